This is an optimization exercise on Yosys and OpenROAD, whose aim is small area, not a production implementation.
RTL that was checked went through simulation tests only; none was proved equivalent to the original.
Order is by start time. A run may have started before the one above it ended, and the first run may already hold edits.
Some runs may be left out. An edit can pass the tests and still lose a function that they never use.
No functional check of the RTL was part of runs 7, 14, 18, 19, 26, 29 and 49.
Power figures rest on the tool's default switching activity, not on a simulated workload. The clock port is modelled as an ideal driver; clocking choices that lean on that would not hold on a real chip.

<file path="design/flow/run.sh">
#!/bin/bash
# synth_recipe.tcl (not shown) runs the flow's synth.tcl, then flattens the netlist and writes it again
# the make line also repeats each setting of config.mk as NAME=value (left out here)
make -C /OpenROAD-flow-scripts/flow DESIGN_CONFIG=/design/flow/config.mk WORK_HOME=/design/flow/orfs CLKGATE_MAP_FILE= SYNTH_SCRIPT=/design/flow/synth_recipe.tcl finish
</file>
<file path="design/flow/config.mk">
export PLATFORM = sky130hd
export DESIGN_NAME = bp_top
export DESIGN_NICKNAME = bp_top
export VERILOG_FILES = /design/flow/design.v
export SDC_FILE = /design/flow/constraint.sdc
export NUM_CORES = 4
export LEC_CHECK = 0
export CAP_MARGIN = 20
export CORE_MARGIN = 2
export CORE_UTILIZATION = 40
export SETUP_SLACK_MARGIN = 0.2
export SLEW_MARGIN = 20
</file>
<file path="design/flow/constraint.sdc">
create_clock -name core_clock -period 7.0 [get_ports {clk}]
set_input_delay 1.4000 -clock core_clock [delete_from_list [all_inputs] [get_ports {clk}]]
set_output_delay 1.4000 -clock core_clock [all_outputs]
set_load 0.01 [all_outputs]
</file>
<file path="design/flow/design.v">
`timescale 1ns/1ps
package bp_pkg;
	typedef logic [5:0] alu_op_t;
	localparam alu_op_t OP_BEQ = 6'b001011;
	localparam alu_op_t OP_BLT = 6'b001100;
	localparam alu_op_t OP_BGE = 6'b001101;
	localparam int PC_W = 32;
	typedef logic [PC_W-1:0] pc_t;
	localparam int MAX_IDX_W = 8;
	localparam int TAG_W = 4;
	localparam int MAX_HIST = 32;
	typedef logic [1:0] ctr2_t;
	localparam ctr2_t BASE_INIT = 2'd2;
	typedef logic [2:0] ctr3_t;
	localparam ctr3_t CTR3_TAKEN_MIN = 3'd4;
	localparam ctr3_t ALLOC_TAKEN = 3'd4;
	localparam ctr3_t ALLOC_NOT_TAKEN = 3'd3;
	typedef enum logic [1:0] {
		PROV_BASE = 2'd0,
		PROV_T1 = 2'd1,
		PROV_T2 = 2'd2
	} provider_e;
	typedef struct packed {
		logic valid;
		logic [TAG_W-1:0] tag;
		ctr3_t ctr;
	} tage_entry_t;
	typedef struct packed {
		logic hit;
		ctr3_t ctr;
	} tag_lookup_t;
	typedef struct packed {
		logic valid;
		logic [MAX_IDX_W-1:0] base_idx;
		logic [MAX_IDX_W-1:0] t1_idx;
		logic [TAG_W-1:0] t1_tag;
		logic [MAX_IDX_W-1:0] t2_idx;
		logic [TAG_W-1:0] t2_tag;
		provider_e provider;
		logic pred_taken;
		ctr3_t prov_ctr;
	} branch_rec_t;
	function automatic ctr2_t ctr2_next(input ctr2_t c, input logic up);
		if (up && (c != 2'd3))
			ctr2_next = c + 2'd1;
		else if (!up && (c != 2'd0))
			ctr2_next = c - 2'd1;
		else
			ctr2_next = c;
	endfunction
	function automatic ctr3_t ctr3_next(input ctr3_t c, input logic up);
		if (up && (c != 3'd7))
			ctr3_next = c + 3'd1;
		else if (!up && (c != 3'd0))
			ctr3_next = c - 3'd1;
		else
			ctr3_next = c;
	endfunction
	function automatic logic [MAX_IDX_W-1:0] fold_hist(input logic [MAX_HIST-1:0] hist,
			input int len, input int width);
		logic [MAX_IDX_W-1:0] res;
		res = '0;
		for (int i = 0; i < MAX_HIST; i++) begin
			if (i < len)
				res[i % width] = res[i % width] ^ hist[i];
		end
		fold_hist = res;
	endfunction
endpackage
`timescale 1ns/1ps
module branch_history #(
	parameter int TAG_IDX_W = 5,
	parameter int T1_HIST = 8,
	parameter int T2_HIST = 16
) (
	input logic clk,
	input logic rst_n,
	input logic i_resolve,
	input logic i_taken,
	input bp_pkg::pc_t i_pc,
	output logic [TAG_IDX_W-1:0] o_t1_idx,
	output logic [bp_pkg::TAG_W-1:0] o_t1_tag,
	output logic [TAG_IDX_W-1:0] o_t2_idx,
	output logic [bp_pkg::TAG_W-1:0] o_t2_tag
);
	logic [T2_HIST-1:0] hist_q;
	logic [bp_pkg::MAX_HIST-1:0] hist_ext;
	logic [bp_pkg::MAX_IDX_W-1:0] t1_idx_fold;
	logic [bp_pkg::MAX_IDX_W-1:0] t1_tag_fold;
	logic [bp_pkg::MAX_IDX_W-1:0] t2_idx_fold;
	logic [bp_pkg::MAX_IDX_W-1:0] t2_tag_fold;
	always_ff @(posedge clk or negedge rst_n) begin
		if (!rst_n)
			hist_q <= '0;
		else if (i_resolve)
			hist_q <= {hist_q[T2_HIST-2:0], i_taken};
	end
	assign hist_ext = bp_pkg::MAX_HIST'(hist_q);
	assign t1_idx_fold = bp_pkg::fold_hist(hist_ext, T1_HIST, TAG_IDX_W);
	assign t1_tag_fold = bp_pkg::fold_hist(hist_ext, T1_HIST, bp_pkg::TAG_W);
	assign t2_idx_fold = bp_pkg::fold_hist(hist_ext, T2_HIST, TAG_IDX_W);
	assign t2_tag_fold = bp_pkg::fold_hist(hist_ext, T2_HIST, bp_pkg::TAG_W);
	assign o_t1_idx = i_pc[2 +: TAG_IDX_W] ^ t1_idx_fold[TAG_IDX_W-1:0];
	assign o_t2_idx = i_pc[2 +: TAG_IDX_W] ^ t2_idx_fold[TAG_IDX_W-1:0];
	assign o_t1_tag = i_pc[2 + TAG_IDX_W +: bp_pkg::TAG_W] ^ t1_tag_fold[bp_pkg::TAG_W-1:0];
	assign o_t2_tag = i_pc[2 + TAG_IDX_W +: bp_pkg::TAG_W] ^ t2_tag_fold[bp_pkg::TAG_W-1:0];
endmodule
`timescale 1ns/1ps
module base_table #(
	parameter int BASE_IDX_W = 6
) (
	input logic clk,
	input logic rst_n,
	input logic [BASE_IDX_W-1:0] i_rd_idx,
	output bp_pkg::ctr2_t o_ctr,
	input logic i_wr_en,
	input logic [BASE_IDX_W-1:0] i_wr_idx,
	input bp_pkg::ctr2_t i_wr_ctr
);
	localparam int DEPTH = 2 ** BASE_IDX_W;
	bp_pkg::ctr2_t ctr_q [DEPTH];
	always_ff @(posedge clk or negedge rst_n) begin
		if (!rst_n) begin
			for (int i = 0; i < DEPTH; i++)
				ctr_q[i] <= bp_pkg::BASE_INIT;
		end else if (i_wr_en) begin
			ctr_q[i_wr_idx] <= i_wr_ctr;
		end
	end
	assign o_ctr = ctr_q[i_rd_idx];
endmodule
`timescale 1ns/1ps
module tagged_table #(
	parameter int TAG_IDX_W = 5
) (
	input logic clk,
	input logic rst_n,
	input logic [TAG_IDX_W-1:0] i_rd_idx,
	input logic [bp_pkg::TAG_W-1:0] i_rd_tag,
	output bp_pkg::tag_lookup_t o_lookup,
	input logic i_wr_en,
	input logic [TAG_IDX_W-1:0] i_wr_idx,
	input bp_pkg::tage_entry_t i_wr_entry
);
	localparam int DEPTH = 2 ** TAG_IDX_W;
	logic [DEPTH-1:0] valid_q;
	logic [bp_pkg::TAG_W-1:0] tag_q [DEPTH];
	bp_pkg::ctr3_t ctr_q [DEPTH];
	always_ff @(posedge clk or negedge rst_n) begin
		if (!rst_n)
			valid_q <= '0;
		else if (i_wr_en)
			valid_q[i_wr_idx] <= i_wr_entry.valid;
	end
	always_ff @(posedge clk) begin
		if (i_wr_en) begin
			tag_q[i_wr_idx] <= i_wr_entry.tag;
			ctr_q[i_wr_idx] <= i_wr_entry.ctr;
		end
	end
	always_comb begin
		o_lookup.hit = valid_q[i_rd_idx] && (tag_q[i_rd_idx] == i_rd_tag);
		o_lookup.ctr = ctr_q[i_rd_idx];
	end
endmodule
`timescale 1ns/1ps
module predict_select (
	input bp_pkg::alu_op_t i_alu_op,
	input bp_pkg::pc_t i_pc,
	input bp_pkg::pc_t i_imm,
	input bp_pkg::ctr2_t i_base_ctr,
	input bp_pkg::tag_lookup_t i_t1,
	input bp_pkg::tag_lookup_t i_t2,
	output logic o_is_branch,
	output bp_pkg::provider_e o_provider,
	output logic o_pred_taken,
	output bp_pkg::pc_t o_next_pc
);
	logic prov_taken;
	assign o_is_branch = (i_alu_op == bp_pkg::OP_BEQ) || (i_alu_op == bp_pkg::OP_BLT) ||
		(i_alu_op == bp_pkg::OP_BGE);
	always_comb begin
		if (i_t2.hit) begin
			o_provider = bp_pkg::PROV_T2;
			prov_taken = i_t2.ctr >= bp_pkg::CTR3_TAKEN_MIN;
		end else if (i_t1.hit) begin
			o_provider = bp_pkg::PROV_T1;
			prov_taken = i_t1.ctr >= bp_pkg::CTR3_TAKEN_MIN;
		end else begin
			o_provider = bp_pkg::PROV_BASE;
			prov_taken = i_base_ctr[1];
		end
	end
	assign o_pred_taken = o_is_branch && prov_taken;
	assign o_next_pc = o_pred_taken ? (i_pc + i_imm) : i_pc;
endmodule
`timescale 1ns/1ps
module update_ctrl #(
	parameter int BASE_IDX_W = 6,
	parameter int TAG_IDX_W = 5
) (
	input logic clk,
	input logic rst_n,
	input logic i_is_branch,
	input bp_pkg::provider_e i_provider,
	input logic i_pred_taken,
	input logic [BASE_IDX_W-1:0] i_base_idx,
	input logic [TAG_IDX_W-1:0] i_t1_idx,
	input logic [bp_pkg::TAG_W-1:0] i_t1_tag,
	input logic [TAG_IDX_W-1:0] i_t2_idx,
	input logic [bp_pkg::TAG_W-1:0] i_t2_tag,
	input bp_pkg::ctr2_t i_base_ctr,
	input bp_pkg::tag_lookup_t i_t1,
	input bp_pkg::tag_lookup_t i_t2,
	input logic i_resolve,
	input logic i_taken,
	output logic o_base_wr_en,
	output logic [BASE_IDX_W-1:0] o_base_wr_idx,
	output bp_pkg::ctr2_t o_base_wr_ctr,
	output logic o_t1_wr_en,
	output logic [TAG_IDX_W-1:0] o_t1_wr_idx,
	output bp_pkg::tage_entry_t o_t1_wr_entry,
	output logic o_t2_wr_en,
	output logic [TAG_IDX_W-1:0] o_t2_wr_idx,
	output bp_pkg::tage_entry_t o_t2_wr_entry
);
	bp_pkg::branch_rec_t rec_d;
	bp_pkg::branch_rec_t rec_q;
	logic upd;
	logic mispred;
	bp_pkg::ctr3_t alloc_ctr;
	always_comb begin
		rec_d.valid = 1'b1;
		rec_d.base_idx = bp_pkg::MAX_IDX_W'(i_base_idx);
		rec_d.t1_idx = bp_pkg::MAX_IDX_W'(i_t1_idx);
		rec_d.t1_tag = i_t1_tag;
		rec_d.t2_idx = bp_pkg::MAX_IDX_W'(i_t2_idx);
		rec_d.t2_tag = i_t2_tag;
		rec_d.provider = i_provider;
		rec_d.pred_taken = i_pred_taken;
		case (i_provider)
			bp_pkg::PROV_T2: rec_d.prov_ctr = i_t2.ctr;
			bp_pkg::PROV_T1: rec_d.prov_ctr = i_t1.ctr;
			default: rec_d.prov_ctr = {1'b0, i_base_ctr};
		endcase
	end
	always_ff @(posedge clk or negedge rst_n) begin
		if (!rst_n)
			rec_q <= '0;
		else if (i_is_branch)
			rec_q <= rec_d;
		else if (i_resolve)
			rec_q.valid <= 1'b0;
	end
	assign upd = i_resolve && rec_q.valid;
	assign mispred = rec_q.pred_taken != i_taken;
	assign alloc_ctr = i_taken ? bp_pkg::ALLOC_TAKEN : bp_pkg::ALLOC_NOT_TAKEN;
	always_comb begin
		o_base_wr_en = upd && (rec_q.provider == bp_pkg::PROV_BASE);
		o_base_wr_idx = rec_q.base_idx[BASE_IDX_W-1:0];
		o_base_wr_ctr = bp_pkg::ctr2_next(rec_q.prov_ctr[1:0], i_taken);
		o_t1_wr_en = upd && ((rec_q.provider == bp_pkg::PROV_T1) ||
			((rec_q.provider == bp_pkg::PROV_BASE) && mispred));
		o_t1_wr_idx = rec_q.t1_idx[TAG_IDX_W-1:0];
		o_t1_wr_entry.valid = 1'b1;
		o_t1_wr_entry.tag = rec_q.t1_tag;
		if (rec_q.provider == bp_pkg::PROV_T1)
			o_t1_wr_entry.ctr = bp_pkg::ctr3_next(rec_q.prov_ctr, i_taken);
		else
			o_t1_wr_entry.ctr = alloc_ctr;
		o_t2_wr_en = upd && ((rec_q.provider == bp_pkg::PROV_T2) ||
			((rec_q.provider == bp_pkg::PROV_T1) && mispred));
		o_t2_wr_idx = rec_q.t2_idx[TAG_IDX_W-1:0];
		o_t2_wr_entry.valid = 1'b1;
		o_t2_wr_entry.tag = rec_q.t2_tag;
		if (rec_q.provider == bp_pkg::PROV_T2)
			o_t2_wr_entry.ctr = bp_pkg::ctr3_next(rec_q.prov_ctr, i_taken);
		else
			o_t2_wr_entry.ctr = alloc_ctr;
	end
endmodule
`timescale 1ns/1ps
module bp_top #(
	parameter int BASE_IDX_W = 6,
	parameter int TAG_IDX_W = 5,
	parameter int T1_HIST = 8,
	parameter int T2_HIST = 16
) (
	input logic clk,
	input logic rst_n,
	input bp_pkg::alu_op_t i_alu_op,
	input bp_pkg::pc_t i_pc,
	input bp_pkg::pc_t i_imm,
	input logic i_resolve,
	input logic i_taken,
	output logic o_pred_taken,
	output bp_pkg::pc_t o_next_pc
);
	logic [BASE_IDX_W-1:0] base_idx;
	logic [TAG_IDX_W-1:0] t1_idx;
	logic [TAG_IDX_W-1:0] t2_idx;
	logic [bp_pkg::TAG_W-1:0] t1_tag;
	logic [bp_pkg::TAG_W-1:0] t2_tag;
	bp_pkg::ctr2_t base_ctr;
	bp_pkg::tag_lookup_t t1_lookup;
	bp_pkg::tag_lookup_t t2_lookup;
	logic is_branch;
	bp_pkg::provider_e provider;
	logic base_wr_en;
	logic [BASE_IDX_W-1:0] base_wr_idx;
	bp_pkg::ctr2_t base_wr_ctr;
	logic t1_wr_en;
	logic [TAG_IDX_W-1:0] t1_wr_idx;
	bp_pkg::tage_entry_t t1_wr_entry;
	logic t2_wr_en;
	logic [TAG_IDX_W-1:0] t2_wr_idx;
	bp_pkg::tage_entry_t t2_wr_entry;
	assign base_idx = i_pc[2 +: BASE_IDX_W];
	branch_history #(
		.TAG_IDX_W(TAG_IDX_W),
		.T1_HIST(T1_HIST),
		.T2_HIST(T2_HIST)
	) u_hist (
		.clk(clk),
		.rst_n(rst_n),
		.i_resolve(i_resolve),
		.i_taken(i_taken),
		.i_pc(i_pc),
		.o_t1_idx(t1_idx),
		.o_t1_tag(t1_tag),
		.o_t2_idx(t2_idx),
		.o_t2_tag(t2_tag)
	);
	base_table #(.BASE_IDX_W(BASE_IDX_W)) u_base (
		.clk(clk),
		.rst_n(rst_n),
		.i_rd_idx(base_idx),
		.o_ctr(base_ctr),
		.i_wr_en(base_wr_en),
		.i_wr_idx(base_wr_idx),
		.i_wr_ctr(base_wr_ctr)
	);
	tagged_table #(.TAG_IDX_W(TAG_IDX_W)) u_t1 (
		.clk(clk),
		.rst_n(rst_n),
		.i_rd_idx(t1_idx),
		.i_rd_tag(t1_tag),
		.o_lookup(t1_lookup),
		.i_wr_en(t1_wr_en),
		.i_wr_idx(t1_wr_idx),
		.i_wr_entry(t1_wr_entry)
	);
	tagged_table #(.TAG_IDX_W(TAG_IDX_W)) u_t2 (
		.clk(clk),
		.rst_n(rst_n),
		.i_rd_idx(t2_idx),
		.i_rd_tag(t2_tag),
		.o_lookup(t2_lookup),
		.i_wr_en(t2_wr_en),
		.i_wr_idx(t2_wr_idx),
		.i_wr_entry(t2_wr_entry)
	);
	predict_select u_sel (
		.i_alu_op(i_alu_op),
		.i_pc(i_pc),
		.i_imm(i_imm),
		.i_base_ctr(base_ctr),
		.i_t1(t1_lookup),
		.i_t2(t2_lookup),
		.o_is_branch(is_branch),
		.o_provider(provider),
		.o_pred_taken(o_pred_taken),
		.o_next_pc(o_next_pc)
	);
	update_ctrl #(
		.BASE_IDX_W(BASE_IDX_W),
		.TAG_IDX_W(TAG_IDX_W)
	) u_upd (
		.clk(clk),
		.rst_n(rst_n),
		.i_is_branch(is_branch),
		.i_provider(provider),
		.i_pred_taken(o_pred_taken),
		.i_base_idx(base_idx),
		.i_t1_idx(t1_idx),
		.i_t1_tag(t1_tag),
		.i_t2_idx(t2_idx),
		.i_t2_tag(t2_tag),
		.i_base_ctr(base_ctr),
		.i_t1(t1_lookup),
		.i_t2(t2_lookup),
		.i_resolve(i_resolve),
		.i_taken(i_taken),
		.o_base_wr_en(base_wr_en),
		.o_base_wr_idx(base_wr_idx),
		.o_base_wr_ctr(base_wr_ctr),
		.o_t1_wr_en(t1_wr_en),
		.o_t1_wr_idx(t1_wr_idx),
		.o_t1_wr_entry(t1_wr_entry),
		.o_t2_wr_en(t2_wr_en),
		.o_t2_wr_idx(t2_wr_idx),
		.o_t2_wr_entry(t2_wr_entry)
	);
endmodule
</file>
==> metrics.md, run 1 <==
| Metric | Value |
|---|---|
| Crit path required time | `5600 ps` |
| Share of the synthesized area in the top cell type | `42.1%` |
| Clk Latency, worst-skew pair | `640 ps` |
| Clk buf depth | `3` |
| Vias in the first global route | `21800` |
| Root Buffer | `clkbuf_16` |
| Sequential share of power | `30.6%` |
| Gpl congestion | `0.876` |
| Synth warnings | `6` |
| Hold Vio Cnt, Final | `0` |
| PwrDens | `450 nW/um^2` |
| Routed wire length | `90100 um` |
| Kind of critical path | `input port to primary output` |
| Core Box Area | `79000 um^2` |
| Initial Utilization | `40.5%` |
| Detail Placement HPWL | `60500 um` |
| Synth area leader | `edfxtp_1` |
| Status | `complete, no violations` |
| Via-per-instance ratio | `5.68` |
| Antenna violations before repair | `0` |
| Hold Crit Class | `flip-flop to flip-flop` |
| Remaining DRCs | `0` |
| Routed len/inst | `23.9 um` |
| Cell variety after synth | `82` |
| CP Max Fanout | `2` |
| Initial detailed-routing violation count | `2168` |
| Die area | `82200 um^2` |
| Final setup violation count | `0` |
| Clock power frac | `21.6%` |
| IO Pins | `107` |
| Top cells by area, synth | `edfxtp_1, dfrtp_1, mux2_2, mux4_2, dfstp_2` |
| Register area share after synthesis | `61.1%` |
| Slew @ Worst Pin | `1100 ps` |
| Layout Skew | `31.3 ps` |
| Nets | `2786` |
| Maximum clock frequency | `0.147 GHz` |
| First-pass GRT wire length | `136000 um` |
| Final worst path period need | `6790 ps` |
| Share of cells above drive strength 1 | `30.1%` |
| Die extent in x | `287 um` |
| Combinational share of power | `47.8%` |
| H-tree depth | `3` |
| GRT overflow | `0` |
| Synth Flop Type | `edfxtp_1` |
| CTS tree | `done` |
| Post-synthesis register bit count | `687` |
| Max IR drop VDD | `403 uV` |
| IO buf count | `106` |
| Startpoint Class | `input port` |
| Crit. End Element | `primary output` |
| Sw Ratio | `38.1%` |
| Internal power | `10900 uW` |
| Number of flops mapped to enable cells by yosys | `448` |
| Clock sinks | `687` |
| Final max-slew violation count | `0` |
| Sw power | `6690 uW` |
| Antenna viol nets, final | `0` |
| CTS Buf Count | `72` |
| Vias | `21400` |
| # Max-Cap Violations | `0` |
| Pre-antenna DRT Iters | `6` |
| Pin count of the biggest net entering global routing | `194` |
| Final worst-path cycle share | `97.0%` |
| Share of synthesized registers carrying an async set or reset | `34.8%` |
| Cell Area, Synth | `32000 um^2` |
| Final setup TNS | `0 ps` |
| GRT Util Overall | `21.8%` |
| Arr. time, crit path | `5390 ps` |
| Max-slew headroom | `26.6%` |
| Worst r2r path cells | `19` |
| Area of placed instances | `35600 um^2` |
| CTS clk-pin slew, worst paths | `60 ps` |
| Unrepaired setup endpoints after global routing | `yes` |
| Post-Synthesis Cells | `2350` |
| Final instance area | `39000 um^2` |
| Die Height | `287 um` |
| Layout area overhead | `22.0%` |
| Syn Area/Cell | `13.6 um^2` |
| Pleak | `0.0152 uW` |
| N_diodes | `0` |
| Min-Delay Path Depth | `1` |
| Num rows | `103` |
==> power by group through the flow <==
stage          registers (uW)  clock network, uW  logic, uW
2_1_floorplan            5190                  0       4320
3_3_place_gp             5430                  0       7290
3_5_place_dp             5450                  0       7350
4_1_cts                  5380               3870       7720
5_1_grt                  5410               4020       8900
6_report                 5370               3800       8390
==> cell usage after synthesis, types with 5 or more instances <==
cell type  number
and3_1         16
mux2i_1        86
xor2_1         26
nand2_1       295
ha_1           44
and2_1         10
edfxtp_1      448
o21ai_0        61
a21oi_1        47
nor4_1          9
a31oi_1        24
nor3_1         37
mux2_1         24
nor2b_1        10
or2_2           5
dfrtp_1       175
nand3b_1       13
a22oi_1        24
a311oi_1       11
mux4_2         79
nand3_1        68
a32oi_1        18
mux2_2        163
a221oi_1        8
a211oi_1       10
inv_1          27
buf_4           8
a21o_1         53
nor2_1        142
buf_2          32
xnor2_1        51
clkbuf_1       76
nand4_1        22
nand2b_1       15
o21bai_1       33
dfstp_2        64
or3_1           5
buf_1          12
==> critical path: stages <==
cell and delay [ps]:
clkdlybuf4s50_1 480, ha_2 200, inv_1 60, fa_2 350, nand2b_4 170, a211oi_4 320, o21bai_2 120, buf_4 150
buf_4 120, buf_4 120, buf_4 120, buf_4 120, buf_4 120, buf_4 120, buf_4 120, buf_4 120
buf_4 120, buf_4 120, buf_4 120, buf_4 110, nand2_1 50, a21o_1 130, xor2_1 80, mux2_1 300
clkbuf_2 130
==> layout make-up <==
type,count,area (um^2)
Clock buffer,95,1930
Clock inverter,37,413
Fill cell,6748,40000
Inverter,27,101
Multi-Input combinational cell,1505,12200
Sequential cell,687,19500
Tap cell,1050,1310
Timing Repair Buffer,374,3470
==> what timing repair did <==
action / CTS / global route
hold buffers: 0 / 0
hold endpoints to repair: 0 / 0
setup buffers: 33 / 15
pin swaps: 18 / 16
endpoints found under the setup margin: 33 / 33
gates cloned: 4 / 4
gates resized for setup: 135 / 91
==> cell families after synthesis <==
group,after synthesis,synth area share [%]
buf+inv,159,2.18
xor+xnor,90,3.01
fa+ha+maj,45,1.79
flops,687,61.1
mux,352,14.8
compound gates,352,7.75
simple gates,665,9.38
==> sequential cells by signal (all words and copies together), names as in the netlist <==
register	count
u_base.ctr_q	128
u_t1.ctr_q	96
u_hist.hist_q	16
u_t1.tag_q	128
u_upd.rec_q	31
u_t2.tag_q	128
u_t2.valid_q	32
u_t2.ctr_q	96
u_t1.valid_q	32
==> final timing paths <==
| check | startpoint | end | slack [ps] |
|---|---|---|---|
| max | i_pc[0] | o_next_pc[12] | 210 |
| min | u_t2.valid_q[15]$_DFFE_PN0P_ | u_t2.valid_q[15]$_DFFE_PN0P_ | 450 |
| max reg2reg | u_hist.hist_q[5]$_DFFE_PN0P_ | u_upd.rec_q[3]$_DFFE_PN0P_ | 2560 |
| min reg2reg | u_t2.valid_q[15]$_DFFE_PN0P_ | u_t2.valid_q[15]$_DFFE_PN0P_ | 450 |
| max in group asynchronous | rst_n | u_base.ctr_q[2][1]$_DFFE_PN1P_ | 4970 |
| min in group asynchronous | rst_n | u_t2.valid_q[9]$_DFFE_PN0P_ | 680 |
==> cells in the final DEF (no fill, tap or decap), types with 41 or more instances in the layout <==
master | netlist | routed
a21o_1 | 53 | 53
a21oi_1 | 47 | 41
buf_4 | 8 | 219
clkbuf_16 | 0 | 76
clkdlybuf4s50_1 | 0 | 66
dfrtp_1 | 175 | 171
dfstp_2 | 64 | 64
edfxtp_1 | 448 | 448
mux2_2 | 163 | 162
mux2i_1 | 86 | 82
mux4_2 | 79 | 79
nand2_1 | 295 | 294
nand3_1 | 68 | 65
nor2_1 | 142 | 137
o21ai_0 | 61 | 54
xnor2_1 | 51 | 42
==> metal layers <==
metal,up-vias,wire [um],track usage (%)
met5,-,0,0
met4,0,2730,7.15
met3,154,5870,2.98
met2,831,42700,35.3
met1,11000,38700,30.3
li1,9491,-,-
==> metrics by stage <==
step / worst slack [ps] / total power (uW) / hold WS, ps / utilization, % / instances
floorplan: 661 / 9510 / 423 / - / 2350
global placement: -840 / 12700 / 433 / 45.1 / 3585
detailed placement: -852 / 12800 / 442 / 45.1 / 3585
CTS: 80.1 / 17000 / 455 / 48.8 / 3754
global route: 100 / 18300 / 473 / 49.4 / 3775
finish: 213 / 17600 / 452 / 49.4 / 3775
==> inputs of run 2 (changes only) <==
==> design/flow/design.v (replaced) <==
`timescale 1ns/1ps
package bp_pkg;
	typedef logic [5:0] alu_op_t;
	localparam alu_op_t OP_BEQ = 6'b001011;
	localparam alu_op_t OP_BLT = 6'b001100;
	localparam alu_op_t OP_BGE = 6'b001101;
	localparam int PC_W = 32;
	typedef logic [PC_W-1:0] pc_t;
	localparam int MAX_IDX_W = 8;
	localparam int TAG_W = 4;
	localparam int MAX_HIST = 32;
	typedef logic [1:0] ctr2_t;
	localparam ctr2_t BASE_INIT = 2'd2;
	typedef logic [2:0] ctr3_t;
	localparam ctr3_t CTR3_TAKEN_MIN = 3'd4;
	localparam ctr3_t ALLOC_TAKEN = 3'd4;
	localparam ctr3_t ALLOC_NOT_TAKEN = 3'd3;
	typedef enum logic [1:0] {
		PROV_BASE = 2'd0,
		PROV_T1 = 2'd1,
		PROV_T2 = 2'd2
	} provider_e;
	typedef struct packed {
		logic valid;
		logic [TAG_W-1:0] tag;
		ctr3_t ctr;
	} tage_entry_t;
	typedef struct packed {
		logic hit;
		ctr3_t ctr;
	} tag_lookup_t;
	typedef struct packed {
		logic valid;
		logic [MAX_IDX_W-1:0] base_idx;
		logic [MAX_IDX_W-1:0] t1_idx;
		logic [TAG_W-1:0] t1_tag;
		logic [MAX_IDX_W-1:0] t2_idx;
		logic [TAG_W-1:0] t2_tag;
		provider_e provider;
		logic pred_taken;
		ctr3_t prov_ctr;
	} branch_rec_t;
	function automatic ctr2_t ctr2_next(input ctr2_t c, input logic up);
		if (up && (c != 2'd3))
			ctr2_next = c + 2'd1;
		else if (!up && (c != 2'd0))
			ctr2_next = c - 2'd1;
		else
			ctr2_next = c;
	endfunction
	function automatic ctr3_t ctr3_next(input ctr3_t c, input logic up);
		if (up && (c != 3'd7))
			ctr3_next = c + 3'd1;
		else if (!up && (c != 3'd0))
			ctr3_next = c - 3'd1;
		else
			ctr3_next = c;
	endfunction
	function automatic logic [MAX_IDX_W-1:0] fold_hist(input logic [MAX_HIST-1:0] hist,
			input int len, input int width);
		logic [MAX_IDX_W-1:0] res;
		res = '0;
		for (int i = 0; i < MAX_HIST; i++) begin
			if (i < len)
				res[i % width] = res[i % width] ^ hist[i];
		end
		fold_hist = res;
	endfunction
endpackage
`timescale 1ns/1ps
`timescale 1ns/1ps
`timescale 1ns/1ps
`timescale 1ns/1ps
`timescale 1ns/1ps
`timescale 1ns/1ps
module bp_top (
	input logic clk,
	input logic rst_n,
	input bp_pkg::alu_op_t i_alu_op,
	input bp_pkg::pc_t i_pc,
	input bp_pkg::pc_t i_imm,
	input logic i_resolve,
	input logic i_taken,
	output logic o_pred_taken,
	output bp_pkg::pc_t o_next_pc
);
	logic [15:0] hist_q;
	logic [1:0] base_q [64];
	logic [31:0] t1_v_q;
	logic [3:0] t1_tag_q [32];
	logic [2:0] t1_ctr_q [32];
	logic [31:0] t2_v_q;
	logic [3:0] t2_tag_q [32];
	logic [2:0] t2_ctr_q [32];
	logic rec_v_q;
	logic [5:0] rec_base_idx_q;
	logic [4:0] rec_t1_idx_q;
	logic [3:0] rec_t1_tag_q;
	logic [4:0] rec_t2_idx_q;
	logic [3:0] rec_t2_tag_q;
	logic rec_p1_q;    
	logic rec_p2_q;    
	logic [2:0] rec_ctr_q;
	logic [4:0] f1_idx, f2_idx;
	logic [3:0] f1_tag, f2_tag;
	assign f1_idx = {hist_q[4], hist_q[3], hist_q[2] ^ hist_q[7], hist_q[1] ^ hist_q[6],
		hist_q[0] ^ hist_q[5]};
	assign f1_tag = {hist_q[3] ^ hist_q[7], hist_q[2] ^ hist_q[6], hist_q[1] ^ hist_q[5],
		hist_q[0] ^ hist_q[4]};
	assign f2_idx = {hist_q[4] ^ hist_q[9] ^ hist_q[14],
		hist_q[3] ^ hist_q[8] ^ hist_q[13],
		hist_q[2] ^ hist_q[7] ^ hist_q[12],
		hist_q[1] ^ hist_q[6] ^ hist_q[11],
		hist_q[0] ^ hist_q[5] ^ hist_q[10] ^ hist_q[15]};
	assign f2_tag = {hist_q[3] ^ hist_q[7] ^ hist_q[11] ^ hist_q[15],
		hist_q[2] ^ hist_q[6] ^ hist_q[10] ^ hist_q[14],
		hist_q[1] ^ hist_q[5] ^ hist_q[9] ^ hist_q[13],
		hist_q[0] ^ hist_q[4] ^ hist_q[8] ^ hist_q[12]};
	logic [5:0] base_idx;
	logic [4:0] t1_idx, t2_idx;
	logic [3:0] t1_tag, t2_tag;
	assign base_idx = i_pc[7:2];
	assign t1_idx = i_pc[6:2] ^ f1_idx;
	assign t2_idx = i_pc[6:2] ^ f2_idx;
	assign t1_tag = i_pc[10:7] ^ f1_tag;
	assign t2_tag = i_pc[10:7] ^ f2_tag;
	logic [1:0] base_rd;
	logic [2:0] t1_ctr, t2_ctr;
	logic t1_hit, t2_hit;
	assign base_rd = base_q[base_idx];
	assign t1_ctr = t1_ctr_q[t1_idx];
	assign t2_ctr = t2_ctr_q[t2_idx];
	assign t1_hit = t1_v_q[t1_idx] && (t1_tag_q[t1_idx] == t1_tag);
	assign t2_hit = t2_v_q[t2_idx] && (t2_tag_q[t2_idx] == t2_tag);
	logic is_branch;
	logic prov_dir;
	logic [2:0] prov_ctr;
	assign is_branch = (i_alu_op == bp_pkg::OP_BEQ) || (i_alu_op == bp_pkg::OP_BLT) ||
		(i_alu_op == bp_pkg::OP_BGE);
	always_comb begin
		if (t2_hit)
			prov_ctr = t2_ctr;
		else if (t1_hit)
			prov_ctr = t1_ctr;
		else
			prov_ctr = {1'b0, ~base_rd[1], base_rd[0]};
	end
	assign prov_dir = (t2_hit || t1_hit) ? prov_ctr[2] : prov_ctr[1];
	assign o_pred_taken = is_branch && prov_dir;
	assign o_next_pc = o_pred_taken ? (i_pc + i_imm) : i_pc;
	logic upd, rec_dir, mispred;
	logic base_we, t1_we, t2_we;
	logic [1:0] base_wd;
	logic [2:0] t1_wd, t2_wd;
	logic [2:0] alloc_ctr;
	logic [2:0] step3;
	logic [1:0] step2;
	assign upd = i_resolve && rec_v_q;
	assign rec_dir = (rec_p1_q || rec_p2_q) ? rec_ctr_q[2] : rec_ctr_q[1];
	assign mispred = rec_dir != i_taken;
	assign alloc_ctr = i_taken ? 3'd4 : 3'd3;
	assign step3 = bp_pkg::ctr3_next(rec_ctr_q, i_taken);
	assign step2 = bp_pkg::ctr2_next(rec_ctr_q[1:0], i_taken);
	assign base_we = upd && !rec_p1_q && !rec_p2_q;
	assign t1_we = upd && (rec_p1_q || (!rec_p2_q && mispred));
	assign t2_we = upd && (rec_p2_q || (rec_p1_q && mispred));
	assign base_wd = {~step2[1], step2[0]};
	assign t1_wd = rec_p1_q ? step3 : alloc_ctr;
	assign t2_wd = rec_p2_q ? step3 : alloc_ctr;
	always_ff @(posedge clk or negedge rst_n) begin
		if (!rst_n) begin
			for (int i = 0; i < 64; i++)
				base_q[i] <= 2'd0;
		end else if (base_we) begin
			base_q[rec_base_idx_q] <= base_wd;
		end
	end
	always_ff @(posedge clk or negedge rst_n) begin
		if (!rst_n) begin
			t1_v_q <= '0;
			t2_v_q <= '0;
		end else begin
			for (int i = 0; i < 32; i++) begin
				if (t1_we && (rec_t1_idx_q == 5'(i)))
					t1_v_q[i] <= 1'b1;
				if (t2_we && (rec_t2_idx_q == 5'(i)))
					t2_v_q[i] <= 1'b1;
			end
		end
	end
	always_ff @(posedge clk) begin
		if (t1_we) begin
			t1_tag_q[rec_t1_idx_q] <= rec_t1_tag_q;
			t1_ctr_q[rec_t1_idx_q] <= t1_wd;
		end
		if (t2_we) begin
			t2_tag_q[rec_t2_idx_q] <= rec_t2_tag_q;
			t2_ctr_q[rec_t2_idx_q] <= t2_wd;
		end
	end
	always_ff @(posedge clk or negedge rst_n) begin
		if (!rst_n)
			hist_q <= '0;
		else if (i_resolve)
			hist_q <= {hist_q[14:0], i_taken};
	end
	always_ff @(posedge clk or negedge rst_n) begin
		if (!rst_n)
			rec_v_q <= 1'b0;
		else if (is_branch)
			rec_v_q <= 1'b1;
		else if (i_resolve)
			rec_v_q <= 1'b0;
	end
	always_ff @(posedge clk) begin
		if (is_branch) begin
			rec_base_idx_q <= base_idx;
			rec_t1_idx_q <= t1_idx;
			rec_t1_tag_q <= t1_tag;
			rec_t2_idx_q <= t2_idx;
			rec_t2_tag_q <= t2_tag;
			rec_p1_q <= t1_hit && !t2_hit;
			rec_p2_q <= t2_hit;
			rec_ctr_q <= prov_ctr;
		end
	end
endmodule
--- a/design/flow/config.mk
+++ b/design/flow/config.mk
@@ -8,5 +8,5 @@
 export CAP_MARGIN = 20
 export CORE_MARGIN = 2
 export CORE_UTILIZATION = 40
-export SETUP_SLACK_MARGIN = 0.2
+export SETUP_SLACK_MARGIN = 0
 export SLEW_MARGIN = 20
==> metrics.md, run 2 <==
| Metric | Value |
|---|---|
| Initial detailed-routing violation count | `1826 (-16%)` |
| Antenna viol nets, final | `0 (unchanged)` |
| Clk buf depth | `3 (unchanged)` |
| Die extent in x | `281 um (-2.1%)` |
| Post-synthesis adder-cell area fraction | `1.49% (-0.29 points)` |
| CP peak stage delay | `520 ps (+40 ps)` |
| Critical-path top delay cell | `mux4_2` |
| Status | `complete, no violations` |
| Routed len/inst | `23.0 um (-3.5%)` |
| Die area | `78800 um^2 (-4.1%)` |
| Kind of critical path | `input port to primary output` |
| Worst hold margin | `463 ps (+10.8 ps)` |
| Crit path required time | `5600 ps (about the same)` |
| Top cells by area, synth | `edfxtp_1, dfrtp_1, mux4_2, mux2i_1, nand2_1` |
| Synth Flop Type | `edfxtp_1` |
| Arr. time, crit path | `5540 ps (+150 ps)` |
| IO Pins | `107 (unchanged)` |
| IO buf count | `106 (unchanged)` |
| CTS Buf Count | `75 (+4.2%)` |
| Share of the synthesized area in the top cell type | `46.8% (+4.7 points)` |
| Regs by FF count | `base_q x128, t1_tag_q x128, t2_tag_q x128` |
| Most common cell after layout, fill and taps aside | `edfxtp_1` |
| Layout Skew | `38.9 ps (+7.58 ps)` |
| Cell variety after synth | `75 (-8.5%)` |
| Vias | `20200 (-5.8%)` |
| Post-Synthesis Cells | `2329 (-0.89%)` |
| CTS Hold Bufs | `0 (unchanged)` |
| Via-per-instance ratio | `5.53 (-2.6%)` |
| Final max-slew violation count | `0 (unchanged)` |
| N_diodes | `0 (unchanged)` |
| Hold Vio Cnt, Final | `0 (unchanged)` |
| Startpoint Class | `input port` |
| Final worst setup slack | `60.1 ps (-153 ps)` |
| Bufs and invs on worst path | `6 (-10)` |
| First-pass GRT wire length | `127000 um (-7.1%)` |
| Routed wire length | `84100 um (-6.6%)` |
| Share of synthesized registers carrying an async set or reset | `30.5% (-4.3 points)` |
| Cell Area, Synth | `30600 um^2 (-4.2%)` |
| GRT overflow | `0 (unchanged)` |
| Clk Latency, worst-skew pair | `640 ps (about the same)` |
| CTS clk-pin slew, worst paths | `60 ps (about the same)` |
| Worst setup path startpoint | `i_pc[2]` |
| Num rows | `101 (-1.9%)` |
| CTS tree | `done` |
| Nets | `2723 (-2.3%)` |
| Slew @ Worst Pin | `1110 ps (+7.02 ps)` |
| Pleak | `0.0143 uW (-5.6%)` |
| Antenna violations before repair | `0 (unchanged)` |
| Syn Area/Cell | `13.2 um^2 (-3.3%)` |
| Fill count | `6595 (-2.3%)` |
| Most frequent cell after synthesis | `edfxtp_1` |
| Hold Crit Class | `flip-flop to flip-flop` |
| Setup slack at placement | `-572 ps (+280 ps)` |
| Post-synthesis register bit count | `686 (-0.15%)` |
| H-tree depth | `3 (unchanged)` |
| Final worst-path cycle share | `99.1% (+2.2 points)` |
| Main combinational cell family by area after synthesis | `simple AND/OR/NAND/NOR gates` |
| Most frequent cells after synthesis | `edfxtp_1, nand2_1, dfrtp_1, nor2_1, mux2i_1` |
| CP Max Fanout | `44 (+42)` |
| Vias in the first global route | `20600 (-5.7%)` |
| Die Height | `281 um (-2.1%)` |
| Worst path cell trace | `clkdlybuf4s15_2 > xnor3_4 > xor2_4 > clkinv_2 > buf_12 > buf_12 > mux4_2 > mux2i_2 > o22ai_1 > nor2_1 > or3_1 > and4bb_1 > o21ai_4 > buf_12 > mux2_1 > clkdlybuf4s50_1` |
| Layout area overhead | `21.0%` |
| GRT Util Overall | `21.4% (-0.40 points)` |
| Core Box Area | `75800 um^2 (-4.0%)` |
| Clock sinks | `686 (-0.15%)` |
| Final setup violation count | `0 (unchanged)` |
| Register area share after synthesis | `63.8% (+2.8 points)` |
| Gpl congestion | `0.918 (+4.9%)` |
| Pin count of the biggest net entering global routing | `95 (-51%)` |
| Most frequent cells in the layout | `edfxtp_1, nand2_1, dfrtp_1` |
| Synth area leader | `edfxtp_1` |
| PwrDens | `396 nW/um^2 (-12%)` |
| Most frequent CP cell | `buf_12` |
| # Max-Cap Violations | `0 (unchanged)` |
| Max IR drop VDD | `289 uV (-28%)` |
| Final worst path period need | `6940 ps (+153 ps)` |
| Max-slew headroom | `25.9% (-0.74 points)` |
| Remaining DRCs | `0 (unchanged)` |
| Detail Placement HPWL | `57500 um (-5.0%)` |
| Share of cells above drive strength 1 | `20.8% (-9.3 points)` |
| Top delay family on crit path | `buffers and inverters` |
| Complex-gate fraction of the synthesized area | `8.06% (+0.32 points)` |
| Pre-antenna DRT Iters | `6 (unchanged)` |
| Initial Utilization | `40.4% (-0.059 points)` |
| Maximum clock frequency | `0.144 GHz (-2.2%)` |
| Number of flops mapped to enable cells by yosys | `477 (+6.5%)` |
| Root Buffer | `clkbuf_16` |
| Simple-Gate Fraction of Synth Area | `11.4% (+2.0 points)` |
| XOR/XNOR Fraction of Synth Area | `2.25% (-0.76 points)` |
| RR Startpoint | `hist_q[5]$_DFFE_PN0P_` |
| Synth warnings | `2 (-4)` |
| Post-synthesis mux area share | `11.0% (-3.9 points)` |
| Hold path startpoint | `t2_v_q[21]$_DFFE_PN0P_` |
| Crit. End Element | `primary output` |
| Unrepaired setup endpoints after global routing | `yes` |
==> run 2: cell count changes in the layout (fill, tap and decap cells not counted), sizes merged, moves of 25 or more <==
cell and change:
clkdlybuf4s50 +25, dfrtp +34, o21ai +71, nor2 +38, o21bai -32, a21oi +50, edfxtp +29, dfstp -64
mux2i +34, mux2 -153, or2 +65, buf -69, a21o -44
==> run 2: worst paths after layout <==
| path | end | slack [ps] | cells after the start |
|---|---|---|---|
| max in group asynchronous | t2_v_q[13]$_DFFE_PN0P_ | 4820 | 2 |
| min in group asynchronous | base_q[18][1]$_DFFE_PN0P_ | 800 | 1 |
| worst min-delay path | t2_v_q[21]$_DFFE_PN0P_ | 460 | 1 |
| worst max register to register | rec_ctr_q[2]$_DFFE_PP_ | 3310 | 12 |
| worst max-delay path | o_next_pc[9] | 60 | 16 |
| worst min register to register | t2_v_q[21]$_DFFE_PN0P_ | 460 | 1 |
==> run 2: metal layers <==
layer / global-route usage (%) / share of wire [%] / routed length, um
met2: 34.6 / 48 / 40300
met3: 2.58 / 5.0 / 4240
met1: 29.9 / 44 / 37000
met4: 7.53 / 3.0 / 2490
met5: 0 / 0 / 0
==> run 2: final cells by class <==
type	count	area [um^2]	area share, %
timing repair buffer	318	2970	8.00
clock inverter	41	463	1.25
clock buffer	99	2060	5.56
inverter	35	138	0.371
multi-input combinational	1497	10700	28.8
tap	978	1220	3.30
sequential	686	19600	52.8
==> run 2: kinds of logic after synthesis <==
kind of cell,Yosys count
AND/OR/NAND/NOR,760
flip-flops,686
AO/OA/AOI/OAI,399
multiplexers,233
buffers and inverters,146
XOR/XNOR,69
adder cells (fa/ha/maj),36
==> run 2: repair_timing <==
action	4_1_cts	5_1_grt
pin swaps	4	3
setup buffers	2	2
resized for setup	24	24
endpoints found under the setup margin	33	32
==> run 2: where the power goes <==
group	switching, uW	internal (uW)
combinational	3240	2880
sequential	98.6	4470
clock	1690	2300
total	5030	9650
==> run 2: metrics by stage <==
step	utilization, %	std cells	power (uW)	area [um^2]	TNS, ps
floorplan	-	2329	8060	30600	0
global placement	45.2	3505	10600	34300	-13970
detailed placement	45.2	3506	10600	34300	-14920
CTS	48.7	3648	14700	36900	0
global route	48.9	3654	15300	37100	-168
finish	48.9	3654	14700	37100	0
==> inputs of run 3 (changes only) <==
--- a/design/flow/config.mk
+++ b/design/flow/config.mk
@@ -7,6 +7,7 @@
 export LEC_CHECK = 0
 export CAP_MARGIN = 20
 export CORE_MARGIN = 2
-export CORE_UTILIZATION = 40
+export CORE_UTILIZATION = 55
+export CTS_BUF_LIST = sky130_fd_sc_hd__clkbuf_4 sky130_fd_sc_hd__clkbuf_8
 export SETUP_SLACK_MARGIN = 0
 export SLEW_MARGIN = 20
==> metrics.md, run 3 <==
| Metric | Value |
|---|---|
| H-tree depth | `3 (unchanged)` |
| IO Pins | `107 (unchanged)` |
| Via-per-instance ratio | `5.96 (+7.8%)` |
| Hold Vio Cnt, Final | `0 (unchanged)` |
| Gpl congestion | `0.960 (+4.6%)` |
| Post-synthesis adder-cell area fraction | `1.49% (unchanged)` |
| GRT overflow | `0 (unchanged)` |
| Initial Utilization | `55.6% (+15 points)` |
| Nets | `2764 (+1.5%)` |
| Crit path required time | `5600 ps (about the same)` |
| Core Box Area | `55100 um^2 (-27%)` |
| RR Startpoint | `hist_q[7]$_DFFE_PN0P_` |
| Post-synthesis mux area share | `11.0% (unchanged)` |
| Register-to-register setup slack | `3210 ps (-100 ps)` |
| Final worst-path cycle share | `98.4% (-0.72 points)` |
| Kind of critical path | `input port to primary output` |
| PwrDens | `399 nW/um^2 (+0.72%)` |
| Routed wire length | `83500 um (-0.66%)` |
| Sequential share of power | `31.1% (about the same)` |
| Multi-input gate area | `10700 um^2 (+0.61%)` |
| Bufs and invs on worst path | `6 (unchanged)` |
| Fin cells | `3495 (-4.4%)` |
| CTS tree | `done` |
| Arr. time, crit path | `5490 ps (-50 ps)` |
| Hold path startpoint | `t2_v_q[20]$_DFFE_PN0P_` |
| Status | `complete, no violations` |
| Synth Flop Type | `edfxtp_1` |
| Clk buf depth | `3 (unchanged)` |
| Max-slew headroom | `23.8% (-2.1 points)` |
| Antenna viol nets, final | `0 (unchanged)` |
| Complex-gate fraction of the synthesized area | `8.06% (unchanged)` |
| Critical-path top delay cell | `clkdlybuf4s50_1` |
| Levels on crit path | `16 (unchanged)` |
| Main combinational cell family by area after synthesis | `simple AND/OR/NAND/NOR gates` |
| Share of the synthesized area in the top cell type | `46.8% (unchanged)` |
| Die extent in x | `240 um (-15%)` |
| CTS Hold Bufs | `0 (unchanged)` |
| CTS Buf Count | `108 (+44%)` |
| Vias in the first global route | `20700 (+0.54%)` |
| Share of cells above drive strength 1 | `23.8% (+3.0 points)` |
| Startpoint Class | `input port` |
| Post-Synthesis Cells | `2329 (unchanged)` |
| Cell Area, Synth | `30600 um^2 (unchanged)` |
| Most frequent cells in the layout | `edfxtp_1, nand2_1, dfrtp_1` |
| GRT Util Overall | `29.3% (+7.9 points)` |
| Most frequent CP cell | `buf_12` |
| Layout area overhead | `20.4%` |
| Most common cell after layout, fill and taps aside | `edfxtp_1` |
| Pre-antenna DRT Iters | `6 (unchanged)` |
| Final setup violation count | `0 (unchanged)` |
| IO buf count | `106 (unchanged)` |
| Cell variety after synth | `75 (unchanged)` |
| Pin count of the biggest net entering global routing | `121 (+27%)` |
| Final instance area | `36900 um^2 (-0.48%)` |
| Fill count | `4151 (-37%)` |
| Syn Area/Cell | `13.2 um^2 (unchanged)` |
| Detail Placement HPWL | `56200 um (-2.3%)` |
| Top delay family on crit path | `buffers and inverters` |
| Critical Path Sink | `o_next_pc[7]` |
| Synth area leader | `edfxtp_1` |
| Antenna violations before repair | `2 (+2)` |
| Clock power frac | `24.8% (-2.4 points)` |
| Register area | `19600 um^2 (unchanged)` |
| Top cells by area, synth | `edfxtp_1, dfrtp_1, mux4_2, mux2i_1, nand2_1` |
| Worst path cell trace | `clkdlybuf4s15_2 > xnor3_4 > xor2_4 > inv_4 > buf_12 > buf_12 > mux4_2 > a32oi_2 > and3_2 > xor2_2 > a41oi_4 > o21ai_4 > buf_12 > nand2_1 > o21ai_1 > clkdlybuf4s50_1` |
| Sw Ratio | `35.2% (+0.92 points)` |
| Most frequent cell after synthesis | `edfxtp_1` |
| CP peak stage delay | `550 ps (+30 ps)` |
| Placed Cells | `3276 (-6.6%)` |
| Synth warnings | `2 (unchanged)` |
| Vias | `20800 (+3.1%)` |
run 3: what timing repair did:
action	CTS	global route
setup buffers	1	7
pin swaps	6	9
gates cloned	0	3
resized for setup	33	52
hold endpoints to repair	0	0
setup endpoints to repair	33	31
run 3: worst min path at each step:
| stage | endpoint | cells after the start | slack (ps) |
|---|---|---|---|
| after floorplan | t1_v_q[9]$_DFFE_PN0P_ | 1 | 430 |
| after global placement | t1_v_q[2]$_DFFE_PN0P_ | 1 | 440 |
| after detailed placement | t2_v_q[20]$_DFFE_PN0P_ | 1 | 450 |
| after CTS | t2_v_q[20]$_DFFE_PN0P_ | 1 | 460 |
| after global routing | t2_v_q[20]$_DFFE_PN0P_ | 1 | 480 |
| final | t2_v_q[20]$_DFFE_PN0P_ | 1 | 460 |
run 3: final cells by class:
class / instances / share of cell area (%)
Antenna cell: 2 / 0.0136
Clock buffer: 170 / 5.53
Clock inverter: 31 / 0.879
Inverter: 35 / 0.363
Multi-Input combinational cell: 1497 / 29.1
Sequential cell: 686 / 53.0
Tap cell: 748 / 2.54
Timing Repair Buffer: 326 / 8.59
run 3: power groups by stage:
stage | clock (uW) | sequential (uW) | combinational, uW
after floorplan | 0 | 4610 | 3440
after global placement | 0 | 4650 | 5900
after detailed placement | 0 | 4660 | 5900
after CTS | 3710 | 4580 | 6120
after global routing | 3890 | 4580 | 6830
final | 3650 | 4570 | 6490
run 3: metrics by stage:
stage | setup slack (ps) | hold WS, ps
2_1_floorplan | 781 | 430
3_3_place_gp | -542 | 444
3_5_place_dp | -582 | 447
4_1_cts | 1.49 | 461
5_1_grt | -43.0 | 478
6_report | 110 | 461
run 3: logic make-up after synthesis:
| family | Yosys count |
|---|---|
| adders and majority gates | 36 |
| and+or+nand+nor | 760 |
| muxes | 233 |
| AOI/OAI and AO/OA | 399 |
| buffers and inverters | 146 |
| DFF | 686 |
| xor gates and xnor gates | 69 |
run 3: per-layer routing:
metal | GRT usage [%] | vias up | share of wire, %
met4 | 8.70 | 0 | 2.3
li1 | - | 9346 | -
met5 | 0 | - | 0
met3 | 5.11 | 147 | 8.2
met2 | 45.1 | 911 | 46
met1 | 43.2 | 10400 | 44
==> inputs of run 4 (changes only) <==
==> design/flow/config.mk (replaced) <==
export PLATFORM = sky130hd
export DESIGN_NAME = bp_top
export DESIGN_NICKNAME = bp_top
export VERILOG_FILES = /design/flow/design.v
export SDC_FILE = /design/flow/constraint.sdc
export NUM_CORES = 4
export LEC_CHECK = 0
export CAP_MARGIN = 20
export CORE_MARGIN = 2
export CORE_UTILIZATION = 40
export CTS_BUF_LIST = sky130_fd_sc_hd__clkbuf_16
export CTS_CLUSTER_DIAMETER = 60
export CTS_CLUSTER_SIZE = 20
export GPL_TIMING_DRIVEN = 0
export SETUP_SLACK_MARGIN = 0.05
export SLEW_MARGIN = 20
==> metrics.md, run 4 <==
| Metric | Value |
|---|---|
| Routed len/inst | `25.5 um` |
| Layout Skew | `57.3 ps` |
| Initial detailed-routing violation count | `1992` |
| Antenna viol nets, final | `0 (unchanged)` |
| Most frequent cells in the layout | `edfxtp_1, nand2_1, dfrtp_1` |
| Final setup TNS | `0 ps` |
| Final worst path period need | `6890 ps` |
| Initial Utilization | `40.4% (-15 points)` |
| Crit path required time | `5600 ps (about the same)` |
| Gpl congestion | `1.01 (+5.0%)` |
| Number of flops mapped to enable cells by yosys | `477` |
| CTS clk-pin slew, worst paths | `80 ps` |
| Post-synthesis mux area share | `11.0% (unchanged)` |
| Post-synthesis adder-cell area fraction | `1.49% (unchanged)` |
| Synth warnings | `2 (unchanged)` |
| Synth area leader | `edfxtp_1` |
| CP Max Fanout | `7` |
| Hold Crit Class | `flip-flop to flip-flop` |
| Post-Synthesis Cells | `2329 (unchanged)` |
| Hold Crit Endpoint | `t1_v_q[3]$_DFFE_PN0P_` |
| Placed Cells | `3424 (+4.5%)` |
| Clk Latency, worst-skew pair | `660 ps` |
| CP peak stage delay | `420 ps (-130 ps)` |
| IO Pins | `107 (unchanged)` |
| Antenna violations before repair | `3 (+1)` |
| Simple-Gate Fraction of Synth Area | `11.4%` |
| Max IR drop VDD | `285 uV` |
| Share of cells above drive strength 1 | `18.1% (-5.7 points)` |
| XOR/XNOR Fraction of Synth Area | `2.25%` |
| Final max-slew violation count | `0` |
| First-pass GRT wire length | `132000 um` |
| Share of synthesized registers carrying an async set or reset | `30.5%` |
| CTS Hold Bufs | `0 (unchanged)` |
| Final worst-path cycle share | `98.4% (about the same)` |
| GRT overflow | `0 (unchanged)` |
| Clock sinks | `686` |
| Post-synthesis register bit count | `686` |
| Fin cells | `3556 (+1.7%)` |
| Regs by FF count | `base_q x128, t1_tag_q x128, t2_tag_q x128` |
| Most frequent cell after synthesis | `edfxtp_1` |
| Detail Placement HPWL | `63200 um (+12%)` |
| Min-Delay Path Depth | `1 (unchanged)` |
| Pre-antenna DRT Iters | `5 (-1)` |
| Vias | `20300 (-2.5%)` |
| Die extent in x | `281 um (+17%)` |
| Worst path cell trace | `buf_2 > xnor3_2 > xnor2_4 > buf_4 > buf_4 > mux4_2 > a22o_1 > a211oi_4 > xnor2_1 > or3_1 > and4bb_1 > o21ai_4 > buf_6 > buf_12 > o31ai_4 > clkdlybuf4s15_2` |
| Register area share after synthesis | `63.8%` |
| Die Height | `281 um` |
| Remaining DRCs | `0` |
| Final worst setup slack | `109 ps (-1.06 ps)` |
| Die area | `78800 um^2` |
| Final instance area | `35700 um^2 (-3.1%)` |
| Most frequent cells after synthesis | `edfxtp_1, nand2_1, dfrtp_1, nor2_1, mux2i_1` |
| Register-to-register setup slack | `2590 ps (-620 ps)` |
| Nets | `2645 (-4.3%)` |
| Vias in the first global route | `20000 (-3.4%)` |
| Syn Area/Cell | `13.2 um^2 (unchanged)` |
| Setup slack at placement | `-2580 ps (-1990 ps)` |
| Critical-path top delay cell | `xnor3_2` |
| Most frequent CP cell | `buf_4` |
| Status | `complete, no violations` |
| Cell variety after synth | `75 (unchanged)` |
| Startpoint Class | `input port` |
| R2R Path End | `rec_ctr_q[1]$_DFFE_PP_` |
| Via-per-instance ratio | `5.71 (-4.2%)` |
| GR Layer Usage met1 | `31.6% (-12 points)` |
| Hold Vio Cnt, Final | `0 (unchanged)` |
| GRT Util Overall | `22.9% (-6.4 points)` |
| Cell Area, Synth | `30600 um^2 (unchanged)` |
| Worst r2r path cells | `11` |
| Unrepaired setup endpoints after global routing | `no` |
| Final setup violation count | `0 (unchanged)` |
| Num rows | `101` |
| Total Power | `13800 uW` |
| Busiest layer in global routing | `met2` |
| PwrDens | `387 nW/um^2 (-2.9%)` |
| Root Buffer | `clkbuf_16` |
| Met3 Use GR | `3.36% (-1.8 points)` |
| CTS Buf Count | `49 (-55%)` |
| Share of the synthesized area in the top cell type | `46.8% (unchanged)` |
| Most common cell after layout, fill and taps aside | `edfxtp_1` |
| RR Startpoint | `hist_q[6]$_DFFE_PN0P_` |
| Complex-gate fraction of the synthesized area | `8.06% (unchanged)` |
| Pleak | `0.0135 uW` |
| Top cells by area, synth | `edfxtp_1, dfrtp_1, mux4_2, mux2i_1, nand2_1` |
| Worst setup path startpoint | `i_pc[3]` |
| Kind of critical path | `input port to primary output` |
| Pin count of the biggest net entering global routing | `85 (-30%)` |
| Crit. End Element | `primary output` |
| Max-slew headroom | `15.0% (-8.8 points)` |
| Met2 usage | `37.2% (-7.9 points)` |
| Hold path startpoint | `t1_v_q[3]$_DFFE_PN0P_` |
| Area of placed instances | `33200 um^2` |
| Slew @ Worst Pin | `1260 ps` |
| IO buf count | `105 (-0.94%)` |
| Routed wire length | `90900 um (+8.8%)` |
| H-tree depth | `2 (-1)` |
| Main combinational cell family by area after synthesis | `simple AND/OR/NAND/NOR gates` |
| Clk buf depth | `3 (unchanged)` |
| Core Box Area | `75800 um^2 (+38%)` |
| # Max-Cap Violations | `0` |
| CTS tree | `done` |
| Synth Flop Type | `edfxtp_1` |
| Layout area overhead | `16.7%` |
| Maximum clock frequency | `0.145 GHz` |
| Arr. time, crit path | `5490 ps (about the same)` |
==> run 4: per-layer routing <==
layer  vias up  wire (um)
li1       9089          -
met1     10300      38500
met2       764      43300
met3       154       6000
met4         2       3010
met5         -         13
==> run 4: kinds of logic after synthesis <==
group           count (synthesis)
simple gates                  760
flops                         686
compound gates                399
mux                           233
buf+inv                       146
xor+xnor                       69
fa+ha+maj                      36
==> run 4: report_power, final <==
part           total [uW]  internal, uW  switching, uW
Sequential           4560          4460           94.8
Combinational        6360          2640           3720
Clock                2920          1370           1550
==> run 4: worst max-delay path by stage <==
stage | to | depth (start not counted)
CTS | o_next_pc[28] | 22
global placement | t2_v_q[16]$_DFFE_PN0P_ | 1
global route | o_next_pc[19] | 21
detailed placement | o_next_pc[4] | 19
finish | o_next_pc[4] | 16
floorplan | o_next_pc[14] | 16
==> run 4: through the flow <==
stage / hold slack, ps / utilization (%)
floorplan: 430 / -
global placement: 444 / 43.4
detailed placement: 448 / 43.8
CTS: 467 / 46.8
global route: 483 / 47.1
finish: 463 / 47.1
==> run 4: worst max-delay path, delay by kind of cell <==
family | cells | cell delay (ps)
buffers and inverters | 6 | 1280
AO/OA/AOI/OAI | 4 | 950
multiplexers | 1 | 360
AND/OR/NAND/NOR | 2 | 690
XOR/XNOR | 3 | 800
==> run 4: what timing repair did <==
item | 4_1_cts | 5_1_grt
setup buffers | 26 | 7
endpoints found under the setup margin | 33 | 26
gates resized for setup | 211 | 49
hold endpoints to repair | 0 | 0
pin swaps | 17 | 21
cloned | 1 | 2
==> run 4: cell type report <==
cell class	instances	area, um^2
diodes	2	5.00
plain buffers	108	704
clock buffers	50	1250
clock inverters	42	350
fillers	6638	40100
inverters	35	144
multi-input cells	1497	10900
flip-flops and latches	686	19600
well taps	978	1220
repair buffers	157	1570
repair inverters	1	3.75
==> inputs of run 5 (changes only) <==
--- a/design/flow/config.mk
+++ b/design/flow/config.mk
@@ -9,8 +9,8 @@
 export CORE_MARGIN = 2
 export CORE_UTILIZATION = 40
 export CTS_BUF_LIST = sky130_fd_sc_hd__clkbuf_16
-export CTS_CLUSTER_DIAMETER = 60
-export CTS_CLUSTER_SIZE = 20
+export CTS_CLUSTER_DIAMETER = 80
+export CTS_CLUSTER_SIZE = 30
 export GPL_TIMING_DRIVEN = 0
 export SETUP_SLACK_MARGIN = 0.05
 export SLEW_MARGIN = 20
==> metrics.md, run 5 <==
| Metric | Value |
|---|---|
| Die Height | `281 um (unchanged)` |
| Total Power | `13200 uW (-4.7%)` |
| Layout Skew | `45.5 ps (-11.8 ps)` |
| Syn Area/Cell | `13.2 um^2 (unchanged)` |
| CP Max Fanout | `10 (+3)` |
| H-tree depth | `2 (unchanged)` |
| CTS clk-pin slew, worst paths | `90 ps (about the same)` |
| Sw Ratio | `39.2% (+0.48 points)` |
| Top cells by area, synth | `edfxtp_1, dfrtp_1, mux4_2, mux2i_1, nand2_1` |
| Bufs and invs on worst path | `7 (+1)` |
| Most frequent CP cell | `buf_4` |
| Antenna violations before repair | `3 (unchanged)` |
| Cell variety after synth | `75 (unchanged)` |
| Worst path cell trace | `clkdlybuf4s15_2 > clkbuf_4 > buf_2 > mux2_2 > a222oi_1 > o31ai_1 > nor4_2 > mux4_2 > a21oi_2 > mux2_4 > a41oi_2 > o21ai_4 > buf_6 > buf_4 > buf_4 > nand2_1 > o21ai_1 > clkdlybuf4s15_1` |
| Most frequent cells after synthesis | `edfxtp_1, nand2_1, dfrtp_1, nor2_1, mux2i_1` |
| Most common cell after layout, fill and taps aside | `edfxtp_1` |
| Clock power frac | `18.1% (-3.0 points)` |
| Most frequent cell after synthesis | `edfxtp_1` |
| Register area share after synthesis | `63.8% (unchanged)` |
| Nets | `2627 (-0.68%)` |
| Clock sinks | `686 (unchanged)` |
| Post-Synthesis Cells | `2329 (unchanged)` |
| Initial Utilization | `40.4% (unchanged)` |
| Antenna viol nets, final | `0 (unchanged)` |
| CTS Buf Count | `34 (-31%)` |
| Sw power | `5170 uW (-3.5%)` |
| Vias in the first global route | `19900 (-0.67%)` |
| Fin cells | `3524 (-0.90%)` |
| Routed len/inst | `25.6 um (+0.12%)` |
| Root Buffer | `clkbuf_16` |
| Clk buf depth | `3 (unchanged)` |
| Critical-path top delay cell | `clkdlybuf4s15_2` |
| IO Pins | `107 (unchanged)` |
| Synth area leader | `edfxtp_1` |
| Crit. End Element | `primary output` |
| Gpl congestion | `1.01 (unchanged)` |
| Slew @ Worst Pin | `1200 ps (-67.8 ps)` |
| Maximum clock frequency | `0.146 GHz (+0.48%)` |
| Final worst path period need | `6860 ps (-33.2 ps)` |
| Cell Area, Synth | `30600 um^2 (unchanged)` |
| GRT Util Overall | `22.8% (-0.17 points)` |
| Final max-slew violation count | `0 (unchanged)` |
| Final worst-path cycle share | `98.0% (-0.47 points)` |
| Area of placed instances | `33200 um^2 (unchanged)` |
| Final setup violation count | `0 (unchanged)` |
| Levels on crit path | `18 (+2)` |
| Most frequent cells in the layout | `edfxtp_1, nand2_1, dfrtp_1` |
| PwrDens | `376 nW/um^2 (-3.0%)` |
| CP peak stage delay | `400 ps (-20 ps)` |
| Final worst setup slack | `143 ps (+33.2 ps)` |
| Worst r2r path cells | `11 (unchanged)` |
| Pre-antenna DRT Iters | `5 (unchanged)` |
| Post-synthesis register bit count | `686 (unchanged)` |
| Core Box Area | `75800 um^2 (unchanged)` |
| Share of synthesized registers carrying an async set or reset | `30.5% (unchanged)` |
| Crit path required time | `5600 ps (about the same)` |
| Num rows | `101 (unchanged)` |
| # Max-Cap Violations | `0 (unchanged)` |
| Synth warnings | `2 (unchanged)` |
| Worst hold margin | `469 ps (+6.57 ps)` |
| Via-per-instance ratio | `5.75 (+0.69%)` |
| Arr. time, crit path | `5460 ps (-30 ps)` |
| Initial detailed-routing violation count | `2123 (+6.6%)` |
| Die extent in x | `281 um (unchanged)` |
| Remaining DRCs | `0 (unchanged)` |
| Max IR drop VDD | `312 uV (+9.4%)` |
| Max-slew headroom | `19.6% (+4.6 points)` |
| Combinational share of power | `47.4% (+1.4 points)` |
| Kind of critical path | `input port to primary output` |
| Pleak | `0.0132 uW (-2.4%)` |
| Min-Delay Path Depth | `1 (unchanged)` |
| Sequential share of power | `34.5% (+1.6 points)` |
| Status | `complete, no violations` |
| Placed Cells | `3424 (unchanged)` |
| GRT overflow | `0 (unchanged)` |
| Setup slack at placement | `-2580 ps (unchanged)` |
| Regs by FF count | `base_q x128, t1_tag_q x128, t2_tag_q x128` |
| CTS tree | `done` |
| Hold Vio Cnt, Final | `0 (unchanged)` |
| Share of the synthesized area in the top cell type | `46.8% (unchanged)` |
| Clk Latency, worst-skew pair | `610 ps (-50 ps)` |
| IO buf count | `105 (unchanged)` |
| Top delay family on crit path | `buffers and inverters` |
| Die area | `78800 um^2 (unchanged)` |
| First-pass GRT wire length | `132000 um (-0.54%)` |
| Startpoint Class | `input port` |
| Final instance area | `35100 um^2 (-1.7%)` |
| Detail Placement HPWL | `63200 um (unchanged)` |
| Hold Crit Class | `flip-flop to flip-flop` |
| Number of flops mapped to enable cells by yosys | `477 (unchanged)` |
| Layout area overhead | `14.6%` |
| Share of cells above drive strength 1 | `17.6% (-0.47 points)` |
| Vias | `20300 (-0.21%)` |
| Routed wire length | `90100 um (-0.78%)` |
| Pin count of the biggest net entering global routing | `85 (unchanged)` |
| Internal power | `8020 uW (-5.4%)` |
| Synth Flop Type | `edfxtp_1` |
| Unrepaired setup endpoints after global routing | `yes` |
[run 5: per-layer routing]
metal	wire [um]	up-vias	global-route usage, %
li1	-	9024	-
met1	38300	10300	31.6
met2	42700	748	36.7
met3	5910	174	3.14
met4	3200	2	8.13
met5	16	-	0
[run 5: what timing repair did]
| item | in CTS | in global routing |
|---|---|---|
| gates resized for setup | 213 | 50 |
| setup endpoints to repair | 33 | 28 |
| pin swaps | 17 | 12 |
| gates cloned | 1 | 0 |
| hold buffers | 0 | 0 |
| setup buffers | 27 | 4 |
[run 5: logic make-up (layout without fill, tap and decap cells)]
family,Yosys count,in the layout,share of synthesized area [%]
AOI/OAI and AO/OA,399,399,8.06
adders and majority gates,36,36,1.49
and+or+nand+nor,760,760,11.4
other,0,3,0
xor gates and xnor gates,69,69,2.25
muxes,233,233,11.0
buffers and inverters,146,360,1.99
DFF,686,686,63.8
[run 5: worst paths after layout]
kind / from / endpoint / slack, ps
worst min register to register: t1_v_q[3]$_DFFE_PN0P_ / t1_v_q[3]$_DFFE_PN0P_ / 470
worst min-delay path: t1_v_q[3]$_DFFE_PN0P_ / t1_v_q[3]$_DFFE_PN0P_ / 470
worst max register to register: hist_q[5]$_DFFE_PN0P_ / rec_ctr_q[1]$_DFFE_PP_ / 2500
worst max-delay path: i_pc[5] / o_next_pc[17] / 140
min in group asynchronous: rst_n / t1_v_q[15]$_DFFE_PN0P_ / 790
max in group asynchronous: rst_n / t2_v_q[18]$_DFFE_PN0P_ / 5020
[run 5: layout make-up]
type                       count  area (um^2)
fill                        6688        40700
sequential                   686        19600
multi-input combinational   1497        10900
timing repair buffer         153         1470
tap                          978         1220
clock buffer                  34          851
buffer                       109          693
clock inverter                28          269
inverter                      35          144
antenna                        3         7.51
timing repair inverter         1         3.75
[run 5: power groups by stage]
stage	logic, uW	clock network (uW)	registers, uW
floorplan	3440	0	4610
global placement	5210	0	4650
detailed placement	5280	0	4650
CTS	6060	2430	4560
global route	6580	2570	4570
finish	6250	2390	4550
[run 5: stage by stage]
stage	util, %	setup TNS, ps
floorplan	-	0
finish	46.3	0
global placement	43.4	-1046890
global route	46.3	0
detailed placement	43.8	-75370
CTS	46.2	0
==> inputs of run 6 (changes only) <==
--- a/design/flow/config.mk
+++ b/design/flow/config.mk
@@ -11,6 +11,6 @@
 export CTS_BUF_LIST = sky130_fd_sc_hd__clkbuf_16
 export CTS_CLUSTER_DIAMETER = 80
 export CTS_CLUSTER_SIZE = 30
-export GPL_TIMING_DRIVEN = 0
+export GPL_TIMING_DRIVEN = 1
 export SETUP_SLACK_MARGIN = 0.05
 export SLEW_MARGIN = 20
==> metrics.md, run 6 <==
| Metric | Value |
|---|---|
| Placed Cells | `3506 (+2.4%)` |
| Synth warnings | `2 (unchanged)` |
| Slew @ Worst Pin | `1190 ps (-7.10 ps)` |
| Final setup TNS | `0 ps (unchanged)` |
| Clk Latency, worst-skew pair | `640 ps (+30 ps)` |
| Vias | `19900 (-1.7%)` |
| Initial detailed-routing violation count | `1789 (-16%)` |
| Seq pwr | `4560 uW (about the same)` |
| Most common cell after layout, fill and taps aside | `edfxtp_1` |
| Regs by FF count | `base_q x128, t1_tag_q x128, t2_tag_q x128` |
| Pleak | `0.0139 uW (+5.8%)` |
| Status | `complete, no violations` |
| Antenna viol nets, final | `0 (unchanged)` |
| IO Pins | `107 (unchanged)` |
| Clock power frac | `19.1% (+1.0 points)` |
| Die extent in x | `281 um (unchanged)` |
| Max-slew headroom | `19.9% (+0.36 points)` |
| Max IR drop VDD | `286 uV (-8.4%)` |
| GRT overflow | `0 (unchanged)` |
| Cell Area, Synth | `30600 um^2 (unchanged)` |
| Final core occ | `47.3% (+1.0 points)` |
| Area of placed instances | `34300 um^2 (+3.2%)` |
| Pre-antenna DRT Iters | `5 (unchanged)` |
| Initial Utilization | `40.4% (unchanged)` |
| Num rows | `101 (unchanged)` |
| Detail Placement HPWL | `57500 um (-9.0%)` |
| Pin count of the biggest net entering global routing | `95 (+12%)` |
| # Max-Cap Violations | `0 (unchanged)` |
| Synth area leader | `edfxtp_1` |
| Hold Crit Class | `flip-flop to flip-flop` |
| H-tree depth | `2 (unchanged)` |
| Vias in the first global route | `20200 (+1.5%)` |
| IO buf count | `106 (+0.95%)` |
| Layout area overhead | `17.2%` |
| CP Max Fanout | `22 (+12)` |
| Sw power | `4790 uW (-7.5%)` |
| Via-per-instance ratio | `5.55 (-3.4%)` |
| Clk buf depth | `3 (unchanged)` |
| Fin cells | `3589 (+1.8%)` |
| CTS Hold Bufs | `0 (unchanged)` |
| Total Power | `13200 uW (+0.20%)` |
| CTS clk-pin slew, worst paths | `110 ps (+20 ps)` |
| First-pass GRT wire length | `125000 um (-5.3%)` |
| Kind of critical path | `input port to primary output` |
| Final worst setup slack | `200 ps (+57.6 ps)` |
| Share of the synthesized area in the top cell type | `46.8% (unchanged)` |
| Number of flops mapped to enable cells by yosys | `477 (unchanged)` |
| Worst hold margin | `472 ps (+2.80 ps)` |
| Startpoint Class | `input port` |
| Root Buffer | `clkbuf_16` |
| Crit. End Element | `primary output` |
| Hold Vio Cnt, Final | `0 (unchanged)` |
| Comb pwr | `6130 uW (-2%)` |
| Internal power | `8430 uW (+5.2%)` |
| Final setup violation count | `0 (unchanged)` |
| Crit path required time | `5600 ps (about the same)` |
| Cell variety after synth | `75 (unchanged)` |
| Routed wire length | `82900 um (-8.0%)` |
| Synth Flop Type | `edfxtp_1` |
| Maximum clock frequency | `0.147 GHz (+0.85%)` |
| Setup slack at placement | `-572 ps (+2000 ps)` |
| Nets | `2692 (+2.5%)` |
| Layout Skew | `59.4 ps (+13.9 ps)` |
| Sw Ratio | `36.2% (-3.0 points)` |
| CP peak stage delay | `380 ps (-20 ps)` |
| CTS Buf Count | `37 (+8.8%)` |
| N_diodes | `0 (-3)` |
| GRT Util Overall | `21.0% (-1.7 points)` |
| Share of synthesized registers carrying an async set or reset | `30.5% (unchanged)` |
| Critical-path top delay cell | `xnor3_4` |
| Fill count | `6691 (+0.045%)` |
[run 6: what timing repair did]
action                                  CTS  global route
gates resized for setup                  33            57
endpoints found under the setup margin   33            27
setup buffers                             6             4
cloned                                    1             0
pin swaps                                 3             6
[run 6: path summary, 6_finish.rpt]
kind / startpoint / endpoint / slack [ps] / cells past startpoint
worst max-delay path: i_pc[4] / o_next_pc[1] / 200 / 19
worst max register to register: hist_q[7]$_DFFE_PN0P_ / rec_ctr_q[2]$_DFFE_PP_ / 3230 / 16
worst min register to register: t1_v_q[9]$_DFFE_PN0P_ / t1_v_q[9]$_DFFE_PN0P_ / 470 / 1
min in group asynchronous: rst_n / base_q[19][0]$_DFFE_PN0P_ / 830 / 1
worst min-delay path: t1_v_q[9]$_DFFE_PN0P_ / t1_v_q[9]$_DFFE_PN0P_ / 470 / 1
max in group asynchronous: rst_n / t1_v_q[27]$_DFFE_PN0P_ / 4780 / 2
[run 6: layer usage]
metal / track usage (%) / part of all wire, % / vias up / routed length [um]
li1: - / - / 9155 / -
met1: 29.3 / 44 / 9969 / 36400
met2: 33.5 / 47 / 636 / 38800
met3: 2.81 / 5.3 / 168 / 4420
met4: 8.25 / 3.9 / 2 / 3250
met5: 0 / 0.018 / - / 15
[run 6: layout make-up]
cell class / count / area [um^2] / area share (%)
clock inverter: 31 / 349 / 0.972
sequential: 686 / 19600 / 54.5
inverter: 35 / 138 / 0.383
clock buffer: 37 / 926 / 2.58
timing repair buffer: 325 / 3050 / 8.51
tap: 978 / 1220 / 3.41
multi-input combinational: 1497 / 10700 / 29.7
[run 6: worst reg2reg max path, stage by stage (launching register included)]
cell,delay (ps)
dfrtp_1,420
xnor3_4,550
buf_12,160
xor2_4,220
inv_6,120
buf_4,160
buf_4,150
and3_1,170
a31oi_1,140
a31oi_1,90
o21a_1,210
o31ai_2,200
buf_4,160
xnor2_1,160
nand4_1,310
nand2b_1,190
o22ai_1,80
[run 6: kinds of logic (layout without fill, tap and decap cells)]
logic type                 after synthesis  after routing  synth area share [%]
AOI/OAI and AO/OA                      399            399                  8.06
xor gates and xnor gates                69             69                  2.25
buffers and inverters                  146            428                  1.99
adders and majority gates               36             36                  1.49
DFF                                    686            686                  63.8
muxes                                  233            233                  11.0
and+or+nand+nor                        760            760                  11.4
==> run 7: too many edits to list; what changed since run 6 <==
design/flow/design.v: 227 -> 514 lines; modules unchanged: 0
  bp_fold: new, 12 lines
  bp_dec5: new, 12 lines
  bp_aor32: new, 11 lines
  bp_pick: new, 30 lines
  bp_add32: new, 213 lines, shown in part
  bp_nextpc: new, 8 lines
  bp_top: edited, 152 -> 153 lines, not shown
==> module bp_fold as of run 7 <==
module bp_fold (
	input logic [15:0] i_hist,
	output logic [4:0] o_f1_idx,
	output logic [3:0] o_f1_tag,
	output logic [4:0] o_f2_idx,
	output logic [3:0] o_f2_tag
);
	assign o_f1_idx = bp_pkg::fold_hist(32'(i_hist[7:0]), 8, 5);
	assign o_f1_tag = bp_pkg::fold_hist(32'(i_hist[7:0]), 8, 4);
	assign o_f2_idx = bp_pkg::fold_hist(32'(i_hist), 16, 5);
	assign o_f2_tag = bp_pkg::fold_hist(32'(i_hist), 16, 4);
endmodule
==> module bp_dec5 as of run 7 <==
module bp_dec5 (
	input logic [4:0] i_a,
	input logic [4:0] i_b,
	output logic [31:0] o_y
);
	logic [4:0] idx;
	assign idx = i_a ^ i_b;
	always_comb begin
		for (int i = 0; i < 32; i++)
			o_y[i] = (idx == 5'(i));
	end
endmodule
==> module bp_aor32 as of run 7 <==
module bp_aor32 (
	input logic [31:0] i_sel,
	input logic [255:0] i_d,
	output logic [7:0] o_y
);
	always_comb begin
		o_y = '0;
		for (int i = 0; i < 32; i++)
			o_y = o_y | ({8{i_sel[i]}} & i_d[i*8 +: 8]);
	end
endmodule
==> module bp_pick as of run 7 <==
module bp_pick (
	input logic [7:0] i_t1_ent,    
	input logic [7:0] i_t2_ent,
	input logic [3:0] i_t1_tag,
	input logic [3:0] i_t2_tag,
	input logic [1:0] i_base,      
	input logic [5:0] i_alu_op,
	output logic o_is_branch,
	output logic o_pred,
	output logic o_p1,
	output logic o_p2,
	output logic [2:0] o_ctr
);
	logic t1_hit, t2_hit;
	assign t1_hit = i_t1_ent[7] && (i_t1_ent[6:3] == i_t1_tag);
	assign t2_hit = i_t2_ent[7] && (i_t2_ent[6:3] == i_t2_tag);
	assign o_is_branch = (i_alu_op == bp_pkg::OP_BEQ) || (i_alu_op == bp_pkg::OP_BLT) ||
		(i_alu_op == bp_pkg::OP_BGE);
	always_comb begin
		if (t2_hit)
			o_ctr = i_t2_ent[2:0];
		else if (t1_hit)
			o_ctr = i_t1_ent[2:0];
		else
			o_ctr = {1'b0, ~i_base[1], i_base[0]};
	end
	assign o_p2 = t2_hit;
	assign o_p1 = t1_hit && !t2_hit;
	assign o_pred = o_is_branch && (t2_hit ? i_t2_ent[2] : (t1_hit ? i_t1_ent[2] : ~i_base[1]));
endmodule
==> module bp_add32 as of run 7, first 82 of 213 lines <==
module bp_add32 (
	input logic [31:0] i_a,
	input logic [31:0] i_b,
	output logic [31:0] o_s
);
	logic [31:0] g, p, c;
	assign g = i_a & i_b;
	assign p = i_a ^ i_b;
	logic gg0, pp0;
	logic gg1, pp1;
	logic gg2, pp2;
	logic gg3, pp3;
	logic gg4, pp4;
	logic gg5, pp5;
	logic gg6, pp6;
	logic gg7, pp7;
	logic gg8, pp8;
	logic gg9, pp9;
	logic gg10, pp10;
	logic gg11, pp11;
	logic gg12, pp12;
	logic gg13, pp13;
	logic gg14, pp14;
	logic gg15, pp15;
	logic gg16, pp16;
	logic gg17, pp17;
	logic gg18, pp18;
	logic gg19, pp19;
	logic gg20, pp20;
	logic gg21, pp21;
	logic gg22, pp22;
	logic gg23, pp23;
	logic gg24, pp24;
	logic gg25, pp25;
	logic gg26, pp26;
	logic gg27, pp27;
	logic gg28, pp28;
	logic gg29, pp29;
	logic gg30, pp30;
	logic gg31, pp31;
	logic gg32, pp32;
	logic gg33, pp33;
	logic gg34, pp34;
	logic gg35, pp35;
	logic gg36, pp36;
	logic gg37, pp37;
	logic gg38, pp38;
	logic gg39, pp39;
	logic gg40, pp40;
	logic gg41, pp41;
	logic gg42, pp42;
	logic gg43, pp43;
	logic gg44, pp44;
	logic gg45, pp45;
	logic gg46, pp46;
	logic gg47, pp47;
	logic gg48, pp48;
	logic gg49, pp49;
	logic gg50, pp50;
	logic gg51, pp51;
	logic gg52, pp52;
	logic gg53, pp53;
	logic gg54, pp54;
	logic gg55, pp55;
	logic gg56, pp56;
	assign gg0 = g[1] | (p[1] & g[0]);
	assign pp0 = p[1] & p[0];
	assign gg1 = g[3] | (p[3] & g[2]);
	assign pp1 = p[3] & p[2];
	assign gg2 = g[5] | (p[5] & g[4]);
	assign pp2 = p[5] & p[4];
	assign gg3 = g[7] | (p[7] & g[6]);
	assign pp3 = p[7] & p[6];
	assign gg4 = g[9] | (p[9] & g[8]);
	assign pp4 = p[9] & p[8];
	assign gg5 = g[11] | (p[11] & g[10]);
	assign pp5 = p[11] & p[10];
	assign gg6 = g[13] | (p[13] & g[12]);
	assign pp6 = p[13] & p[12];
	assign gg7 = g[15] | (p[15] & g[14]);
	assign pp7 = p[15] & p[14];
	assign gg8 = g[17] | (p[17] & g[16]);
==> module bp_nextpc as of run 7 <==
module bp_nextpc (
	input logic i_sel,
	input logic [31:0] i_taken_pc,
	input logic [31:0] i_pc,
	output logic [31:0] o_pc
);
	assign o_pc = i_sel ? i_taken_pc : i_pc;
endmodule
--- a/design/flow/config.mk
+++ b/design/flow/config.mk
@@ -7,10 +7,11 @@
 export LEC_CHECK = 0
 export CAP_MARGIN = 20
 export CORE_MARGIN = 2
-export CORE_UTILIZATION = 40
+export CORE_UTILIZATION = 60
 export CTS_BUF_LIST = sky130_fd_sc_hd__clkbuf_16
 export CTS_CLUSTER_DIAMETER = 80
 export CTS_CLUSTER_SIZE = 30
-export GPL_TIMING_DRIVEN = 1
+export GPL_TIMING_DRIVEN = 0
 export SETUP_SLACK_MARGIN = 0.05
 export SLEW_MARGIN = 20
+export SYNTH_HIERARCHICAL = 1
==> metrics.md, run 7 <==
| Metric | Value |
|---|---|
| Max IR drop VDD | `340 uV (+19%)` |
| Die Height | `230 um` |
| Sw power | `3740 uW (-22%)` |
| Top delay family on crit path | `simple AND/OR/NAND/NOR gates` |
| Highest Signal Layer | `met5` |
| # Max-Cap Violations | `0 (unchanged)` |
| CTS clk-pin slew, worst paths | `100 ps (about the same)` |
| H-tree depth | `2 (unchanged)` |
| Most frequent cell after synthesis | `edfxtp_1` |
| Final setup violation count | `0 (unchanged)` |
| Sequential share of power | `42.7%` |
| Sw Ratio | `35.0% (-1.2 points)` |
| Vias | `20100 (+0.85%)` |
| M1 wire length | `34000 um (-6.7%)` |
| Num rows | `82 (-19%)` |
| Fill count | `3501 (-48%)` |
| Share of the synthesized area in the top cell type | `46.8% (about the same)` |
| RR Startpoint | `hist_q[7]$_DFFE_PN0P_` |
| Post-CTS Setup Inserts | `12 (+6)` |
| Most common cell after layout, fill and taps aside | `edfxtp_1` |
| GRT Util Overall | `32.0% (+11 points)` |
| Final worst-path cycle share | `99.2%` |
| Most frequent cells after synthesis | `edfxtp_1, a22oi_1, dfrtp_1, mux2_2, nor2_1` |
| Bufs and invs on worst path | `7` |
| Die extent in x | `230 um (-18%)` |
| Worst setup path startpoint | `i_pc[6]` |
| Clk buf depth | `3 (unchanged)` |
| Top cells by area, synth | `edfxtp_1, dfrtp_1, a22oi_1, mux2_2, nor2_1` |
| Remaining DRCs | `0` |
| CTS tree | `done` |
| Synth warnings | `12 (+10)` |
| Startpoint Class | `input port` |
| PwrDens | `307 nW/um^2` |
| Cell variety after synth | `91 (+21%)` |
| Worst path cell trace | `buf_8 > xor2_4 > nand3_4 > buf_4 > nor2_1 > buf_4 > a22oi_2 > nand4_1 > or4_4 > a221o_1 > or3_4 > buf_4 > a311oi_4 > buf_6 > bufbuf_16 > mux2_4 > dlygate4sd2_1` |
| Comb pwr | `3760 uW (-39%)` |
| Nets | `2491 (-7.5%)` |
| Hold Crit Class | `flip-flop to flip-flop` |
| Cell Area, Synth | `30600 um^2 (about the same)` |
| IO buf count | `104 (-1.9%)` |
| CTS Buf Count | `34 (-8.1%)` |
| Clk Latency, worst-skew pair | `600 ps (-40 ps)` |
| Most frequent cells in the layout | `edfxtp_1, a22oi_1, dfrtp_1` |
| Routed wire length | `84100 um (+1.5%)` |
| Pleak | `0.0129 uW (-7.2%)` |
| Antenna violations before repair | `4` |
| CP Max Fanout | `12 (-45%)` |
| Post-Synthesis Cells | `2198` |
| Slew @ Worst Pin | `1220 ps (+30.4 ps)` |
| Number of flops mapped to enable cells by yosys | `477 (unchanged)` |
| Hold path startpoint | `t2_v_q[14]$_DFFE_PN0P_` |
| Crit. End Element | `primary output` |
| Pre-antenna DRT Iters | `7 (+2)` |
| Core Box Area | `50300 um^2` |
| Gpl congestion | `0.956` |
| Vias in the first global route | `20100 (-0.44%)` |
| IO Pins | `107 (unchanged)` |
| Layout Skew | `46.2 ps (-13.3 ps)` |
| Seq pwr | `4570 uW (about the same)` |
| Regs by FF count | `base_q x128, t1_tag_q x128, t2_tag_q x128` |
| CTS Hold Bufs | `0 (unchanged)` |
| Hold Vio Cnt, Final | `0 (unchanged)` |
| Detail Placement HPWL | `59500 um (+3.4%)` |
| Maximum clock frequency | `0.144 GHz (-2.1%)` |
| Synth area leader | `edfxtp_1` |
| Root Buffer | `clkbuf_16` |
| Clock distribution power | `2370 uW` |
| Worst hold margin | `479 ps (+6.93 ps)` |
| Final max-slew violation count | `0` |
| Metal3 WL | `7080 um (+60%)` |
| Status | `complete, no violations` |
| Pin count of the biggest net entering global routing | `78 (-18%)` |
| Critical-path top delay cell | `or4_4` |
| Final worst path period need | `6940 ps` |
| Via-per-instance ratio | `6.55 (+18%)` |
| Synth Flop Type | `edfxtp_1` |
| Register area share after synthesis | `63.8%` |
| GRT overflow | `0 (unchanged)` |
| Busiest layer in global routing | `met2` |
| Share of synthesized registers carrying an async set or reset | `30.5% (unchanged)` |
| Resize count post-CTS | `125 (+280%)` |
| Met2 usage | `51.0% (+18 points)` |
| Post-synthesis register bit count | `686` |
| Combinational share of power | `35.1%` |
| Routed len/inst | `27.4 um` |
| Clock power frac | `22.1% (+3.0 points)` |
| Met3 Use GR | `5.36% (+2.5 points)` |
| Layout area overhead | `13.8%` |
| Kind of critical path | `input port to primary output` |
| First-pass GRT wire length | `126000 um (+0.76%)` |
| Initial detailed-routing violation count | `2375 (+33%)` |
| Max-slew headroom | `18.0% (-1.9 points)` |
| Initial Utilization | `60.9% (+21 points)` |
| Routed wire length on met2 | `39500 um (+1.8%)` |
| Antenna viol nets, final | `0 (unchanged)` |
| Pwr top | `registers` |
| Final core occ | `69.3% (+22 points)` |
| GR Layer Usage met1 | `44.6% (+15 points)` |
| Internal power | `6960 uW (-17%)` |
| Clock sinks | `686` |
| Crit path required time | `5600 ps (about the same)` |
| CP peak stage delay | `600 ps (+220 ps)` |
==> run 7: changes by cell type after synthesis, sizes merged, moves of 28 or more <==
cell    before  now
nand4       24   76
o21bai       1   29
mux4        79    0
a22oi       24  264
mux2        34  181
nand2      291  100
buf         46   95
or2         70   33
mux2i      120   18
nand3       59   30
a21oi       97   26
o21ai      134   21
nor2       180  141
==> run 7: stage by stage <==
| step | setup TNS, ps | power [uW] | cell area, um^2 | std cells | worst slack, ps |
|---|---|---|---|---|---|
| finish | 0 | 10700 | 34900 | 3067 | 55.3 |
| global placement | -989310 | 7450 | 32500 | 2974 | -4490 |
| CTS | 0 | 10100 | 34300 | 3050 | 55.9 |
| detailed placement | -57900 | 7530 | 32800 | 2987 | -1830 |
| floorplan | 0 | 6460 | 30600 | 2198 | 983 |
| global route | -21.0 | 11100 | 34800 | 3066 | -13.5 |
==> run 7: path summary, 6_finish.rpt <==
kind,cells past startpoint,to,slack [ps]
setup / recovery,17,o_next_pc[4],60
hold / removal,1,t2_v_q[14]$_DFFE_PN0P_,480
setup reg to reg,16,rec_p1_q$_DFFE_PP_,2990
hold reg to reg,1,t2_v_q[14]$_DFFE_PN0P_,480
max in group asynchronous,3,base_q[34][1]$_DFFE_PN0P_,5060
min in group asynchronous,1,t1_v_q[26]$_DFFE_PN0P_,700
==> run 7: cells by family (layout without fill, tap and decap cells) <==
| family | Yosys count | count (layout) | synth area share (%) |
|---|---|---|---|
| muxes | 199 | 199 | 7.61 |
| xor gates and xnor gates | 85 | 85 | 2.43 |
| AOI/OAI and AO/OA | 436 | 436 | 10.8 |
| and+or+nand+nor | 552 | 552 | 9.58 |
| other | 0 | 2 | 0 |
| adders and majority gates | 49 | 49 | 2.39 |
| DFF | 686 | 686 | 63.8 |
| buffers and inverters | 191 | 386 | 3.31 |
==> run 7: worst register-to-register path, stage by stage, from the launching register on <==
cell and delay, ps:
dfrtp_2 450, xor2_4 210, xor2_4 170, buf_12 150, xor2_4 210, nand3_2 170, nor2_1 60, clkbuf_4 180
a22oi_2 160, nand4_1 240, or4_4 600, nor2b_1 140, a221o_1 300, or3_4 410, buf_4 170, inv_1 80
nor4_1 60
==> run 7: final cells by class <==
class                      instances  area [um^2]  area share [%]
clock inverter                    26          275           0.790
antenna                            2         5.00          0.0144
inverter                          54          203           0.582
timing repair buffer             147         1580            4.54
buffer                           124          785            2.25
clock buffer                      35          876            2.51
tap                              672          841            2.41
sequential                       686        19600            56.1
multi-input combinational       1321        10700            30.8
==> inputs of run 8 (changes only) <==
==> design/flow/design.v: back to that of run 2 <==
--- a/design/flow/config.mk
+++ b/design/flow/config.mk
@@ -14,4 +14,3 @@
 export GPL_TIMING_DRIVEN = 0
 export SETUP_SLACK_MARGIN = 0.05
 export SLEW_MARGIN = 20
-export SYNTH_HIERARCHICAL = 1
==> metrics.md, run 8 <==
| Metric | Value |
|---|---|
| Status | `complete, no violations` |
| Cell Area, Synth | `30600 um^2 (about the same)` |
| Register-to-register setup slack | `2800 ps (-190 ps)` |
| Hold Vio Cnt, Final | `0 (unchanged)` |
| Die area | `52900 um^2` |
| Combinational share of power | `47.7% (+13 points)` |
| Share of the synthesized area in the top cell type | `46.8% (about the same)` |
| Vias | `20500 (+2.2%)` |
| CTS clk-pin slew, worst paths | `100 ps (about the same)` |
| Final worst setup slack | `116 ps (+60.7 ps)` |
| Post-Synthesis Cells | `2329 (+6.0%)` |
| Max-slew headroom | `28.1% (+10 points)` |
| Worst path cell trace | `buf_4 > clkbuf_1 > nor2b_1 > a22o_1 > nand2_1 > nand4_1 > a221oi_1 > mux4_2 > a21oi_2 > mux2_2 > a41oi_4 > o21ai_4 > buf_6 > buf_4 > mux2_1 > dlygate4sd2_1` |
| Routed wire length | `84500 um (+0.50%)` |
| Final setup violation count | `0 (unchanged)` |
| CTS tree | `done` |
| CTS Hold Bufs | `0 (unchanged)` |
| Sw power | `5110 uW (+36%)` |
| IO Pins | `107 (unchanged)` |
| Worst hold margin | `470 ps (-9.31 ps)` |
| Hold Crit Class | `flip-flop to flip-flop` |
| GRT Util Overall | `32.2% (+0.19 points)` |
| Most frequent cells in the layout | `edfxtp_1, nand2_1, dfrtp_1` |
| Multi-input gate area | `10900 um^2 (+1.2%)` |
| Regs by FF count | `base_q x128, t1_tag_q x128, t2_tag_q x128` |
| Max IR drop VDD | `390 uV (+15%)` |
| Final setup TNS | `0 ps (unchanged)` |
| GRT overflow | `0 (unchanged)` |
| Share of synthesized registers carrying an async set or reset | `30.5% (unchanged)` |
| Gpl congestion | `0.987 (+3.2%)` |
| Via-per-instance ratio | `6.42 (-2.1%)` |
| PwrDens | `377 nW/um^2 (+23%)` |
| Pleak | `0.0131 uW (+1.5%)` |
| Synth Flop Type | `edfxtp_1` |
| Top cells by area, synth | `edfxtp_1, dfrtp_1, mux4_2, mux2i_1, nand2_1` |
| CP Max Fanout | `10 (-2)` |
| Most frequent cell after synthesis | `edfxtp_1` |
| # Max-Cap Violations | `0 (unchanged)` |
| Crit. End Element | `primary output` |
| Die extent in x | `230 um (about the same)` |
| CP peak stage delay | `610 ps (about the same)` |
| Synth area leader | `edfxtp_1` |
| Kind of critical path | `input port to primary output` |
| Arr. time, crit path | `5480 ps` |
| Post-synthesis register bit count | `686 (unchanged)` |
| Syn Area/Cell | `13.2 um^2` |
| Final max-slew violation count | `0 (unchanged)` |
| Routed len/inst | `26.4 um (-3.7%)` |
| Slew @ Worst Pin | `1070 ps (-150 ps)` |
| Initial Utilization | `60.9% (about the same)` |
| Pre-antenna DRT Iters | `6 (-1)` |
| Maximum clock frequency | `0.145 GHz (+0.88%)` |
| Vias in the first global route | `20200 (+0.49%)` |
| Final worst-path cycle share | `98.3% (-0.87 points)` |
| Most frequent CP cell | `buf_4` |
| Clock power frac | `17.4% (-4.7 points)` |
| Pin count of the biggest net entering global routing | `83 (+6.4%)` |
| Antenna viol nets, final | `0 (unchanged)` |
| Nets | `2615 (+5.0%)` |
| Core Box Area | `50300 um^2 (unchanged)` |
| Number of flops mapped to enable cells by yosys | `477 (unchanged)` |
| Layout Skew | `30.3 ps (-15.9 ps)` |
| H-tree depth | `1 (-1)` |
| Share of cells above drive strength 1 | `15.7%` |
| Sequential share of power | `34.9% (-7.8 points)` |
| Final worst path period need | `6880 ps (-60.7 ps)` |
| Detail Placement HPWL | `59300 um (-0.34%)` |
| First-pass GRT wire length | `126000 um (+0.12%)` |
| Startpoint Class | `input port` |
| Internal power | `7940 uW (+14%)` |
| Antenna violations before repair | `1 (-3)` |
| CTS Buf Count | `31 (-8.8%)` |
| Area of placed instances | `32800 um^2 (+0.17%)` |
| Register area share after synthesis | `63.8% (about the same)` |
| Clk buf depth | `3 (unchanged)` |
| Root Buffer | `clkbuf_16` |
| Register area | `19600 um^2 (about the same)` |
| Clock sinks | `686 (unchanged)` |
| Cell variety after synth | `75 (-18%)` |
| Setup slack at placement | `-2050 ps (-215 ps)` |
| Die Height | `230 um (about the same)` |
| Sw Ratio | `39.1% (+4.2 points)` |
| Synth warnings | `2 (-10)` |
| Num rows | `82 (unchanged)` |
| Unrepaired setup endpoints after global routing | `yes` |
| Clk Latency, worst-skew pair | `650 ps (+50 ps)` |
| Crit path required time | `5600 ps (about the same)` |
| Most frequent cells after synthesis | `edfxtp_1, nand2_1, dfrtp_1, nor2_1, mux2i_1` |
| Remaining DRCs | `0 (unchanged)` |
| Fill count | `3626 (+3.6%)` |
| IO buf count | `105 (+0.96%)` |
| Initial detailed-routing violation count | `2466 (+3.8%)` |
| N_diodes | `0 (-2)` |
| Most common cell after layout, fill and taps aside | `edfxtp_1` |
| Final instance area | `34600 um^2 (-0.61%)` |
| Layout area overhead | `13.1%` |
| Critical-path top delay cell | `nor2b_1` |
==> run 8: stage by stage <==
step                utilization (%)  power [uW]  cells
finish                         68.9       13000   3202
detailed placement             65.3        9820   3118
global route                   68.9       13500   3202
floorplan                         -        8060   2329
global placement               64.7        9750   3106
CTS                            68.5       12700   3198
==> run 8: kinds of logic (layout without fill, tap and decap cells) <==
family,Yosys count,count (layout),synth area share (%)
buf+inv,146,347,1.99
compound gates,399,399,8.06
xor+xnor,69,69,2.25
mux,233,233,11.0
fa+ha+maj,36,36,1.49
flops,686,686,63.8
simple gates,760,760,11.4
==> run 8: what timing repair did <==
item	in CTS	in global routing
pin swaps	12	7
setup endpoints to repair	33	33
setup buffers	23	0
resized for setup	169	32
hold endpoints to repair	0	0
==> run 8: power by group through the flow <==
stage               sequential [uW]  combinational [uW]  clock (uW)
global placement               4640                5100           0
detailed placement             4650                5170           0
CTS                            4560                5860        2280
finish                         4560                6220        2270
floorplan                      4610                3440           0
global route                   4570                6520        2420
==> run 8: area by class of cell <==
| type | count | share of cell area (%) |
|---|---|---|
| sequential | 686 | 56.4 |
| multi-input combinational | 1497 | 31.3 |
| timing repair buffer | 144 | 4.26 |
| tap | 672 | 2.43 |
| clock buffer | 32 | 2.31 |
| buffer | 110 | 2.04 |
| clock inverter | 26 | 0.748 |
| inverter | 35 | 0.437 |
==> run 8: per-layer routing <==
metal	global-route usage [%]	vias up	part of all wire [%]
met3	7.02	176	10
met2	50.3	1147	46
met1	45.7	10200	40
met4	9.92	2	3.4
met5	0	-	0.012
li1	-	8997	-
==> run 8: worst paths after layout <==
check                                            from                   endpoint  depth (start not counted)
worst min register to register  t1_v_q[2]$_DFFE_PN0P_      t1_v_q[2]$_DFFE_PN0P_                          1
worst max register to register  hist_q[6]$_DFFE_PN0P_     rec_ctr_q[1]$_DFFE_PP_                         11
worst max-delay path                          i_pc[2]               o_next_pc[0]                         16
max in group asynchronous                       rst_n     t2_v_q[24]$_DFFE_PN0P_                          3
min in group asynchronous                       rst_n  base_q[54][0]$_DFFE_PN0P_                          1
worst min-delay path            t1_v_q[2]$_DFFE_PN0P_      t1_v_q[2]$_DFFE_PN0P_                          1
==> run 8: worst max-delay path: cells and delay by family <==
kind,cells,cell delay (ps)
buffers and inverters,5,1180
muxes,3,1110
AOI/OAI and AO/OA,5,970
and+or+nand+nor,3,800
==> inputs of run 9 (changes only) <==
==> design/flow/flow/run.sh (new file) <==
#!/bin/bash
# Standard ORFS layout with three changes: yosys/abc buffers are removed at floorplan
# (repair_design re-buffers what needs it), ports get the smallest buffer cell, and
# CTS adds no dummy loads. Each tool's output stays in orfs/logs; make's own output
# goes to standard.log.
set -euo pipefail
export REMOVE_ABC_BUFFERS=1
export BUFFER_PORTS_ARGS="-buffer_cell sky130_fd_sc_hd__buf_1"
export CTS_ARGS="-sink_clustering_enable -repair_clock_nets -sink_clustering_size 30 -sink_clustering_max_diameter 80 -buf_list sky130_fd_sc_hd__clkbuf_16 -dont_use_dummy_load"
bash standard.sh > standard.log 2>&1
==> design/flow/standard.sh (new file) <==
#!/bin/bash
# synth_recipe.tcl (not shown) runs the flow's synth.tcl, then flattens the netlist and writes it again
# the make line also repeats each setting of config.mk as NAME=value (left out here)
make -C /OpenROAD-flow-scripts/flow DESIGN_CONFIG=/design/flow/config.mk WORK_HOME=/design/flow/orfs CLKGATE_MAP_FILE= SYNTH_SCRIPT=/design/flow/synth_recipe.tcl "${@:-finish}"
removed: design/flow/run.sh
==> metrics.md, run 9 <==
| Metric | Value |
|---|---|
| N_diodes | `0 (unchanged)` |
| Vias in the first global route | `19100 (-5.3%)` |
| H-tree depth | `1 (unchanged)` |
| Arr. time, crit path | `5490 ps (about the same)` |
| Combinational share of power | `47.5% (-0.2 points)` |
| Status | `complete, no violations` |
| Pre-antenna DRT Iters | `6 (unchanged)` |
| Synth area leader | `edfxtp_1` |
| Via-per-instance ratio | `6.38 (-0.65%)` |
| Final worst-path cycle share | `98.4% (about the same)` |
| Top delay family on crit path | `XOR/XNOR gates` |
| Setup slack at placement | `-1890 ps (+160 ps)` |
| Clock power frac | `15.8% (-1.6 points)` |
| Crit. End Element | `primary output` |
| Vias | `19900 (-3.3%)` |
| Final setup TNS | `0 ps (unchanged)` |
| Synth Flop Type | `edfxtp_1` |
| GRT Util Overall | `29.6% (-2.6 points)` |
| Nets | `2556 (-2.3%)` |
| IO buf count | `106 (+0.95%)` |
| Share of cells above drive strength 1 | `14.9% (-0.80 points)` |
| Number of flops mapped to enable cells by yosys | `477 (unchanged)` |
| IO Pins | `107 (unchanged)` |
| Initial Utilization | `60.9% (unchanged)` |
| Root Buffer | `clkbuf_16` |
| Routed wire length | `77700 um (-8.1%)` |
| Max IR drop VDD | `317 uV (-19%)` |
| Internal power | `7780 uW (-1.9%)` |
| Num rows | `82 (unchanged)` |
| GRT overflow | `0 (unchanged)` |
| Pleak | `0.0127 uW (-3.1%)` |
| Regs by FF count | `base_q x128, t1_tag_q x128, t2_tag_q x128` |
| Post-synthesis register bit count | `686 (unchanged)` |
| Sw power | `4700 uW (-8.0%)` |
| Total Power | `12500 uW (-4.3%)` |
| Maximum clock frequency | `0.145 GHz (about the same)` |
| PwrDens | `369 nW/um^2 (-2.1%)` |
| Final worst path period need | `6890 ps (+2.92 ps)` |
| Core Box Area | `50300 um^2 (unchanged)` |
| Sequential share of power | `36.7% (+1.8 points)` |
| CTS clk-pin slew, worst paths | `60 ps (-40 ps)` |
| Hold Vio Cnt, Final | `0 (unchanged)` |
| Most frequent cell after synthesis | `edfxtp_1` |
| Final setup violation count | `0 (unchanged)` |
| Hold Crit Class | `flip-flop to flip-flop` |
| Clk buf depth | `3 (unchanged)` |
| Worst path cell trace | `buf_12 > xnor3_4 > xor2_4 > clkbuf_16 > inv_16 > mux2i_1 > mux4_2 > o22ai_2 > a211oi_4 > xnor2_1 > or3_1 > and4bb_4 > o21ai_4 > buf_16 > nor4_4 > xor2_1 > buf_2` |
| Die area | `52900 um^2 (unchanged)` |
| Most frequent cells in the layout | `edfxtp_1, nand2_1, dfrtp_1` |
| CP peak stage delay | `560 ps (-50 ps)` |
| Final worst setup slack | `113 ps (-2.92 ps)` |
| Bufs and invs on worst path | `5 (unchanged)` |
| Fill count | `3668 (+1.2%)` |
| Pin count of the biggest net entering global routing | `47 (-43%)` |
| Slew @ Worst Pin | `1120 ps (+46.2 ps)` |
| Kind of critical path | `input port to primary output` |
| Share of the synthesized area in the top cell type | `46.8% (unchanged)` |
| Layout Skew | `99.7 ps (+69.4 ps)` |
| Placed Cells | `3041 (-2.5%)` |
| First-pass GRT wire length | `118000 um (-5.9%)` |
| Post-Synthesis Cells | `2329 (unchanged)` |
| Top cells by area, synth | `edfxtp_1, dfrtp_1, mux4_2, mux2i_1, nand2_1` |
| Max-slew headroom | `25.3% (-2.8 points)` |
| Die Height | `230 um (unchanged)` |
| # Max-Cap Violations | `0 (unchanged)` |
| CP Max Fanout | `46 (+36)` |
| Critical-path top delay cell | `mux4_2` |
| Initial detailed-routing violation count | `2425 (-1.7%)` |
| Most frequent cells after synthesis | `edfxtp_1, nand2_1, dfrtp_1, nor2_1, mux2i_1` |
| Share of synthesized registers carrying an async set or reset | `30.5% (unchanged)` |
| Clock sinks | `686 (unchanged)` |
| Worst hold margin | `462 ps (-7.16 ps)` |
| Layout area overhead | `10.5%` |
| CTS Buf Count | `31 (unchanged)` |
| Fin cells | `3116 (-2.7%)` |
| Die extent in x | `230 um (unchanged)` |
| Syn Area/Cell | `13.2 um^2 (unchanged)` |
| Routed len/inst | `24.9 um (-5.6%)` |
| Gpl congestion | `0.925 (-6.3%)` |
| Detail Placement HPWL | `50300 um (-15%)` |
| Register area share after synthesis | `63.8% (unchanged)` |
| Startpoint Class | `input port` |
| Most common cell after layout, fill and taps aside | `edfxtp_1` |
| Unrepaired setup endpoints after global routing | `yes` |
| Crit path required time | `5600 ps (about the same)` |
| Antenna viol nets, final | `0 (unchanged)` |
| CTS tree | `done` |
| Remaining DRCs | `0 (unchanged)` |
| Antenna violations before repair | `2 (+1)` |
| Cell variety after synth | `75 (unchanged)` |
| Final max-slew violation count | `0 (unchanged)` |
| Clk Latency, worst-skew pair | `660 ps (about the same)` |
| Synth warnings | `2 (unchanged)` |
| Sw Ratio | `37.6% (-1.5 points)` |
| Cell Area, Synth | `30600 um^2 (unchanged)` |
## run 9: routing by layer
layer	vias to the layer above	track usage [%]	part of all wire [%]
met1	9947	45.8	44
li1	8856	-	-
met4	4	7.50	2.8
met3	126	4.56	8.4
met2	934	44.4	45
met5	-	0	0.026
## run 9: path summary, 6_finish.rpt
kind | cells after the start | slack [ps] | from | to
max in group asynchronous | 4 | 5110 | rst_n | rec_v_q$_DFFE_PN0P_
worst max register to register | 13 | 2790 | hist_q[7]$_DFFE_PN0P_ | rec_ctr_q[2]$_DFFE_PP_
worst max-delay path | 17 | 110 | i_pc[4] | o_next_pc[31]
min in group asynchronous | 1 | 840 | rst_n | base_q[2][0]$_DFFE_PN0P_
worst min register to register | 1 | 460 | t1_v_q[3]$_DFFE_PN0P_ | t1_v_q[3]$_DFFE_PN0P_
worst min-delay path | 1 | 460 | t1_v_q[3]$_DFFE_PN0P_ | t1_v_q[3]$_DFFE_PN0P_
## run 9: stage by stage
stage	util (%)	cell area (um^2)
final	67.3	33900
after global routing	67.3	33900
after CTS	66.9	33700
after detailed placement	64.4	32400
after global placement	62.4	31400
after floorplan	-	30200
## run 9: power by group through the flow
| stage | registers, uW | logic, uW | clock network, uW |
|---|---|---|---|
| global placement | 4650 | 4840 | 0 |
| finish | 4580 | 5930 | 1980 |
| CTS | 4580 | 5620 | 2010 |
| detailed placement | 4660 | 5090 | 0 |
| floorplan | 4620 | 3330 | 0 |
| global route | 4590 | 6260 | 2150 |
## run 9: layout make-up
type | instances | area (um^2) | share of cell area [%]
Clock buffer | 31 | 776 | 2.29
Inverter | 35 | 176 | 0.521
Multi-Input combinational cell | 1500 | 10800 | 32.0
Sequential cell | 686 | 19600 | 57.8
Tap cell | 672 | 841 | 2.48
Timing Repair Buffer | 190 | 1670 | 4.93
Timing Repair inverter | 2 | 17.5 | 0.0517
## run 9: what timing repair did
| action | CTS | global route |
|---|---|---|
| cloned | 9 | 2 |
| pin swaps | 8 | 5 |
| hold buffers | 0 | 0 |
| gates resized for setup | 38 | 15 |
| setup buffers | 22 | 10 |
| setup endpoints to repair | 33 | 31 |
## run 9: logic make-up after synthesis
| group | share of synthesized area, % |
|---|---|
| AND/OR/NAND/NOR | 11.4 |
| multiplexers | 11.0 |
| AO/OA/AOI/OAI | 8.06 |
| buffers and inverters | 1.99 |
| flip-flops | 63.8 |
| adder cells (fa/ha/maj) | 1.49 |
| XOR/XNOR | 2.25 |
==> inputs of run 10 (changes only) <==
--- a/design/flow/flow/run.sh
+++ b/design/flow/flow/run.sh
@@ -5,6 +5,6 @@
 # goes to standard.log.
 set -euo pipefail
 export REMOVE_ABC_BUFFERS=1
-export BUFFER_PORTS_ARGS="-buffer_cell sky130_fd_sc_hd__buf_1"
+export BUFFER_PORTS_ARGS="-buffer_cell sky130_fd_sc_hd__buf_2"
 export CTS_ARGS="-sink_clustering_enable -repair_clock_nets -sink_clustering_size 30 -sink_clustering_max_diameter 80 -buf_list sky130_fd_sc_hd__clkbuf_16 -dont_use_dummy_load"
 bash standard.sh > standard.log 2>&1
==> metrics.md, run 10 <==
| Metric | Value |
|---|---|
| Num rows | `82 (unchanged)` |
| Antenna viol nets, final | `0 (unchanged)` |
| Slew @ Worst Pin | `1110 ps (-5.17 ps)` |
| Sw Ratio | `37.3% (-0.37 points)` |
| Nets | `2549 (-0.27%)` |
| Hold Vio Cnt, Final | `0 (unchanged)` |
| Arr. time, crit path | `5450 ps (-40 ps)` |
| Vias | `19600 (-1.5%)` |
| Crit. End Element | `primary output` |
| Fin cells | `3110 (-0.19%)` |
| Complex-gate fraction of the synthesized area | `8.06% (unchanged)` |
| Placed Cells | `3032 (-0.30%)` |
| Routed len/inst | `24.6 um (-1.5%)` |
| Most frequent cells after synthesis | `edfxtp_1, nand2_1, dfrtp_1, nor2_1, mux2i_1` |
| XOR/XNOR Fraction of Synth Area | `2.25% (unchanged)` |
| Number of flops mapped to enable cells by yosys | `477 (unchanged)` |
| Initial Utilization | `60.9% (unchanged)` |
| Cell Area, Synth | `30600 um^2 (unchanged)` |
| Final setup TNS | `0 ps (unchanged)` |
| Register area share after synthesis | `63.8% (unchanged)` |
| H-tree depth | `1 (unchanged)` |
| Main combinational cell family by area after synthesis | `simple AND/OR/NAND/NOR gates` |
| Post-synthesis adder-cell area fraction | `1.49% (unchanged)` |
| Clk Latency, worst-skew pair | `640 ps (-20 ps)` |
| Routed wire length | `76400 um (-1.7%)` |
| Post-Synthesis Cells | `2329 (unchanged)` |
| Pleak | `0.0130 uW (+2.0%)` |
| Pin count of the biggest net entering global routing | `96 (+100%)` |
| PwrDens | `373 nW/um^2 (+1.1%)` |
| Clock power frac | `15.5% (-0.3 points)` |
| GRT Util Overall | `29.0% (-0.59 points)` |
| Layout area overhead | `10.9%` |
| Sw power | `4720 uW (+0.44%)` |
| Final worst path period need | `6850 ps (-38.3 ps)` |
| # Max-Cap Violations | `0 (unchanged)` |
| Post-synthesis mux area share | `11.0% (unchanged)` |
| Final max-slew violation count | `0 (unchanged)` |
| Top cells by area, synth | `edfxtp_1, dfrtp_1, mux4_2, mux2i_1, nand2_1` |
| Gpl congestion | `0.909 (-1.7%)` |
| Sequential share of power | `36.1% (-0.6 points)` |
| Initial detailed-routing violation count | `2140 (-12%)` |
| Combinational share of power | `48.4% (+0.9 points)` |
| Cell variety after synth | `75 (unchanged)` |
| Final setup violation count | `0 (unchanged)` |
| Synth warnings | `2 (unchanged)` |
| Core Box Area | `50300 um^2 (unchanged)` |
| Synth Flop Type | `edfxtp_1` |
| Syn Area/Cell | `13.2 um^2 (unchanged)` |
| Pre-antenna DRT Iters | `6 (unchanged)` |
| Kind of critical path | `input port to primary output` |
| Antenna violations before repair | `1 (-1)` |
| Remaining DRCs | `0 (unchanged)` |
| Share of the synthesized area in the top cell type | `46.8% (unchanged)` |
| Maximum clock frequency | `0.146 GHz (+0.56%)` |
| Final worst-path cycle share | `97.8% (-0.55 points)` |
| CTS clk-pin slew, worst paths | `80 ps (+20 ps)` |
| CTS tree | `done` |
| Most frequent cell after synthesis | `edfxtp_1` |
| Startpoint Class | `input port` |
| Final worst setup slack | `151 ps (+38.3 ps)` |
| Status | `complete, no violations` |
| Synth area leader | `edfxtp_1` |
| Root Buffer | `clkbuf_16` |
| Most common cell after layout, fill and taps aside | `edfxtp_1` |
| Die Height | `230 um (unchanged)` |
| Max-slew headroom | `25.9% (+0.62 points)` |
| Layout Skew | `60.9 ps (-38.8 ps)` |
| Die area | `52900 um^2 (unchanged)` |
| Setup slack at placement | `-1910 ps (-23.7 ps)` |
| Most frequent cells in the layout | `edfxtp_1, nand2_1, dfrtp_1` |
| Via-per-instance ratio | `6.29 (-1.3%)` |
| Clock sinks | `686 (unchanged)` |
| First-pass GRT wire length | `116000 um (-1.7%)` |
| IO buf count | `106 (unchanged)` |
| Regs by FF count | `base_q x128, t1_tag_q x128, t2_tag_q x128` |
| Register-to-register setup slack | `2770 ps (-20 ps)` |
| GRT overflow | `0 (unchanged)` |
| Max IR drop VDD | `380 uV (+20%)` |
| Crit path required time | `5600 ps (about the same)` |
| Worst hold margin | `467 ps (+4.46 ps)` |
| Total Power | `12700 uW (+1.4%)` |
| CP Max Fanout | `35 (-24%)` |
| Unrepaired setup endpoints after global routing | `no` |
| Share of synthesized registers carrying an async set or reset | `30.5% (unchanged)` |
| CTS Hold Bufs | `0 (unchanged)` |
| Die extent in x | `230 um (unchanged)` |
| Clk buf depth | `3 (unchanged)` |
| Internal power | `7940 uW (+2.0%)` |
| CTS Buf Count | `31 (unchanged)` |
| Share of cells above drive strength 1 | `18.6% (+3.8 points)` |
| Detail Placement HPWL | `49500 um (-1.5%)` |
| Post-synthesis register bit count | `686 (unchanged)` |
| Vias in the first global route | `19200 (+0.67%)` |
| Simple-Gate Fraction of Synth Area | `11.4% (unchanged)` |
| Hold Crit Class | `flip-flop to flip-flop` |
| IO Pins | `107 (unchanged)` |
==> run 10: what timing repair did <==
action	CTS	global route
cloned	7	3
gates resized for setup	46	13
endpoints found under the hold margin	0	0
setup endpoints to repair	33	14
setup buffers	23	9
pin swaps	9	9
==> run 10: logic make-up after synthesis <==
kind of cell,after synthesis
muxes,233
buffers and inverters,146
and+or+nand+nor,760
adders and majority gates,36
AOI/OAI and AO/OA,399
xor gates and xnor gates,69
DFF,686
==> run 10: power groups by stage <==
stage / sequential [uW] / clock [uW] / combinational (uW)
after global placement: 4650 / 0 / 4830
after floorplan: 4620 / 0 / 3330
after detailed placement: 4660 / 0 / 5110
final: 4570 / 1960 / 6130
after global routing: 4590 / 2120 / 6470
after CTS: 4580 / 1980 / 5840
==> run 10: critical path: stages <==
cell      delay [ps]
buf_16           180
xnor3_4          450
xor2_4           280
buf_4            320
and2_2           340
a32oi_1          160
and3_1           240
a31oi_1          190
and3_1           280
xor2_1           360
and4bb_4         320
o21ai_4           70
buf_12           170
buf_16           160
nor4_4           160
xor2_1           160
buf_2            150
==> run 10: area by class of cell <==
| cell class | count | area, um^2 |
|---|---|---|
| repair inverters | 2 | 17.5 |
| fillers | 3600 | 16300 |
| flip-flops and latches | 686 | 19600 |
| inverters | 35 | 195 |
| repair buffers | 183 | 1740 |
| diodes | 1 | 2.50 |
| multi-input cells | 1500 | 10800 |
| well taps | 672 | 841 |
| clock buffers | 31 | 776 |
==> run 10: final timing paths <==
check	startpoint	to	depth (start not counted)
min in group asynchronous	rst_n	base_q[57][0]$_DFFE_PN0P_	1
max	i_pc[4]	o_next_pc[31]	17
max reg2reg	hist_q[5]$_DFFE_PN0P_	rec_ctr_q[2]$_DFFE_PP_	14
min reg2reg	t1_v_q[2]$_DFFE_PN0P_	t1_v_q[2]$_DFFE_PN0P_	1
min	t1_v_q[2]$_DFFE_PN0P_	t1_v_q[2]$_DFFE_PN0P_	1
max in group asynchronous	rst_n	t2_v_q[12]$_DFFE_PN0P_	2
==> run 10: per-stage QoR <==
stage          instance area [um^2]  utilization (%)
2_1_floorplan                 30200                -
3_3_place_gp                  31500             62.7
3_5_place_dp                  32400             64.4
4_1_cts                       33700             67.1
5_1_grt                       34000             67.6
6_report                      34000             67.6
==> run 10: metal layers <==
layer | track usage, % | vias up | part of all wire, %
li1 | - | 8823 | -
met1 | 43.9 | 9769 | 43
met2 | 44.5 | 849 | 45
met3 | 4.69 | 127 | 8.8
met4 | 7.44 | 0 | 2.8
met5 | 0 | - | 0
==> inputs of run 11 (changes only) <==
--- a/design/flow/flow/run.sh
+++ b/design/flow/flow/run.sh
@@ -5,6 +5,6 @@
 # goes to standard.log.
 set -euo pipefail
 export REMOVE_ABC_BUFFERS=1
-export BUFFER_PORTS_ARGS="-buffer_cell sky130_fd_sc_hd__buf_2"
+export BUFFER_PORTS_ARGS="-buffer_cell sky130_fd_sc_hd__buf_1"
 export CTS_ARGS="-sink_clustering_enable -repair_clock_nets -sink_clustering_size 30 -sink_clustering_max_diameter 80 -buf_list sky130_fd_sc_hd__clkbuf_16 -dont_use_dummy_load"
 bash standard.sh > standard.log 2>&1
--- a/design/flow/config.mk
+++ b/design/flow/config.mk
@@ -5,7 +5,7 @@
 export SDC_FILE = /design/flow/constraint.sdc
 export NUM_CORES = 4
 export LEC_CHECK = 0
-export CAP_MARGIN = 20
+export CAP_MARGIN = 0
 export CORE_MARGIN = 2
 export CORE_UTILIZATION = 60
 export CTS_BUF_LIST = sky130_fd_sc_hd__clkbuf_16
@@ -13,4 +13,4 @@
 export CTS_CLUSTER_SIZE = 30
 export GPL_TIMING_DRIVEN = 0
 export SETUP_SLACK_MARGIN = 0.05
-export SLEW_MARGIN = 20
+export SLEW_MARGIN = 0
==> metrics.md, run 11 <==
| Metric | Value |
|---|---|
| Max-slew headroom | `7.55% (-18 points)` |
| Detail Placement HPWL | `49400 um (-0.36%)` |
| Fin cells | `3107 (-0.096%)` |
| Post-Synthesis Cells | `2329 (unchanged)` |
| Total Power | `12600 uW (-0.59%)` |
| Clk buf depth | `3 (unchanged)` |
| Arr. time, crit path | `5430 ps (-20 ps)` |
| First-pass GRT wire length | `119000 um (+1.9%)` |
| Share of the synthesized area in the top cell type | `46.8% (unchanged)` |
| Layout area overhead | `10.4%` |
| Nets | `2547 (-0.078%)` |
| Startpoint Class | `input port` |
| Root Buffer | `clkbuf_16` |
| Number of flops mapped to enable cells by yosys | `477 (unchanged)` |
| # Max-Cap Violations | `0 (unchanged)` |
| H-tree depth | `2 (+1)` |
| Critical-path top delay cell | `mux4_2` |
| CTS Hold Bufs | `0 (unchanged)` |
| Hold Vio Cnt, Final | `0 (unchanged)` |
| Sw Ratio | `37.3% (+0.063 points)` |
| Most frequent cell after synthesis | `edfxtp_1` |
| Cell Area, Synth | `30600 um^2 (unchanged)` |
| Synth Flop Type | `edfxtp_1` |
| Initial Utilization | `60.9% (unchanged)` |
| Unrepaired setup endpoints after global routing | `no` |
| Combinational share of power | `47.1% (-1.3 points)` |
| Worst setup path startpoint | `i_pc[2]` |
| GRT Util Overall | `29.9% (+0.86 points)` |
| IO buf count | `106 (unchanged)` |
| Fill count | `3659 (+1.6%)` |
| Routed len/inst | `25.1 um (+2.3%)` |
| Antenna violations before repair | `0 (-1)` |
| Final setup violation count | `0 (unchanged)` |
| Hold Crit Endpoint | `t1_v_q[19]$_DFFE_PN0P_` |
| Sw power | `4700 uW (-0.42%)` |
| Synth warnings | `2 (unchanged)` |
| Crit path required time | `5600 ps (about the same)` |
| Remaining DRCs | `0 (unchanged)` |
| Hold path startpoint | `t1_v_q[19]$_DFFE_PN0P_` |
| Placed Cells | `3028 (-0.13%)` |
| Worst r2r path cells | `13 (-1)` |
| GRT overflow | `0 (unchanged)` |
| Critical Path Sink | `o_next_pc[31]` |
| Share of cells above drive strength 1 | `14.5% (-4.1 points)` |
| CTS clk-pin slew, worst paths | `40 ps (-40 ps)` |
| Most common cell after layout, fill and taps aside | `edfxtp_1` |
| Maximum clock frequency | `0.146 GHz (+0.28%)` |
| Vias in the first global route | `19200 (+0.031%)` |
| Final max-slew violation count | `0 (unchanged)` |
| Post-synthesis register bit count | `686 (unchanged)` |
| Setup slack at placement | `-2300 ps (-388 ps)` |
| Most frequent cells after synthesis | `edfxtp_1, nand2_1, dfrtp_1, nor2_1, mux2i_1` |
| Status | `complete, no violations` |
| Final worst setup slack | `170 ps (+19.0 ps)` |
| Vias | `19800 (+1.3%)` |
| Die area | `52900 um^2 (unchanged)` |
| CP peak stage delay | `510 ps (+60 ps)` |
| Min-Delay Path Depth | `1 (unchanged)` |
| Routed wire length | `78000 um (+2.2%)` |
| Synth area leader | `edfxtp_1` |
| Final worst path period need | `6830 ps (-19.0 ps)` |
| Die extent in x | `230 um (unchanged)` |
| Hold Crit Class | `flip-flop to flip-flop` |
| Pin count of the biggest net entering global routing | `47 (-51%)` |
| Most frequent cells in the layout | `edfxtp_1, nand2_1, dfrtp_1` |
| Clk Latency, worst-skew pair | `580 ps (-60 ps)` |
| Regs by FF count | `base_q x128, t1_tag_q x128, t2_tag_q x128` |
| R2R Path End | `rec_ctr_q[2]$_DFFE_PP_` |
| IO Pins | `107 (unchanged)` |
| Worst path cell trace | `buf_16 > xnor3_4 > xor2_4 > inv_8 > buf_16 > mux4_2 > a22o_4 > a211oi_4 > xnor2_1 > or3_1 > and4bb_4 > o21ai_4 > buf_12 > nor4_4 > xor2_1 > clkbuf_2` |
| CTS tree | `done` |
-- run 11: changes by cell type in the layout (fill, tap and decap cells not counted), moves of 3 or more --
cell       before  now
o22ai_2         0    3
bufbuf_16       3    7
buf_8           7   12
o22ai_4         3    0
buf_1           0   99
buf_6          12    5
buf_12          5   12
buf_16         18    6
buf_2         104    2
-- run 11: layout make-up --
cell class              instances  share of cell area [%]
flip-flops and latches        686                    57.8
multi-input cells            1501                    32.1
inverters                      35                   0.559
well taps                     672                    2.49
repair inverters                2                  0.0444
clock buffers                  34                    2.52
repair buffers                177                    4.50
-- run 11: per-layer routing --
| metal | global-route usage, % | up-vias | routed length [um] |
|---|---|---|---|
| met5 | 0 | - | 0 |
| met4 | 7.84 | 0 | 1880 |
| met3 | 4.64 | 117 | 6400 |
| met2 | 45.4 | 830 | 35700 |
| met1 | 45.6 | 10000 | 34000 |
| li1 | - | 8826 | - |
-- run 11: repair_timing --
action,4_1_cts,5_1_grt
cloned,12,2
endpoints found under the hold margin,0,0
pin swaps,8,7
setup buffers,15,16
endpoints found under the setup margin,33,29
resized for setup,54,17
-- run 11: critical path, delay by kind of cell --
family,cells,cell delay [ps]
AO/OA/AOI/OAI,3,670
XOR/XNOR,4,1060
multiplexers,1,510
buffers and inverters,5,770
AND/OR/NAND/NOR,3,1000
-- run 11: power by group through the flow --
stage / registers (uW) / logic (uW) / clock network [uW]
finish: 4580 / 5930 / 2070
global route: 4600 / 6260 / 2240
CTS: 4580 / 5610 / 2110
detailed placement: 4660 / 4920 / 0
global placement: 4650 / 4840 / 0
floorplan: 4620 / 3330 / 0
-- run 11: logic make-up (layout without fill, tap and decap cells) --
group | count (synthesis) | after routing | share of synthesized area [%]
DFF | 686 | 686 | 63.8
AOI/OAI and AO/OA | 399 | 400 | 8.06
xor gates and xnor gates | 69 | 72 | 2.25
and+or+nand+nor | 760 | 760 | 11.4
muxes | 233 | 233 | 11.0
adders and majority gates | 36 | 36 | 1.49
buffers and inverters | 146 | 248 | 1.99
-- run 11: metrics by stage --
| stage | hold slack [ps] | setup TNS (ps) | instance area (um^2) |
|---|---|---|---|
| 2_1_floorplan | 430 | -105450 | 30200 |
| 3_3_place_gp | 444 | -1525330 | 31400 |
| 3_5_place_dp | 449 | -66950 | 32100 |
| 4_1_cts | 463 | 0 | 33600 |
| 5_1_grt | 478 | 0 | 33800 |
| 6_report | 458 | 0 | 33800 |
==> inputs of run 12 (changes only) <==
--- a/design/flow/flow/run.sh
+++ b/design/flow/flow/run.sh
@@ -6,5 +6,5 @@
 set -euo pipefail
 export REMOVE_ABC_BUFFERS=1
 export BUFFER_PORTS_ARGS="-buffer_cell sky130_fd_sc_hd__buf_1"
-export CTS_ARGS="-sink_clustering_enable -repair_clock_nets -sink_clustering_size 30 -sink_clustering_max_diameter 80 -buf_list sky130_fd_sc_hd__clkbuf_16 -dont_use_dummy_load"
+export CTS_ARGS="-sink_clustering_enable -repair_clock_nets -sink_clustering_size 40 -sink_clustering_max_diameter 60 -buf_list sky130_fd_sc_hd__clkbuf_16 -dont_use_dummy_load"
 bash standard.sh > standard.log 2>&1
==> design/flow/config.mk (replaced) <==
export PLATFORM = sky130hd
export DESIGN_NAME = bp_top
export DESIGN_NICKNAME = bp_top
export VERILOG_FILES = /design/flow/design.v
export SDC_FILE = /design/flow/constraint.sdc
export NUM_CORES = 4
export LEC_CHECK = 0
export CAP_MARGIN = 0
export CORE_MARGIN = 2
export CORE_UTILIZATION = 70
export GPL_TIMING_DRIVEN = 0
export SETUP_SLACK_MARGIN = 0.05
export SLEW_MARGIN = 0
==> metrics.md, run 12 <==
| Metric | Value |
|---|---|
| R2R Path End | `rec_ctr_q[2]$_DFFE_PP_` |
| N_diodes | `0` |
| Cell Area, Synth | `30600 um^2 (unchanged)` |
| Most frequent cells after synthesis | `edfxtp_1, nand2_1, dfrtp_1, nor2_1, mux2i_1` |
| Final worst path period need | `6870 ps (+38.1 ps)` |
| Register-to-register setup slack | `2690 ps` |
| Maximum clock frequency | `0.146 GHz (-0.55%)` |
| Via-per-instance ratio | `6.69` |
| Max-slew headroom | `5.40% (-2.2 points)` |
| Die Height | `213 um` |
| Core Box Area | `43200 um^2` |
| Share of synthesized registers carrying an async set or reset | `30.5%` |
| Nets | `2551 (+0.16%)` |
| Cell variety after synth | `75` |
| Most frequent cell after synthesis | `edfxtp_1` |
| Arr. time, crit path | `5470 ps (+40 ps)` |
| Crit. End Element | `primary output` |
| Max IR drop VDD | `299 uV` |
| RR Startpoint | `hist_q[10]$_DFFE_PN0P_` |
| Post-synthesis mux area share | `11.0% (unchanged)` |
| Die area | `45500 um^2 (-14%)` |
| Detail Placement HPWL | `48800 um (-1.2%)` |
| Clk Latency, worst-skew pair | `610 ps (+30 ps)` |
| CTS Buf Count | `39` |
| Hold path startpoint | `t1_v_q[25]$_DFFE_PN0P_` |
| Pleak | `0.0127 uW` |
| Vias | `20200 (+2.1%)` |
| Slew @ Worst Pin | `1410 ps` |
| Root Buffer | `clkbuf_16` |
| Most common cell after layout, fill and taps aside | `edfxtp_1` |
| Regs by FF count | `base_q x128, t1_tag_q x128, t2_tag_q x128` |
| GRT Util Overall | `34.9% (+5.1 points)` |
| # Max-Cap Violations | `0 (unchanged)` |
| Pin count of the biggest net entering global routing | `47 (unchanged)` |
| Register area share after synthesis | `63.8%` |
| CTS tree | `done` |
| Routed wire length | `77600 um (-0.58%)` |
| Share of cells above drive strength 1 | `14.5% (-0.024 points)` |
| Area of placed instances | `31900 um^2 (-0.60%)` |
| H-tree depth | `2 (unchanged)` |
| Share of the synthesized area in the top cell type | `46.8% (unchanged)` |
| First-pass GRT wire length | `117000 um (-1.7%)` |
| Worst setup path startpoint | `i_pc[4]` |
| Simple-Gate Fraction of Synth Area | `11.4% (unchanged)` |
| Top cells by area, synth | `edfxtp_1, dfrtp_1, mux4_2, mux2i_1, nand2_1` |
| Hold Vio Cnt, Final | `0 (unchanged)` |
| Final worst-path cycle share | `98.1%` |
| Synth warnings | `2 (unchanged)` |
| GRT overflow | `0 (unchanged)` |
| CTS clk-pin slew, worst paths | `90 ps (+50 ps)` |
| Unrepaired setup endpoints after global routing | `no` |
| Gpl congestion | `0.922` |
| CP Max Fanout | `46` |
| PwrDens | `378 nW/um^2` |
| Remaining DRCs | `0 (unchanged)` |
| Pre-antenna DRT Iters | `6` |
| Final max-slew violation count | `0 (unchanged)` |
| Hold Crit Endpoint | `t1_v_q[25]$_DFFE_PN0P_` |
| Antenna viol nets, final | `0` |
| Complex-gate fraction of the synthesized area | `8.06% (unchanged)` |
| Final setup violation count | `0 (unchanged)` |
| Die extent in x | `213 um (-7.3%)` |
| IO buf count | `106 (unchanged)` |
| Routed len/inst | `25.7 um (+2.1%)` |
| Synth Flop Type | `edfxtp_1` |
| Post-Synthesis Cells | `2329 (unchanged)` |
| Status | `complete, no violations` |
| Post-synthesis adder-cell area fraction | `1.49% (unchanged)` |
| Clk buf depth | `3 (unchanged)` |
| Min-Delay Path Depth | `1 (unchanged)` |
| Post-synthesis register bit count | `686 (unchanged)` |
| Clock sinks | `686` |
| Layout Skew | `60.7 ps` |
| Placed Cells | `2935 (-3.1%)` |
| Kind of critical path | `input port to primary output` |
| Crit path required time | `5600 ps (about the same)` |
| Syn Area/Cell | `13.2 um^2` |
| Most frequent cells in the layout | `edfxtp_1, nand2_1, dfrtp_1` |
| Layout area overhead | `10.1%` |
| Num rows | `76` |
| XOR/XNOR Fraction of Synth Area | `2.25% (unchanged)` |
| CTS Hold Bufs | `0 (unchanged)` |
| Synth area leader | `edfxtp_1` |
| Hold Crit Class | `flip-flop to flip-flop` |
| Initial Utilization | `71.0% (+10 points)` |
| IO Pins | `107 (unchanged)` |
| Final instance area | `33700 um^2 (-0.31%)` |
| Number of flops mapped to enable cells by yosys | `477 (unchanged)` |
| Worst r2r path cells | `12 (-1)` |
| Vias in the first global route | `19700 (+2.3%)` |
| Startpoint Class | `input port` |
| Initial detailed-routing violation count | `2796` |
| Antenna violations before repair | `0 (unchanged)` |
| Main combinational cell family by area after synthesis | `simple AND/OR/NAND/NOR gates` |
| Fin cells | `3024 (-2.7%)` |
## run 12: changes by cell type in the layout (fill, tap and decap cells not counted), moves of 3 or more
cell       previous run  this run
buf_4                32        40
buf_6                 5         2
bufbuf_16             7         4
clkbuf_16            35        40
## run 12: final cells by class
cell class,instances,area [um^2]
repair buffers,176,1430
repair inverters,2,15.0
multi-input cells,1501,10800
fillers,2649,9450
flip-flops and latches,686,19600
inverters,35,186
clock buffers,39,976
well taps,585,732
## run 12: metrics by stage
stage / setup WS [ps] / hold WS (ps) / TNS [ps] / utilization (%) / power [uW]
floorplan: -3240 / 430 / -105450 / - / 7950
global placement: -8430 / 444 / -1474160 / 72.5 / 9390
detailed placement: -2340 / 448 / -66100 / 73.9 / 9510
CTS: 41.4 / 469 / 0 / 77.5 / 12300
global route: 50.0 / 485 / 0 / 78.1 / 13200
finish: 132 / 468 / 0 / 78.1 / 12800
## run 12: where the power goes
part / leakage (uW) / switching, uW / internal, uW / total (uW)
Combinational: 0.00508 / 3450 / 2510 / 5960
Clock: 0.000481 / 1210 / 994 / 2200
Sequential: 0.00716 / 130 / 4460 / 4590
Total: 0.0127 / 4790 / 7970 / 12800
## run 12: what timing repair did
item / in CTS / in global routing
gates resized for setup: 43 / 22
pin swaps: 8 / 8
cloned: 11 / 1
endpoints found under the setup margin: 33 / 32
setup buffers: 19 / 19
## run 12: how the worst max path moves through the flow
stage / to / depth (start not counted) / slack [ps]
after floorplan: o_next_pc[0] / 12 / -3240
after global placement: o_next_pc[9] / 14 / -8430
after detailed placement: o_next_pc[31] / 16 / -2340
after CTS: o_next_pc[31] / 15 / 40
after global routing: o_next_pc[31] / 17 / 50
final: o_next_pc[31] / 17 / 130
## run 12: layer usage
layer / global-route usage, % / wire length, um / vias to the layer above
li1: - / - / 8845
met1: 51.5 / 31000 / 10000
met2: 53.7 / 35800 / 1202
met3: 5.94 / 8400 / 170
met4: 12.3 / 2400 / 0
met5: 0 / 0 / -
## run 12: worst max-delay path, cell delays in order
cell and delay [ps]:
buf_12 200, xnor3_4 430, xor2_4 200, buf_12 150
inv_16 170, mux2i_1 130, mux4_2 560, o22ai_2 230
a211oi_4 80, xnor2_1 170, or3_1 400, and4bb_1 340
o21ai_4 130, buf_12 230, nor4_4 270, xor2_1 160
buf_2 140
==> inputs of run 13 (changes only) <==
--- a/design/flow/flow/run.sh
+++ b/design/flow/flow/run.sh
@@ -6,5 +6,5 @@
 set -euo pipefail
 export REMOVE_ABC_BUFFERS=1
 export BUFFER_PORTS_ARGS="-buffer_cell sky130_fd_sc_hd__buf_1"
-export CTS_ARGS="-sink_clustering_enable -repair_clock_nets -sink_clustering_size 40 -sink_clustering_max_diameter 60 -buf_list sky130_fd_sc_hd__clkbuf_16 -dont_use_dummy_load"
+export CTS_ARGS="-sink_clustering_enable -repair_clock_nets -sink_clustering_size 20 -sink_clustering_max_diameter 50 -buf_list sky130_fd_sc_hd__clkbuf_8 -dont_use_dummy_load"
 bash standard.sh > standard.log 2>&1
--- a/design/flow/config.mk
+++ b/design/flow/config.mk
@@ -7,7 +7,10 @@
 export LEC_CHECK = 0
 export CAP_MARGIN = 0
 export CORE_MARGIN = 2
-export CORE_UTILIZATION = 70
+export CORE_UTILIZATION = 60
+export CTS_BUF_LIST = sky130_fd_sc_hd__clkbuf_16
+export CTS_CLUSTER_DIAMETER = 80
+export CTS_CLUSTER_SIZE = 30
 export GPL_TIMING_DRIVEN = 0
 export SETUP_SLACK_MARGIN = 0.05
 export SLEW_MARGIN = 0
==> metrics.md, run 13 <==
| Metric | Value |
|---|---|
| Status | `complete, no violations` |
| Post-synthesis adder-cell area fraction | `1.49% (unchanged)` |
| GRT overflow | `0 (unchanged)` |
| CTS clk-pin slew, worst paths | `70 ps (-20 ps)` |
| Regs by FF count | `base_q x128, t1_tag_q x128, t2_tag_q x128` |
| Cell Area, Synth | `30600 um^2 (unchanged)` |
| Vias in the first global route | `19300 (-1.8%)` |
| Number of flops mapped to enable cells by yosys | `477 (unchanged)` |
| Post-Synthesis Cells | `2329 (unchanged)` |
| Synth warnings | `2 (unchanged)` |
| Most frequent cell after synthesis | `edfxtp_1` |
| Placed Cells | `3028 (+3.2%)` |
| Critical-path top delay cell | `mux4_2` |
| Clock power frac | `15.9% (-1.4 points)` |
| Crit path required time | `5600 ps (about the same)` |
| IO Pins | `107 (unchanged)` |
| Final max-slew violation count | `0 (unchanged)` |
| Final worst path period need | `6840 ps (-31.1 ps)` |
| Startpoint Class | `input port` |
| CP peak stage delay | `580 ps (+20 ps)` |
| Most common cell after layout, fill and taps aside | `edfxtp_1` |
| CTS Buf Count | `59 (+51%)` |
| Fin cells | `3131 (+3.5%)` |
| Routed len/inst | `25.1 um (-2.3%)` |
| Root Buffer | `clkbuf_8` |
| Share of synthesized registers carrying an async set or reset | `30.5% (unchanged)` |
| Layout Skew | `64.7 ps (+4.01 ps)` |
| Layout area overhead | `10.2%` |
| Vias | `19900 (-1.5%)` |
| Main combinational cell family by area after synthesis | `simple AND/OR/NAND/NOR gates` |
| Max-slew headroom | `9.13% (+3.7 points)` |
| Final worst-path cycle share | `97.7% (-0.44 points)` |
| Syn Area/Cell | `13.2 um^2 (unchanged)` |
| IO buf count | `106 (unchanged)` |
| Initial detailed-routing violation count | `2339 (-16%)` |
| Sw power | `4790 uW (about the same)` |
| CTS Hold Bufs | `0 (unchanged)` |
| CTS tree | `done` |
| Total Power | `12500 uW (-2.0%)` |
| Post-synthesis register bit count | `686 (unchanged)` |
| GRT Util Overall | `29.8% (-5.1 points)` |
| Gpl congestion | `0.925 (+0.27%)` |
| Share of cells above drive strength 1 | `15.3% (+0.82 points)` |
| Num rows | `82 (+7.9%)` |
| Register-to-register setup slack | `2860 ps (+170 ps)` |
| Pre-antenna DRT Iters | `5 (-1)` |
| Clock sinks | `686 (unchanged)` |
| Hold Crit Class | `flip-flop to flip-flop` |
| Cell variety after synth | `75 (unchanged)` |
| Most frequent cells in the layout | `edfxtp_1, nand2_1, dfrtp_1` |
| Combinational share of power | `47.4% (+0.7 points)` |
| Kind of critical path | `input port to primary output` |
| Worst path cell trace | `buf_16 > xnor3_4 > xor2_4 > inv_8 > buf_16 > mux4_2 > a22o_1 > a211oi_4 > xnor2_1 > or3_1 > and4bb_4 > o21ai_4 > buf_12 > nor4_4 > xor2_1 > clkbuf_2` |
| Die Height | `230 um (+7.9%)` |
| Routed wire length | `78400 um (+1.1%)` |
| Nets | `2570 (+0.74%)` |
| Most frequent CP cell | `buf_16` |
| Clk buf depth | `3 (unchanged)` |
| H-tree depth | `2 (unchanged)` |
| Antenna viol nets, final | `0 (unchanged)` |
| Register area share after synthesis | `63.8% (unchanged)` |
| Die area | `52900 um^2 (+16%)` |
| Die extent in x | `230 um (+7.9%)` |
| Remaining DRCs | `0 (unchanged)` |
| Core Box Area | `50300 um^2 (+16%)` |
| Max IR drop VDD | `278 uV (-6.8%)` |
| Clk Latency, worst-skew pair | `720 ps (+110 ps)` |
| Most frequent cells after synthesis | `edfxtp_1, nand2_1, dfrtp_1, nor2_1, mux2i_1` |
| Complex-gate fraction of the synthesized area | `8.06% (unchanged)` |
| Internal power | `7700 uW (-3.3%)` |
| Pleak | `0.0127 uW (-0.16%)` |
## run 13: cell families after synthesis
group	Yosys count
DFF	686
and+or+nand+nor	760
adders and majority gates	36
muxes	233
xor gates and xnor gates	69
AOI/OAI and AO/OA	399
buffers and inverters	146
## run 13: stage by stage
stage               setup slack (ps)  util [%]
floorplan                      -3240         -
global placement               -8720      62.4
detailed placement             -2300      63.8
CTS                             56.3      66.6
global route                    31.8      67.1
finish                           163      67.1
## run 13: power by group through the flow
stage / clock, uW / combinational, uW / sequential [uW]
3_5_place_dp: 0 / 4920 / 4660
2_1_floorplan: 0 / 3330 / 4620
6_report: 1990 / 5920 / 4580
5_1_grt: 2160 / 6230 / 4600
4_1_cts: 2020 / 5560 / 4580
3_3_place_gp: 0 / 4840 / 4650
## run 13: final cells by class
| type | count | area, um^2 | share of cell area, % |
|---|---|---|---|
| flip-flops and latches | 686 | 19600 | 57.9 |
| multi-input cells | 1501 | 10800 | 32.1 |
| repair buffers | 174 | 1490 | 4.40 |
| well taps | 672 | 841 | 2.49 |
| clock buffers | 59 | 812 | 2.41 |
| inverters | 35 | 196 | 0.582 |
| repair inverters | 3 | 26.3 | 0.0778 |
| diodes | 1 | 2.50 | 0.00741 |
## run 13: what timing repair did
action,in CTS,in global routing
endpoints found under the setup margin,33,32
gates cloned,11,4
gates resized for setup,52,17
setup buffers,14,14
pin swaps,7,8
endpoints found under the hold margin,0,0
## run 13: critical path, delay by kind of cell
family / cells / cell delay, ps
mux: 1 / 580
simple gates: 3 / 1000
buf+inv: 5 / 830
xor+xnor: 4 / 950
compound gates: 3 / 620
## run 13: routing by layer
layer  GRT usage (%)  share of wire [%]  vias up
met2            44.5                 45      968
met1            45.5                 43     9933
met3            5.21                9.2      158
met5               0                  0        -
met4            8.77                3.0        0
li1                -                  -     8872
## run 13: path summary, 6_finish.rpt
check                      cells past startpoint                    from                endpoint
min reg2reg                                    1  t2_v_q[22]$_DFFE_PN0P_  t2_v_q[22]$_DFFE_PN0P_
min in group asynchronous                      1                   rst_n   t1_v_q[0]$_DFFE_PN0P_
max                                           16                 i_pc[2]           o_next_pc[31]
min                                            1  t2_v_q[22]$_DFFE_PN0P_  t2_v_q[22]$_DFFE_PN0P_
max reg2reg                                   13   hist_q[7]$_DFFE_PN0P_  rec_ctr_q[2]$_DFFE_PP_
max in group asynchronous                      4                   rst_n   t2_v_q[8]$_DFFE_PN0P_
==> inputs of run 14 (changes only) <==
--- a/design/flow/design.v
+++ b/design/flow/design.v
@@ -68,8 +68,43 @@
 	endfunction
 endpackage
 `timescale 1ns/1ps
-`timescale 1ns/1ps
-`timescale 1ns/1ps
+module bp_fold (
+	input logic [15:0] i_hist,
+	output logic [4:0] o_f1_idx,
+	output logic [3:0] o_f1_tag,
+	output logic [4:0] o_f2_idx,
+	output logic [3:0] o_f2_tag
+);
+	assign o_f1_idx = bp_pkg::fold_hist(32'(i_hist[7:0]), 8, 5);
+	assign o_f1_tag = bp_pkg::fold_hist(32'(i_hist[7:0]), 8, 4);
+	assign o_f2_idx = bp_pkg::fold_hist(32'(i_hist), 16, 5);
+	assign o_f2_tag = bp_pkg::fold_hist(32'(i_hist), 16, 4);
+endmodule
+`timescale 1ns/1ps
+`timescale 1ns/1ps
+module bp_dec5 (
+	input logic [4:0] i_a,
+	input logic [4:0] i_b,
+	output logic [31:0] o_y
+);
+	logic [4:0] idx;
+	assign idx = i_a ^ i_b;
+	always_comb begin
+		for (int i = 0; i < 32; i++)
+			o_y[i] = (idx == 5'(i));
+	end
+endmodule
+module bp_aor32 (
+	input logic [31:0] i_sel,
+	input logic [255:0] i_d,
+	output logic [7:0] o_y
+);
+	always_comb begin
+		o_y = '0;
+		for (int i = 0; i < 32; i++)
+			o_y = o_y | ({8{i_sel[i]}} & i_d[i*8 +: 8]);
+	end
+endmodule
 `timescale 1ns/1ps
 `timescale 1ns/1ps
 `timescale 1ns/1ps
@@ -103,19 +138,13 @@
 	logic [2:0] rec_ctr_q;
 	logic [4:0] f1_idx, f2_idx;
 	logic [3:0] f1_tag, f2_tag;
-	assign f1_idx = {hist_q[4], hist_q[3], hist_q[2] ^ hist_q[7], hist_q[1] ^ hist_q[6],
-		hist_q[0] ^ hist_q[5]};
-	assign f1_tag = {hist_q[3] ^ hist_q[7], hist_q[2] ^ hist_q[6], hist_q[1] ^ hist_q[5],
-		hist_q[0] ^ hist_q[4]};
-	assign f2_idx = {hist_q[4] ^ hist_q[9] ^ hist_q[14],
-		hist_q[3] ^ hist_q[8] ^ hist_q[13],
-		hist_q[2] ^ hist_q[7] ^ hist_q[12],
-		hist_q[1] ^ hist_q[6] ^ hist_q[11],
-		hist_q[0] ^ hist_q[5] ^ hist_q[10] ^ hist_q[15]};
-	assign f2_tag = {hist_q[3] ^ hist_q[7] ^ hist_q[11] ^ hist_q[15],
-		hist_q[2] ^ hist_q[6] ^ hist_q[10] ^ hist_q[14],
-		hist_q[1] ^ hist_q[5] ^ hist_q[9] ^ hist_q[13],
-		hist_q[0] ^ hist_q[4] ^ hist_q[8] ^ hist_q[12]};
+	bp_fold u_fold (
+		.i_hist(hist_q),
+		.o_f1_idx(f1_idx),
+		.o_f1_tag(f1_tag),
+		.o_f2_idx(f2_idx),
+		.o_f2_tag(f2_tag)
+	);
 	logic [5:0] base_idx;
 	logic [4:0] t1_idx, t2_idx;
 	logic [3:0] t1_tag, t2_tag;
@@ -127,11 +156,24 @@
 	logic [1:0] base_rd;
 	logic [2:0] t1_ctr, t2_ctr;
 	logic t1_hit, t2_hit;
+	logic [31:0] t1_sel, t2_sel;
+	logic [255:0] t1_flat, t2_flat;
+	logic [7:0] t1_ent, t2_ent;
+	always_comb begin
+		for (int i = 0; i < 32; i++) begin
+			t1_flat[i*8 +: 8] = {t1_v_q[i], t1_tag_q[i], t1_ctr_q[i]};
+			t2_flat[i*8 +: 8] = {t2_v_q[i], t2_tag_q[i], t2_ctr_q[i]};
+		end
+	end
+	bp_dec5 u_t1_dec (.i_a(i_pc[6:2]), .i_b(f1_idx), .o_y(t1_sel));
+	bp_dec5 u_t2_dec (.i_a(i_pc[6:2]), .i_b(f2_idx), .o_y(t2_sel));
+	bp_aor32 u_t1_rd (.i_sel(t1_sel), .i_d(t1_flat), .o_y(t1_ent));
+	bp_aor32 u_t2_rd (.i_sel(t2_sel), .i_d(t2_flat), .o_y(t2_ent));
 	assign base_rd = base_q[base_idx];
-	assign t1_ctr = t1_ctr_q[t1_idx];
-	assign t2_ctr = t2_ctr_q[t2_idx];
-	assign t1_hit = t1_v_q[t1_idx] && (t1_tag_q[t1_idx] == t1_tag);
-	assign t2_hit = t2_v_q[t2_idx] && (t2_tag_q[t2_idx] == t2_tag);
+	assign t1_ctr = t1_ent[2:0];
+	assign t2_ctr = t2_ent[2:0];
+	assign t1_hit = t1_ent[7] && (t1_ent[6:3] == t1_tag);
+	assign t2_hit = t2_ent[7] && (t2_ent[6:3] == t2_tag);
 	logic is_branch;
 	logic prov_dir;
 	logic [2:0] prov_ctr;
--- a/design/flow/flow/run.sh
+++ b/design/flow/flow/run.sh
@@ -6,5 +6,5 @@
 set -euo pipefail
 export REMOVE_ABC_BUFFERS=1
 export BUFFER_PORTS_ARGS="-buffer_cell sky130_fd_sc_hd__buf_1"
-export CTS_ARGS="-sink_clustering_enable -repair_clock_nets -sink_clustering_size 20 -sink_clustering_max_diameter 50 -buf_list sky130_fd_sc_hd__clkbuf_8 -dont_use_dummy_load"
+export CTS_ARGS="-sink_clustering_enable -repair_clock_nets -sink_clustering_size 30 -sink_clustering_max_diameter 80 -buf_list sky130_fd_sc_hd__clkbuf_16 -dont_use_dummy_load"
 bash standard.sh > standard.log 2>&1
--- a/design/flow/config.mk
+++ b/design/flow/config.mk
@@ -14,3 +14,4 @@
 export GPL_TIMING_DRIVEN = 0
 export SETUP_SLACK_MARGIN = 0.05
 export SLEW_MARGIN = 0
+export SYNTH_HIERARCHICAL = 1
==> metrics.md, run 14 <==
| Metric | Value |
|---|---|
| SO Faults | `setup timing` |
| Worst r2r path cells | `13 (unchanged)` |
| Clock sinks | `686 (unchanged)` |
| CP peak stage delay | `630 ps (+50 ps)` |
| Routed wire length | `79400 um (+1.2%)` |
| Hold path startpoint | `t1_v_q[27]$_DFFE_PN0P_` |
| H-tree depth | `1 (-1)` |
| Worst hold margin | `472 ps` |
| Fill count | `3772` |
| Hold Crit Endpoint | `t1_v_q[27]$_DFFE_PN0P_` |
| Final setup violation count | `1` |
| Most frequent CP cell | `xor2_1` |
| Combinational share of power | `33.8% (-14 points)` |
| Detail Placement HPWL | `53900 um` |
| Synth area leader | `edfxtp_1` |
| Sequential share of power | `46.5%` |
| Final worst path period need | `7020 ps (+186 ps)` |
| IO buf count | `106 (unchanged)` |
| Final instance area | `32700 um^2` |
| Hold Crit Class | `flip-flop to flip-flop` |
| Unrepaired setup endpoints after global routing | `yes` |
| Clock power frac | `19.6% (+3.7 points)` |
| Layout Skew | `92.9 ps (+28.2 ps)` |
| Num rows | `82 (unchanged)` |
| CTS Hold Bufs | `0 (unchanged)` |
| Final worst setup slack | `-22.5 ps (-186 ps)` |
| Status | `complete, but fails checks` |
| Register area share after synthesis | `65.0% (+1.1 points)` |
| Register area | `19600 um^2 (about the same)` |
| PwrDens | `301 nW/um^2` |
| Crit path required time | `5600 ps (about the same)` |
| Area of placed instances | `31100 um^2` |
| Syn Area/Cell | `12.5 um^2 (-5.1%)` |
| Regs by FF count | `base_q x128, t1_tag_q x128, t2_tag_q x128` |
| Min-Delay Path Depth | `1 (unchanged)` |
| Final setup TNS | `-22.5 ps` |
| Register-to-register setup slack | `2660 ps (-200 ps)` |
| Max IR drop VDD | `205 uV (-26%)` |
| CTS Buf Count | `30 (-49%)` |
| Synth warnings | `11 (+9)` |
| RR Startpoint | `hist_q[0]$_DFFE_PN0P_` |
| Number of flops mapped to enable cells by yosys | `477 (unchanged)` |
| Cell Area, Synth | `30100 um^2 (-1.8%)` |
| Final worst-path cycle share | `100% (+2.7 points)` |
| Sw power | `3530 uW (-26%)` |
| Arr. time, crit path | `5620 ps` |
| Internal power | `6320 uW (-18%)` |
| Via-per-instance ratio | `6.51` |
| CTS clk-pin slew, worst paths | `50 ps (-20 ps)` |
| Share of synthesized registers carrying an async set or reset | `30.5% (unchanged)` |
| Startpoint Class | `input port` |
| R2R Path End | `rec_ctr_q[0]$_DFFE_PP_` |
| Root Buffer | `clkbuf_16` |
| Hold Vio Cnt, Final | `0` |
| Vias in the first global route | `20100 (+3.7%)` |
| Setup slack at placement | `-994 ps (+1300 ps)` |
| Nets | `2565 (-0.19%)` |
| Layout area overhead | `8.83%` |
| Most frequent cells in the layout | `edfxtp_1, a22oi_1, dfrtp_1` |
| Sw Ratio | `35.9%` |
| Critical-path top delay cell | `or4_1` |
| Post-Synthesis Cells | `2410 (+3.5%)` |
| Synth Flop Type | `edfxtp_1` |
| Pleak | `0.0116 uW (-8.8%)` |
| Post-synthesis register bit count | `686 (unchanged)` |
| Clk Latency, worst-skew pair | `640 ps (-80 ps)` |
| Share of cells above drive strength 1 | `12.8% (-2.5 points)` |
| Die extent in x | `228 um (-0.87%)` |
| Most frequent cell after synthesis | `edfxtp_1` |
| Worst path cell trace | `buf_4 > buf_12 > xor2_1 > nand3_1 > nor2_2 > a22oi_1 > nand4_1 > or4_1 > xor2_1 > nor3_2 > nand3_2 > o21ai_2 > a21o_2 > a21oi_4 > buf_12 > buf_16 > nor4_2 > xor2_1 > buf_1` |
| Die Height | `228 um (-0.87%)` |
| Clk buf depth | `3 (unchanged)` |
| GRT Util Overall | `30.3% (+0.49 points)` |
| Kind of critical path | `input port to primary output` |
| Routed len/inst | `25.4 um (+1.3%)` |
| Remaining DRCs | `0 (unchanged)` |
| # Max-Cap Violations | `0` |
| Pre-antenna DRT Iters | `8 (+3)` |
| First-pass GRT wire length | `121000 um` |
| Final max-slew violation count | `0 (unchanged)` |
| IO Pins | `107 (unchanged)` |
| Most frequent cells after synthesis | `edfxtp_1, a22oi_1, nor2_1, dfrtp_1, nand2_1` |
| Slew @ Worst Pin | `1240 ps` |
| Critical Path Sink | `o_next_pc[31]` |
| Maximum clock frequency | `0.142 GHz` |
| Worst setup path startpoint | `i_pc[5]` |
| Share of the synthesized area in the top cell type | `47.6%` |
| CP Max Fanout | `32` |
| Vias | `20400 (+2.1%)` |
| Initial Utilization | `60.3%` |
| Gpl congestion | `0.960 (+3.8%)` |
| Max-slew headroom | `16.8% (+7.7 points)` |
| Antenna viol nets, final | `0 (unchanged)` |
| Cell variety after synth | `76 (+1.3%)` |
| Die area | `52000 um^2 (-1.7%)` |
| Top cells by area, synth | `edfxtp_1, dfrtp_1, a22oi_1, nor2_1, nand2_1` |
| Antenna violations before repair | `5` |
| Crit. End Element | `primary output` |
| GRT overflow | `0 (unchanged)` |
| Initial detailed-routing violation count | `2108 (-9.9%)` |
| Pin count of the biggest net entering global routing | `42` |
| Multi-input gate area | `10400 um^2 (-4.4%)` |
| CTS tree | `done` |
| Most common cell after layout, fill and taps aside | `edfxtp_1` |
| Core Box Area | `49900 um^2 (-0.82%)` |
run 14: power groups by stage:
stage | registers [uW] | clock network [uW] | logic, uW
2_1_floorplan | 4620 | 0 | 1600
3_3_place_gp | 4650 | 0 | 2550
3_5_place_dp | 4660 | 0 | 2620
4_1_cts | 4570 | 1960 | 3000
5_1_grt | 4600 | 2080 | 3520
6_report | 4580 | 1940 | 3330
run 14: critical path: cells and delay by family:
family / cells / cell delay, ps
and+or+nand+nor: 7 / 2180
AOI/OAI and AO/OA: 4 / 570
buffers and inverters: 5 / 910
xor gates and xnor gates: 3 / 510
run 14: routing by layer:
layer | global-route usage (%) | part of all wire [%] | vias up | wire, um
li1 | - | - | 9142 | -
met1 | 44.4 | 43 | 10200 | 33800
met2 | 47.3 | 46 | 848 | 36600
met3 | 4.83 | 8.2 | 143 | 6480
met4 | 9.23 | 3.1 | 4 | 2500
met5 | 0 | 0.042 | - | 33
run 14: per-stage QoR:
stage          util (%)  instances  total power [uW]
3_3_place_gp       61.2       3046              7200
4_1_cts            64.9       3109              9530
6_report           65.7       3127              9860
2_1_floorplan         -       2268              6210
5_1_grt            65.7       3125             10200
3_5_place_dp       62.4       3069              7280
run 14: what timing repair did:
action                                  4_1_cts  5_1_grt
endpoints found under the setup margin       33       30
setup buffers                                 6       15
hold endpoints to repair                      0        0
pin swaps                                     6       13
gates resized for setup                      97       47
gates cloned                                  4        0
run 14: cell families (layout without fill, tap and decap cells):
kind of cell | Yosys count | count (layout) | synth area share (%)
muxes | 39 | 39 | 1.45
DFF | 686 | 686 | 65.0
adders and majority gates | 36 | 36 | 1.52
other | 0 | 2 | 0
buffers and inverters | 162 | 204 | 2.92
and+or+nand+nor | 765 | 765 | 12.3
AOI/OAI and AO/OA | 624 | 625 | 14.0
xor gates and xnor gates | 98 | 98 | 2.85
run 14: area by class of cell:
type	count	share of cell area, %
Sequential cell	686	59.7
Multi-Input combinational cell	1563	31.6
Timing Repair Buffer	154	3.54
Tap cell	672	2.57
Clock buffer	30	2.29
Inverter	20	0.229
Antenna cell	2	0.0153
run 14: per-module statistics from Yosys, one instance, submodules excluded:
module	cells	flops+latches
bp_aor32	200	0
bp_dec5	54	0
bp_top	1877	686
bp_fold	25	0
==> inputs of run 15 (changes only) <==
--- a/design/flow/design.v
+++ b/design/flow/design.v
@@ -99,11 +99,59 @@
 	input logic [255:0] i_d,
 	output logic [7:0] o_y
 );
+	logic [7:0] part [4];
+	for (genvar k = 0; k < 4; k++) begin : g_part
+		bp_aor8 u_part (.i_sel(i_sel[8*k +: 8]), .i_d(i_d[64*k +: 64]), .o_y(part[k]));
+	end
+	for (genvar b = 0; b < 8; b++) begin : g_bit
+		logic [1:0] l3;
+		bp_nor2 u_nor0 (.i_a(part[0][b]), .i_b(part[1][b]), .o_y(l3[0]));
+		bp_nor2 u_nor1 (.i_a(part[2][b]), .i_b(part[3][b]), .o_y(l3[1]));
+		bp_nand2 u_out (.i_a(l3[0]), .i_b(l3[1]), .o_y(o_y[b]));
+	end
+endmodule
+module bp_aor8 (
+	input logic [7:0] i_sel,
+	input logic [63:0] i_d,
+	output logic [7:0] o_y
+);
 	always_comb begin
 		o_y = '0;
-		for (int i = 0; i < 32; i++)
+		for (int i = 0; i < 8; i++)
 			o_y = o_y | ({8{i_sel[i]}} & i_d[i*8 +: 8]);
 	end
+endmodule
+module bp_aoi22 (
+	input logic i_a,
+	input logic i_b,
+	input logic i_c,
+	input logic i_d,
+	output logic o_y
+);
+	assign o_y = ~((i_a & i_b) | (i_c & i_d));
+endmodule
+module bp_nand4 (
+	input logic i_a,
+	input logic i_b,
+	input logic i_c,
+	input logic i_d,
+	output logic o_y
+);
+	assign o_y = ~(i_a & i_b & i_c & i_d);
+endmodule
+module bp_nor2 (
+	input logic i_a,
+	input logic i_b,
+	output logic o_y
+);
+	assign o_y = ~(i_a | i_b);
+endmodule
+module bp_nand2 (
+	input logic i_a,
+	input logic i_b,
+	output logic o_y
+);
+	assign o_y = ~(i_a & i_b);
 endmodule
 `timescale 1ns/1ps
 `timescale 1ns/1ps
==> metrics.md, run 15 <==
| Metric | Value |
|---|---|
| IO Pins | `107 (unchanged)` |
| Register area share after synthesis | `64.3% (-0.68 points)` |
| Synth warnings | `13 (+2)` |
| Layout Skew | `75.6 ps (-17.3 ps)` |
| Comb pwr | `3340 uW (about the same)` |
| Layout area overhead | `7.82%` |
| Placed Cells | `3100 (+1.0%)` |
| Final worst path period need | `6810 ps (-217 ps)` |
| Max IR drop VDD | `253 uV (+23%)` |
| H-tree depth | `1 (unchanged)` |
| Pwr top | `registers` |
| Multi-input gate area | `10600 um^2 (+2.5%)` |
| Internal power | `6260 uW (-0.95%)` |
| Most frequent CP cell | `xnor2_1` |
| Sequential share of power | `46.4% (about the same)` |
| Vias | `19900 (-2.4%)` |
| GRT overflow | `0 (unchanged)` |
| First-pass GRT wire length | `115000 um (-5.0%)` |
| Bufs and invs on worst path | `3 (-2)` |
| Fin cells | `3139 (+0.38%)` |
| Die extent in x | `229 um (+0.52%)` |
| Synth area leader | `edfxtp_1` |
| Seq pwr | `4580 uW (about the same)` |
| Via-per-instance ratio | `6.33 (-2.7%)` |
| PwrDens | `301 nW/um^2 (about the same)` |
| Top cells by area, synth | `edfxtp_1, dfrtp_1, a22oi_1, nor2_1, nand2_1` |
| Regs by FF count | `base_q x128, t1_tag_q x128, t2_tag_q x128` |
| Share of cells above drive strength 1 | `12.7% (-0.11 points)` |
| IO buf count | `106 (unchanged)` |
| Antenna violations before repair | `3 (-2)` |
| Initial detailed-routing violation count | `2072 (-1.7%)` |
| Pleak | `0.0115 uW (-0.61%)` |
| Worst path cell trace | `xor2_2 > xnor2_1 > xnor2_1 > nand2_4 > nor2_4 > a22oi_1 > nand4_1 > nor2_1 > nand2_1 > xnor2_1 > nand2_1 > nor4_4 > buf_4 > and3_2 > a21oi_4 > buf_4 > nor4_2 > xor2_1 > buf_1` |
| CTS clk-pin slew, worst paths | `100 ps (+50 ps)` |
| Post-Synthesis Cells | `2442 (+1.3%)` |
| CTS Hold Bufs | `0 (unchanged)` |
| Gpl congestion | `0.912 (-5.0%)` |
| CTS tree | `done` |
| Pin count of the biggest net entering global routing | `39 (-7.1%)` |
| Vias in the first global route | `19400 (-3.0%)` |
| Max-slew headroom | `11.7% (-5.1 points)` |
| Final setup TNS | `0 ps (+22.5 ps)` |
| Sw power | `3600 uW (+1.8%)` |
| Most frequent cells in the layout | `edfxtp_1, a22oi_1, dfrtp_1` |
| Most common cell after layout, fill and taps aside | `edfxtp_1` |
| Sw Ratio | `36.5% (+0.64 points)` |
| Final setup violation count | `0 (-1)` |
| Hold Crit Class | `flip-flop to flip-flop` |
| Detail Placement HPWL | `51800 um (-4.0%)` |
| Num rows | `82 (unchanged)` |
| Core Box Area | `50100 um^2 (+0.41%)` |
| Hold Vio Cnt, Final | `0 (unchanged)` |
| Final core occ | `65.5% (-0.19 points)` |
| Syn Area/Cell | `12.5 um^2 (-0.27%)` |
| Clock power frac | `19.7% (about the same)` |
| Fill count | `3827 (+1.5%)` |
| Clock sinks | `686 (unchanged)` |
| GRT Util Overall | `28.3% (-2.0 points)` |
| Register area | `19600 um^2 (about the same)` |
| Nets | `2579 (+0.55%)` |
| Most frequent cell after synthesis | `edfxtp_1` |
| Clk Latency, worst-skew pair | `640 ps (about the same)` |
| Status | `complete, no violations` |
| Most frequent cells after synthesis | `edfxtp_1, nor2_1, a22oi_1, nand2_1, dfrtp_1` |
| Critical-path top delay cell | `dfrtp_1` |
| Clk buf depth | `3 (unchanged)` |
| CP Max Fanout | `10 (-69%)` |
| Post-synthesis register bit count | `686 (unchanged)` |
| Worst hold margin | `475 ps (+3.67 ps)` |
| Pre-antenna DRT Iters | `6 (-2)` |
| Synth Flop Type | `edfxtp_1` |
==> run 15: cell types whose count changed after synthesis <==
cell,change
or4_1,-16
buf_1,-12
buf_2,-2
buf_6,+24
nand2_1,+16
a22oi_2,+16
a22oi_1,-16
clkbuf_1,-10
nor2_1,+32
==> run 15: per-layer routing <==
| layer | track usage, % | part of all wire (%) |
|---|---|---|
| met1 | 41.9 | 44 |
| met2 | 44.0 | 46 |
| met3 | 4.66 | 6.9 |
| met4 | 7.61 | 2.9 |
| met5 | 0 | 0.055 |
==> run 15: per-stage QoR <==
stage | cell area (um^2) | worst slack (ps) | power, uW
after floorplan | 29400 | 535 | 6300
after global placement | 30700 | -6230 | 7280
after detailed placement | 31200 | -865 | 7350
after CTS | 32300 | 73.7 | 9560
after global routing | 32800 | 22.7 | 10200
final | 32800 | 195 | 9860
==> run 15: logic make-up (layout without fill, tap and decap cells) <==
group | after synthesis | count (layout) | share of synthesized area (%)
DFF | 686 | 686 | 64.3
muxes | 39 | 39 | 1.44
and+or+nand+nor | 797 | 797 | 12.3
AOI/OAI and AO/OA | 624 | 625 | 14.1
adders and majority gates | 36 | 36 | 1.51
buffers and inverters | 162 | 186 | 3.48
xor gates and xnor gates | 98 | 98 | 2.82
==> run 15: layout make-up <==
| type | instances | area share, % |
|---|---|---|
| Sequential cell | 686 | 59.6 |
| Multi-Input combinational cell | 1595 | 32.4 |
| Timing Repair Buffer | 135 | 2.81 |
| Tap cell | 672 | 2.56 |
| Clock buffer | 31 | 2.37 |
| Inverter | 20 | 0.229 |
==> run 15: worst paths after layout <==
| kind | start | to | slack (ps) | depth (start not counted) |
|---|---|---|---|---|
| setup / recovery | hist_q[0]$_DFFE_PN0P_ | o_next_pc[31] | 190 | 19 |
| hold / removal | t2_v_q[5]$_DFFE_PN0P_ | t2_v_q[5]$_DFFE_PN0P_ | 480 | 1 |
| setup reg to reg | hist_q[0]$_DFFE_PN0P_ | rec_ctr_q[0]$_DFFE_PP_ | 2710 | 15 |
| hold reg to reg | t2_v_q[5]$_DFFE_PN0P_ | t2_v_q[5]$_DFFE_PN0P_ | 480 | 1 |
| max in group asynchronous | rst_n | base_q[34][1]$_DFFE_PN0P_ | 4950 | 4 |
| min in group asynchronous | rst_n | t2_v_q[14]$_DFFE_PN0P_ | 840 | 1 |
==> run 15: repair_timing <==
action                                  CTS  global route
endpoints found under the setup margin   33            15
pin swaps                                 2             1
gates resized for setup                  97            81
setup buffers                             4             3
gates cloned                              1             0
hold endpoints to repair                  0             0
==> inputs of run 16 (changes only) <==
--- a/design/flow/flow/run.sh
+++ b/design/flow/flow/run.sh
@@ -6,5 +6,5 @@
 set -euo pipefail
 export REMOVE_ABC_BUFFERS=1
 export BUFFER_PORTS_ARGS="-buffer_cell sky130_fd_sc_hd__buf_1"
-export CTS_ARGS="-sink_clustering_enable -repair_clock_nets -sink_clustering_size 30 -sink_clustering_max_diameter 80 -buf_list sky130_fd_sc_hd__clkbuf_16 -dont_use_dummy_load"
+export CTS_ARGS="-sink_clustering_enable -repair_clock_nets -sink_clustering_size 20 -sink_clustering_max_diameter 50 -buf_list sky130_fd_sc_hd__clkbuf_8 -dont_use_dummy_load"
 bash standard.sh > standard.log 2>&1
==> metrics.md, run 16 <==
| Metric | Value |
|---|---|
| Status | `complete, no violations` |
| Kind of critical path | `input port to primary output` |
| Number of flops mapped to enable cells by yosys | `477` |
| Root Buffer | `clkbuf_8` |
| First-pass GRT wire length | `116000 um (+1.1%)` |
| Arr. time, crit path | `5390 ps` |
| Most common cell after layout, fill and taps aside | `edfxtp_1` |
| Hold Vio Cnt, Final | `0 (unchanged)` |
| Final instance area | `32800 um^2 (about the same)` |
| Clk buf depth | `3 (unchanged)` |
| CTS Buf Count | `58` |
| Crit path required time | `5600 ps` |
| Routed len/inst | `23.8 um` |
| Final worst setup slack | `215 ps (+20.1 ps)` |
| IO Pins | `107 (unchanged)` |
| Fill count | `3842 (+0.39%)` |
| Most frequent cells after synthesis | `edfxtp_1, nor2_1, a22oi_1, nand2_1, dfrtp_1` |
| CTS Hold Bufs | `0 (unchanged)` |
| Vias | `20000 (+0.61%)` |
| Die area | `52500 um^2` |
| Layout Skew | `69.2 ps (-6.36 ps)` |
| Fin cells | `3167 (+0.89%)` |
| Remaining DRCs | `0` |
| Final core occ | `65.5% (about the same)` |
| Final max-slew violation count | `0` |
| Clk Latency, worst-skew pair | `710 ps (+70 ps)` |
| Final worst path period need | `6790 ps (-20.1 ps)` |
| Nets | `2606 (+1.0%)` |
| Layout area overhead | `7.89% (about the same)` |
| Num rows | `82 (unchanged)` |
| Most frequent cells in the layout | `edfxtp_1, a22oi_1, dfrtp_1` |
| Initial Utilization | `60.7%` |
| GRT overflow | `0 (unchanged)` |
| Placed Cells | `3100 (unchanged)` |
| Share of the synthesized area in the top cell type | `47.1%` |
| Post-Synthesis Cells | `2442 (unchanged)` |
| Setup slack at placement | `-865 ps (unchanged)` |
| Cell variety after synth | `75` |
| Crit. End Element | `primary output` |
| Synth area leader | `edfxtp_1` |
| Cell Area, Synth | `30400 um^2` |
| CTS clk-pin slew, worst paths | `60 ps (-40 ps)` |
| Routed wire length | `75300 um` |
| Syn Area/Cell | `12.5 um^2 (unchanged)` |
| Register area | `19600 um^2 (unchanged)` |
| GRT Util Overall | `28.8% (+0.50 points)` |
| Via-per-instance ratio | `6.31 (-0.28%)` |
| Pre-antenna DRT Iters | `5 (-1)` |
| # Max-Cap Violations | `0` |
| Core Box Area | `50100 um^2 (unchanged)` |
| Slew @ Worst Pin | `1320 ps` |
| Synth Flop Type | `edfxtp_1` |
| Maximum clock frequency | `0.147 GHz` |
| Final setup violation count | `0 (unchanged)` |
| Pleak | `0.0115 uW (+0.27%)` |
| CP Max Fanout | `24 (+14)` |
| Share of cells above drive strength 1 | `13.6% (+0.91 points)` |
| Max-slew headroom | `11.3% (-0.32 points)` |
| Register area share after synthesis | `64.3% (unchanged)` |
| Synth warnings | `13 (unchanged)` |
| Hold Crit Class | `flip-flop to flip-flop` |
| Gpl congestion | `0.912 (unchanged)` |
| Final worst-path cycle share | `96.9%` |
| Multi-input gate area | `10600 um^2 (about the same)` |
| Top cells by area, synth | `edfxtp_1, dfrtp_1, a22oi_1, nor2_1, nand2_1` |
| Pin count of the biggest net entering global routing | `39 (unchanged)` |
| Regs by FF count | `base_q x128, t1_tag_q x128, t2_tag_q x128` |
| Antenna viol nets, final | `0` |
| Antenna violations before repair | `3 (unchanged)` |
| H-tree depth | `2 (+1)` |
| Unrepaired setup endpoints after global routing | `no` |
| Most frequent cell after synthesis | `edfxtp_1` |
| Share of synthesized registers carrying an async set or reset | `30.5%` |
| CTS tree | `done` |
| Die extent in x | `229 um (unchanged)` |
| Area of placed instances | `31200 um^2 (unchanged)` |
| Vias in the first global route | `19800 (+1.7%)` |
| Detail Placement HPWL | `51800 um (unchanged)` |
| PwrDens | `300 nW/um^2 (-0.25%)` |
| Max IR drop VDD | `256 uV (+1.4%)` |
| Register-to-register setup slack | `2880 ps (+170 ps)` |
| Initial detailed-routing violation count | `1977 (-4.6%)` |
| Die Height | `229 um` |
| Startpoint Class | `input port` |
| Clock sinks | `686 (unchanged)` |
| IO buf count | `106 (unchanged)` |
| Post-synthesis register bit count | `686 (unchanged)` |
run 16: routing by layer:
layer,global-route usage [%],part of all wire [%]
met5,0,0.024
met4,10.1,3.4
met3,5.23,6.9
met2,43.9,45
met1,42.1,44
run 16: through the flow:
step | hold WS [ps] | TNS (ps) | power [uW]
floorplan | 440 | 0 | 6300
global placement | 452 | -1408540 | 7280
detailed placement | 453 | -20540 | 7350
CTS | 476 | 0 | 9580
global route | 488 | 0 | 10200
finish | 469 | 0 | 9840
run 16: repair_timing:
item                                    in CTS  in global routing
pin swaps                                    2                  2
cloned                                       1                  0
endpoints found under the setup margin      33                 19
resized for setup                           99                 78
setup buffers                                4                  3
run 16: cells by family (layout without fill, tap and decap cells):
group | count (synthesis) | count (layout) | share of synthesized area [%]
AOI/OAI and AO/OA | 624 | 625 | 14.1
xor gates and xnor gates | 98 | 98 | 2.82
adders and majority gates | 36 | 36 | 1.51
buffers and inverters | 162 | 213 | 3.48
DFF | 686 | 686 | 64.3
muxes | 39 | 39 | 1.44
other | 0 | 1 | 0
and+or+nand+nor | 797 | 797 | 12.3
run 16: final timing paths:
kind | startpoint | endpoint | depth (start not counted)
worst max-delay path | i_pc[5] | o_next_pc[31] | 19
worst min-delay path | t2_v_q[23]$_DFFE_PN0P_ | t2_v_q[23]$_DFFE_PN0P_ | 1
worst max register to register | hist_q[3]$_DFFE_PN0P_ | rec_ctr_q[0]$_DFFE_PP_ | 14
worst min register to register | t2_v_q[23]$_DFFE_PN0P_ | t2_v_q[23]$_DFFE_PN0P_ | 1
max in group asynchronous | rst_n | base_q[1][1]$_DFFE_PN0P_ | 4
min in group asynchronous | rst_n | t2_v_q[8]$_DFFE_PN0P_ | 1
run 16: final cells by class:
class	instances	share of cell area, %
multi-input combinational	1595	32.4
inverter	20	0.229
tap	672	2.56
antenna	1	0.00763
timing repair buffer	135	2.81
sequential	686	59.6
clock buffer	58	2.43
run 16: critical path, stage by stage:
cell	delay, ps
buf_4	290
buf_12	240
xor2_2	300
nand3_2	300
nor2_4	290
a22oi_1	150
nand4_1	200
nor2_1	130
nand2_1	140
xnor2_1	130
nand2_1	100
nor4_4	220
buf_4	200
and3_2	310
a21oi_4	80
buf_4	220
nor4_2	300
xor2_1	160
buf_1	160
run 16: report_power, final:
group | total (uW) | switching [uW] | internal (uW)
clock network | 1950 | 1220 | 735
registers | 4580 | 121 | 4460
logic | 3310 | 2300 | 1010
total | 9840 | 3640 | 6200
==> inputs of run 17 (changes only) <==
--- a/design/flow/flow/run.sh
+++ b/design/flow/flow/run.sh
@@ -6,5 +6,5 @@
 set -euo pipefail
 export REMOVE_ABC_BUFFERS=1
 export BUFFER_PORTS_ARGS="-buffer_cell sky130_fd_sc_hd__buf_1"
-export CTS_ARGS="-sink_clustering_enable -repair_clock_nets -sink_clustering_size 20 -sink_clustering_max_diameter 50 -buf_list sky130_fd_sc_hd__clkbuf_8 -dont_use_dummy_load"
+export CTS_ARGS="-sink_clustering_enable -repair_clock_nets -sink_clustering_size 30 -sink_clustering_max_diameter 60 -buf_list sky130_fd_sc_hd__clkbuf_16 -dont_use_dummy_load"
 bash standard.sh > standard.log 2>&1
--- a/design/flow/config.mk
+++ b/design/flow/config.mk
@@ -7,7 +7,7 @@
 export LEC_CHECK = 0
 export CAP_MARGIN = 0
 export CORE_MARGIN = 2
-export CORE_UTILIZATION = 60
+export CORE_UTILIZATION = 70
 export CTS_BUF_LIST = sky130_fd_sc_hd__clkbuf_16
 export CTS_CLUSTER_DIAMETER = 80
 export CTS_CLUSTER_SIZE = 30
==> metrics.md, run 17 <==
| Metric | Value |
|---|---|
| Post-Synthesis Cells | `2442 (unchanged)` |
| CTS clk-pin slew, worst paths | `40 ps (-20 ps)` |
| Share of synthesized registers carrying an async set or reset | `30.5% (unchanged)` |
| Die extent in x | `212 um (-7.3%)` |
| IO Pins | `107 (unchanged)` |
| Bufs and invs on worst path | `4 (-1)` |
| CP Max Fanout | `25 (+4.2%)` |
| M1 wire length | `30300 um (-9.0%)` |
| Final worst path period need | `6800 ps (+18.0 ps)` |
| Root Buffer | `clkbuf_16` |
| Busiest layer in global routing | `met2` |
| Detail Placement HPWL | `51500 um (-0.61%)` |
| Register area share after synthesis | `64.3% (unchanged)` |
| Num rows | `76 (-7.3%)` |
| Nets | `2582 (-0.92%)` |
| GRT Util Overall | `33.9% (+5.1 points)` |
| Sw Ratio | `36.3% (-0.67 points)` |
| Regs by FF count | `base_q x128, t1_tag_q x128, t2_tag_q x128` |
| # Max-Cap Violations | `0 (unchanged)` |
| Levels on crit path | `19 (unchanged)` |
| Maximum clock frequency | `0.147 GHz (-0.27%)` |
| Kind of critical path | `input port to primary output` |
| Top cells by area, synth | `edfxtp_1, dfrtp_1, a22oi_1, nor2_1, nand2_1` |
| Synth Flop Type | `edfxtp_1` |
| Clock power frac | `21.8% (+2.0 points)` |
| Status | `complete, no violations` |
| Initial Utilization | `70.7% (+10 points)` |
| Worst path cell trace | `buf_6 > buf_12 > xor2_2 > nand3_2 > nor2_4 > a22oi_1 > nand4_1 > nor2_1 > nand2_1 > xor2_1 > nor3_1 > nand3_2 > o21ai_0 > a21o_2 > a21oi_4 > buf_4 > nor4_2 > xor2_1 > buf_1` |
| Number of flops mapped to enable cells by yosys | `477 (unchanged)` |
| Routed wire length on met2 | `35700 um (+4.5%)` |
| GR Layer Usage met1 | `48.4% (+6.3 points)` |
| Startpoint Class | `input port` |
| Metal3 WL | `6990 um (+35%)` |
| H-tree depth | `2 (unchanged)` |
| Post-synthesis register bit count | `686 (unchanged)` |
| Vias | `20800 (+4.0%)` |
| Clk Latency, worst-skew pair | `590 ps (-120 ps)` |
| Share of the synthesized area in the top cell type | `47.1% (unchanged)` |
| Critical-path top delay cell | `nor2_1` |
| Routed wire length | `75800 um (+0.62%)` |
| Antenna violations before repair | `2 (-1)` |
| Met3 Use GR | `5.17% (-0.059 points)` |
| First-pass GRT wire length | `115000 um (-0.53%)` |
| Core Box Area | `43000 um^2 (-14%)` |
| Pin count of the biggest net entering global routing | `45 (+15%)` |
| Initial detailed-routing violation count | `2459 (+24%)` |
| Min-Delay Path Depth | `1 (unchanged)` |
| Final setup violation count | `0 (unchanged)` |
| Most frequent cells after synthesis | `edfxtp_1, nor2_1, a22oi_1, nand2_1, dfrtp_1` |
| Worst hold margin | `469 ps (+0.337 ps)` |
| Final worst-path cycle share | `97.2% (+0.26 points)` |
| Synth warnings | `13 (unchanged)` |
| Final max-slew violation count | `0 (unchanged)` |
| Pre-antenna DRT Iters | `6 (+1)` |
| Cell variety after synth | `75 (unchanged)` |
| Internal power | `6470 uW (+4.3%)` |
| Most frequent cells in the layout | `edfxtp_1, a22oi_1, dfrtp_1` |
| Sequential share of power | `45.1% (-1.4 points)` |
| Hold Crit Class | `flip-flop to flip-flop` |
| Max IR drop VDD | `211 uV (-18%)` |
| Combinational share of power | `33.1% (-0.5 points)` |
| Slew @ Worst Pin | `1300 ps (-24.7 ps)` |
| Routed len/inst | `24.8 um (+4.3%)` |
| Die Height | `212 um (-7.3%)` |
| CTS tree | `done` |
| Sw power | `3690 uW (+1.4%)` |
| Share of cells above drive strength 1 | `12.8% (-0.80 points)` |
| Setup slack at placement | `-911 ps (-46.0 ps)` |
| Arr. time, crit path | `5400 ps (about the same)` |
| Antenna viol nets, final | `0 (unchanged)` |
| Final worst setup slack | `197 ps (-18.0 ps)` |
[run 17: cell types whose count changed in the layout (fill, tap and decap cells not counted), moves of 2 or more]
cell       previous run  this run
buf_6                 2         4
xor2_2                6         8
buf_4                11         3
nor2_4               54        52
nor2_2               10        12
clkbuf_8             58         0
clkbuf_16             0        40
[run 17: timing repair]
action                                  4_1_cts  5_1_grt
gates resized for setup                     110       66
cloned                                        1        0
endpoints found under the setup margin       33       32
pin swaps                                     2        1
setup buffers                                 3        1
[run 17: path summary, 6_finish.rpt]
path | start | to | slack (ps)
max | i_pc[4] | o_next_pc[31] | 200
min | t1_v_q[0]$_DFFE_PN0P_ | t1_v_q[0]$_DFFE_PN0P_ | 470
min reg2reg | t1_v_q[0]$_DFFE_PN0P_ | t1_v_q[0]$_DFFE_PN0P_ | 470
min in group asynchronous | rst_n | t2_v_q[4]$_DFFE_PN0P_ | 830
max in group asynchronous | rst_n | t1_v_q[0]$_DFFE_PN0P_ | 5160
max reg2reg | hist_q[1]$_DFFE_PN0P_ | rec_ctr_q[0]$_DFFE_PP_ | 2820
[run 17: cell families (layout without fill, tap and decap cells)]
| group | count (synthesis) | after routing | share of synthesized area [%] |
|---|---|---|---|
| buffers and inverters | 162 | 189 | 3.48 |
| adders and majority gates | 36 | 36 | 1.51 |
| other | 0 | 1 | 0 |
| xor gates and xnor gates | 98 | 98 | 2.82 |
| AOI/OAI and AO/OA | 624 | 625 | 14.1 |
| and+or+nand+nor | 797 | 797 | 12.3 |
| muxes | 39 | 39 | 1.44 |
| DFF | 686 | 686 | 64.3 |
[run 17: cell type report]
class                      instances  area, um^2
tap                              585         732
timing repair buffer             129         862
fill                            2790       10200
multi-input combinational       1595       10600
antenna                            1        2.50
clock buffer                      40        1000
inverter                          20        75.1
sequential                       686       19600
[run 17: Yosys stat by module (local to each module, per instance), a selection]
module	flops+latches	cell area (um^2)
bp_aor8	0	379
bp_fold	0	216
bp_top	686	26500
bp_dec5	0	263
bp_nand2	0	3.75
bp_nor2	0	3.75
[run 17: power by group through the flow]
stage | clock, uW | sequential (uW) | combinational (uW)
after floorplan | 0 | 4620 | 1680
after global placement | 0 | 4650 | 2590
after detailed placement | 0 | 4660 | 2690
after CTS | 2240 | 4570 | 2980
after global routing | 2360 | 4590 | 3530
final | 2220 | 4580 | 3360
[run 17: worst register-to-register path, delay by kind of cell, from the launching register on]
family,cells,cell delay [ps]
xor+xnor,4,1310
mux,1,340
flops,1,470
compound gates,1,160
simple gates,7,1450
buf+inv,1,230
==> inputs of run 18 (changes only) <==
--- a/design/flow/design.v
+++ b/design/flow/design.v
@@ -154,7 +154,48 @@
 	assign o_y = ~(i_a & i_b);
 endmodule
 `timescale 1ns/1ps
+module bp_hit (
+	input logic i_v,
+	input logic [3:0] i_tag,
+	input logic [3:0] i_ctag,
+	output logic o_hit
+);
+	assign o_hit = i_v && (i_tag == i_ctag);
+endmodule
+module bp_dir (
+	input logic i_t1_hit,
+	input logic i_t2_hit,
+	input logic i_t1_dir,
+	input logic i_t2_dir,
+	input logic i_base_dir,
+	input logic i_is_branch,
+	output logic o_pred
+);
+	logic lo;
+	assign lo = i_t1_hit ? i_t1_dir : i_base_dir;
+	assign o_pred = i_is_branch && (i_t2_hit ? i_t2_dir : lo);
+endmodule
 `timescale 1ns/1ps
+module bp_wdec5 (
+	input logic i_en,
+	input logic [4:0] i_a,
+	output logic [31:0] o_y
+);
+	always_comb begin
+		for (int i = 0; i < 32; i++)
+			o_y[i] = i_en && (i_a == 5'(i));
+	end
+endmodule
+module bp_wdec6 (
+	input logic i_en,
+	input logic [5:0] i_a,
+	output logic [63:0] o_y
+);
+	always_comb begin
+		for (int i = 0; i < 64; i++)
+			o_y[i] = i_en && (i_a == 6'(i));
+	end
+endmodule
 `timescale 1ns/1ps
 module bp_top (
 	input logic clk,
@@ -220,10 +261,9 @@
 	assign base_rd = base_q[base_idx];
 	assign t1_ctr = t1_ent[2:0];
 	assign t2_ctr = t2_ent[2:0];
-	assign t1_hit = t1_ent[7] && (t1_ent[6:3] == t1_tag);
-	assign t2_hit = t2_ent[7] && (t2_ent[6:3] == t2_tag);
+	bp_hit u_t1_hit (.i_v(t1_ent[7]), .i_tag(t1_ent[6:3]), .i_ctag(t1_tag), .o_hit(t1_hit));
+	bp_hit u_t2_hit (.i_v(t2_ent[7]), .i_tag(t2_ent[6:3]), .i_ctag(t2_tag), .o_hit(t2_hit));
 	logic is_branch;
-	logic prov_dir;
 	logic [2:0] prov_ctr;
 	assign is_branch = (i_alu_op == bp_pkg::OP_BEQ) || (i_alu_op == bp_pkg::OP_BLT) ||
 		(i_alu_op == bp_pkg::OP_BGE);
@@ -235,8 +275,15 @@
 		else
 			prov_ctr = {1'b0, ~base_rd[1], base_rd[0]};
 	end
-	assign prov_dir = (t2_hit || t1_hit) ? prov_ctr[2] : prov_ctr[1];
-	assign o_pred_taken = is_branch && prov_dir;
+	bp_dir u_dir (
+		.i_t1_hit(t1_hit),
+		.i_t2_hit(t2_hit),
+		.i_t1_dir(t1_ctr[2]),
+		.i_t2_dir(t2_ctr[2]),
+		.i_base_dir(~base_rd[1]),
+		.i_is_branch(is_branch),
+		.o_pred(o_pred_taken)
+	);
 	assign o_next_pc = o_pred_taken ? (i_pc + i_imm) : i_pc;
 	logic upd, rec_dir, mispred;
 	logic base_we, t1_we, t2_we;
@@ -257,12 +304,19 @@
 	assign base_wd = {~step2[1], step2[0]};
 	assign t1_wd = rec_p1_q ? step3 : alloc_ctr;
 	assign t2_wd = rec_p2_q ? step3 : alloc_ctr;
+	logic [63:0] base_en;
+	logic [31:0] t1_en, t2_en;
+	bp_wdec6 u_base_wdec (.i_en(base_we), .i_a(rec_base_idx_q), .o_y(base_en));
+	bp_wdec5 u_t1_wdec (.i_en(t1_we), .i_a(rec_t1_idx_q), .o_y(t1_en));
+	bp_wdec5 u_t2_wdec (.i_en(t2_we), .i_a(rec_t2_idx_q), .o_y(t2_en));
 	always_ff @(posedge clk or negedge rst_n) begin
 		if (!rst_n) begin
 			for (int i = 0; i < 64; i++)
 				base_q[i] <= 2'd0;
-		end else if (base_we) begin
-			base_q[rec_base_idx_q] <= base_wd;
+		end else begin
+			for (int i = 0; i < 64; i++)
+				if (base_en[i])
+					base_q[i] <= base_wd;
 		end
 	end
 	always_ff @(posedge clk or negedge rst_n) begin
@@ -270,22 +324,20 @@
 			t1_v_q <= '0;
 			t2_v_q <= '0;
 		end else begin
-			for (int i = 0; i < 32; i++) begin
-				if (t1_we && (rec_t1_idx_q == 5'(i)))
-					t1_v_q[i] <= 1'b1;
-				if (t2_we && (rec_t2_idx_q == 5'(i)))
-					t2_v_q[i] <= 1'b1;
-			end
+			t1_v_q <= t1_v_q | t1_en;
+			t2_v_q <= t2_v_q | t2_en;
 		end
 	end
 	always_ff @(posedge clk) begin
-		if (t1_we) begin
-			t1_tag_q[rec_t1_idx_q] <= rec_t1_tag_q;
-			t1_ctr_q[rec_t1_idx_q] <= t1_wd;
-		end
-		if (t2_we) begin
-			t2_tag_q[rec_t2_idx_q] <= rec_t2_tag_q;
-			t2_ctr_q[rec_t2_idx_q] <= t2_wd;
+		for (int i = 0; i < 32; i++) begin
+			if (t1_en[i]) begin
+				t1_tag_q[i] <= rec_t1_tag_q;
+				t1_ctr_q[i] <= t1_wd;
+			end
+			if (t2_en[i]) begin
+				t2_tag_q[i] <= rec_t2_tag_q;
+				t2_ctr_q[i] <= t2_wd;
+			end
 		end
 	end
 	always_ff @(posedge clk or negedge rst_n) begin
--- a/design/flow/flow/run.sh
+++ b/design/flow/flow/run.sh
@@ -6,5 +6,5 @@
 set -euo pipefail
 export REMOVE_ABC_BUFFERS=1
 export BUFFER_PORTS_ARGS="-buffer_cell sky130_fd_sc_hd__buf_1"
-export CTS_ARGS="-sink_clustering_enable -repair_clock_nets -sink_clustering_size 30 -sink_clustering_max_diameter 60 -buf_list sky130_fd_sc_hd__clkbuf_16 -dont_use_dummy_load"
+export CTS_ARGS="-sink_clustering_enable -repair_clock_nets -sink_clustering_size 30 -sink_clustering_max_diameter 80 -buf_list sky130_fd_sc_hd__clkbuf_16 -dont_use_dummy_load"
 bash standard.sh > standard.log 2>&1
--- a/design/flow/config.mk
+++ b/design/flow/config.mk
@@ -7,7 +7,7 @@
 export LEC_CHECK = 0
 export CAP_MARGIN = 0
 export CORE_MARGIN = 2
-export CORE_UTILIZATION = 70
+export CORE_UTILIZATION = 60
 export CTS_BUF_LIST = sky130_fd_sc_hd__clkbuf_16
 export CTS_CLUSTER_DIAMETER = 80
 export CTS_CLUSTER_SIZE = 30
==> metrics.md, run 18 <==
| Metric | Value |
|---|---|
| Num rows | `82 (+7.9%)` |
| Most frequent cells after synthesis | `edfxtp_1, nor2_1, a22oi_1, dfrtp_1, a21oi_1` |
| Detail Placement HPWL | `50500 um (-1.9%)` |
| Unrepaired setup endpoints after global routing | `no` |
| Via-per-instance ratio | `6.45` |
| Final worst path period need | `6850 ps (+48.5 ps)` |
| Worst r2r path cells | `17` |
| Syn Area/Cell | `12.9 um^2` |
| Pre-antenna DRT Iters | `6 (unchanged)` |
| Routed len/inst | `24.3 um (-2.0%)` |
| Pin count of the biggest net entering global routing | `41 (-8.9%)` |
| Final setup violation count | `0 (unchanged)` |
| Nets | `2551 (-1.2%)` |
| Share of synthesized registers carrying an async set or reset | `30.5% (unchanged)` |
| Final core occ | `67.5%` |
| H-tree depth | `1 (-1)` |
| Post-synthesis register bit count | `686 (unchanged)` |
| Final worst-path cycle share | `97.9% (+0.69 points)` |
| Most common cell after layout, fill and taps aside | `edfxtp_1` |
| Hold Crit Endpoint | `t1_v_q[30]$_DFF_PN0_` |
| Share of the synthesized area in the top cell type | `47.3% (+0.16 points)` |
| Share of cells above drive strength 1 | `17.3% (+4.5 points)` |
| CTS clk-pin slew, worst paths | `90 ps (+50 ps)` |
| CTS Buf Count | `31` |
| Crit. End Element | `primary output` |
| Number of flops mapped to enable cells by yosys | `477 (unchanged)` |
| Maximum clock frequency | `0.146 GHz (-0.71%)` |
| Gpl congestion | `0.894` |
| Antenna viol nets, final | `0 (unchanged)` |
| CP peak stage delay | `410 ps` |
| Slew @ Worst Pin | `1230 ps (-68.6 ps)` |
| Max-slew headroom | `17.9%` |
| Min-Delay Path Depth | `1 (unchanged)` |
| First-pass GRT wire length | `115000 um (-0.44%)` |
| Initial Utilization | `60.7% (-10 points)` |
| Register area share after synthesis | `64.5% (+0.22 points)` |
| Setup slack at placement | `-2030 ps (-1120 ps)` |
| Synth Flop Type | `edfxtp_1` |
| R2R Path End | `rec_ctr_q[0]$_DFFE_PP_` |
| Die Height | `229 um (+7.7%)` |
| Bufs and invs on worst path | `6 (+2)` |
| Regs by FF count | `base_q x128, t1_tag_q x128, t2_tag_q x128` |
| Final instance area | `33700 um^2` |
| Vias in the first global route | `19600` |
| Top delay family on crit path | `simple AND/OR/NAND/NOR gates` |
| Total Power | `10600 uW` |
| Critical-path top delay cell | `or3_1` |
| Pleak | `0.0119 uW` |
| Post-Synthesis Cells | `2354 (-3.6%)` |
| Placed Cells | `3021` |
| Arr. time, crit path | `5450 ps (+50 ps)` |
| Top cells by area, synth | `edfxtp_1, dfrtp_1, a22oi_1, nor2_1, a21oi_1` |
| Clk Latency, worst-skew pair | `640 ps (+50 ps)` |
| Die area | `52300 um^2` |
| Initial detailed-routing violation count | `2146 (-13%)` |
| Status | `complete, no violations` |
| Max IR drop VDD | `245 uV (+16%)` |
| Most frequent cell after synthesis | `edfxtp_1` |
| Synth warnings | `19 (+6)` |
| Startpoint Class | `input port` |
| Hold Vio Cnt, Final | `0` |
| Final worst setup slack | `148 ps (-48.5 ps)` |
| IO Pins | `107 (unchanged)` |
| CP Max Fanout | `12 (-52%)` |
| CTS Hold Bufs | `0` |
| Worst setup path startpoint | `i_pc[2]` |
| Remaining DRCs | `0` |
| RR Startpoint | `hist_q[0]$_DFFE_PN0P_` |
| Hold Crit Class | `flip-flop to flip-flop` |
| CTS tree | `done` |
| IO buf count | `106` |
| Die extent in x | `229 um (+7.7%)` |
| Synth area leader | `edfxtp_1` |
| Antenna violations before repair | `2 (unchanged)` |
| GRT Util Overall | `28.5% (-5.4 points)` |
| # Max-Cap Violations | `0 (unchanged)` |
| PwrDens | `314 nW/um^2` |
| Clock sinks | `686` |
| Hold path startpoint | `t1_v_q[30]$_DFF_PN0_` |
| Root Buffer | `clkbuf_16` |
| Cell variety after synth | `97 (+29%)` |
| Crit path required time | `5600 ps` |
| Layout area overhead | `11.2%` |
| Routed wire length | `75600 um (-0.18%)` |
| GRT overflow | `0` |
| Most frequent cells in the layout | `edfxtp_1, nor2_1, a22oi_1` |
| Core Box Area | `50000 um^2 (+16%)` |
| Vias | `20100 (-3.4%)` |
| Layout Skew | `65.0 ps` |
| Cell Area, Synth | `30300 um^2` |
| Register-to-register setup slack | `2830 ps (about the same)` |
| Final max-slew violation count | `0 (unchanged)` |
| Clk buf depth | `3` |
| Worst path cell trace | `clkbuf_4 > buf_12 > xor2_1 > nand2_4 > buf_12 > nor2_4 > a22oi_1 > nand4_1 > nor2_2 > nand2_1 > a222oi_1 > nor3b_4 > buf_4 > o211a_4 > clkinvlp_4 > or3_1 > a211o_1 > nand2_1 > a2111o_1 > buf_1` |
| Fin cells | `3112` |
| Kind of critical path | `input port to primary output` |
| Area of placed instances | `31000 um^2` |
[run 18: cell types whose count changed in the layout (fill, tap and decap cells not counted), sizes merged, moves of 14 or more]
cell   delta
a21oi    +80
a32oi    +14
buf      +49
mux2     +15
nand2   -143
nor2    +122
nor2b    -15
nor3     -23
o21ai   -105
[run 18: area by class of cell]
type                            instances  area [um^2]
Sequential cell                       686        19600
Fill cell                            3615        16300
Multi-Input combinational cell       1518        11000
Timing Repair Buffer                  181         1440
Tap cell                              672          841
Clock buffer                           31          776
Inverter                               23         90.1
Antenna cell                            1         2.50
[run 18: report_power, final]
group | internal [uW] | leakage [uW] | total (uW) | switching (uW)
Clock | 789 | 0.000382 | 1950 | 1160
Combinational | 1490 | 0.00441 | 4040 | 2550
Sequential | 4460 | 0.00715 | 4590 | 132
Total | 6730 | 0.0119 | 10600 | 3850
[run 18: timing repair]
item	4_1_cts	5_1_grt
setup buffers	24	32
gates resized for setup	184	69
cloned	3	0
pin swaps	8	22
endpoints found under the setup margin	33	32
[run 18: kinds of logic (layout without fill, tap and decap cells)]
| group | Yosys count | after routing | synth area share [%] |
|---|---|---|---|
| flops | 686 | 686 | 64.5 |
| other cells | 0 | 1 | 0 |
| xor+xnor | 89 | 89 | 2.57 |
| buf+inv | 151 | 235 | 3.29 |
| compound gates | 609 | 610 | 14.4 |
| mux | 52 | 52 | 1.93 |
| simple gates | 731 | 731 | 11.8 |
| fa+ha+maj | 36 | 36 | 1.51 |
[run 18: worst max-delay path by stage]
stage / endpoint / depth (start not counted)
6_report: o_next_pc[31] / 20
3_5_place_dp: o_next_pc[31] / 18
5_1_grt: o_next_pc[31] / 21
2_1_floorplan: o_next_pc[31] / 16
3_3_place_gp: t1_v_q[12]$_DFF_PN0_ / 1
4_1_cts: o_next_pc[31] / 21
[run 18: per-stage QoR]
stage	hold WS, ps	TNS, ps
global route	489	0
CTS	474	0
global placement	451	-1417200
detailed placement	450	-34250
finish	475	0
floorplan	438	0
[run 18: layer usage]
| metal | part of all wire, % | global-route usage (%) | vias up |
|---|---|---|---|
| li1 | - | - | 9050 |
| met1 | 43 | 41.8 | 10100 |
| met2 | 46 | 44.2 | 831 |
| met3 | 7.6 | 4.40 | 143 |
| met4 | 3.3 | 9.11 | 2 |
| met5 | 0.016 | 0 | - |
==> inputs of run 19 (changes only) <==
--- a/design/flow/design.v
+++ b/design/flow/design.v
@@ -171,31 +171,9 @@
 	input logic i_is_branch,
 	output logic o_pred
 );
-	logic lo;
-	assign lo = i_t1_hit ? i_t1_dir : i_base_dir;
-	assign o_pred = i_is_branch && (i_t2_hit ? i_t2_dir : lo);
+	assign o_pred = i_is_branch && (i_t2_hit ? i_t2_dir : (i_t1_hit ? i_t1_dir : i_base_dir));
 endmodule
 `timescale 1ns/1ps
-module bp_wdec5 (
-	input logic i_en,
-	input logic [4:0] i_a,
-	output logic [31:0] o_y
-);
-	always_comb begin
-		for (int i = 0; i < 32; i++)
-			o_y[i] = i_en && (i_a == 5'(i));
-	end
-endmodule
-module bp_wdec6 (
-	input logic i_en,
-	input logic [5:0] i_a,
-	output logic [63:0] o_y
-);
-	always_comb begin
-		for (int i = 0; i < 64; i++)
-			o_y[i] = i_en && (i_a == 6'(i));
-	end
-endmodule
 `timescale 1ns/1ps
 module bp_top (
 	input logic clk,
@@ -263,6 +241,9 @@
 	assign t2_ctr = t2_ent[2:0];
 	bp_hit u_t1_hit (.i_v(t1_ent[7]), .i_tag(t1_ent[6:3]), .i_ctag(t1_tag), .o_hit(t1_hit));
 	bp_hit u_t2_hit (.i_v(t2_ent[7]), .i_tag(t2_ent[6:3]), .i_ctag(t2_tag), .o_hit(t2_hit));
+	logic t1_hit_p, t2_hit_p;
+	bp_hit u_t1_hit_p (.i_v(t1_ent[7]), .i_tag(t1_ent[6:3]), .i_ctag(t1_tag), .o_hit(t1_hit_p));
+	bp_hit u_t2_hit_p (.i_v(t2_ent[7]), .i_tag(t2_ent[6:3]), .i_ctag(t2_tag), .o_hit(t2_hit_p));
 	logic is_branch;
 	logic [2:0] prov_ctr;
 	assign is_branch = (i_alu_op == bp_pkg::OP_BEQ) || (i_alu_op == bp_pkg::OP_BLT) ||
@@ -275,16 +256,25 @@
 		else
 			prov_ctr = {1'b0, ~base_rd[1], base_rd[0]};
 	end
-	bp_dir u_dir (
-		.i_t1_hit(t1_hit),
-		.i_t2_hit(t2_hit),
-		.i_t1_dir(t1_ctr[2]),
-		.i_t2_dir(t2_ctr[2]),
-		.i_base_dir(~base_rd[1]),
-		.i_is_branch(is_branch),
-		.o_pred(o_pred_taken)
-	);
-	assign o_next_pc = o_pred_taken ? (i_pc + i_imm) : i_pc;
+	logic [3:0] pred_q4;
+	logic [31:0] taken_pc;
+	for (genvar k = 0; k < 4; k++) begin : g_dir
+		bp_dir u_dir (
+			.i_t1_hit(t1_hit_p),
+			.i_t2_hit(t2_hit_p),
+			.i_t1_dir(t1_ctr[2]),
+			.i_t2_dir(t2_ctr[2]),
+			.i_base_dir(~base_rd[1]),
+			.i_is_branch(is_branch),
+			.o_pred(pred_q4[k])
+		);
+	end
+	assign o_pred_taken = pred_q4[0];
+	assign taken_pc = i_pc + i_imm;
+	always_comb begin
+		for (int i = 0; i < 32; i++)
+			o_next_pc[i] = pred_q4[i / 8] ? taken_pc[i] : i_pc[i];
+	end
 	logic upd, rec_dir, mispred;
 	logic base_we, t1_we, t2_we;
 	logic [1:0] base_wd;
@@ -304,19 +294,12 @@
 	assign base_wd = {~step2[1], step2[0]};
 	assign t1_wd = rec_p1_q ? step3 : alloc_ctr;
 	assign t2_wd = rec_p2_q ? step3 : alloc_ctr;
-	logic [63:0] base_en;
-	logic [31:0] t1_en, t2_en;
-	bp_wdec6 u_base_wdec (.i_en(base_we), .i_a(rec_base_idx_q), .o_y(base_en));
-	bp_wdec5 u_t1_wdec (.i_en(t1_we), .i_a(rec_t1_idx_q), .o_y(t1_en));
-	bp_wdec5 u_t2_wdec (.i_en(t2_we), .i_a(rec_t2_idx_q), .o_y(t2_en));
 	always_ff @(posedge clk or negedge rst_n) begin
 		if (!rst_n) begin
 			for (int i = 0; i < 64; i++)
 				base_q[i] <= 2'd0;
-		end else begin
-			for (int i = 0; i < 64; i++)
-				if (base_en[i])
-					base_q[i] <= base_wd;
+		end else if (base_we) begin
+			base_q[rec_base_idx_q] <= base_wd;
 		end
 	end
 	always_ff @(posedge clk or negedge rst_n) begin
@@ -324,20 +307,22 @@
 			t1_v_q <= '0;
 			t2_v_q <= '0;
 		end else begin
-			t1_v_q <= t1_v_q | t1_en;
-			t2_v_q <= t2_v_q | t2_en;
+			for (int i = 0; i < 32; i++) begin
+				if (t1_we && (rec_t1_idx_q == 5'(i)))
+					t1_v_q[i] <= 1'b1;
+				if (t2_we && (rec_t2_idx_q == 5'(i)))
+					t2_v_q[i] <= 1'b1;
+			end
 		end
 	end
 	always_ff @(posedge clk) begin
-		for (int i = 0; i < 32; i++) begin
-			if (t1_en[i]) begin
-				t1_tag_q[i] <= rec_t1_tag_q;
-				t1_ctr_q[i] <= t1_wd;
-			end
-			if (t2_en[i]) begin
-				t2_tag_q[i] <= rec_t2_tag_q;
-				t2_ctr_q[i] <= t2_wd;
-			end
+		if (t1_we) begin
+			t1_tag_q[rec_t1_idx_q] <= rec_t1_tag_q;
+			t1_ctr_q[rec_t1_idx_q] <= t1_wd;
+		end
+		if (t2_we) begin
+			t2_tag_q[rec_t2_idx_q] <= rec_t2_tag_q;
+			t2_ctr_q[rec_t2_idx_q] <= t2_wd;
 		end
 	end
 	always_ff @(posedge clk or negedge rst_n) begin
==> metrics.md, run 19 <==
| Metric | Value |
|---|---|
| Crit path required time | `5600 ps (about the same)` |
| Via-per-instance ratio | `6.46 (about the same)` |
| Final core occ | `68.0% (+0.49 points)` |
| Unrepaired setup endpoints after global routing | `no` |
| Vias in the first global route | `20200 (+3.0%)` |
| Routed wire length | `77900 um (+3.0%)` |
| Worst path cell trace | `buf_4 > buf_12 > xor2_4 > nand3_4 > buf_4 > nor2_4 > a22oi_2 > nand4_1 > nor2_4 > nand2_1 > nand2b_1 > o2111ai_1 > nor3b_4 > mux2_1 > o211a_4 > clkinvlp_4 > buf_4 > nor4_1 > a31oi_1 > a21boi_1 > o211ai_1 > buf_1` |
| Regs by FF count | `base_q x128, t1_tag_q x128, t2_tag_q x128` |
| Final worst setup slack | `223 ps (+74.6 ps)` |
| Most common cell after layout, fill and taps aside | `edfxtp_1` |
| IO buf count | `106 (unchanged)` |
| Final instance area | `34200 um^2 (+1.4%)` |
| Min-Delay Path Depth | `1 (unchanged)` |
| First-pass GRT wire length | `119000 um (+3.7%)` |
| Post-Synthesis Cells | `2447 (+4.0%)` |
| Levels on crit path | `22 (+10%)` |
| Pleak | `0.0121 uW (+1.5%)` |
| Root Buffer | `clkbuf_16` |
| Pin count of the biggest net entering global routing | `42 (+2.4%)` |
| Gpl congestion | `0.917 (+2.6%)` |
| Pre-antenna DRT Iters | `6 (unchanged)` |
| CP peak stage delay | `360 ps (-50 ps)` |
| Antenna viol nets, final | `0 (unchanged)` |
| Arr. time, crit path | `5380 ps (-70 ps)` |
| Final setup violation count | `0 (unchanged)` |
| Kind of critical path | `input port to primary output` |
| Syn Area/Cell | `12.5 um^2 (-2.7%)` |
| N_diodes | `0 (-1)` |
| Area of placed instances | `31500 um^2 (+1.6%)` |
| XOR/XNOR Fraction of Synth Area | `2.46% (-0.12 points)` |
| Status | `complete, no violations` |
| Placed Cells | `3116 (+3.1%)` |
| Crit. End Element | `primary output` |
| Routed len/inst | `24.4 um (+0.21%)` |
| Share of the synthesized area in the top cell type | `46.7% (-0.56 points)` |
| Share of synthesized registers carrying an async set or reset | `30.5% (unchanged)` |
| Worst r2r path cells | `13 (-4)` |
| Remaining DRCs | `0 (unchanged)` |
| Detail Placement HPWL | `52900 um (+4.7%)` |
| Top delay family on crit path | `simple AND/OR/NAND/NOR gates` |
| Post-synthesis adder-cell area fraction | `1.49% (-0.018 points)` |
| Maximum clock frequency | `0.148 GHz (+1.1%)` |
| CP Max Fanout | `14 (+2)` |
| Cell Area, Synth | `30700 um^2 (+1.2%)` |
| PwrDens | `318 nW/um^2 (+1.2%)` |
| Post-synthesis register bit count | `686 (unchanged)` |
| Die area | `52900 um^2 (+1.2%)` |
| Fin cells | `3198 (+2.8%)` |
| H-tree depth | `1 (unchanged)` |
| Num rows | `82 (unchanged)` |
| CTS tree | `done` |
| Startpoint Class | `input port` |
| GRT Util Overall | `29.1% (+0.60 points)` |
| Bufs and invs on worst path | `6 (unchanged)` |
| Simple-Gate Fraction of Synth Area | `12.7% (+0.90 points)` |
| Layout area overhead | `11.4%` |
| Share of cells above drive strength 1 | `16.0% (-1.3 points)` |
| Most frequent cells after synthesis | `edfxtp_1, nor2_1, a22oi_1, dfrtp_1, nand2_1` |
| Die Height | `230 um (+0.58%)` |
| Clk Latency, worst-skew pair | `650 ps (about the same)` |
| Antenna violations before repair | `2 (unchanged)` |
| Most frequent cells in the layout | `edfxtp_1, a22oi_1, dfrtp_1` |
| Synth warnings | `13 (-6)` |
| Core Box Area | `50300 um^2 (+0.62%)` |
| Final worst-path cycle share | `96.8% (-1.1 points)` |
| Initial detailed-routing violation count | `2134 (-0.56%)` |
| Max-slew headroom | `7.48% (-10 points)` |
| Slew @ Worst Pin | `1390 ps (+156 ps)` |
| Setup slack at placement | `-1260 ps (+763 ps)` |
| CTS Hold Bufs | `0 (unchanged)` |
| # Max-Cap Violations | `0 (unchanged)` |
==> run 19: cell types whose count changed after synthesis, moves of 12 or more <==
cell	delta
nor2b_1	+18
nand2_1	+121
nand4bb_1	-12
nor3_1	+20
o21ai_0	+80
nor2_1	-126
and3_1	+14
inv_1	+22
nand2b_1	+17
a21oi_1	-73
==> run 19: cell type report <==
cell class	instances	area [um^2]
repair buffers	179	1450
fillers	3653	16100
clock buffers	31	776
well taps	672	841
multi-input cells	1586	11400
flip-flops and latches	686	19600
inverters	44	169
==> run 19: routing by layer <==
metal	track usage [%]	vias to the layer above	share of wire, %
li1	-	9341	-
met1	42.6	10300	43
met2	45.9	890	46
met3	4.48	151	7.6
met4	7.82	4	3.3
met5	0	-	0.037
==> run 19: through the flow <==
step,hold slack [ps],power (uW)
floorplan,440,6500
global placement,454,7490
detailed placement,453,7610
CTS,474,10300
global route,492,11300
finish,476,10900
==> run 19: final timing paths <==
path	start	end	slack [ps]
min	t2_v_q[24]$_DFFE_PN0P_	t2_v_q[24]$_DFFE_PN0P_	480
max in group asynchronous	rst_n	base_q[27][0]$_DFFE_PN0P_	5210
min in group asynchronous	rst_n	t2_v_q[10]$_DFFE_PN0P_	670
min reg2reg	t2_v_q[24]$_DFFE_PN0P_	t2_v_q[24]$_DFFE_PN0P_	480
max reg2reg	hist_q[4]$_DFFE_PN0P_	rec_ctr_q[1]$_DFFE_PP_	3070
max	i_pc[5]	o_next_pc[30]	220
==> run 19: power breakdown <==
part           internal [uW]  switching, uW  leakage (uW)
Clock                    789           1180      0.000382
Sequential              4460            132       0.00715
Combinational           1530           2770       0.00459
==> run 19: timing repair <==
item | in CTS | in global routing
gates cloned | 3 | 2
setup endpoints to repair | 33 | 20
resized for setup | 202 | 57
pin swaps | 7 | 22
setup buffers | 18 | 28
==> run 19: modules after synthesis (local to each module, per instance), excerpt <==
| module | cell area, um^2 | flip-flops and latches | cells inside | times used |
|---|---|---|---|---|
| bp_aor8 | 379 | 0 | 48 | 8 |
| bp_dec5 | 263 | 0 | 54 | 2 |
| bp_dir | 27.5 | 0 | 3 | 4 |
| bp_fold | 216 | 0 | 25 | 1 |
| bp_hit | 65.1 | 0 | 9 | 4 |
| bp_nand2 | 3.75 | 0 | 1 | 16 |
| bp_nor2 | 3.75 | 0 | 1 | 32 |
| bp_top | 26300 | 686 | 1834 | 1 |
==> inputs of run 20 (changes only) <==
--- a/design/flow/design.v
+++ b/design/flow/design.v
@@ -154,25 +154,6 @@
 	assign o_y = ~(i_a & i_b);
 endmodule
 `timescale 1ns/1ps
-module bp_hit (
-	input logic i_v,
-	input logic [3:0] i_tag,
-	input logic [3:0] i_ctag,
-	output logic o_hit
-);
-	assign o_hit = i_v && (i_tag == i_ctag);
-endmodule
-module bp_dir (
-	input logic i_t1_hit,
-	input logic i_t2_hit,
-	input logic i_t1_dir,
-	input logic i_t2_dir,
-	input logic i_base_dir,
-	input logic i_is_branch,
-	output logic o_pred
-);
-	assign o_pred = i_is_branch && (i_t2_hit ? i_t2_dir : (i_t1_hit ? i_t1_dir : i_base_dir));
-endmodule
 `timescale 1ns/1ps
 `timescale 1ns/1ps
 module bp_top (
@@ -239,12 +220,10 @@
 	assign base_rd = base_q[base_idx];
 	assign t1_ctr = t1_ent[2:0];
 	assign t2_ctr = t2_ent[2:0];
-	bp_hit u_t1_hit (.i_v(t1_ent[7]), .i_tag(t1_ent[6:3]), .i_ctag(t1_tag), .o_hit(t1_hit));
-	bp_hit u_t2_hit (.i_v(t2_ent[7]), .i_tag(t2_ent[6:3]), .i_ctag(t2_tag), .o_hit(t2_hit));
-	logic t1_hit_p, t2_hit_p;
-	bp_hit u_t1_hit_p (.i_v(t1_ent[7]), .i_tag(t1_ent[6:3]), .i_ctag(t1_tag), .o_hit(t1_hit_p));
-	bp_hit u_t2_hit_p (.i_v(t2_ent[7]), .i_tag(t2_ent[6:3]), .i_ctag(t2_tag), .o_hit(t2_hit_p));
+	assign t1_hit = t1_ent[7] && (t1_ent[6:3] == t1_tag);
+	assign t2_hit = t2_ent[7] && (t2_ent[6:3] == t2_tag);
 	logic is_branch;
+	logic prov_dir;
 	logic [2:0] prov_ctr;
 	assign is_branch = (i_alu_op == bp_pkg::OP_BEQ) || (i_alu_op == bp_pkg::OP_BLT) ||
 		(i_alu_op == bp_pkg::OP_BGE);
@@ -256,25 +235,9 @@
 		else
 			prov_ctr = {1'b0, ~base_rd[1], base_rd[0]};
 	end
-	logic [3:0] pred_q4;
-	logic [31:0] taken_pc;
-	for (genvar k = 0; k < 4; k++) begin : g_dir
-		bp_dir u_dir (
-			.i_t1_hit(t1_hit_p),
-			.i_t2_hit(t2_hit_p),
-			.i_t1_dir(t1_ctr[2]),
-			.i_t2_dir(t2_ctr[2]),
-			.i_base_dir(~base_rd[1]),
-			.i_is_branch(is_branch),
-			.o_pred(pred_q4[k])
-		);
-	end
-	assign o_pred_taken = pred_q4[0];
-	assign taken_pc = i_pc + i_imm;
-	always_comb begin
-		for (int i = 0; i < 32; i++)
-			o_next_pc[i] = pred_q4[i / 8] ? taken_pc[i] : i_pc[i];
-	end
+	assign prov_dir = (t2_hit || t1_hit) ? prov_ctr[2] : prov_ctr[1];
+	assign o_pred_taken = is_branch && prov_dir;
+	assign o_next_pc = o_pred_taken ? (i_pc + i_imm) : i_pc;
 	logic upd, rec_dir, mispred;
 	logic base_we, t1_we, t2_we;
 	logic [1:0] base_wd;
--- a/design/flow/config.mk
+++ b/design/flow/config.mk
@@ -5,7 +5,7 @@
 export SDC_FILE = /design/flow/constraint.sdc
 export NUM_CORES = 4
 export LEC_CHECK = 0
-export CAP_MARGIN = 0
+export CAP_MARGIN = 10
 export CORE_MARGIN = 2
 export CORE_UTILIZATION = 60
 export CTS_BUF_LIST = sky130_fd_sc_hd__clkbuf_16
@@ -13,5 +13,5 @@
 export CTS_CLUSTER_SIZE = 30
 export GPL_TIMING_DRIVEN = 0
 export SETUP_SLACK_MARGIN = 0.05
-export SLEW_MARGIN = 0
+export SLEW_MARGIN = 10
 export SYNTH_HIERARCHICAL = 1
==> metrics.md, run 20 <==
| Metric | Value |
|---|---|
| Gpl congestion | `0.912 (-0.53%)` |
| Critical-path top delay cell | `nor4_4` |
| Detail Placement HPWL | `51800 um (-1.9%)` |
| GRT overflow | `0` |
| Max-slew headroom | `14.3% (+6.8 points)` |
| N_diodes | `0 (unchanged)` |
| Maximum clock frequency | `0.148 GHz (about the same)` |
| Antenna violations before repair | `2 (unchanged)` |
| Antenna viol nets, final | `0 (unchanged)` |
| Hold Crit Class | `flip-flop to flip-flop` |
| Status | `complete, no violations` |
| # Max-Cap Violations | `0 (unchanged)` |
| CTS clk-pin slew, worst paths | `90 ps` |
| Pleak | `0.0117 uW (-3.3%)` |
| CP peak stage delay | `430 ps (+70 ps)` |
| Remaining DRCs | `0 (unchanged)` |
| Post-Synthesis Cells | `2442 (-0.20%)` |
| IO buf count | `106 (unchanged)` |
| CP Max Fanout | `24 (+10)` |
| Kind of critical path | `input port to primary output` |
| Share of the synthesized area in the top cell type | `47.1% (+0.40 points)` |
| Synth area leader | `edfxtp_1` |
| Routed len/inst | `23.8 um (-2.4%)` |
| Final worst setup slack | `221 ps (-1.48 ps)` |
| Area of placed instances | `31300 um^2 (-0.73%)` |
| Bufs and invs on worst path | `4 (-2)` |
| Final worst-path cycle share | `96.8% (about the same)` |
| Crit path required time | `5600 ps (about the same)` |
| Cell variety after synth | `75` |
| Pin count of the biggest net entering global routing | `39 (-7.1%)` |
| Clock sinks | `686` |
| Arr. time, crit path | `5380 ps (about the same)` |
| Startpoint Class | `input port` |
| Top cells by area, synth | `edfxtp_1, dfrtp_1, a22oi_1, nor2_1, nand2_1` |
| Final worst path period need | `6780 ps` |
| Nets | `2604` |
| PwrDens | `308 nW/um^2 (-3.0%)` |
| GRT Util Overall | `28.7% (-0.37 points)` |
| Routed wire length | `75200 um (-3.5%)` |
| Die extent in x | `229 um` |
| Initial detailed-routing violation count | `2089 (-2.1%)` |
| Placed Cells | `3105 (-0.35%)` |
| Regs by FF count | `base_q x128, t1_tag_q x128, t2_tag_q x128` |
| Share of cells above drive strength 1 | `14.0% (-2.0 points)` |
| Root Buffer | `clkbuf_16` |
| Hold Vio Cnt, Final | `0` |
| Clk Latency, worst-skew pair | `580 ps (-70 ps)` |
| IO Pins | `107` |
| Layout Skew | `91.3 ps` |
| Number of flops mapped to enable cells by yosys | `477` |
| Core Box Area | `50100 um^2 (-0.41%)` |
| Final setup TNS | `0 ps` |
| Slew @ Worst Pin | `1280 ps (-107 ps)` |
| Most common cell after layout, fill and taps aside | `edfxtp_1` |
| Synth Flop Type | `edfxtp_1` |
| Synth warnings | `13 (unchanged)` |
| Layout area overhead | `9.49%` |
| H-tree depth | `2 (+1)` |
| Pre-antenna DRT Iters | `8 (+2)` |
| Final setup violation count | `0 (unchanged)` |
| Register area share after synthesis | `64.3%` |
| Unrepaired setup endpoints after global routing | `no` |
| Final core occ | `66.5% (-1.5 points)` |
| Register-to-register setup slack | `2780 ps (-290 ps)` |
| Vias in the first global route | `19700 (-2.5%)` |
| Final instance area | `33300 um^2 (-2.6%)` |
| Initial Utilization | `60.7%` |
| Setup slack at placement | `-812 ps (+452 ps)` |
| Most frequent cell after synthesis | `edfxtp_1` |
| Worst path cell trace | `buf_4 > buf_12 > xor2_4 > nand3_2 > nor2_4 > a22oi_1 > nand4_1 > nor2_1 > nand2_1 > xnor2_1 > nand2_1 > nor4_4 > and3_2 > a21oi_4 > buf_4 > nor4_2 > xor2_1 > buf_1` |
| Share of synthesized registers carrying an async set or reset | `30.5% (unchanged)` |
| Crit. End Element | `primary output` |
| Post-synthesis register bit count | `686 (unchanged)` |
| Syn Area/Cell | `12.5 um^2 (-0.65%)` |
| First-pass GRT wire length | `116000 um (-2.6%)` |
| CTS Hold Bufs | `0 (unchanged)` |
| Die Height | `229 um (-0.42%)` |
| Cell Area, Synth | `30400 um^2 (-0.85%)` |
| Most frequent cells after synthesis | `edfxtp_1, nor2_1, a22oi_1, nand2_1, dfrtp_1` |
| CTS tree | `done` |
| Worst hold margin | `475 ps (-0.564 ps)` |
| Via-per-instance ratio | `6.34 (-1.8%)` |
| Total Power | `10300 uW (-5.5%)` |
| Max IR drop VDD | `227 uV` |
| CTS Buf Count | `34` |
| Vias | `20100` |
| Clk buf depth | `3` |
| Top delay family on crit path | `simple AND/OR/NAND/NOR gates` |
| Most frequent cells in the layout | `edfxtp_1, a22oi_1, dfrtp_1` |
| Final max-slew violation count | `0` |
| Die area | `52500 um^2 (-0.83%)` |
| Num rows | `82 (unchanged)` |
| Fin cells | `3164 (-1.1%)` |
[run 20: per-layer routing]
layer / up-vias / track usage (%) / share of wire, %
li1: 9221 / - / -
met1: 9954 / 42.6 / 44
met2: 758 / 44.5 / 46
met3: 122 / 4.78 / 6.6
met4: 4 / 7.51 / 2.5
met5: - / 0 / 0.040
[run 20: path summary, 6_finish.rpt]
| kind | endpoint | startpoint | cells after the start |
|---|---|---|---|
| max | o_next_pc[31] | i_pc[5] | 18 |
| min | t2_v_q[11]$_DFFE_PN0P_ | t2_v_q[11]$_DFFE_PN0P_ | 1 |
| max reg2reg | rec_ctr_q[0]$_DFFE_PP_ | hist_q[4]$_DFFE_PN0P_ | 14 |
| min reg2reg | t2_v_q[11]$_DFFE_PN0P_ | t2_v_q[11]$_DFFE_PN0P_ | 1 |
| max in group asynchronous | base_q[34][1]$_DFFE_PN0P_ | rst_n | 5 |
| min in group asynchronous | t2_v_q[10]$_DFFE_PN0P_ | rst_n | 1 |
[run 20: cell type report]
type                    instances  area, um^2
flip-flops and latches        686       19600
inverters                      20        75.1
repair buffers                157        1190
fillers                      3772       16800
well taps                     672         841
multi-input cells            1595       10800
clock buffers                  34         851
[run 20: cell families after synthesis]
kind of cell,Yosys count,synth area share (%)
AND/OR/NAND/NOR,797,12.3
AO/OA/AOI/OAI,624,14.1
multiplexers,39,1.44
flip-flops,686,64.3
adder cells (fa/ha/maj),36,1.51
XOR/XNOR,98,2.82
buffers and inverters,162,3.48
[run 20: what timing repair did]
action                                  in CTS  in global routing
pin swaps                                    2                 10
endpoints found under the setup margin      33                 33
resized for setup                          113                 87
endpoints found under the hold margin        0                  0
cloned                                       1                  0
setup buffers                                2                 20
[run 20: modules after synthesis (local to each module, per instance), a selection]
module | area (um^2) | copies in the design | flip-flops and latches | cells
bp_fold | 216 | 1 | 0 | 25
bp_top | 26500 | 1 | 686 | 1877
bp_nor2 | 3.75 | 32 | 0 | 1
bp_aor8 | 379 | 8 | 0 | 48
bp_nand2 | 3.75 | 16 | 0 | 1
bp_dec5 | 263 | 2 | 0 | 54
[run 20: where the power goes]
group	leakage (uW)	switching (uW)	total, uW	internal (uW)
clock	0.000419	1190	2060	875
sequential	0.00715	121	4580	4460
combinational	0.00415	2410	3620	1200
==> inputs of run 21 (changes only) <==
--- a/design/flow/design.v
+++ b/design/flow/design.v
@@ -81,6 +81,53 @@
 	assign o_f2_tag = bp_pkg::fold_hist(32'(i_hist), 16, 4);
 endmodule
 `timescale 1ns/1ps
+module bp_dec6 (
+	input logic [5:0] i_a,
+	output logic [63:0] o_y
+);
+	always_comb begin
+		for (int i = 0; i < 64; i++)
+			o_y[i] = (i_a == 6'(i));
+	end
+endmodule
+module bp_aor64 (
+	input logic [63:0] i_sel,
+	input logic [127:0] i_d,
+	output logic [1:0] o_y
+);
+	logic [1:0] part [8];
+	for (genvar k = 0; k < 8; k++) begin : g_part
+		bp_aor8w2 u_part (.i_sel(i_sel[8*k +: 8]), .i_d(i_d[16*k +: 16]), .o_y(part[k]));
+	end
+	for (genvar b = 0; b < 2; b++) begin : g_bit
+		logic [1:0] l3;
+		bp_nor4 u_nor0 (.i_a(part[0][b]), .i_b(part[1][b]), .i_c(part[2][b]), .i_d(part[3][b]),
+			.o_y(l3[0]));
+		bp_nor4 u_nor1 (.i_a(part[4][b]), .i_b(part[5][b]), .i_c(part[6][b]), .i_d(part[7][b]),
+			.o_y(l3[1]));
+		bp_nand2 u_out (.i_a(l3[0]), .i_b(l3[1]), .o_y(o_y[b]));
+	end
+endmodule
+module bp_aor8w2 (
+	input logic [7:0] i_sel,
+	input logic [15:0] i_d,
+	output logic [1:0] o_y
+);
+	always_comb begin
+		o_y = '0;
+		for (int i = 0; i < 8; i++)
+			o_y = o_y | ({2{i_sel[i]}} & i_d[i*2 +: 2]);
+	end
+endmodule
+module bp_nor4 (
+	input logic i_a,
+	input logic i_b,
+	input logic i_c,
+	input logic i_d,
+	output logic o_y
+);
+	assign o_y = ~(i_a | i_b | i_c | i_d);
+endmodule
 `timescale 1ns/1ps
 module bp_dec5 (
 	input logic [4:0] i_a,
@@ -217,7 +264,14 @@
 	bp_dec5 u_t2_dec (.i_a(i_pc[6:2]), .i_b(f2_idx), .o_y(t2_sel));
 	bp_aor32 u_t1_rd (.i_sel(t1_sel), .i_d(t1_flat), .o_y(t1_ent));
 	bp_aor32 u_t2_rd (.i_sel(t2_sel), .i_d(t2_flat), .o_y(t2_ent));
-	assign base_rd = base_q[base_idx];
+	logic [63:0] base_sel;
+	logic [127:0] base_flat;
+	always_comb begin
+		for (int i = 0; i < 64; i++)
+			base_flat[i*2 +: 2] = base_q[i];
+	end
+	bp_dec6 u_base_dec (.i_a(base_idx), .o_y(base_sel));
+	bp_aor64 u_base_rd (.i_sel(base_sel), .i_d(base_flat), .o_y(base_rd));
 	assign t1_ctr = t1_ent[2:0];
 	assign t2_ctr = t2_ent[2:0];
 	assign t1_hit = t1_ent[7] && (t1_ent[6:3] == t1_tag);
--- a/design/flow/config.mk
+++ b/design/flow/config.mk
@@ -5,7 +5,7 @@
 export SDC_FILE = /design/flow/constraint.sdc
 export NUM_CORES = 4
 export LEC_CHECK = 0
-export CAP_MARGIN = 10
+export CAP_MARGIN = 0
 export CORE_MARGIN = 2
 export CORE_UTILIZATION = 60
 export CTS_BUF_LIST = sky130_fd_sc_hd__clkbuf_16
@@ -13,5 +13,5 @@
 export CTS_CLUSTER_SIZE = 30
 export GPL_TIMING_DRIVEN = 0
 export SETUP_SLACK_MARGIN = 0.05
-export SLEW_MARGIN = 10
+export SLEW_MARGIN = 0
 export SYNTH_HIERARCHICAL = 1
==> metrics.md, run 21 <==
| Metric | Value |
|---|---|
| Crit. End Element | `primary output` |
| Worst hold margin | `473 ps (-2.49 ps)` |
| GRT overflow | `0 (unchanged)` |
| SO Faults | `capacitance limit, slew limit` |
| Setup slack at placement | `-894 ps (-81.7 ps)` |
| Fill count | `3796 (+0.64%)` |
| Remaining DRCs | `0 (unchanged)` |
| Final worst path period need | `6880 ps (+97.6 ps)` |
| IO buf count | `106 (unchanged)` |
| Max IR drop VDD | `272 uV (+20%)` |
| Min-Delay Path Depth | `1 (unchanged)` |
| Hold Vio Cnt, Final | `0 (unchanged)` |
| Placed Cells | `3053 (-1.7%)` |
| Final worst-path cycle share | `98.2% (+1.4 points)` |
| M1 wire length | `31600 um (-5.6%)` |
| Top cells by area, synth | `edfxtp_1, dfrtp_1, a22oi_1, nor2_1, nand2_1` |
| Core Box Area | `49100 um^2 (-2.0%)` |
| Startpoint Class | `input port` |
| Worst path cell trace | `buf_6 > xor2_2 > nand3_2 > nor2_4 > a22oi_1 > nand4_1 > nor2_1 > nand2_1 > xor2_1 > nor3_1 > o211a_2 > mux2i_1 > o21ai_4 > buf_12 > inv_1 > and4_4 > or3_1 > buf_1` |
| Antenna violations before repair | `2 (unchanged)` |
| Synth Flop Type | `edfxtp_1` |
| Arr. time, crit path | `5480 ps (+100 ps)` |
| Number of flops mapped to enable cells by yosys | `477 (unchanged)` |
| Worst r2r path cells | `14 (unchanged)` |
| Maximum clock frequency | `0.145 GHz (-1.4%)` |
| Root Buffer | `clkbuf_16` |
| Post-Synthesis Cells | `2383 (-2.4%)` |
| PwrDens | `307 nW/um^2 (-0.32%)` |
| Num rows | `81 (-1.2%)` |
| Cell Area, Synth | `29900 um^2 (-1.6%)` |
| Fin cells | `3097 (-2.1%)` |
| Antenna viol nets, final | `0 (unchanged)` |
| Critical-path top delay cell | `or3_1` |
| CP peak stage delay | `370 ps (-60 ps)` |
| Clk Latency, worst-skew pair | `580 ps (about the same)` |
| Slew @ Worst Pin | `1520 ps (+238 ps)` |
| Share of cells above drive strength 1 | `12.9% (-1.1 points)` |
| Status | `complete, but fails checks` |
| Synth area leader | `edfxtp_1` |
| Routed wire length on met2 | `32600 um (-6.6%)` |
| CP Max Fanout | `47 (+96%)` |
| Kind of critical path | `input port to primary output` |
| Vias | `19400 (-3.5%)` |
| Cell variety after synth | `64 (-15%)` |
| CTS Hold Bufs | `0 (unchanged)` |
| Highest Signal Layer | `met5` |
| Routed wire length | `70400 um (-6.3%)` |
| # Max-Cap Violations | `1 (+1)` |
| Share of the synthesized area in the top cell type | `47.9% (+0.78 points)` |
| Final worst setup slack | `124 ps (-97.6 ps)` |
| Die extent in x | `227 um (-0.80%)` |
| First-pass GRT wire length | `108000 um (-6.9%)` |
| Nets | `2544 (-2.3%)` |
| Multi-input gate area | `10300 um^2 (-4.4%)` |
| Register-to-register setup slack | `3070 ps (+290 ps)` |
| Unrepaired setup endpoints after global routing | `no` |
| Register area | `19600 um^2 (unchanged)` |
| CTS Buf Count | `35 (+2.9%)` |
| Most frequent cells after synthesis | `edfxtp_1, a22oi_1, nor2_1, nand2_1, dfrtp_1` |
| Max-slew headroom | `-1.23% (-16 points)` |
| Detail Placement HPWL | `48700 um (-6.0%)` |
| R2R Path End | `rec_ctr_q[0]$_DFFE_PP_` |
| Final setup violation count | `0 (unchanged)` |
| Hold Crit Class | `flip-flop to flip-flop` |
| Syn Area/Cell | `12.6 um^2 (+0.81%)` |
| Final max-slew violation count | `22 (+22)` |
| Post-synthesis register bit count | `686 (unchanged)` |
| Most frequent cells in the layout | `edfxtp_1, a22oi_1, nand2_1` |
| Hold path startpoint | `t2_v_q[5]$_DFFE_PN0P_` |
| Via-per-instance ratio | `6.25 (-1.4%)` |
| Most common cell after layout, fill and taps aside | `edfxtp_1` |
-- run 21: cells by family after synthesis --
kind of cell	Yosys count	share of synthesized area [%]
muxes	26	0.949
xor gates and xnor gates	99	2.90
and+or+nand+nor	818	13.0
AOI/OAI and AO/OA	582	13.4
DFF	686	65.4
adders and majority gates	36	1.53
buffers and inverters	136	2.92
-- run 21: repair_timing --
| action | 4_1_cts | 5_1_grt |
|---|---|---|
| pin swaps | 3 | 2 |
| setup buffers | 2 | 6 |
| setup endpoints to repair | 33 | 5 |
| resized for setup | 110 | 80 |
-- run 21: Yosys stat by module, one instance, submodules excluded, a selection --
module	area [um^2]	copies in the design	cells
bp_nor2	3.75	32	1
bp_nor4	12.5	4	1
bp_dec6	465	1	95
bp_nand2	3.75	18	1
bp_dec5	263	2	54
bp_top	24900	1	1637
-- run 21: final cells by class --
type,instances,area share (%)
flip-flops and latches,686,60.3
clock buffers,35,2.70
multi-input cells,1561,31.8
well taps,664,2.56
repair buffers,131,2.49
inverters,19,0.220
diodes,1,0.00771
-- run 21: how the worst max path moves through the flow --
stage / start / endpoint / slack [ps]
2_1_floorplan: i_pc[6] / o_next_pc[28] / -2000
3_3_place_gp: i_pc[4] / o_next_pc[28] / -6300
3_5_place_dp: i_pc[3] / o_next_pc[28] / -890
4_1_cts: i_pc[6] / o_next_pc[28] / 60
5_1_grt: hist_q[7]$_DFFE_PN0P_ / o_next_pc[28] / 10
6_report: i_pc[4] / o_next_pc[28] / 120
-- run 21: per-stage QoR --
stage / setup TNS (ps) / util [%] / power (uW) / instance area (um^2)
CTS: 0 / 65.2 / 9570 / 32000
detailed placement: -9950 / 62.6 / 7330 / 30700
finish: 0 / 66.2 / 9970 / 32400
floorplan: -43210 / - / 6330 / 29100
global route: 0 / 66.1 / 10400 / 32400
global placement: -1411590 / 61.9 / 7250 / 30300
-- run 21: worst max-delay path, delay by kind of cell --
kind / cells / cell delay (ps)
and+or+nand+nor: 8 / 1740
AOI/OAI and AO/OA: 3 / 870
xor gates and xnor gates: 2 / 390
muxes: 1 / 160
buffers and inverters: 4 / 840
-- run 21: where the power goes --
part	switching, uW	internal [uW]	leakage [uW]
registers	113	4460	0.00715
logic	2300	1010	0.00389
clock network	1190	898	0.000431
-- run 21: per-layer routing --
metal / vias to the layer above / track usage (%)
li1: 8957 / -
met1: 9644 / 41.1
met2: 662 / 42.6
met3: 101 / 3.92
met4: 2 / 7.32
met5: - / 0
==> inputs of run 22 (changes only) <==
--- a/design/flow/flow/run.sh
+++ b/design/flow/flow/run.sh
@@ -5,6 +5,6 @@
 # goes to standard.log.
 set -euo pipefail
 export REMOVE_ABC_BUFFERS=1
-export BUFFER_PORTS_ARGS="-buffer_cell sky130_fd_sc_hd__buf_1"
+export BUFFER_PORTS_ARGS="-buffer_cell sky130_fd_sc_hd__buf_2"
 export CTS_ARGS="-sink_clustering_enable -repair_clock_nets -sink_clustering_size 30 -sink_clustering_max_diameter 80 -buf_list sky130_fd_sc_hd__clkbuf_16 -dont_use_dummy_load"
 bash standard.sh > standard.log 2>&1
==> metrics.md, run 22 <==
| Metric | Value |
|---|---|
| Status | `complete, no violations` |
| Final instance area | `32500 um^2 (+0.31%)` |
| Layout Skew | `61.8 ps` |
| Via-per-instance ratio | `6.28 (+0.44%)` |
| Arr. time, crit path | `5430 ps (-50 ps)` |
| Synth warnings | `17` |
| Layout area overhead | `8.81%` |
| Syn Area/Cell | `12.6 um^2 (unchanged)` |
| Nets | `2545 (+0.039%)` |
| Core Box Area | `49100 um^2 (unchanged)` |
| Routed wire length | `70900 um (+0.65%)` |
| Pre-antenna DRT Iters | `6` |
| IO buf count | `106 (unchanged)` |
| CTS Hold Bufs | `0 (unchanged)` |
| Critical-path top delay cell | `xnor2_1` |
| Cell Area, Synth | `29900 um^2 (unchanged)` |
| Slew @ Worst Pin | `1400 ps (-116 ps)` |
| Crit. End Element | `primary output` |
| Total Power | `9930 uW (-0.34%)` |
| Share of the synthesized area in the top cell type | `47.9% (unchanged)` |
| Startpoint Class | `input port` |
| CP peak stage delay | `460 ps (+90 ps)` |
| Final worst path period need | `6830 ps (-42.4 ps)` |
| Share of cells above drive strength 1 | `16.9% (+4.0 points)` |
| Hold Vio Cnt, Final | `0 (unchanged)` |
| Vias | `19500 (+0.50%)` |
| Post-synthesis register bit count | `686 (unchanged)` |
| Max IR drop VDD | `230 uV (-15%)` |
| Final worst-path cycle share | `97.6% (-0.61 points)` |
| Pin count of the biggest net entering global routing | `79` |
| Final setup violation count | `0 (unchanged)` |
| Number of flops mapped to enable cells by yosys | `477 (unchanged)` |
| Most frequent cells after synthesis | `edfxtp_1, a22oi_1, nor2_1, nand2_1, dfrtp_1` |
| Remaining DRCs | `0 (unchanged)` |
| Routed len/inst | `22.9 um` |
| Clk buf depth | `3` |
| Worst hold margin | `474 ps (+1.29 ps)` |
| H-tree depth | `2` |
| Clk Latency, worst-skew pair | `590 ps (about the same)` |
| CTS Buf Count | `34 (-2.9%)` |
| Fin cells | `3099 (+0.065%)` |
| Most common cell after layout, fill and taps aside | `edfxtp_1` |
| Cell variety after synth | `64 (unchanged)` |
| Regs by FF count | `base_q x128, t1_tag_q x128, t2_tag_q x128` |
| Placed Cells | `3049 (-0.13%)` |
| Share of synthesized registers carrying an async set or reset | `30.5%` |
| Final setup TNS | `0 ps (unchanged)` |
| Maximum clock frequency | `0.146 GHz (+0.62%)` |
| Vias in the first global route | `19000` |
| Detail Placement HPWL | `48800 um (+0.11%)` |
| Worst path cell trace | `buf_6 > xnor2_1 > nand3_1 > nor2_2 > a22oi_1 > nand4_1 > nor2_1 > nand2_1 > xor2_1 > nor3_1 > o211a_2 > mux2i_4 > o21ai_4 > buf_4 > mux2i_1 > o31ai_1 > or3_1 > buf_2` |
| Final worst setup slack | `166 ps (+42.4 ps)` |
| Initial detailed-routing violation count | `1876` |
| GRT Util Overall | `27.9%` |
| GRT overflow | `0 (unchanged)` |
| Hold Crit Class | `flip-flop to flip-flop` |
| Crit path required time | `5600 ps` |
| CP Max Fanout | `25 (-47%)` |
| Most frequent cells in the layout | `edfxtp_1, a22oi_1, nand2_1` |
| Initial Utilization | `61.0%` |
| Post-Synthesis Cells | `2383 (unchanged)` |
| Clock sinks | `686` |
| Area of placed instances | `30800 um^2 (+0.33%)` |
| Die extent in x | `227 um (unchanged)` |
| PwrDens | `305 nW/um^2 (-0.65%)` |
| Synth Flop Type | `edfxtp_1` |
| Final max-slew violation count | `0 (-100%)` |
| Gpl congestion | `0.885` |
| Max-slew headroom | `6.50% (+7.7 points)` |
| Die Height | `227 um` |
| CTS clk-pin slew, worst paths | `80 ps` |
| Synth area leader | `edfxtp_1` |
| Most frequent cell after synthesis | `edfxtp_1` |
| Antenna viol nets, final | `0 (unchanged)` |
| CTS tree | `done` |
| Pleak | `0.0117 uW` |
| # Max-Cap Violations | `0 (-1)` |
| Final core occ | `66.4% (+0.20 points)` |
| Die area | `51700 um^2` |
| Top cells by area, synth | `edfxtp_1, dfrtp_1, a22oi_1, nor2_1, nand2_1` |
| Setup slack at placement | `-991 ps (-97.5 ps)` |
| Antenna violations before repair | `2 (unchanged)` |
| IO Pins | `107` |
| Root Buffer | `clkbuf_16` |
| Register area share after synthesis | `65.4%` |
| Num rows | `81 (unchanged)` |
| First-pass GRT wire length | `109000 um (+0.88%)` |
| Kind of critical path | `input port to primary output` |
-- run 22: cell count changes in the layout (fill, tap and decap cells not counted), sizes merged --
cell | before | now
diode | 1 | 2
o21ai | 136 | 137
-- run 22: worst max-delay path, delay by kind of cell --
kind | cells | cell delay, ps
compound gates | 4 | 740
simple gates | 7 | 1590
mux | 2 | 540
xor+xnor | 2 | 550
buf+inv | 3 | 590
-- run 22: logic make-up after synthesis --
group / after synthesis / share of synthesized area, %
compound gates: 582 / 13.4
xor+xnor: 99 / 2.90
fa+ha+maj: 36 / 1.53
buf+inv: 136 / 2.92
flops: 686 / 65.4
mux: 26 / 0.949
simple gates: 818 / 13.0
-- run 22: layout make-up --
class                   count  area [um^2]
clock buffers              34          851
diodes                      2         5.00
fillers                  3730        16500
inverters                  19         71.3
multi-input cells        1562        10300
repair buffers            132          966
flip-flops and latches    686        19600
well taps                 664          831
-- run 22: path summary, 6_finish.rpt --
| kind | start | endpoint | slack [ps] | cells after the start |
|---|---|---|---|---|
| max | i_pc[4] | o_next_pc[28] | 170 | 18 |
| min | t2_v_q[23]$_DFFE_PN0P_ | t2_v_q[23]$_DFFE_PN0P_ | 470 | 1 |
| max reg2reg | hist_q[3]$_DFFE_PN0P_ | rec_ctr_q[2]$_DFFE_PP_ | 3000 | 13 |
| min reg2reg | t2_v_q[23]$_DFFE_PN0P_ | t2_v_q[23]$_DFFE_PN0P_ | 470 | 1 |
| max in group asynchronous | rst_n | hist_q[0]$_DFFE_PN0P_ | 5060 | 3 |
| min in group asynchronous | rst_n | t2_v_q[11]$_DFFE_PN0P_ | 730 | 1 |
-- run 22: layer usage --
metal	global-route usage [%]	vias up	part of all wire (%)
met1	41.4	9733	45
met3	4.67	101	6.5
met2	43.8	668	47
met5	0	-	0.023
li1	-	8959	-
met4	6.03	2	1.9
-- run 22: what timing repair did --
item	CTS	global route
endpoints found under the setup margin	33	32
cloned	1	0
setup buffers	4	9
pin swaps	2	3
resized for setup	59	119
-- run 22: Yosys stat by module, one instance, submodules excluded, a selection --
module,cells inside,cell area [um^2]
bp_aor8w2,10,72.6
bp_nor4,1,12.5
bp_nor2,1,3.75
bp_fold,25,216
bp_nand2,1,3.75
bp_aor8,48,379
bp_dec5,54,263
bp_top,1637,24900
bp_dec6,95,465
-- run 22: power by group --
group	internal, uW	switching [uW]
registers	4460	113
logic	1020	2300
clock network	874	1180
total	6350	3590
==> inputs of run 23 (changes only) <==
--- a/design/flow/flow/run.sh
+++ b/design/flow/flow/run.sh
@@ -5,6 +5,6 @@
 # goes to standard.log.
 set -euo pipefail
 export REMOVE_ABC_BUFFERS=1
-export BUFFER_PORTS_ARGS="-buffer_cell sky130_fd_sc_hd__buf_2"
+export BUFFER_PORTS_ARGS="-buffer_cell sky130_fd_sc_hd__buf_1"
 export CTS_ARGS="-sink_clustering_enable -repair_clock_nets -sink_clustering_size 30 -sink_clustering_max_diameter 80 -buf_list sky130_fd_sc_hd__clkbuf_16 -dont_use_dummy_load"
 bash standard.sh > standard.log 2>&1
--- a/design/flow/config.mk
+++ b/design/flow/config.mk
@@ -5,7 +5,7 @@
 export SDC_FILE = /design/flow/constraint.sdc
 export NUM_CORES = 4
 export LEC_CHECK = 0
-export CAP_MARGIN = 0
+export CAP_MARGIN = 5
 export CORE_MARGIN = 2
 export CORE_UTILIZATION = 60
 export CTS_BUF_LIST = sky130_fd_sc_hd__clkbuf_16
@@ -13,5 +13,5 @@
 export CTS_CLUSTER_SIZE = 30
 export GPL_TIMING_DRIVEN = 0
 export SETUP_SLACK_MARGIN = 0.05
-export SLEW_MARGIN = 0
+export SLEW_MARGIN = 5
 export SYNTH_HIERARCHICAL = 1
==> metrics.md, run 23 <==
| Metric | Value |
|---|---|
| Status | `complete, no violations` |
| Routed wire length | `70300 um (-0.79%)` |
| Gpl congestion | `0.882 (-0.28%)` |
| Clock power frac | `21.0% (+0.4 points)` |
| Max IR drop VDD | `230 uV (-0.17%)` |
| Share of cells above drive strength 1 | `12.2% (-4.7 points)` |
| Register-to-register setup slack | `3060 ps (+60 ps)` |
| Antenna viol nets, final | `0 (unchanged)` |
| CTS Hold Bufs | `0 (unchanged)` |
| GRT overflow | `0 (unchanged)` |
| Sequential share of power | `46.7% (+0.7 points)` |
| Arr. time, crit path | `5350 ps (-80 ps)` |
| Bufs and invs on worst path | `4 (+1)` |
| Met3 Use GR | `3.52% (-1.1 points)` |
| Internal power | `6270 uW (-1.2%)` |
| Routed wire length on met2 | `33000 um (-0.81%)` |
| Fin cells | `3092 (-0.23%)` |
| Hold Crit Class | `flip-flop to flip-flop` |
| IO buf count | `106 (unchanged)` |
| Regs by FF count | `base_q x128, t1_tag_q x128, t2_tag_q x128` |
| Most common cell after layout, fill and taps aside | `edfxtp_1` |
| Die Height | `227 um (unchanged)` |
| Highest Signal Layer | `met5` |
| IO Pins | `107 (unchanged)` |
| Nets | `2539 (-0.24%)` |
| Layout Skew | `65.2 ps (+3.39 ps)` |
| Die extent in x | `227 um (unchanged)` |
| Post-Synthesis Cells | `2383 (unchanged)` |
| Final core occ | `65.7% (-0.63 points)` |
| M1 wire length | `31800 um (+0.75%)` |
| Synth area leader | `edfxtp_1` |
| Final setup violation count | `0 (unchanged)` |
| Pre-antenna DRT Iters | `7 (+1)` |
| Pin count of the biggest net entering global routing | `43 (-46%)` |
| Startpoint Class | `input port` |
| Met2 usage | `43.6% (-0.22 points)` |
| Synth warnings | `17 (unchanged)` |
| Max-slew headroom | `6.38% (-0.12 points)` |
| Detail Placement HPWL | `49000 um (+0.49%)` |
| Crit. End Element | `primary output` |
| Metal3 WL | `4140 um (-10%)` |
| Slew @ Worst Pin | `1400 ps (+1.80 ps)` |
| Maximum clock frequency | `0.148 GHz (+1.2%)` |
| Core Box Area | `49100 um^2 (unchanged)` |
| CTS clk-pin slew, worst paths | `90 ps (about the same)` |
| Most frequent cell after synthesis | `edfxtp_1` |
| Combinational share of power | `32.3% (-1.1 points)` |
| First-pass GRT wire length | `108000 um (-0.87%)` |
| CP peak stage delay | `370 ps (-90 ps)` |
| Syn Area/Cell | `12.6 um^2 (unchanged)` |
| Share of the synthesized area in the top cell type | `47.9% (unchanged)` |
| Crit path required time | `5600 ps (about the same)` |
| Final max-slew violation count | `0 (unchanged)` |
| Clk Latency, worst-skew pair | `600 ps (about the same)` |
| Num rows | `81 (unchanged)` |
| Final worst-path cycle share | `96.5% (-1.1 points)` |
| Sw Ratio | `35.9% (-0.22 points)` |
| # Max-Cap Violations | `0 (unchanged)` |
| Final worst path period need | `6750 ps (-79.2 ps)` |
| Placed Cells | `3055 (+0.20%)` |
| Cell variety after synth | `64 (unchanged)` |
| Register area share after synthesis | `65.4% (unchanged)` |
| Top cells by area, synth | `edfxtp_1, dfrtp_1, a22oi_1, nor2_1, nand2_1` |
| CTS Buf Count | `34 (unchanged)` |
| Routed len/inst | `22.7 um (-0.56%)` |
| Final setup TNS | `0 ps (unchanged)` |
| GRT Util Overall | `27.5% (-0.40 points)` |
| Number of flops mapped to enable cells by yosys | `477 (unchanged)` |
| Vias | `19300 (-0.94%)` |
| Initial detailed-routing violation count | `1885 (+0.48%)` |
| Hold Vio Cnt, Final | `0 (unchanged)` |
[run 23: power groups by stage]
stage | Clock, uW | Sequential (uW) | Combinational [uW]
after CTS | 2090 | 4560 | 2810
after global routing | 2210 | 4580 | 3380
after global placement | 0 | 4640 | 2610
after floorplan | 0 | 4610 | 1710
after detailed placement | 0 | 4650 | 2690
final | 2060 | 4570 | 3160
[run 23: path summary, 6_finish.rpt]
| check | startpoint | end | cells past startpoint |
|---|---|---|---|
| max in group asynchronous | rst_n | t1_v_q[13]$_DFFE_PN0P_ | 4 |
| min in group asynchronous | rst_n | t2_v_q[14]$_DFFE_PN0P_ | 1 |
| worst min-delay path | t2_v_q[31]$_DFFE_PN0P_ | t2_v_q[31]$_DFFE_PN0P_ | 1 |
| worst min register to register | t2_v_q[31]$_DFFE_PN0P_ | t2_v_q[31]$_DFFE_PN0P_ | 1 |
| worst max-delay path | i_pc[5] | o_next_pc[28] | 18 |
| worst max register to register | hist_q[6]$_DFFE_PN0P_ | rec_ctr_q[2]$_DFFE_PP_ | 13 |
[run 23: worst register-to-register path: stages, from the launching register on]
cell and delay (ps):
dfrtp_1 460, xor2_2 380, xor2_1 390, xnor2_1 190, nand2_2 400, nor2_4 150, a22oi_1 300, nand4_1 210
nor2_1 250, nand2_1 100, xor2_1 190, nor4_4 350, buf_4 240, o21ai_0 100
[run 23: what timing repair did]
| item | in CTS | in global routing |
|---|---|---|
| hold endpoints to repair | 0 | 0 |
| cloned | 0 | 0 |
| endpoints found under the setup margin | 33 | 20 |
| gates resized for setup | 73 | 88 |
| setup buffers | 1 | 0 |
| pin swaps | 3 | 0 |
[run 23: per-stage QoR]
stage	total power [uW]	hold WS, ps	cell area [um^2]	worst slack, ps
6_report	9780	475	32200	245
5_1_grt	10200	486	32200	53.3
4_1_cts	9470	477	31800	73.3
3_5_place_dp	7340	453	30800	-667
3_3_place_gp	7250	453	30300	-6300
2_1_floorplan	6330	440	29100	-2000
[run 23: final cells by class]
cell class,count,area [um^2]
repair buffers,127,807
inverters,19,71.3
multi-input cells,1561,10100
fillers,3801,16800
flip-flops and latches,686,19600
diodes,1,2.50
clock buffers,34,851
well taps,664,831
[run 23: cells by family after synthesis]
group,synth area share [%]
AO/OA/AOI/OAI,13.4
XOR/XNOR,2.90
adder cells (fa/ha/maj),1.53
buffers and inverters,2.92
flip-flops,65.4
multiplexers,0.949
AND/OR/NAND/NOR,13.0
==> inputs of run 24 (changes only) <==
--- a/design/flow/flow/run.sh
+++ b/design/flow/flow/run.sh
@@ -5,6 +5,7 @@
 # goes to standard.log.
 set -euo pipefail
 export REMOVE_ABC_BUFFERS=1
+export RECOVER_POWER=100
 export BUFFER_PORTS_ARGS="-buffer_cell sky130_fd_sc_hd__buf_1"
 export CTS_ARGS="-sink_clustering_enable -repair_clock_nets -sink_clustering_size 30 -sink_clustering_max_diameter 80 -buf_list sky130_fd_sc_hd__clkbuf_16 -dont_use_dummy_load"
 bash standard.sh > standard.log 2>&1
==> metrics.md, run 24 <==
| Metric | Value |
|---|---|
| Clk buf depth | `3` |
| Syn Area/Cell | `12.6 um^2 (unchanged)` |
| Met3 Use GR | `3.52% (unchanged)` |
| Status | `complete, but fails checks` |
| Die extent in x | `227 um (unchanged)` |
| Most frequent cell after synthesis | `edfxtp_1` |
| Final core occ | `65.3% (-0.46 points)` |
| Hold Crit Class | `flip-flop to flip-flop` |
| Routed wire length | `70300 um (about the same)` |
| IO buf count | `106 (unchanged)` |
| IO Pins | `107 (unchanged)` |
| Initial detailed-routing violation count | `1978 (+4.9%)` |
| Crit. End Element | `primary output` |
| Crit path required time | `5600 ps (about the same)` |
| Root Buffer | `clkbuf_16` |
| Num rows | `81 (unchanged)` |
| Share of the synthesized area in the top cell type | `47.9% (unchanged)` |
| Clock sinks | `686` |
| Via-per-instance ratio | `6.26` |
| H-tree depth | `2` |
| Nets | `2539 (unchanged)` |
| Post-synthesis register bit count | `686` |
| Max IR drop VDD | `227 uV (-1.3%)` |
| Share of synthesized registers carrying an async set or reset | `30.5%` |
| Fin cells | `3092 (unchanged)` |
| Cell variety after synth | `64 (unchanged)` |
| Placed Cells | `3055 (unchanged)` |
| Final instance area | `32000 um^2 (-0.69%)` |
| CTS Hold Bufs | `0 (unchanged)` |
| Pre-antenna DRT Iters | `5 (-2)` |
| Most common cell after layout, fill and taps aside | `edfxtp_1` |
| SO Faults | `capacitance limit, slew limit` |
| Slew @ Worst Pin | `2790 ps (+1390 ps)` |
| GR Layer Usage met1 | `41.1%` |
| CTS clk-pin slew, worst paths | `90 ps (about the same)` |
| Resize count post-CTS | `73 (unchanged)` |
| Area of placed instances | `30800 um^2 (unchanged)` |
| Antenna violations before repair | `2` |
| Number of flops mapped to enable cells by yosys | `477 (unchanged)` |
| Startpoint Class | `input port` |
| Core Box Area | `49100 um^2 (unchanged)` |
| Routed len/inst | `22.7 um (about the same)` |
| Unrepaired setup endpoints after global routing | `no` |
| Final max-slew violation count | `295 (+295)` |
| Hold Vio Cnt, Final | `0 (unchanged)` |
| Synth area leader | `edfxtp_1` |
| Final worst setup slack | `134 ps (-111 ps)` |
| Clk Latency, worst-skew pair | `600 ps (about the same)` |
| Remaining DRCs | `0` |
| Most frequent cells after synthesis | `edfxtp_1, a22oi_1, nor2_1, nand2_1, dfrtp_1` |
| Post-Synthesis Cells | `2383 (unchanged)` |
| Setup slack at placement | `-667 ps (unchanged)` |
| Cell Area, Synth | `29900 um^2` |
| Busiest layer in global routing | `met2` |
| Maximum clock frequency | `0.146 GHz (-1.6%)` |
| Final setup TNS | `0 ps (unchanged)` |
| Detail Placement HPWL | `49000 um (unchanged)` |
| Top cells by area, synth | `edfxtp_1, dfrtp_1, a22oi_1, nor2_1, nand2_1` |
| Register area share after synthesis | `65.4% (unchanged)` |
| Pleak | `0.0113 uW` |
| Vias in the first global route | `18700` |
| Gpl congestion | `0.882 (unchanged)` |
| Max-slew headroom | `-86.0% (-92 points)` |
| Kind of critical path | `input port to primary output` |
| Final setup violation count | `0 (unchanged)` |
| PwrDens | `305 nW/um^2` |
| # Max-Cap Violations | `8 (+8)` |
| Die Height | `227 um (unchanged)` |
| Share of cells above drive strength 1 | `11.3% (-0.87 points)` |
| CP Max Fanout | `41` |
| Final worst path period need | `6870 ps (+111 ps)` |
| Pin count of the biggest net entering global routing | `43 (unchanged)` |
| Layout area overhead | `7.03%` |
| First-pass GRT wire length | `108000 um (unchanged)` |
| CTS tree | `done` |
| Antenna viol nets, final | `0 (unchanged)` |
| Met2 usage | `43.6% (unchanged)` |
| Synth Flop Type | `edfxtp_1` |
| Arr. time, crit path | `5470 ps (+120 ps)` |
| GRT Util Overall | `27.5% (unchanged)` |
| Final worst-path cycle share | `98.1% (+1.6 points)` |
| Synth warnings | `17 (unchanged)` |
| Initial Utilization | `61.0%` |
| CTS Buf Count | `34 (unchanged)` |
| Post-CTS Setup Inserts | `1 (unchanged)` |
| Layout Skew | `61.1 ps (-4.17 ps)` |
| Regs by FF count | `base_q x128, t1_tag_q x128, t2_tag_q x128` |
| Most frequent cells in the layout | `edfxtp_1, a22oi_1, nand2_1` |
| Vias | `19300 (+0.33%)` |
| Die area | `51700 um^2` |
| GRT overflow | `0 (unchanged)` |
[run 24: worst paths after layout]
kind	from	end	slack (ps)	depth (start not counted)
min	t2_v_q[31]$_DFFE_PN0P_	t2_v_q[31]$_DFFE_PN0P_	470	1
max	i_pc[5]	o_next_pc[28]	130	18
min reg2reg	t2_v_q[31]$_DFFE_PN0P_	t2_v_q[31]$_DFFE_PN0P_	470	1
max in group asynchronous	rst_n	t1_v_q[8]$_DFFE_PN0P_	1170	4
min in group asynchronous	rst_n	t2_v_q[8]$_DFFE_PN0P_	620	1
max reg2reg	rec_ctr_q[0]$_DFFE_PP_	t1_ctr_q[3][2]$_DFFE_PP_	2670	7
[run 24: power breakdown]
part	internal, uW	switching, uW	total, uW
registers	4460	109	4570
clock network	874	1180	2060
logic	927	2210	3130
total	6260	3500	9760
[run 24: per-module statistics from Yosys, one instance, submodules excluded, excerpt]
module / flops+latches / cells inside
bp_aor8w2: 0 / 10
bp_dec6: 0 / 95
bp_dec5: 0 / 54
bp_top: 686 / 1637
bp_nor4: 0 / 1
bp_aor8: 0 / 48
bp_fold: 0 / 25
[run 24: per-stage QoR]
stage | hold slack, ps | total power (uW)
2_1_floorplan | 440 | 6330
3_3_place_gp | 453 | 7250
3_5_place_dp | 453 | 7340
4_1_cts | 477 | 9470
5_1_grt | 486 | 10200
6_report | 475 | 9760
[run 24: worst max-delay path: stages]
cell and delay, ps:
buf_6 270, xnor2_1 230, nand3_2 310, nor2_4 110
a22oi_1 290, nand4_1 190, nor2_1 290, nand2_1 110
xor2_1 170, nor3_1 210, o211a_1 360, mux2i_1 170
o21ai_4 170, buf_12 210, inv_1 180, and4_4 220
or3_1 370, buf_1 150
[run 24: final cells by class]
type | instances | area (um^2)
sequential | 686 | 19600
fill | 3832 | 17000
multi-input combinational | 1561 | 10100
clock buffer | 34 | 851
tap | 664 | 831
timing repair buffer | 127 | 632
inverter | 19 | 71.3
antenna | 1 | 2.50
[run 24: cells by family (layout without fill, tap and decap cells)]
| group | Yosys count | after routing | synth area share (%) |
|---|---|---|---|
| simple gates | 818 | 818 | 13.0 |
| flops | 686 | 686 | 65.4 |
| compound gates | 582 | 582 | 13.4 |
| buf+inv | 136 | 180 | 2.92 |
| xor+xnor | 99 | 99 | 2.90 |
| fa+ha+maj | 36 | 36 | 1.53 |
| mux | 26 | 26 | 0.949 |
| other cells | 0 | 1 | 0 |
[run 24: layer usage]
metal,vias up,wire (um)
li1,8945,-
met1,9696,31700
met2,617,32900
met3,84,4370
met4,2,1330
met5,-,13
==> inputs of run 25 (changes only) <==
--- a/design/flow/flow/run.sh
+++ b/design/flow/flow/run.sh
@@ -6,6 +6,7 @@
 set -euo pipefail
 export REMOVE_ABC_BUFFERS=1
 export RECOVER_POWER=100
+export POST_GLOBAL_ROUTE_TCL="$PWD/flow/post_grt.tcl"
 export BUFFER_PORTS_ARGS="-buffer_cell sky130_fd_sc_hd__buf_1"
 export CTS_ARGS="-sink_clustering_enable -repair_clock_nets -sink_clustering_size 30 -sink_clustering_max_diameter 80 -buf_list sky130_fd_sc_hd__clkbuf_16 -dont_use_dummy_load"
 bash standard.sh > standard.log 2>&1
==> design/flow/flow/post_grt.tcl (new file) <==
# After power recovery has downsized gates with slack, fix any slew or load
# that the downsizing pushed over the limits, then setup timing again.
global_route -start_incremental
repair_design -slew_margin 5 -cap_margin 5 -match_cell_footprint -verbose
detailed_placement
global_route -end_incremental
estimate_parasitics -global_routing
global_route -start_incremental
repair_timing -setup -setup_margin 0.05 -match_cell_footprint -verbose
detailed_placement
global_route -end_incremental
estimate_parasitics -global_routing
==> metrics.md, run 25 <==
| Metric | Value |
|---|---|
| Share of cells above drive strength 1 | `11.9% (+0.62 points)` |
| CTS Buf Count | `34 (unchanged)` |
| Antenna viol nets, final | `0 (unchanged)` |
| CP Max Fanout | `41 (unchanged)` |
| Maximum clock frequency | `0.146 GHz (+0.12%)` |
| CP peak stage delay | `370 ps (about the same)` |
| CTS clk-pin slew, worst paths | `90 ps (about the same)` |
| Post-synthesis register bit count | `686 (unchanged)` |
| Resize count post-CTS | `73 (unchanged)` |
| Placed Cells | `3055 (unchanged)` |
| IO buf count | `106 (unchanged)` |
| Startpoint Class | `input port` |
| Internal power | `6270 uW (+0.14%)` |
| Busiest layer in global routing | `met2` |
| Post-Synthesis Cells | `2383 (unchanged)` |
| Syn Area/Cell | `12.6 um^2 (unchanged)` |
| Share of the synthesized area in the top cell type | `47.9% (unchanged)` |
| Clk Latency, worst-skew pair | `590 ps (about the same)` |
| Num rows | `81 (unchanged)` |
| Die Height | `227 um (unchanged)` |
| Post-CTS Setup Inserts | `1 (unchanged)` |
| Most frequent cells after synthesis | `edfxtp_1, a22oi_1, nor2_1, nand2_1, dfrtp_1` |
| Most frequent cell after synthesis | `edfxtp_1` |
| Sw Ratio | `35.9% (+0.050 points)` |
| Initial detailed-routing violation count | `1882 (-4.9%)` |
| Arr. time, crit path | `5460 ps (about the same)` |
| Final worst-path cycle share | `98.0% (-0.12 points)` |
| Clock sinks | `686 (unchanged)` |
| GRT overflow | `0 (unchanged)` |
| Regs by FF count | `base_q x128, t1_tag_q x128, t2_tag_q x128` |
| Most frequent cells in the layout | `edfxtp_1, a22oi_1, nand2_1` |
| Max-slew headroom | `8.61% (+95 points)` |
| Worst setup path startpoint | `i_pc[5]` |
| Synth warnings | `17 (unchanged)` |
| Routed wire length | `70400 um (+0.17%)` |
| Initial Utilization | `61.0% (unchanged)` |
| Share of synthesized registers carrying an async set or reset | `30.5% (unchanged)` |
| Vias | `19400 (+0.28%)` |
| Critical-path top delay cell | `or3_1` |
| Synth area leader | `edfxtp_1` |
| Final setup violation count | `0 (unchanged)` |
| Clock power frac | `21.0% (about the same)` |
| GR Layer Usage met1 | `41.1% (unchanged)` |
| Kind of critical path | `input port to primary output` |
| Sequential share of power | `46.7% (about the same)` |
| Crit path required time | `5600 ps (about the same)` |
| Bufs and invs on worst path | `4 (unchanged)` |
| Number of flops mapped to enable cells by yosys | `477 (unchanged)` |
| Final max-slew violation count | `0 (-100%)` |
| Pre-antenna DRT Iters | `5 (unchanged)` |
| Met2 usage | `43.6% (unchanged)` |
| Comb pwr | `3160 uW (about the same)` |
| Top cells by area, synth | `edfxtp_1, dfrtp_1, a22oi_1, nor2_1, nand2_1` |
| Clk buf depth | `3 (unchanged)` |
| Pleak | `0.0114 uW (+0.74%)` |
| Die area | `51700 um^2 (unchanged)` |
| Status | `complete, no violations` |
| Register area share after synthesis | `65.4% (unchanged)` |
| Core Box Area | `49100 um^2 (unchanged)` |
| Gpl congestion | `0.882 (unchanged)` |
| Layout area overhead | `7.53%` |
| Routed len/inst | `22.7 um (about the same)` |
| Via-per-instance ratio | `6.26 (about the same)` |
| Setup slack at placement | `-667 ps (unchanged)` |
| Levels on crit path | `18 (unchanged)` |
| Slew @ Worst Pin | `1370 ps (-1420 ps)` |
| Most common cell after layout, fill and taps aside | `edfxtp_1` |
| Pwr top | `registers` |
| PwrDens | `304 nW/um^2 (-0.25%)` |
| IO Pins | `107 (unchanged)` |
| Vias in the first global route | `18700 (unchanged)` |
==> run 25: worst min path at each step <==
stage	start	endpoint	slack, ps	depth (start not counted)
2_1_floorplan	t1_v_q[11]$_DFFE_PN0P_	t1_v_q[11]$_DFFE_PN0P_	440	1
3_3_place_gp	t2_v_q[10]$_DFFE_PN0P_	t2_v_q[10]$_DFFE_PN0P_	450	1
3_5_place_dp	t1_v_q[22]$_DFFE_PN0P_	t1_v_q[22]$_DFFE_PN0P_	450	1
4_1_cts	t2_v_q[3]$_DFFE_PN0P_	t2_v_q[3]$_DFFE_PN0P_	480	1
6_report	t2_v_q[31]$_DFFE_PN0P_	t2_v_q[31]$_DFFE_PN0P_	480	1
==> run 25: per-stage QoR <==
stage / setup TNS, ps / hold slack [ps] / utilization [%] / power, uW / instance area (um^2)
2_1_floorplan: -43210 / 440 / - / 6330 / 29100
3_3_place_gp: -1411590 / 453 / 61.9 / 7250 / 30300
3_5_place_dp: -7390 / 453 / 62.7 / 7340 / 30800
4_1_cts: 0 / 477 / 64.8 / 9470 / 31800
6_report: 0 / 475 / 65.6 / 9780 / 32200
==> run 25: area by class of cell <==
type	instances	area [um^2]
sequential	686	19600
fill	3815	16900
multi-input combinational	1561	10100
clock buffer	34	851
tap	664	831
timing repair buffer	135	752
inverter	19	71.3
antenna	1	2.50
==> run 25: Yosys stat by module, one instance, submodules excluded, excerpt <==
module | cell area (um^2) | times used | flip-flops and latches | cells inside
bp_top | 24900 | 1 | 686 | 1637
bp_fold | 216 | 1 | 0 | 25
bp_nor4 | 12.5 | 4 | 0 | 1
bp_aor8 | 379 | 8 | 0 | 48
bp_nand2 | 3.75 | 18 | 0 | 1
bp_dec5 | 263 | 2 | 0 | 54
bp_nor2 | 3.75 | 32 | 0 | 1
bp_dec6 | 465 | 1 | 0 | 95
bp_aor8w2 | 72.6 | 8 | 0 | 10
==> run 25: logic make-up after synthesis <==
kind of cell             count (synthesis)  synth area share (%)
AO/OA/AOI/OAI                          582                  13.4
adder cells (fa/ha/maj)                 36                  1.53
flip-flops                             686                  65.4
AND/OR/NAND/NOR                        818                  13.0
XOR/XNOR                                99                  2.90
buffers and inverters                  136                  2.92
multiplexers                            26                 0.949
==> run 25: metal layers <==
layer  routed length [um]  share of wire [%]  vias to the layer above
li1                     -                  -                     8965
met1                31500                 45                     9680
met2                32900                 47                      657
met3                 4560                6.5                       94
met4                 1440                2.0                        2
met5                   13              0.018                        -
==> inputs of run 26 (changes only) <==
--- a/design/flow/design.v
+++ b/design/flow/design.v
@@ -162,12 +162,47 @@
 	input logic [63:0] i_d,
 	output logic [7:0] o_y
 );
-	always_comb begin
-		o_y = '0;
-		for (int i = 0; i < 8; i++)
-			o_y = o_y | ({8{i_sel[i]}} & i_d[i*8 +: 8]);
+	for (genvar b = 0; b < 8; b++) begin : g_bit
+		logic [2:0] l1;
+		bp_aoi222 u_a (
+			.i_s0(i_sel[0]), .i_d0(i_d[0*8 + b]),
+			.i_s1(i_sel[1]), .i_d1(i_d[1*8 + b]),
+			.i_s2(i_sel[2]), .i_d2(i_d[2*8 + b]),
+			.o_y(l1[0])
+		);
+		bp_aoi222 u_b (
+			.i_s0(i_sel[3]), .i_d0(i_d[3*8 + b]),
+			.i_s1(i_sel[4]), .i_d1(i_d[4*8 + b]),
+			.i_s2(i_sel[5]), .i_d2(i_d[5*8 + b]),
+			.o_y(l1[1])
+		);
+		bp_aoi22 u_c (
+			.i_a(i_sel[6]), .i_b(i_d[6*8 + b]),
+			.i_c(i_sel[7]), .i_d(i_d[7*8 + b]),
+			.o_y(l1[2])
+		);
+		bp_nand3 u_out (.i_a(l1[0]), .i_b(l1[1]), .i_c(l1[2]), .o_y(o_y[b]));
 	end
 endmodule
+module bp_aoi222 (
+	input logic i_s0,
+	input logic i_d0,
+	input logic i_s1,
+	input logic i_d1,
+	input logic i_s2,
+	input logic i_d2,
+	output logic o_y
+);
+	assign o_y = ~((i_s0 & i_d0) | (i_s1 & i_d1) | (i_s2 & i_d2));
+endmodule
+module bp_nand3 (
+	input logic i_a,
+	input logic i_b,
+	input logic i_c,
+	output logic o_y
+);
+	assign o_y = ~(i_a & i_b & i_c);
+endmodule
 module bp_aoi22 (
 	input logic i_a,
 	input logic i_b,
--- a/design/flow/flow/run.sh
+++ b/design/flow/flow/run.sh
@@ -5,8 +5,6 @@
 # goes to standard.log.
 set -euo pipefail
 export REMOVE_ABC_BUFFERS=1
-export RECOVER_POWER=100
-export POST_GLOBAL_ROUTE_TCL="$PWD/flow/post_grt.tcl"
 export BUFFER_PORTS_ARGS="-buffer_cell sky130_fd_sc_hd__buf_1"
 export CTS_ARGS="-sink_clustering_enable -repair_clock_nets -sink_clustering_size 30 -sink_clustering_max_diameter 80 -buf_list sky130_fd_sc_hd__clkbuf_16 -dont_use_dummy_load"
 bash standard.sh > standard.log 2>&1
removed: design/flow/flow/post_grt.tcl
==> metrics.md, run 26 <==
| Metric | Value |
|---|---|
| Status | `complete, no violations` |
| CTS Buf Count | `34 (unchanged)` |
| Levels on crit path | `18 (unchanged)` |
| Simple-Gate Fraction of Synth Area | `13.0% (about the same)` |
| Final worst-path cycle share | `97.5% (-0.48 points)` |
| Most frequent cells after synthesis | `edfxtp_1, nor2_1, nand2_1, dfrtp_1, o21ai_0` |
| XOR/XNOR Fraction of Synth Area | `2.96% (+0.062 points)` |
| Layout Skew | `87.8 ps` |
| Final setup violation count | `0 (unchanged)` |
| Top cells by area, synth | `edfxtp_1, dfrtp_1, a222oi_1, nor2_1, nand2_1` |
| IO Pins | `107 (unchanged)` |
| Routed wire length | `71300 um (+1.2%)` |
| Via-per-instance ratio | `6.47 (+3.5%)` |
| PwrDens | `306 nW/um^2 (+0.76%)` |
| Clk buf depth | `3 (unchanged)` |
| CP Max Fanout | `13 (-68%)` |
| Synth warnings | `16 (-1)` |
| Worst hold margin | `462 ps (-13.1 ps)` |
| Arr. time, crit path | `5420 ps (-40 ps)` |
| Regs by FF count | `base_q x128, t1_tag_q x128, t2_tag_q x128` |
| Vias in the first global route | `18900 (+1.1%)` |
| Post-synthesis mux area share | `0.970% (+0.020 points)` |
| Clock sinks | `686 (unchanged)` |
| Pleak | `0.0116 uW (+1.8%)` |
| Synth area leader | `edfxtp_1` |
| Die area | `50600 um^2 (-2.1%)` |
| Final core occ | `67.2% (+1.7 points)` |
| Slew @ Worst Pin | `1270 ps (-105 ps)` |
| Num rows | `80 (-1.2%)` |
| Fill count | `3592 (-5.8%)` |
| Initial Utilization | `61.1% (+0.092 points)` |
| Die Height | `225 um (-1.0%)` |
| IO buf count | `106 (unchanged)` |
| Complex-gate fraction of the synthesized area | `13.8% (+0.42 points)` |
| GRT overflow | `0 (unchanged)` |
| GRT Util Overall | `28.4%` |
| Layout area overhead | `10.1%` |
| N_diodes | `0 (-1)` |
| Most common cell after layout, fill and taps aside | `edfxtp_1` |
| Register area share after synthesis | `66.8% (+1.4 points)` |
| Crit path required time | `5600 ps (about the same)` |
| Most frequent cell after synthesis | `edfxtp_1` |
| Share of cells above drive strength 1 | `15.1% (+3.2 points)` |
| Post-synthesis register bit count | `686 (unchanged)` |
| Vias | `19400 (+0.072%)` |
| Max-slew headroom | `15.5% (+6.9 points)` |
| Startpoint Class | `input port` |
| Initial detailed-routing violation count | `2389 (+27%)` |
| Total Power | `9880 uW (+0.99%)` |
| Post-Synthesis Cells | `2255 (-5.4%)` |
| Syn Area/Cell | `13.0 um^2 (+3.4%)` |
| Kind of critical path | `input port to primary output` |
| Min-Delay Path Depth | `1 (unchanged)` |
| Share of synthesized registers carrying an async set or reset | `30.5% (unchanged)` |
| Bufs and invs on worst path | `4 (unchanged)` |
| Main combinational cell family by area after synthesis | `compound AO/OA/AOI/OAI gates` |
| Worst setup path startpoint | `i_pc[3]` |
| Most frequent cells in the layout | `edfxtp_1, nand2_1, nor2_1` |
| Critical-path top delay cell | `a222oi_1` |
| Maximum clock frequency | `0.147 GHz (+0.49%)` |
| Share of the synthesized area in the top cell type | `48.9% (+1.0 points)` |
| CP peak stage delay | `620 ps (+250 ps)` |
| Clk Latency, worst-skew pair | `590 ps (about the same)` |
| Antenna viol nets, final | `0 (unchanged)` |
| Number of flops mapped to enable cells by yosys | `477 (unchanged)` |
| Routed len/inst | `23.8 um (+4.7%)` |
| Final max-slew violation count | `0 (unchanged)` |
| CTS clk-pin slew, worst paths | `40 ps (-50 ps)` |
| Pre-antenna DRT Iters | `6 (+1)` |
| Core Box Area | `47900 um^2 (-2.3%)` |
| Gpl congestion | `0.853 (-3.3%)` |
==> run 26: changes by cell type in the layout (fill, tap and decap cells not counted), sizes merged <==
cell,delta
buf,+31
dlymetal6s6s,-1
clkbuf,-19
a22oi,-192
nand4,-64
o21ai,+1
a222oi,+128
nand3,+64
diode,-1
==> run 26: where the power goes <==
| group | switching, uW | total, uW | internal, uW |
|---|---|---|---|
| clock network | 1180 | 2050 | 874 |
| registers | 117 | 4570 | 4460 |
| logic | 2200 | 3250 | 1050 |
==> run 26: stage by stage <==
step	TNS [ps]	instance area, um^2	std cells	worst slack, ps
CTS	0	31700	2980	51.9
floorplan	-49260	29100	2202	-2190
global placement	-1387870	30200	2923	-6020
finish	0	32200	2998	176
global route	0	32200	2998	44.3
detailed placement	-19540	30700	2941	-1120
==> run 26: layout make-up <==
type | count | area [um^2] | share of cell area, %
multi-input cells | 1498 | 10000 | 31.1
well taps | 615 | 769 | 2.39
inverters | 19 | 71.3 | 0.221
clock buffers | 34 | 851 | 2.64
flip-flops and latches | 686 | 19600 | 60.7
repair buffers | 146 | 952 | 2.95
==> run 26: how the worst min path moves through the flow <==
stage | from | endpoint | slack, ps
global route | t1_v_q[8]$_DFFE_PN0P_ | t1_v_q[8]$_DFFE_PN0P_ | 480
finish | t1_v_q[8]$_DFFE_PN0P_ | t1_v_q[8]$_DFFE_PN0P_ | 460
detailed placement | t2_v_q[18]$_DFFE_PN0P_ | t2_v_q[18]$_DFFE_PN0P_ | 450
global placement | t2_v_q[11]$_DFFE_PN0P_ | t2_v_q[11]$_DFFE_PN0P_ | 450
floorplan | t1_v_q[0]$_DFFE_PN0P_ | t1_v_q[0]$_DFFE_PN0P_ | 440
CTS | t1_v_q[8]$_DFFE_PN0P_ | t1_v_q[8]$_DFFE_PN0P_ | 470
==> run 26: what timing repair did <==
action | 4_1_cts | 5_1_grt
resized for setup | 51 | 101
gates cloned | 1 | 2
setup buffers | 4 | 16
pin swaps | 5 | 9
endpoints found under the setup margin | 33 | 15
==> run 26: cell families after synthesis <==
| logic type | Yosys count |
|---|---|
| compound gates | 518 |
| xor+xnor | 99 |
| fa+ha+maj | 36 |
| buf+inv | 72 |
| flops | 686 |
| mux | 26 |
| simple gates | 818 |
==> run 26: layer usage <==
layer | track usage, % | vias to the layer above | part of all wire, %
li1 | - | 8870 | -
met1 | 42.6 | 9717 | 44
met2 | 44.7 | 729 | 47
met3 | 3.70 | 96 | 7.2
met4 | 6.99 | 0 | 2.0
met5 | 0 | - | 0
==> inputs of run 27 (changes only) <==
--- a/design/flow/design.v
+++ b/design/flow/design.v
@@ -141,47 +141,31 @@
 			o_y[i] = (idx == 5'(i));
 	end
 endmodule
-module bp_aor32 (
+module bp_aor32n (
 	input logic [31:0] i_sel,
 	input logic [255:0] i_d,
-	output logic [7:0] o_y
+	output logic [7:0] o_yn
 );
-	logic [7:0] part [4];
-	for (genvar k = 0; k < 4; k++) begin : g_part
-		bp_aor8 u_part (.i_sel(i_sel[8*k +: 8]), .i_d(i_d[64*k +: 64]), .o_y(part[k]));
-	end
 	for (genvar b = 0; b < 8; b++) begin : g_bit
-		logic [1:0] l3;
-		bp_nor2 u_nor0 (.i_a(part[0][b]), .i_b(part[1][b]), .o_y(l3[0]));
-		bp_nor2 u_nor1 (.i_a(part[2][b]), .i_b(part[3][b]), .o_y(l3[1]));
-		bp_nand2 u_out (.i_a(l3[0]), .i_b(l3[1]), .o_y(o_y[b]));
-	end
-endmodule
-module bp_aor8 (
-	input logic [7:0] i_sel,
-	input logic [63:0] i_d,
-	output logic [7:0] o_y
-);
-	for (genvar b = 0; b < 8; b++) begin : g_bit
-		logic [2:0] l1;
-		bp_aoi222 u_a (
-			.i_s0(i_sel[0]), .i_d0(i_d[0*8 + b]),
-			.i_s1(i_sel[1]), .i_d1(i_d[1*8 + b]),
-			.i_s2(i_sel[2]), .i_d2(i_d[2*8 + b]),
-			.o_y(l1[0])
-		);
-		bp_aoi222 u_b (
-			.i_s0(i_sel[3]), .i_d0(i_d[3*8 + b]),
-			.i_s1(i_sel[4]), .i_d1(i_d[4*8 + b]),
-			.i_s2(i_sel[5]), .i_d2(i_d[5*8 + b]),
-			.o_y(l1[1])
-		);
-		bp_aoi22 u_c (
-			.i_a(i_sel[6]), .i_b(i_d[6*8 + b]),
-			.i_c(i_sel[7]), .i_d(i_d[7*8 + b]),
-			.o_y(l1[2])
+		logic [10:0] l1;
+		logic [2:0] l2;
+		for (genvar k = 0; k < 10; k++) begin : g_l1
+			bp_aoi222 u_aoi (
+				.i_s0(i_sel[3*k]), .i_d0(i_d[(3*k)*8 + b]),
+				.i_s1(i_sel[3*k+1]), .i_d1(i_d[(3*k+1)*8 + b]),
+				.i_s2(i_sel[3*k+2]), .i_d2(i_d[(3*k+2)*8 + b]),
+				.o_y(l1[k])
+			);
+		end
+		bp_aoi22 u_last (
+			.i_a(i_sel[30]), .i_b(i_d[30*8 + b]),
+			.i_c(i_sel[31]), .i_d(i_d[31*8 + b]),
+			.o_y(l1[10])
 		);
-		bp_nand3 u_out (.i_a(l1[0]), .i_b(l1[1]), .i_c(l1[2]), .o_y(o_y[b]));
+		bp_nand4 u_n0 (.i_a(l1[0]), .i_b(l1[1]), .i_c(l1[2]), .i_d(l1[3]), .o_y(l2[0]));
+		bp_nand4 u_n1 (.i_a(l1[4]), .i_b(l1[5]), .i_c(l1[6]), .i_d(l1[7]), .o_y(l2[1]));
+		bp_nand3 u_n2 (.i_a(l1[8]), .i_b(l1[9]), .i_c(l1[10]), .o_y(l2[2]));
+		bp_nor3 u_out (.i_a(l2[0]), .i_b(l2[1]), .i_c(l2[2]), .o_y(o_yn[b]));
 	end
 endmodule
 module bp_aoi222 (
@@ -203,6 +187,14 @@
 );
 	assign o_y = ~(i_a & i_b & i_c);
 endmodule
+module bp_nor3 (
+	input logic i_a,
+	input logic i_b,
+	input logic i_c,
+	output logic o_y
+);
+	assign o_y = ~(i_a | i_b | i_c);
+endmodule
 module bp_aoi22 (
 	input logic i_a,
 	input logic i_b,
@@ -297,8 +289,11 @@
 	end
 	bp_dec5 u_t1_dec (.i_a(i_pc[6:2]), .i_b(f1_idx), .o_y(t1_sel));
 	bp_dec5 u_t2_dec (.i_a(i_pc[6:2]), .i_b(f2_idx), .o_y(t2_sel));
-	bp_aor32 u_t1_rd (.i_sel(t1_sel), .i_d(t1_flat), .o_y(t1_ent));
-	bp_aor32 u_t2_rd (.i_sel(t2_sel), .i_d(t2_flat), .o_y(t2_ent));
+	logic [7:0] t1_ent_n, t2_ent_n;
+	bp_aor32n u_t1_rd (.i_sel(t1_sel), .i_d(t1_flat), .o_yn(t1_ent_n));
+	bp_aor32n u_t2_rd (.i_sel(t2_sel), .i_d(t2_flat), .o_yn(t2_ent_n));
+	assign t1_ent = ~t1_ent_n;
+	assign t2_ent = ~t2_ent_n;
 	logic [63:0] base_sel;
 	logic [127:0] base_flat;
 	always_comb begin
==> metrics.md, run 27 <==
| Metric | Value |
|---|---|
| Status | `complete, no violations` |
| Seq pwr | `4560 uW (about the same)` |
| Final setup violation count | `0 (unchanged)` |
| Critical-path top delay cell | `a222oi_1` |
| Clock distribution power | `2070 uW (about the same)` |
| Slew @ Worst Pin | `1270 ps (+1.51 ps)` |
| Register area share after synthesis | `66.6% (-0.19 points)` |
| Pin count of the biggest net entering global routing | `38` |
| Setup slack at placement | `-1380 ps (-256 ps)` |
| Layout area overhead | `8.88%` |
| CTS Hold Bufs | `0` |
| Share of cells above drive strength 1 | `11.2% (-3.9 points)` |
| Pwr top | `registers` |
| Internal power | `6470 uW (+1.4%)` |
| Synth Flop Type | `edfxtp_1` |
| Syn Area/Cell | `13.1 um^2 (+0.78%)` |
| Crit path required time | `5600 ps (about the same)` |
| Vias in the first global route | `19100 (+0.99%)` |
| Antenna viol nets, final | `0 (unchanged)` |
| CTS clk-pin slew, worst paths | `70 ps (+30 ps)` |
| Final setup TNS | `0 ps (unchanged)` |
| Sw power | `3290 uW (-5.6%)` |
| Arr. time, crit path | `5400 ps (-20 ps)` |
| Startpoint Class | `input port` |
| Routed wire length | `73200 um (+2.7%)` |
| Bufs and invs on worst path | `6 (+2)` |
| Share of the synthesized area in the top cell type | `48.8% (-0.14 points)` |
| Share of synthesized registers carrying an async set or reset | `30.5% (unchanged)` |
| Cell Area, Synth | `29400 um^2` |
| First-pass GRT wire length | `112000 um` |
| Comb pwr | `3140 uW (-3%)` |
| Max IR drop VDD | `263 uV` |
| Post-synthesis register bit count | `686 (unchanged)` |
| Routed len/inst | `24.6 um (+3.3%)` |
| Initial detailed-routing violation count | `2659 (+11%)` |
| Die Height | `225 um (+0.14%)` |
| Num rows | `81 (+1.3%)` |
| Maximum clock frequency | `0.147 GHz (+0.36%)` |
| Clk buf depth | `3 (unchanged)` |
| Nets | `2470` |
| Die area | `50700 um^2 (+0.28%)` |
| Top cells by area, synth | `edfxtp_1, dfrtp_1, a222oi_1, nor2_1, nand2_1` |
| Most frequent cells after synthesis | `edfxtp_1, nor2_1, nand2_1, dfrtp_1, a222oi_1` |
| Layout Skew | `74.7 ps (-13.1 ps)` |
| Fin cells | `2981 (-0.57%)` |
| Pre-antenna DRT Iters | `7 (+1)` |
| Most frequent cell after synthesis | `edfxtp_1` |
| Vias | `19800 (+2.0%)` |
| Post-Synthesis Cells | `2244 (-0.49%)` |
| H-tree depth | `2` |
| Combinational share of power | `32.2% (-0.7 points)` |
| Number of flops mapped to enable cells by yosys | `477 (unchanged)` |
| Antenna violations before repair | `2` |
| Sequential share of power | `46.7% (+0.4 points)` |
| Remaining DRCs | `0` |
| Final worst-path cycle share | `97.1% (-0.35 points)` |
| Final core occ | `65.7% (-1.5 points)` |
| Most common cell after layout, fill and taps aside | `edfxtp_1` |
| Post-CTS Setup Inserts | `5 (+1)` |
| Register-to-register setup slack | `2650 ps` |
| Unrepaired setup endpoints after global routing | `no` |
| Placed Cells | `2925 (-0.54%)` |
| PwrDens | `305 nW/um^2 (-0.27%)` |
| Detail Placement HPWL | `48900 um` |
| Cell variety after synth | `75` |
| Synth warnings | `14 (-2)` |
| Final max-slew violation count | `0 (unchanged)` |
| Hold Vio Cnt, Final | `0` |
| # Max-Cap Violations | `0` |
| Top delay family on crit path | `simple AND/OR/NAND/NOR gates` |
| Most frequent cells in the layout | `edfxtp_1, nor2_1, nand2_1` |
| Worst path cell trace | `clkbuf_4 > xnor2_1 > nand2_2 > buf_4 > nor2_1 > a222oi_1 > nand4_1 > nor3_2 > xnor3_1 > or2_0 > nor4_4 > buf_12 > a31oi_4 > buf_12 > buf_4 > a2111oi_0 > a21o_1 > buf_1` |
| Hold Crit Class | `flip-flop to flip-flop` |
| Sw Ratio | `33.7% (-1.6 points)` |
| Final worst path period need | `6800 ps` |
| CP peak stage delay | `480 ps (-140 ps)` |
| Via-per-instance ratio | `6.64 (+2.6%)` |
| Crit. End Element | `primary output` |
| Die extent in x | `225 um` |
| Pleak | `0.0115 uW (-1.2%)` |
| CTS tree | `done` |
| Total Power | `9770 uW (-1.1%)` |
| Clock sinks | `686 (unchanged)` |
| Final worst setup slack | `200 ps (+24.5 ps)` |
| IO Pins | `107 (unchanged)` |
| Core Box Area | `48600 um^2 (+1.5%)` |
| CP Max Fanout | `13 (unchanged)` |
| Synth area leader | `edfxtp_1` |
| Kind of critical path | `input port to primary output` |
| Initial Utilization | `60.4% (-0.70 points)` |
| IO buf count | `106 (unchanged)` |
| Regs by FF count | `base_q x128, t1_tag_q x128, t2_tag_q x128` |
| GRT overflow | `0 (unchanged)` |
| Clock power frac | `21.1% (+0.3 points)` |
| Root Buffer | `clkbuf_16` |
| Max-slew headroom | `15.2% (-0.32 points)` |
| GRT Util Overall | `29.1% (+0.69 points)` |
| Resize count post-CTS | `30 (-41%)` |
| Clk Latency, worst-skew pair | `590 ps (about the same)` |
| CTS Buf Count | `34 (unchanged)` |
| Gpl congestion | `0.906 (+6.2%)` |
## run 27: final cells by class
cell class,count,area (um^2)
clock buffer,34,851
fill,3620,16700
multi-input combinational,1483,9790
timing repair buffer,142,951
antenna,1,2.50
inverter,13,51.3
tap,622,778
sequential,686,19600
## run 27: worst register-to-register path, delay by kind of cell, from the launching register on
kind	cells	cell delay, ps
simple gates	6	1660
buf+inv	2	360
flops	1	470
compound gates	2	580
xor+xnor	4	1010
## run 27: path summary, 6_finish.rpt
path                                        start                         to  depth (start not counted)
setup / recovery                          i_pc[3]              o_next_pc[24]                         18
hold / removal             t2_v_q[19]$_DFFE_PN0P_     t2_v_q[19]$_DFFE_PN0P_                          1
setup reg to reg            hist_q[6]$_DFFE_PN0P_     rec_ctr_q[2]$_DFFE_PP_                         14
hold reg to reg            t2_v_q[19]$_DFFE_PN0P_     t2_v_q[19]$_DFFE_PN0P_                          1
max in group asynchronous                   rst_n     t1_v_q[28]$_DFFE_PN0P_                          4
min in group asynchronous                   rst_n  base_q[38][1]$_DFFE_PN0P_                          1
## run 27: per-module statistics from Yosys, one instance, submodules excluded, excerpt
module | copies in the design | area, um^2
bp_nor3 | 16 | 10.0
bp_nor4 | 4 | 12.5
bp_dec5 | 2 | 263
bp_aor8w2 | 8 | 72.6
bp_aoi22 | 16 | 12.5
bp_nand2 | 2 | 3.75
bp_fold | 1 | 216
bp_top | 1 | 25300
bp_nand3 | 16 | 5.00
bp_nand4 | 32 | 6.26
bp_dec6 | 1 | 465
bp_aoi222 | 160 | 10.0
## run 27: routing by layer
metal / vias up / routed length, um / GRT usage [%] / share of wire (%)
met2: 898 / 34000 / 45.9 / 47
met3: 115 / 5600 / 3.42 / 7.7
met1: 9849 / 31600 / 43.1 / 43
met4: 2 / 1940 / 8.65 / 2.7
met5: - / 13 / 0 / 0.018
li1: 8933 / - / - / -
## run 27: logic make-up (layout without fill, tap and decap cells)
logic type	count (synthesis)	after routing	synth area share, %
other	0	1	0
XOR/XNOR	97	97	3.18
buffers and inverters	78	189	1.17
multiplexers	26	26	1.07
AO/OA/AOI/OAI	527	530	13.4
AND/OR/NAND/NOR	794	794	13.1
flip-flops	686	686	66.6
adder cells (fa/ha/maj)	36	36	1.56
## run 27: per-stage QoR
stage | area (um^2) | hold WS [ps]
2_1_floorplan | 29100 | 438
3_5_place_dp | 30700 | 453
5_1_grt | 32000 | 481
4_1_cts | 31700 | 473
3_3_place_gp | 30300 | 451
6_report | 32000 | 471
==> inputs of run 28 (changes only) <==
--- a/design/flow/flow/run.sh
+++ b/design/flow/flow/run.sh
@@ -5,6 +5,8 @@
 # goes to standard.log.
 set -euo pipefail
 export REMOVE_ABC_BUFFERS=1
+export RECOVER_POWER=100
+export POST_GLOBAL_ROUTE_TCL="$PWD/flow/post_grt.tcl"
 export BUFFER_PORTS_ARGS="-buffer_cell sky130_fd_sc_hd__buf_1"
 export CTS_ARGS="-sink_clustering_enable -repair_clock_nets -sink_clustering_size 30 -sink_clustering_max_diameter 80 -buf_list sky130_fd_sc_hd__clkbuf_16 -dont_use_dummy_load"
 bash standard.sh > standard.log 2>&1
==> design/flow/flow/post_grt.tcl (new file) <==
# After power recovery has downsized gates with slack, fix any slew or load
# that the downsizing pushed over the limits, then setup timing again.
global_route -start_incremental
repair_design -slew_margin 5 -cap_margin 5 -match_cell_footprint -verbose
detailed_placement
global_route -end_incremental
estimate_parasitics -global_routing
global_route -start_incremental
repair_timing -setup -setup_margin 0.05 -match_cell_footprint -verbose
detailed_placement
global_route -end_incremental
estimate_parasitics -global_routing
==> metrics.md, run 28 <==
| Metric | Value |
|---|---|
| Status | `complete, no violations` |
| Resize count post-CTS | `30 (unchanged)` |
| Gpl congestion | `0.906 (unchanged)` |
| Post-synthesis register bit count | `686 (unchanged)` |
| Regs by FF count | `base_q x128, t1_tag_q x128, t2_tag_q x128` |
| Via-per-instance ratio | `6.63 (-0.17%)` |
| Kind of critical path | `input port to primary output` |
| Startpoint Class | `input port` |
| Synth warnings | `14 (unchanged)` |
| Final worst-path cycle share | `97.7% (+0.53 points)` |
| Pre-antenna DRT Iters | `8 (+1)` |
| Root Buffer | `clkbuf_16` |
| Register-to-register setup slack | `2640 ps (about the same)` |
| Die extent in x | `225 um (unchanged)` |
| Cell Area, Synth | `29400 um^2 (unchanged)` |
| Worst setup path startpoint | `i_pc[2]` |
| IO Pins | `107 (unchanged)` |
| Worst r2r path cells | `14 (unchanged)` |
| Most frequent cells after synthesis | `edfxtp_1, nor2_1, nand2_1, dfrtp_1, a222oi_1` |
| Vias | `19800 (-0.035%)` |
| RR Startpoint | `hist_q[6]$_DFFE_PN0P_` |
| PwrDens | `307 nW/um^2 (+0.43%)` |
| # Max-Cap Violations | `0 (unchanged)` |
| Number of flops mapped to enable cells by yosys | `477 (unchanged)` |
| Final max-slew violation count | `0 (unchanged)` |
| Synth Flop Type | `edfxtp_1` |
| Most frequent cell after synthesis | `edfxtp_1` |
| Most frequent cells in the layout | `edfxtp_1, nor2_1, nand2_1` |
| Share of synthesized registers carrying an async set or reset | `30.5% (unchanged)` |
| Metal3 WL | `5070 um (-9.4%)` |
| Die area | `50700 um^2 (unchanged)` |
| GRT Util Overall | `29.1% (unchanged)` |
| Sw Ratio | `33.8% (+0.040 points)` |
| Nets | `2475 (+0.20%)` |
| Share of the synthesized area in the top cell type | `48.8% (unchanged)` |
| Pleak | `0.0114 uW (-0.52%)` |
| Remaining DRCs | `0 (unchanged)` |
| Synth area leader | `edfxtp_1` |
| N_diodes | `0 (-1)` |
| Crit. End Element | `primary output` |
| Register area share after synthesis | `66.6% (unchanged)` |
| Internal power | `6470 uW (-0.14%)` |
| Post-CTS Setup Inserts | `5 (unchanged)` |
| GRT overflow | `0 (unchanged)` |
| Top cells by area, synth | `edfxtp_1, dfrtp_1, a222oi_1, nor2_1, nand2_1` |
| Post-Synthesis Cells | `2244 (unchanged)` |
| Final worst setup slack | `163 ps (-37.4 ps)` |
| M1 wire length | `32400 um (+2.4%)` |
| R2R Path End | `rec_ctr_q[2]$_DFFE_PP_` |
| Antenna violations before repair | `2 (unchanged)` |
| Routed wire length | `73400 um (+0.29%)` |
| Die Height | `225 um (unchanged)` |
| CTS Buf Count | `34 (unchanged)` |
| Detail Placement HPWL | `48900 um (unchanged)` |
| Vias in the first global route | `19100 (unchanged)` |
| Crit path required time | `5600 ps (about the same)` |
| Routed len/inst | `24.6 um (+0.15%)` |
| Final instance area | `31800 um^2 (-0.51%)` |
| Antenna viol nets, final | `0 (unchanged)` |
| Fin cells | `2985 (+0.13%)` |
| Hold Crit Class | `flip-flop to flip-flop` |
| Final core occ | `65.4% (-0.33 points)` |
| Initial detailed-routing violation count | `2635 (-0.90%)` |
| H-tree depth | `2 (unchanged)` |
| Combinational share of power | `32.1% (about the same)` |
| Layout Skew | `74.1 ps (-0.603 ps)` |
| Max IR drop VDD | `262 uV (-0.47%)` |
| CTS Hold Bufs | `0 (unchanged)` |
| Sw power | `3300 uW (about the same)` |
| CP Max Fanout | `13 (unchanged)` |
| Routed wire length on met2 | `34100 um (+0.18%)` |
| Max-slew headroom | `13.5% (-1.7 points)` |
| Final setup violation count | `0 (unchanged)` |
| CTS clk-pin slew, worst paths | `70 ps (about the same)` |
| Clk buf depth | `3 (unchanged)` |
| Share of cells above drive strength 1 | `10.5% (-0.66 points)` |
| Syn Area/Cell | `13.1 um^2 (unchanged)` |
| Clock sinks | `686 (unchanged)` |
| Maximum clock frequency | `0.146 GHz (-0.55%)` |
| First-pass GRT wire length | `112000 um (unchanged)` |
| Most common cell after layout, fill and taps aside | `edfxtp_1` |
| Highest Signal Layer | `met5` |
| Met2 usage | `45.9% (unchanged)` |
| IO buf count | `106 (unchanged)` |
| Layout area overhead | `8.33%` |
| Initial Utilization | `60.4% (unchanged)` |
| GR Layer Usage met1 | `43.1% (unchanged)` |
| Final worst path period need | `6840 ps (+37.4 ps)` |
| Clock power frac | `21.1% (about the same)` |
| Clk Latency, worst-skew pair | `590 ps (about the same)` |
| Arr. time, crit path | `5440 ps (+40 ps)` |
| Met3 Use GR | `3.42% (unchanged)` |
| CTS tree | `done` |
| Placed Cells | `2925 (unchanged)` |
| Sequential share of power | `46.7% (about the same)` |
| Critical Path Sink | `o_next_pc[25]` |
| Worst hold margin | `471 ps (+0.433 ps)` |
| Core Box Area | `48600 um^2 (unchanged)` |
| Area of placed instances | `30700 um^2 (unchanged)` |
| Setup slack at placement | `-1380 ps (unchanged)` |
| Slew @ Worst Pin | `1290 ps (+21.1 ps)` |
| Pin count of the biggest net entering global routing | `38 (unchanged)` |
| Cell variety after synth | `75 (unchanged)` |
| Num rows | `81 (unchanged)` |
| Hold Vio Cnt, Final | `0 (unchanged)` |
| Busiest layer in global routing | `met2` |
[run 28: cell counts after synthesis]
No cell type changed its count.
[run 28: worst max-delay path: stages]
cell      delay [ps]
clkbuf_4         240
xor2_1           220
nand2_2          260
nor2_1           240
a222oi_1         530
nand4_1          370
nor3_2           290
nor2b_1           60
mux2_2           320
a31oi_2          370
buf_12           190
a31oi_4          220
o41ai_1          510
buf_1            190
[run 28: how the worst min path moves through the flow]
stage,from,end,slack [ps],cells after the start
CTS,t2_v_q[19]$_DFFE_PN0P_,t2_v_q[19]$_DFFE_PN0P_,470,1
detailed placement,t1_v_q[9]$_DFFE_PN0P_,t1_v_q[9]$_DFFE_PN0P_,450,1
finish,t2_v_q[19]$_DFFE_PN0P_,t2_v_q[19]$_DFFE_PN0P_,470,1
floorplan,t1_v_q[0]$_DFFE_PN0P_,t1_v_q[0]$_DFFE_PN0P_,440,1
global placement,t1_v_q[21]$_DFFE_PN0P_,t1_v_q[21]$_DFFE_PN0P_,450,1
[run 28: metrics by stage]
step	total power [uW]	TNS, ps
floorplan	6450	0
global placement	7390	-1277550
detailed placement	7450	-36170
CTS	9580	0
finish	9760	0
[run 28: modules after synthesis (local to each module, per instance), a selection]
| module | times used | flip-flops and latches |
|---|---|---|
| bp_top | 1 | 686 |
| bp_aor8w2 | 8 | 0 |
| bp_fold | 1 | 0 |
| bp_nor3 | 16 | 0 |
| bp_aoi22 | 16 | 0 |
| bp_dec5 | 2 | 0 |
| bp_dec6 | 1 | 0 |
| bp_nand4 | 32 | 0 |
| bp_nand2 | 2 | 0 |
[run 28: power by group through the flow]
stage          clock network [uW]  registers [uW]  logic [uW]
3_3_place_gp                    0            4630        2750
4_1_cts                      2100            4550        2930
6_report                     2060            4560        3140
2_1_floorplan                   0            4600        1840
3_5_place_dp                    0            4640        2820
[run 28: logic make-up (layout without fill, tap and decap cells)]
logic type	Yosys count	count (layout)	synth area share (%)
flops	686	686	66.6
mux	26	26	1.07
compound gates	527	530	13.4
buf+inv	78	194	1.17
simple gates	794	794	13.1
xor+xnor	97	97	3.18
fa+ha+maj	36	36	1.56
[run 28: layout make-up]
class	instances	area (um^2)
repair buffers	147	855
clock buffers	34	851
multi-input cells	1483	9730
flip-flops and latches	686	19600
fillers	3662	16800
well taps	622	778
inverters	13	48.8
==> inputs of run 29 (changes only) <==
--- a/design/flow/design.v
+++ b/design/flow/design.v
@@ -131,14 +131,11 @@
 `timescale 1ns/1ps
 module bp_dec5 (
 	input logic [4:0] i_a,
-	input logic [4:0] i_b,
 	output logic [31:0] o_y
 );
-	logic [4:0] idx;
-	assign idx = i_a ^ i_b;
 	always_comb begin
 		for (int i = 0; i < 32; i++)
-			o_y[i] = (idx == 5'(i));
+			o_y[i] = (i_a == 5'(i));
 	end
 endmodule
 module bp_aor32n (
@@ -287,8 +284,8 @@
 			t2_flat[i*8 +: 8] = {t2_v_q[i], t2_tag_q[i], t2_ctr_q[i]};
 		end
 	end
-	bp_dec5 u_t1_dec (.i_a(i_pc[6:2]), .i_b(f1_idx), .o_y(t1_sel));
-	bp_dec5 u_t2_dec (.i_a(i_pc[6:2]), .i_b(f2_idx), .o_y(t2_sel));
+	bp_dec5 u_t1_dec (.i_a(t1_idx), .o_y(t1_sel));
+	bp_dec5 u_t2_dec (.i_a(t2_idx), .o_y(t2_sel));
 	logic [7:0] t1_ent_n, t2_ent_n;
 	bp_aor32n u_t1_rd (.i_sel(t1_sel), .i_d(t1_flat), .o_yn(t1_ent_n));
 	bp_aor32n u_t2_rd (.i_sel(t2_sel), .i_d(t2_flat), .o_yn(t2_ent_n));
==> metrics.md, run 29 <==
| Metric | Value |
|---|---|
| Status | `complete, no violations` |
| Most frequent cells after synthesis | `edfxtp_1, nor2_1, nand2_1, dfrtp_1, a222oi_1` |
| Top cells by area, synth | `edfxtp_1, dfrtp_1, a222oi_1, nor2_1, nand2_1` |
| Final worst path period need | `6870 ps (+31.8 ps)` |
| Cell Area, Synth | `29300 um^2 (-0.28%)` |
| Detail Placement HPWL | `49100 um (+0.41%)` |
| H-tree depth | `2 (unchanged)` |
| # Max-Cap Violations | `0 (unchanged)` |
| Hold Vio Cnt, Final | `0 (unchanged)` |
| CP Max Fanout | `21 (+8)` |
| Most frequent cell after synthesis | `edfxtp_1` |
| Die Height | `225 um (-0.14%)` |
| Antenna viol nets, final | `0 (unchanged)` |
| XOR/XNOR Fraction of Synth Area | `2.59% (-0.59 points)` |
| Routed wire length | `73100 um (-0.39%)` |
| Initial detailed-routing violation count | `2728 (+3.5%)` |
| Number of flops mapped to enable cells by yosys | `477 (unchanged)` |
| Kind of critical path | `input port to primary output` |
| Cell variety after synth | `77 (+2.7%)` |
| Root Buffer | `clkbuf_16` |
| Layout Skew | `96.2 ps (+22.1 ps)` |
| Total Power | `9880 uW (+1.2%)` |
| First-pass GRT wire length | `111000 um (-1.2%)` |
| Worst path cell trace | `buf_6 > xor2_4 > or3_1 > nor2_1 > a222oi_1 > nand4_1 > nor3_2 > nor2b_1 > mux2_2 > a31oi_4 > buf_12 > a31oi_2 > o41ai_2 > buf_1` |
| Final worst-path cycle share | `98.1% (+0.45 points)` |
| Top delay family on crit path | `compound AO/OA/AOI/OAI gates` |
| Maximum clock frequency | `0.146 GHz (-0.46%)` |
| Post-CTS Setup Inserts | `6 (+1)` |
| Syn Area/Cell | `13.1 um^2 (+0.34%)` |
| Synth warnings | `14 (unchanged)` |
| Vias in the first global route | `18900 (-1.4%)` |
| Levels on crit path | `14 (unchanged)` |
| Routed len/inst | `24.7 um (+0.21%)` |
| Bufs and invs on worst path | `3 (unchanged)` |
| CTS Hold Bufs | `0 (unchanged)` |
| Min-Delay Path Depth | `1 (unchanged)` |
| Final setup TNS | `0 ps (unchanged)` |
| Num rows | `80 (-1.2%)` |
| Arr. time, crit path | `5470 ps (+30 ps)` |
| Register area share after synthesis | `66.8% (+0.19 points)` |
| Die extent in x | `225 um (-0.14%)` |
| IO buf count | `106 (unchanged)` |
| Worst r2r path cells | `14 (unchanged)` |
| Initial Utilization | `61.1% (+0.71 points)` |
| Via-per-instance ratio | `6.72 (+1.4%)` |
| Placed Cells | `2898 (-0.92%)` |
| Worst hold margin | `468 ps (-3.01 ps)` |
| Pre-antenna DRT Iters | `8 (unchanged)` |
| Hold Crit Class | `flip-flop to flip-flop` |
| Vias | `19900 (+0.75%)` |
| Startpoint Class | `input port` |
| Pin count of the biggest net entering global routing | `40 (+5.3%)` |
| Gpl congestion | `0.910 (+0.39%)` |
| CTS clk-pin slew, worst paths | `40 ps (-30 ps)` |
| Clk Latency, worst-skew pair | `580 ps (about the same)` |
| Post-synthesis adder-cell area fraction | `1.56% (+0.0044 points)` |
| IO Pins | `107 (unchanged)` |
| Nets | `2463 (-0.48%)` |
| Simple-Gate Fraction of Synth Area | `13.3% (+0.28 points)` |
| Slew @ Worst Pin | `1260 ps (-32.2 ps)` |
| Final core occ | `66.9% (+1.5 points)` |
| Crit. End Element | `primary output` |
| Layout area overhead | `9.58%` |
| PwrDens | `308 nW/um^2 (+0.35%)` |
| Synth area leader | `edfxtp_1` |
| Core Box Area | `47900 um^2 (-1.4%)` |
| Max-slew headroom | `16.2% (+2.8 points)` |
| CTS Buf Count | `34 (unchanged)` |
| Resize count post-CTS | `43 (+43%)` |
| Fill count | `3505 (-4.3%)` |
| CTS tree | `done` |
[run 29: through the flow]
stage | setup WS (ps) | instance area [um^2]
after floorplan | 742 | 29000
after detailed placement | -1370 | 30600
after CTS | 40.9 | 31800
final | 131 | 32100
after global placement | -5720 | 30100
[run 29: cells by family after synthesis]
kind of cell             after synthesis
AND/OR/NAND/NOR                      794
AO/OA/AOI/OAI                        527
adder cells (fa/ha/maj)               36
XOR/XNOR                              77
multiplexers                          26
buffers and inverters                 84
flip-flops                           686
[run 29: report_power, final]
group          total (uW)  internal (uW)  leakage [uW]  switching (uW)
Combinational        3270           1200       0.00390            2070
Sequential           4560           4450       0.00715             113
Clock                2050            874      0.000419            1170
[run 29: final cells by class]
cell class,count,area [um^2],area share [%]
antenna,1,2.50,0.00780
inverter,13,51.3,0.160
timing repair buffer,152,947,2.95
multi-input combinational,1466,9910,30.9
clock buffer,34,851,2.65
tap,615,769,2.40
sequential,686,19600,60.9
[run 29: worst max path at each step]
stage	endpoint	slack, ps	startpoint
2_1_floorplan	o_next_pc[29]	740	i_pc[2]
3_3_place_gp	t1_v_q[18]$_DFFE_PN0P_	-5720	rst_n
3_5_place_dp	o_next_pc[29]	-1370	i_pc[2]
4_1_cts	o_next_pc[29]	40	hist_q[0]$_DFFE_PN0P_
6_report	o_next_pc[25]	130	i_pc[5]
[run 29: metal layers]
metal / GRT usage [%] / vias to the layer above / part of all wire, %
met2: 45.6 / 890 / 47
met3: 3.73 / 109 / 7.8
li1: - / 8913 / -
met5: 0 / - / 0.038
met1: 42.5 / 10000 / 43
met4: 8.08 / 4 / 2.2
[run 29: per-module statistics from Yosys (local to each module, per instance), a selection]
module     flip-flops and latches  cells inside
bp_nor4                         0             1
bp_aor8w2                       0            10
bp_dec5                         0            47
bp_aoi222                       0             1
bp_nand4                        0             1
bp_fold                         0            25
bp_nand2                        0             1
bp_top                        686          1690
bp_aoi22                        0             1
bp_nand3                        0             1
bp_nor3                         0             1
bp_dec6                         0            95
[run 29: worst reg2reg max path, cell delays in order (launching register included)]
cell      delay (ps)
dfrtp_1          490
xor2_4           260
xnor2_4          310
xor2_4           260
nand3b_1         230
buf_4            140
nor2_1           120
a222oi_1         430
nand4_1          270
nor3_2           300
xnor3_1          240
or2_0            280
or3_4            480
inv_1            210
o31ai_1          110
==> inputs of run 30 (changes only) <==
--- a/design/flow/design.v
+++ b/design/flow/design.v
@@ -131,11 +131,14 @@
 `timescale 1ns/1ps
 module bp_dec5 (
 	input logic [4:0] i_a,
+	input logic [4:0] i_b,
 	output logic [31:0] o_y
 );
+	logic [4:0] idx;
+	assign idx = i_a ^ i_b;
 	always_comb begin
 		for (int i = 0; i < 32; i++)
-			o_y[i] = (i_a == 5'(i));
+			o_y[i] = (idx == 5'(i));
 	end
 endmodule
 module bp_aor32n (
@@ -284,8 +287,8 @@
 			t2_flat[i*8 +: 8] = {t2_v_q[i], t2_tag_q[i], t2_ctr_q[i]};
 		end
 	end
-	bp_dec5 u_t1_dec (.i_a(t1_idx), .o_y(t1_sel));
-	bp_dec5 u_t2_dec (.i_a(t2_idx), .o_y(t2_sel));
+	bp_dec5 u_t1_dec (.i_a(i_pc[6:2]), .i_b(f1_idx), .o_y(t1_sel));
+	bp_dec5 u_t2_dec (.i_a(i_pc[6:2]), .i_b(f2_idx), .o_y(t2_sel));
 	logic [7:0] t1_ent_n, t2_ent_n;
 	bp_aor32n u_t1_rd (.i_sel(t1_sel), .i_d(t1_flat), .o_yn(t1_ent_n));
 	bp_aor32n u_t2_rd (.i_sel(t2_sel), .i_d(t2_flat), .o_yn(t2_ent_n));
--- a/design/flow/flow/run.sh
+++ b/design/flow/flow/run.sh
@@ -8,5 +8,5 @@
 export RECOVER_POWER=100
 export POST_GLOBAL_ROUTE_TCL="$PWD/flow/post_grt.tcl"
 export BUFFER_PORTS_ARGS="-buffer_cell sky130_fd_sc_hd__buf_1"
-export CTS_ARGS="-sink_clustering_enable -repair_clock_nets -sink_clustering_size 30 -sink_clustering_max_diameter 80 -buf_list sky130_fd_sc_hd__clkbuf_16 -dont_use_dummy_load"
+export CTS_ARGS="-sink_clustering_enable -repair_clock_nets -sink_clustering_size 34 -sink_clustering_max_diameter 75 -buf_list sky130_fd_sc_hd__clkbuf_16 -dont_use_dummy_load"
 bash standard.sh > standard.log 2>&1
==> metrics.md, run 30 <==
| Metric | Value |
|---|---|
| Status | `complete, no violations` |
| Antenna violations before repair | `2` |
| PwrDens | `306 nW/um^2 (-0.77%)` |
| IO buf count | `106 (unchanged)` |
| Layout area overhead | `8.32%` |
| Placed Cells | `2925 (+0.93%)` |
| H-tree depth | `2 (unchanged)` |
| Synth Flop Type | `edfxtp_1` |
| CTS clk-pin slew, worst paths | `70 ps (+30 ps)` |
| Final worst path period need | `6850 ps (-14.1 ps)` |
| Final worst-path cycle share | `97.9% (-0.20 points)` |
| Total Power | `9720 uW (-1.6%)` |
| Detail Placement HPWL | `48900 um (-0.41%)` |
| Post-CTS Setup Inserts | `5 (-1)` |
| Resize count post-CTS | `30 (-30%)` |
| Clk Latency, worst-skew pair | `580 ps (about the same)` |
| GR Layer Usage met1 | `43.0% (+0.49 points)` |
| Final setup TNS | `0 ps (unchanged)` |
| Remaining DRCs | `0` |
| Slew @ Worst Pin | `1280 ps (+22.4 ps)` |
| Syn Area/Cell | `13.1 um^2 (-0.34%)` |
| Clock sinks | `686` |
| Most common cell after layout, fill and taps aside | `edfxtp_1` |
| Most frequent cells in the layout | `edfxtp_1, nor2_1, nand2_1` |
| GRT Util Overall | `29.2%` |
| Core Box Area | `48600 um^2 (+1.5%)` |
| Final core occ | `65.4% (-1.5 points)` |
| CP Max Fanout | `13 (-38%)` |
| Met3 Use GR | `3.46% (-0.27 points)` |
| Clk buf depth | `3` |
| Worst setup path startpoint | `i_pc[3]` |
| Max IR drop VDD | `240 uV` |
| Num rows | `81 (+1.3%)` |
| Final instance area | `31800 um^2 (-0.87%)` |
| Final max-slew violation count | `0` |
| Routed wire length on met2 | `34300 um (-0.81%)` |
| Cell Area, Synth | `29400 um^2 (+0.28%)` |
| Metal3 WL | `5050 um (-11%)` |
| Top cells by area, synth | `edfxtp_1, dfrtp_1, a222oi_1, nor2_1, nand2_1` |
| Fin cells | `2980` |
| Final setup violation count | `0` |
| Highest Signal Layer | `met5` |
| Layout Skew | `69.6 ps (-26.6 ps)` |
| RR Startpoint | `hist_q[6]$_DFFE_PN0P_` |
| Die extent in x | `225 um (+0.14%)` |
| Crit path required time | `5600 ps` |
| Maximum clock frequency | `0.146 GHz (+0.21%)` |
| Final worst setup slack | `145 ps (+14.1 ps)` |
| Pleak | `0.0114 uW` |
| Pin count of the biggest net entering global routing | `38 (-5.0%)` |
| Initial Utilization | `60.4% (-0.71 points)` |
| Share of synthesized registers carrying an async set or reset | `30.5%` |
| Kind of critical path | `input port to primary output` |
| Pre-antenna DRT Iters | `12 (+4)` |
| Synth area leader | `edfxtp_1` |
| Routed len/inst | `24.6 um (-0.28%)` |
| Worst hold margin | `471 ps (+2.56 ps)` |
| Regs by FF count | `base_q x128, t1_tag_q x128, t2_tag_q x128` |
| M1 wire length | `32000 um (+2.5%)` |
| CTS Hold Bufs | `0 (unchanged)` |
| Most frequent cells after synthesis | `edfxtp_1, nor2_1, nand2_1, dfrtp_1, a222oi_1` |
| Routed wire length | `73300 um (+0.16%)` |
| Vias in the first global route | `19200 (+1.8%)` |
| Antenna viol nets, final | `0 (unchanged)` |
| # Max-Cap Violations | `0 (unchanged)` |
| Share of the synthesized area in the top cell type | `48.8%` |
| Busiest layer in global routing | `met2` |
| Post-synthesis register bit count | `686` |
| Gpl congestion | `0.906 (-0.38%)` |
| Setup slack at placement | `-1380 ps (-9.07 ps)` |
| Via-per-instance ratio | `6.61 (-1.7%)` |
| Root Buffer | `clkbuf_16` |
| IO Pins | `107 (unchanged)` |
| First-pass GRT wire length | `112000 um (+1.4%)` |
| Post-Synthesis Cells | `2244` |
| Die area | `50700 um^2` |
| Crit. End Element | `primary output` |
| Startpoint Class | `input port` |
| Share of cells above drive strength 1 | `10.4%` |
| Cell variety after synth | `75 (-2.6%)` |
| Hold Crit Class | `flip-flop to flip-flop` |
| Arr. time, crit path | `5450 ps (-20 ps)` |
| Initial detailed-routing violation count | `2495 (-8.5%)` |
| Register area share after synthesis | `66.6% (-0.19 points)` |
| Max-slew headroom | `14.7% (-1.5 points)` |
| Area of placed instances | `30700 um^2 (+0.34%)` |
| Number of flops mapped to enable cells by yosys | `477 (unchanged)` |
| Hold path startpoint | `t2_v_q[19]$_DFFE_PN0P_` |
| CTS tree | `done` |
| Most frequent cell after synthesis | `edfxtp_1` |
| Die Height | `225 um (+0.14%)` |
| CTS Buf Count | `35 (+2.9%)` |
| GRT overflow | `0` |
| Synth warnings | `14 (unchanged)` |
| Nets | `2469 (+0.24%)` |
| Hold Vio Cnt, Final | `0 (unchanged)` |
| Met2 usage | `46.3% (+0.69 points)` |
| Vias | `19700 (-1.3%)` |
## run 30: cell count changes in the layout (fill, tap and decap cells not counted), sizes merged, moves of 4 or more
cell and delta:
nand2b -4, xor2 +8, xnor2 +10, buf -15
or3b -6, nand2 +6, nand3 +14, nand3b -6
## run 30: kinds of logic after synthesis
logic type | count (synthesis) | synth area share, %
simple gates | 794 | 13.1
flops | 686 | 66.6
fa+ha+maj | 36 | 1.56
xor+xnor | 97 | 3.18
buf+inv | 78 | 1.17
mux | 26 | 1.07
compound gates | 527 | 13.4
## run 30: path summary, 6_finish.rpt
path / endpoint / slack, ps / cells after the start
worst max-delay path: o_next_pc[29] / 150 / 17
min in group asynchronous: base_q[38][1]$_DFFE_PN0P_ / 860 / 1
max in group asynchronous: t1_v_q[28]$_DFFE_PN0P_ / 3200 / 5
worst min-delay path: t2_v_q[19]$_DFFE_PN0P_ / 470 / 1
worst min register to register: t2_v_q[19]$_DFFE_PN0P_ / 470 / 1
worst max register to register: rec_ctr_q[2]$_DFFE_PP_ / 2610 / 14
## run 30: layout make-up
type	count	area, um^2
Timing Repair Buffer	140	800
Sequential cell	686	19600
Antenna cell	1	2.50
Tap cell	622	778
Clock buffer	35	876
Fill cell	3655	16800
Inverter	13	48.8
Multi-Input combinational cell	1483	9750
## run 30: worst max-delay path, cell delays in order
cell and delay [ps]:
clkbuf_4 240, xnor2_1 230, nand2_2 260, buf_4 160
nor2_1 130, a222oi_1 490, nand4_1 250, nor3_2 270
xnor3_1 240, or2_0 280, or3_4 480, a31oi_4 220
buf_12 140, inv_2 120, o31a_1 130, a2bb2oi_1 190
buf_1 180
## run 30: power by group
group	switching (uW)	internal (uW)
clock	1180	898
combinational	1990	1090
sequential	110	4450
## run 30: Yosys stat by module (local to each module, per instance), a selection
| module | cells | times used | cell area (um^2) | flip-flops and latches |
|---|---|---|---|---|
| bp_top | 1690 | 1 | 25300 | 686 |
| bp_dec6 | 95 | 1 | 465 | 0 |
| bp_dec5 | 54 | 2 | 263 | 0 |
| bp_fold | 25 | 1 | 216 | 0 |
| bp_aor8w2 | 10 | 8 | 72.6 | 0 |
| bp_aoi22 | 1 | 16 | 12.5 | 0 |
| bp_nor4 | 1 | 4 | 12.5 | 0 |
| bp_aoi222 | 1 | 160 | 10.0 | 0 |
| bp_nor3 | 1 | 16 | 10.0 | 0 |
| bp_nand4 | 1 | 32 | 6.26 | 0 |
| bp_nand3 | 1 | 16 | 5.00 | 0 |
| bp_nand2 | 1 | 2 | 3.75 | 0 |
==> inputs of run 31 (changes only) <==
--- a/design/flow/flow/run.sh
+++ b/design/flow/flow/run.sh
@@ -8,5 +8,5 @@
 export RECOVER_POWER=100
 export POST_GLOBAL_ROUTE_TCL="$PWD/flow/post_grt.tcl"
 export BUFFER_PORTS_ARGS="-buffer_cell sky130_fd_sc_hd__buf_1"
-export CTS_ARGS="-sink_clustering_enable -repair_clock_nets -sink_clustering_size 34 -sink_clustering_max_diameter 75 -buf_list sky130_fd_sc_hd__clkbuf_16 -dont_use_dummy_load"
+export CTS_ARGS="-sink_clustering_enable -repair_clock_nets -sink_clustering_size 30 -sink_clustering_max_diameter 80 -buf_list sky130_fd_sc_hd__clkbuf_16 -dont_use_dummy_load"
 bash standard.sh > standard.log 2>&1
--- a/design/flow/config.mk
+++ b/design/flow/config.mk
@@ -7,7 +7,7 @@
 export LEC_CHECK = 0
 export CAP_MARGIN = 5
 export CORE_MARGIN = 2
-export CORE_UTILIZATION = 60
+export CORE_UTILIZATION = 65
 export CTS_BUF_LIST = sky130_fd_sc_hd__clkbuf_16
 export CTS_CLUSTER_DIAMETER = 80
 export CTS_CLUSTER_SIZE = 30
==> metrics.md, run 31 <==
| Metric | Value |
|---|---|
| GRT Util Overall | `30.1% (+0.93 points)` |
| Met2 usage | `50.4% (+4.1 points)` |
| Initial detailed-routing violation count | `2797 (+12%)` |
| Metal3 WL | `5870 um (+16%)` |
| Resize count post-CTS | `38 (+27%)` |
| Pleak | `0.0113 uW (-0.90%)` |
| Routed wire length | `71500 um (-2.4%)` |
| Clk Latency, worst-skew pair | `610 ps (+30 ps)` |
| Post-CTS Setup Inserts | `3 (-2)` |
| Sw Ratio | `33.9% (+0.15 points)` |
| Layout Skew | `54.6 ps (-15.1 ps)` |
| Startpoint Class | `input port` |
| Combinational share of power | `32.7% (+1.0 points)` |
| Share of the synthesized area in the top cell type | `48.8% (unchanged)` |
| Syn Area/Cell | `13.1 um^2 (unchanged)` |
| CP Max Fanout | `13 (unchanged)` |
| Crit path required time | `5600 ps (about the same)` |
| Final setup violation count | `0 (unchanged)` |
| Status | `complete, no violations` |
| Core Box Area | `44400 um^2 (-8.7%)` |
| Most frequent cells after synthesis | `edfxtp_1, nor2_1, nand2_1, dfrtp_1, a222oi_1` |
| Nets | `2466 (-0.12%)` |
| Die Height | `217 um (-3.9%)` |
| CTS clk-pin slew, worst paths | `90 ps (+20 ps)` |
| Final worst-path cycle share | `98.6% (+0.70 points)` |
| Post-Synthesis Cells | `2244 (unchanged)` |
| Initial Utilization | `66.1% (+5.8 points)` |
| IO Pins | `107 (unchanged)` |
| Hold Vio Cnt, Final | `0 (unchanged)` |
| Internal power | `6340 uW (-1.5%)` |
| Final setup TNS | `0 ps (unchanged)` |
| Routed len/inst | `24.3 um (-1.3%)` |
| Via-per-instance ratio | `6.73 (+1.9%)` |
| Max-slew headroom | `18.5% (+3.8 points)` |
| Cell Area, Synth | `29400 um^2 (unchanged)` |
| Kind of critical path | `input port to primary output` |
| Pre-antenna DRT Iters | `8 (-4)` |
| Pin count of the biggest net entering global routing | `41 (+7.9%)` |
| Synth Flop Type | `edfxtp_1` |
| Synth warnings | `14 (unchanged)` |
| Antenna viol nets, final | `0 (unchanged)` |
| Final worst setup slack | `96.1 ps (-48.9 ps)` |
| Arr. time, crit path | `5500 ps (+50 ps)` |
| Slew @ Worst Pin | `1220 ps (-58.3 ps)` |
| Sequential share of power | `47.6% (+0.7 points)` |
| Clock power frac | `19.7% (-1.7 points)` |
| Total Power | `9590 uW (-1.3%)` |
| Vias | `19800 (+0.79%)` |
| Share of synthesized registers carrying an async set or reset | `30.5% (unchanged)` |
| Die extent in x | `217 um (-3.9%)` |
| Number of flops mapped to enable cells by yosys | `477 (unchanged)` |
| PwrDens | `303 nW/um^2 (-0.83%)` |
| Antenna violations before repair | `2 (unchanged)` |
| Most common cell after layout, fill and taps aside | `edfxtp_1` |
| GR Layer Usage met1 | `42.8% (-0.17 points)` |
| Maximum clock frequency | `0.145 GHz (-0.71%)` |
| Num rows | `77 (-4.9%)` |
| Cell variety after synth | `75 (unchanged)` |
| M1 wire length | `29000 um (-9.5%)` |
| Root Buffer | `clkbuf_16` |
| Most frequent cells in the layout | `edfxtp_1, nor2_1, nand2_1` |
| Final max-slew violation count | `0 (unchanged)` |
| Worst hold margin | `473 ps (+1.82 ps)` |
| Share of cells above drive strength 1 | `11.1% (+0.65 points)` |
| Gpl congestion | `0.917 (+1.1%)` |
| Most frequent cell after synthesis | `edfxtp_1` |
| Sw power | `3250 uW (-0.84%)` |
| Crit. End Element | `primary output` |
| GRT overflow | `0 (unchanged)` |
| Detail Placement HPWL | `48600 um (-0.54%)` |
| Final instance area | `31700 um^2 (-0.45%)` |
| CTS tree | `done` |
| Register area share after synthesis | `66.6% (unchanged)` |
| Regs by FF count | `base_q x128, t1_tag_q x128, t2_tag_q x128` |
| Top cells by area, synth | `edfxtp_1, dfrtp_1, a222oi_1, nor2_1, nand2_1` |
| Remaining DRCs | `0 (unchanged)` |
| Die area | `46900 um^2 (-7.6%)` |
| Clk buf depth | `3 (unchanged)` |
| Final worst path period need | `6900 ps (+48.9 ps)` |
| Area of placed instances | `30600 um^2 (-0.29%)` |
| Vias in the first global route | `19200 (+0.16%)` |
| CTS Hold Bufs | `0 (unchanged)` |
| Routed wire length on met2 | `35200 um (+2.5%)` |
| Max IR drop VDD | `243 uV (+1.5%)` |
| CTS Buf Count | `30 (-14%)` |
| Highest Signal Layer | `met5` |
| Synth area leader | `edfxtp_1` |
| Layout area overhead | `7.83%` |
| Met3 Use GR | `3.16% (-0.30 points)` |
| Hold Crit Class | `flip-flop to flip-flop` |
| First-pass GRT wire length | `109000 um (-3.2%)` |
| # Max-Cap Violations | `0 (unchanged)` |
| Setup slack at placement | `-1350 ps (+35.0 ps)` |
| Post-synthesis register bit count | `686 (unchanged)` |
| H-tree depth | `1 (-1)` |
| IO buf count | `106 (unchanged)` |
| Clock sinks | `686 (unchanged)` |
| Busiest layer in global routing | `met2` |
-- run 31: changes by cell type in the layout (fill, tap and decap cells not counted), moves of 2 or more --
cell | previous run | this run
dfrtp_1 | 209 | 204
clkbuf_16 | 35 | 30
nor2_2 | 14 | 29
nand2_2 | 6 | 8
buf_4 | 10 | 16
buf_8 | 5 | 3
dfrtp_2 | 0 | 5
dlymetal6s6s_1 | 2 | 0
nand2_4 | 2 | 0
nor2_1 | 252 | 237
-- run 31: cells by family after synthesis --
| kind of cell | after synthesis | share of synthesized area [%] |
|---|---|---|
| multiplexers | 26 | 1.07 |
| adder cells (fa/ha/maj) | 36 | 1.56 |
| buffers and inverters | 78 | 1.17 |
| flip-flops | 686 | 66.6 |
| AO/OA/AOI/OAI | 527 | 13.4 |
| AND/OR/NAND/NOR | 794 | 13.1 |
| XOR/XNOR | 97 | 3.18 |
-- run 31: layout make-up --
type / instances / area, um^2
diodes: 1 / 2.50
clock buffers: 30 / 751
fillers: 3002 / 12700
inverters: 13 / 51.3
multi-input cells: 1483 / 9790
flip-flops and latches: 686 / 19600
well taps: 592 / 741
repair buffers: 142 / 774
-- run 31: per-stage QoR --
stage	instances	utilization, %
finish	2947	71.3
global placement	2877	68.0
floorplan	2179	-
CTS	2929	71.0
detailed placement	2894	68.8
-- run 31: worst max-delay path, cell delays in order --
cell and delay [ps]:
buf_4 260, xnor2_1 170, nand2_2 260, nor2_1 210, a222oi_1 590, nand4_1 260, nor3_2 280, xnor3_1 290
nor3_4 330, a31oi_4 270, a31oi_4 490, inv_4 170, mux2_1 360, buf_1 130
-- run 31: path summary, 6_finish.rpt --
check,startpoint,to,slack [ps],depth (start not counted)
max,i_pc[2],o_next_pc[21],100,14
max in group asynchronous,rst_n,t1_v_q[27]$_DFFE_PN0P_,4610,5
min,t2_v_q[22]$_DFFE_PN0P_,t2_v_q[22]$_DFFE_PN0P_,470,1
min reg2reg,t2_v_q[22]$_DFFE_PN0P_,t2_v_q[22]$_DFFE_PN0P_,470,1
min in group asynchronous,rst_n,base_q[55][1]$_DFFE_PN0P_,860,1
max reg2reg,hist_q[6]$_DFFE_PN0P_,rec_ctr_q[2]$_DFFE_PP_,2750,13
-- run 31: power groups by stage --
stage               Sequential (uW)  Combinational, uW  Clock, uW
finish                         4570               3140       1890
CTS                            4560               2900       1920
detailed placement             4640               2790          0
global placement               4630               2710          0
floorplan                      4600               1840          0
==> inputs of run 32 (changes only) <==
--- a/design/flow/flow/post_grt.tcl
+++ b/design/flow/flow/post_grt.tcl
@@ -6,7 +6,7 @@
 global_route -end_incremental
 estimate_parasitics -global_routing
 global_route -start_incremental
-repair_timing -setup -setup_margin 0.05 -match_cell_footprint -verbose
+repair_timing -setup -setup_margin 0.02 -match_cell_footprint -verbose
 detailed_placement
 global_route -end_incremental
 estimate_parasitics -global_routing
--- a/design/flow/config.mk
+++ b/design/flow/config.mk
@@ -7,11 +7,11 @@
 export LEC_CHECK = 0
 export CAP_MARGIN = 5
 export CORE_MARGIN = 2
-export CORE_UTILIZATION = 65
+export CORE_UTILIZATION = 60
 export CTS_BUF_LIST = sky130_fd_sc_hd__clkbuf_16
 export CTS_CLUSTER_DIAMETER = 80
 export CTS_CLUSTER_SIZE = 30
 export GPL_TIMING_DRIVEN = 0
-export SETUP_SLACK_MARGIN = 0.05
+export SETUP_SLACK_MARGIN = 0.02
 export SLEW_MARGIN = 5
 export SYNTH_HIERARCHICAL = 1
==> metrics.md, run 32 <==
| Metric | Value |
|---|---|
| CP Max Fanout | `13 (unchanged)` |
| Max IR drop VDD | `263 uV (+8.1%)` |
| H-tree depth | `2 (+1)` |
| Via-per-instance ratio | `6.62 (-1.7%)` |
| Initial detailed-routing violation count | `2540 (-9.2%)` |
| Clk Latency, worst-skew pair | `590 ps (-20 ps)` |
| Worst hold margin | `471 ps (-1.35 ps)` |
| Post-Synthesis Cells | `2244 (unchanged)` |
| Worst r2r path cells | `13 (unchanged)` |
| Routed wire length | `73300 um (+2.6%)` |
| Pleak | `0.0114 uW (+0.74%)` |
| Detail Placement HPWL | `48900 um (+0.54%)` |
| R2R Path End | `rec_ctr_q[2]$_DFFE_PP_` |
| Post-synthesis register bit count | `686 (unchanged)` |
| IO buf count | `106 (unchanged)` |
| Register area | `19600 um^2 (about the same)` |
| Final max-slew violation count | `0 (unchanged)` |
| GRT overflow | `0 (unchanged)` |
| PwrDens | `305 nW/um^2 (+0.72%)` |
| Most frequent cell after synthesis | `edfxtp_1` |
| GRT Util Overall | `29.1% (-0.98 points)` |
| Maximum clock frequency | `0.146 GHz (+0.93%)` |
| Hold Crit Endpoint | `t2_v_q[19]$_DFFE_PN0P_` |
| Post-synthesis adder-cell area fraction | `1.56% (unchanged)` |
| Routed len/inst | `24.6 um (+1.3%)` |
| Clk buf depth | `3 (unchanged)` |
| Fill count | `3669 (+22%)` |
| Regs by FF count | `base_q x128, t1_tag_q x128, t2_tag_q x128` |
| Synth area leader | `edfxtp_1` |
| Die Height | `225 um (+4.0%)` |
| Post-synthesis mux area share | `1.07% (unchanged)` |
| XOR/XNOR Fraction of Synth Area | `3.18% (unchanged)` |
| Critical-path top delay cell | `a222oi_1` |
| Antenna violations before repair | `2 (unchanged)` |
| Multi-input gate area | `9700 um^2 (-0.92%)` |
| Share of synthesized registers carrying an async set or reset | `30.5% (unchanged)` |
| Final core occ | `65.3% (-6.0 points)` |
| CP peak stage delay | `530 ps (-60 ps)` |
| Remaining DRCs | `0 (unchanged)` |
| Status | `complete, no violations` |
| Number of flops mapped to enable cells by yosys | `477 (unchanged)` |
| Max-slew headroom | `14.0% (-4.5 points)` |
| Root Buffer | `clkbuf_16` |
| Startpoint Class | `input port` |
| Arr. time, crit path | `5440 ps (-60 ps)` |
| CTS tree | `done` |
| IO Pins | `107 (unchanged)` |
| Complex-gate fraction of the synthesized area | `13.4% (unchanged)` |
| Slew @ Worst Pin | `1290 ps (+64.3 ps)` |
| Kind of critical path | `input port to primary output` |
| Die area | `50700 um^2 (+8.2%)` |
| Worst path cell trace | `clkbuf_4 > xor2_1 > nand2_2 > nor2_1 > a222oi_1 > nand4_1 > nor3_2 > xnor3_1 > or2_0 > or3_4 > a31oi_4 > buf_12 > inv_2 > o31a_1 > a2bb2oi_1 > buf_1` |
| Post-CTS Setup Inserts | `5 (+2)` |
| Fin cells | `2983 (+1.2%)` |
| Num rows | `81 (+5.2%)` |
| Most common cell after layout, fill and taps aside | `edfxtp_1` |
| First-pass GRT wire length | `112000 um (+3.1%)` |
| Layout Skew | `75.9 ps (+21.3 ps)` |
| Hold Vio Cnt, Final | `0 (unchanged)` |
| Core Box Area | `48600 um^2 (+9.5%)` |
| Share of the synthesized area in the top cell type | `48.8% (unchanged)` |
| Placed Cells | `2925 (+1.1%)` |
| Initial Utilization | `60.4% (-5.8 points)` |
| Total Power | `9690 uW (+0.99%)` |
| Simple-Gate Fraction of Synth Area | `13.1% (unchanged)` |
| Antenna viol nets, final | `0 (unchanged)` |
| Cell Area, Synth | `29400 um^2 (unchanged)` |
| Synth warnings | `14 (unchanged)` |
| Hold path startpoint | `t2_v_q[19]$_DFFE_PN0P_` |
| Final setup TNS | `0 ps (unchanged)` |
| Gpl congestion | `0.906 (-1.1%)` |
| Share of cells above drive strength 1 | `9.96% (-1.1 points)` |
| Most frequent cells in the layout | `edfxtp_1, nor2_1, nand2_1` |
| Final worst-path cycle share | `97.7% (-0.90 points)` |
| Register area share after synthesis | `66.6% (unchanged)` |
| Vias | `19700 (-0.48%)` |
| Main combinational cell family by area after synthesis | `compound AO/OA/AOI/OAI gates` |
| Pin count of the biggest net entering global routing | `38 (-7.3%)` |
| Layout area overhead | `8.12%` |
| Cell variety after synth | `75 (unchanged)` |
| Final worst path period need | `6840 ps (-63.3 ps)` |
| Syn Area/Cell | `13.1 um^2 (unchanged)` |
| Hold Crit Class | `flip-flop to flip-flop` |
| Crit. End Element | `primary output` |
| # Max-Cap Violations | `0 (unchanged)` |
| Register-to-register setup slack | `2660 ps (-90 ps)` |
| Crit path required time | `5600 ps (about the same)` |
| Synth Flop Type | `edfxtp_1` |
| Top cells by area, synth | `edfxtp_1, dfrtp_1, a222oi_1, nor2_1, nand2_1` |
| Pre-antenna DRT Iters | `7 (-1)` |
| Resize count post-CTS | `30 (-21%)` |
| Nets | `2472 (+0.24%)` |
| Vias in the first global route | `19100 (-0.55%)` |
| CTS clk-pin slew, worst paths | `80 ps (about the same)` |
| Min-Delay Path Depth | `1 (unchanged)` |
| CTS Buf Count | `34 (+13%)` |
| RR Startpoint | `hist_q[0]$_DFFE_PN0P_` |
| Clock sinks | `686 (unchanged)` |
| Most frequent cells after synthesis | `edfxtp_1, nor2_1, nand2_1, dfrtp_1, a222oi_1` |
| CTS Hold Bufs | `0 (unchanged)` |
| Die extent in x | `225 um (+4.0%)` |
| Final setup violation count | `0 (unchanged)` |
-- run 32: cells by family (layout without fill, tap and decap cells) --
family | Yosys count | in the layout
AO/OA/AOI/OAI | 527 | 530
other | 0 | 1
buffers and inverters | 78 | 191
flip-flops | 686 | 686
AND/OR/NAND/NOR | 794 | 794
multiplexers | 26 | 26
XOR/XNOR | 97 | 97
adder cells (fa/ha/maj) | 36 | 36
-- run 32: final cells by class --
type,count,share of cell area (%)
diodes,1,0.00788
repair buffers,144,2.58
well taps,622,2.45
clock buffers,34,2.68
multi-input cells,1483,30.5
inverters,13,0.154
flip-flops and latches,686,61.6
-- run 32: worst max path at each step --
stage,start,endpoint,cells after the start
floorplan,i_pc[6],o_next_pc[29],13
global placement,rst_n,t1_v_q[18]$_DFFE_PN0P_,1
detailed placement,i_pc[2],o_next_pc[31],15
CTS,hist_q[0]$_DFFE_PN0P_,o_next_pc[24],18
finish,i_pc[2],o_next_pc[29],16
-- run 32: critical path: cells and delay by family --
family                 cells  cell delay (ps)
XOR/XNOR                   2              470
AO/OA/AOI/OAI              4             1080
AND/OR/NAND/NOR            6             1780
buffers and inverters      4              680
-- run 32: per-module statistics from Yosys, one instance, submodules excluded, a selection --
module | cells inside | area [um^2]
bp_aor8w2 | 10 | 72.6
bp_nand4 | 1 | 6.26
bp_nor3 | 1 | 10.0
bp_dec6 | 95 | 465
bp_aoi222 | 1 | 10.0
bp_nand3 | 1 | 5.00
bp_dec5 | 54 | 263
bp_fold | 25 | 216
-- run 32: layer usage --
metal	wire length, um	GRT usage [%]	vias up
li1	-	-	8948
met1	31900	43.1	9840
met2	34100	45.9	842
met3	5400	3.42	114
met4	1920	8.65	2
met5	13	0	-
-- run 32: power by group --
group	total [uW]	internal, uW	switching (uW)
registers	4560	4450	111
logic	3060	1090	1970
clock network	2070	874	1190
-- run 32: metrics by stage --
| stage | area (um^2) | setup WS [ps] |
|---|---|---|
| finish | 31800 | 159 |
| floorplan | 29100 | 943 |
| detailed placement | 30700 | -1380 |
| global placement | 30300 | -5880 |
| CTS | 31700 | 64.5 |
==> inputs of run 33 (changes only) <==
--- a/design/flow/flow/post_grt.tcl
+++ b/design/flow/flow/post_grt.tcl
@@ -6,7 +6,7 @@
 global_route -end_incremental
 estimate_parasitics -global_routing
 global_route -start_incremental
-repair_timing -setup -setup_margin 0.02 -match_cell_footprint -verbose
+repair_timing -setup -setup_margin 0.05 -match_cell_footprint -verbose
 detailed_placement
 global_route -end_incremental
 estimate_parasitics -global_routing
--- a/design/flow/config.mk
+++ b/design/flow/config.mk
@@ -7,11 +7,11 @@
 export LEC_CHECK = 0
 export CAP_MARGIN = 5
 export CORE_MARGIN = 2
-export CORE_UTILIZATION = 60
+export CORE_UTILIZATION = 55
 export CTS_BUF_LIST = sky130_fd_sc_hd__clkbuf_16
 export CTS_CLUSTER_DIAMETER = 80
 export CTS_CLUSTER_SIZE = 30
 export GPL_TIMING_DRIVEN = 0
-export SETUP_SLACK_MARGIN = 0.02
+export SETUP_SLACK_MARGIN = 0.05
 export SLEW_MARGIN = 5
 export SYNTH_HIERARCHICAL = 1
==> metrics.md, run 33 <==
| Metric | Value |
|---|---|
| Status | `complete, no violations` |
| Share of synthesized registers carrying an async set or reset | `30.5% (unchanged)` |
| First-pass GRT wire length | `111000 um (-0.93%)` |
| Antenna viol nets, final | `0 (unchanged)` |
| H-tree depth | `2 (unchanged)` |
| Most frequent cells in the layout | `edfxtp_1, nor2_1, nand2_1` |
| Gpl congestion | `0.860 (-5.1%)` |
| PwrDens | `308 nW/um^2 (+0.80%)` |
| Register area share after synthesis | `66.6% (unchanged)` |
| Vias in the first global route | `18500 (-3.6%)` |
| Nets | `2471 (-0.040%)` |
| Slew @ Worst Pin | `1370 ps (+88.9 ps)` |
| Initial Utilization | `55.8% (-4.6 points)` |
| Area of placed instances | `30800 um^2 (+0.30%)` |
| Routed wire length | `73800 um (+0.57%)` |
| Setup slack at placement | `-944 ps (+437 ps)` |
| Pre-antenna DRT Iters | `8 (+1)` |
| Most common cell after layout, fill and taps aside | `edfxtp_1` |
| Max-slew headroom | `8.41% (-5.6 points)` |
| Clk buf depth | `3 (unchanged)` |
| Crit path required time | `5600 ps (about the same)` |
| Routed len/inst | `24.2 um (-1.5%)` |
| GRT Util Overall | `26.2% (-2.9 points)` |
| IO buf count | `106 (unchanged)` |
| Final worst-path cycle share | `97.4% (-0.34 points)` |
| Resize count post-CTS | `33 (+10%)` |
| Syn Area/Cell | `13.1 um^2 (unchanged)` |
| Most frequent cell after synthesis | `edfxtp_1` |
| Kind of critical path | `input port to primary output` |
| Hold Crit Class | `flip-flop to flip-flop` |
| Synth Flop Type | `edfxtp_1` |
| Top cells by area, synth | `edfxtp_1, dfrtp_1, a222oi_1, nor2_1, nand2_1` |
| Core Box Area | `52700 um^2 (+8.2%)` |
| Final setup TNS | `0 ps (unchanged)` |
| GRT overflow | `0 (unchanged)` |
| Most frequent cells after synthesis | `edfxtp_1, nor2_1, nand2_1, dfrtp_1, a222oi_1` |
| Cell variety after synth | `75 (unchanged)` |
| Crit. End Element | `primary output` |
| Num rows | `84 (+3.7%)` |
| Initial detailed-routing violation count | `2147 (-15%)` |
| IO Pins | `107 (unchanged)` |
| Synth warnings | `14 (unchanged)` |
| Max IR drop VDD | `241 uV (-8.3%)` |
| Die extent in x | `235 um (+4.4%)` |
| Worst path cell trace | `buf_4 > xor2_1 > nand2_2 > nor2_2 > a222oi_1 > nand4_1 > nor3_2 > xnor3_1 > or2_0 > or3_4 > a31oi_4 > buf_12 > inv_4 > o31a_1 > a2bb2oi_1 > buf_1` |
| Post-Synthesis Cells | `2244 (unchanged)` |
| Share of cells above drive strength 1 | `11.2% (+1.3 points)` |
| Final worst setup slack | `183 ps (+23.8 ps)` |
| CP Max Fanout | `34 (+21)` |
| Remaining DRCs | `0 (unchanged)` |
| Synth area leader | `edfxtp_1` |
| Layout Skew | `100 ps (+24.2 ps)` |
| Final worst path period need | `6820 ps (-23.8 ps)` |
| Number of flops mapped to enable cells by yosys | `477 (unchanged)` |
| Die area | `55300 um^2 (+8.9%)` |
| Root Buffer | `clkbuf_16` |
| Arr. time, crit path | `5420 ps (-20 ps)` |
| Pin count of the biggest net entering global routing | `39 (+2.6%)` |
| CTS clk-pin slew, worst paths | `40 ps (-40 ps)` |
| CTS Hold Bufs | `0 (unchanged)` |
| Bufs and invs on worst path | `4 (unchanged)` |
| # Max-Cap Violations | `0 (unchanged)` |
| Share of the synthesized area in the top cell type | `48.8% (unchanged)` |
| Pleak | `0.0114 uW (+0.24%)` |
| Top delay family on crit path | `simple AND/OR/NAND/NOR gates` |
| CTS tree | `done` |
| Die Height | `235 um (+4.4%)` |
| Final setup violation count | `0 (unchanged)` |
| Hold Vio Cnt, Final | `0 (unchanged)` |
| Layout area overhead | `8.79%` |
| Antenna violations before repair | `3 (+1)` |
| Detail Placement HPWL | `49700 um (+1.7%)` |
| Final instance area | `32000 um^2 (+0.63%)` |
| Critical-path top delay cell | `a222oi_1` |
| Post-CTS Setup Inserts | `1 (-4)` |
| Via-per-instance ratio | `6.41 (-3.2%)` |
| CP peak stage delay | `470 ps (-60 ps)` |
| Startpoint Class | `input port` |
| Clock sinks | `686 (unchanged)` |
| Cell Area, Synth | `29400 um^2 (unchanged)` |
| Vias | `19500 (-1.1%)` |
| Worst hold margin | `472 ps (+0.237 ps)` |
| Final max-slew violation count | `0 (unchanged)` |
| Post-synthesis register bit count | `686 (unchanged)` |
| N_diodes | `0 (-1)` |
| Maximum clock frequency | `0.147 GHz (+0.35%)` |
| Clk Latency, worst-skew pair | `590 ps (about the same)` |
| Regs by FF count | `base_q x128, t1_tag_q x128, t2_tag_q x128` |
| CTS Buf Count | `35 (+2.9%)` |
## run 33: through the flow
stage	cells	utilization, %	total power, uW
final	3047	60.7	9830
after CTS	3027	60.3	9590
after detailed placement	2991	58.4	7470
after global placement	2973	57.6	7420
after floorplan	2179	-	6450
## run 33: layout make-up
class,instances,area [um^2]
Tap cell,688,861
Inverter,13,51.3
Fill cell,4162,20700
Sequential cell,686,19600
Timing Repair Buffer,145,837
Multi-Input combinational cell,1480,9770
Clock buffer,35,876
## run 33: worst register-to-register path, delay by kind of cell, from the launching register on
| kind | cells | cell delay (ps) |
|---|---|---|
| AO/OA/AOI/OAI | 2 | 570 |
| XOR/XNOR | 4 | 970 |
| buffers and inverters | 1 | 160 |
| flip-flops | 1 | 470 |
| AND/OR/NAND/NOR | 6 | 1740 |
## run 33: path summary, 6_finish.rpt
kind	from	endpoint	slack [ps]	cells after the start
setup reg to reg	hist_q[6]$_DFFE_PN0P_	rec_ctr_q[2]$_DFFE_PP_	2810	13
hold reg to reg	t1_v_q[29]$_DFFE_PN0P_	t1_v_q[29]$_DFFE_PN0P_	470	1
hold / removal	t1_v_q[29]$_DFFE_PN0P_	t1_v_q[29]$_DFFE_PN0P_	470	1
min in group asynchronous	rst_n	base_q[39][0]$_DFFE_PN0P_	770	1
max in group asynchronous	rst_n	t1_v_q[29]$_DFFE_PN0P_	3570	7
setup / recovery	i_pc[3]	o_next_pc[29]	180	16
## run 33: logic make-up (layout without fill, tap and decap cells)
kind of cell	count (synthesis)	after routing	synth area share [%]
flops	686	686	66.6
mux	26	26	1.07
fa+ha+maj	36	36	1.56
xor+xnor	97	97	3.18
compound gates	527	527	13.4
simple gates	794	794	13.1
buf+inv	78	193	1.17
## run 33: power by group
group          switching (uW)  internal [uW]
clock network            1190            897
logic                    2020           1150
registers                 116           4450
## run 33: layer usage
layer  track usage (%)  vias up  share of wire, %
met2              40.0      741                46
met5                 0        -             0.016
met4              7.21        2               2.5
met3              4.42      106               8.0
met1              39.1     9745                44
li1                  -     8940                 -
## run 33: Yosys stat by module, one instance, submodules excluded, excerpt
module,cells inside,area (um^2)
bp_fold,25,216
bp_nand3,1,5.00
bp_aoi22,1,12.5
bp_nand4,1,6.26
bp_aor8w2,10,72.6
bp_dec5,54,263
bp_aoi222,1,10.0
bp_top,1690,25300
bp_nor4,1,12.5
bp_dec6,95,465
bp_nor3,1,10.0
bp_nand2,1,3.75
==> inputs of run 34 (changes only) <==
--- a/design/flow/flow/post_grt.tcl
+++ b/design/flow/flow/post_grt.tcl
@@ -6,7 +6,7 @@
 global_route -end_incremental
 estimate_parasitics -global_routing
 global_route -start_incremental
-repair_timing -setup -setup_margin 0.05 -match_cell_footprint -verbose
+repair_timing -setup -setup_margin 0.02 -match_cell_footprint -verbose
 detailed_placement
 global_route -end_incremental
 estimate_parasitics -global_routing
--- a/design/flow/config.mk
+++ b/design/flow/config.mk
@@ -7,11 +7,11 @@
 export LEC_CHECK = 0
 export CAP_MARGIN = 5
 export CORE_MARGIN = 2
-export CORE_UTILIZATION = 55
+export CORE_UTILIZATION = 65
 export CTS_BUF_LIST = sky130_fd_sc_hd__clkbuf_16
 export CTS_CLUSTER_DIAMETER = 80
 export CTS_CLUSTER_SIZE = 30
 export GPL_TIMING_DRIVEN = 0
-export SETUP_SLACK_MARGIN = 0.05
+export SETUP_SLACK_MARGIN = 0.02
 export SLEW_MARGIN = 5
 export SYNTH_HIERARCHICAL = 1
==> metrics.md, run 34 <==
| Metric | Value |
|---|---|
| Final max-slew violation count | `0 (unchanged)` |
| Routed len/inst | `24.3 um (+0.40%)` |
| Final worst setup slack | `84.1 ps (-99.1 ps)` |
| Die extent in x | `217 um (-7.9%)` |
| Critical-path top delay cell | `a222oi_1` |
| Die Height | `217 um (-7.9%)` |
| # Max-Cap Violations | `0 (unchanged)` |
| CTS clk-pin slew, worst paths | `90 ps (+50 ps)` |
| Post-CTS Setup Inserts | `3 (+2)` |
| Synth area leader | `edfxtp_1` |
| Min-Delay Path Depth | `1 (unchanged)` |
| CTS Buf Count | `30 (-14%)` |
| Cell variety after synth | `75 (unchanged)` |
| CTS tree | `done` |
| Clock power frac | `19.8% (-1.5 points)` |
| Post-synthesis mux area share | `1.07% (unchanged)` |
| Post-Synthesis Cells | `2244 (unchanged)` |
| Root Buffer | `clkbuf_16` |
| Post-synthesis register bit count | `686 (unchanged)` |
| Register area share after synthesis | `66.6% (unchanged)` |
| Simple-Gate Fraction of Synth Area | `13.1% (unchanged)` |
| Internal power | `6310 uW (-2.8%)` |
| Core Box Area | `44400 um^2 (-16%)` |
| Vias in the first global route | `19200 (+4.1%)` |
| Combinational share of power | `32.4% (about the same)` |
| Resize count post-CTS | `35 (+6.1%)` |
| Sw Ratio | `34.0% (+0.12 points)` |
| GRT overflow | `0 (unchanged)` |
| PwrDens | `302 nW/um^2 (-1.7%)` |
| Number of flops mapped to enable cells by yosys | `477 (unchanged)` |
| Share of cells above drive strength 1 | `10.9% (-0.33 points)` |
| Complex-gate fraction of the synthesized area | `13.4% (unchanged)` |
| Most frequent cells in the layout | `edfxtp_1, nor2_1, nand2_1` |
| Bufs and invs on worst path | `3 (-1)` |
| Nets | `2459 (-0.49%)` |
| Clock sinks | `686 (unchanged)` |
| Top cells by area, synth | `edfxtp_1, dfrtp_1, a222oi_1, nor2_1, nand2_1` |
| Initial Utilization | `66.1% (+10 points)` |
| Pin count of the biggest net entering global routing | `41 (+5.1%)` |
| Final setup TNS | `0 ps (unchanged)` |
| Top delay family on crit path | `simple AND/OR/NAND/NOR gates` |
| Most frequent cell after synthesis | `edfxtp_1` |
| Register area | `19600 um^2 (unchanged)` |
| Share of synthesized registers carrying an async set or reset | `30.5% (unchanged)` |
| Maximum clock frequency | `0.145 GHz (-1.4%)` |
| Pre-antenna DRT Iters | `9 (+1)` |
| Kind of critical path | `input port to primary output` |
| Sw power | `3260 uW (-2.3%)` |
| Antenna viol nets, final | `0 (unchanged)` |
| Vias | `19900 (+1.9%)` |
| CP Max Fanout | `13 (-62%)` |
| Fin cells | `2940 (-3.5%)` |
| Routed wire length | `71400 um (-3.1%)` |
| Synth Flop Type | `edfxtp_1` |
| Layout area overhead | `7.75%` |
| Post-synthesis adder-cell area fraction | `1.56% (unchanged)` |
| Most frequent cells after synthesis | `edfxtp_1, nor2_1, nand2_1, dfrtp_1, a222oi_1` |
| Layout Skew | `50.0 ps (-50.2 ps)` |
| CTS Hold Bufs | `0 (unchanged)` |
| CP peak stage delay | `500 ps (+30 ps)` |
| Status | `complete, no violations` |
| Most common cell after layout, fill and taps aside | `edfxtp_1` |
| Hold path startpoint | `t2_v_q[22]$_DFFE_PN0P_` |
| Placed Cells | `2894 (-3.2%)` |
| Antenna violations before repair | `2 (-1)` |
| Slew @ Worst Pin | `1250 ps (-129 ps)` |
| First-pass GRT wire length | `109000 um (-2.2%)` |
| Total Power | `9570 uW (-2.7%)` |
| Hold Crit Class | `flip-flop to flip-flop` |
| Final worst path period need | `6920 ps (+99.1 ps)` |
| H-tree depth | `1 (-1)` |
| Worst path cell trace | `buf_4 > xor2_1 > nand2_2 > nor2_1 > a222oi_1 > nand4_1 > nor3_2 > xnor3_1 > or2_0 > or3_4 > a31oi_4 > inv_4 > mux2_4 > buf_1` |
| Max IR drop VDD | `247 uV (+2.3%)` |
| Crit path required time | `5600 ps (about the same)` |
| Num rows | `77 (-8.3%)` |
| Gpl congestion | `0.917 (+6.6%)` |
| IO buf count | `106 (unchanged)` |
| Initial detailed-routing violation count | `2769 (+29%)` |
| Arr. time, crit path | `5520 ps (+100 ps)` |
| Clk Latency, worst-skew pair | `610 ps (+20 ps)` |
| Startpoint Class | `input port` |
| Crit. End Element | `primary output` |
| Die area | `46900 um^2 (-15%)` |
| GRT Util Overall | `30.1% (+3.9 points)` |
| Via-per-instance ratio | `6.77 (+5.6%)` |
| XOR/XNOR Fraction of Synth Area | `3.18% (unchanged)` |
| Register-to-register setup slack | `2680 ps (-130 ps)` |
| Pleak | `0.0113 uW (-1.0%)` |
| Setup slack at placement | `-1350 ps (-402 ps)` |
| Multi-input gate area | `9820 um^2 (+0.53%)` |
| Detail Placement HPWL | `48600 um (-2.2%)` |
| Share of the synthesized area in the top cell type | `48.8% (unchanged)` |
| Synth warnings | `14 (unchanged)` |
| Final setup violation count | `0 (unchanged)` |
| Hold Vio Cnt, Final | `0 (unchanged)` |
| Final worst-path cycle share | `98.8% (+1.4 points)` |
| Hold Crit Endpoint | `t2_v_q[22]$_DFFE_PN0P_` |
| Max-slew headroom | `17.0% (+8.6 points)` |
| Remaining DRCs | `0 (unchanged)` |
| Fill count | `2995 (-28%)` |
| R2R Path End | `rec_ctr_q[2]$_DFFE_PP_` |
| IO Pins | `107 (unchanged)` |
run 34: cell counts after synthesis:
No cell type changed its count.
run 34: modules after synthesis (local to each module, per instance), a selection:
module	times used	cells inside	area, um^2	flip-flops and latches
bp_fold	1	25	216	0
bp_nor3	16	1	10.0	0
bp_aoi222	160	1	10.0	0
bp_aor8w2	8	10	72.6	0
bp_dec6	1	95	465	0
bp_nand4	32	1	6.26	0
bp_nand3	16	1	5.00	0
run 34: area by class of cell:
type	count	area share (%)
tap	592	2.34
timing repair buffer	135	2.28
clock buffer	30	2.37
sequential	686	61.8
inverter	13	0.162
antenna	1	0.00791
multi-input combinational	1483	31.0
run 34: power by group through the flow:
stage,clock [uW],sequential (uW),combinational [uW]
2_1_floorplan,0,4600,1840
3_3_place_gp,0,4630,2710
3_5_place_dp,0,4640,2790
4_1_cts,1920,4560,2890
6_report,1900,4570,3100
run 34: routing by layer:
| layer | track usage (%) | up-vias | wire (um) |
|---|---|---|---|
| met4 | 7.79 | 2 | 1420 |
| li1 | - | 8927 | - |
| met1 | 42.8 | 9894 | 28600 |
| met3 | 3.21 | 108 | 6100 |
| met5 | 0 | - | 12 |
| met2 | 50.4 | 978 | 35300 |
run 34: cell families (layout without fill, tap and decap cells):
kind of cell,after synthesis,count (layout)
AO/OA/AOI/OAI,527,530
adder cells (fa/ha/maj),36,36
flip-flops,686,686
AND/OR/NAND/NOR,794,794
other,0,1
XOR/XNOR,97,97
multiplexers,26,26
buffers and inverters,78,178
run 34: worst max path at each step:
stage	to	cells past startpoint	slack (ps)	start
finish	o_next_pc[17]	14	80	i_pc[2]
global placement	t1_v_q[19]$_DFFE_PN0P_	1	-5620	rst_n
floorplan	o_next_pc[29]	13	940	i_pc[6]
CTS	o_next_pc[21]	15	30	hist_q[6]$_DFFE_PN0P_
detailed placement	o_next_pc[21]	14	-1350	i_pc[2]
run 34: per-stage QoR:
step | hold WS [ps] | utilization (%) | area [um^2]
2_1_floorplan | 438 | - | 29100
3_3_place_gp | 451 | 68.0 | 30200
3_5_place_dp | 452 | 68.8 | 30600
4_1_cts | 474 | 70.9 | 31500
6_report | 474 | 71.2 | 31600
==> inputs of run 35 (changes only) <==
--- a/design/flow/config.mk
+++ b/design/flow/config.mk
@@ -7,7 +7,7 @@
 export LEC_CHECK = 0
 export CAP_MARGIN = 5
 export CORE_MARGIN = 2
-export CORE_UTILIZATION = 65
+export CORE_UTILIZATION = 68
 export CTS_BUF_LIST = sky130_fd_sc_hd__clkbuf_16
 export CTS_CLUSTER_DIAMETER = 80
 export CTS_CLUSTER_SIZE = 30
==> metrics.md, run 35 <==
| Metric | Value |
|---|---|
| Clk buf depth | `3` |
| CTS clk-pin slew, worst paths | `30 ps (-60 ps)` |
| Final worst path period need | `6910 ps (-7.27 ps)` |
| Synth warnings | `14 (unchanged)` |
| Root Buffer | `clkbuf_16` |
| GRT overflow | `0 (unchanged)` |
| Vias | `20100 (+1.1%)` |
| Gpl congestion | `0.883 (-3.7%)` |
| Worst hold margin | `463 ps (-10.7 ps)` |
| Pin count of the biggest net entering global routing | `40 (-2.4%)` |
| CP peak stage delay | `590 ps (+90 ps)` |
| Via-per-instance ratio | `6.85 (+1.2%)` |
| Vias in the first global route | `19100 (-0.33%)` |
| Nets | `2464 (+0.20%)` |
| IO Pins | `107 (unchanged)` |
| Die area | `44900 um^2 (-4.3%)` |
| Crit path required time | `5600 ps (about the same)` |
| # Max-Cap Violations | `0 (unchanged)` |
| Layout Skew | `67.6 ps (+17.6 ps)` |
| Post-CTS Setup Inserts | `4 (+1)` |
| Critical-path top delay cell | `a222oi_1` |
| Detail Placement HPWL | `48900 um (+0.59%)` |
| CP Max Fanout | `13 (unchanged)` |
| Status | `complete, no violations` |
| Routed wire length | `71800 um (+0.48%)` |
| Hold Crit Class | `flip-flop to flip-flop` |
| Post-synthesis register bit count | `686 (unchanged)` |
| Share of cells above drive strength 1 | `10.8% (-0.066 points)` |
| Most frequent cells in the layout | `edfxtp_1, nor2_1, nand2_1` |
| Kind of critical path | `input port to primary output` |
| Antenna violations before repair | `2 (unchanged)` |
| Startpoint Class | `input port` |
| RR Startpoint | `hist_q[6]$_DFFE_PN0P_` |
| Number of flops mapped to enable cells by yosys | `477 (unchanged)` |
| CTS Buf Count | `34 (+13%)` |
| Synth Flop Type | `edfxtp_1` |
| GRT Util Overall | `32.1% (+2.1 points)` |
| Regs by FF count | `base_q x128, t1_tag_q x128, t2_tag_q x128` |
| Max IR drop VDD | `237 uV (-4.1%)` |
| Resize count post-CTS | `31 (-11%)` |
| Top cells by area, synth | `edfxtp_1, dfrtp_1, a222oi_1, nor2_1, nand2_1` |
| Worst setup path startpoint | `i_pc[2]` |
| Final instance area | `31800 um^2 (+0.52%)` |
| Num rows | `76 (-1.3%)` |
| IO buf count | `106 (unchanged)` |
| Crit. End Element | `primary output` |
| Cell variety after synth | `75 (unchanged)` |
| Cell Area, Synth | `29400 um^2` |
| Register area share after synthesis | `66.6% (unchanged)` |
| Synth area leader | `edfxtp_1` |
| H-tree depth | `2 (+1)` |
| Final worst-path cycle share | `98.7% (-0.10 points)` |
| Clk Latency, worst-skew pair | `570 ps (-40 ps)` |
| Clock sinks | `686 (unchanged)` |
| Post-Synthesis Cells | `2244 (unchanged)` |
| Most frequent CP cell | `a31oi_4` |
| CTS tree | `done` |
| Routed len/inst | `24.4 um (+0.51%)` |
| Max-slew headroom | `12.5% (-4.5 points)` |
| Share of the synthesized area in the top cell type | `48.8% (unchanged)` |
| Hold path startpoint | `t1_v_q[3]$_DFFE_PN0P_` |
| Core Box Area | `42900 um^2 (-3.4%)` |
| Worst path cell trace | `clkbuf_4 > xnor2_1 > nand2_2 > nor2_1 > a222oi_1 > nand4_1 > nor3_2 > nor2b_1 > mux2_2 > a31oi_4 > a31oi_4 > a2111oi_0 > a21o_1 > buf_1` |
| CTS Hold Bufs | `0 (unchanged)` |
| Pleak | `0.0114 uW (+0.88%)` |
| Arr. time, crit path | `5510 ps (about the same)` |
| Die Height | `212 um (-2.2%)` |
| Pre-antenna DRT Iters | `6 (-3)` |
| Fill count | `2807 (-6.3%)` |
| Slew @ Worst Pin | `1310 ps (+65.9 ps)` |
| Most frequent cell after synthesis | `edfxtp_1` |
| Layout area overhead | `8.31%` |
| Antenna viol nets, final | `0 (unchanged)` |
| Maximum clock frequency | `0.145 GHz (+0.11%)` |
| PwrDens | `304 nW/um^2 (+0.65%)` |
| Remaining DRCs | `0 (unchanged)` |
| Syn Area/Cell | `13.1 um^2` |
| Area of placed instances | `30600 um^2 (about the same)` |
| Most common cell after layout, fill and taps aside | `edfxtp_1` |
| Final max-slew violation count | `0 (unchanged)` |
| First-pass GRT wire length | `109000 um (about the same)` |
| Die extent in x | `212 um (-2.2%)` |
| Initial Utilization | `68.5% (+2.4 points)` |
| Hold Vio Cnt, Final | `0 (unchanged)` |
| Share of synthesized registers carrying an async set or reset | `30.5% (unchanged)` |
| Most frequent cells after synthesis | `edfxtp_1, nor2_1, nand2_1, dfrtp_1, a222oi_1` |
| Final setup violation count | `0 (unchanged)` |
| Initial detailed-routing violation count | `2977 (+7.5%)` |
[run 35: power by group]
group	internal (uW)	total (uW)	leakage (uW)	switching, uW
clock network	873	2030	0.000419	1160
logic	1120	3090	0.00382	1970
registers	4450	4560	0.00715	112
total	6440	9680	0.0114	3240
[run 35: critical path: cells and delay by family]
family                 cells  cell delay, ps
AO/OA/AOI/OAI              5            1980
XOR/XNOR                   1             220
buffers and inverters      2             400
multiplexers               1             340
AND/OR/NAND/NOR            5            1160
[run 35: logic make-up after synthesis]
| logic type | count (synthesis) | synth area share, % |
|---|---|---|
| adders and majority gates | 36 | 1.56 |
| muxes | 26 | 1.07 |
| and+or+nand+nor | 794 | 13.1 |
| buffers and inverters | 78 | 1.17 |
| DFF | 686 | 66.6 |
| xor gates and xnor gates | 97 | 3.18 |
| AOI/OAI and AO/OA | 527 | 13.4 |
[run 35: metrics by stage]
step	setup WS [ps]	setup TNS [ps]	instances	power, uW	utilization [%]
2_1_floorplan	943	0	2179	6450	-
3_3_place_gp	-5580	-1207220	2870	7290	70.4
3_5_place_dp	-1170	-31670	2888	7380	71.3
4_1_cts	20.0	0	2929	9460	73.7
6_report	91.4	0	2939	9680	74.2
[run 35: worst paths after layout]
kind                                     endpoint  slack (ps)  cells past startpoint
setup / recovery                    o_next_pc[24]          90                     14
hold / removal              t1_v_q[3]$_DFFE_PN0P_         460                      1
setup reg to reg           rec_ctr_q[1]$_DFFE_PP_        2610                     14
hold reg to reg             t1_v_q[3]$_DFFE_PN0P_         460                      1
max in group asynchronous   t1_v_q[5]$_DFFE_PN0P_        4930                      4
min in group asynchronous  t2_v_q[29]$_DFFE_PN0P_         870                      1
[run 35: per-layer routing]
layer	global-route usage, %	vias up	part of all wire (%)
li1	-	8943	-
met1	47.0	9988	40
met2	50.8	1050	48
met3	3.20	154	8.7
met4	12.2	0	3.5
met5	0	-	0
[run 35: final cells by class]
class                           instances  area [um^2]  share of cell area, %
Sequential cell                       686        19600                   61.5
Antenna cell                            2         5.00                 0.0157
Multi-Input combinational cell       1483         9770                   30.7
Tap cell                              585          732                   2.30
Inverter                               13         51.3                  0.161
Clock buffer                           34          851                   2.67
Timing Repair Buffer                  136          843                   2.65
[run 35: modules after synthesis, one instance, submodules excluded, a selection]
module / flops+latches / area (um^2)
bp_nand2: 0 / 3.75
bp_nor3: 0 / 10.0
bp_dec5: 0 / 263
bp_aoi22: 0 / 12.5
bp_aor8w2: 0 / 72.6
bp_nor4: 0 / 12.5
bp_top: 686 / 25300
==> inputs of run 36 (changes only) <==
==> design/flow/flow/run.sh (replaced) <==
#!/bin/bash
# The standard ORFS layout (standard.sh), with these changes:
#  - yosys/abc buffers are removed at floorplan; repair_design re-buffers what needs it
#  - every port still gets a buffer, of the smallest buffer cell
#  - CTS uses fixed sink clusters and adds no dummy loads
#  - after global routing, gates with slack are downsized (RECOVER_POWER), then
#    flow/post_grt.tcl repairs slew, load and setup timing again
# Each tool's full output stays in orfs/logs/; make's own output goes to standard.log.
set -euo pipefail
export REMOVE_ABC_BUFFERS=1
export RECOVER_POWER=100
export POST_GLOBAL_ROUTE_TCL="$PWD/flow/post_grt.tcl"
export BUFFER_PORTS_ARGS="-buffer_cell sky130_fd_sc_hd__buf_1"
export CTS_ARGS="-sink_clustering_enable -repair_clock_nets -sink_clustering_size 30 -sink_clustering_max_diameter 80 -buf_list sky130_fd_sc_hd__clkbuf_16 -dont_use_dummy_load"
bash standard.sh > standard.log 2>&1
--- a/design/flow/flow/post_grt.tcl
+++ b/design/flow/flow/post_grt.tcl
@@ -6,7 +6,7 @@
 global_route -end_incremental
 estimate_parasitics -global_routing
 global_route -start_incremental
-repair_timing -setup -setup_margin 0.02 -match_cell_footprint -verbose
+repair_timing -setup -setup_margin 0.05 -match_cell_footprint -verbose
 detailed_placement
 global_route -end_incremental
 estimate_parasitics -global_routing
--- a/design/flow/config.mk
+++ b/design/flow/config.mk
@@ -7,11 +7,11 @@
 export LEC_CHECK = 0
 export CAP_MARGIN = 5
 export CORE_MARGIN = 2
-export CORE_UTILIZATION = 68
+export CORE_UTILIZATION = 65
 export CTS_BUF_LIST = sky130_fd_sc_hd__clkbuf_16
 export CTS_CLUSTER_DIAMETER = 80
 export CTS_CLUSTER_SIZE = 30
 export GPL_TIMING_DRIVEN = 0
-export SETUP_SLACK_MARGIN = 0.02
+export SETUP_SLACK_MARGIN = 0.05
 export SLEW_MARGIN = 5
 export SYNTH_HIERARCHICAL = 1
==> metrics.md, run 36 <==
| Metric | Value |
|---|---|
| CTS Hold Bufs | `0 (unchanged)` |
| CP Max Fanout | `13 (unchanged)` |
| Fill count | `3002 (+6.9%)` |
| Die Height | `217 um (+2.2%)` |
| Root Buffer | `clkbuf_16` |
| # Max-Cap Violations | `0 (unchanged)` |
| Syn Area/Cell | `13.1 um^2 (unchanged)` |
| Comb pwr | `3140 uW (+2%)` |
| Most frequent cells after synthesis | `edfxtp_1, nor2_1, nand2_1, dfrtp_1, a222oi_1` |
| Internal power | `6340 uW (-1.5%)` |
| Die area | `46900 um^2 (+4.5%)` |
| GRT overflow | `0 (unchanged)` |
| Cell Area, Synth | `29400 um^2 (unchanged)` |
| Max-slew headroom | `18.5% (+6.0 points)` |
| Clock distribution power | `1890 uW (-7%)` |
| Pleak | `0.0113 uW (-0.83%)` |
| Critical-path top delay cell | `a222oi_1` |
| Crit. End Element | `primary output` |
| Final worst setup slack | `96.1 ps (+4.76 ps)` |
| Antenna viol nets, final | `0 (unchanged)` |
| GRT Util Overall | `30.1% (-2.0 points)` |
| First-pass GRT wire length | `109000 um (about the same)` |
| Nets | `2466 (+0.081%)` |
| Layout area overhead | `7.83%` |
| Pin count of the biggest net entering global routing | `41 (+2.5%)` |
| Synth Flop Type | `edfxtp_1` |
| Hold Vio Cnt, Final | `0 (unchanged)` |
| Clock sinks | `686 (unchanged)` |
| Final worst path period need | `6900 ps (-4.76 ps)` |
| Resize count post-CTS | `38 (+23%)` |
| Crit path required time | `5600 ps (about the same)` |
| IO Pins | `107 (unchanged)` |
| Pwr top | `registers` |
| Post-Synthesis Cells | `2244 (unchanged)` |
| Clk Latency, worst-skew pair | `610 ps (+40 ps)` |
| Sw Ratio | `33.9% (+0.44 points)` |
| Gpl congestion | `0.917 (+3.9%)` |
| Most frequent cell after synthesis | `edfxtp_1` |
| Remaining DRCs | `0 (unchanged)` |
| Share of cells above drive strength 1 | `11.1% (+0.25 points)` |
| Final setup TNS | `0 ps (unchanged)` |
| Status | `complete, no violations` |
| Worst hold margin | `473 ps (+9.49 ps)` |
| Kind of critical path | `input port to primary output` |
| H-tree depth | `1 (-1)` |
| Top cells by area, synth | `edfxtp_1, dfrtp_1, a222oi_1, nor2_1, nand2_1` |
| Detail Placement HPWL | `48600 um (-0.58%)` |
| Final max-slew violation count | `0 (unchanged)` |
| Synth warnings | `14 (unchanged)` |
| Share of the synthesized area in the top cell type | `48.8% (unchanged)` |
| Final setup violation count | `0 (unchanged)` |
| Post-CTS Setup Inserts | `3 (-1)` |
| CP peak stage delay | `590 ps (about the same)` |
| Placed Cells | `2894 (+0.21%)` |
| Combinational share of power | `32.7% (+0.8 points)` |
| Initial detailed-routing violation count | `2797 (-6.0%)` |
| Layout Skew | `54.6 ps (-13.0 ps)` |
| Hold Crit Class | `flip-flop to flip-flop` |
| CTS Buf Count | `30 (-12%)` |
| Regs by FF count | `base_q x128, t1_tag_q x128, t2_tag_q x128` |
| Final worst-path cycle share | `98.6% (about the same)` |
| Most common cell after layout, fill and taps aside | `edfxtp_1` |
| Number of flops mapped to enable cells by yosys | `477 (unchanged)` |
| Worst path cell trace | `buf_4 > xnor2_1 > nand2_2 > nor2_1 > a222oi_1 > nand4_1 > nor3_2 > xnor3_1 > nor3_4 > a31oi_4 > a31oi_4 > inv_4 > mux2_1 > buf_1` |
| Die extent in x | `217 um (+2.2%)` |
| Via-per-instance ratio | `6.73 (-1.7%)` |
| Slew @ Worst Pin | `1220 ps (-90.3 ps)` |
| Routed wire length | `71500 um (-0.41%)` |
| Clock power frac | `19.7% (-1.3 points)` |
| Core Box Area | `44400 um^2 (+3.6%)` |
| Vias in the first global route | `19200 (+0.53%)` |
| Antenna violations before repair | `2 (unchanged)` |
| Pre-antenna DRT Iters | `8 (+2)` |
| Most frequent cells in the layout | `edfxtp_1, nor2_1, nand2_1` |
| Arr. time, crit path | `5500 ps (about the same)` |
| Share of synthesized registers carrying an async set or reset | `30.5% (unchanged)` |
| Sw power | `3250 uW (+0.43%)` |
| Maximum clock frequency | `0.145 GHz (about the same)` |
| Vias | `19800 (-1.5%)` |
| Synth area leader | `edfxtp_1` |
| Initial Utilization | `66.1% (-2.4 points)` |
| Seq pwr | `4570 uW (about the same)` |
| Sequential share of power | `47.6% (+0.5 points)` |
| Max IR drop VDD | `243 uV (+2.8%)` |
| Cell variety after synth | `75 (unchanged)` |
| Num rows | `77 (+1.3%)` |
| Startpoint Class | `input port` |
| Setup slack at placement | `-1350 ps (-176 ps)` |
| PwrDens | `303 nW/um^2 (-0.44%)` |
| Clk buf depth | `3 (unchanged)` |
| Register area share after synthesis | `66.6% (unchanged)` |
| Most frequent CP cell | `a31oi_4` |
| Post-synthesis register bit count | `686 (unchanged)` |
| CTS clk-pin slew, worst paths | `90 ps (+60 ps)` |
| CTS tree | `done` |
| Fin cells | `2947 (+0.27%)` |
| Routed len/inst | `24.3 um (-0.68%)` |
| IO buf count | `106 (unchanged)` |
[run 36: cell count changes in the layout (fill, tap and decap cells not counted), sizes merged]
| cell | before | now |
|---|---|---|
| diode | 2 | 1 |
| buf | 134 | 122 |
| clkbuf | 36 | 50 |
[run 36: modules after synthesis, one instance, submodules excluded, excerpt]
module     cells  area [um^2]
bp_aoi22       1         12.5
bp_aoi222      1         10.0
bp_aor8w2     10         72.6
bp_dec5       54          263
bp_dec6       95          465
bp_fold       25          216
bp_nand2       1         3.75
bp_nand3       1         5.00
bp_nand4       1         6.26
bp_nor3        1         10.0
bp_top      1690        25300
[run 36: final timing paths]
check	startpoint	to	slack [ps]	cells after the start
max in group asynchronous	rst_n	t1_v_q[27]$_DFFE_PN0P_	4610	5
setup reg to reg	hist_q[6]$_DFFE_PN0P_	rec_ctr_q[2]$_DFFE_PP_	2750	13
min in group asynchronous	rst_n	base_q[55][1]$_DFFE_PN0P_	860	1
setup / recovery	i_pc[2]	o_next_pc[21]	100	14
hold reg to reg	t2_v_q[22]$_DFFE_PN0P_	t2_v_q[22]$_DFFE_PN0P_	470	1
hold / removal	t2_v_q[22]$_DFFE_PN0P_	t2_v_q[22]$_DFFE_PN0P_	470	1
[run 36: area by class of cell]
type	count	area, um^2	share of cell area (%)
flip-flops and latches	686	19600	61.8
multi-input cells	1483	9790	30.9
repair buffers	142	774	2.45
clock buffers	30	751	2.37
well taps	592	741	2.34
inverters	13	51.3	0.162
diodes	1	2.50	0.00790
[run 36: per-layer routing]
metal / global-route usage, % / part of all wire (%)
met3: 3.16 / 8.2
met5: 0 / 0.017
met2: 50.4 / 49
met4: 7.99 / 2.1
met1: 42.8 / 41
[run 36: through the flow]
stage	util, %	power [uW]	cell area, um^2
6_report	71.3	9590	31700
2_1_floorplan	-	6450	29100
3_5_place_dp	68.8	7430	30600
3_3_place_gp	68.0	7350	30200
4_1_cts	71.0	9380	31500
[run 36: worst max-delay path: cells and delay by family]
kind,cells,cell delay (ps)
AO/OA/AOI/OAI,3,1350
XOR/XNOR,2,460
buffers and inverters,3,560
multiplexers,1,360
AND/OR/NAND/NOR,5,1340
[run 36: cell families after synthesis]
kind of cell / count (synthesis) / share of synthesized area (%)
and+or+nand+nor: 794 / 13.1
AOI/OAI and AO/OA: 527 / 13.4
muxes: 26 / 1.07
xor gates and xnor gates: 97 / 3.18
DFF: 686 / 66.6
adders and majority gates: 36 / 1.56
buffers and inverters: 78 / 1.17
==> inputs of run 37 (changes only) <==
==> design/flow/flow/run.sh (replaced) <==
#!/bin/bash
# Standard ORFS layout with three changes: yosys/abc buffers are removed at floorplan
# (repair_design re-buffers what needs it), ports get the smallest buffer cell, and
# CTS adds no dummy loads. Each tool's output stays in orfs/logs; make's own output
# goes to standard.log.
set -euo pipefail
export REMOVE_ABC_BUFFERS=1
export RECOVER_POWER=100
export POST_GLOBAL_ROUTE_TCL="$PWD/flow/post_grt.tcl"
export BUFFER_PORTS_ARGS="-buffer_cell sky130_fd_sc_hd__buf_1"
export CTS_ARGS="-sink_clustering_enable -repair_clock_nets -sink_clustering_size 30 -sink_clustering_max_diameter 80 -buf_list sky130_fd_sc_hd__clkbuf_16 -dont_use_dummy_load"
bash standard.sh > standard.log 2>&1
--- a/design/flow/config.mk
+++ b/design/flow/config.mk
@@ -11,6 +11,7 @@
 export CTS_BUF_LIST = sky130_fd_sc_hd__clkbuf_16
 export CTS_CLUSTER_DIAMETER = 80
 export CTS_CLUSTER_SIZE = 30
+export GPL_ROUTABILITY_DRIVEN = 0
 export GPL_TIMING_DRIVEN = 0
 export SETUP_SLACK_MARGIN = 0.05
 export SLEW_MARGIN = 5
==> metrics.md, run 37 <==
| Metric | Value |
|---|---|
| Worst hold margin | `473 ps (unchanged)` |
| Top cells by area, synth | `edfxtp_1, dfrtp_1, a222oi_1, nor2_1, nand2_1` |
| Most frequent cell after synthesis | `edfxtp_1` |
| Via-per-instance ratio | `6.73 (unchanged)` |
| Crit path required time | `5600 ps (about the same)` |
| Routed wire length | `71500 um (unchanged)` |
| Status | `complete, no violations` |
| CTS tree | `done` |
| Initial detailed-routing violation count | `2797 (unchanged)` |
| Regs by FF count | `base_q x128, t1_tag_q x128, t2_tag_q x128` |
| Clock sinks | `686 (unchanged)` |
| Synth area leader | `edfxtp_1` |
| Pin count of the biggest net entering global routing | `41 (unchanged)` |
| Vias | `19800 (unchanged)` |
| Initial Utilization | `66.1% (unchanged)` |
| IO buf count | `106 (unchanged)` |
| Post-synthesis mux area share | `1.07% (unchanged)` |
| Cell Area, Synth | `29400 um^2 (unchanged)` |
| Bufs and invs on worst path | `3 (unchanged)` |
| Max-slew headroom | `18.5% (unchanged)` |
| Clk buf depth | `3 (unchanged)` |
| Pleak | `0.0113 uW (unchanged)` |
| Most frequent CP cell | `a31oi_4` |
| Antenna violations before repair | `2 (unchanged)` |
| Hold Crit Class | `flip-flop to flip-flop` |
| CTS clk-pin slew, worst paths | `90 ps (about the same)` |
| Number of flops mapped to enable cells by yosys | `477 (unchanged)` |
| Register area share after synthesis | `66.6% (unchanged)` |
| Kind of critical path | `input port to primary output` |
| Maximum clock frequency | `0.145 GHz (unchanged)` |
| Worst path cell trace | `buf_4 > xnor2_1 > nand2_2 > nor2_1 > a222oi_1 > nand4_1 > nor3_2 > xnor3_1 > nor3_4 > a31oi_4 > a31oi_4 > inv_4 > mux2_1 > buf_1` |
| # Max-Cap Violations | `0 (unchanged)` |
| Top delay family on crit path | `compound AO/OA/AOI/OAI gates` |
| GRT Util Overall | `30.1% (unchanged)` |
| Nets | `2466 (unchanged)` |
| Final setup violation count | `0 (unchanged)` |
| Layout area overhead | `7.83% (unchanged)` |
| CTS Hold Bufs | `0 (unchanged)` |
| Most frequent cells in the layout | `edfxtp_1, nor2_1, nand2_1` |
| Placed Cells | `2894 (unchanged)` |
| Critical-path top delay cell | `a222oi_1` |
| Main combinational cell family by area after synthesis | `compound AO/OA/AOI/OAI gates` |
| Crit. End Element | `primary output` |
| Final core occ | `71.3% (unchanged)` |
| Synth Flop Type | `edfxtp_1` |
| Hold Vio Cnt, Final | `0 (unchanged)` |
| Most common cell after layout, fill and taps aside | `edfxtp_1` |
| Final worst-path cycle share | `98.6% (unchanged)` |
| Startpoint Class | `input port` |
| Syn Area/Cell | `13.1 um^2 (unchanged)` |
| Share of synthesized registers carrying an async set or reset | `30.5% (unchanged)` |
| Final worst path period need | `6900 ps (unchanged)` |
| Core Box Area | `44400 um^2 (unchanged)` |
| GRT overflow | `0 (unchanged)` |
| Register-to-register setup slack | `2750 ps (about the same)` |
| Resize count post-CTS | `38 (unchanged)` |
| CP peak stage delay | `590 ps (about the same)` |
| IO Pins | `107 (unchanged)` |
| Remaining DRCs | `0 (unchanged)` |
| Max IR drop VDD | `243 uV (unchanged)` |
| Post-synthesis adder-cell area fraction | `1.56% (unchanged)` |
| Die area | `46900 um^2 (unchanged)` |
| Post-synthesis register bit count | `686 (unchanged)` |
| Die Height | `217 um (unchanged)` |
| Most frequent cells after synthesis | `edfxtp_1, nor2_1, nand2_1, dfrtp_1, a222oi_1` |
| Die extent in x | `217 um (unchanged)` |
| Simple-Gate Fraction of Synth Area | `13.1% (unchanged)` |
| Synth warnings | `14 (unchanged)` |
| Slew @ Worst Pin | `1220 ps (unchanged)` |
| Share of the synthesized area in the top cell type | `48.8% (unchanged)` |
| CP Max Fanout | `13 (unchanged)` |
| First-pass GRT wire length | `109000 um (unchanged)` |
| Layout Skew | `54.6 ps (unchanged)` |
| XOR/XNOR Fraction of Synth Area | `3.18% (unchanged)` |
| Pre-antenna DRT Iters | `8 (unchanged)` |
| Final max-slew violation count | `0 (unchanged)` |
| Routed len/inst | `24.3 um (unchanged)` |
| PwrDens | `303 nW/um^2 (unchanged)` |
| Antenna viol nets, final | `0 (unchanged)` |
| Complex-gate fraction of the synthesized area | `13.4% (unchanged)` |
| Share of cells above drive strength 1 | `11.1% (unchanged)` |
| Detail Placement HPWL | `48600 um (unchanged)` |
| CTS Buf Count | `30 (unchanged)` |
| Fin cells | `2947 (unchanged)` |
| Clk Latency, worst-skew pair | `610 ps (about the same)` |
| Post-Synthesis Cells | `2244 (unchanged)` |
| Arr. time, crit path | `5500 ps (about the same)` |
| Vias in the first global route | `19200 (unchanged)` |
| Cell variety after synth | `75 (unchanged)` |
| Root Buffer | `clkbuf_16` |
| H-tree depth | `1 (unchanged)` |
| Post-CTS Setup Inserts | `3 (unchanged)` |
| Num rows | `77 (unchanged)` |
==> run 37: Yosys stat by module, one instance, submodules excluded, a selection <==
module / cell area, um^2 / copies in the design / flops+latches
bp_aoi22: 12.5 / 16 / 0
bp_dec6: 465 / 1 / 0
bp_aor8w2: 72.6 / 8 / 0
bp_nand4: 6.26 / 32 / 0
bp_nand2: 3.75 / 2 / 0
bp_nand3: 5.00 / 16 / 0
bp_nor3: 10.0 / 16 / 0
bp_aoi222: 10.0 / 160 / 0
bp_top: 25300 / 1 / 686
bp_dec5: 263 / 2 / 0
bp_nor4: 12.5 / 4 / 0
bp_fold: 216 / 1 / 0
==> run 37: metal layers <==
metal | track usage, % | vias up | routed length (um) | part of all wire (%)
met5 | 0 | - | 12 | 0.017
met4 | 7.99 | 2 | 1490 | 2.1
met3 | 3.16 | 110 | 5870 | 8.2
met2 | 50.4 | 879 | 35200 | 49
met1 | 42.8 | 9909 | 29000 | 41
li1 | - | 8941 | - | -
==> run 37: path summary, 6_finish.rpt <==
check                      cells past startpoint                    from                   endpoint
max                                           14                 i_pc[2]              o_next_pc[21]
min                                            1  t2_v_q[22]$_DFFE_PN0P_     t2_v_q[22]$_DFFE_PN0P_
max reg2reg                                   13   hist_q[6]$_DFFE_PN0P_     rec_ctr_q[2]$_DFFE_PP_
min reg2reg                                    1  t2_v_q[22]$_DFFE_PN0P_     t2_v_q[22]$_DFFE_PN0P_
max in group asynchronous                      5                   rst_n     t1_v_q[27]$_DFFE_PN0P_
min in group asynchronous                      1                   rst_n  base_q[55][1]$_DFFE_PN0P_
==> run 37: power breakdown <==
part           internal [uW]  switching [uW]  total (uW)  leakage [uW]
sequential              4450             114        4570       0.00715
clock                    765            1130        1890      0.000370
combinational           1120            2010        3140       0.00378
==> run 37: logic make-up after synthesis <==
logic type      after synthesis
compound gates              527
mux                          26
buf+inv                      78
simple gates                794
xor+xnor                     97
flops                       686
fa+ha+maj                    36
==> run 37: per-stage QoR <==
stage	worst slack [ps]	instance area (um^2)	total power, uW	TNS [ps]
after floorplan	943	29100	6450	0
after CTS	64.6	31500	9380	0
final	96.1	31700	9590	0
after detailed placement	-1350	30600	7430	-36620
after global placement	-5620	30200	7350	-1216590
==> run 37: final cells by class <==
cell class / count / area, um^2
Fill cell: 3002 / 12700
Antenna cell: 1 / 2.50
Multi-Input combinational cell: 1483 / 9790
Inverter: 13 / 51.3
Sequential cell: 686 / 19600
Clock buffer: 30 / 751
Tap cell: 592 / 741
Timing Repair Buffer: 142 / 774
==> inputs of run 38 (changes only) <==
--- a/design/flow/config.mk
+++ b/design/flow/config.mk
@@ -11,8 +11,8 @@
 export CTS_BUF_LIST = sky130_fd_sc_hd__clkbuf_16
 export CTS_CLUSTER_DIAMETER = 80
 export CTS_CLUSTER_SIZE = 30
-export GPL_ROUTABILITY_DRIVEN = 0
 export GPL_TIMING_DRIVEN = 0
+export PLACE_DENSITY = 0.8
 export SETUP_SLACK_MARGIN = 0.05
 export SLEW_MARGIN = 5
 export SYNTH_HIERARCHICAL = 1
==> metrics.md, run 38 <==
| Metric | Value |
|---|---|
| Status | `complete, no violations` |
| Synth area leader | `edfxtp_1` |
| Antenna violations before repair | `2 (unchanged)` |
| Most frequent cell after synthesis | `edfxtp_1` |
| GRT Util Overall | `30.6% (+0.50 points)` |
| Die extent in x | `217 um (unchanged)` |
| Vias | `20300 (+2.3%)` |
| Max-slew headroom | `15.5% (-3.0 points)` |
| Via-per-instance ratio | `6.89 (+2.4%)` |
| Root Buffer | `clkbuf_16` |
| Initial Utilization | `66.1% (unchanged)` |
| Sw Ratio | `34.0% (+0.12 points)` |
| Initial detailed-routing violation count | `3097 (+11%)` |
| Highest Signal Layer | `met4` |
| Final setup violation count | `0 (unchanged)` |
| Pwr top | `registers` |
| H-tree depth | `1 (unchanged)` |
| Simple-Gate Fraction of Synth Area | `13.1% (unchanged)` |
| Post-synthesis register bit count | `686 (unchanged)` |
| Clock distribution power | `1910 uW (about the same)` |
| Final worst-path cycle share | `98.4% (-0.18 points)` |
| Final worst path period need | `6890 ps (-12.7 ps)` |
| Detail Placement HPWL | `49300 um (+1.3%)` |
| Die Height | `217 um (unchanged)` |
| Critical-path top delay cell | `a222oi_1` |
| # Max-Cap Violations | `0 (unchanged)` |
| Cell Area, Synth | `29400 um^2 (unchanged)` |
| Internal power | `6300 uW (-0.68%)` |
| Max IR drop VDD | `271 uV (+11%)` |
| Clk Latency, worst-skew pair | `620 ps (about the same)` |
| Post-synthesis mux area share | `1.07% (unchanged)` |
| Die area | `46900 um^2 (unchanged)` |
| Num rows | `77 (unchanged)` |
| Share of cells above drive strength 1 | `9.79% (-1.3 points)` |
| Number of flops mapped to enable cells by yosys | `477 (unchanged)` |
| M1 wire length | `28100 um (-3.1%)` |
| Pre-antenna DRT Iters | `7 (-1)` |
| Clk buf depth | `3 (unchanged)` |
| Routed wire length on met2 | `35100 um (-0.22%)` |
| Pin count of the biggest net entering global routing | `41 (unchanged)` |
| Comb pwr | `3070 uW (-2%)` |
| Slew @ Worst Pin | `1270 ps (+46.6 ps)` |
| Most common cell after layout, fill and taps aside | `edfxtp_1` |
| Layout Skew | `64.9 ps (+10.3 ps)` |
| Regs by FF count | `base_q x128, t1_tag_q x128, t2_tag_q x128` |
| Register area share after synthesis | `66.6% (unchanged)` |
| Vias in the first global route | `20000 (+3.7%)` |
| Register area | `19600 um^2 (about the same)` |
| Worst path cell trace | `clkbuf_4 > xor2_1 > nand2_2 > nor2_1 > a222oi_1 > nand4_1 > nor3_2 > xnor3_1 > nor3_4 > a31oi_4 > buf_12 > buf_12 > a31oi_4 > o21ai_1 > buf_1` |
| Core Box Area | `44400 um^2 (unchanged)` |
| Share of synthesized registers carrying an async set or reset | `30.5% (unchanged)` |
| Most frequent cells in the layout | `edfxtp_1, nor2_1, nand2_1` |
| Arr. time, crit path | `5490 ps (about the same)` |
| Seq pwr | `4570 uW (about the same)` |
| Routed len/inst | `24.7 um (+1.8%)` |
| Remaining DRCs | `0 (unchanged)` |
| Nets | `2462 (-0.16%)` |
| Clock sinks | `686 (unchanged)` |
| Final worst setup slack | `109 ps (+12.7 ps)` |
| Final core occ | `71.1% (-0.20 points)` |
| Complex-gate fraction of the synthesized area | `13.4% (unchanged)` |
| Post-synthesis adder-cell area fraction | `1.56% (unchanged)` |
| Synth warnings | `14 (unchanged)` |
| Share of the synthesized area in the top cell type | `48.8% (unchanged)` |
| Startpoint Class | `input port` |
| Maximum clock frequency | `0.145 GHz (+0.18%)` |
| Sw power | `3250 uW (-0.14%)` |
| CTS Buf Count | `30 (unchanged)` |
| IO Pins | `107 (unchanged)` |
| First-pass GRT wire length | `111000 um (+2.5%)` |
| Hold Crit Class | `flip-flop to flip-flop` |
-- run 38: cell counts after synthesis --
Identical to the previous run, type by type.
-- run 38: modules after synthesis (local to each module, per instance), excerpt --
module     times used  cells  area [um^2]
bp_aoi222         160      1         10.0
bp_top              1   1690        25300
bp_nand2            2      1         3.75
bp_nand4           32      1         6.26
bp_dec5             2     54          263
bp_dec6             1     95          465
bp_nor3            16      1         10.0
bp_nor4             4      1         12.5
bp_fold             1     25          216
bp_nand3           16      1         5.00
bp_aoi22           16      1         12.5
bp_aor8w2           8     10         72.6
-- run 38: cells by family (layout without fill, tap and decap cells) --
family | after synthesis | in the layout
flops | 686 | 686
fa+ha+maj | 36 | 36
other cells | 0 | 2
compound gates | 527 | 530
xor+xnor | 97 | 97
buf+inv | 78 | 181
mux | 26 | 26
simple gates | 794 | 794
-- run 38: per-layer routing --
layer	vias up	global-route usage, %
met5	-	0
met4	0	10.8
met3	204	4.08
met2	1135	50.4
met1	10000	42.4
li1	8938	-
-- run 38: per-stage QoR --
step	hold WS [ps]	total power (uW)	cells	cell area, um^2	setup TNS (ps)
after floorplan	438	6450	2179	29100	0
after global placement	451	7280	2877	30200	-1204850
after detailed placement	454	7410	2895	30600	-32220
after CTS	478	9360	2935	31600	0
final	472	9550	2944	31600	0
-- run 38: layout make-up --
cell class / count / area share, %
Multi-Input combinational cell: 1483 / 30.8
Inverter: 13 / 0.162
Tap cell: 592 / 2.35
Timing Repair Buffer: 138 / 2.37
Clock buffer: 30 / 2.38
Sequential cell: 686 / 61.9
Antenna cell: 2 / 0.0158
-- run 38: final timing paths --
| path | start | endpoint | slack (ps) | cells after the start |
|---|---|---|---|---|
| max | i_pc[3] | o_next_pc[10] | 110 | 15 |
| min | t2_v_q[4]$_DFFE_PN0P_ | t2_v_q[4]$_DFFE_PN0P_ | 470 | 1 |
| max reg2reg | hist_q[0]$_DFFE_PN0P_ | rec_ctr_q[2]$_DFFE_PP_ | 2660 | 13 |
| min reg2reg | t2_v_q[4]$_DFFE_PN0P_ | t2_v_q[4]$_DFFE_PN0P_ | 470 | 1 |
| max in group asynchronous | rst_n | base_q[37][1]$_DFFE_PN0P_ | 3970 | 5 |
| min in group asynchronous | rst_n | t2_v_q[10]$_DFFE_PN0P_ | 800 | 1 |
-- run 38: worst max-delay path: cells and delay by family --
kind | cells | cell delay [ps]
AO/OA/AOI/OAI | 4 | 1440
AND/OR/NAND/NOR | 5 | 1370
buffers and inverters | 4 | 760
XOR/XNOR | 2 | 490
==> inputs of run 39 (changes only) <==
--- a/design/flow/flow/run.sh
+++ b/design/flow/flow/run.sh
@@ -8,5 +8,5 @@
 export RECOVER_POWER=100
 export POST_GLOBAL_ROUTE_TCL="$PWD/flow/post_grt.tcl"
 export BUFFER_PORTS_ARGS="-buffer_cell sky130_fd_sc_hd__buf_1"
-export CTS_ARGS="-sink_clustering_enable -repair_clock_nets -sink_clustering_size 30 -sink_clustering_max_diameter 80 -buf_list sky130_fd_sc_hd__clkbuf_16 -dont_use_dummy_load"
+export CTS_ARGS="-sink_clustering_enable -repair_clock_nets -sink_clustering_size 34 -sink_clustering_max_diameter 75 -buf_list sky130_fd_sc_hd__clkbuf_16 -dont_use_dummy_load"
 bash standard.sh > standard.log 2>&1
--- a/design/flow/config.mk
+++ b/design/flow/config.mk
@@ -12,7 +12,6 @@
 export CTS_CLUSTER_DIAMETER = 80
 export CTS_CLUSTER_SIZE = 30
 export GPL_TIMING_DRIVEN = 0
-export PLACE_DENSITY = 0.8
 export SETUP_SLACK_MARGIN = 0.05
 export SLEW_MARGIN = 5
 export SYNTH_HIERARCHICAL = 1
==> metrics.md, run 39 <==
| Metric | Value |
|---|---|
| CTS Buf Count | `34 (+13%)` |
| Core Box Area | `44400 um^2 (unchanged)` |
| Regs by FF count | `base_q x128, t1_tag_q x128, t2_tag_q x128` |
| Final worst-path cycle share | `98.7% (+0.25 points)` |
| Final setup TNS | `0 ps (unchanged)` |
| GRT overflow | `0` |
| Final instance area | `31900 um^2 (+0.90%)` |
| Share of cells above drive strength 1 | `11.6% (+1.8 points)` |
| Most common cell after layout, fill and taps aside | `edfxtp_1` |
| Crit path required time | `5600 ps` |
| H-tree depth | `2 (+1)` |
| Remaining DRCs | `0 (unchanged)` |
| Top cells by area, synth | `edfxtp_1, dfrtp_1, a222oi_1, nor2_1, nand2_1` |
| Cell Area, Synth | `29400 um^2 (unchanged)` |
| CTS clk-pin slew, worst paths | `60 ps` |
| Final core occ | `71.7% (+0.64 points)` |
| Die Height | `217 um (unchanged)` |
| Final worst setup slack | `91.1 ps (-17.7 ps)` |
| Clock sinks | `686 (unchanged)` |
| Num rows | `77 (unchanged)` |
| Fin cells | `2961 (+0.58%)` |
| Arr. time, crit path | `5510 ps (+20 ps)` |
| Register-to-register setup slack | `2650 ps (about the same)` |
| Post-Synthesis Cells | `2244` |
| Most frequent cells after synthesis | `edfxtp_1, nor2_1, nand2_1, dfrtp_1, a222oi_1` |
| Die area | `46900 um^2 (unchanged)` |
| Most frequent cells in the layout | `edfxtp_1, nor2_1, nand2_1` |
| Routed wire length | `71900 um` |
| Final setup violation count | `0 (unchanged)` |
| Startpoint Class | `input port` |
| Post-synthesis register bit count | `686 (unchanged)` |
| # Max-Cap Violations | `0 (unchanged)` |
| Crit. End Element | `primary output` |
| Synth warnings | `14 (unchanged)` |
| Initial Utilization | `66.1% (unchanged)` |
| Pleak | `0.0114 uW` |
| Hold Vio Cnt, Final | `0` |
| Total Power | `9840 uW (+3.1%)` |
| Pin count of the biggest net entering global routing | `41 (unchanged)` |
| Syn Area/Cell | `13.1 um^2` |
| Clk buf depth | `3 (unchanged)` |
| Share of the synthesized area in the top cell type | `48.8% (unchanged)` |
| Resize count post-CTS | `37` |
| Vias | `20100 (-1.0%)` |
| Slew @ Worst Pin | `1220 ps (-48.8 ps)` |
| IO Pins | `107 (unchanged)` |
| Clk Latency, worst-skew pair | `590 ps (-30 ps)` |
| Via-per-instance ratio | `6.78 (-1.6%)` |
| Gpl congestion | `0.917` |
| Worst hold margin | `471 ps (-1.50 ps)` |
| Nets | `2480 (+0.73%)` |
| Max-slew headroom | `18.7% (+3.2 points)` |
| Vias in the first global route | `19300 (-3.1%)` |
| Layout Skew | `79.7 ps (+14.9 ps)` |
| Routed len/inst | `24.3 um (-1.7%)` |
| Status | `complete, no violations` |
| Die extent in x | `217 um (unchanged)` |
| CTS Hold Bufs | `0` |
| Final worst path period need | `6910 ps (+17.7 ps)` |
| Antenna viol nets, final | `0` |
| Number of flops mapped to enable cells by yosys | `477 (unchanged)` |
| Register area share after synthesis | `66.6% (unchanged)` |
| CP Max Fanout | `13` |
| Layout area overhead | `8.50%` |
| Synth Flop Type | `edfxtp_1` |
| Maximum clock frequency | `0.145 GHz (-0.26%)` |
| Root Buffer | `clkbuf_16` |
| IO buf count | `106` |
| Antenna violations before repair | `2 (unchanged)` |
| Most frequent cell after synthesis | `edfxtp_1` |
| Area of placed instances | `30600 um^2 (-0.10%)` |
| Kind of critical path | `input port to primary output` |
| Synth area leader | `edfxtp_1` |
| Initial detailed-routing violation count | `2834 (-8.5%)` |
| Pre-antenna DRT Iters | `8 (+1)` |
| GRT Util Overall | `30.4% (-0.15 points)` |
| PwrDens | `309 nW/um^2` |
| Placed Cells | `2894 (-0.035%)` |
| First-pass GRT wire length | `109000 um (-1.7%)` |
| Final max-slew violation count | `0` |
| Share of synthesized registers carrying an async set or reset | `30.5% (unchanged)` |
| Cell variety after synth | `75` |
| Detail Placement HPWL | `48600 um (-1.3%)` |
| CTS tree | `done` |
| Max IR drop VDD | `250 uV (-7.5%)` |
| Fill count | `2986` |
| Hold Crit Class | `flip-flop to flip-flop` |
| Setup slack at placement | `-1350 ps` |
| Post-CTS Setup Inserts | `5` |
[run 39: cell counts after synthesis]
Identical to the previous run, type by type.
[run 39: layout make-up]
| cell class | count | area, um^2 | share of cell area (%) |
|---|---|---|---|
| antenna | 1 | 2.50 | 0.00785 |
| clock buffer | 34 | 851 | 2.67 |
| multi-input combinational | 1484 | 9810 | 30.8 |
| inverter | 13 | 51.3 | 0.161 |
| sequential | 686 | 19600 | 61.4 |
| timing repair buffer | 151 | 855 | 2.68 |
| tap | 592 | 741 | 2.32 |
[run 39: critical path, cell delays in order]
cell and delay (ps):
buf_4 260, xnor2_1 160, nand2_2 250, nor2_2 150, a222oi_1 510, nand4_1 290
nor3_2 310, xnor3_1 250, or2_0 300, or3_4 490, a31oi_4 440, buf_4 200
buf_4 120, nand2_1 40, o21ai_0 140, buf_1 180
[run 39: power breakdown]
group / switching, uW / internal, uW
sequential: 115 / 4450
clock: 1170 / 874
combinational: 2050 / 1180
total: 3330 / 6510
[run 39: final timing paths]
kind	from	to	depth (start not counted)
setup / recovery	i_pc[3]	o_next_pc[7]	16
hold / removal	t2_v_q[19]$_DFFE_PN0P_	t2_v_q[19]$_DFFE_PN0P_	1
setup reg to reg	hist_q[7]$_DFFE_PN0P_	rec_ctr_q[1]$_DFFE_PP_	14
hold reg to reg	t2_v_q[19]$_DFFE_PN0P_	t2_v_q[19]$_DFFE_PN0P_	1
max in group asynchronous	rst_n	t1_v_q[27]$_DFFE_PN0P_	5
min in group asynchronous	rst_n	base_q[44][0]$_DFFE_PN0P_	1
[run 39: cells by family after synthesis]
group           count (synthesis)  share of synthesized area, %
compound gates                527                          13.4
xor+xnor                       97                          3.18
fa+ha+maj                      36                          1.56
buf+inv                        78                          1.17
flops                         686                          66.6
mux                            26                          1.07
simple gates                  794                          13.1
[run 39: routing by layer]
metal	wire [um]	track usage, %	up-vias
li1	-	-	8973
met4	1960	9.32	2
met3	6130	3.73	150
met2	35300	50.5	1029
met1	28500	42.8	9934
met5	13	0	-
[run 39: per-module statistics from Yosys, one instance, submodules excluded, excerpt]
module	cell area (um^2)	flip-flops and latches	times used
bp_top	25300	686	1
bp_dec6	465	0	1
bp_dec5	263	0	2
bp_fold	216	0	1
bp_aoi22	12.5	0	16
bp_nor4	12.5	0	4
bp_nand3	5.00	0	16
bp_nand2	3.75	0	2
==> inputs of run 40 (changes only) <==
--- a/design/flow/flow/run.sh
+++ b/design/flow/flow/run.sh
@@ -8,5 +8,5 @@
 export RECOVER_POWER=100
 export POST_GLOBAL_ROUTE_TCL="$PWD/flow/post_grt.tcl"
 export BUFFER_PORTS_ARGS="-buffer_cell sky130_fd_sc_hd__buf_1"
-export CTS_ARGS="-sink_clustering_enable -repair_clock_nets -sink_clustering_size 34 -sink_clustering_max_diameter 75 -buf_list sky130_fd_sc_hd__clkbuf_16 -dont_use_dummy_load"
+export CTS_ARGS="-sink_clustering_enable -repair_clock_nets -sink_clustering_size 30 -sink_clustering_max_diameter 80 -buf_list sky130_fd_sc_hd__clkbuf_16 -dont_use_dummy_load"
 bash standard.sh > standard.log 2>&1
--- a/design/flow/config.mk
+++ b/design/flow/config.mk
@@ -12,6 +12,7 @@
 export CTS_CLUSTER_DIAMETER = 80
 export CTS_CLUSTER_SIZE = 30
 export GPL_TIMING_DRIVEN = 0
+export PLACE_DENSITY = 0.9
 export SETUP_SLACK_MARGIN = 0.05
 export SLEW_MARGIN = 5
 export SYNTH_HIERARCHICAL = 1
==> metrics.md, run 40 <==
| Metric | Value |
|---|---|
| Post-synthesis register bit count | `686 (unchanged)` |
| GRT overflow | `0 (unchanged)` |
| Die Height | `217 um (unchanged)` |
| Remaining DRCs | `0 (unchanged)` |
| Pleak | `0.0113 uW (-0.88%)` |
| Top cells by area, synth | `edfxtp_1, dfrtp_1, a222oi_1, nor2_1, nand2_1` |
| Pre-antenna DRT Iters | `9 (+1)` |
| GRT Util Overall | `31.6% (+1.2 points)` |
| Initial detailed-routing violation count | `3710 (+31%)` |
| Crit path required time | `5600 ps (about the same)` |
| Hold Crit Class | `flip-flop to flip-flop` |
| Startpoint Class | `input port` |
| Max IR drop VDD | `325 uV (+30%)` |
| Cell variety after synth | `75 (unchanged)` |
| CTS Buf Count | `29 (-15%)` |
| SO Faults | `setup timing` |
| Final instance area | `31600 um^2 (-0.81%)` |
| Final core occ | `71.2% (-0.58 points)` |
| Initial Utilization | `66.1% (unchanged)` |
| Fin cells | `2945 (-0.54%)` |
| Area of placed instances | `30600 um^2 (about the same)` |
| Most common cell after layout, fill and taps aside | `edfxtp_1` |
| Multi-input gate area | `9740 um^2 (-0.70%)` |
| Detail Placement HPWL | `50000 um (+3.0%)` |
| CTS clk-pin slew, worst paths | `70 ps (about the same)` |
| Worst hold margin | `470 ps (-1.30 ps)` |
| Via-per-instance ratio | `7.13 (+5.1%)` |
| Most frequent cells in the layout | `edfxtp_1, nor2_1, nand2_1` |
| Crit. End Element | `primary output` |
| Final setup TNS | `-33.8 ps (-33.8 ps)` |
| Number of flops mapped to enable cells by yosys | `477 (unchanged)` |
| Core Box Area | `44400 um^2 (unchanged)` |
| Clock sinks | `686 (unchanged)` |
| Num rows | `77 (unchanged)` |
| Fill count | `2686 (-10%)` |
| First-pass GRT wire length | `115000 um (+5.1%)` |
| Syn Area/Cell | `13.1 um^2 (unchanged)` |
| Layout Skew | `49.8 ps (-29.9 ps)` |
| Synth warnings | `14 (unchanged)` |
| Most frequent cells after synthesis | `edfxtp_1, nor2_1, nand2_1, dfrtp_1, a222oi_1` |
| Pin count of the biggest net entering global routing | `43 (+4.9%)` |
| Root Buffer | `clkbuf_16` |
| Final worst setup slack | `-33.8 ps (-125 ps)` |
| Share of the synthesized area in the top cell type | `48.8% (unchanged)` |
| Status | `complete, but fails checks` |
| Layout area overhead | `7.62%` |
| CP Max Fanout | `25 (+12)` |
| Vias | `21000 (+4.6%)` |
| H-tree depth | `1 (-1)` |
| Final worst-path cycle share | `100% (+1.8 points)` |
| Maximum clock frequency | `0.142 GHz (-1.8%)` |
| Register area share after synthesis | `66.6% (unchanged)` |
| IO buf count | `106 (unchanged)` |
| Share of synthesized registers carrying an async set or reset | `30.5% (unchanged)` |
| CTS Hold Bufs | `0 (unchanged)` |
| Clk Latency, worst-skew pair | `620 ps (+30 ps)` |
| Regs by FF count | `base_q x128, t1_tag_q x128, t2_tag_q x128` |
| Slew @ Worst Pin | `1340 ps (+122 ps)` |
| Antenna violations before repair | `1 (-1)` |
| Hold Vio Cnt, Final | `0 (unchanged)` |
| Total Power | `9690 uW (-1.5%)` |
| Share of cells above drive strength 1 | `10.2% (-1.4 points)` |
| Max-slew headroom | `10.7% (-8.0 points)` |
| Routed len/inst | `25.8 um (+6.3%)` |
| Final setup violation count | `1 (+1)` |
| Most frequent cell after synthesis | `edfxtp_1` |
| Gpl congestion | `0.966 (+5.3%)` |
| Nets | `2464 (-0.65%)` |
| Cell Area, Synth | `29400 um^2 (unchanged)` |
| Post-CTS Setup Inserts | `8 (+3)` |
| Die area | `46900 um^2 (unchanged)` |
| Clk buf depth | `3 (unchanged)` |
| Synth Flop Type | `edfxtp_1` |
| Routed wire length | `76000 um (+5.7%)` |
| PwrDens | `307 nW/um^2 (-0.69%)` |
| Final worst path period need | `7030 ps (+125 ps)` |
| Final max-slew violation count | `0 (unchanged)` |
| Kind of critical path | `input port to primary output` |
| Antenna viol nets, final | `0 (unchanged)` |
| Arr. time, crit path | `5630 ps (+120 ps)` |
| CTS tree | `done` |
| # Max-Cap Violations | `0 (unchanged)` |
| Register area | `19600 um^2 (about the same)` |
| Vias in the first global route | `20500 (+5.8%)` |
| Synth area leader | `edfxtp_1` |
| Placed Cells | `2892 (-0.069%)` |
| Resize count post-CTS | `33 (-11%)` |
| Setup slack at placement | `-1140 ps (+204 ps)` |
| Post-Synthesis Cells | `2244 (unchanged)` |
| IO Pins | `107 (unchanged)` |
| Die extent in x | `217 um (unchanged)` |
[run 40: cells by family (layout without fill, tap and decap cells)]
logic type      after synthesis  in the layout  synth area share, %
simple gates                794            794                 13.1
buf+inv                      78            183                 1.17
compound gates              527            530                 13.4
fa+ha+maj                    36             36                 1.56
mux                          26             26                 1.07
xor+xnor                     97             97                 3.18
flops                       686            686                 66.6
other cells                   0              1                    0
[run 40: modules after synthesis, one instance, submodules excluded, a selection]
module / times used / cells / cell area, um^2
bp_dec6: 1 / 95 / 465
bp_dec5: 2 / 54 / 263
bp_aor8w2: 8 / 10 / 72.6
bp_nand2: 2 / 1 / 3.75
bp_nand4: 32 / 1 / 6.26
bp_nor4: 4 / 1 / 12.5
[run 40: path summary, 6_finish.rpt]
kind / start / end / slack [ps] / depth (start not counted)
max in group asynchronous: rst_n / base_q[38][1]$_DFFE_PN0P_ / 3950 / 7
min in group asynchronous: rst_n / t1_v_q[23]$_DFFE_PN0P_ / 810 / 1
hold / removal: t1_v_q[25]$_DFFE_PN0P_ / t1_v_q[25]$_DFFE_PN0P_ / 470 / 1
setup / recovery: i_pc[6] / o_next_pc[6] / -30 / 16
hold reg to reg: t1_v_q[25]$_DFFE_PN0P_ / t1_v_q[25]$_DFFE_PN0P_ / 470 / 1
setup reg to reg: hist_q[6]$_DFFE_PN0P_ / rec_ctr_q[1]$_DFFE_PP_ / 2580 / 14
[run 40: critical path: stages]
cell      delay, ps
buf_6           290
xnor2_1         220
nand3_1         290
nor2_1          220
a222oi_1        560
nand4_1         310
nor3_2          340
xnor3_1         320
nor3_4          250
buf_4           180
a31oi_4         140
buf_12          210
a31oi_4         390
nand2_1         100
o21ai_1         180
buf_1           200
[run 40: final cells by class]
class | instances | share of cell area [%]
clock buffers | 29 | 2.30
repair buffers | 141 | 2.49
well taps | 592 | 2.34
diodes | 1 | 0.00792
inverters | 13 | 0.162
multi-input cells | 1483 | 30.8
flip-flops and latches | 686 | 61.9
[run 40: layer usage]
layer	share of wire [%]	up-vias	GRT usage, %	wire length (um)
met2	48	1617	52.0	36900
met1	34	10200	41.7	26200
met5	0	-	0	0
met3	12	294	5.42	8830
li1	-	8910	-	-
met4	5.5	0	14.4	4150
[run 40: report_power, final]
part | internal [uW] | switching [uW] | leakage [uW] | total (uW)
Clock | 741 | 1140 | 0.000357 | 1880
Combinational | 1110 | 2120 | 0.00379 | 3230
Sequential | 4450 | 131 | 0.00715 | 4580
Total | 6310 | 3390 | 0.0113 | 9690
==> inputs of run 41 (changes only) <==
--- a/design/flow/design.v
+++ b/design/flow/design.v
@@ -81,53 +81,42 @@
 	assign o_f2_tag = bp_pkg::fold_hist(32'(i_hist), 16, 4);
 endmodule
 `timescale 1ns/1ps
-module bp_dec6 (
-	input logic [5:0] i_a,
-	output logic [63:0] o_y
+module bp_dec5p (
+	input logic [4:0] i_a,
+	output logic [31:0] o_y
 );
 	always_comb begin
-		for (int i = 0; i < 64; i++)
-			o_y[i] = (i_a == 6'(i));
+		for (int i = 0; i < 32; i++)
+			o_y[i] = (i_a == 5'(i));
 	end
 endmodule
-module bp_aor64 (
-	input logic [63:0] i_sel,
+module bp_aor32x4 (
+	input logic [31:0] i_sel,
 	input logic [127:0] i_d,
-	output logic [1:0] o_y
+	output logic [3:0] o_y
 );
-	logic [1:0] part [8];
-	for (genvar k = 0; k < 8; k++) begin : g_part
-		bp_aor8w2 u_part (.i_sel(i_sel[8*k +: 8]), .i_d(i_d[16*k +: 16]), .o_y(part[k]));
+	logic [3:0] part [4];
+	for (genvar k = 0; k < 4; k++) begin : g_part
+		bp_aor8w4 u_part (.i_sel(i_sel[8*k +: 8]), .i_d(i_d[32*k +: 32]), .o_y(part[k]));
 	end
-	for (genvar b = 0; b < 2; b++) begin : g_bit
+	for (genvar b = 0; b < 4; b++) begin : g_bit
 		logic [1:0] l3;
-		bp_nor4 u_nor0 (.i_a(part[0][b]), .i_b(part[1][b]), .i_c(part[2][b]), .i_d(part[3][b]),
-			.o_y(l3[0]));
-		bp_nor4 u_nor1 (.i_a(part[4][b]), .i_b(part[5][b]), .i_c(part[6][b]), .i_d(part[7][b]),
-			.o_y(l3[1]));
+		bp_nor2 u_nor0 (.i_a(part[0][b]), .i_b(part[1][b]), .o_y(l3[0]));
+		bp_nor2 u_nor1 (.i_a(part[2][b]), .i_b(part[3][b]), .o_y(l3[1]));
 		bp_nand2 u_out (.i_a(l3[0]), .i_b(l3[1]), .o_y(o_y[b]));
 	end
 endmodule
-module bp_aor8w2 (
+module bp_aor8w4 (
 	input logic [7:0] i_sel,
-	input logic [15:0] i_d,
-	output logic [1:0] o_y
+	input logic [31:0] i_d,
+	output logic [3:0] o_y
 );
 	always_comb begin
 		o_y = '0;
 		for (int i = 0; i < 8; i++)
-			o_y = o_y | ({2{i_sel[i]}} & i_d[i*2 +: 2]);
+			o_y = o_y | ({4{i_sel[i]}} & i_d[i*4 +: 4]);
 	end
 endmodule
-module bp_nor4 (
-	input logic i_a,
-	input logic i_b,
-	input logic i_c,
-	input logic i_d,
-	output logic o_y
-);
-	assign o_y = ~(i_a | i_b | i_c | i_d);
-endmodule
 `timescale 1ns/1ps
 module bp_dec5 (
 	input logic [4:0] i_a,
@@ -294,14 +283,16 @@
 	bp_aor32n u_t2_rd (.i_sel(t2_sel), .i_d(t2_flat), .o_yn(t2_ent_n));
 	assign t1_ent = ~t1_ent_n;
 	assign t2_ent = ~t2_ent_n;
-	logic [63:0] base_sel;
+	logic [31:0] base_sel;
 	logic [127:0] base_flat;
+	logic [3:0] base_row;
 	always_comb begin
 		for (int i = 0; i < 64; i++)
 			base_flat[i*2 +: 2] = base_q[i];
 	end
-	bp_dec6 u_base_dec (.i_a(base_idx), .o_y(base_sel));
-	bp_aor64 u_base_rd (.i_sel(base_sel), .i_d(base_flat), .o_y(base_rd));
+	bp_dec5p u_base_dec (.i_a(base_idx[5:1]), .o_y(base_sel));
+	bp_aor32x4 u_base_rd (.i_sel(base_sel), .i_d(base_flat), .o_y(base_row));
+	assign base_rd = base_idx[0] ? base_row[3:2] : base_row[1:0];
 	assign t1_ctr = t1_ent[2:0];
 	assign t2_ctr = t2_ent[2:0];
 	assign t1_hit = t1_ent[7] && (t1_ent[6:3] == t1_tag);
--- a/design/flow/config.mk
+++ b/design/flow/config.mk
@@ -12,7 +12,6 @@
 export CTS_CLUSTER_DIAMETER = 80
 export CTS_CLUSTER_SIZE = 30
 export GPL_TIMING_DRIVEN = 0
-export PLACE_DENSITY = 0.9
 export SETUP_SLACK_MARGIN = 0.05
 export SLEW_MARGIN = 5
 export SYNTH_HIERARCHICAL = 1
==> metrics.md, run 41 <==
| Metric | Value |
|---|---|
| Antenna viol nets, final | `0 (unchanged)` |
| Via-per-instance ratio | `6.82 (-4.5%)` |
| Gpl congestion | `0.952 (-1.4%)` |
| Syn Area/Cell | `13.2 um^2 (+1.2%)` |
| Layout Skew | `61.4 ps (+11.6 ps)` |
| CTS tree | `done` |
| PwrDens | `307 nW/um^2 (about the same)` |
| R2R Path End | `rec_ctr_q[1]$_DFFE_PP_` |
| Slew @ Worst Pin | `1260 ps (-76.4 ps)` |
| Final setup TNS | `0 ps (+33.8 ps)` |
| Number of flops mapped to enable cells by yosys | `477 (unchanged)` |
| # Max-Cap Violations | `0 (unchanged)` |
| Final max-slew violation count | `0 (unchanged)` |
| Hold path startpoint | `t2_v_q[10]$_DFFE_PN0P_` |
| CP Max Fanout | `29 (+16%)` |
| CTS clk-pin slew, worst paths | `80 ps (about the same)` |
| Final core occ | `71.3% (+0.11 points)` |
| Regs by FF count | `base_q x128, t1_tag_q x128, t2_tag_q x128` |
| Initial detailed-routing violation count | `3066 (-17%)` |
| Share of synthesized registers carrying an async set or reset | `30.5% (unchanged)` |
| Worst hold margin | `472 ps (+2.72 ps)` |
| Status | `complete, no violations` |
| Startpoint Class | `input port` |
| Most common cell after layout, fill and taps aside | `edfxtp_1` |
| Cell variety after synth | `72 (-4.0%)` |
| GRT overflow | `0 (unchanged)` |
| Nets | `2431 (-1.3%)` |
| Core Box Area | `44200 um^2 (-0.43%)` |
| Antenna violations before repair | `0 (-1)` |
| Fin cells | `2911 (-1.2%)` |
| Die Height | `216 um (-0.35%)` |
| Worst path cell trace | `buf_4 > xor2_1 > nand3_1 > nor2_1 > a222oi_1 > nand4_1 > nor3_2 > xnor3_1 > nor2_1 > nand2_1 > inv_2 > o31ai_4 > buf_16 > inv_2 > and4_1 > or3_1 > buf_1` |
| Final worst-path cycle share | `97.2% (-3.3 points)` |
| Top delay family on crit path | `simple AND/OR/NAND/NOR gates` |
| Critical-path top delay cell | `a222oi_1` |
| Hold Vio Cnt, Final | `0 (unchanged)` |
| Post-Synthesis Cells | `2201 (-1.9%)` |
| Most frequent cells in the layout | `edfxtp_1, nor2_1, dfrtp_1` |
| Max-slew headroom | `15.0% (+4.3 points)` |
| Num rows | `77 (unchanged)` |
| Max IR drop VDD | `293 uV (-9.8%)` |
| IO Pins | `107 (unchanged)` |
| IO buf count | `106 (unchanged)` |
| Post-CTS Setup Inserts | `2 (-6)` |
| Die area | `46600 um^2 (-0.69%)` |
| Synth area leader | `edfxtp_1` |
| H-tree depth | `2 (+1)` |
| Clk buf depth | `3 (unchanged)` |
| Hold Crit Class | `flip-flop to flip-flop` |
| CTS Hold Bufs | `0 (unchanged)` |
| Final worst setup slack | `198 ps (+232 ps)` |
| Pleak | `0.0113 uW (+0.29%)` |
| GRT Util Overall | `32.0% (+0.43 points)` |
| Routed len/inst | `25.6 um (-0.89%)` |
| Hold Crit Endpoint | `t2_v_q[10]$_DFFE_PN0P_` |
| Crit. End Element | `primary output` |
| N_diodes | `0 (-1)` |
| First-pass GRT wire length | `113000 um (-1.5%)` |
| Bufs and invs on worst path | `5 (+1)` |
| Clock sinks | `686 (unchanged)` |
| Remaining DRCs | `0 (unchanged)` |
| Top cells by area, synth | `edfxtp_1, dfrtp_1, a222oi_1, nor2_1, nand2_1` |
| Arr. time, crit path | `5400 ps (-230 ps)` |
| Pin count of the biggest net entering global routing | `42 (-2.3%)` |
| Register area share after synthesis | `67.1% (+0.47 points)` |
| Most frequent cell after synthesis | `edfxtp_1` |
| CTS Buf Count | `34 (+17%)` |
| Vias | `19800 (-5.6%)` |
| Most frequent cells after synthesis | `edfxtp_1, nor2_1, dfrtp_1, nand2_1, a222oi_1` |
| Root Buffer | `clkbuf_16` |
| Clk Latency, worst-skew pair | `590 ps (-30 ps)` |
| Pre-antenna DRT Iters | `6 (-3)` |
| Min-Delay Path Depth | `1 (unchanged)` |
| Maximum clock frequency | `0.147 GHz (+3.4%)` |
| Final setup violation count | `0 (-1)` |
| Placed Cells | `2863 (-1.0%)` |
| Die extent in x | `216 um (-0.35%)` |
| Crit path required time | `5600 ps (about the same)` |
| Detail Placement HPWL | `52900 um (+5.6%)` |
| Share of cells above drive strength 1 | `10.8% (+0.62 points)` |
| Resize count post-CTS | `45 (+36%)` |
| Register-to-register setup slack | `2960 ps (+380 ps)` |
| Worst r2r path cells | `14 (unchanged)` |
| Synth warnings | `14 (unchanged)` |
| Post-synthesis register bit count | `686 (unchanged)` |
| Cell Area, Synth | `29200 um^2 (-0.70%)` |
| Routed wire length | `74500 um (-2.0%)` |
| Initial Utilization | `65.9% (-0.18 points)` |
| Kind of critical path | `input port to primary output` |
| Share of the synthesized area in the top cell type | `49.1% (+0.35 points)` |
| Setup slack at placement | `-948 ps (+194 ps)` |
| CP peak stage delay | `520 ps (-40 ps)` |
| Vias in the first global route | `19100 (-6.7%)` |
| Final worst path period need | `6800 ps (-232 ps)` |
| RR Startpoint | `hist_q[2]$_DFFE_PN0P_` |
| Worst setup path startpoint | `i_pc[6]` |
| Layout area overhead | `8.08%` |
| Synth Flop Type | `edfxtp_1` |
## run 41: cell count changes after synthesis, sizes merged, moves of 8 or more
cell    delta
nor3       -8
a21oi     +16
o21ai     -22
nand2     -11
clkbuf     -8
nor4       -9
## run 41: cells by family after synthesis
family	count (synthesis)	share of synthesized area [%]
muxes	26	1.01
xor gates and xnor gates	96	3.23
and+or+nand+nor	759	12.5
adders and majority gates	36	1.57
DFF	686	67.1
AOI/OAI and AO/OA	528	13.6
buffers and inverters	70	1.02
## run 41: worst max-delay path by stage
| stage | to | slack, ps | cells past startpoint |
|---|---|---|---|
| finish | o_next_pc[31] | 200 | 17 |
| global placement | t2_v_q[19]$_DFFE_PN0P_ | -5800 | 1 |
| CTS | o_next_pc[31] | 60 | 16 |
| detailed placement | o_next_pc[31] | -950 | 16 |
| floorplan | o_next_pc[31] | 580 | 13 |
## run 41: per-module statistics from Yosys (local to each module, per instance), excerpt
module / copies in the design / area, um^2 / cells
bp_top: 1 / 25300 / 1689
bp_aor8w4: 4 / 145 / 20
bp_nand2: 4 / 3.75 / 1
bp_dec5: 2 / 263 / 54
bp_nand3: 16 / 5.00 / 1
bp_nand4: 32 / 6.26 / 1
bp_nor3: 16 / 10.0 / 1
bp_nor2: 8 / 3.75 / 1
bp_aoi222: 160 / 10.0 / 1
bp_aoi22: 16 / 12.5 / 1
bp_fold: 1 / 216 / 25
bp_dec5p: 1 / 221 / 47
## run 41: through the flow
stage | cell area [um^2] | total power (uW)
floorplan | 28900 | 6470
CTS | 31400 | 9530
detailed placement | 30500 | 7480
finish | 31500 | 9670
global placement | 30100 | 7400
## run 41: per-layer routing
layer  track usage [%]  part of all wire (%)  vias up
met5                 0                     0        -
met4              11.3                   4.0        0
met3              4.34                   8.7      154
met2              50.7                    47     1014
met1              46.3                    40     9888
li1                  -                     -     8785
## run 41: where the power goes
group / switching, uW / internal [uW]
clock: 1180 / 874
combinational: 1950 / 1100
sequential: 116 / 4450
## run 41: area by class of cell
type / count / area [um^2]
clock buffer: 34 / 851
tap: 592 / 741
inverter: 17 / 63.8
sequential: 686 / 19600
timing repair buffer: 137 / 778
fill: 2987 / 12700
multi-input combinational: 1445 / 9530
==> inputs of run 42 (changes only) <==
==> design/flow/flow/run.sh (replaced) <==
#!/bin/bash
# The standard ORFS layout (standard.sh), with these changes:
#  - yosys/abc buffers are removed at floorplan; repair_design re-buffers what needs it
#  - every port still gets a buffer, of the smallest buffer cell
#  - CTS uses fixed sink clusters and adds no dummy loads
#  - after global routing, gates with slack are downsized (RECOVER_POWER), then
#    flow/post_grt.tcl repairs slew, load and setup timing again
# Each tool's full output stays in orfs/logs/; make's own output goes to standard.log.
set -euo pipefail
export REMOVE_ABC_BUFFERS=1
export RECOVER_POWER=100
export POST_GLOBAL_ROUTE_TCL="$PWD/flow/post_grt.tcl"
export BUFFER_PORTS_ARGS="-buffer_cell sky130_fd_sc_hd__buf_1"
export CTS_ARGS="-sink_clustering_enable -repair_clock_nets -sink_clustering_size 30 -sink_clustering_max_diameter 80 -buf_list sky130_fd_sc_hd__clkbuf_16 -dont_use_dummy_load"
bash standard.sh > standard.log 2>&1
==> metrics.md, run 42 <==
| Metric | Value |
|---|---|
| Status | `complete, no violations` |
| Detail Placement HPWL | `52900 um (unchanged)` |
| Placed Cells | `2863 (unchanged)` |
| CTS clk-pin slew, worst paths | `80 ps (about the same)` |
| Initial detailed-routing violation count | `3066 (unchanged)` |
| Arr. time, crit path | `5400 ps (about the same)` |
| Fin cells | `2911 (unchanged)` |
| Cell variety after synth | `72 (unchanged)` |
| Min-Delay Path Depth | `1 (unchanged)` |
| CP Max Fanout | `29 (unchanged)` |
| Most frequent cell after synthesis | `edfxtp_1` |
| Levels on crit path | `17 (unchanged)` |
| Routed wire length | `74500 um (unchanged)` |
| CTS tree | `done` |
| Cell Area, Synth | `29200 um^2 (unchanged)` |
| Number of flops mapped to enable cells by yosys | `477 (unchanged)` |
| Multi-input gate area | `9530 um^2 (unchanged)` |
| Fill count | `2987 (unchanged)` |
| Worst r2r path cells | `14 (unchanged)` |
| Num rows | `77 (unchanged)` |
| Register area share after synthesis | `67.1% (unchanged)` |
| N_diodes | `0 (unchanged)` |
| H-tree depth | `2 (unchanged)` |
| Max IR drop VDD | `293 uV (unchanged)` |
| Slew @ Worst Pin | `1260 ps (unchanged)` |
| R2R Path End | `rec_ctr_q[1]$_DFFE_PP_` |
| Routed len/inst | `25.6 um (unchanged)` |
| Syn Area/Cell | `13.2 um^2 (unchanged)` |
| Register-to-register setup slack | `2960 ps (about the same)` |
| Share of cells above drive strength 1 | `10.8% (unchanged)` |
| Maximum clock frequency | `0.147 GHz (unchanged)` |
| CP peak stage delay | `520 ps (about the same)` |
| Startpoint Class | `input port` |
| Clk buf depth | `3 (unchanged)` |
| Share of synthesized registers carrying an async set or reset | `30.5% (unchanged)` |
| Post-CTS Setup Inserts | `2 (unchanged)` |
| Layout area overhead | `8.08% (unchanged)` |
| Setup slack at placement | `-948 ps (unchanged)` |
| Worst path cell trace | `buf_4 > xor2_1 > nand3_1 > nor2_1 > a222oi_1 > nand4_1 > nor3_2 > xnor3_1 > nor2_1 > nand2_1 > inv_2 > o31ai_4 > buf_16 > inv_2 > and4_1 > or3_1 > buf_1` |
| Clk Latency, worst-skew pair | `590 ps (about the same)` |
| GRT Util Overall | `32.0% (unchanged)` |
| GRT overflow | `0 (unchanged)` |
| Final setup violation count | `0 (unchanged)` |
| Top cells by area, synth | `edfxtp_1, dfrtp_1, a222oi_1, nor2_1, nand2_1` |
| Die area | `46600 um^2 (unchanged)` |
| Synth area leader | `edfxtp_1` |
| Final max-slew violation count | `0 (unchanged)` |
| Regs by FF count | `base_q x128, t1_tag_q x128, t2_tag_q x128` |
| Worst hold margin | `472 ps (unchanged)` |
| Hold Vio Cnt, Final | `0 (unchanged)` |
| Simple-Gate Fraction of Synth Area | `12.5% (unchanged)` |
| Antenna violations before repair | `0 (unchanged)` |
| RR Startpoint | `hist_q[2]$_DFFE_PN0P_` |
| CTS Buf Count | `34 (unchanged)` |
| Vias | `19800 (unchanged)` |
| Most common cell after layout, fill and taps aside | `edfxtp_1` |
| Final setup TNS | `0 ps (unchanged)` |
| Gpl congestion | `0.952 (unchanged)` |
| Pre-antenna DRT Iters | `6 (unchanged)` |
| Initial Utilization | `65.9% (unchanged)` |
| Top delay family on crit path | `simple AND/OR/NAND/NOR gates` |
| Pin count of the biggest net entering global routing | `42 (unchanged)` |
| Die extent in x | `216 um (unchanged)` |
| Vias in the first global route | `19100 (unchanged)` |
| Layout Skew | `61.4 ps (unchanged)` |
| Complex-gate fraction of the synthesized area | `13.6% (unchanged)` |
| Crit. End Element | `primary output` |
| Root Buffer | `clkbuf_16` |
| Hold Crit Class | `flip-flop to flip-flop` |
| Nets | `2431 (unchanged)` |
| Post-synthesis adder-cell area fraction | `1.57% (unchanged)` |
| Die Height | `216 um (unchanged)` |
| Kind of critical path | `input port to primary output` |
| Via-per-instance ratio | `6.82 (unchanged)` |
| Most frequent cells in the layout | `edfxtp_1, nor2_1, dfrtp_1` |
| Pleak | `0.0113 uW (unchanged)` |
| Core Box Area | `44200 um^2 (unchanged)` |
| Post-Synthesis Cells | `2201 (unchanged)` |
| Synth Flop Type | `edfxtp_1` |
| Hold Crit Endpoint | `t2_v_q[10]$_DFFE_PN0P_` |
| Worst setup path startpoint | `i_pc[6]` |
| IO Pins | `107 (unchanged)` |
| Bufs and invs on worst path | `5 (unchanged)` |
| PwrDens | `307 nW/um^2 (unchanged)` |
| XOR/XNOR Fraction of Synth Area | `3.23% (unchanged)` |
| Final worst-path cycle share | `97.2% (unchanged)` |
| Hold path startpoint | `t2_v_q[10]$_DFFE_PN0P_` |
| Remaining DRCs | `0 (unchanged)` |
| Crit path required time | `5600 ps (about the same)` |
| Final worst path period need | `6800 ps (unchanged)` |
| Clock sinks | `686 (unchanged)` |
| Synth warnings | `14 (unchanged)` |
| CTS Hold Bufs | `0 (unchanged)` |
| Max-slew headroom | `15.0% (unchanged)` |
| Post-synthesis register bit count | `686 (unchanged)` |
| First-pass GRT wire length | `113000 um (unchanged)` |
| Most frequent cells after synthesis | `edfxtp_1, nor2_1, dfrtp_1, nand2_1, a222oi_1` |
| Antenna viol nets, final | `0 (unchanged)` |
| Final worst setup slack | `198 ps (unchanged)` |
| Main combinational cell family by area after synthesis | `compound AO/OA/AOI/OAI gates` |
| Critical-path top delay cell | `a222oi_1` |
| IO buf count | `106 (unchanged)` |
| Post-synthesis mux area share | `1.01% (unchanged)` |
| Share of the synthesized area in the top cell type | `49.1% (unchanged)` |
| # Max-Cap Violations | `0 (unchanged)` |
| Resize count post-CTS | `45 (unchanged)` |
| Register area | `19600 um^2 (unchanged)` |
-- run 42: cell counts after synthesis --
Identical to the previous run, type by type.
-- run 42: area by class of cell --
type,instances,area share (%)
Timing Repair Buffer,137,2.47
Clock buffer,34,2.70
Inverter,17,0.202
Sequential cell,686,62.0
Tap cell,592,2.35
Multi-Input combinational cell,1445,30.2
-- run 42: cell families (layout without fill, tap and decap cells) --
group | count (synthesis) | count (layout)
AOI/OAI and AO/OA | 528 | 528
xor gates and xnor gates | 96 | 96
adders and majority gates | 36 | 36
buffers and inverters | 70 | 188
DFF | 686 | 686
muxes | 26 | 26
and+or+nand+nor | 759 | 759
-- run 42: layer usage --
metal  global-route usage [%]  wire length (um)
met5                        0                 0
met4                     11.3              2960
met3                     4.34              6510
met2                     50.7             34900
met1                     46.3             30200
-- run 42: worst max-delay path by stage --
stage	endpoint	slack (ps)
after floorplan	o_next_pc[31]	580
after global placement	t2_v_q[19]$_DFFE_PN0P_	-5800
after detailed placement	o_next_pc[31]	-950
after CTS	o_next_pc[31]	60
final	o_next_pc[31]	200
-- run 42: Yosys stat by module (local to each module, per instance), a selection --
module,flops+latches,cells
bp_top,686,1689
bp_dec5,0,54
bp_dec5p,0,47
bp_fold,0,25
bp_aor8w4,0,20
bp_aoi22,0,1
bp_aoi222,0,1
bp_nor3,0,1
bp_nand4,0,1
-- run 42: power breakdown --
part           internal (uW)  leakage [uW]  switching (uW)  total [uW]
clock                    874      0.000419            1180        2050
combinational           1100       0.00376            1950        3050
sequential              4450       0.00715             116        4570
-- run 42: through the flow --
step	power (uW)	util, %	cell area (um^2)
after floorplan	6470	-	28900
after global placement	7400	68.0	30100
after detailed placement	7480	68.9	30500
after CTS	9530	71.0	31400
final	9670	71.3	31500
==> inputs of run 43 (changes only) <==
==> design/flow/flow/run.sh (replaced) <==
#!/bin/bash
# Standard ORFS layout with three changes: yosys/abc buffers are removed at floorplan
# (repair_design re-buffers what needs it), ports get the smallest buffer cell, and
# CTS adds no dummy loads. Each tool's output stays in orfs/logs; make's own output
# goes to standard.log.
set -euo pipefail
export REMOVE_ABC_BUFFERS=1
export RECOVER_POWER=100
export POST_GLOBAL_ROUTE_TCL="$PWD/flow/post_grt.tcl"
export BUFFER_PORTS_ARGS="-buffer_cell sky130_fd_sc_hd__buf_1"
export CTS_ARGS="-sink_clustering_enable -repair_clock_nets -sink_clustering_size 30 -sink_clustering_max_diameter 80 -buf_list sky130_fd_sc_hd__clkbuf_16 -dont_use_dummy_load"
bash standard.sh > standard.log 2>&1
--- a/design/flow/config.mk
+++ b/design/flow/config.mk
@@ -12,6 +12,7 @@
 export CTS_CLUSTER_DIAMETER = 80
 export CTS_CLUSTER_SIZE = 30
 export GPL_TIMING_DRIVEN = 0
+export PLACE_DENSITY = 0.7
 export SETUP_SLACK_MARGIN = 0.05
 export SLEW_MARGIN = 5
 export SYNTH_HIERARCHICAL = 1
==> metrics.md, run 43 <==
| Metric | Value |
|---|---|
| Die Height | `216 um (unchanged)` |
| Top delay family on crit path | `simple AND/OR/NAND/NOR gates` |
| CTS tree | `done` |
| PwrDens | `307 nW/um^2 (unchanged)` |
| Clk buf depth | `3 (unchanged)` |
| Clk Latency, worst-skew pair | `590 ps (about the same)` |
| Vias | `19800 (unchanged)` |
| Final setup violation count | `0 (unchanged)` |
| Post-synthesis register bit count | `686 (unchanged)` |
| Detail Placement HPWL | `52900 um (unchanged)` |
| Antenna violations before repair | `0 (unchanged)` |
| Layout Skew | `61.4 ps (unchanged)` |
| CP peak stage delay | `520 ps (about the same)` |
| Register area share after synthesis | `67.1% (unchanged)` |
| Top cells by area, synth | `edfxtp_1, dfrtp_1, a222oi_1, nor2_1, nand2_1` |
| Simple-Gate Fraction of Synth Area | `12.5% (unchanged)` |
| Most frequent cells in the layout | `edfxtp_1, nor2_1, dfrtp_1` |
| Final core occ | `71.3% (unchanged)` |
| # Max-Cap Violations | `0 (unchanged)` |
| H-tree depth | `2 (unchanged)` |
| Arr. time, crit path | `5400 ps (about the same)` |
| Main combinational cell family by area after synthesis | `compound AO/OA/AOI/OAI gates` |
| Most frequent cells after synthesis | `edfxtp_1, nor2_1, dfrtp_1, nand2_1, a222oi_1` |
| Synth warnings | `14 (unchanged)` |
| Share of cells above drive strength 1 | `10.8% (unchanged)` |
| Kind of critical path | `input port to primary output` |
| Regs by FF count | `base_q x128, t1_tag_q x128, t2_tag_q x128` |
| Pin count of the biggest net entering global routing | `42 (unchanged)` |
| Via-per-instance ratio | `6.82 (unchanged)` |
| Vias in the first global route | `19100 (unchanged)` |
| Area of placed instances | `30500 um^2 (unchanged)` |
| CTS Buf Count | `34 (unchanged)` |
| Share of the synthesized area in the top cell type | `49.1% (unchanged)` |
| Worst path cell trace | `buf_4 > xor2_1 > nand3_1 > nor2_1 > a222oi_1 > nand4_1 > nor3_2 > xnor3_1 > nor2_1 > nand2_1 > inv_2 > o31ai_4 > buf_16 > inv_2 > and4_1 > or3_1 > buf_1` |
| CP Max Fanout | `29 (unchanged)` |
| Antenna viol nets, final | `0 (unchanged)` |
| Final max-slew violation count | `0 (unchanged)` |
| Max-slew headroom | `15.0% (unchanged)` |
| Startpoint Class | `input port` |
| Pre-antenna DRT Iters | `6 (unchanged)` |
| Initial Utilization | `65.9% (unchanged)` |
| N_diodes | `0 (unchanged)` |
| CTS Hold Bufs | `0 (unchanged)` |
| Layout area overhead | `8.08% (unchanged)` |
| Resize count post-CTS | `45 (unchanged)` |
| GRT Util Overall | `32.0% (unchanged)` |
| Number of flops mapped to enable cells by yosys | `477 (unchanged)` |
| CTS clk-pin slew, worst paths | `80 ps (about the same)` |
| Routed len/inst | `25.6 um (unchanged)` |
| Syn Area/Cell | `13.2 um^2 (unchanged)` |
| First-pass GRT wire length | `113000 um (unchanged)` |
| Crit path required time | `5600 ps (about the same)` |
| Worst hold margin | `472 ps (unchanged)` |
| Post-synthesis adder-cell area fraction | `1.57% (unchanged)` |
| Initial detailed-routing violation count | `3066 (unchanged)` |
| Gpl congestion | `0.952 (unchanged)` |
| Core Box Area | `44200 um^2 (unchanged)` |
| Post-CTS Setup Inserts | `2 (unchanged)` |
| Post-synthesis mux area share | `1.01% (unchanged)` |
| Final instance area | `31500 um^2 (unchanged)` |
| Share of synthesized registers carrying an async set or reset | `30.5% (unchanged)` |
| Die extent in x | `216 um (unchanged)` |
| Num rows | `77 (unchanged)` |
| Final worst path period need | `6800 ps (unchanged)` |
| Clock sinks | `686 (unchanged)` |
| Most frequent cell after synthesis | `edfxtp_1` |
| XOR/XNOR Fraction of Synth Area | `3.23% (unchanged)` |
| Root Buffer | `clkbuf_16` |
| Synth Flop Type | `edfxtp_1` |
| Post-Synthesis Cells | `2201 (unchanged)` |
| Synth area leader | `edfxtp_1` |
| IO Pins | `107 (unchanged)` |
| Pleak | `0.0113 uW (unchanged)` |
| Status | `complete, no violations` |
| Most common cell after layout, fill and taps aside | `edfxtp_1` |
| Slew @ Worst Pin | `1260 ps (unchanged)` |
| Remaining DRCs | `0 (unchanged)` |
| Crit. End Element | `primary output` |
| Complex-gate fraction of the synthesized area | `13.6% (unchanged)` |
| Cell variety after synth | `72 (unchanged)` |
| Cell Area, Synth | `29200 um^2 (unchanged)` |
| Routed wire length | `74500 um (unchanged)` |
| Bufs and invs on worst path | `5 (unchanged)` |
| Nets | `2431 (unchanged)` |
| Hold Crit Class | `flip-flop to flip-flop` |
| Die area | `46600 um^2 (unchanged)` |
| Final worst-path cycle share | `97.2% (unchanged)` |
| Maximum clock frequency | `0.147 GHz (unchanged)` |
| Critical-path top delay cell | `a222oi_1` |
| Max IR drop VDD | `293 uV (unchanged)` |
| IO buf count | `106 (unchanged)` |
| Hold Vio Cnt, Final | `0 (unchanged)` |
| GRT overflow | `0 (unchanged)` |
run 43: cell counts after synthesis:
Identical to the previous run, type by type.
run 43: worst paths after layout:
path	from	end	slack, ps	depth (start not counted)
min in group asynchronous	rst_n	base_q[51][1]$_DFFE_PN0P_	900	1
min reg2reg	t2_v_q[10]$_DFFE_PN0P_	t2_v_q[10]$_DFFE_PN0P_	470	1
max	i_pc[6]	o_next_pc[31]	200	17
max in group asynchronous	rst_n	hist_q[3]$_DFFE_PN0P_	4140	7
min	t2_v_q[10]$_DFFE_PN0P_	t2_v_q[10]$_DFFE_PN0P_	470	1
max reg2reg	hist_q[2]$_DFFE_PN0P_	rec_ctr_q[1]$_DFFE_PP_	2960	14
run 43: area by class of cell:
cell class | count | area (um^2)
Tap cell | 592 | 741
Fill cell | 2987 | 12700
Sequential cell | 686 | 19600
Multi-Input combinational cell | 1445 | 9530
Inverter | 17 | 63.8
Clock buffer | 34 | 851
Timing Repair Buffer | 137 | 778
run 43: cell families (layout without fill, tap and decap cells):
logic type               count (synthesis)  count (layout)
buffers and inverters                   70             188
AND/OR/NAND/NOR                        759             759
multiplexers                            26              26
adder cells (fa/ha/maj)                 36              36
XOR/XNOR                                96              96
flip-flops                             686             686
AO/OA/AOI/OAI                          528             528
run 43: modules after synthesis (local to each module, per instance), a selection:
module / cells / cell area (um^2) / flip-flops and latches / copies in the design
bp_aoi222: 1 / 10.0 / 0 / 160
bp_fold: 25 / 216 / 0 / 1
bp_nand3: 1 / 5.00 / 0 / 16
bp_aor8w4: 20 / 145 / 0 / 4
bp_nand4: 1 / 6.26 / 0 / 32
bp_aoi22: 1 / 12.5 / 0 / 16
bp_nand2: 1 / 3.75 / 0 / 4
bp_top: 1689 / 25300 / 686 / 1
run 43: per-layer routing:
| layer | wire (um) | track usage, % |
|---|---|---|
| met1 | 30200 | 46.3 |
| met2 | 34900 | 50.7 |
| met5 | 0 | 0 |
| met4 | 2960 | 11.3 |
| met3 | 6510 | 4.34 |
run 43: through the flow:
step	setup slack (ps)	cells	setup TNS, ps	power [uW]
finish	198	2911	0	9670
CTS	56.9	2899	0	9530
detailed placement	-948	2863	-19320	7480
global placement	-5800	2846	-1257950	7400
floorplan	581	2148	0	6470
run 43: report_power, final:
group / switching (uW) / internal, uW / leakage, uW
combinational: 1950 / 1100 / 0.00376
clock: 1180 / 874 / 0.000419
sequential: 116 / 4450 / 0.00715
==> inputs of run 44 (changes only) <==
--- a/design/flow/flow/post_grt.tcl
+++ b/design/flow/flow/post_grt.tcl
@@ -6,7 +6,7 @@
 global_route -end_incremental
 estimate_parasitics -global_routing
 global_route -start_incremental
-repair_timing -setup -setup_margin 0.05 -match_cell_footprint -verbose
+repair_timing -setup -setup_margin 0.1 -match_cell_footprint -verbose
 detailed_placement
 global_route -end_incremental
 estimate_parasitics -global_routing
--- a/design/flow/config.mk
+++ b/design/flow/config.mk
@@ -12,7 +12,7 @@
 export CTS_CLUSTER_DIAMETER = 80
 export CTS_CLUSTER_SIZE = 30
 export GPL_TIMING_DRIVEN = 0
-export PLACE_DENSITY = 0.7
-export SETUP_SLACK_MARGIN = 0.05
+export PLACE_DENSITY = 0.8
+export SETUP_SLACK_MARGIN = 0.1
 export SLEW_MARGIN = 5
 export SYNTH_HIERARCHICAL = 1
==> metrics.md, run 44 <==
| Metric | Value |
|---|---|
| Status | `complete, no violations` |
| Initial detailed-routing violation count | `3179 (+3.7%)` |
| CTS clk-pin slew, worst paths | `50 ps (-30 ps)` |
| Post-CTS Setup Inserts | `6 (+4)` |
| Clk Latency, worst-skew pair | `610 ps (+20 ps)` |
| IO Pins | `107 (unchanged)` |
| Critical-path top delay cell | `nor2_1` |
| CP peak stage delay | `680 ps (+160 ps)` |
| Fill count | `2922 (-2.2%)` |
| Most frequent cell after synthesis | `edfxtp_1` |
| Final worst-path cycle share | `97.7% (+0.48 points)` |
| Regs by FF count | `base_q x128, t1_tag_q x128, t2_tag_q x128` |
| GRT overflow | `0 (unchanged)` |
| Min-Delay Path Depth | `1 (unchanged)` |
| Arr. time, crit path | `5440 ps (+40 ps)` |
| Most frequent cells in the layout | `edfxtp_1, nor2_1, dfrtp_1` |
| Simple-Gate Fraction of Synth Area | `12.5% (unchanged)` |
| Nets | `2433 (+0.082%)` |
| Slew @ Worst Pin | `1220 ps (-47.7 ps)` |
| PwrDens | `307 nW/um^2 (about the same)` |
| Final max-slew violation count | `0 (unchanged)` |
| Die Height | `216 um (unchanged)` |
| Kind of critical path | `input port to primary output` |
| Fin cells | `2913 (+0.069%)` |
| Setup slack at placement | `-1140 ps (-197 ps)` |
| Gpl congestion | `0.933 (-2.0%)` |
| Die area | `46600 um^2 (unchanged)` |
| Final worst setup slack | `164 ps (-33.5 ps)` |
| Post-synthesis register bit count | `686 (unchanged)` |
| Resize count post-CTS | `33 (-27%)` |
| Startpoint Class | `input port` |
| N_diodes | `0 (unchanged)` |
| Pin count of the biggest net entering global routing | `39 (-7.1%)` |
| Register area share after synthesis | `67.1% (unchanged)` |
| Number of flops mapped to enable cells by yosys | `477 (unchanged)` |
| Sw power | `3270 uW (+0.65%)` |
| Syn Area/Cell | `13.2 um^2 (unchanged)` |
| Clk buf depth | `3 (unchanged)` |
| Share of cells above drive strength 1 | `10.6% (-0.22 points)` |
| GRT Util Overall | `30.5% (-1.5 points)` |
| R2R Path End | `rec_ctr_q[1]$_DFFE_PP_` |
| Vias | `20100 (+1.2%)` |
| Main combinational cell family by area after synthesis | `compound AO/OA/AOI/OAI gates` |
| Internal power | `6370 uW (-0.78%)` |
| Final worst path period need | `6840 ps (+33.5 ps)` |
| Post-synthesis mux area share | `1.01% (unchanged)` |
| Crit. End Element | `primary output` |
| Combinational share of power | `33.1% (+1.5 points)` |
| Cell variety after synth | `72 (unchanged)` |
| Core Box Area | `44200 um^2 (unchanged)` |
| Antenna violations before repair | `2 (+2)` |
| Layout Skew | `73.9 ps (+12.5 ps)` |
| Antenna viol nets, final | `0 (unchanged)` |
| Post-synthesis adder-cell area fraction | `1.57% (unchanged)` |
| CP Max Fanout | `19 (-34%)` |
| Clock sinks | `686 (unchanged)` |
| Sw Ratio | `33.9% (+0.32 points)` |
| Vias in the first global route | `19300 (+1.2%)` |
| Remaining DRCs | `0 (unchanged)` |
| Worst path cell trace | `clkbuf_4 > xor2_1 > nand2_2 > nor2_1 > a222oi_1 > nand4_1 > nor3_1 > nor2b_1 > mux2_1 > nor3b_4 > o31ai_4 > buf_12 > buf_8 > inv_2 > and4_1 > or3_1 > buf_1` |
| Worst setup path startpoint | `i_pc[2]` |
| Initial Utilization | `65.9% (unchanged)` |
| Root Buffer | `clkbuf_16` |
| Hold Crit Class | `flip-flop to flip-flop` |
| Pre-antenna DRT Iters | `9 (+3)` |
| First-pass GRT wire length | `109000 um (-3.3%)` |
| Detail Placement HPWL | `50100 um (-5.1%)` |
| Pleak | `0.0113 uW (-0.33%)` |
| Die extent in x | `216 um (unchanged)` |
| Hold path startpoint | `t1_v_q[8]$_DFFE_PN0P_` |
| Routed len/inst | `24.7 um (-3.6%)` |
| Crit path required time | `5600 ps (about the same)` |
| RR Startpoint | `hist_q[4]$_DFFE_PN0P_` |
| Most frequent cells after synthesis | `edfxtp_1, nor2_1, dfrtp_1, nand2_1, a222oi_1` |
| Max IR drop VDD | `365 uV (+25%)` |
| Placed Cells | `2864 (+0.035%)` |
| Total Power | `9640 uW (-0.30%)` |
| H-tree depth | `1 (-1)` |
| Maximum clock frequency | `0.146 GHz (-0.49%)` |
| Cell Area, Synth | `29200 um^2 (unchanged)` |
| CTS Buf Count | `29 (-15%)` |
| Sequential share of power | `47.5% (+0.3 points)` |
| Worst r2r path cells | `14 (unchanged)` |
| Num rows | `77 (unchanged)` |
| Routed wire length | `71900 um (-3.5%)` |
| Hold Vio Cnt, Final | `0 (unchanged)` |
| CTS tree | `done` |
| Synth Flop Type | `edfxtp_1` |
| Layout area overhead | `7.85%` |
| Clock power frac | `19.5% (-1.7 points)` |
| Complex-gate fraction of the synthesized area | `13.6% (unchanged)` |
| Synth area leader | `edfxtp_1` |
| Max-slew headroom | `18.9% (+4.0 points)` |
| Top cells by area, synth | `edfxtp_1, dfrtp_1, a222oi_1, nor2_1, nand2_1` |
| IO buf count | `106 (unchanged)` |
| Hold Crit Endpoint | `t1_v_q[8]$_DFFE_PN0P_` |
| Share of synthesized registers carrying an async set or reset | `30.5% (unchanged)` |
| Area of placed instances | `30400 um^2 (-0.13%)` |
| Final setup violation count | `0 (unchanged)` |
| Synth warnings | `14 (unchanged)` |
| Register-to-register setup slack | `2940 ps (-20 ps)` |
| Final instance area | `31500 um^2 (-0.22%)` |
## run 44: worst max path at each step
stage	endpoint	slack, ps	cells after the start
after CTS	o_next_pc[31]	120	19
after global placement	t1_v_q[1]$_DFFE_PN0P_	-5540	1
after floorplan	o_next_pc[31]	580	13
after detailed placement	o_next_pc[31]	-1140	17
final	o_next_pc[31]	160	17
## run 44: area by class of cell
type,count,area [um^2],area share (%)
clock buffers,29,726,2.31
inverters,17,63.8,0.203
multi-input cells,1445,9520,30.3
flip-flops and latches,686,19600,62.2
well taps,592,741,2.36
repair buffers,144,837,2.66
## run 44: modules after synthesis (local to each module, per instance), excerpt
module	copies in the design	cell area [um^2]
bp_dec5	2	263
bp_fold	1	216
bp_aoi22	16	12.5
bp_aoi222	160	10.0
bp_nand4	32	6.26
bp_nand3	16	5.00
bp_nor2	8	3.75
bp_nand2	4	3.75
## run 44: through the flow
| stage | setup TNS [ps] | util, % | hold WS [ps] |
|---|---|---|---|
| final | 0 | 71.1 | 470 |
| after detailed placement | -24750 | 68.8 | 453 |
| after floorplan | 0 | - | 438 |
| after CTS | 0 | 70.8 | 472 |
| after global placement | -1197490 | 68.0 | 452 |
## run 44: kinds of logic after synthesis
group / count (synthesis)
simple gates: 759
flops: 686
compound gates: 528
xor+xnor: 96
buf+inv: 70
fa+ha+maj: 36
mux: 26
## run 44: routing by layer
metal,up-vias,track usage [%],share of wire [%]
met5,-,0,0.042
met4,4,13.1,4.7
met3,239,3.81,9.3
met2,1227,49.3,48
met1,9822,42.5,38
li1,8787,-,-
## run 44: power groups by stage
stage,logic [uW],registers (uW),clock network [uW]
finish,3190,4580,1880
CTS,2850,4560,1890
detailed placement,2780,4640,0
global placement,2680,4640,0
floorplan,1870,4600,0
## run 44: worst max-delay path: cells and delay by family
| family | cells | cell delay (ps) |
|---|---|---|
| multiplexers | 1 | 350 |
| XOR/XNOR | 1 | 280 |
| buffers and inverters | 5 | 790 |
| AO/OA/AOI/OAI | 2 | 600 |
| AND/OR/NAND/NOR | 8 | 1980 |
==> inputs of run 45 (changes only) <==
==> design/flow/flow/run.sh (replaced) <==
#!/bin/bash
# The standard ORFS layout (standard.sh), with these changes:
#  - yosys/abc buffers are removed at floorplan; repair_design re-buffers what needs it
#  - every port still gets a buffer, of the smallest buffer cell
#  - CTS uses fixed sink clusters and adds no dummy loads
#  - after global routing, gates with slack are downsized (RECOVER_POWER), then
#    flow/post_grt.tcl repairs slew, load and setup timing again
# Each tool's full output stays in orfs/logs/; make's own output goes to standard.log.
set -euo pipefail
export REMOVE_ABC_BUFFERS=1
export RECOVER_POWER=100
export POST_GLOBAL_ROUTE_TCL="$PWD/flow/post_grt.tcl"
export BUFFER_PORTS_ARGS="-buffer_cell sky130_fd_sc_hd__buf_1"
export CTS_ARGS="-sink_clustering_enable -repair_clock_nets -sink_clustering_size 30 -sink_clustering_max_diameter 80 -buf_list sky130_fd_sc_hd__clkbuf_16 -dont_use_dummy_load"
bash standard.sh > standard.log 2>&1
==> metrics.md, run 45 <==
| Metric | Value |
|---|---|
| Nets | `2433 (unchanged)` |
| Arr. time, crit path | `5440 ps (about the same)` |
| Register area share after synthesis | `67.1% (unchanged)` |
| Clock sinks | `686 (unchanged)` |
| Post-CTS Setup Inserts | `6 (unchanged)` |
| Synth area leader | `edfxtp_1` |
| Final setup violation count | `0 (unchanged)` |
| Slew @ Worst Pin | `1220 ps (unchanged)` |
| First-pass GRT wire length | `109000 um (unchanged)` |
| Regs by FF count | `base_q x128, t1_tag_q x128, t2_tag_q x128` |
| Register-to-register setup slack | `2940 ps (about the same)` |
| Worst path cell trace | `clkbuf_4 > xor2_1 > nand2_2 > nor2_1 > a222oi_1 > nand4_1 > nor3_1 > nor2b_1 > mux2_1 > nor3b_4 > o31ai_4 > buf_12 > buf_8 > inv_2 > and4_1 > or3_1 > buf_1` |
| Core Box Area | `44200 um^2 (unchanged)` |
| Gpl congestion | `0.933 (unchanged)` |
| CP peak stage delay | `680 ps (about the same)` |
| Hold Vio Cnt, Final | `0 (unchanged)` |
| Post-synthesis adder-cell area fraction | `1.57% (unchanged)` |
| Post-synthesis register bit count | `686 (unchanged)` |
| Antenna viol nets, final | `0 (unchanged)` |
| Max IR drop VDD | `365 uV (unchanged)` |
| Final max-slew violation count | `0 (unchanged)` |
| Routed wire length | `71900 um (unchanged)` |
| Min-Delay Path Depth | `1 (unchanged)` |
| H-tree depth | `1 (unchanged)` |
| Final worst-path cycle share | `97.7% (unchanged)` |
| CTS tree | `done` |
| Complex-gate fraction of the synthesized area | `13.6% (unchanged)` |
| Syn Area/Cell | `13.2 um^2 (unchanged)` |
| Die Height | `216 um (unchanged)` |
| GRT Util Overall | `30.5% (unchanged)` |
| Share of synthesized registers carrying an async set or reset | `30.5% (unchanged)` |
| Layout Skew | `73.9 ps (unchanged)` |
| Most frequent cells after synthesis | `edfxtp_1, nor2_1, dfrtp_1, nand2_1, a222oi_1` |
| Clk buf depth | `3 (unchanged)` |
| Final setup TNS | `0 ps (unchanged)` |
| Pleak | `0.0113 uW (unchanged)` |
| Cell Area, Synth | `29200 um^2 (unchanged)` |
| Kind of critical path | `input port to primary output` |
| Most frequent cell after synthesis | `edfxtp_1` |
| Detail Placement HPWL | `50100 um (unchanged)` |
| Max-slew headroom | `18.9% (unchanged)` |
| Critical-path top delay cell | `nor2_1` |
| Main combinational cell family by area after synthesis | `compound AO/OA/AOI/OAI gates` |
| Resize count post-CTS | `33 (unchanged)` |
| Crit path required time | `5600 ps (about the same)` |
| Die extent in x | `216 um (unchanged)` |
| Synth warnings | `14 (unchanged)` |
| Pre-antenna DRT Iters | `9 (unchanged)` |
| GRT overflow | `0 (unchanged)` |
| CTS Buf Count | `29 (unchanged)` |
| IO buf count | `106 (unchanged)` |
| Initial detailed-routing violation count | `3179 (unchanged)` |
| Antenna violations before repair | `2 (unchanged)` |
| Initial Utilization | `65.9% (unchanged)` |
| Top delay family on crit path | `simple AND/OR/NAND/NOR gates` |
| Cell variety after synth | `72 (unchanged)` |
| Die area | `46600 um^2 (unchanged)` |
| Synth Flop Type | `edfxtp_1` |
| N_diodes | `0 (unchanged)` |
| Hold Crit Class | `flip-flop to flip-flop` |
| Share of cells above drive strength 1 | `10.6% (unchanged)` |
| Top cells by area, synth | `edfxtp_1, dfrtp_1, a222oi_1, nor2_1, nand2_1` |
| Status | `complete, no violations` |
| Root Buffer | `clkbuf_16` |
| Crit. End Element | `primary output` |
| Num rows | `77 (unchanged)` |
| Most frequent cells in the layout | `edfxtp_1, nor2_1, dfrtp_1` |
| Vias | `20100 (unchanged)` |
| CP Max Fanout | `19 (unchanged)` |
| RR Startpoint | `hist_q[4]$_DFFE_PN0P_` |
| Remaining DRCs | `0 (unchanged)` |
==> run 45: cell counts after synthesis <==
No cell type changed its count.
==> run 45: final cells by class <==
type	count	area (um^2)
flip-flops and latches	686	19600
fillers	2922	12800
multi-input cells	1445	9520
repair buffers	144	837
well taps	592	741
clock buffers	29	726
inverters	17	63.8
==> run 45: layer usage <==
metal  global-route usage (%)  vias to the layer above  wire [um]
met5                        0                        -         30
met4                     13.1                        4       3400
met3                     3.81                      239       6710
met2                     49.3                     1227      34600
met1                     42.5                     9822      27100
li1                         -                     8787          -
==> run 45: cells by family after synthesis <==
kind of cell | count (synthesis)
multiplexers | 26
AND/OR/NAND/NOR | 759
flip-flops | 686
XOR/XNOR | 96
adder cells (fa/ha/maj) | 36
AO/OA/AOI/OAI | 528
buffers and inverters | 70
==> run 45: power by group <==
group | internal, uW | switching, uW | total (uW) | leakage (uW)
Sequential | 4450 | 124 | 4580 | 0.00715
Combinational | 1180 | 2010 | 3190 | 0.00379
Clock | 741 | 1140 | 1880 | 0.000357
Total | 6370 | 3270 | 9640 | 0.0113
==> run 45: per-module statistics from Yosys, one instance, submodules excluded, excerpt <==
module / area, um^2 / cells / flops+latches
bp_aoi22: 12.5 / 1 / 0
bp_aoi222: 10.0 / 1 / 0
bp_aor8w4: 145 / 20 / 0
bp_dec5: 263 / 54 / 0
bp_dec5p: 221 / 47 / 0
bp_fold: 216 / 25 / 0
bp_nand2: 3.75 / 1 / 0
bp_nand3: 5.00 / 1 / 0
bp_nand4: 6.26 / 1 / 0
bp_nor2: 3.75 / 1 / 0
bp_nor3: 10.0 / 1 / 0
bp_top: 25300 / 1689 / 686
==> run 45: stage by stage <==
| step | hold slack [ps] | util, % | worst slack (ps) | total power (uW) | std cells |
|---|---|---|---|---|---|
| floorplan | 438 | - | 581 | 6470 | 2148 |
| global placement | 452 | 68.0 | -5540 | 7320 | 2846 |
| detailed placement | 453 | 68.8 | -1140 | 7420 | 2864 |
| CTS | 472 | 70.8 | 121 | 9300 | 2899 |
| finish | 470 | 71.1 | 164 | 9640 | 2913 |
==> run 45: worst max path at each step <==
stage                          start               endpoint  slack [ps]  depth (start not counted)
6_report                     i_pc[2]          o_next_pc[31]         160                         17
4_1_cts        hist_q[4]$_DFFE_PN0P_          o_next_pc[31]         120                         19
3_5_place_dp                 i_pc[3]          o_next_pc[31]       -1140                         17
3_3_place_gp                   rst_n  t1_v_q[1]$_DFFE_PN0P_       -5540                          1
2_1_floorplan                i_pc[6]          o_next_pc[31]         580                         13
==> inputs of run 46 (changes only) <==
==> design/flow/flow/run.sh (replaced) <==
#!/bin/bash
# Standard ORFS layout with three changes: yosys/abc buffers are removed at floorplan
# (repair_design re-buffers what needs it), ports get the smallest buffer cell, and
# CTS adds no dummy loads. Each tool's output stays in orfs/logs; make's own output
# goes to standard.log.
set -euo pipefail
export REMOVE_ABC_BUFFERS=1
export RECOVER_POWER=100
export POST_GLOBAL_ROUTE_TCL="$PWD/flow/post_grt.tcl"
export BUFFER_PORTS_ARGS="-buffer_cell sky130_fd_sc_hd__buf_1"
export CTS_ARGS="-sink_clustering_enable -repair_clock_nets -sink_clustering_size 30 -sink_clustering_max_diameter 80 -buf_list sky130_fd_sc_hd__clkbuf_16 -dont_use_dummy_load"
bash standard.sh > standard.log 2>&1
--- a/design/flow/flow/post_grt.tcl
+++ b/design/flow/flow/post_grt.tcl
@@ -6,7 +6,7 @@
 global_route -end_incremental
 estimate_parasitics -global_routing
 global_route -start_incremental
-repair_timing -setup -setup_margin 0.1 -match_cell_footprint -verbose
+repair_timing -setup -setup_margin 0.05 -match_cell_footprint -verbose
 detailed_placement
 global_route -end_incremental
 estimate_parasitics -global_routing
--- a/design/flow/config.mk
+++ b/design/flow/config.mk
@@ -12,7 +12,7 @@
 export CTS_CLUSTER_DIAMETER = 80
 export CTS_CLUSTER_SIZE = 30
 export GPL_TIMING_DRIVEN = 0
-export PLACE_DENSITY = 0.8
-export SETUP_SLACK_MARGIN = 0.1
+export PLACE_DENSITY = 0.75
+export SETUP_SLACK_MARGIN = 0.05
 export SLEW_MARGIN = 5
 export SYNTH_HIERARCHICAL = 1
==> metrics.md, run 46 <==
| Metric | Value |
|---|---|
| Die extent in x | `216 um (unchanged)` |
| Vias | `19900 (-1.1%)` |
| Top cells by area, synth | `edfxtp_1, dfrtp_1, a222oi_1, nor2_1, nand2_1` |
| Share of the synthesized area in the top cell type | `49.1%` |
| Regs by FF count | `base_q x128, t1_tag_q x128, t2_tag_q x128` |
| Post-CTS Setup Inserts | `2 (-4)` |
| Worst path cell trace | `buf_6 > xnor2_1 > nand3_1 > nor2_2 > a222oi_1 > nand4_1 > nor3_2 > nor2b_1 > mux2_4 > nor3b_4 > o31ai_4 > buf_12 > buf_16 > inv_2 > o221ai_1 > or3_1 > buf_1` |
| Status | `complete, no violations` |
| Pin count of the biggest net entering global routing | `39` |
| Most frequent cells after synthesis | `edfxtp_1, nor2_1, dfrtp_1, nand2_1, a222oi_1` |
| PwrDens | `305 nW/um^2` |
| Most common cell after layout, fill and taps aside | `edfxtp_1` |
| Final instance area | `31600 um^2` |
| N_diodes | `0 (unchanged)` |
| Pre-antenna DRT Iters | `7 (-2)` |
| Vias in the first global route | `19000` |
| Share of cells above drive strength 1 | `12.1% (+1.5 points)` |
| Register-to-register setup slack | `2920 ps (-20 ps)` |
| Nets | `2439 (+0.25%)` |
| Bufs and invs on worst path | `5` |
| CTS tree | `done` |
| Met3 Use GR | `3.61% (-0.20 points)` |
| Busiest layer in global routing | `met2` |
| Cell Area, Synth | `29200 um^2 (unchanged)` |
| CP peak stage delay | `570 ps (-110 ps)` |
| Final worst-path cycle share | `98.3% (+0.65 points)` |
| Area of placed instances | `30500 um^2` |
| Synth area leader | `edfxtp_1` |
| Crit. End Element | `primary output` |
| Kind of critical path | `input port to primary output` |
| Gpl congestion | `0.916 (-1.8%)` |
| Most frequent cell after synthesis | `edfxtp_1` |
| Synth warnings | `14 (unchanged)` |
| Synth Flop Type | `edfxtp_1` |
| Max IR drop VDD | `259 uV (-29%)` |
| Antenna violations before repair | `1 (-1)` |
| Detail Placement HPWL | `50800 um (+1.3%)` |
| Pleak | `0.0114 uW (+0.51%)` |
| Post-Synthesis Cells | `2201` |
| Routed wire length | `72300 um (+0.59%)` |
| Maximum clock frequency | `0.145 GHz` |
| Top delay family on crit path | `simple AND/OR/NAND/NOR gates` |
| Most frequent cells in the layout | `edfxtp_1, nor2_1, dfrtp_1` |
| Final worst path period need | `6880 ps` |
| Number of flops mapped to enable cells by yosys | `477` |
| Initial Utilization | `65.9% (unchanged)` |
| H-tree depth | `1 (unchanged)` |
| Clock sinks | `686 (unchanged)` |
| Hold Vio Cnt, Final | `0 (unchanged)` |
| CTS clk-pin slew, worst paths | `80 ps` |
| GR Layer Usage met1 | `43.4% (+0.87 points)` |
| Num rows | `77 (unchanged)` |
| Layout area overhead | `8.45%` |
| Slew @ Worst Pin | `1370 ps (+150 ps)` |
| Register area | `19600 um^2 (about the same)` |
| Final setup violation count | `0 (unchanged)` |
| Routed len/inst | `24.8 um` |
| Root Buffer | `clkbuf_16` |
| Register area share after synthesis | `67.1% (unchanged)` |
| Post-synthesis register bit count | `686 (unchanged)` |
| GRT Util Overall | `30.9% (+0.33 points)` |
| CP Max Fanout | `28 (+9)` |
| Resize count post-CTS | `35 (+6.1%)` |
| Critical-path top delay cell | `a222oi_1` |
| Hold Crit Class | `flip-flop to flip-flop` |
| Initial detailed-routing violation count | `3042 (-4.3%)` |
| Clk Latency, worst-skew pair | `610 ps` |
| Met2 usage | `51.6% (+2.3 points)` |
| Remaining DRCs | `0 (unchanged)` |
| Max-slew headroom | `8.11% (-11 points)` |
| Multi-input gate area | `9590 um^2 (+0.70%)` |
| IO Pins | `107` |
| CTS Buf Count | `30 (+3.4%)` |
| Clk buf depth | `3 (unchanged)` |
| Die area | `46600 um^2 (unchanged)` |
| Crit path required time | `5600 ps (about the same)` |
| # Max-Cap Violations | `0` |
| GRT overflow | `0 (unchanged)` |
| Arr. time, crit path | `5480 ps (+40 ps)` |
| Final max-slew violation count | `0 (unchanged)` |
| Die Height | `216 um (unchanged)` |
| Fill count | `2972 (+1.7%)` |
| Layout Skew | `32.2 ps (-41.7 ps)` |
| Via-per-instance ratio | `6.80` |
| Core Box Area | `44200 um^2 (unchanged)` |
| IO buf count | `106 (unchanged)` |
| CTS Hold Bufs | `0` |
| Total Power | `9650 uW (+0.10%)` |
| Antenna viol nets, final | `0 (unchanged)` |
| Syn Area/Cell | `13.2 um^2 (unchanged)` |
| Share of synthesized registers carrying an async set or reset | `30.5% (unchanged)` |
| Cell variety after synth | `72 (unchanged)` |
| First-pass GRT wire length | `111000 um (+1.2%)` |
| Startpoint Class | `input port` |
==> run 46: worst paths after layout <==
path                                              from  cells past startpoint                   endpoint
worst max register to register   hist_q[2]$_DFFE_PN0P_                     14     rec_ctr_q[0]$_DFFE_PP_
worst min-delay path            t2_v_q[25]$_DFFE_PN0P_                      1     t2_v_q[25]$_DFFE_PN0P_
min in group asynchronous                        rst_n                      1  base_q[56][0]$_DFFE_PN0P_
worst min register to register  t2_v_q[25]$_DFFE_PN0P_                      1     t2_v_q[25]$_DFFE_PN0P_
worst max-delay path                           i_pc[6]                     17              o_next_pc[31]
max in group asynchronous                        rst_n                      5      hist_q[1]$_DFFE_PN0P_
==> run 46: cell families (layout without fill, tap and decap cells) <==
kind of cell / Yosys count / count (layout) / share of synthesized area (%)
xor gates and xnor gates: 96 / 96 / 3.23
muxes: 26 / 26 / 1.01
and+or+nand+nor: 759 / 759 / 12.5
buffers and inverters: 70 / 196 / 1.02
DFF: 686 / 686 / 67.1
adders and majority gates: 36 / 36 / 1.57
AOI/OAI and AO/OA: 528 / 528 / 13.6
==> run 46: per-layer routing <==
layer	share of wire, %	wire length [um]
met4	3.3	2360
met5	0.017	12
met3	8.5	6180
met2	48	35000
met1	40	28700
==> run 46: area by class of cell <==
type | count | area share, %
clock buffers | 30 | 2.37
inverters | 17 | 0.202
multi-input cells | 1445 | 30.3
flip-flops and latches | 686 | 61.8
well taps | 592 | 2.34
repair buffers | 149 | 2.92
==> run 46: power breakdown <==
group | total [uW] | switching (uW) | internal (uW)
registers | 4570 | 116 | 4450
logic | 3180 | 1970 | 1200
clock network | 1910 | 1140 | 765
==> run 46: per-stage QoR <==
step | hold slack [ps] | setup TNS, ps | worst slack [ps] | std cells | utilization [%]
after detailed placement | 453 | -25200 | -1150 | 2863 | 68.9
after CTS | 474 | 0 | 70.3 | 2895 | 70.8
final | 472 | 0 | 119 | 2919 | 71.5
after global placement | 453 | -1241690 | -5700 | 2846 | 68.0
after floorplan | 438 | 0 | 581 | 2148 | -
==> inputs of run 47 (changes only) <==
--- a/design/flow/flow/run.sh
+++ b/design/flow/flow/run.sh
@@ -8,5 +8,5 @@
 export RECOVER_POWER=100
 export POST_GLOBAL_ROUTE_TCL="$PWD/flow/post_grt.tcl"
 export BUFFER_PORTS_ARGS="-buffer_cell sky130_fd_sc_hd__buf_1"
-export CTS_ARGS="-sink_clustering_enable -repair_clock_nets -sink_clustering_size 30 -sink_clustering_max_diameter 80 -buf_list sky130_fd_sc_hd__clkbuf_16 -dont_use_dummy_load"
+export CTS_ARGS="-sink_clustering_enable -repair_clock_nets -sink_clustering_size 30 -sink_clustering_max_diameter 100 -buf_list sky130_fd_sc_hd__clkbuf_16 -dont_use_dummy_load"
 bash standard.sh > standard.log 2>&1
--- a/design/flow/flow/post_grt.tcl
+++ b/design/flow/flow/post_grt.tcl
@@ -6,7 +6,7 @@
 global_route -end_incremental
 estimate_parasitics -global_routing
 global_route -start_incremental
-repair_timing -setup -setup_margin 0.05 -match_cell_footprint -verbose
+repair_timing -setup -setup_margin 0.1 -match_cell_footprint -verbose
 detailed_placement
 global_route -end_incremental
 estimate_parasitics -global_routing
--- a/design/flow/config.mk
+++ b/design/flow/config.mk
@@ -12,7 +12,7 @@
 export CTS_CLUSTER_DIAMETER = 80
 export CTS_CLUSTER_SIZE = 30
 export GPL_TIMING_DRIVEN = 0
-export PLACE_DENSITY = 0.75
-export SETUP_SLACK_MARGIN = 0.05
+export PLACE_DENSITY = 0.8
+export SETUP_SLACK_MARGIN = 0.1
 export SLEW_MARGIN = 5
 export SYNTH_HIERARCHICAL = 1
==> metrics.md, run 47 <==
| Metric | Value |
|---|---|
| Die area | `46600 um^2 (unchanged)` |
| Share of cells above drive strength 1 | `10.3% (-1.9 points)` |
| Critical-path top delay cell | `a222oi_1` |
| Maximum clock frequency | `0.145 GHz (-0.24%)` |
| Initial Utilization | `65.9% (unchanged)` |
| CP Max Fanout | `19 (-32%)` |
| Hold Crit Class | `flip-flop to flip-flop` |
| Min-Delay Path Depth | `1 (unchanged)` |
| Post-synthesis adder-cell area fraction | `1.57% (unchanged)` |
| Arr. time, crit path | `5500 ps (+20 ps)` |
| Num rows | `77 (unchanged)` |
| Max-slew headroom | `19.8% (+12 points)` |
| Routed wire length | `72000 um (-0.41%)` |
| Most frequent cell after synthesis | `edfxtp_1` |
| Slew @ Worst Pin | `1200 ps (-162 ps)` |
| Post-CTS Setup Inserts | `4 (+2)` |
| Routed len/inst | `24.7 um (-0.17%)` |
| Share of synthesized registers carrying an async set or reset | `30.5% (unchanged)` |
| Remaining DRCs | `0 (unchanged)` |
| Max IR drop VDD | `248 uV (-4.4%)` |
| Pleak | `0.0113 uW (-0.79%)` |
| Most frequent cells after synthesis | `edfxtp_1, nor2_1, dfrtp_1, nand2_1, a222oi_1` |
| Bufs and invs on worst path | `5 (unchanged)` |
| Final worst-path cycle share | `98.5% (+0.23 points)` |
| Antenna violations before repair | `2 (+1)` |
| Cell variety after synth | `72 (unchanged)` |
| GRT Util Overall | `30.4% (-0.44 points)` |
| Status | `complete, no violations` |
| GRT overflow | `0 (unchanged)` |
| Fill count | `2946 (-0.87%)` |
| Top cells by area, synth | `edfxtp_1, dfrtp_1, a222oi_1, nor2_1, nand2_1` |
| Final core occ | `71.0% (-0.56 points)` |
| Die extent in x | `216 um (unchanged)` |
| Clk Latency, worst-skew pair | `620 ps (about the same)` |
| Synth area leader | `edfxtp_1` |
| CTS tree | `done` |
| Vias in the first global route | `19200 (+0.67%)` |
| Pin count of the biggest net entering global routing | `39 (unchanged)` |
| Synth Flop Type | `edfxtp_1` |
| Via-per-instance ratio | `6.89 (+1.3%)` |
| CTS Hold Bufs | `0 (unchanged)` |
| Simple-Gate Fraction of Synth Area | `12.5% (unchanged)` |
| XOR/XNOR Fraction of Synth Area | `3.23% (unchanged)` |
| Clk buf depth | `3 (unchanged)` |
| CTS clk-pin slew, worst paths | `110 ps (+30 ps)` |
| Post-Synthesis Cells | `2201 (unchanged)` |
| Number of flops mapped to enable cells by yosys | `477 (unchanged)` |
| Crit path required time | `5600 ps (about the same)` |
| Pre-antenna DRT Iters | `10 (+3)` |
| Gpl congestion | `0.933 (+1.8%)` |
| Total Power | `9490 uW (-1.7%)` |
| Nets | `2431 (-0.33%)` |
| IO Pins | `107 (unchanged)` |
| Crit. End Element | `primary output` |
| Most frequent cells in the layout | `edfxtp_1, nor2_1, dfrtp_1` |
| Clock sinks | `686 (unchanged)` |
| Post-synthesis mux area share | `1.01% (unchanged)` |
| Worst r2r path cells | `14 (unchanged)` |
| CTS Buf Count | `26 (-13%)` |
| Core Box Area | `44200 um^2 (unchanged)` |
| Layout Skew | `60.5 ps (+28.3 ps)` |
| Vias | `20100 (+1.0%)` |
| Kind of critical path | `input port to primary output` |
| Top delay family on crit path | `simple AND/OR/NAND/NOR gates` |
| Register area share after synthesis | `67.1% (unchanged)` |
| IO buf count | `106 (unchanged)` |
| # Max-Cap Violations | `0 (unchanged)` |
| Initial detailed-routing violation count | `3240 (+6.5%)` |
| Register area | `19600 um^2 (about the same)` |
| Levels on crit path | `17 (unchanged)` |
| Resize count post-CTS | `37 (+5.7%)` |
-- run 47: through the flow --
stage               cell area, um^2  cells  TNS (ps)  setup WS [ps]
floorplan                     28900   2148         0            581
global placement              30100   2846  -1197490          -5540
detailed placement            30400   2864    -24750          -1140
CTS                           31200   2894         0            102
finish                        31400   2912         0            103
-- run 47: Yosys stat by module (local to each module, per instance), excerpt --
module	cell area [um^2]	copies in the design	flip-flops and latches
bp_top	25300	1	686
bp_nor2	3.75	8	0
bp_fold	216	1	0
bp_dec5p	221	1	0
bp_nand4	6.26	32	0
bp_nand3	5.00	16	0
bp_aor8w4	145	4	0
bp_dec5	263	2	0
bp_aoi222	10.0	160	0
bp_nor3	10.0	16	0
bp_nand2	3.75	4	0
bp_aoi22	12.5	16	0
-- run 47: final timing paths --
kind | startpoint | end | slack [ps]
setup / recovery | i_pc[2] | o_next_pc[31] | 100
hold / removal | t2_v_q[24]$_DFFE_PN0P_ | t2_v_q[24]$_DFFE_PN0P_ | 480
setup reg to reg | hist_q[5]$_DFFE_PN0P_ | rec_ctr_q[0]$_DFFE_PP_ | 2940
hold reg to reg | t2_v_q[24]$_DFFE_PN0P_ | t2_v_q[24]$_DFFE_PN0P_ | 480
max in group asynchronous | rst_n | base_q[21][0]$_DFFE_PN0P_ | 4600
min in group asynchronous | rst_n | t2_v_q[7]$_DFFE_PN0P_ | 660
-- run 47: layout make-up --
type / count / share of cell area [%]
clock buffer: 26 / 2.07
sequential: 686 / 62.3
antenna: 1 / 0.00798
tap: 592 / 2.36
inverter: 17 / 0.203
multi-input combinational: 1445 / 30.3
timing repair buffer: 145 / 2.72
-- run 47: report_power, final --
| part | total [uW] | internal, uW | switching (uW) |
|---|---|---|---|
| logic | 3130 | 1140 | 1990 |
| registers | 4580 | 4450 | 125 |
| clock network | 1790 | 670 | 1120 |
| total | 9490 | 6260 | 3230 |
-- run 47: kinds of logic (layout without fill, tap and decap cells) --
family | Yosys count | in the layout
AOI/OAI and AO/OA | 528 | 528
xor gates and xnor gates | 96 | 96
adders and majority gates | 36 | 36
buffers and inverters | 70 | 188
DFF | 686 | 686
muxes | 26 | 26
other | 0 | 1
and+or+nand+nor | 759 | 759
-- run 47: metal layers --
layer | up-vias | wire length [um] | GRT usage, %
met5 | - | 11 | 0
li1 | 8790 | - | -
met3 | 195 | 6810 | 3.79
met2 | 1228 | 34800 | 49.4
met1 | 9839 | 27400 | 42.1
met4 | 2 | 2990 | 13.0
==> inputs of run 48 (changes only) <==
==> design/flow/flow/run.sh (replaced) <==
#!/bin/bash
# The standard ORFS layout (standard.sh), with these changes:
#  - yosys/abc buffers are removed at floorplan; repair_design re-buffers what needs it
#  - every port still gets a buffer, of the smallest buffer cell
#  - CTS uses fixed sink clusters and adds no dummy loads
#  - after global routing, gates with slack are downsized (RECOVER_POWER), then
#    flow/post_grt.tcl repairs slew, load and setup timing again
# Each tool's full output stays in orfs/logs/; make's own output goes to standard.log.
set -euo pipefail
export REMOVE_ABC_BUFFERS=1
export RECOVER_POWER=100
export POST_GLOBAL_ROUTE_TCL="$PWD/flow/post_grt.tcl"
export BUFFER_PORTS_ARGS="-buffer_cell sky130_fd_sc_hd__buf_1"
export CTS_ARGS="-sink_clustering_enable -repair_clock_nets -sink_clustering_size 30 -sink_clustering_max_diameter 100 -buf_list sky130_fd_sc_hd__clkbuf_16 -dont_use_dummy_load"
bash standard.sh > standard.log 2>&1
==> metrics.md, run 48 <==
| Metric | Value |
|---|---|
| Status | `complete, no violations` |
| IO buf count | `106 (unchanged)` |
| Regs by FF count | `base_q x128, t1_tag_q x128, t2_tag_q x128` |
| CTS clk-pin slew, worst paths | `110 ps (about the same)` |
| Register area share after synthesis | `67.1% (unchanged)` |
| Post-CTS Setup Inserts | `4 (unchanged)` |
| Top delay family on crit path | `simple AND/OR/NAND/NOR gates` |
| Synth area leader | `edfxtp_1` |
| Final setup TNS | `0 ps (unchanged)` |
| Resize count post-CTS | `37 (unchanged)` |
| Worst path cell trace | `buf_4 > xor2_1 > nand2_2 > nor2_1 > a222oi_1 > nand4_1 > nor3_2 > xor3_1 > nand3_1 > nor3b_4 > o31ai_4 > buf_12 > buf_8 > inv_2 > o221ai_1 > or3_1 > buf_1` |
| Routed wire length | `72000 um (unchanged)` |
| CTS tree | `done` |
| Min-Delay Path Depth | `1 (unchanged)` |
| Gpl congestion | `0.933 (unchanged)` |
| Synth warnings | `14` |
| # Max-Cap Violations | `0 (unchanged)` |
| Die area | `46600 um^2 (unchanged)` |
| Pin count of the biggest net entering global routing | `39 (unchanged)` |
| Initial detailed-routing violation count | `3240 (unchanged)` |
| Nets | `2431 (unchanged)` |
| Critical-path top delay cell | `a222oi_1` |
| Routed len/inst | `24.7 um (unchanged)` |
| Cell Area, Synth | `29200 um^2` |
| Arr. time, crit path | `5500 ps (about the same)` |
| CP peak stage delay | `630 ps` |
| Final max-slew violation count | `0` |
| Post-synthesis register bit count | `686` |
| H-tree depth | `1` |
| Die Height | `216 um` |
| Via-per-instance ratio | `6.89 (unchanged)` |
| Layout area overhead | `7.60%` |
| Share of cells above drive strength 1 | `10.3% (unchanged)` |
| Crit. End Element | `primary output` |
| Max-slew headroom | `19.8% (unchanged)` |
| Hold Crit Endpoint | `t2_v_q[24]$_DFFE_PN0P_` |
| Most frequent cells in the layout | `edfxtp_1, nor2_1, dfrtp_1` |
| Final worst path period need | `6900 ps` |
| Vias in the first global route | `19200 (unchanged)` |
| GRT overflow | `0 (unchanged)` |
| Hold Vio Cnt, Final | `0` |
| Maximum clock frequency | `0.145 GHz (unchanged)` |
| PwrDens | `302 nW/um^2` |
| Pre-antenna DRT Iters | `10 (unchanged)` |
| Kind of critical path | `input port to primary output` |
| Clock sinks | `686 (unchanged)` |
| Most common cell after layout, fill and taps aside | `edfxtp_1` |
| Share of the synthesized area in the top cell type | `49.1%` |
| Antenna violations before repair | `2 (unchanged)` |
| Most frequent cell after synthesis | `edfxtp_1` |
| Cell variety after synth | `72 (unchanged)` |
| Crit path required time | `5600 ps (about the same)` |
| Vias | `20100 (unchanged)` |
| Post-Synthesis Cells | `2201 (unchanged)` |
| Clk buf depth | `3 (unchanged)` |
| Remaining DRCs | `0 (unchanged)` |
| Startpoint Class | `input port` |
| RR Startpoint | `hist_q[5]$_DFFE_PN0P_` |
| Final setup violation count | `0` |
| Max IR drop VDD | `248 uV (unchanged)` |
| GRT Util Overall | `30.4% (unchanged)` |
| Hold path startpoint | `t2_v_q[24]$_DFFE_PN0P_` |
| Detail Placement HPWL | `50100 um` |
| Register-to-register setup slack | `2940 ps (about the same)` |
| Synth Flop Type | `edfxtp_1` |
| Layout Skew | `60.5 ps (unchanged)` |
| Fill count | `2946 (unchanged)` |
| Share of synthesized registers carrying an async set or reset | `30.5% (unchanged)` |
| Die extent in x | `216 um (unchanged)` |
| Root Buffer | `clkbuf_16` |
| Levels on crit path | `17 (unchanged)` |
| Initial Utilization | `65.9% (unchanged)` |
| Worst r2r path cells | `14 (unchanged)` |
| Total Power | `9490 uW (unchanged)` |
| CTS Hold Bufs | `0 (unchanged)` |
| CTS Buf Count | `26 (unchanged)` |
| Number of flops mapped to enable cells by yosys | `477 (unchanged)` |
| CP Max Fanout | `19 (unchanged)` |
| Top cells by area, synth | `edfxtp_1, dfrtp_1, a222oi_1, nor2_1, nand2_1` |
| Syn Area/Cell | `13.2 um^2` |
| Num rows | `77 (unchanged)` |
| Worst hold margin | `479 ps` |
| Hold Crit Class | `flip-flop to flip-flop` |
| Antenna viol nets, final | `0` |
| Clk Latency, worst-skew pair | `620 ps (about the same)` |
| Pleak | `0.0113 uW (unchanged)` |
| Most frequent cells after synthesis | `edfxtp_1, nor2_1, dfrtp_1, nand2_1, a222oi_1` |
| R2R Path End | `rec_ctr_q[0]$_DFFE_PP_` |
| Bufs and invs on worst path | `5 (unchanged)` |
| Slew @ Worst Pin | `1200 ps (unchanged)` |
| First-pass GRT wire length | `109000 um` |
| IO Pins | `107 (unchanged)` |
| Final worst-path cycle share | `98.5% (unchanged)` |
| Core Box Area | `44200 um^2 (unchanged)` |
[run 48: cell counts after synthesis]
No cell type changed its count.
[run 48: worst max-delay path by stage]
stage	slack, ps	endpoint	startpoint
after detailed placement	-1140	o_next_pc[31]	i_pc[3]
after floorplan	580	o_next_pc[31]	i_pc[6]
final	100	o_next_pc[31]	i_pc[2]
after CTS	100	o_next_pc[31]	i_pc[4]
after global placement	-5540	t1_v_q[1]$_DFFE_PN0P_	rst_n
[run 48: metal layers]
metal  global-route usage, %  up-vias  routed length (um)
met5                       0        -                  11
met4                    13.0        2                2990
met3                    3.79      195                6810
met2                    49.4     1228               34800
met1                    42.1     9839               27400
li1                        -     8790                   -
[run 48: through the flow]
step                      util [%]  cells  instance area (um^2)  setup slack, ps
after global placement        68.0   2846                 30100            -5540
after CTS                     70.6   2894                 31200              102
final                         71.0   2912                 31400              103
after detailed placement      68.8   2864                 30400            -1140
after floorplan                  -   2148                 28900              581
[run 48: cell families after synthesis]
kind of cell | count (synthesis) | share of synthesized area, %
buffers and inverters | 70 | 1.02
flip-flops | 686 | 67.1
AND/OR/NAND/NOR | 759 | 12.5
AO/OA/AOI/OAI | 528 | 13.6
XOR/XNOR | 96 | 3.23
adder cells (fa/ha/maj) | 36 | 1.57
multiplexers | 26 | 1.01
[run 48: Yosys stat by module (local to each module, per instance), excerpt]
module	cell area [um^2]	flip-flops and latches
bp_nand2	3.75	0
bp_nor2	3.75	0
bp_aor8w4	145	0
bp_fold	216	0
bp_dec5p	221	0
bp_aoi222	10.0	0
bp_nand4	6.26	0
bp_nand3	5.00	0
bp_aoi22	12.5	0
[run 48: final cells by class]
type | instances | area (um^2) | share of cell area [%]
inverter | 17 | 63.8 | 0.203
sequential | 686 | 19600 | 62.3
timing repair buffer | 145 | 852 | 2.72
antenna | 1 | 2.50 | 0.00798
tap | 592 | 741 | 2.36
clock buffer | 26 | 651 | 2.07
multi-input combinational | 1445 | 9510 | 30.3
[run 48: where the power goes]
| part | total [uW] | internal, uW | switching (uW) | leakage (uW) |
|---|---|---|---|---|
| sequential | 4580 | 4450 | 125 | 0.00715 |
| clock | 1790 | 670 | 1120 | 0.000320 |
| combinational | 3130 | 1140 | 1990 | 0.00379 |
[run 48: worst reg2reg max path, stage by stage, from the launching register on]
cell and delay, ps:
dfrtp_1 490, xor2_4 240, buf_4 180, xor2_1 190, nand2_2 240, nor2_1 210, a222oi_1 630, nand4_1 330
nor3_2 330, xor3_1 290, nand4_1 220, nand2_1 110, o21ai_0 150, nand2_1 100, o21ai_0 70
==> inputs of run 49 (changes only) <==
--- a/design/flow/design.v
+++ b/design/flow/design.v
@@ -117,6 +117,13 @@
 			o_y = o_y | ({4{i_sel[i]}} & i_d[i*4 +: 4]);
 	end
 endmodule
+module bp_nor2 (
+	input logic i_a,
+	input logic i_b,
+	output logic o_y
+);
+	assign o_y = ~(i_a | i_b);
+endmodule
 `timescale 1ns/1ps
 module bp_dec5 (
 	input logic [4:0] i_a,
@@ -136,8 +143,8 @@
 	output logic [7:0] o_yn
 );
 	for (genvar b = 0; b < 8; b++) begin : g_bit
-		logic [10:0] l1;
-		logic [2:0] l2;
+		logic [9:0] l1;
+		logic [1:0] l2;
 		for (genvar k = 0; k < 10; k++) begin : g_l1
 			bp_aoi222 u_aoi (
 				.i_s0(i_sel[3*k]), .i_d0(i_d[(3*k)*8 + b]),
@@ -146,17 +153,29 @@
 				.o_y(l1[k])
 			);
 		end
-		bp_aoi22 u_last (
-			.i_a(i_sel[30]), .i_b(i_d[30*8 + b]),
-			.i_c(i_sel[31]), .i_d(i_d[31*8 + b]),
-			.o_y(l1[10])
-		);
 		bp_nand4 u_n0 (.i_a(l1[0]), .i_b(l1[1]), .i_c(l1[2]), .i_d(l1[3]), .o_y(l2[0]));
 		bp_nand4 u_n1 (.i_a(l1[4]), .i_b(l1[5]), .i_c(l1[6]), .i_d(l1[7]), .o_y(l2[1]));
-		bp_nand3 u_n2 (.i_a(l1[8]), .i_b(l1[9]), .i_c(l1[10]), .o_y(l2[2]));
-		bp_nor3 u_out (.i_a(l2[0]), .i_b(l2[1]), .i_c(l2[2]), .o_y(o_yn[b]));
+		bp_aor_tail u_tail (
+			.i_p0(l2[0]), .i_p1(l2[1]), .i_l8(l1[8]), .i_l9(l1[9]),
+			.i_s30(i_sel[30]), .i_d30(i_d[30*8 + b]),
+			.i_s31(i_sel[31]), .i_d31(i_d[31*8 + b]),
+			.o_yn(o_yn[b])
+		);
 	end
 endmodule
+module bp_aor_tail (
+	input logic i_p0,
+	input logic i_p1,
+	input logic i_l8,
+	input logic i_l9,
+	input logic i_s30,
+	input logic i_d30,
+	input logic i_s31,
+	input logic i_d31,
+	output logic o_yn
+);
+	assign o_yn = ~(i_p0 | i_p1 | ~(i_l8 & i_l9 & ~((i_s30 & i_d30) | (i_s31 & i_d31))));
+endmodule
 module bp_aoi222 (
 	input logic i_s0,
 	input logic i_d0,
@@ -168,31 +187,6 @@
 );
 	assign o_y = ~((i_s0 & i_d0) | (i_s1 & i_d1) | (i_s2 & i_d2));
 endmodule
-module bp_nand3 (
-	input logic i_a,
-	input logic i_b,
-	input logic i_c,
-	output logic o_y
-);
-	assign o_y = ~(i_a & i_b & i_c);
-endmodule
-module bp_nor3 (
-	input logic i_a,
-	input logic i_b,
-	input logic i_c,
-	output logic o_y
-);
-	assign o_y = ~(i_a | i_b | i_c);
-endmodule
-module bp_aoi22 (
-	input logic i_a,
-	input logic i_b,
-	input logic i_c,
-	input logic i_d,
-	output logic o_y
-);
-	assign o_y = ~((i_a & i_b) | (i_c & i_d));
-endmodule
 module bp_nand4 (
 	input logic i_a,
 	input logic i_b,
@@ -202,13 +196,6 @@
 );
 	assign o_y = ~(i_a & i_b & i_c & i_d);
 endmodule
-module bp_nor2 (
-	input logic i_a,
-	input logic i_b,
-	output logic o_y
-);
-	assign o_y = ~(i_a | i_b);
-endmodule
 module bp_nand2 (
 	input logic i_a,
 	input logic i_b,
==> design/flow/flow/run.sh (replaced) <==
#!/bin/bash
# Standard ORFS layout with three changes: yosys/abc buffers are removed at floorplan
# (repair_design re-buffers what needs it), ports get the smallest buffer cell, and
# CTS adds no dummy loads. Each tool's output stays in orfs/logs; make's own output
# goes to standard.log.
set -euo pipefail
export REMOVE_ABC_BUFFERS=1
export RECOVER_POWER=100
export POST_GLOBAL_ROUTE_TCL="$PWD/flow/post_grt.tcl"
export BUFFER_PORTS_ARGS="-buffer_cell sky130_fd_sc_hd__buf_1"
export CTS_ARGS="-sink_clustering_enable -repair_clock_nets -sink_clustering_size 30 -sink_clustering_max_diameter 100 -buf_list sky130_fd_sc_hd__clkbuf_16 -dont_use_dummy_load"
bash standard.sh > standard.log 2>&1
==> metrics.md, run 49 <==
| Metric | Value |
|---|---|
| Nets | `2475 (+1.8%)` |
| Sequential share of power | `45.0% (-3.2 points)` |
| Setup slack at placement | `-980 ps (+165 ps)` |
| Layout Skew | `90.6 ps (+30.0 ps)` |
| R2R Path End | `rec_ctr_q[2]$_DFFE_PP_` |
| Min-Delay Path Depth | `1 (unchanged)` |
| Root Buffer | `clkbuf_16` |
| Via-per-instance ratio | `6.87 (-0.25%)` |
| Vias | `20300 (+1.3%)` |
| Kind of critical path | `flip-flop to primary output` |
| Worst path cell trace | `xor2_4 > xor2_4 > xor2_4 > nand2_4 > buf_4 > nor2_4 > a222oi_1 > nand4_1 > nor4_2 > xnor3_1 > nor2_1 > nand2_4 > inv_4 > o31ai_4 > buf_6 > buf_8 > bufbuf_16 > o41ai_1 > buf_1` |
| Die extent in x | `216 um (about the same)` |
| Remaining DRCs | `0 (unchanged)` |
| Regs by FF count | `base_q x128, t1_tag_q x128, t2_tag_q x128` |
| Synth area leader | `edfxtp_1` |
| Clock power frac | `17.8% (-1.0 points)` |
| Post-CTS Setup Inserts | `10 (+6)` |
| Arr. time, crit path | `5480 ps (-20 ps)` |
| Worst r2r path cells | `16 (+2)` |
| Crit. End Element | `primary output` |
| Initial Utilization | `65.9% (-0.091 points)` |
| Layout area overhead | `10.2%` |
| CTS Hold Bufs | `0 (unchanged)` |
| Internal power | `6660 uW (+6.4%)` |
| Hold path startpoint | `t1_v_q[28]$_DFFE_PN0P_` |
| CTS Buf Count | `27 (+3.8%)` |
| Final worst path period need | `6880 ps (-13.7 ps)` |
| Status | `complete, no violations` |
| CTS tree | `done` |
| Worst hold margin | `475 ps (-3.47 ps)` |
| Most frequent cells after synthesis | `edfxtp_1, nor2_1, nand2_1, dfrtp_1, a222oi_1` |
| Multi-input gate area | `9790 um^2 (+3.0%)` |
| Number of flops mapped to enable cells by yosys | `477 (unchanged)` |
| Sw Ratio | `34.7% (+0.66 points)` |
| Total Power | `10200 uW (+7.5%)` |
| Synth warnings | `14 (unchanged)` |
| Hold Crit Endpoint | `t1_v_q[28]$_DFFE_PN0P_` |
| Startpoint Class | `flip-flop` |
| Share of the synthesized area in the top cell type | `49.2% (+0.068 points)` |
| Max IR drop VDD | `328 uV (+32%)` |
| Final worst setup slack | `117 ps (+13.7 ps)` |
| IO buf count | `106 (unchanged)` |
| Num rows | `77 (unchanged)` |
| IO Pins | `107 (unchanged)` |
| Routed len/inst | `24.5 um (-1.0%)` |
| GRT Util Overall | `29.9% (-0.52 points)` |
| Antenna viol nets, final | `0 (unchanged)` |
| Resize count post-CTS | `59 (+59%)` |
| Final setup violation count | `0 (unchanged)` |
| # Max-Cap Violations | `0 (unchanged)` |
| Initial detailed-routing violation count | `3398 (+4.9%)` |
| GRT overflow | `0 (unchanged)` |
| Max-slew headroom | `16.7% (-3.1 points)` |
| Final core occ | `72.6% (+1.6 points)` |
| Clock sinks | `686 (unchanged)` |
| Final setup TNS | `0 ps (unchanged)` |
| Share of cells above drive strength 1 | `14.2% (+3.9 points)` |
| Gpl congestion | `0.907 (-2.7%)` |
| Most common cell after layout, fill and taps aside | `edfxtp_1` |
| H-tree depth | `1 (unchanged)` |
| Hold Crit Class | `flip-flop to flip-flop` |
| CTS clk-pin slew, worst paths | `110 ps (about the same)` |
| Antenna violations before repair | `1 (-1)` |
| Crit path required time | `5600 ps (about the same)` |
| Most frequent cell after synthesis | `edfxtp_1` |
| Register-to-register setup slack | `2720 ps (-220 ps)` |
| First-pass GRT wire length | `109000 um (-0.36%)` |
| Placed Cells | `2865 (+0.035%)` |
| Most frequent cells in the layout | `edfxtp_1, nand2_1, nor2_1` |
| Post-synthesis register bit count | `686 (unchanged)` |
| Die area | `46500 um^2 (-0.13%)` |
run 49: cell count changes after synthesis:
| cell | change |
|---|---|
| a22o_1 | +16 |
| a22oi_2 | -16 |
| nand2_1 | +16 |
| nand3_1 | -16 |
| nor3_2 | -16 |
| nor4_2 | +16 |
run 49: kinds of logic (layout without fill, tap and decap cells):
group | Yosys count | count (layout) | share of synthesized area, %
mux | 26 | 26 | 1.01
xor+xnor | 96 | 96 | 3.23
compound gates | 528 | 528 | 13.4
other cells | 0 | 1 | 0
buf+inv | 70 | 232 | 1.02
fa+ha+maj | 36 | 36 | 1.57
simple gates | 759 | 759 | 12.6
flops | 686 | 686 | 67.1
run 49: Yosys stat by module, one instance, submodules excluded, a selection:
module       copies in the design  cells inside  flip-flops and latches  cell area (um^2)
bp_aoi222                     160             1                       0              10.0
bp_aor8w4                       4            20                       0               145
bp_aor_tail                    16             3                       0              25.0
bp_dec5                         2            54                       0               263
bp_dec5p                        1            47                       0               221
bp_fold                         1            25                       0               216
bp_nand2                        4             1                       0              3.75
bp_nand4                       32             1                       0              6.26
bp_nor2                         8             1                       0              3.75
bp_top                          1          1689                     686             25300
run 49: cell type report:
| class | instances | area share [%] |
|---|---|---|
| inverter | 17 | 0.214 |
| tap | 592 | 2.31 |
| sequential | 686 | 61.0 |
| multi-input combinational | 1445 | 30.5 |
| timing repair buffer | 188 | 3.91 |
| clock buffer | 27 | 2.11 |
| antenna | 1 | 0.00780 |
run 49: metal layers:
metal / global-route usage [%] / vias up / wire length (um) / part of all wire, %
met5: 0 / - / 0 / 0
met4: 9.82 / 0 / 2560 / 3.5
met3: 5.13 / 187 / 8220 / 11
met2: 47.9 / 1279 / 34300 / 47
met1: 42.4 / 9983 / 27300 / 38
li1: - / 8857 / - / -
run 49: power groups by stage:
stage	logic [uW]	registers [uW]	clock network, uW
floorplan	1890	4600	0
global placement	2700	4640	0
detailed placement	2780	4640	0
finish	3800	4580	1810
CTS	2930	4570	1820
run 49: worst max-delay path by stage:
stage	startpoint	end	slack [ps]	cells after the start
3_3_place_gp	rst_n	t1_v_q[18]$_DFFE_PN0P_	-5430	1
2_1_floorplan	i_pc[2]	o_next_pc[31]	600	13
6_report	hist_q[1]$_DFFE_PN0P_	o_next_pc[30]	120	19
4_1_cts	i_pc[2]	o_next_pc[31]	110	18
3_5_place_dp	i_pc[3]	o_next_pc[31]	-980	17
==> inputs of run 50 (changes only) <==
==> design/flow/design.v: back to that of run 41 <==
==> design/flow/flow/run.sh (replaced) <==
#!/bin/bash
# The standard ORFS layout (standard.sh), with these changes:
#  - yosys/abc buffers are removed at floorplan; repair_design re-buffers what needs it
#  - every port still gets a buffer, of the smallest buffer cell
#  - CTS uses fixed sink clusters and adds no dummy loads
#  - after global routing, gates with slack are downsized (RECOVER_POWER), then
#    flow/post_grt.tcl repairs slew, load and setup timing again
# Each tool's full output stays in orfs/logs/; make's own output goes to standard.log.
set -euo pipefail
export REMOVE_ABC_BUFFERS=1
export RECOVER_POWER=100
export POST_GLOBAL_ROUTE_TCL="$PWD/flow/post_grt.tcl"
export BUFFER_PORTS_ARGS="-buffer_cell sky130_fd_sc_hd__buf_1"
export CTS_ARGS="-sink_clustering_enable -repair_clock_nets -sink_clustering_size 32 -sink_clustering_max_diameter 100 -buf_list sky130_fd_sc_hd__clkbuf_16 -dont_use_dummy_load"
bash standard.sh > standard.log 2>&1
==> metrics.md, run 50 <==
| Metric | Value |
|---|---|
| Most frequent cell after synthesis | `edfxtp_1` |
| # Max-Cap Violations | `0 (unchanged)` |
| Slew @ Worst Pin | `1240 ps` |
| Crit path required time | `5600 ps (about the same)` |
| Vias in the first global route | `19200` |
| Final worst-path cycle share | `98.0%` |
| Final setup violation count | `0 (unchanged)` |
| Regs by FF count | `base_q x128, t1_tag_q x128, t2_tag_q x128` |
| Total Power | `9500 uW (-6.9%)` |
| N_diodes | `0 (-1)` |
| Status | `complete, no violations` |
| Area of placed instances | `30400 um^2` |
| Antenna violations before repair | `2 (+1)` |
| Post-Synthesis Cells | `2201` |
| Synth Flop Type | `edfxtp_1` |
| IO buf count | `106 (unchanged)` |
| Multi-input gate area | `9490 um^2 (-3.1%)` |
| Layout area overhead | `7.42%` |
| Final instance area | `31300 um^2` |
| CTS clk-pin slew, worst paths | `80 ps (-30 ps)` |
| IO Pins | `107 (unchanged)` |
| Resize count post-CTS | `33 (-44%)` |
| Most frequent cells in the layout | `edfxtp_1, nor2_1, dfrtp_1` |
| PwrDens | `303 nW/um^2` |
| Routed wire length | `71700 um` |
| Remaining DRCs | `0 (unchanged)` |
| Startpoint Class | `input port` |
| Max-slew headroom | `16.4% (-0.27 points)` |
| CTS Buf Count | `25 (-7.4%)` |
| Nets | `2430 (-1.8%)` |
| Pre-antenna DRT Iters | `7` |
| CTS Hold Bufs | `0 (unchanged)` |
| GRT Util Overall | `30.3% (+0.34 points)` |
| Root Buffer | `clkbuf_16` |
| Maximum clock frequency | `0.146 GHz` |
| Vias | `19900 (-1.9%)` |
| Worst hold margin | `475 ps (+0.267 ps)` |
| CTS tree | `done` |
| Die extent in x | `216 um (about the same)` |
| Highest Signal Layer | `met5` |
| Initial detailed-routing violation count | `3341 (-1.7%)` |
| Die Height | `216 um` |
| Arr. time, crit path | `5460 ps (-20 ps)` |
| Final max-slew violation count | `0` |
| M1 wire length | `27100 um (-0.66%)` |
| Internal power | `6280 uW (-5.7%)` |
| Antenna viol nets, final | `0 (unchanged)` |
| Gpl congestion | `0.933 (+2.8%)` |
| Pleak | `0.0112 uW` |
| Hold Crit Class | `flip-flop to flip-flop` |
| Final setup TNS | `0 ps (unchanged)` |
| Hold Vio Cnt, Final | `0` |
| Metal3 WL | `6960 um (-15%)` |
| Top cells by area, synth | `edfxtp_1, dfrtp_1, a222oi_1, nor2_1, nand2_1` |
| Sw power | `3210 uW` |
| H-tree depth | `1 (unchanged)` |
| Crit. End Element | `primary output` |
| Synth area leader | `edfxtp_1` |
| Share of synthesized registers carrying an async set or reset | `30.5%` |
| Sw Ratio | `33.8% (-0.84 points)` |
| CP Max Fanout | `19` |
| Cell Area, Synth | `29200 um^2` |
| Clk buf depth | `3` |
| Cell variety after synth | `72` |
| Initial Utilization | `65.9% (+0.091 points)` |
| Share of cells above drive strength 1 | `10.2% (-4.0 points)` |
| Core Box Area | `44200 um^2` |
| Max IR drop VDD | `296 uV (-9.8%)` |
| Via-per-instance ratio | `6.84 (-0.38%)` |
| Synth warnings | `14 (unchanged)` |
| Layout Skew | `42.1 ps (-48.4 ps)` |
| Routed wire length on met2 | `34600 um (+0.88%)` |
| Register area share after synthesis | `67.1%` |
| Share of the synthesized area in the top cell type | `49.1% (-0.068 points)` |
| Fill count | `2958` |
| Register area | `19600 um^2` |
| Most frequent cells after synthesis | `edfxtp_1, nor2_1, dfrtp_1, nand2_1, a222oi_1` |
| First-pass GRT wire length | `108000 um (-0.18%)` |
| Clock power frac | `18.6% (+0.8 points)` |
| Number of flops mapped to enable cells by yosys | `477 (unchanged)` |
| Kind of critical path | `input port to primary output` |
| Routed len/inst | `24.6 um (+0.64%)` |
| Combinational share of power | `33.2%` |
| Post-synthesis register bit count | `686 (unchanged)` |
| Sequential share of power | `48.2% (+3.2 points)` |
| Most common cell after layout, fill and taps aside | `edfxtp_1` |
| Post-CTS Setup Inserts | `7 (-3)` |
| Clock sinks | `686 (unchanged)` |
| Pin count of the biggest net entering global routing | `39` |
| Syn Area/Cell | `13.2 um^2` |
| Final core occ | `70.8% (-1.7 points)` |
| Final worst path period need | `6860 ps (-25.4 ps)` |
| Detail Placement HPWL | `50100 um` |
| GRT overflow | `0 (unchanged)` |
| Die area | `46600 um^2 (+0.13%)` |
| Clk Latency, worst-skew pair | `590 ps` |
| Num rows | `77 (unchanged)` |
## run 50: cell count changes after synthesis
| cell | change |
|---|---|
| a22o_1 | -16 |
| a22oi_2 | +16 |
| nand2_1 | -16 |
| nand3_1 | +16 |
| nor3_2 | +16 |
| nor4_2 | -16 |
## run 50: cells by family after synthesis
kind of cell / count (synthesis) / synth area share [%]
AOI/OAI and AO/OA: 528 / 13.6
xor gates and xnor gates: 96 / 3.23
adders and majority gates: 36 / 1.57
buffers and inverters: 70 / 1.02
DFF: 686 / 67.1
muxes: 26 / 1.01
and+or+nand+nor: 759 / 12.5
## run 50: power by group through the flow
stage	logic (uW)	registers, uW	clock network, uW
2_1_floorplan	1870	4600	0
6_report	3150	4580	1770
3_5_place_dp	2780	4640	0
3_3_place_gp	2680	4640	0
4_1_cts	2840	4560	1770
## run 50: path summary, 6_finish.rpt
kind	startpoint	end	slack [ps]	depth (start not counted)
worst max-delay path	i_pc[2]	o_next_pc[31]	140	17
worst min-delay path	t2_v_q[8]$_DFFE_PN0P_	t2_v_q[8]$_DFFE_PN0P_	480	1
worst max register to register	hist_q[4]$_DFFE_PN0P_	rec_ctr_q[1]$_DFFE_PP_	3000	14
worst min register to register	t2_v_q[8]$_DFFE_PN0P_	t2_v_q[8]$_DFFE_PN0P_	480	1
max in group asynchronous	rst_n	base_q[20][1]$_DFFE_PN0P_	4620	6
min in group asynchronous	rst_n	t2_v_q[8]$_DFFE_PN0P_	670	1
## run 50: area by class of cell
| type | count | area share (%) |
|---|---|---|
| well taps | 592 | 2.36 |
| repair buffers | 145 | 2.70 |
| clock buffers | 25 | 2.00 |
| multi-input cells | 1445 | 30.3 |
| inverters | 17 | 0.204 |
| flip-flops and latches | 686 | 62.4 |
## run 50: per-layer routing
| metal | vias to the layer above | track usage [%] |
|---|---|---|
| li1 | 8781 | - |
| met1 | 9731 | 42.3 |
| met2 | 1191 | 48.7 |
| met3 | 207 | 4.05 |
| met4 | 4 | 12.4 |
| met5 | - | 0 |
## run 50: stage by stage
step                      cells  setup slack (ps)
after floorplan            2148               581
final                      2910               142
after CTS                  2896               121
after global placement     2846             -5540
after detailed placement   2864             -1140
## run 50: worst max-delay path, cell delays in order
cell and delay, ps:
clkbuf_4 230, xor2_1 220, nand2_2 240, nor2_1 200, a222oi_1 610, nand4_1 280
nor3_2 340, xor3_1 270, nand3_1 130, nor3b_4 340, o31ai_4 120, buf_12 160
buf_8 140, inv_2 110, o221ai_1 120, or3_1 370, buf_1 150
==> inputs of run 51 (changes only) <==
--- a/design/flow/flow/run.sh
+++ b/design/flow/flow/run.sh
@@ -11,5 +11,5 @@
 export RECOVER_POWER=100
 export POST_GLOBAL_ROUTE_TCL="$PWD/flow/post_grt.tcl"
 export BUFFER_PORTS_ARGS="-buffer_cell sky130_fd_sc_hd__buf_1"
-export CTS_ARGS="-sink_clustering_enable -repair_clock_nets -sink_clustering_size 32 -sink_clustering_max_diameter 100 -buf_list sky130_fd_sc_hd__clkbuf_16 -dont_use_dummy_load"
+export CTS_ARGS="-sink_clustering_enable -repair_clock_nets -sink_clustering_size 30 -sink_clustering_max_diameter 100 -buf_list sky130_fd_sc_hd__clkbuf_16 -dont_use_dummy_load"
 bash standard.sh > standard.log 2>&1
--- a/design/flow/config.mk
+++ b/design/flow/config.mk
@@ -7,7 +7,7 @@
 export LEC_CHECK = 0
 export CAP_MARGIN = 5
 export CORE_MARGIN = 2
-export CORE_UTILIZATION = 65
+export CORE_UTILIZATION = 67
 export CTS_BUF_LIST = sky130_fd_sc_hd__clkbuf_16
 export CTS_CLUSTER_DIAMETER = 80
 export CTS_CLUSTER_SIZE = 30
==> metrics.md, run 51 <==
| Metric | Value |
|---|---|
| Gpl congestion | `0.982 (+5.3%)` |
| Die extent in x | `213 um (-1.5%)` |
| Highest Signal Layer | `met5` |
| Cell Area, Synth | `29200 um^2 (unchanged)` |
| Crit. End Element | `primary output` |
| Via-per-instance ratio | `6.90 (+0.81%)` |
| Layout area overhead | `7.45% (about the same)` |
| Most frequent cell after synthesis | `edfxtp_1` |
| Max IR drop VDD | `252 uV (-15%)` |
| Area of placed instances | `30400 um^2 (about the same)` |
| Register area share after synthesis | `67.1% (unchanged)` |
| Cell variety after synth | `72 (unchanged)` |
| Vias | `20000 (+0.40%)` |
| Pin count of the biggest net entering global routing | `40 (+2.6%)` |
| Most frequent cells after synthesis | `edfxtp_1, nor2_1, dfrtp_1, nand2_1, a222oi_1` |
| Share of cells above drive strength 1 | `11.3% (+1.1 points)` |
| Crit path required time | `5600 ps (about the same)` |
| PwrDens | `300 nW/um^2 (-1.0%)` |
| Top cells by area, synth | `edfxtp_1, dfrtp_1, a222oi_1, nor2_1, nand2_1` |
| Routed wire length on met2 | `33700 um (-2.5%)` |
| Number of flops mapped to enable cells by yosys | `477 (unchanged)` |
| CTS Buf Count | `26 (+4.0%)` |
| Share of the synthesized area in the top cell type | `49.1% (unchanged)` |
| GRT Util Overall | `31.5% (+1.3 points)` |
| Remaining DRCs | `0 (unchanged)` |
| Nets | `2425 (-0.21%)` |
| H-tree depth | `1 (unchanged)` |
| Pleak | `0.0112 uW (about the same)` |
| Final worst-path cycle share | `96.5% (-1.4 points)` |
| Antenna viol nets, final | `0 (unchanged)` |
| Most frequent CP cell | `buf_4` |
| Startpoint Class | `input port` |
| Maximum clock frequency | `0.148 GHz (+1.5%)` |
| Resize count post-CTS | `36 (+9.1%)` |
| Worst path cell trace | `buf_6 > xor2_1 > nand2_2 > buf_4 > nor2_1 > a222oi_1 > nand4_1 > nor3_2 > xor3_1 > a41oi_2 > o31ai_1 > buf_4 > buf_8 > inv_2 > and4_1 > or3_1 > buf_1` |
| Slew @ Worst Pin | `1320 ps (+75.1 ps)` |
| N_diodes | `0 (unchanged)` |
| Die Height | `213 um (-1.5%)` |
| Hold Crit Class | `flip-flop to flip-flop` |
| Core Box Area | `43000 um^2 (-2.8%)` |
| Final max-slew violation count | `0 (unchanged)` |
| Routed wire length | `70800 um (-1.2%)` |
| Synth warnings | `14 (unchanged)` |
| Pre-antenna DRT Iters | `7 (unchanged)` |
| CTS clk-pin slew, worst paths | `100 ps (+20 ps)` |
| Final setup violation count | `0 (unchanged)` |
| Most frequent cells in the layout | `edfxtp_1, nor2_1, dfrtp_1` |
| Hold Vio Cnt, Final | `0 (unchanged)` |
| Share of synthesized registers carrying an async set or reset | `30.5% (unchanged)` |
| Synth Flop Type | `edfxtp_1` |
| Antenna violations before repair | `1 (-1)` |
| Register-to-register setup slack | `3000 ps (about the same)` |
| Most common cell after layout, fill and taps aside | `edfxtp_1` |
| Clock sinks | `686 (unchanged)` |
| Final worst path period need | `6760 ps (-99.9 ps)` |
| Die area | `45200 um^2 (-2.9%)` |
| Multi-input gate area | `9570 um^2 (+0.80%)` |
| IO buf count | `106 (unchanged)` |
| Final core occ | `72.9% (+2.1 points)` |
| Regs by FF count | `base_q x128, t1_tag_q x128, t2_tag_q x128` |
| Fill count | `2803 (-5.2%)` |
| Initial Utilization | `67.8% (+1.9 points)` |
| Clk Latency, worst-skew pair | `600 ps (about the same)` |
| Register area | `19600 um^2 (unchanged)` |
| Metal3 WL | `6660 um (-4.3%)` |
| CP peak stage delay | `520 ps (-90 ps)` |
| Critical-path top delay cell | `nor2_1` |
| Post-CTS Setup Inserts | `4 (-3)` |
| GRT overflow | `0 (unchanged)` |
| Arr. time, crit path | `5360 ps (-100 ps)` |
| CTS tree | `done` |
| Bufs and invs on worst path | `6 (+1)` |
| CTS Hold Bufs | `0 (unchanged)` |
| Max-slew headroom | `11.4% (-5.0 points)` |
| Synth area leader | `edfxtp_1` |
| First-pass GRT wire length | `108000 um (-0.25%)` |
| Post-Synthesis Cells | `2201 (unchanged)` |
| Initial detailed-routing violation count | `3227 (-3.4%)` |
| Top delay family on crit path | `simple AND/OR/NAND/NOR gates` |
| # Max-Cap Violations | `0 (unchanged)` |
| CP Max Fanout | `30 (+11)` |
| Kind of critical path | `input port to primary output` |
| Num rows | `76 (-1.3%)` |
| Routed len/inst | `24.4 um (-0.81%)` |
| IO Pins | `107 (unchanged)` |
| Layout Skew | `25.0 ps (-17.1 ps)` |
| Clk buf depth | `3 (unchanged)` |
| Detail Placement HPWL | `49600 um (-1.2%)` |
| Post-synthesis register bit count | `686 (unchanged)` |
| Vias in the first global route | `19200 (+0.0052%)` |
| Syn Area/Cell | `13.2 um^2 (unchanged)` |
| Root Buffer | `clkbuf_16` |
| Final instance area | `31300 um^2 (about the same)` |
| Status | `complete, no violations` |
| M1 wire length | `26900 um (-0.58%)` |
run 51: cell counts after synthesis:
No cell type changed its count.
run 51: power by group:
group	switching, uW	internal, uW	leakage, uW
logic	1910	1140	0.00376
clock network	1110	670	0.000320
registers	121	4450	0.00715
total	3140	6260	0.0112
run 51: per-module statistics from Yosys (local to each module, per instance), excerpt:
module	cells	copies in the design	flip-flops and latches	area, um^2
bp_nand3	1	16	0	5.00
bp_dec5	54	2	0	263
bp_nor3	1	16	0	10.0
bp_nand4	1	32	0	6.26
bp_top	1689	1	686	25300
bp_fold	25	1	0	216
bp_aor8w4	20	4	0	145
bp_dec5p	47	1	0	221
bp_aoi22	1	16	0	12.5
bp_nand2	1	4	0	3.75
bp_aoi222	1	160	0	10.0
bp_nor2	1	8	0	3.75
run 51: cell type report:
type                       instances  share of cell area (%)
timing repair buffer             139                    2.43
multi-input combinational       1445                    30.5
tap                              585                    2.34
sequential                       686                    62.4
clock buffer                      26                    2.08
inverter                          17                   0.204
run 51: per-stage QoR:
| step | std cells | power [uW] | worst slack (ps) | hold WS (ps) | TNS [ps] |
|---|---|---|---|---|---|
| after floorplan | 2148 | 6470 | 581 | 438 | 0 |
| after global placement | 2839 | 7280 | -5630 | 450 | -1224990 |
| after detailed placement | 2855 | 7350 | -1340 | 454 | -30630 |
| after CTS | 2885 | 9130 | 107 | 479 | 0 |
| final | 2898 | 9400 | 242 | 479 | 0 |
run 51: worst paths after layout:
path,from,to,cells after the start
setup / recovery,i_pc[3],o_next_pc[31],17
hold / removal,t2_v_q[10]$_DFFE_PN0P_,t2_v_q[10]$_DFFE_PN0P_,1
setup reg to reg,hist_q[0]$_DFFE_PN0P_,rec_ctr_q[0]$_DFFE_PP_,13
hold reg to reg,t2_v_q[10]$_DFFE_PN0P_,t2_v_q[10]$_DFFE_PN0P_,1
max in group asynchronous,rst_n,base_q[22][0]$_DFFE_PN0P_,4
min in group asynchronous,rst_n,t2_v_q[6]$_DFFE_PN0P_,1
run 51: logic make-up (layout without fill, tap and decap cells):
logic type	after synthesis	after routing	share of synthesized area [%]
XOR/XNOR	96	96	3.23
AO/OA/AOI/OAI	528	528	13.6
multiplexers	26	26	1.01
flip-flops	686	686	67.1
buffers and inverters	70	182	1.02
AND/OR/NAND/NOR	759	759	12.5
adder cells (fa/ha/maj)	36	36	1.57
run 51: per-layer routing:
metal	vias up	global-route usage [%]
li1	8780	-
met1	9748	43.9
met2	1238	50.5
met3	225	4.33
met4	2	13.8
met5	-	0

==> afterwards: timing with drivers on the ports <==
The flow's constraints put no driver on any port. The routed layouts listed below were extracted and timed again, unchanged, in two steps. Step 1 (the two cells are an assumption about what drives the block):
set clk [get_ports {clk}]
set_driving_cell -lib_cell sky130_fd_sc_hd__clkbuf_16 $clk
set_driving_cell -lib_cell sky130_fd_sc_hd__buf_2 [delete_from_list [all_inputs] $clk]
Step 2, shift: input delay + t, output delay - t, t = (earliest + latest rising clock arrival at the registers) / 2. This alone moves slack from input paths to output paths. Slacks: ideal / step 1 / step 2; pairs: ideal / step 1.
| run | t, ns | setup WS [ns] | cell pins on the clock port's net |
|---|---|---|---|
| run 1 | 0.686 | 0.213 / 0.187 / 0.187 | 1 |
| run 2 | 0.682 | 0.060 / 0.024 / 0.024 | 1 |
| run 3 | 0.774 | 0.110 / 0.082 / 0.082 | 1 |
| run 4 | 0.691 | 0.109 / 0.082 / 0.082 | 1 |
| run 5 | 0.655 | 0.143 / 0.120 / 0.120 | 1 |
| run 6 | 0.665 | 0.200 / 0.163 / 0.163 | 1 |
| run 7 | 0.641 | 0.055 / 0.012 / 0.012 | 1 |
| run 8 | 0.701 | 0.116 / 0.086 / 0.086 | 1 |
| run 9 | 0.674 | 0.113 / 0.048 / 0.048 | 1 |
| run 10 | 0.671 | 0.151 / 0.028 / 0.028 | 1 |
| run 11 | 0.614 | 0.170 / 0.029 / 0.029 | 1 |
| run 12 | 0.641 | 0.132 / 0.012 / 0.012 | 1 |
| run 13 | 0.746 | 0.163 / 0.015 / 0.015 | 1 |
| run 14 | 0.653 | -0.022 / -0.046 / -0.046 | 1 |
| run 15 | 0.662 | 0.195 / 0.130 / 0.174 | 1 |
| run 16 | 0.723 | 0.215 / 0.188 / 0.188 | 1 |
| run 17 | 0.621 | 0.197 / 0.161 / 0.161 | 1 |
| run 18 | 0.671 | 0.148 / 0.127 / 0.127 | 1 |
| run 19 | 0.670 | 0.223 / 0.194 / 0.194 | 1 |
| run 20 | 0.602 | 0.221 / 0.195 / 0.195 | 1 |
| run 21 | 0.619 | 0.124 / 0.085 / 0.085 | 1 |
| run 22 | 0.627 | 0.166 / 0.135 / 0.135 | 1 |
| run 23 | 0.623 | 0.245 / 0.199 / 0.199 | 1 |
| run 24 | 0.621 | 0.134 / 0.088 / 0.088 | 1 |
| run 25 | 0.619 | 0.142 / 0.096 / 0.096 | 1 |
| run 26 | 0.605 | 0.176 / 0.128 / 0.128 | 1 |
| run 27 | 0.608 | 0.200 / 0.178 / 0.178 | 1 |
| run 28 | 0.607 | 0.163 / 0.134 / 0.134 | 1 |
| run 29 | 0.598 | 0.131 / 0.088 / 0.088 | 1 |
| run 30 | 0.611 | 0.145 / 0.123 / 0.123 | 1 |
| run 31 | 0.648 | 0.096 / 0.072 / 0.072 | 1 |
| run 32 | 0.609 | 0.159 / 0.137 / 0.137 | 1 |
| run 33 | 0.613 | 0.183 / 0.157 / 0.157 | 1 |
| run 34 | 0.651 | 0.084 / 0.030 / 0.053 | 1 |
| run 35 | 0.602 | 0.091 / 0.066 / 0.066 | 1 |
| run 36 | 0.648 | 0.096 / 0.072 / 0.072 | 1 |
| run 37 | 0.648 | 0.096 / 0.072 / 0.072 | 1 |
| run 38 | 0.657 | 0.109 / 0.085 / 0.085 | 1 |
| run 39 | 0.617 | 0.091 / 0.053 / 0.053 | 1 |
| run 40 | 0.659 | -0.034 / -0.073 / -0.073 | 1 |
| run 41 | 0.615 | 0.198 / 0.172 / 0.172 | 1 |
| run 42 | 0.615 | 0.198 / 0.172 / 0.172 | 1 |
| run 43 | 0.615 | 0.198 / 0.172 / 0.172 | 1 |
| run 44 | 0.640 | 0.164 / 0.088 / 0.088 | 1 |
| run 45 | 0.640 | 0.164 / 0.088 / 0.088 | 1 |
| run 46 | 0.653 | 0.119 / 0.083 / 0.083 | 1 |
| run 47 | 0.643 | 0.103 / 0.032 / 0.032 | 1 |
| run 48 | 0.643 | 0.103 / 0.032 / 0.032 | 1 |
| run 49 | 0.637 | 0.117 / 0.061 / 0.074 | 1 |
| run 50 | 0.633 | 0.142 / 0.086 / 0.086 | 1 |
| run 51 | 0.641 | 0.242 / 0.198 / 0.198 | 1 |
The setup slack of run 13, which loses most, moves by -0.148 ns with the drivers and by -0.148 ns with both steps.
